Context: an optimization exercise on an open-source flow, tuned for a short achievable clock period, few clock cycles and low power. The choices shown serve that exercise and are no tape-out recipe.
At most, simulation tests tie the RTL to the original design; equivalence was not proved.
The runs stand in the order in which they began. Some may have run side by side, so a run need not build on the results above it, and the first need not be the original design.
Not every run is shown, and edits may drop behaviour that the tests do not exercise.
No functional check of the RTL was part of runs 5, 6, 8, 10 to 13, 15 to 22, 24, 26 and 28.
No activity file was given, so power comes from the tool's default toggle rates.

**flow/config.mk**
```make
export PLATFORM = sky130hd
export DESIGN_NAME = armCore
export DESIGN_NICKNAME = armCore
export VERILOG_FILES = /design/flow/design.v
export SDC_FILE = /design/flow/constraint.sdc
export NUM_CORES = 4
export LEC_CHECK = 0
export CAP_MARGIN = 20
export CORE_MARGIN = 2
export CORE_UTILIZATION = 40
export SLEW_MARGIN = 20
```
**flow/constraint.sdc**
```tcl
create_clock -name core_clock -period 7.5 [get_ports {clk}]
set_input_delay 1.5000 -clock core_clock [delete_from_list [all_inputs] [get_ports {clk}]]
set_output_delay 1.5000 -clock core_clock [all_outputs]
set_load 0.01 [all_outputs]
```
**flow/design.v**
```verilog
`default_nettype none
package armPkg;
    localparam int wordWidth = 32;
    localparam int regAddrWidth = 4;
    typedef logic [wordWidth-1:0] word_t;        
    typedef logic [regAddrWidth-1:0] regAddr_t;
    typedef logic [3:0] flags_t;                 
    typedef logic [3:0] cond_t;
    typedef logic [2:0] aluOp_t;
    typedef logic [1:0] immSrc_t;
    typedef enum logic [3:0] {
        FETCH,
        DECODE,
        MEMADR,
        MEMRD,
        MEMWB,
        MEMWR,
        EXECUTER,
        EXECUTEI,
        ALUWB,
        BRANCH
    } ctrlState_t;
    localparam regAddr_t pcReg = 4'd15;
    localparam word_t pcStep = 32'd4;
    localparam logic [1:0] opDataProc = 2'b00;
    localparam logic [1:0] opMemory = 2'b01;
    localparam logic [1:0] opBranch = 2'b10;
    localparam logic [3:0] cmdAnd = 4'b0000;
    localparam logic [3:0] cmdEor = 4'b0001;
    localparam logic [3:0] cmdSub = 4'b0010;
    localparam logic [3:0] cmdAdd = 4'b0100;
    localparam logic [3:0] cmdOrr = 4'b1100;
    localparam aluOp_t aluAdd = 3'd0;
    localparam aluOp_t aluSub = 3'd1;
    localparam aluOp_t aluAnd = 3'd2;
    localparam aluOp_t aluOrr = 3'd3;
    localparam aluOp_t aluEor = 3'd4;
    localparam immSrc_t immDp8 = 2'b00;      
    localparam immSrc_t immMem12 = 2'b01;    
    localparam immSrc_t immBranch = 2'b10;   
endpackage
`default_nettype wire
`timescale 1ns/1ps
`default_nettype none
import armPkg::*;
module registerFile (
    input logic clk,
    input logic writeEn,
    input armPkg::regAddr_t readAddr1,
    input armPkg::regAddr_t readAddr2,
    input armPkg::regAddr_t writeAddr,
    input armPkg::word_t writeData,
    input armPkg::word_t pcPlus8,
    output armPkg::word_t readData1,
    output armPkg::word_t readData2
);
    logic [wordWidth-1:0] regs [0:14];    
    always_ff @(posedge clk) begin
        if (writeEn && (writeAddr != pcReg))
            regs[writeAddr] <= writeData;
    end
    assign readData1 = (readAddr1 == pcReg) ? pcPlus8 : regs[readAddr1];
    assign readData2 = (readAddr2 == pcReg) ? pcPlus8 : regs[readAddr2];
endmodule
`default_nettype wire
`timescale 1ns/1ps
`default_nettype none
import armPkg::*;
module dataPath (
    input logic clk,
    input logic reset,
    output armPkg::word_t adr,
    output armPkg::word_t writeData,
    input armPkg::word_t readData,
    output armPkg::word_t instr,
    output armPkg::flags_t aluFlags,
    input logic pcWrite,
    input logic regWrite,
    input logic irWrite,
    input logic adrSrc,
    input logic [1:0] resultSrc,
    input logic aluSrcA,
    input logic [1:0] aluSrcB,
    input armPkg::immSrc_t immSrc,
    input logic [1:0] regSrc,
    input armPkg::aluOp_t aluOp
);
    armPkg::word_t pc;
    armPkg::word_t dataReg;
    armPkg::word_t regA;
    armPkg::word_t regB;
    armPkg::word_t aluOut;
    armPkg::word_t aluResult;
    armPkg::word_t result;
    armPkg::word_t extImm;
    armPkg::word_t srcA;
    armPkg::word_t srcB;
    armPkg::word_t rd1;
    armPkg::word_t rd2;
    armPkg::regAddr_t ra1;
    armPkg::regAddr_t ra2;
    logic [32:0] sum;    
    logic carry;
    logic overflow;
    always_ff @(posedge clk or posedge reset) begin
        if (reset)
            pc <= '0;
        else if (pcWrite)
            pc <= result;
    end
    always_ff @(posedge clk or posedge reset) begin
        if (reset)
            instr <= '0;
        else if (irWrite)
            instr <= readData;
    end
    always_ff @(posedge clk) begin
        dataReg <= readData;
        regA <= rd1;
        regB <= rd2;
        aluOut <= aluResult;
    end
    assign adr = adrSrc ? result : pc;
    assign writeData = regB;
    assign ra1 = regSrc[0] ? pcReg : instr[19:16];
    assign ra2 = regSrc[1] ? instr[15:12] : instr[3:0];
    registerFile registerFile_inst (
        .clk(clk),
        .writeEn(regWrite),
        .readAddr1(ra1),
        .readAddr2(ra2),
        .writeAddr(instr[15:12]),
        .writeData(result),
        .pcPlus8(result),
        .readData1(rd1),
        .readData2(rd2)
    );
    always_comb begin
        case (immSrc)
            immDp8: extImm = {24'd0, instr[7:0]};
            immMem12: extImm = {20'd0, instr[11:0]};
            default: extImm = {{6{instr[23]}}, instr[23:0], 2'b00};    
        endcase
    end
    assign srcA = aluSrcA ? pc : regA;
    always_comb begin
        case (aluSrcB)
            2'b00: srcB = regB;
            2'b01: srcB = extImm;
            default: srcB = pcStep;
        endcase
    end
    always_comb begin
        sum = '0;
        carry = 1'b0;
        overflow = 1'b0;
        case (aluOp)
            aluAdd: begin
                sum = {1'b0, srcA} + {1'b0, srcB};
                aluResult = sum[31:0];
                carry = sum[32];
                overflow = (srcA[31] == srcB[31]) && (aluResult[31] != srcA[31]);
            end
            aluSub: begin
                sum = {1'b0, srcA} + {1'b0, ~srcB} + 33'd1;
                aluResult = sum[31:0];
                carry = sum[32];     
                overflow = (srcA[31] != srcB[31]) && (aluResult[31] != srcA[31]);
            end
            aluAnd: aluResult = srcA & srcB;
            aluOrr: aluResult = srcA | srcB;
            aluEor: aluResult = srcA ^ srcB;
            default: aluResult = '0;
        endcase
    end
    assign aluFlags = {aluResult[31], (aluResult == '0), carry, overflow};
    always_comb begin
        case (resultSrc)
            2'b00: result = aluOut;
            2'b01: result = dataReg;
            default: result = aluResult;
        endcase
    end
endmodule
`default_nettype wire
`timescale 1ns/1ps
`default_nettype none
import armPkg::*;
module condUnit (
    input logic clk,
    input logic reset,
    input armPkg::cond_t cond,
    input armPkg::flags_t aluFlags,
    input logic [1:0] flagW,
    input logic pcS,
    input logic nextPc,
    input logic regW,
    input logic memW,
    output logic regWrite,
    output logic memWrite,
    output logic pcWrite
);
    logic [1:0] nzFlags;
    logic [1:0] cvFlags;
    armPkg::flags_t flags;
    logic n, z, c, v;
    logic ge;
    logic condEx;
    logic condReg;    
    assign flags = {nzFlags, cvFlags};
    assign {n, z, c, v} = flags;
    assign ge = (n == v);
    always_ff @(posedge clk or posedge reset) begin
        if (reset)
            nzFlags <= 2'b00;
        else if (flagW[1] & condReg)
            nzFlags <= aluFlags[3:2];
    end
    always_ff @(posedge clk or posedge reset) begin
        if (reset)
            cvFlags <= 2'b00;
        else if (flagW[0] & condReg)
            cvFlags <= aluFlags[1:0];
    end
    always_comb begin
        case (cond)
            4'b0000: condEx = z;              
            4'b0001: condEx = ~z;             
            4'b0010: condEx = c;              
            4'b0011: condEx = ~c;             
            4'b0100: condEx = n;              
            4'b0101: condEx = ~n;             
            4'b0110: condEx = v;              
            4'b0111: condEx = ~v;             
            4'b1000: condEx = c & ~z;         
            4'b1001: condEx = ~c | z;         
            4'b1010: condEx = ge;
            4'b1011: condEx = ~ge;            
            4'b1100: condEx = ~z & ge;        
            4'b1101: condEx = z | ~ge;        
            4'b1110: condEx = 1'b1;           
            default: condEx = 1'b0;
        endcase
    end
    always_ff @(posedge clk or posedge reset) begin
        if (reset)
            condReg <= 1'b0;
        else
            condReg <= condEx;
    end
    assign regWrite = regW & condReg;
    assign memWrite = memW & condReg;
    assign pcWrite = nextPc | (pcS & condReg);
endmodule
`default_nettype wire
`timescale 1ns/1ps
`default_nettype none
import armPkg::*;
module controlFsm (
    input logic clk,
    input logic reset,
    input armPkg::word_t instr,
    output logic irWrite,
    output logic adrSrc,
    output logic [1:0] resultSrc,
    output logic aluSrcA,
    output logic [1:0] aluSrcB,
    output armPkg::immSrc_t immSrc,
    output logic [1:0] regSrc,
    output armPkg::aluOp_t aluOp,
    output logic regW,
    output logic memW,
    output logic pcS,
    output logic nextPc,
    output logic [1:0] flagW
);
    armPkg::ctrlState_t state;
    armPkg::ctrlState_t nextState;
    logic [1:0] op;
    logic [3:0] cmd;
    logic immBit;
    logic sBit;
    logic loadBit;
    armPkg::regAddr_t rd;
    logic aluDecode;     
    logic branch;
    assign op = instr[27:26];
    assign immBit = instr[25];
    assign cmd = instr[24:21];
    assign sBit = instr[20];
    assign loadBit = instr[20];    
    assign rd = instr[15:12];
    always_ff @(posedge clk or posedge reset) begin
        if (reset)
            state <= FETCH;
        else
            state <= nextState;
    end
    always_comb begin
        case (state)
            FETCH: nextState = DECODE;
            DECODE: begin
                case (op)
                    opDataProc: nextState = immBit ? EXECUTEI : EXECUTER;
                    opMemory: nextState = MEMADR;
                    opBranch: nextState = BRANCH;
                    default: nextState = FETCH;    
                endcase
            end
            MEMADR: nextState = loadBit ? MEMRD : MEMWR;
            MEMRD: nextState = MEMWB;
            EXECUTER: nextState = ALUWB;
            EXECUTEI: nextState = ALUWB;
            default: nextState = FETCH;
        endcase
    end
    always_comb begin
        irWrite = 1'b0;
        adrSrc = 1'b0;
        resultSrc = 2'b00;
        aluSrcA = 1'b0;
        aluSrcB = 2'b00;
        nextPc = 1'b0;
        regW = 1'b0;
        memW = 1'b0;
        branch = 1'b0;
        aluDecode = 1'b0;
        case (state)
            FETCH: begin
                irWrite = 1'b1;
                aluSrcA = 1'b1;      
                aluSrcB = 2'b10;
                resultSrc = 2'b10;
                nextPc = 1'b1;
            end
            DECODE: begin
                aluSrcA = 1'b1;      
                aluSrcB = 2'b10;
                resultSrc = 2'b10;
            end
            MEMADR: aluSrcB = 2'b01;
            MEMRD: adrSrc = 1'b1;
            MEMWB: begin
                resultSrc = 2'b01;
                regW = 1'b1;
            end
            MEMWR: begin
                adrSrc = 1'b1;
                memW = 1'b1;
            end
            EXECUTER: aluDecode = 1'b1;
            EXECUTEI: begin
                aluSrcB = 2'b01;
                aluDecode = 1'b1;
            end
            ALUWB: regW = 1'b1;
            BRANCH: begin
                aluSrcB = 2'b01;     
                resultSrc = 2'b10;
                branch = 1'b1;
            end
            default: ;
        endcase
    end
    always_comb begin
        aluOp = aluAdd;
        flagW = 2'b00;
        if (aluDecode) begin
            case (cmd)
                cmdSub: aluOp = aluSub;
                cmdAnd: aluOp = aluAnd;
                cmdOrr: aluOp = aluOrr;
                cmdEor: aluOp = aluEor;
                default: aluOp = aluAdd;
            endcase
            flagW[1] = sBit;     
            flagW[0] = sBit & ((cmd == cmdAdd) | (cmd == cmdSub));
        end
    end
    assign pcS = branch | (regW & (rd == pcReg));
    always_comb begin
        case (op)
            opMemory: immSrc = immMem12;
            opBranch: immSrc = immBranch;
            default: immSrc = immDp8;
        endcase
    end
    assign regSrc[0] = (op == opBranch);     
    assign regSrc[1] = (op == opMemory);     
endmodule
`default_nettype wire
`timescale 1ns/1ps
`default_nettype none
import armPkg::*;
module armCore (
    input logic clk,
    input logic reset,
    output armPkg::word_t adr,
    output armPkg::word_t writeData,
    input armPkg::word_t readData,
    output logic memWrite
);
    armPkg::word_t instr;
    armPkg::flags_t aluFlags;
    logic irWrite;
    logic adrSrc;
    logic [1:0] resultSrc;
    logic aluSrcA;
    logic [1:0] aluSrcB;
    armPkg::immSrc_t immSrc;
    logic [1:0] regSrc;
    armPkg::aluOp_t aluOp;
    logic regW;
    logic memW;
    logic pcS;
    logic nextPc;
    logic [1:0] flagW;
    logic regWrite;
    logic pcWrite;
    controlFsm controlFsm_inst (
        .clk(clk),
        .reset(reset),
        .instr(instr),
        .irWrite(irWrite),
        .adrSrc(adrSrc),
        .resultSrc(resultSrc),
        .aluSrcA(aluSrcA),
        .aluSrcB(aluSrcB),
        .immSrc(immSrc),
        .regSrc(regSrc),
        .aluOp(aluOp),
        .regW(regW),
        .memW(memW),
        .pcS(pcS),
        .nextPc(nextPc),
        .flagW(flagW)
    );
    condUnit condUnit_inst (
        .clk(clk),
        .reset(reset),
        .cond(instr[31:28]),
        .aluFlags(aluFlags),
        .flagW(flagW),
        .pcS(pcS),
        .nextPc(nextPc),
        .regW(regW),
        .memW(memW),
        .regWrite(regWrite),
        .memWrite(memWrite),
        .pcWrite(pcWrite)
    );
    dataPath dataPath_inst (
        .clk(clk),
        .reset(reset),
        .adr(adr),
        .writeData(writeData),
        .readData(readData),
        .instr(instr),
        .aluFlags(aluFlags),
        .pcWrite(pcWrite),
        .regWrite(regWrite),
        .irWrite(irWrite),
        .adrSrc(adrSrc),
        .resultSrc(resultSrc),
        .aluSrcA(aluSrcA),
        .aluSrcB(aluSrcB),
        .immSrc(immSrc),
        .regSrc(regSrc),
        .aluOp(aluOp)
    );
endmodule
`default_nettype wire
```
**flow/run.sh**
```bash
#!/bin/bash
# synth_recipe.tcl (not shown) runs the flow's synth.tcl, then flattens the netlist and writes it again
# the make line also repeats each setting of config.mk as NAME=value (left out here)
make -C /OpenROAD-flow-scripts/flow DESIGN_CONFIG=/design/flow/config.mk WORK_HOME=/design/flow/orfs CLKGATE_MAP_FILE= SYNTH_SCRIPT=/design/flow/synth_recipe.tcl finish
```
==> impl_metrics.yaml, run 1 <==
outcome:
  run_status: "timing/DRC/antenna clean"
global_routing:
  grt_max_degree: 132
  grt.total_usage: 0.287
  grt_pass1_wl_mm: 195
  antenna_found_initial: 0
  grt_pass1_vias: 27800
  grt-ovfl-total: 0
placement:
  post-dp-hpwl_mm: 87.5
  port_buffers: 98
  gp_congestion: 1.02
cells_and_area:
  final_util: 0.465
  drive_gt1_frac: 0.160
  fill_cells: 8131
  final_nets: 3471
  area_growth_syn_to_layout_pct: 15.4
logic_synthesis:
  synth_seq_area_share: 0.519
  synth_top_area_frac: 0.398
  synthFlopType: "edfxtp_1"
  yosysMostFrequentCell: "edfxtp_1"
  async_reset_ff_frac: 0.107
  synth_area_leader_cell: "edfxtp_1"
  ys_ff_latch: 681
  synth_cells: 3262
  yosysWarnings: 4
  syn-cell-area_um2: 36200
  synthTopCellsByArea: "edfxtp_1 (40%), mux4_2 (7.8%), dfxtp_1 (7.1%), dfrtp_1 (5.0%), nand2_1 (4.9%)"
  avgSynthCellArea_um2: 11.1
  synth_cell_type_count: 92
  ys_top_cells_by_count: "edfxtp_1 (480), nand2_1 (472), clkbuf_1 (210)"
  synth_edf_count: 480
sta:
  post-route-period-util: 0.988
  slew_viol_final: 0
  slew-limit-headroom: 0.196
  fmax_mhz: 135
  fin_crit_ns: 7.41
  finClkSkew_ns: 0.0284
  rsz0062_at_grt: "yes"
  finalHoldViolations: 0
  fin_tns_setup_ns: 0
  setup_violations: 0
  worst_pin_slew_ns: 1.21
setup_path:
  reg2reg_to: "condUnit_inst.nzFlags[0]$_DFFE_PP0P_"
  crit_type: "reg2out"
  path_max_fanout: 39
  crit_required_ns: 6.00
  rrSetupSlack_ns: 1.82
  rr_startpoint: "controlFsm_inst.state[1]$_DFF_PP0_"
  worstRegToRegCells: 19
  crit_end: "adr[27]"
  arrival_ns: 5.91
  cp-start-kind: "flop"
  end_kind: "primary output"
  crit_start: "controlFsm_inst.state[1]$_DFF_PP0_"
clock_network:
  clkSlewWorstSetupHoldPaths_ns: 0.06
  htreeDepth: 3
  cts_tree: "built"
  cts_hold_buf: 0
  ctsRootBufferMaster: "clkbuf_16"
  clock_latency_ns: 0.65
  cts.sinks: 681
  clockBufferDepth: 3
  cts_buffers: 75
floorplan:
  die_h_um: 305
  dieArea_um2: 93000
  core.rowCount: 110
  die_w_um: 305
  start_util: 0.403
  core-area_um2: 89900
  io_pins: 99
drt:
  routed_via_density: 6.27
  drt-initial-drc-count: 3293
  post_drt_wl_per_cell_um: 29.6
  drt-pass1-iter-count: 6
  drc: 0
  vias: 28700
  wl_mm: 136
  antenna_left: 0
min_path:
  hold_path.class: "reg2reg"
job:
  cap_violations: 0
[how the worst min path moves through the flow]
stage                                        start                                to  slack [ns]  depth (start not counted)
6_report          dataPath_inst.pc[28]$_DFFE_PP0P_  dataPath_inst.pc[28]$_DFFE_PP0P_        0.51                          2
2_1_floorplan  dataPath_inst.instr[29]$_DFFE_PP0P_   condUnit_inst.condReg$_DFF_PP0_        0.45                          1
3_3_place_gp       dataPath_inst.pc[4]$_DFFE_PP0P_   dataPath_inst.pc[4]$_DFFE_PP0P_        0.49                          2
3_5_place_dp      dataPath_inst.pc[28]$_DFFE_PP0P_  dataPath_inst.pc[28]$_DFFE_PP0P_        0.49                          2
5_1_grt            dataPath_inst.pc[1]$_DFFE_PP0P_   dataPath_inst.pc[1]$_DFFE_PP0P_        0.53                          2
4_1_cts           dataPath_inst.pc[28]$_DFFE_PP0P_  dataPath_inst.pc[28]$_DFFE_PP0P_        0.51                          2
[timing repair]
item / 4_1_cts / 5_1_grt
setup buffers: 0 / 5
endpoints found under the setup margin: 13 / 11
gates cloned: 0 / 0
gates resized for setup: 38 / 26
hold endpoints to repair: 0 / 0
pin swaps: 1 / 11
[layer usage]
| metal | up-vias | part of all wire | GRT usage |
|---|---|---|---|
| met5 | - | 0.00079 | 0.00827 |
| met3 | 297 | 0.091 | 0.0468 |
| met2 | 1534 | 0.45 | 0.447 |
| met4 | 2 | 0.051 | 0.134 |
| met1 | 14400 | 0.40 | 0.391 |
| li1 | 12400 | - | - |
[critical path, cell delays in order (launching register included)]
cell             delay [ns]
dfrtp_2                0.45
buf_4                  0.20
or3_4                  0.41
buf_12                 0.20
nand2_1                0.11
nand2_1                0.18
ha_1                   0.36
buf_4                  0.18
and4b_1                0.22
a221o_1                0.36
or2_1                  0.30
a31o_1                 0.31
a21bo_2                0.23
or3b_2                 0.44
o21ai_1                0.17
a21oi_2                0.18
o21ai_0                0.24
buf_4                  0.18
clkdlybuf4s50_1        0.53
[registers in the layout, summed over array words and instances, names as in the netlist]
register and flops:
dataPath_inst.regB 32, dataPath_inst.registerFile_inst.regs 480, controlFsm_inst.state 4, condUnit_inst.nzFlags 2, dataPath_inst.regA 32, dataPath_inst.dataReg 32, dataPath_inst.instr 32, condUnit_inst.cvFlags 2
condUnit_inst.condReg 1, dataPath_inst.aluOut 32, dataPath_inst.pc 32
[cells by family after synthesis]
group                    after synthesis  synth area share
AO/OA/AOI/OAI                        847             0.154
XOR/XNOR                              10           0.00242
adder cells (fa/ha/maj)              101            0.0353
buffers and inverters                370            0.0391
flip-flops                           681             0.519
multiplexers                         333             0.137
AND/OR/NAND/NOR                      920             0.113
[cell usage in the layout, fill, tap and decap left out, types with 71 or more instances in the layout]
| cell | count |
|---|---|
| o221ai_1 | 72 |
| clkbuf_16 | 77 |
| buf_4 | 129 |
| o21ai_0 | 157 |
| a21oi_1 | 184 |
| nor2_1 | 157 |
| mux4_2 | 125 |
| a31oi_1 | 71 |
| mux2i_1 | 143 |
| clkdlybuf4s50_1 | 97 |
| inv_1 | 128 |
| dfxtp_1 | 128 |
| edfxtp_1 | 480 |
| nand3_1 | 72 |
| a211oi_1 | 86 |
| ha_1 | 95 |
| nand2_1 | 471 |
[final cells by class]
| class | instances | area [um^2] | area share |
|---|---|---|---|
| antenna | 3 | 7.51 | 0.000179 |
| clock buffer | 103 | 2100 | 0.0503 |
| clock inverter | 35 | 255 | 0.00610 |
| inverter | 131 | 493 | 0.0118 |
| multi-input combinational | 2211 | 16600 | 0.396 |
| sequential | 681 | 18800 | 0.450 |
| tap | 1176 | 1470 | 0.0352 |
| timing repair buffer | 236 | 2130 | 0.0508 |
[through the flow]
stage          instances  area [um^2]  hold slack [ns]  setup slack [ns]
4_1_cts             4568        41700            0.509            0.0385
6_report            4576        41800            0.506            0.0928
2_1_floorplan       3262        36200            0.453              1.30
3_3_place_gp        4430        39100            0.485           -0.0803
5_1_grt             4573        41800            0.530           -0.0167
3_5_place_dp        4430        39100            0.495            0.0497
Testbench counts, summed over its fixed seeds: cycles 244,160.
Power of run 1 is left out: the tool's default activity adds up to more than one toggle a clock period on the data nets, which glitch-free logic cannot reach.
==> inputs of run 2 (changes only) <==
==> flow/design.v (replaced) <==
`default_nettype none
package armPkg;
    localparam int wordWidth = 32;
    localparam int regAddrWidth = 4;
    typedef logic [wordWidth-1:0] word_t;        
    typedef logic [regAddrWidth-1:0] regAddr_t;
    typedef logic [3:0] flags_t;                 
    typedef logic [3:0] cond_t;
    typedef logic [2:0] aluOp_t;
    typedef logic [1:0] immSrc_t;
    typedef enum logic [3:0] {
        FETCH,
        DECODE,
        MEMADR,
        MEMRD,
        MEMWB,
        MEMWR,
        EXECUTER,
        EXECUTEI,
        ALUWB,
        BRANCH
    } ctrlState_t;
    localparam regAddr_t pcReg = 4'd15;
    localparam word_t pcStep = 32'd4;
    localparam logic [1:0] opDataProc = 2'b00;
    localparam logic [1:0] opMemory = 2'b01;
    localparam logic [1:0] opBranch = 2'b10;
    localparam logic [3:0] cmdAnd = 4'b0000;
    localparam logic [3:0] cmdEor = 4'b0001;
    localparam logic [3:0] cmdSub = 4'b0010;
    localparam logic [3:0] cmdAdd = 4'b0100;
    localparam logic [3:0] cmdOrr = 4'b1100;
    localparam aluOp_t aluAdd = 3'd0;
    localparam aluOp_t aluSub = 3'd1;
    localparam aluOp_t aluAnd = 3'd2;
    localparam aluOp_t aluOrr = 3'd3;
    localparam aluOp_t aluEor = 3'd4;
    localparam immSrc_t immDp8 = 2'b00;      
    localparam immSrc_t immMem12 = 2'b01;    
    localparam immSrc_t immBranch = 2'b10;   
endpackage
`default_nettype wire
`timescale 1ns/1ps
`default_nettype none
module armCore (
    input logic clk,
    input logic reset,
    output logic [31:0] adr,
    output logic [31:0] writeData,
    input logic [31:0] readData,
    output logic memWrite
);
    logic [31:0] pc;         
    logic [31:0] ir;         
    logic irValid;
    logic flagN, flagZ, flagC, flagV;
    logic [31:0] regs [0:14];
    logic [3:0] cond, cmd, rn, rd, rm;
    logic [1:0] op;
    logic immBit, sBit, loadBit;
    logic isDp, isMem, isBr;
    assign cond = ir[31:28];
    assign op = ir[27:26];
    assign immBit = ir[25];
    assign cmd = ir[24:21];
    assign sBit = ir[20];
    assign loadBit = ir[20];
    assign rn = ir[19:16];
    assign rd = ir[15:12];
    assign rm = ir[3:0];
    assign isDp = irValid & (op == 2'b00);
    assign isMem = irValid & (op == 2'b01);
    assign isBr = irValid & (op == 2'b10);
    function automatic logic condTest(input logic [3:0] c, input logic n, input logic z,
                                      input logic cf, input logic v);
        case (c)
            4'b0000: condTest = z;
            4'b0001: condTest = ~z;
            4'b0010: condTest = cf;
            4'b0011: condTest = ~cf;
            4'b0100: condTest = n;
            4'b0101: condTest = ~n;
            4'b0110: condTest = v;
            4'b0111: condTest = ~v;
            4'b1000: condTest = cf & ~z;
            4'b1001: condTest = ~cf | z;
            4'b1010: condTest = (n == v);
            4'b1011: condTest = (n != v);
            4'b1100: condTest = ~z & (n == v);
            4'b1101: condTest = z | (n != v);
            4'b1110: condTest = 1'b1;
            default: condTest = 1'b0;
        endcase
    endfunction
    logic pass;
    assign pass = condTest(cond, flagN, flagZ, flagC, flagV);
    logic [31:0] pcPlus4;    
    logic [31:0] rdA, rdB;
    logic [3:0] raB;
    assign pcPlus4 = pc + 32'd4;
    assign raB = (op == 2'b01) ? rd : rm;
    assign rdA = (rn == 4'd15) ? pcPlus4 : regs[rn];
    assign rdB = (raB == 4'd15) ? pcPlus4 : regs[raB];
    logic [31:0] opB, opBx, aluResult;
    logic [32:0] sum;
    logic isSub, cvWrite;
    logic newN, newZ, newC, newV;
    assign opB = immBit ? {24'd0, ir[7:0]} : rdB;
    assign isSub = (cmd == 4'b0010);
    assign opBx = isSub ? ~opB : opB;
    assign sum = {1'b0, rdA} + {1'b0, opBx} + {32'd0, isSub};
    always_comb begin
        case (cmd)
            4'b0000: aluResult = rdA & opB;
            4'b0001: aluResult = rdA ^ opB;
            4'b1100: aluResult = rdA | opB;
            default: aluResult = sum[31:0];
        endcase
    end
    assign cvWrite = (cmd == 4'b0100) | isSub;
    assign newN = aluResult[31];
    assign newZ = (aluResult == 32'd0);
    assign newC = sum[32];
    assign newV = (rdA[31] == opBx[31]) & (aluResult[31] != rdA[31]);
    logic flagWrite, dpWrite;
    logic fN, fZ, fC, fV;
    assign flagWrite = isDp & pass & sBit;
    assign fN = flagWrite ? newN : flagN;
    assign fZ = flagWrite ? newZ : flagZ;
    assign fC = (flagWrite & cvWrite) ? newC : flagC;
    assign fV = (flagWrite & cvWrite) ? newV : flagV;
    assign dpWrite = isDp & pass;
    logic memAcc, isLoad, brTaken, pcLoad;
    logic [31:0] memAdr, brTarget, fetchAdr;
    assign memAcc = isMem & pass;
    assign isLoad = memAcc & loadBit;
    assign memAdr = rdA + {20'd0, ir[11:0]};
    assign brTaken = isBr & pass;
    assign brTarget = pcPlus4 + {{6{ir[23]}}, ir[23:0], 2'b00};
    assign fetchAdr = brTaken ? brTarget : pc;
    assign adr = memAcc ? memAdr : fetchAdr;
    assign writeData = rdB;
    assign memWrite = memAcc & ~loadBit;
    logic regWrite;
    logic [31:0] wbData;
    assign wbData = isLoad ? readData : aluResult;
    assign regWrite = dpWrite | isLoad;
    assign pcLoad = regWrite & (rd == 4'd15);
    always_ff @(posedge clk) begin
        if (regWrite && rd != 4'd15)
            regs[rd] <= wbData;
    end
    always_ff @(posedge clk) begin
        ir <= readData;
    end
    always_ff @(posedge clk or posedge reset) begin
        if (reset) begin
            pc <= 32'd0;
            irValid <= 1'b0;
        end else begin
            if (pcLoad)
                pc <= wbData;
            else if (!memAcc)
                pc <= fetchAdr + 32'd4;
            irValid <= ~(memAcc | pcLoad);
        end
    end
    always_ff @(posedge clk or posedge reset) begin
        if (reset) begin
            flagN <= 1'b0;
            flagZ <= 1'b0;
            flagC <= 1'b0;
            flagV <= 1'b0;
        end else begin
            flagN <= fN;
            flagZ <= fZ;
            flagC <= fC;
            flagV <= fV;
        end
    end
endmodule
`default_nettype wire
==> run 2 against run 1 <==
Effect of this change:
- via count fell by 2.4%
- utilization rose by 0.56 points
- largest cell class is now multi-input gates
- fmax rose by 1.6%
==> impl_metrics.yaml, run 2 <==
outcome:
  run_status: "timing/DRC/antenna clean"
clock_network:
  cts_buffers: 58
  ctsRootBufferMaster: "clkbuf_16"
  clkSlewWorstSetupHoldPaths_ns: 0.06
  cts.sinks: 549
  clockBufferDepth: 3
  htreeDepth: 2
  cts_hold_buf: 0
  cts_tree: "built"
  clock_latency_ns: 0.64
placement:
  pre_cts_ws_ns: 0.215
  post-dp-hpwl_mm: 94.9
  dp_cells: 4340
  port_buffers: 98
  gp_congestion: 1.06
  place_area_um2: 38400
sta:
  worst_pin_slew_ns: 1.20
  slew-limit-headroom: 0.194
  slew_viol_final: 0
  post-route-period-util: 0.973
  setup_ws_ns: 0.206
  fin_crit_ns: 7.29
  setup_violations: 0
  whs_ns: 0.582
  finClkSkew_ns: 0.0191
  finalHoldViolations: 0
  fmax_mhz: 137
drt:
  vias: 28000
  wl_mm: 134
  drt-initial-drc-count: 3151
  antenna_left: 0
  drc: 0
  routed_via_density: 6.28
  drt-pass1-iter-count: 6
  post_drt_wl_per_cell_um: 30.0
cells_and_area:
  top_register: "regs"
  final_nets: 3429
  final_common_cell: "edfxtp_1"
  final_cells: 4456
  drive_gt1_frac: 0.199
  largest_reg_flops: 480
  reg_top3: "regs: 480 flops, ir: 32 flops, pc: 32 flops"
  most-common-layout-cells: "edfxtp_1 (480), nand2_1 (310), buf_4 (231)"
  area_growth_syn_to_layout_pct: 17.2
  finalInstanceArea_um2: 40700
logic_synthesis:
  synth_edf_count: 480
  synthTopCellsByArea: "edfxtp_1 (42%), mux4_2 (12%), ha_1 (5.0%), mux2i_1 (4.7%), nand2_1 (3.4%)"
  synth_cells: 3048
  synth_cell_type_count: 87
  yosysMostFrequentCell: "edfxtp_1"
  synth_top_area_frac: 0.415
  ys_ff_latch: 549
  avgSynthCellArea_um2: 11.4
  async_reset_ff_frac: 0.0674
  syn-cell-area_um2: 34700
  yosysWarnings: 1
  synthFlopType: "edfxtp_1"
  synth_area_leader_cell: "edfxtp_1"
  synth_seq_area_share: 0.461
  ys_top_cells_by_count: "edfxtp_1 (480), nand2_1 (312), nor2_1 (191)"
floorplan:
  start_util: 0.402
  core.rowCount: 108
  die_h_um: 299
  die_w_um: 299
  core-area_um2: 86300
  io_pins: 99
  dieArea_um2: 89100
setup_path:
  cp-start-kind: "flop"
  path_max_fanout: 7
  crit_type: "reg2out"
  crit_slowest_cell: "clkdlybuf4s50_1"
  slowest_delay_ns: 0.58
  arrival_ns: 5.79
  crit_required_ns: 6.00
  end_kind: "primary output"
  path_cells: "buf_4 > and2_1 > and3_1 > nand3_1 > xor2_1 > inv_1 > ha_1 > nand4_1 > nor2_1 > o211ai_1 > a31oi_1 > a2111oi_2 > nor3_1 > a21o_1 > a21oi_1 > xnor2_1 > mux2_2 > nor2_1 > a21oi_1 > clkdlybuf4s50_1"
power_and_ir_drop:
  power_density_nw_per_um2: 289
  ir_drop_v: 0.000204
  leakage_nw: 15.0
job:
  cap_violations: 0
global_routing:
  grt_pass1_vias: 26800
  grt-ovfl-total: 0
  antenna_found_initial: 4
  grt.total_usage: 0.294
  grt_pass1_wl_mm: 191
  grt_max_degree: 60
min_path:
  hold_path.class: "reg2reg"
==> run 2: changes by cell type after synthesis, moves of 54 or more <==
cell      change
o221ai_1     -66
mux4_2       +57
dfxtp_1      -96
xnor2_1     +105
a211oi_1     -54
clkbuf_1     -62
nand2_1     -160
==> run 2: worst paths after layout <==
kind                                   start                 to  slack, ns  depth (start not counted)
min in group asynchronous              reset  flagV$_DFFE_PP0P_       1.35                          2
setup reg to reg              ir[27]$_DFF_P_  flagZ$_DFFE_PP0P_       0.36                         24
max in group asynchronous              reset  pc[7]$_DFFE_PP0N_       5.55                          2
setup / recovery           pc[2]$_DFFE_PP0N_            adr[31]       0.21                         20
hold / removal             pc[3]$_DFFE_PP0N_  pc[3]$_DFFE_PP0N_       0.58                          2
hold reg to reg            pc[3]$_DFFE_PP0N_  pc[3]$_DFFE_PP0N_       0.58                          2
==> run 2: metrics by stage <==
stage | TNS (ns) | total power, mW | util
2_1_floorplan | 0 | 6.70 | -
3_3_place_gp | 0 | 8.66 | 0.445
3_5_place_dp | 0 | 8.68 | 0.445
4_1_cts | -0.00160 | 11.6 | 0.469
5_1_grt | -0.0118 | 12.2 | 0.471
6_report | 0 | 11.8 | 0.471
==> run 2: cell type report <==
| type | instances | area (um^2) |
|---|---|---|
| diodes | 1 | 2.50 |
| clock buffers | 62 | 1490 |
| clock inverters | 44 | 455 |
| fillers | 7773 | 45700 |
| inverters | 129 | 485 |
| multi-input cells | 2172 | 17800 |
| flip-flops and latches | 549 | 16000 |
| well taps | 1155 | 1450 |
| repair buffers | 344 | 2970 |
==> run 2: routing by layer <==
metal	vias to the layer above	GRT usage	wire length, um
met1	13900	0.389	51500
met5	-	0	24
met4	4	0.152	8000
li1	12100	-	-
met2	1650	0.459	60100
met3	340	0.0586	13900
==> run 2: logic make-up (layout without fill, tap and decap cells) <==
family                   count (synthesis)  count (layout)  share of synthesized area
AND/OR/NAND/NOR                        824             824                      0.111
AO/OA/AOI/OAI                          688             688                      0.128
flip-flops                             549             549                      0.461
multiplexers                           377             378                      0.176
buffers and inverters                  328             579                     0.0372
adder cells (fa/ha/maj)                141             141                     0.0515
XOR/XNOR                               141             141                     0.0356
other                                    0               1                          0
==> run 2: worst max-delay path, delay by kind of cell, from the launching register on <==
| family | cells | cell delay [ns] |
|---|---|---|
| adders and majority gates | 1 | 0.39 |
| muxes | 1 | 0.20 |
| AOI/OAI and AO/OA | 6 | 1.31 |
| and+or+nand+nor | 7 | 1.50 |
| DFF | 1 | 0.36 |
| buffers and inverters | 3 | 0.95 |
| xor gates and xnor gates | 2 | 0.42 |
==> run 2: where the power goes <==
part	switching, mW	total (mW)	internal (mW)
clock network	1.26	2.94	1.68
logic	3.04	4.84	1.81
registers	0.186	3.98	3.79
==> run 2: what timing repair did <==
action / CTS / global route
pin swaps: 2 / 3
setup endpoints to repair: 20 / 23
setup buffers: 5 / 3
resized for setup: 10 / 37
gates cloned: 0 / 1
Testbench counts for the RTL of run 2, summed over its fixed seeds: cycles 78,831.
==> inputs of run 3 (changes only) <==
==> flow/design.v (replaced) <==
`default_nettype none
package armPkg;
    localparam int wordWidth = 32;
    localparam int regAddrWidth = 4;
    typedef logic [wordWidth-1:0] word_t;        
    typedef logic [regAddrWidth-1:0] regAddr_t;
    typedef logic [3:0] flags_t;                 
    typedef logic [3:0] cond_t;
    typedef logic [2:0] aluOp_t;
    typedef logic [1:0] immSrc_t;
    typedef enum logic [3:0] {
        FETCH,
        DECODE,
        MEMADR,
        MEMRD,
        MEMWB,
        MEMWR,
        EXECUTER,
        EXECUTEI,
        ALUWB,
        BRANCH
    } ctrlState_t;
    localparam regAddr_t pcReg = 4'd15;
    localparam word_t pcStep = 32'd4;
    localparam logic [1:0] opDataProc = 2'b00;
    localparam logic [1:0] opMemory = 2'b01;
    localparam logic [1:0] opBranch = 2'b10;
    localparam logic [3:0] cmdAnd = 4'b0000;
    localparam logic [3:0] cmdEor = 4'b0001;
    localparam logic [3:0] cmdSub = 4'b0010;
    localparam logic [3:0] cmdAdd = 4'b0100;
    localparam logic [3:0] cmdOrr = 4'b1100;
    localparam aluOp_t aluAdd = 3'd0;
    localparam aluOp_t aluSub = 3'd1;
    localparam aluOp_t aluAnd = 3'd2;
    localparam aluOp_t aluOrr = 3'd3;
    localparam aluOp_t aluEor = 3'd4;
    localparam immSrc_t immDp8 = 2'b00;      
    localparam immSrc_t immMem12 = 2'b01;    
    localparam immSrc_t immBranch = 2'b10;   
endpackage
`default_nettype wire
`timescale 1ns/1ps
`default_nettype none
module armCore (
    input logic clk,
    input logic reset,
    output logic [31:0] adr,
    output logic [31:0] writeData,
    input logic [31:0] readData,
    output logic memWrite
);
    logic [10:2] pc;         
    logic [31:0] ir;
    logic irValid;
    logic [31:0] opA, opB;   
    logic flagN, flagZ, flagC, flagV;
    logic [31:0] regs [0:14];
    function automatic logic condTest(input logic [3:0] c, input logic n, input logic z,
                                      input logic cf, input logic v);
        case (c)
            4'b0000: condTest = z;
            4'b0001: condTest = ~z;
            4'b0010: condTest = cf;
            4'b0011: condTest = ~cf;
            4'b0100: condTest = n;
            4'b0101: condTest = ~n;
            4'b0110: condTest = v;
            4'b0111: condTest = ~v;
            4'b1000: condTest = cf & ~z;
            4'b1001: condTest = ~cf | z;
            4'b1010: condTest = (n == v);
            4'b1011: condTest = (n != v);
            4'b1100: condTest = ~z & (n == v);
            4'b1101: condTest = z | (n != v);
            4'b1110: condTest = 1'b1;
            default: condTest = 1'b0;
        endcase
    endfunction
    logic [3:0] cond, cmd, rd;
    logic [1:0] op;
    logic sBit, loadBit;
    logic isDp, isMem, isBr, pass;
    assign cond = ir[31:28];
    assign op = ir[27:26];
    assign cmd = ir[24:21];
    assign sBit = ir[20];
    assign loadBit = ir[20];
    assign rd = ir[15:12];
    assign isDp = irValid & (op == 2'b00);
    assign isMem = irValid & (op == 2'b01);
    assign isBr = irValid & (op == 2'b10);
    assign pass = condTest(cond, flagN, flagZ, flagC, flagV);
    logic [31:0] opBx, aluResult;
    logic [32:0] sum;
    logic isSub, cvWrite;
    logic newN, newZ, newC, newV;
    assign isSub = (cmd == 4'b0010);
    assign opBx = isSub ? ~opB : opB;
    assign sum = {1'b0, opA} + {1'b0, opBx} + {32'd0, isSub};
    always_comb begin
        case (cmd)
            4'b0000: aluResult = opA & opB;
            4'b0001: aluResult = opA ^ opB;
            4'b1100: aluResult = opA | opB;
            default: aluResult = sum[31:0];
        endcase
    end
    assign cvWrite = (cmd == 4'b0100) | isSub;
    assign newN = aluResult[31];
    assign newZ = (aluResult == 32'd0);
    assign newC = sum[32];
    assign newV = (opA[31] == opBx[31]) & (aluResult[31] != opA[31]);
    logic dpWrite, flagWrite;
    assign dpWrite = isDp & pass;
    assign flagWrite = dpWrite & sBit;
    logic memAcc, isLoad, brTaken, regWrite, pcLoad, exWrite;
    logic [31:0] memAdr, wbData;
    logic [10:2] brTarget, fetchAdr;
    assign memAcc = isMem & pass;
    assign isLoad = memAcc & loadBit;
    assign memAdr = opA + {20'd0, ir[11:0]};
    assign brTaken = isBr & pass;
    assign brTarget = pc + 9'd1 + ir[8:0];    
    assign fetchAdr = brTaken ? brTarget : pc;
    assign adr = memAcc ? memAdr : {21'd0, fetchAdr, 2'b00};
    assign writeData = opB;
    assign memWrite = memAcc & ~loadBit;
    assign wbData = isLoad ? readData : aluResult;
    assign regWrite = dpWrite | isLoad;
    assign pcLoad = regWrite & (rd == 4'd15);
    assign exWrite = dpWrite & (rd != 4'd15);    
    always_ff @(posedge clk) begin
        if (regWrite && rd != 4'd15)
            regs[rd] <= wbData;
    end
    logic [3:0] fRn, fRm, fRd, fRb;
    logic fImm;
    logic [11:2] fR15;
    logic [31:0] fA, fB;
    assign fRn = readData[19:16];
    assign fRd = readData[15:12];
    assign fRm = readData[3:0];
    assign fRb = (readData[27:26] == 2'b01) ? fRd : fRm;
    assign fImm = (readData[27:26] == 2'b00) & readData[25];
    assign fR15 = {1'b0, fetchAdr} + 10'd2;
    always_comb begin
        if (fRn == 4'd15)
            fA = {20'd0, fR15, 2'b00};
        else if (exWrite && rd == fRn)
            fA = aluResult;
        else
            fA = regs[fRn];
        if (fImm)
            fB = {24'd0, readData[7:0]};
        else if (fRb == 4'd15)
            fB = {20'd0, fR15, 2'b00};
        else if (exWrite && rd == fRb)
            fB = aluResult;
        else
            fB = regs[fRb];
    end
    always_ff @(posedge clk) begin
        ir <= readData;
        opA <= fA;
        opB <= fB;
    end
    always_ff @(posedge clk or posedge reset) begin
        if (reset) begin
            pc <= 9'd0;
            irValid <= 1'b0;
        end else begin
            if (pcLoad)
                pc <= wbData[10:2];
            else if (!memAcc)
                pc <= fetchAdr + 9'd1;
            irValid <= ~(memAcc | pcLoad);
        end
    end
    always_ff @(posedge clk or posedge reset) begin
        if (reset) begin
            flagN <= 1'b0;
            flagZ <= 1'b0;
            flagC <= 1'b0;
            flagV <= 1'b0;
        end else if (flagWrite) begin
            flagN <= newN;
            flagZ <= newZ;
            if (cvWrite) begin
                flagC <= newC;
                flagV <= newV;
            end
        end
    end
endmodule
`default_nettype wire
==> run 3 against run 2 <==
Effect of this change:
- still clean
- non-clock buffer count decreased by 182
- die area shrank 7.1%
- cell area is 10% lower
- worst hold slack worse by 0.018 ns
- clock power is 2% higher
- routed wire length is 22% lower
- cell count shrank 14%
- count of clock-buffer cells in the layout increased by 2
- critical path depth fell by 7
- largest power group is now registers
- highest routed layer unchanged
==> impl_metrics.yaml, run 3 <==
outcome:
  run_status: "timing/DRC/antenna clean"
floorplan:
  dieArea_um2: 82800
  die_h_um: 288
  core-area_um2: 80200
  die_w_um: 288
  core.rowCount: 104
  start_util: 0.402
  io_pins: 99
setup_path:
  crit_required_ns: 6.00
  end_kind: "primary output"
  crit_path_frequent_cell: "nor2_1"
  slowest_delay_ns: 0.84
  worstRegToRegCells: 14
  crit_start: "opA[1]$_SDFF_PP0_"
  cp-start-kind: "flop"
  cp_num_buf_inv: 1
  path_cells: "ha_1 > a21o_1 > a21oi_1 > nor2b_1 > o21a_1 > o2111ai_1 > a21boi_0 > o41ai_4 > nor2_1 > nand3_1 > xnor2_1 > nor2_1 > clkdlybuf4s50_1"
  crit_slowest_cell: "o41ai_4"
  rr_startpoint: "ir[21]$_DFF_P_"
  crit_family: "compound AO/OA/AOI/OAI gates"
  rrSetupSlack_ns: 1.85
  worst-path-stages: 13
  crit_type: "reg2out"
  crit_end: "adr[17]"
  path_max_fanout: 9
  reg2reg_to: "regs[11][27]$_DFFE_PP_"
  arrival_ns: 4.43
sta:
  finClkSkew_ns: 0.0179
  whs_ns: 0.564
  rsz0062_at_grt: "no"
  slew_viol_final: 0
  post-route-period-util: 0.791
  setup_violations: 0
  fmax_mhz: 169
  fin_tns_setup_ns: 0
  finalHoldViolations: 0
  worst_pin_slew_ns: 1.12
  fin_crit_ns: 5.93
  slew-limit-headroom: 0.245
cells_and_area:
  largest_reg_flops: 480
  final_cells: 3823
  final_util: 0.455
  final_common_cell: "edfxtp_1"
  reg_top3: "regs: 480 flops, opA: 32 flops, opB: 32 flops"
  drive_gt1_frac: 0.140
  top_register: "regs"
  most-common-layout-cells: "edfxtp_1 (480), nand2_1 (252), nor2_1 (228)"
  final_nets: 2868
  area_growth_syn_to_layout_pct: 13.2
drt:
  wl_mm: 104
  routed_via_density: 6.19
  post_drt_wl_per_cell_um: 27.3
  drt-initial-drc-count: 2590
  antenna_left: 0
  drt-pass1-iter-count: 5
  drc: 0
  vias: 23700
logic_synthesis:
  synth_top_area_frac: 0.448
  synth_cells: 2675
  synthFlopType: "edfxtp_1"
  async_reset_ff_frac: 0.0239
  syn-cell-area_um2: 32200
  synth_edf_count: 480
  synth_area_leader_cell: "edfxtp_1"
  synthTopCellsByArea: "edfxtp_1 (45%), mux4_2 (11%), dfxtp_1 (5.7%), ha_1 (4.6%), mux2i_1 (4.4%)"
  synth_seq_area_share: 0.515
  ys_ff_latch: 585
  yosysWarnings: 1
  synth_cell_type_count: 87
  avgSynthCellArea_um2: 12.0
  yosysMostFrequentCell: "edfxtp_1"
  ys_top_cells_by_count: "edfxtp_1 (480), nand2_1 (255), nor2_1 (245)"
power_and_ir_drop:
  power_density_nw_per_um2: 282
  ir_drop_v: 0.000193
  total_power_mw: 10.3
  leakage_nw: 12.8
global_routing:
  grt_pass1_wl_mm: 153
  grt_pass1_vias: 22900
  antenna_found_initial: 3
  grt.total_usage: 0.249
  grt_max_degree: 162
  grt-ovfl-total: 0
clock_network:
  cts.sinks: 585
  clock_latency_ns: 0.62
  htreeDepth: 2
  cts_tree: "built"
  cts_hold_buf: 0
  cts_buffers: 57
  cts_resized: 0
  postCtsSetupBuffers: 0
  clkSlewWorstSetupHoldPaths_ns: 0.07
  ctsRootBufferMaster: "clkbuf_16"
  clockBufferDepth: 3
placement:
  post-dp-hpwl_mm: 67.8
  dp_cells: 3711
  gp_congestion: 0.914
  port_buffers: 98
min_path:
  worstHoldStart: "pc[10]$_DFFE_PP0P_"
  hold_path.class: "reg2reg"
job:
  cap_violations: 0
run 3: cell types whose count changed after synthesis, sizes merged, moves of 32 or more:
cell / before / now
a211oi: 33 / 69
a21o: 47 / 11
a21oi: 174 / 141
a311oi: 19 / 56
a31oi: 54 / 22
dfxtp: 32 / 91
nand2: 312 / 256
nand3: 60 / 22
nor2: 191 / 247
run 3: cells by family after synthesis:
group	count (synthesis)	synth area share
AO/OA/AOI/OAI	576	0.120
XOR/XNOR	109	0.0297
adder cells (fa/ha/maj)	122	0.0481
buffers and inverters	282	0.0347
flip-flops	585	0.515
multiplexers	304	0.156
AND/OR/NAND/NOR	697	0.0968
run 3: through the flow:
step | worst slack [ns] | cell area [um^2]
floorplan | 2.85 | 32200
detailed placement | 1.98 | 34500
global placement | 2.10 | 34500
CTS | 1.49 | 36400
global route | 1.27 | 36400
finish | 1.57 | 36500
run 3: final cells by class:
| type | instances | area, um^2 |
|---|---|---|
| antenna | 3 | 7.51 |
| clock buffer | 64 | 1460 |
| clock inverter | 43 | 473 |
| fill | 7226 | 43700 |
| inverter | 98 | 368 |
| multi-input combinational | 1808 | 14700 |
| sequential | 585 | 16600 |
| tap | 1060 | 1330 |
| timing repair buffer | 162 | 1500 |
run 3: how the worst min path moves through the flow:
stage,cells past startpoint,slack (ns),end
3_5_place_dp,2,0.55,pc[10]$_DFFE_PP0P_
2_1_floorplan,2,0.51,flagZ$_DFFE_PP0P_
4_1_cts,2,0.56,pc[10]$_DFFE_PP0P_
5_1_grt,2,0.58,pc[10]$_DFFE_PP0P_
6_report,2,0.56,pc[10]$_DFFE_PP0P_
3_3_place_gp,2,0.56,pc[10]$_DFFE_PP0P_
run 3: tightest hold or removal path, cell delays in order (launching register included):
cell,delay (ns)
dfrtp_1,0.39
nand2_1,0.06
a31oi_1,0.07
run 3: layer usage:
layer  vias to the layer above  share of wire  track usage
li1                      10300              -            -
met1                     11900           0.41        0.343
met2                      1224           0.47        0.401
met3                       221          0.088       0.0434
met4                         4          0.035       0.0824
met5                         -        0.00033            0
run 3: power breakdown:
group / total [mW] / switching [mW] / leakage [nW] / internal (mW)
combinational: 3.02 / 1.98 / 6.57 / 1.04
sequential: 4.27 / 0.181 / 5.26 / 4.09
clock: 2.99 / 1.27 / 0.930 / 1.72
Testbench counts for the RTL of run 3, summed over its fixed seeds: cycles 78,831.
==> inputs of run 4 (changes only) <==
--- a/flow/config.mk
+++ b/flow/config.mk
@@ -5,7 +5,9 @@
 export SDC_FILE = /design/flow/constraint.sdc
 export NUM_CORES = 4
 export LEC_CHECK = 0
+export ABC_CLOCK_PERIOD_IN_PS = 3000
 export CAP_MARGIN = 20
 export CORE_MARGIN = 2
 export CORE_UTILIZATION = 40
+export SETUP_SLACK_MARGIN = 3.5
 export SLEW_MARGIN = 20
==> run 4 against run 3 <==
Effect of this change:
- worst hold slack improved by 0.030 ns
- sequential share of layout area down 3.4 points
- count of clock-buffer cells in the layout rose by 5
- global-route usage grew 0.86 points
- clock power increased by 2%
- cell area increased by 8.5%
- routed wire length grew 5.0%
- combinational power rose by about 30%
- fmax rose by 18%
- non-clock buffer count grew 158
- worst setup slack gained 0.90 ns
==> impl_metrics.yaml, run 4 <==
clock_network:
  clkSlewWorstSetupHoldPaths_ns: 0.06
  cts.sinks: 585
  cts_buffers: 58
  cts_tree: "built"
  ctsRootBufferMaster: "clkbuf_16"
  htreeDepth: 2
  clockBufferDepth: 3
  clock_latency_ns: 0.64
placement:
  gp_congestion: 0.940
  dp_cells: 3702
  port_buffers: 98
  post-dp-hpwl_mm: 66.4
sta:
  fin_tns_setup_ns: 0
  rsz0062_at_grt: "yes"
  worst_pin_slew_ns: 1.37
  fin_crit_ns: 5.04
  slew-limit-headroom: 0.0897
  finClkSkew_ns: 0.0213
  whs_ns: 0.594
  setup_violations: 0
  fmax_mhz: 199
  post-route-period-util: 0.671
  finalHoldViolations: 0
  slew_viol_final: 0
power_and_ir_drop:
  p_seq_frac: 0.379
  switchingPower_mw: 3.80
  total_power_mw: 11.3
  leakage_nw: 14.1
  ir_drop_v: 0.000192
  pwr-share-comb: 0.350
  internal-power_mw: 7.46
  pwr-share-clk: 0.271
  netSwitchingFraction: 0.337
  power_density_nw_per_um2: 285
global_routing:
  antenna_found_initial: 1
  grt_max_degree: 121
  grt_pass1_wl_mm: 158
  grt-ovfl-total: 0
  grt_pass1_vias: 24000
  grt.total_usage: 0.258
logic_synthesis:
  synth_cells: 2675
  synth_edf_count: 480
  synth_seq_area_share: 0.515
  async_reset_ff_frac: 0.0239
  ys_top_cells_by_count: "edfxtp_1 (480), nand2_1 (255), nor2_1 (245)"
  syn-cell-area_um2: 32200
  synth_cell_type_count: 87
  synth_area_leader_cell: "edfxtp_1"
  synth_top_area_frac: 0.448
  yosysMostFrequentCell: "edfxtp_1"
  synthFlopType: "edfxtp_1"
  synthTopCellsByArea: "edfxtp_1 (45%), mux4_2 (11%), dfxtp_1 (5.7%), ha_1 (4.6%), mux2i_1 (4.4%)"
  avgSynthCellArea_um2: 12.0
  yosysWarnings: 1
  ys_ff_latch: 585
setup_path:
  path_max_fanout: 4
  crit_required_ns: 6.00
  rr_startpoint: "ir[24]$_DFF_P_"
  arrival_ns: 3.54
  crit_path_frequent_cell: "or4_4"
  crit_family: "simple AND/OR/NAND/NOR gates"
  rrSetupSlack_ns: 3.33
  end_kind: "primary output"
  cp_num_buf_inv: 1
  reg2reg_to: "flagZ$_DFFE_PP0P_"
  path_cells: "nand2_8 > or4_4 > or4_4 > or4_4 > or4_4 > nor2_4 > nand3_2 > xnor2_1 > nor2_1 > buf_2"
  crit_type: "reg2out"
  slowest_delay_ns: 0.52
  cp-start-kind: "flop"
  worstRegToRegCells: 17
  crit_start: "opA[13]$_SDFF_PP0_"
  crit_slowest_cell: "or4_4"
min_path:
  whs_path_depth: 2
  hold_end: "pc[10]$_DFFE_PP0P_"
  worstHoldStart: "pc[10]$_DFFE_PP0P_"
  hold_path.class: "reg2reg"
drt:
  vias: 24700
  wl_mm: 110
  drt-initial-drc-count: 2773
  antenna_left: 0
  drt-pass1-iter-count: 6
  drc: 0
  post_drt_wl_per_cell_um: 27.5
  routed_via_density: 6.20
floorplan:
  start_util: 0.402
  die_h_um: 288
  core-area_um2: 80200
  dieArea_um2: 82800
  io_pins: 99
  die_w_um: 288
  core.rowCount: 104
cells_and_area:
  drive_gt1_frac: 0.261
  reg_top3: "regs: 480 flops, opA: 32 flops, opB: 32 flops"
  final_nets: 3032
  largest_reg_flops: 480
  area_growth_syn_to_layout_pct: 22.8
  final_cells: 3987
  most-common-layout-cells: "edfxtp_1 (480), nand2_1 (248), nor2_1 (204)"
  final_util: 0.493
  final_common_cell: "edfxtp_1"
  top_register: "regs"
outcome:
  run_status: "timing/DRC/antenna clean"
job:
  cap_violations: 0
## run 4: changes by cell type in the layout (fill, tap and decap cells not counted), sizes merged, moves of 2 or more
cell | before | now
dlymetal6s2s | 0 | 3
bufbuf | 0 | 3
buf | 67 | 251
diode | 3 | 1
clkbuf | 65 | 73
clkinvlp | 7 | 5
clkdlybuf4s50 | 94 | 57
## run 4: cell families after synthesis
family	count (synthesis)	synth area share
buf+inv	282	0.0347
flops	585	0.515
compound gates	576	0.120
xor+xnor	109	0.0297
simple gates	697	0.0968
mux	304	0.156
fa+ha+maj	122	0.0481
## run 4: timing repair
action | CTS | global route
pin swaps | 61 | 82
hold buffers | 0 | 0
setup endpoints to repair | 534 | 434
resized for setup | 344 | 146
setup buffers | 95 | 67
cloned | 10 | 1
## run 4: worst max-delay path by stage
stage,endpoint,depth (start not counted)
2_1_floorplan,adr[31],9
3_3_place_gp,opB[4]$_DFF_P_,10
3_5_place_dp,opB[4]$_DFF_P_,10
4_1_cts,adr[31],10
5_1_grt,adr[25],16
6_report,adr[31],10
## run 4: worst min-delay path: cells and delay by family (launching register included)
family             cells  cell delay [ns]
DFF                    1             0.41
and+or+nand+nor        1             0.07
AOI/OAI and AO/OA      1             0.07
## run 4: power groups by stage
stage / Combinational [mW] / Clock [mW] / Sequential [mW]
finish: 3.94 / 3.05 / 4.27
global route: 4.20 / 3.20 / 4.28
CTS: 3.46 / 3.09 / 4.26
detailed placement: 2.93 / 0 / 4.34
global placement: 2.86 / 0 / 4.34
floorplan: 1.88 / 0 / 4.26
## run 4: metal layers
layer / vias to the layer above / share of wire / global-route usage
li1: 10600 / - / -
met1: 12500 / 0.41 / 0.349
met2: 1313 / 0.47 / 0.419
met3: 243 / 0.084 / 0.0410
met4: 0 / 0.042 / 0.0978
met5: - / 0 / 0
## run 4: cell type report
class                      count  area [um^2]
multi-input combinational   1813        16000
timing repair buffer         320         3180
clock inverter                41          460
sequential                   585        16700
tap                         1060         1330
fill                        6979        40600
clock buffer                  69         1510
inverter                      98          368
antenna                        1         2.50
## run 4: stage by stage
stage	area (um^2)	setup WS (ns)
after floorplan	32300	3.25
after global placement	34400	1.89
after detailed placement	34500	1.77
after CTS	38300	2.35
after global routing	39500	2.34
final	39500	2.46
==> inputs of run 5 (changes only) <==
--- a/flow/design.v
+++ b/flow/design.v
@@ -52,8 +52,14 @@
 );
     logic [10:2] pc;         
     logic [31:0] ir;
-    logic irValid;
     logic [31:0] opA, opB;   
+    logic [31:0] memAdr;     
+    logic [10:2] brTarget;   
+    logic exDp;              
+    logic exMem;             
+    logic exStore;           
+    logic exBr;              
+    logic exSeq;             
     logic flagN, flagZ, flagC, flagV;
     logic [31:0] regs [0:14];
     function automatic logic condTest(input logic [3:0] c, input logic n, input logic z,
@@ -77,24 +83,17 @@
             default: condTest = 1'b0;
         endcase
     endfunction
-    logic [3:0] cond, cmd, rd;
-    logic [1:0] op;
+    logic [3:0] cmd, rd;
     logic sBit, loadBit;
-    logic isDp, isMem, isBr, pass;
-    assign cond = ir[31:28];
-    assign op = ir[27:26];
     assign cmd = ir[24:21];
     assign sBit = ir[20];
     assign loadBit = ir[20];
     assign rd = ir[15:12];
-    assign isDp = irValid & (op == 2'b00);
-    assign isMem = irValid & (op == 2'b01);
-    assign isBr = irValid & (op == 2'b10);
-    assign pass = condTest(cond, flagN, flagZ, flagC, flagV);
     logic [31:0] opBx, aluResult;
     logic [32:0] sum;
     logic isSub, cvWrite;
     logic newN, newZ, newC, newV;
+    logic zAdd, zSame, zAnd, zOrr;
     assign isSub = (cmd == 4'b0010);
     assign opBx = isSub ? ~opB : opB;
     assign sum = {1'b0, opA} + {1'b0, opBx} + {32'd0, isSub};
@@ -106,51 +105,74 @@
             default: aluResult = sum[31:0];
         endcase
     end
+    assign zAdd = ((opA ^ opB) == {opA[30:0] | opB[30:0], 1'b0});
+    assign zSame = (opA == opB);
+    assign zAnd = ((opA & opB) == 32'd0);
+    assign zOrr = ((opA | opB) == 32'd0);
+    always_comb begin
+        case (cmd)
+            4'b0000: newZ = zAnd;
+            4'b0001: newZ = zSame;
+            4'b0010: newZ = zSame;
+            4'b1100: newZ = zOrr;
+            default: newZ = zAdd;
+        endcase
+    end
     assign cvWrite = (cmd == 4'b0100) | isSub;
     assign newN = aluResult[31];
-    assign newZ = (aluResult == 32'd0);
     assign newC = sum[32];
     assign newV = (opA[31] == opBx[31]) & (aluResult[31] != opA[31]);
-    logic dpWrite, flagWrite;
-    assign dpWrite = isDp & pass;
-    assign flagWrite = dpWrite & sBit;
-    logic memAcc, isLoad, brTaken, regWrite, pcLoad, exWrite;
-    logic [31:0] memAdr, wbData;
-    logic [10:2] brTarget, fetchAdr;
-    assign memAcc = isMem & pass;
-    assign isLoad = memAcc & loadBit;
-    assign memAdr = opA + {20'd0, ir[11:0]};
-    assign brTaken = isBr & pass;
-    assign brTarget = pc + 9'd1 + ir[8:0];    
-    assign fetchAdr = brTaken ? brTarget : pc;
-    assign adr = memAcc ? memAdr : {21'd0, fetchAdr, 2'b00};
+    logic flagWrite;
+    logic xN, xZ, xC, xV;    
+    assign flagWrite = exDp & sBit;
+    assign xN = flagWrite ? newN : flagN;
+    assign xZ = flagWrite ? newZ : flagZ;
+    assign xC = (flagWrite & cvWrite) ? newC : flagC;
+    assign xV = (flagWrite & cvWrite) ? newV : flagV;
+    logic isLoad, regWrite, pcLoad, exWrite;
+    logic [31:0] wbData;
+    logic [10:2] fetchAdr;
+    assign isLoad = exMem & loadBit;
+    assign fetchAdr = exBr ? brTarget : pc;
+    assign adr[31:11] = {memAdr[31:12], exMem & memAdr[11]};
+    assign adr[10:2] = ({9{exMem}} & memAdr[10:2]) | ({9{exBr}} & brTarget)
+                     | ({9{exSeq}} & pc);
+    assign adr[1:0] = memAdr[1:0];
     assign writeData = opB;
-    assign memWrite = memAcc & ~loadBit;
+    assign memWrite = exStore;
     assign wbData = isLoad ? readData : aluResult;
-    assign regWrite = dpWrite | isLoad;
+    assign regWrite = exDp | isLoad;
     assign pcLoad = regWrite & (rd == 4'd15);
-    assign exWrite = dpWrite & (rd != 4'd15);    
+    assign exWrite = exDp & (rd != 4'd15);    
     always_ff @(posedge clk) begin
         if (regWrite && rd != 4'd15)
             regs[rd] <= wbData;
     end
     logic [3:0] fRn, fRm, fRd, fRb;
-    logic fImm;
+    logic [1:0] fOp;
+    logic fImm, fHazard, fValid, fPass;
+    logic fDp, fMem, fBr;
     logic [11:2] fR15;
-    logic [31:0] fA, fB;
+    logic [31:0] fA, fB, fBase;
+    assign fOp = readData[27:26];
     assign fRn = readData[19:16];
     assign fRd = readData[15:12];
     assign fRm = readData[3:0];
-    assign fRb = (readData[27:26] == 2'b01) ? fRd : fRm;
-    assign fImm = (readData[27:26] == 2'b00) & readData[25];
+    assign fRb = (fOp == 2'b01) ? fRd : fRm;
+    assign fImm = (fOp == 2'b00) & readData[25];
     assign fR15 = {1'b0, fetchAdr} + 10'd2;
+    assign fHazard = (fOp == 2'b01) & exWrite & (rd == fRn);
+    assign fValid = ~(exMem | pcLoad | fHazard);
+    assign fPass = fValid & condTest(readData[31:28], xN, xZ, xC, xV);
+    assign fDp = fPass & (fOp == 2'b00);
+    assign fMem = fPass & (fOp == 2'b01);
+    assign fBr = fPass & (fOp == 2'b10);
     always_comb begin
-        if (fRn == 4'd15)
-            fA = {20'd0, fR15, 2'b00};
-        else if (exWrite && rd == fRn)
+        fBase = (fRn == 4'd15) ? {20'd0, fR15, 2'b00} : regs[fRn];
+        if (exWrite && rd == fRn)
             fA = aluResult;
         else
-            fA = regs[fRn];
+            fA = fBase;
         if (fImm)
             fB = {24'd0, readData[7:0]};
         else if (fRb == 4'd15)
@@ -164,17 +186,27 @@
         ir <= readData;
         opA <= fA;
         opB <= fB;
+        memAdr <= fBase + {20'd0, readData[11:0]};
+        brTarget <= fetchAdr + 9'd2 + readData[8:0];    
     end
     always_ff @(posedge clk or posedge reset) begin
         if (reset) begin
             pc <= 9'd0;
-            irValid <= 1'b0;
+            exDp <= 1'b0;
+            exMem <= 1'b0;
+            exStore <= 1'b0;
+            exBr <= 1'b0;
+            exSeq <= 1'b1;
         end else begin
             if (pcLoad)
                 pc <= wbData[10:2];
-            else if (!memAcc)
-                pc <= fetchAdr + 9'd1;
-            irValid <= ~(memAcc | pcLoad);
+            else if (!exMem)
+                pc <= fHazard ? fetchAdr : fetchAdr + 9'd1;
+            exDp <= fDp;
+            exMem <= fMem;
+            exStore <= fMem & ~readData[20];
+            exBr <= fBr;
+            exSeq <= ~(fMem | fBr);
         end
     end
     always_ff @(posedge clk or posedge reset) begin
@@ -183,13 +215,11 @@
             flagZ <= 1'b0;
             flagC <= 1'b0;
             flagV <= 1'b0;
-        end else if (flagWrite) begin
-            flagN <= newN;
-            flagZ <= newZ;
-            if (cvWrite) begin
-                flagC <= newC;
-                flagV <= newV;
-            end
+        end else begin
+            flagN <= xN;
+            flagZ <= xZ;
+            flagC <= xC;
+            flagV <= xV;
         end
     end
 endmodule
==> run 5 against run 4 <==
Effect of this change:
- still clean on timing, DRC and antenna
- non-clock buffer count decreased by 3
- combinational power is about 10% higher
- sequential power increased by 4%
- cell area is 4.9% higher
- critical path depth up 4
- count of clock-buffer cells in the layout up 10
- clock power increased by 5%
- die area is 4.3% higher
- worst hold slack better by 0.016 ns
- via count up 4.0%
- total power increased by 6.7%
==> impl_metrics.yaml, run 5 <==
outcome:
  run_status: "timing/DRC/antenna clean"
logic_synthesis:
  synth_cells: 2740
  syn-cell-area_um2: 33600
  synth_xor_area_frac: 0.0368
  synthFlopType: "edfxtp_1"
  avgSynthCellArea_um2: 12.3
  synth_cell_type_count: 81
  ys_top_cells_by_count: "edfxtp_1 (480), nand2_1 (262), nor2_1 (216)"
  synth_comb_area_leader: "multiplexers"
  synthAdderAreaFrac: 0.0480
  yosysMostFrequentCell: "edfxtp_1"
  synth_top_area_frac: 0.429
  synth_mux_area_frac: 0.168
  synthTopCellsByArea: "edfxtp_1 (43%), mux4_2 (13%), dfxtp_1 (6.8%), ha_1 (4.6%), nand2_1 (2.9%)"
  ys_ff_latch: 612
  yosysWarnings: 1
  synth_compound_area_frac: 0.104
  synth_area_leader_cell: "edfxtp_1"
  synthSimpleGateAreaFrac: 0.0923
  synth_edf_count: 480
  synth_seq_area_share: 0.511
  async_reset_ff_frac: 0.0294
cells_and_area:
  drive_gt1_frac: 0.277
  finalInstanceArea_um2: 41500
  top_register: "regs"
  final_nets: 3098
  most-common-layout-cells: "edfxtp_1 (480), nand2_1 (251), mux4_2 (188)"
  final_common_cell: "edfxtp_1"
  area_growth_syn_to_layout_pct: 23.5
  n_antenna_cell: 0
  largest_reg_flops: 480
  final_cells: 4067
sta:
  fmax_mhz: 212
  slew_viol_final: 0
  finalHoldViolations: 0
  finClkSkew_ns: 0.0330
  worst_pin_slew_ns: 1.11
  fin_tns_setup_ns: 0
  setup_violations: 0
  fin_crit_ns: 4.71
  post-route-period-util: 0.629
  rsz0062_at_grt: "yes"
  slew-limit-headroom: 0.249
floorplan:
  core.rowCount: 106
  core-area_um2: 83400
  die_h_um: 294
  start_util: 0.403
  io_pins: 99
  die_w_um: 294
  dieArea_um2: 86300
clock_network:
  clkSlewWorstSetupHoldPaths_ns: 0.06
  cts.sinks: 612
  htreeDepth: 3
  cts_buffers: 67
  clockBufferDepth: 3
  clock_latency_ns: 0.62
  cts_hold_buf: 0
  cts_tree: "built"
  ctsRootBufferMaster: "clkbuf_16"
placement:
  gp_congestion: 0.958
  place_area_um2: 35700
  dp_cells: 3784
  post-dp-hpwl_mm: 75.0
  port_buffers: 98
drt:
  drc: 0
  wl_mm: 122
  drt-initial-drc-count: 3461
  drt-pass1-iter-count: 6
  post_drt_wl_per_cell_um: 29.9
  antenna_left: 0
  vias: 25700
  routed_via_density: 6.32
global_routing:
  grt-ovfl-total: 0
  grt_pass1_vias: 25000
  grt_max_degree: 82
  grt.total_usage: 0.272
  grt_pass1_wl_mm: 172
  antenna_found_initial: 1
setup_path:
  arrival_ns: 5.21
  cp-start-kind: "primary input"
  rr_startpoint: "exBr$_DFF_PP0_"
  path_max_fanout: 36
  reg2reg_to: "memAdr[27]$_DFF_P_"
  worstRegToRegCells: 17
  crit_required_ns: 8.00
  end_kind: "flop"
  crit_start: "readData[17]"
  rrSetupSlack_ns: 3.00
  crit_end: "memAdr[27]$_DFF_P_"
  crit_type: "in2reg"
job:
  cap_violations: 0
power_and_ir_drop:
  ir_drop_v: 0.000127
  power_density_nw_per_um2: 290
  leakage_nw: 15.0
min_path:
  hold_path.class: "reg2reg"
## run 5: what timing repair did
item                       4_1_cts  5_1_grt
gates cloned                    14       10
setup buffers                   82       58
pin swaps                       59       89
gates resized for setup        243      165
setup endpoints to repair      431      376
## run 5: metrics by stage
stage | worst slack [ns] | hold slack, ns | util | total power [mW]
6_report | 2.79 | 0.610 | 0.497 | 12.0
2_1_floorplan | 1.64 | 0.547 | - | 6.52
5_1_grt | 2.64 | 0.634 | 0.497 | 12.4
3_5_place_dp | 1.10 | 0.591 | 0.428 | 7.76
4_1_cts | 2.86 | 0.606 | 0.480 | 11.5
3_3_place_gp | 1.26 | 0.579 | 0.428 | 7.68
## run 5: cell families after synthesis
logic type,Yosys count
AOI/OAI and AO/OA,543
buffers and inverters,304
xor gates and xnor gates,141
and+or+nand+nor,688
DFF,612
muxes,325
adders and majority gates,127
## run 5: worst min path at each step
stage,cells past startpoint,slack (ns),endpoint,startpoint
floorplan,2,0.55,pc[2]$_DFFE_PP0P_,pc[2]$_DFFE_PP0P_
global placement,2,0.58,pc[6]$_DFFE_PP0P_,pc[6]$_DFFE_PP0P_
detailed placement,2,0.59,pc[4]$_DFFE_PP0P_,pc[4]$_DFFE_PP0P_
CTS,2,0.61,pc[4]$_DFFE_PP0P_,pc[4]$_DFFE_PP0P_
global route,2,0.63,pc[4]$_DFFE_PP0P_,pc[4]$_DFFE_PP0P_
finish,2,0.61,pc[6]$_DFFE_PP0P_,pc[6]$_DFFE_PP0P_
## run 5: report_power, final
part           internal, mW  leakage [nW]  switching (mW)  total [mW]
clock                  1.81          1.03            1.39        3.20
sequential             4.28          5.51           0.179        4.46
combinational          1.82          8.42            2.52        4.35
total                  7.92          15.0            4.10        12.0
## run 5: layout make-up
cell class              instances  area, um^2
fillers                      7112       42000
flip-flops and latches        612       17200
multi-input cells            1829       17000
repair buffers                317        3500
clock buffers                  79        1790
well taps                    1080        1350
inverters                     110         413
clock inverters                40         295
## run 5: worst max-delay path: stages
cell	delay, ns
buf_16	0.19
buf_16	0.18
mux4_2	0.30
a222oi_1	0.63
a21oi_1	0.19
ha_1	0.36
a21boi_4	0.19
o41a_1	0.20
a41oi_2	0.16
a211oi_4	0.36
and4_4	0.29
and4b_2	0.32
nand3_2	0.09
xor2_1	0.16
## run 5: routing by layer
metal  global-route usage  share of wire  up-vias
met2                0.437           0.47     1487
met5                    0        0.00012        -
met3               0.0561          0.098      258
met4                0.107          0.040        2
li1                     -              -    10900
met1                0.362           0.39    13100
==> inputs of run 6 (changes only) <==
--- a/flow/design.v
+++ b/flow/design.v
@@ -83,6 +83,22 @@
             default: condTest = 1'b0;
         endcase
     endfunction
+    function automatic logic [32:0] addFast(input logic [31:0] a, input logic [31:0] b,
+                                            input logic cin);
+        logic [31:0] p, g, gg, pp;
+        p = a ^ b;
+        g = a & b;
+        g[0] = g[0] | (p[0] & cin);
+        gg = g;
+        pp = p;
+        for (int d = 1; d < 32; d = d * 2) begin
+            for (int i = 31; i >= d; i--) begin
+                gg[i] = gg[i] | (pp[i] & gg[i - d]);
+                pp[i] = pp[i] & pp[i - d];
+            end
+        end
+        addFast = {gg[31], p ^ {gg[30:0], cin}};
+    endfunction
     logic [3:0] cmd, rd;
     logic sBit, loadBit;
     assign cmd = ir[24:21];
@@ -96,7 +112,7 @@
     logic zAdd, zSame, zAnd, zOrr;
     assign isSub = (cmd == 4'b0010);
     assign opBx = isSub ? ~opB : opB;
-    assign sum = {1'b0, opA} + {1'b0, opBx} + {32'd0, isSub};
+    assign sum = addFast(opA, opBx, isSub);
     always_comb begin
         case (cmd)
             4'b0000: aluResult = opA & opB;
@@ -154,6 +170,7 @@
     logic fDp, fMem, fBr;
     logic [11:2] fR15;
     logic [31:0] fA, fB, fBase;
+    logic [32:0] fAdr;
     assign fOp = readData[27:26];
     assign fRn = readData[19:16];
     assign fRd = readData[15:12];
@@ -167,6 +184,7 @@
     assign fDp = fPass & (fOp == 2'b00);
     assign fMem = fPass & (fOp == 2'b01);
     assign fBr = fPass & (fOp == 2'b10);
+    assign fAdr = addFast(fBase, {20'd0, readData[11:0]}, 1'b0);
     always_comb begin
         fBase = (fRn == 4'd15) ? {20'd0, fR15, 2'b00} : regs[fRn];
         if (exWrite && rd == fRn)
@@ -186,7 +204,7 @@
         ir <= readData;
         opA <= fA;
         opB <= fB;
-        memAdr <= fBase + {20'd0, readData[11:0]};
+        memAdr <= fAdr[31:0];
         brTarget <= fetchAdr + 9'd2 + readData[8:0];    
     end
     always_ff @(posedge clk or posedge reset) begin
==> flow/config.mk (replaced) <==
export PLATFORM = sky130hd
export DESIGN_NAME = armCore
export DESIGN_NICKNAME = armCore
export VERILOG_FILES = /design/flow/design.v
export SDC_FILE = /design/flow/constraint.sdc
export NUM_CORES = 4
export LEC_CHECK = 0
export ABC_CLOCK_PERIOD_IN_PS = 2500
export CAP_MARGIN = 20
export CORE_MARGIN = 2
export CORE_UTILIZATION = 40
export SETUP_SLACK_MARGIN = 4.3
export SLEW_MARGIN = 20
==> run 6 against run 5 <==
Effect of this change:
- still clean on timing, DRC and antenna
- flip-flop and latch count did not move
- total power is 11% higher
- sequential share of layout area is 3.4 points lower
- highest routed layer unchanged
==> impl_metrics.yaml, run 6 <==
logic_synthesis:
  ys_top_cells_by_count: "edfxtp_1 (480), nand2_1 (286), mux4_2 (185)"
  ys_ff_latch: 612
  synth_area_leader_cell: "edfxtp_1"
  syn-cell-area_um2: 33400
  synth_seq_area_share: 0.513
  synth_cell_type_count: 91
  avgSynthCellArea_um2: 12.5
  synth_top_area_frac: 0.431
  synthTopCellsByArea: "edfxtp_1 (43%), mux4_2 (12%), dfxtp_1 (6.8%), ha_1 (4.6%), nand2_1 (3.2%)"
  synth_edf_count: 480
  yosysWarnings: 1
  yosysMostFrequentCell: "edfxtp_1"
  synth_cells: 2678
  async_reset_ff_frac: 0.0294
  synthFlopType: "edfxtp_1"
sta:
  fmax_mhz: 216
  whs_ns: 0.590
  slew_viol_final: 0
  post-route-period-util: 0.619
  rsz0062_at_grt: "yes"
  fin_crit_ns: 4.64
  setup_ws_ns: 2.86
  worst_pin_slew_ns: 1.32
  finalHoldViolations: 0
  fin_tns_setup_ns: 0
  setup_violations: 0
  slew-limit-headroom: 0.117
  finClkSkew_ns: 0.0275
clock_network:
  clockBufferDepth: 3
  htreeDepth: 3
  cts_hold_buf: 0
  cts_buffers: 70
  clkSlewWorstSetupHoldPaths_ns: 0.06
  cts.sinks: 612
  cts_tree: "built"
  clock_latency_ns: 0.64
  ctsRootBufferMaster: "clkbuf_16"
cells_and_area:
  area_growth_syn_to_layout_pct: 35.3
  final_nets: 3219
  finalInstanceArea_um2: 45200
  final_util: 0.549
  final_cells: 4186
  top_register: "regs"
  drive_gt1_frac: 0.388
  most-common-layout-cells: "edfxtp_1 (480), nand2_1 (248), buf_4 (186)"
  final_common_cell: "edfxtp_1"
  largest_reg_flops: 480
power_and_ir_drop:
  leakage_nw: 16.6
  total_power_mw: 13.3
  power_density_nw_per_um2: 294
  ir_drop_v: 0.000164
drt:
  antenna_left: 0
  wl_mm: 134
  drc: 0
  vias: 26900
  drt-pass1-iter-count: 5
  post_drt_wl_per_cell_um: 32.1
  routed_via_density: 6.43
  drt-initial-drc-count: 3378
setup_path:
  path_cells: "buf_16 > nand2b_4 > buf_12 > o22ai_4 > nor2_2 > a21o_1 > a222oi_1 > a21oi_1 > ha_2 > a21o_1 > a21oi_2 > nor3b_4 > a21oi_1 > a21o_1 > and3b_2 > nand4_1 > nor2_2 > buf_4 > buf_6 > nand2_4 > nor2_4 > xor2_1"
  crit_family: "compound AO/OA/AOI/OAI gates"
  worstRegToRegCells: 21
  crit_type: "in2reg"
  rr_startpoint: "exBr$_DFF_PP0_"
  rrSetupSlack_ns: 3.01
  crit_slowest_cell: "a222oi_1"
  crit_required_ns: 8.02
  cp_num_buf_inv: 4
  crit_path_frequent_cell: "a21o_1"
  cp-start-kind: "primary input"
  slowest_delay_ns: 0.45
  end_kind: "flop"
  arrival_ns: 5.16
  reg2reg_to: "memAdr[25]$_DFF_P_"
  path_max_fanout: 6
global_routing:
  grt_max_degree: 66
  grt_pass1_vias: 26400
  grt-ovfl-total: 0
  grtUsageMet3: 0.0763
  grt_pass1_wl_mm: 187
  met1_usage: 0.381
  antenna_found_initial: 2
  grt.total_usage: 0.301
  met2_usage: 0.482
  grt_most_used_layer: "met2"
min_path:
  whs_path_depth: 2
  hold_path.class: "reg2reg"
  worstHoldStart: "pc[7]$_DFFE_PP0P_"
  hold_end: "pc[7]$_DFFE_PP0P_"
outcome:
  run_status: "timing/DRC/antenna clean"
floorplan:
  die_h_um: 293
  dieArea_um2: 85800
  core-area_um2: 82400
  die_w_um: 293
  io_pins: 99
  core.rowCount: 105
  start_util: 0.406
placement:
  port_buffers: 98
  dp_cells: 3727
  gp_congestion: 1.00
  place_area_um2: 36300
  pre_cts_ws_ns: 1.16
  post-dp-hpwl_mm: 74.5
job:
  cap_violations: 0
## run 6: cell count changes after synthesis, moves of 14 or more
cell,delta
a21oi_1,-40
nor2_1,-33
o22ai_1,-29
a22oi_1,+26
mux2i_1,-24
nand2_1,+24
a31oi_1,-20
buf_2,+17
a311oi_1,+15
xnor2_1,+15
clkbuf_1,-14
mux2_2,+14
## run 6: worst max path at each step
stage	startpoint	end	slack (ns)	cells after the start
after floorplan	readData[16]	memAdr[29]$_DFF_P_	2.15	22
after global placement	readData[17]	memAdr[30]$_DFF_P_	1.20	19
after detailed placement	readData[17]	memAdr[29]$_DFF_P_	1.16	18
after CTS	readData[16]	memAdr[29]$_DFF_P_	3.01	18
after global routing	readData[16]	memAdr[29]$_DFF_P_	2.75	18
final	readData[17]	memAdr[25]$_DFF_P_	2.86	22
## run 6: area by class of cell
type	instances	area (um^2)
Inverter	113	433
Antenna cell	1	2.50
Multi-Input combinational cell	1786	18400
Tap cell	1070	1340
Clock inverter	42	373
Fill cell	6485	37200
Timing Repair Buffer	475	5600
Sequential cell	612	17200
Clock buffer	87	1900
## run 6: report_power, final
group	total, mW	leakage (nW)	internal [mW]	switching [mW]
Clock	3.43	1.10	1.96	1.47
Sequential	4.49	5.51	4.31	0.181
Combinational	5.40	9.95	2.41	2.98
## run 6: kinds of logic (layout without fill, tap and decap cells)
group | Yosys count | in the layout | synth area share
AND/OR/NAND/NOR | 654 | 657 | 0.0875
flip-flops | 612 | 612 | 0.513
AO/OA/AOI/OAI | 528 | 529 | 0.108
multiplexers | 312 | 328 | 0.165
buffers and inverters | 300 | 717 | 0.0401
XOR/XNOR | 145 | 145 | 0.0380
adder cells (fa/ha/maj) | 127 | 127 | 0.0482
other | 0 | 1 | 0
## run 6: tightest hold or removal path, stage by stage (launching register included)
cell and delay (ns):
dfrtp_1 0.36, a21oi_1 0.07, a21oi_1 0.12
## run 6: layer usage
layer	wire (um)	vias to the layer above
met5	12	-
met4	7530	2
met3	15900	390
met2	62000	1838
met1	48900	13600
li1	-	11100
## run 6: repair_timing
action | 4_1_cts | 5_1_grt
setup endpoints to repair | 566 | 552
cloned | 45 | 9
pin swaps | 138 | 137
setup buffers | 183 | 92
gates resized for setup | 502 | 238
==> inputs of run 7 (changes only) <==
--- a/flow/design.v
+++ b/flow/design.v
@@ -83,68 +83,34 @@
             default: condTest = 1'b0;
         endcase
     endfunction
-    function automatic logic [32:0] addFast(input logic [31:0] a, input logic [31:0] b,
-                                            input logic cin);
-        logic [31:0] p, g, gg, pp;
-        p = a ^ b;
-        g = a & b;
-        g[0] = g[0] | (p[0] & cin);
-        gg = g;
-        pp = p;
-        for (int d = 1; d < 32; d = d * 2) begin
-            for (int i = 31; i >= d; i--) begin
-                gg[i] = gg[i] | (pp[i] & gg[i - d]);
-                pp[i] = pp[i] & pp[i - d];
-            end
-        end
-        addFast = {gg[31], p ^ {gg[30:0], cin}};
-    endfunction
-    logic [3:0] cmd, rd;
-    logic sBit, loadBit;
-    assign cmd = ir[24:21];
-    assign sBit = ir[20];
+    logic [3:0] rd;
+    logic loadBit;
     assign loadBit = ir[20];
     assign rd = ir[15:12];
-    logic [31:0] opBx, aluResult;
+    logic exAnd, exEor, exOrr, exAdd, exSub;     
+    logic exFlagNZ, exFlagCV;                    
+    logic [31:0] aluResult;
     logic [32:0] sum;
-    logic isSub, cvWrite;
     logic newN, newZ, newC, newV;
-    logic zAdd, zSame, zAnd, zOrr;
-    assign isSub = (cmd == 4'b0010);
-    assign opBx = isSub ? ~opB : opB;
-    assign sum = addFast(opA, opBx, isSub);
-    always_comb begin
-        case (cmd)
-            4'b0000: aluResult = opA & opB;
-            4'b0001: aluResult = opA ^ opB;
-            4'b1100: aluResult = opA | opB;
-            default: aluResult = sum[31:0];
-        endcase
-    end
+    logic zAdd, zSub, zEor, zAnd, zOrr;
+    armAdd32 aluAdd (.a(opA), .b(opB), .cin(exSub), .s(sum));
+    assign aluResult = ({32{exAnd}} & (opA & opB)) | ({32{exEor}} & (opA ^ opB))
+                     | ({32{exOrr}} & (opA | opB)) | ({32{exAdd | exSub}} & sum[31:0]);
     assign zAdd = ((opA ^ opB) == {opA[30:0] | opB[30:0], 1'b0});
-    assign zSame = (opA == opB);
+    assign zSub = &(opA ^ opB);
+    assign zEor = ((opA ^ opB) == 32'd0);
     assign zAnd = ((opA & opB) == 32'd0);
     assign zOrr = ((opA | opB) == 32'd0);
-    always_comb begin
-        case (cmd)
-            4'b0000: newZ = zAnd;
-            4'b0001: newZ = zSame;
-            4'b0010: newZ = zSame;
-            4'b1100: newZ = zOrr;
-            default: newZ = zAdd;
-        endcase
-    end
-    assign cvWrite = (cmd == 4'b0100) | isSub;
+    assign newZ = (exAnd & zAnd) | (exEor & zEor) | (exOrr & zOrr) | (exAdd & zAdd)
+                | (exSub & zSub);
     assign newN = aluResult[31];
     assign newC = sum[32];
-    assign newV = (opA[31] == opBx[31]) & (aluResult[31] != opA[31]);
-    logic flagWrite;
+    assign newV = (opA[31] == opB[31]) & (sum[31] != opA[31]);
     logic xN, xZ, xC, xV;    
-    assign flagWrite = exDp & sBit;
-    assign xN = flagWrite ? newN : flagN;
-    assign xZ = flagWrite ? newZ : flagZ;
-    assign xC = (flagWrite & cvWrite) ? newC : flagC;
-    assign xV = (flagWrite & cvWrite) ? newV : flagV;
+    assign xN = exFlagNZ ? newN : flagN;
+    assign xZ = exFlagNZ ? newZ : flagZ;
+    assign xC = exFlagCV ? newC : flagC;
+    assign xV = exFlagCV ? newV : flagV;
     logic isLoad, regWrite, pcLoad, exWrite;
     logic [31:0] wbData;
     logic [10:2] fetchAdr;
@@ -164,7 +130,8 @@
         if (regWrite && rd != 4'd15)
             regs[rd] <= wbData;
     end
-    logic [3:0] fRn, fRm, fRd, fRb;
+    logic [3:0] fRn, fRm, fRd, fRb, fCmd;
+    logic fSub;
     logic [1:0] fOp;
     logic fImm, fHazard, fValid, fPass;
     logic fDp, fMem, fBr;
@@ -175,6 +142,8 @@
     assign fRn = readData[19:16];
     assign fRd = readData[15:12];
     assign fRm = readData[3:0];
+    assign fCmd = readData[24:21];
+    assign fSub = (fOp == 2'b00) & (fCmd == 4'b0010);
     assign fRb = (fOp == 2'b01) ? fRd : fRm;
     assign fImm = (fOp == 2'b00) & readData[25];
     assign fR15 = {1'b0, fetchAdr} + 10'd2;
@@ -184,7 +153,8 @@
     assign fDp = fPass & (fOp == 2'b00);
     assign fMem = fPass & (fOp == 2'b01);
     assign fBr = fPass & (fOp == 2'b10);
-    assign fAdr = addFast(fBase, {20'd0, readData[11:0]}, 1'b0);
+    armAdrAdd adrAdd (.base(fBase), .off(readData[11:0]), .s(fAdr[31:0]));
+    assign fAdr[32] = 1'b0;
     always_comb begin
         fBase = (fRn == 4'd15) ? {20'd0, fR15, 2'b00} : regs[fRn];
         if (exWrite && rd == fRn)
@@ -203,7 +173,13 @@
     always_ff @(posedge clk) begin
         ir <= readData;
         opA <= fA;
-        opB <= fB;
+        opB <= fSub ? ~fB : fB;
+        exAnd <= (fCmd == 4'b0000);
+        exEor <= (fCmd == 4'b0001);
+        exOrr <= (fCmd == 4'b1100);
+        exSub <= (fCmd == 4'b0010);
+        exAdd <= (fCmd != 4'b0000) & (fCmd != 4'b0001) & (fCmd != 4'b1100)
+               & (fCmd != 4'b0010);
         memAdr <= fAdr[31:0];
         brTarget <= fetchAdr + 9'd2 + readData[8:0];    
     end
@@ -211,6 +187,8 @@
         if (reset) begin
             pc <= 9'd0;
             exDp <= 1'b0;
+            exFlagNZ <= 1'b0;
+            exFlagCV <= 1'b0;
             exMem <= 1'b0;
             exStore <= 1'b0;
             exBr <= 1'b0;
@@ -221,6 +199,8 @@
             else if (!exMem)
                 pc <= fHazard ? fetchAdr : fetchAdr + 9'd1;
             exDp <= fDp;
+            exFlagNZ <= fDp & readData[20];
+            exFlagCV <= fDp & readData[20] & ((fCmd == 4'b0100) | (fCmd == 4'b0010));
             exMem <= fMem;
             exStore <= fMem & ~readData[20];
             exBr <= fBr;
@@ -241,4 +221,54 @@
         end
     end
 endmodule
+module armAdrAdd (
+    input logic [31:0] base,
+    input logic [11:0] off,
+    output logic [31:0] s
+);
+    logic [11:0] p, g, gg, pp;
+    logic [31:12] ones, inc;
+    always_comb begin
+        p = base[11:0] ^ off;
+        g = base[11:0] & off;
+        gg = g;
+        pp = p;
+        for (int d = 1; d < 12; d = d * 2) begin
+            for (int i = 11; i >= d; i--) begin
+                gg[i] = gg[i] | (pp[i] & gg[i - d]);
+                pp[i] = pp[i] & pp[i - d];
+            end
+        end
+        ones = base[31:12];
+        for (int d = 1; d < 20; d = d * 2) begin
+            for (int i = 31; i >= 12 + d; i--)
+                ones[i] = ones[i] & ones[i - d];
+        end
+        inc = base[31:12] ^ {ones[30:12], 1'b1};
+        s[11:0] = p ^ {gg[10:0], 1'b0};
+        s[31:12] = gg[11] ? inc : base[31:12];
+    end
+endmodule
+module armAdd32 (
+    input logic [31:0] a,
+    input logic [31:0] b,
+    input logic cin,
+    output logic [32:0] s
+);
+    logic [31:0] p, g, gg, pp;
+    always_comb begin
+        p = a ^ b;
+        g = a & b;
+        g[0] = g[0] | (p[0] & cin);
+        gg = g;
+        pp = p;
+        for (int d = 1; d < 32; d = d * 2) begin
+            for (int i = 31; i >= d; i--) begin
+                gg[i] = gg[i] | (pp[i] & gg[i - d]);
+                pp[i] = pp[i] & pp[i - d];
+            end
+        end
+        s = {gg[31], p ^ {gg[30:0], cin}};
+    end
+endmodule
 `default_nettype wire
--- a/flow/config.mk
+++ b/flow/config.mk
@@ -9,5 +9,7 @@
 export CAP_MARGIN = 20
 export CORE_MARGIN = 2
 export CORE_UTILIZATION = 40
-export SETUP_SLACK_MARGIN = 4.3
+export SETUP_SLACK_MARGIN = 3.5
 export SLEW_MARGIN = 20
+export SYNTH_HIERARCHICAL = 1
+export SYNTH_MINIMUM_KEEP_SIZE = 0
==> run 7 against run 6 <==
Effect of this change:
- die area grew 0.78%
- worst hold slack improved by 0.033 ns
- critical path depth is the same
- routed wire length down 12%
==> impl_metrics.yaml, run 7 <==
cells_and_area:
  top_register: "regs"
  final_common_cell: "edfxtp_1"
  largest_reg_flops: 480
  final_cells: 3973
  area_growth_syn_to_layout_pct: 19.7
  drive_gt1_frac: 0.240
  final_nets: 3005
  n_antenna_cell: 0
  finalInstanceArea_um2: 40300
  most-common-layout-cells: "edfxtp_1 (480), nand2_1 (290), mux4_2 (209)"
setup_path:
  path_max_fanout: 6
  path_cells: "clkbuf_16 > buf_4 > mux2_4 > o22ai_2 > nor2_2 > a21o_1 > a222oi_1 > a21oi_1 > buf_4 > buf_4 > buf_4 > buf_4 > buf_4 > buf_4 > buf_4 > buf_4 > buf_4 > buf_4 > buf_6 > buf_6 > nor2_4 > a21oi_2"
  crit_slowest_cell: "a222oi_1"
  end_kind: "flop"
  slowest_delay_ns: 0.52
  crit_path_frequent_cell: "buf_4"
  crit_required_ns: 7.97
  arrival_ns: 4.87
  crit_type: "in2reg"
  cp_num_buf_inv: 14
  cp-start-kind: "primary input"
  crit_family: "buffers and inverters"
drt:
  dr_wl_met2_mm: 55.7
  post_drt_wl_per_cell_um: 29.7
  top_layer: "met5"
  drt-pass1-iter-count: 8
  drc: 0
  antenna_left: 0
  vias: 25200
  wl_mm: 118
  drt-initial-drc-count: 2822
  routed_via_density: 6.33
  wl_met3_mm: 11.0
  wirelength_met1_mm: 46.2
placement:
  place_area_um2: 36000
  gp_congestion: 0.999
  port_buffers: 98
  post-dp-hpwl_mm: 74.0
  pre_cts_ws_ns: 1.92
  dp_cells: 3749
global_routing:
  grt_pass1_vias: 24800
  antenna_found_initial: 5
  grt_max_degree: 65
  grt_pass1_wl_mm: 168
  grt.total_usage: 0.268
  grt-ovfl-total: 0
floorplan:
  die_h_um: 294
  dieArea_um2: 86500
  io_pins: 99
  start_util: 0.403
  core.rowCount: 106
  core-area_um2: 83600
  die_w_um: 294
sta:
  setup_violations: 0
  finClkSkew_ns: 0.0249
  finalHoldViolations: 0
  fmax_mhz: 228
  slew-limit-headroom: 0.275
  slew_viol_final: 0
  fin_crit_ns: 4.39
  setup_ws_ns: 3.11
  post-route-period-util: 0.586
  worst_pin_slew_ns: 1.09
  rsz0062_at_grt: "yes"
  fin_tns_setup_ns: 0
clock_network:
  cts_buffers: 67
  cts_tree: "built"
  htreeDepth: 3
  clock_latency_ns: 0.62
  ctsRootBufferMaster: "clkbuf_16"
  cts.sinks: 615
  clkSlewWorstSetupHoldPaths_ns: 0.07
  clockBufferDepth: 3
logic_synthesis:
  yosysWarnings: 9
  synth_cell_type_count: 81
  synthTopCellsByArea: "edfxtp_1 (43%), mux4_2 (14%), dfxtp_1 (6.8%), ha_1 (4.6%), nand2_1 (3.3%)"
  yosysMostFrequentCell: "edfxtp_1"
  synth_edf_count: 480
  ys_top_cells_by_count: "edfxtp_1 (480), nand2_1 (294), mux4_2 (209)"
  synth_compound_area_frac: 0.103
  synthSimpleGateAreaFrac: 0.0974
  synth_mux_area_frac: 0.162
  synth_comb_area_leader: "multiplexers"
  synthAdderAreaFrac: 0.0488
  synth_cells: 2690
  syn-cell-area_um2: 33700
  synth_area_leader_cell: "edfxtp_1"
  synthFlopType: "edfxtp_1"
  async_reset_ff_frac: 0.0325
  synth_xor_area_frac: 0.0382
  synth_seq_area_share: 0.511
  synth_top_area_frac: 0.428
  ys_ff_latch: 615
  avgSynthCellArea_um2: 12.5
power_and_ir_drop:
  p_seq_frac: 0.388
  netSwitchingFraction: 0.336
  pwr-share-clk: 0.290
  internal-power_mw: 7.64
  ir_drop_v: 0.000135
  power_density_nw_per_um2: 285
  switchingPower_mw: 3.86
  pwr-share-comb: 0.322
  leakage_nw: 14.3
job:
  cap_violations: 0
outcome:
  run_status: "timing/DRC/antenna clean"
min_path:
  hold_path.class: "reg2reg"
[run 7: changes by cell type after synthesis, moves of 16 or more]
cell      before  now
a31oi_1       11   30
o21ai_0       97  118
o221ai_1      22    3
mux2_2        55   17
a22oi_1       37    8
and2_1        10   29
a221oi_1       7   33
o21ai_1        4   20
a311oi_1      57   41
mux4_2       185  209
nand4_1       23   39
mux2i_1       71   54
[run 7: what timing repair did]
| action | 4_1_cts | 5_1_grt |
|---|---|---|
| setup buffers | 81 | 8 |
| pin swaps | 51 | 24 |
| endpoints found under the setup margin | 356 | 141 |
| cloned | 15 | 0 |
| resized for setup | 147 | 79 |
| hold buffers | 0 | 0 |
[run 7: cells by family (layout without fill, tap and decap cells)]
| kind of cell | after synthesis | in the layout |
|---|---|---|
| AO/OA/AOI/OAI | 526 | 526 |
| adder cells (fa/ha/maj) | 129 | 129 |
| XOR/XNOR | 147 | 147 |
| multiplexers | 282 | 287 |
| flip-flops | 615 | 615 |
| buffers and inverters | 290 | 487 |
| AND/OR/NAND/NOR | 701 | 702 |
[run 7: through the flow]
stage               hold WS, ns   util  power [mW]
floorplan                 0.511      -        6.49
global placement          0.529  0.431        7.70
detailed placement        0.577  0.431        7.75
CTS                       0.624  0.477        11.4
global route              0.669  0.482        11.9
finish                    0.623  0.482        11.5
[run 7: area by class of cell]
class                           instances  area, um^2
Inverter                              100         375
Timing Repair Buffer                  267        2730
Tap cell                             1080        1350
Clock buffer                           83        1830
Clock inverter                         37         355
Fill cell                            7135       43300
Multi-Input combinational cell       1791       16400
Sequential cell                       615       17200
[run 7: final timing paths]
path                                    from                  to  slack, ns  cells past startpoint
hold reg to reg            pc[7]$_DFFE_PP0P_   pc[7]$_DFFE_PP0P_       0.62                      2
hold / removal             pc[7]$_DFFE_PP0P_   pc[7]$_DFFE_PP0P_       0.62                      2
setup / recovery                readData[16]      opA[4]$_DFF_P_       3.11                     22
min in group asynchronous              reset   pc[2]$_DFFE_PP0P_       1.41                      2
max in group asynchronous              reset     exMem$_DFF_PP0_       5.41                      2
setup reg to reg              exBr$_DFF_PP0_  memAdr[17]$_DFF_P_       3.39                     15
[run 7: power groups by stage]
| stage | clock (mW) | sequential [mW] | combinational (mW) |
|---|---|---|---|
| after global placement | 0 | 4.52 | 3.18 |
| final | 3.33 | 4.46 | 3.70 |
| after global routing | 3.50 | 4.48 | 3.92 |
| after floorplan | 0 | 4.45 | 2.04 |
| after detailed placement | 0 | 4.52 | 3.23 |
| after CTS | 3.37 | 4.46 | 3.53 |
[run 7: modules after synthesis, one instance, submodules excluded]
module     cells inside  cell area (um^2)
armAdd32            257              1820
armAdrAdd           128              1020
armCore            2305             30800
[run 7: worst register-to-register path: stages, from the launching register on]
cell       delay (ns)
dfrtp_1          0.38
buf_4            0.28
mux2i_2          0.44
inv_1            0.19
ha_1             0.28
nor2b_1          0.17
nand3_1          0.12
xnor2_1          0.22
o21ai_1          0.15
ha_1             0.41
and3_4           0.25
o2111ai_2        0.14
o211a_4          0.37
buf_12           0.18
nor3b_1          0.27
xor2_1           0.19
[run 7: metal layers]
layer  global-route usage  vias to the layer above
li1                     -                    10700
met1                0.355                    12800
met2                0.436                     1422
met3               0.0465                      301
met4                0.113                        4
met5                    0                        -
Testbench counts for the RTL of run 7, summed over its fixed seeds: cycles 79,078.
==> inputs of run 8 (changes only) <==
--- a/flow/design.v
+++ b/flow/design.v
@@ -52,9 +52,7 @@
 );
     logic [10:2] pc;         
     logic [31:0] ir;
-    logic [31:0] opA, opB;   
-    logic [31:0] memAdr;     
-    logic [10:2] brTarget;   
+    logic [31:0] opA, opB;
     logic exDp;              
     logic exMem;             
     logic exStore;           
@@ -115,11 +113,10 @@
     logic [31:0] wbData;
     logic [10:2] fetchAdr;
     assign isLoad = exMem & loadBit;
-    assign fetchAdr = exBr ? brTarget : pc;
-    assign adr[31:11] = {memAdr[31:12], exMem & memAdr[11]};
-    assign adr[10:2] = ({9{exMem}} & memAdr[10:2]) | ({9{exBr}} & brTarget)
-                     | ({9{exSeq}} & pc);
-    assign adr[1:0] = memAdr[1:0];
+    assign fetchAdr = exBr ? opA[10:2] : pc;
+    assign adr[31:11] = {opA[31:12], exMem & opA[11]};
+    assign adr[10:2] = exSeq ? pc : opA[10:2];
+    assign adr[1:0] = opA[1:0];
     assign writeData = opB;
     assign memWrite = exStore;
     assign wbData = isLoad ? readData : aluResult;
@@ -172,7 +169,11 @@
     end
     always_ff @(posedge clk) begin
         ir <= readData;
-        opA <= fA;
+        case (fOp)
+            2'b01: opA <= fAdr[31:0];
+            2'b10: opA <= {21'd0, fetchAdr + 9'd2 + readData[8:0], 2'b00};   
+            default: opA <= fA;
+        endcase
         opB <= fSub ? ~fB : fB;
         exAnd <= (fCmd == 4'b0000);
         exEor <= (fCmd == 4'b0001);
@@ -180,8 +181,6 @@
         exSub <= (fCmd == 4'b0010);
         exAdd <= (fCmd != 4'b0000) & (fCmd != 4'b0001) & (fCmd != 4'b1100)
                & (fCmd != 4'b0010);
-        memAdr <= fAdr[31:0];
-        brTarget <= fetchAdr + 9'd2 + readData[8:0];    
     end
     always_ff @(posedge clk or posedge reset) begin
         if (reset) begin
==> run 8 against run 7 <==
Effect of this change:
- still clean on timing, DRC and antenna
- first-iteration DRC count grew 2.3%
- clock power decreased by 9.3%
- critical path type is now reg2reg
- critical path depth decreased by 6
- cell count down 2.9%
- flip-flop and latch count is 41 lower
- synthesized cell count shrank 2.2%
- utilization decreased by 0.36 points
==> impl_metrics.yaml, run 8 <==
sta:
  finalHoldViolations: 0
  slew_viol_final: 0
  finClkSkew_ns: 0.0148
  post-route-period-util: 0.561
  fmax_mhz: 238
  rsz0062_at_grt: "yes"
  setup_violations: 0
  fin_tns_setup_ns: 0
  setup_ws_ns: 3.29
  slew-limit-headroom: 0.307
  worst_pin_slew_ns: 1.04
  fin_crit_ns: 4.21
global_routing:
  grt.total_usage: 0.267
  grt_pass1_wl_mm: 168
  antenna_found_initial: 2
  grt_max_degree: 48
  grt_pass1_vias: 24100
  grt-ovfl-total: 0
logic_synthesis:
  synthTopCellsByArea: "edfxtp_1 (43%), mux4_2 (14%), ha_1 (4.8%), dfxtp_1 (4.5%), nand2_1 (3.2%)"
  ys_top_cells_by_count: "edfxtp_1 (480), nand2_1 (284), mux4_2 (210)"
  synthFlopType: "edfxtp_1"
  yosysMostFrequentCell: "edfxtp_1"
  async_reset_ff_frac: 0.0348
  synth_cells: 2630
  synth_edf_count: 480
  yosysWarnings: 9
  syn-cell-area_um2: 33200
  synth_area_leader_cell: "edfxtp_1"
  ys_ff_latch: 574
  synth_cell_type_count: 85
  avgSynthCellArea_um2: 12.6
  synth_seq_area_share: 0.494
  synth_top_area_frac: 0.434
clock_network:
  htreeDepth: 2
  clockBufferDepth: 3
  ctsRootBufferMaster: "clkbuf_16"
  cts_buffers: 59
  clock_latency_ns: 0.63
  cts_tree: "built"
  clkSlewWorstSetupHoldPaths_ns: 0.07
  cts.sinks: 574
cells_and_area:
  area_growth_syn_to_layout_pct: 18.4
  fill_cells: 7069
  most-common-layout-cells: "edfxtp_1 (480), nand2_1 (278), mux4_2 (210)"
  largest_reg_flops: 480
  final_nets: 2903
  drive_gt1_frac: 0.242
  final_common_cell: "edfxtp_1"
  n_antenna_cell: 0
  final_util: 0.479
  reg_top3: "regs: 480 flops, opA: 32 flops, opB: 32 flops"
  top_register: "regs"
drt:
  post_drt_wl_per_cell_um: 30.2
  drt-initial-drc-count: 2886
  antenna_left: 0
  routed_via_density: 6.35
  drt-pass1-iter-count: 6
  drc: 0
  wl_mm: 116
  vias: 24500
job:
  cap_violations: 0
placement:
  post-dp-hpwl_mm: 74.9
  gp_congestion: 0.971
  pre_cts_ws_ns: 1.43
  port_buffers: 98
floorplan:
  start_util: 0.404
  dieArea_um2: 85300
  core-area_um2: 82100
  die_w_um: 292
  core.rowCount: 105
  die_h_um: 292
  io_pins: 99
power_and_ir_drop:
  power_density_nw_per_um2: 285
  pwr-share-clk: 0.269
  p_seq_frac: 0.378
  switchingPower_mw: 3.95
  netSwitchingFraction: 0.352
  internal-power_mw: 7.26
  pwr-share-comb: 0.352
  leakage_nw: 13.7
  ir_drop_v: 0.000172
setup_path:
  crit_required_ns: 8.00
  crit_slowest_cell: "fa_2"
  end_kind: "flop"
  crit_type: "reg2reg"
  path_cells: "fa_2 > a211o_1 > a21oi_4 > a211o_4 > a21oi_4 > or3_4 > a221oi_4 > buf_6 > o21ai_2 > and4_4 > a21oi_4 > xnor2_2 > a21o_1 > a211oi_2 > o211ai_4 > and4b_1"
  rr_startpoint: "opB[0]$_DFF_P_"
  crit_family: "compound AO/OA/AOI/OAI gates"
  crit_start: "opB[0]$_DFF_P_"
  path_max_fanout: 7
  crit_path_frequent_cell: "a21oi_4"
  cp_num_buf_inv: 1
  cp-start-kind: "flop"
  slowest_delay_ns: 0.46
  arrival_ns: 4.71
min_path:
  hold_path.class: "reg2reg"
  worstHoldStart: "flagC$_DFF_PP0_"
outcome:
  run_status: "timing/DRC/antenna clean"
==> run 8: changes by cell type in the layout (fill, tap and decap cells not counted), sizes merged, moves of 9 or more <==
cell / previous run / this run
clkbuf: 89 / 79
nand2: 294 / 284
xor2: 43 / 52
mux2: 24 / 36
nor2: 169 / 122
mux2i: 54 / 90
a221o: 6 / 20
inv: 106 / 95
a221oi: 34 / 18
buf: 165 / 126
dfxtp: 115 / 74
==> run 8: cell type report <==
type / count / area, um^2 / share of cell area
Sequential cell: 574 / 16400 / 0.418
Tap cell: 1070 / 1340 / 0.0341
Multi-Input combinational cell: 1773 / 16600 / 0.422
Timing Repair Buffer: 233 / 2620 / 0.0668
Clock inverter: 43 / 459 / 0.0117
Clock buffer: 67 / 1510 / 0.0383
Inverter: 96 / 363 / 0.00923
==> run 8: stage by stage <==
step	hold WS, ns	area [um^2]	total power [mW]	std cells
CTS	0.587	38500	11.0	3827
detailed placement	0.557	35400	7.77	3668
global route	0.602	39300	11.6	3856
global placement	0.550	35400	7.70	3667
finish	0.589	39300	11.2	3856
floorplan	0.503	33400	6.42	2630
==> run 8: cell families (layout without fill, tap and decap cells) <==
group / Yosys count / in the layout / synth area share
AOI/OAI and AO/OA: 523 / 523 / 0.104
xor gates and xnor gates: 148 / 148 / 0.0391
adders and majority gates: 132 / 132 / 0.0507
buffers and inverters: 284 / 439 / 0.0381
DFF: 574 / 574 / 0.494
muxes: 335 / 336 / 0.182
and+or+nand+nor: 634 / 634 / 0.0913
==> run 8: power groups by stage <==
stage	Combinational, mW	Clock (mW)	Sequential (mW)
floorplan	2.21	0	4.21
CTS	3.69	3.06	4.24
global route	4.19	3.17	4.26
finish	3.95	3.02	4.24
detailed placement	3.47	0	4.30
global placement	3.40	0	4.30
==> run 8: metal layers <==
layer  up-vias  track usage  wire length (um)
met4         2       0.0977              4840
met5         -            0                13
li1      10400            -                 -
met2      1313        0.430             54500
met3       217       0.0480              9950
met1     12500        0.361             47000
==> run 8: final timing paths <==
path | end | slack, ns | cells past startpoint
worst max-delay path | exStore$_DFF_PP0_ | 3.29 | 16
worst min-delay path | flagC$_DFF_PP0_ | 0.59 | 2
worst max register to register | exStore$_DFF_PP0_ | 3.29 | 16
worst min register to register | flagC$_DFF_PP0_ | 0.59 | 2
max in group asynchronous | exBr$_DFF_PP0_ | 5.48 | 2
min in group asynchronous | pc[2]$_DFFE_PP0P_ | 1.38 | 2
==> run 8: worst reg2reg max path: cells and delay by family, from the launching register on <==
kind | cells | cell delay (ns)
AND/OR/NAND/NOR | 3 | 0.89
AO/OA/AOI/OAI | 10 | 2.08
flip-flops | 1 | 0.35
buffers and inverters | 1 | 0.17
adder cells (fa/ha/maj) | 1 | 0.46
XOR/XNOR | 1 | 0.12
==> run 8: Yosys stat by module, one instance, submodules excluded <==
module	copies in the design	cells inside	area, um^2
armAdrAdd	1	128	1020
armCore	1	2245	30300
armAdd32	1	257	1820
==> run 8: repair_timing <==
item | 4_1_cts | 5_1_grt
pin swaps | 57 | 52
setup endpoints to repair | 313 | 198
hold buffers | 0 | 0
resized for setup | 156 | 110
gates cloned | 10 | 3
setup buffers | 39 | 26
==> inputs of run 9 (changes only) <==
--- a/flow/design.v
+++ b/flow/design.v
@@ -133,7 +133,15 @@
     logic fImm, fHazard, fValid, fPass;
     logic fDp, fMem, fBr;
     logic [11:2] fR15;
-    logic [31:0] fA, fB, fBase;
+    logic [31:0] fA, fB, fBase, fRegB;
+    logic [511:0] regView;    
+    always_comb begin
+        for (int r = 0; r < 15; r++)
+            regView[32 * r +: 32] = regs[r];
+        regView[511:480] = {20'd0, fR15, 2'b00};
+    end
+    armRead16 readA (.d(regView), .s(fRn), .q(fBase));
+    armRead16 readB (.d(regView), .s(fRb), .q(fRegB));
     logic [32:0] fAdr;
     assign fOp = readData[27:26];
     assign fRn = readData[19:16];
@@ -153,19 +161,16 @@
     armAdrAdd adrAdd (.base(fBase), .off(readData[11:0]), .s(fAdr[31:0]));
     assign fAdr[32] = 1'b0;
     always_comb begin
-        fBase = (fRn == 4'd15) ? {20'd0, fR15, 2'b00} : regs[fRn];
         if (exWrite && rd == fRn)
             fA = aluResult;
         else
             fA = fBase;
         if (fImm)
             fB = {24'd0, readData[7:0]};
-        else if (fRb == 4'd15)
-            fB = {20'd0, fR15, 2'b00};
         else if (exWrite && rd == fRb)
             fB = aluResult;
         else
-            fB = regs[fRb];
+            fB = fRegB;
     end
     always_ff @(posedge clk) begin
         ir <= readData;
@@ -220,6 +225,13 @@
         end
     end
 endmodule
+module armRead16 (
+    input logic [511:0] d,
+    input logic [3:0] s,
+    output logic [31:0] q
+);
+    assign q = d[32 * s +: 32];
+endmodule
 module armAdrAdd (
     input logic [31:0] base,
     input logic [11:0] off,
==> run 9 against run 8 <==
Effect of this change:
- fmax rose by 2.6%
- utilization barely moved
- clock power rose by 7.9%
- largest power group unchanged
- register-to-register slack improved by 0.11 ns
- sequential power fell by 2%
- cell count fell by 2.4%
- largest cell class unchanged
- worst setup slack improved by 0.11 ns
- highest routed layer unchanged
- non-clock buffer count fell by 17
- synthesized area fell by 0.28%
- total power fell by 0.37%
==> impl_metrics.yaml, run 9 <==
clock_network:
  htreeDepth: 3
  cts_hold_buf: 0
  ctsRootBufferMaster: "clkbuf_16"
  clockBufferDepth: 3
  clkSlewWorstSetupHoldPaths_ns: 0.06
  cts.sinks: 574
  clock_latency_ns: 0.63
  cts_tree: "built"
  cts_buffers: 66
sta:
  rsz0062_at_grt: "yes"
  slew_viol_final: 0
  worst_pin_slew_ns: 1.08
  finalHoldViolations: 0
  fin_crit_ns: 4.10
  post-route-period-util: 0.547
  fin_tns_setup_ns: 0
  fmax_mhz: 244
  setup_violations: 0
  finClkSkew_ns: 0.0337
  slew-limit-headroom: 0.281
setup_path:
  path_max_fanout: 8
  path_cells: "buf_12 > mux2i_4 > nor2_4 > nand3_4 > nor3_4 > xnor2_2 > mux4_2 > a22oi_2 > nand2_2 > ha_4 > and3_4 > o2111ai_4 > o211a_4 > buf_4 > nor3b_4 > xor2_1 > nand2_1 > o21ai_0"
  crit_required_ns: 8.02
  slowest_delay_ns: 0.52
  crit_family: "simple AND/OR/NAND/NOR gates"
  worstRegToRegCells: 18
  end_kind: "flop"
  worst-path-stages: 18
  cp_num_buf_inv: 2
  arrival_ns: 4.63
  crit_slowest_cell: "mux4_2"
  crit_type: "reg2reg"
  cp-start-kind: "flop"
drt:
  drc: 0
  vias: 23600
  routed_via_density: 6.28
  post_drt_wl_per_cell_um: 30.1
  drt-initial-drc-count: 2599
  wl_mm: 113
  drt-pass1-iter-count: 7
  antenna_left: 0
cells_and_area:
  reg_top3: "regs: 480 flops, opA: 32 flops, opB: 32 flops"
  most-common-layout-cells: "edfxtp_1 (480), mux4_2 (256), nand2_1 (213)"
  final_common_cell: "edfxtp_1"
  drive_gt1_frac: 0.245
  final_util: 0.478
  final_nets: 2804
  top_register: "regs"
  area_growth_syn_to_layout_pct: 18.5
  largest_reg_flops: 480
logic_synthesis:
  synth_top_area_frac: 0.436
  syn-cell-area_um2: 33100
  yosysWarnings: 9
  synth_seq_area_share: 0.496
  async_reset_ff_frac: 0.0348
  synthTopCellsByArea: "edfxtp_1 (44%), mux4_2 (17%), ha_1 (4.8%), dfxtp_1 (4.5%), a22oi_1 (3.0%)"
  yosysMostFrequentCell: "edfxtp_1"
  synth_cells: 2483
  synthFlopType: "edfxtp_1"
  synth_area_leader_cell: "edfxtp_1"
  ys_ff_latch: 574
  avgSynthCellArea_um2: 13.3
  synth_edf_count: 480
  ys_top_cells_by_count: "edfxtp_1 (480), mux4_2 (256), nand2_1 (227)"
  synth_cell_type_count: 80
floorplan:
  core-area_um2: 82000
  core.rowCount: 105
  die_w_um: 292
  io_pins: 99
  dieArea_um2: 85000
  start_util: 0.404
  die_h_um: 292
min_path:
  hold_path.class: "reg2reg"
  whs_path_depth: 2
power_and_ir_drop:
  leakage_nw: 14.1
  power_density_nw_per_um2: 285
  ir_drop_v: 0.000137
global_routing:
  grt_pass1_wl_mm: 163
  antenna_found_initial: 2
  grt_pass1_vias: 23800
  grt-ovfl-total: 0
  grt_max_degree: 50
  grt.total_usage: 0.263
placement:
  gp_congestion: 0.954
  post-dp-hpwl_mm: 73.7
  port_buffers: 98
outcome:
  run_status: "timing/DRC/antenna clean"
job:
  cap_violations: 0
==> run 9: cell count changes after synthesis, moves of 25 or more <==
cell	previous run	this run
a311oi_1	47	2
clkbuf_1	107	78
nand2_1	284	227
a21oi_1	118	59
a22oi_1	3	131
a222oi_1	6	31
a211oi_1	52	9
mux4_2	210	256
inv_1	94	121
o21ai_0	141	90
==> run 9: cells by family (layout without fill, tap and decap cells) <==
logic type	after synthesis	after routing	share of synthesized area
and+or+nand+nor	545	547	0.0796
AOI/OAI and AO/OA	449	451	0.0945
DFF	574	574	0.496
buffers and inverters	302	458	0.0424
muxes	332	337	0.198
xor gates and xnor gates	148	148	0.0392
other	1	45	0.000113
adders and majority gates	132	132	0.0508
==> run 9: repair_timing <==
item                                    4_1_cts  5_1_grt
resized for setup                           141       62
cloned                                       11        1
endpoints found under the setup margin      146       76
pin swaps                                    26       28
setup buffers                                39       16
==> run 9: metrics by stage <==
step	instance area, um^2	hold slack, ns	total power, mW	setup WS (ns)	instances
finish	39200	0.601	11.2	3.40	3762
global route	39200	0.619	11.6	3.27	3761
floorplan	33400	0.475	6.21	3.27	2526
global placement	35400	0.509	7.48	1.71	3573
detailed placement	35400	0.507	7.54	1.69	3573
CTS	38800	0.599	11.1	3.49	3744
==> run 9: final cells by class <==
class / instances / area [um^2]
diodes: 1 / 2.50
clock buffers: 81 / 1770
flip-flops and latches: 574 / 16400
fillers: 7164 / 42800
clock inverters: 40 / 404
well taps: 1070 / 1340
inverters: 121 / 454
multi-input cells: 1659 / 16700
repair buffers: 216 / 2180
==> run 9: worst paths after layout <==
kind / from / end / slack [ns]
min in group asynchronous: reset / pc[6]$_DFFE_PP0P_ / 1.37
worst min-delay path: flagC$_DFF_PP0_ / flagC$_DFF_PP0_ / 0.60
max in group asynchronous: reset / exBr$_DFF_PP0_ / 5.52
worst min register to register: flagC$_DFF_PP0_ / flagC$_DFF_PP0_ / 0.60
worst max-delay path: exBr$_DFF_PP0_ / opA[17]$_DFF_P_ / 3.40
worst max register to register: exBr$_DFF_PP0_ / opA[17]$_DFF_P_ / 3.40
==> run 9: power breakdown <==
| group | leakage, nW | internal [mW] | switching, mW |
|---|---|---|---|
| clock network | 1.06 | 1.90 | 1.36 |
| registers | 5.22 | 3.98 | 0.190 |
| logic | 7.82 | 1.41 | 2.33 |
| total | 14.1 | 7.30 | 3.88 |
==> run 9: modules after synthesis, one instance, submodules excluded <==
module	flops+latches	cell area [um^2]	copies in the design	cells inside
armAdrAdd	0	1020	1	128
armRead16	0	3730	2	271
armCore	574	22800	1	1556
armAdd32	0	1820	1	257
==> run 9: worst reg2reg max path, cell delays in order (launching register included) <==
cell	delay, ns
dfrtp_2	0.41
buf_12	0.15
mux2i_4	0.24
nor2_4	0.19
nand3_4	0.12
nor3_4	0.23
xnor2_2	0.13
mux4_2	0.52
a22oi_2	0.16
nand2_2	0.11
ha_4	0.30
and3_4	0.22
o2111ai_4	0.21
o211a_4	0.36
buf_4	0.15
nor3b_4	0.19
xor2_1	0.17
nand2_1	0.07
o21ai_0	0.07
==> run 9: layer usage <==
layer / vias to the layer above / global-route usage / routed length, um
li1: 10000 / - / -
met1: 12200 / 0.352 / 45900
met2: 1147 / 0.434 / 54500
met3: 203 / 0.0453 / 9200
met4: 2 / 0.0885 / 3610
met5: - / 0 / 14
Testbench counts for the RTL of run 9, summed over its fixed seeds: cycles 79,078.
==> inputs of run 10 (changes only) <==
--- a/flow/design.v
+++ b/flow/design.v
@@ -237,28 +237,18 @@
     input logic [11:0] off,
     output logic [31:0] s
 );
-    logic [11:0] p, g, gg, pp;
+    logic c12;
     logic [31:12] ones, inc;
+    armKs #(.N(12)) lo (.a(base[11:0]), .b(off), .cin(1'b0), .s(s[11:0]), .cout(c12));
     always_comb begin
-        p = base[11:0] ^ off;
-        g = base[11:0] & off;
-        gg = g;
-        pp = p;
-        for (int d = 1; d < 12; d = d * 2) begin
-            for (int i = 11; i >= d; i--) begin
-                gg[i] = gg[i] | (pp[i] & gg[i - d]);
-                pp[i] = pp[i] & pp[i - d];
-            end
-        end
         ones = base[31:12];
         for (int d = 1; d < 20; d = d * 2) begin
             for (int i = 31; i >= 12 + d; i--)
                 ones[i] = ones[i] & ones[i - d];
         end
         inc = base[31:12] ^ {ones[30:12], 1'b1};
-        s[11:0] = p ^ {gg[10:0], 1'b0};
-        s[31:12] = gg[11] ? inc : base[31:12];
-    end
+    end
+    assign s[31:12] = c12 ? inc : base[31:12];
 endmodule
 module armAdd32 (
     input logic [31:0] a,
@@ -266,20 +256,47 @@
     input logic cin,
     output logic [32:0] s
 );
-    logic [31:0] p, g, gg, pp;
-    always_comb begin
-        p = a ^ b;
-        g = a & b;
-        g[0] = g[0] | (p[0] & cin);
-        gg = g;
-        pp = p;
-        for (int d = 1; d < 32; d = d * 2) begin
-            for (int i = 31; i >= d; i--) begin
-                gg[i] = gg[i] | (pp[i] & gg[i - d]);
-                pp[i] = pp[i] & pp[i - d];
+    armKs #(.N(32)) add (.a(a), .b(b), .cin(cin), .s(s[31:0]), .cout(s[32]));
+endmodule
+module armKs #(
+    parameter int N = 32
+) (
+    input logic [N-1:0] a,
+    input logic [N-1:0] b,
+    input logic cin,
+    output logic [N-1:0] s,
+    output logic cout
+);
+    localparam int L = $clog2(N);
+    logic [N-1:0] p0;
+    logic [N-1:0] g [0:L];
+    logic [N-1:0] p [0:L];
+    assign p0 = a ^ b;
+    assign g[0] = (a & b) | {{(N - 1){1'b0}}, p0[0] & cin};
+    assign p[0] = p0;
+    for (genvar l = 0; l < L; l++) begin : level
+        for (genvar i = 0; i < N; i++) begin : bit_
+            if (i >= (1 << l)) begin : node
+                armPg pg (.gh(g[l][i]), .ph(p[l][i]), .gl(g[l][i - (1 << l)]),
+                          .pl(p[l][i - (1 << l)]), .g(g[l + 1][i]), .p(p[l + 1][i]));
+            end else begin : pass
+                assign g[l + 1][i] = g[l][i];
+                assign p[l + 1][i] = p[l][i];
             end
         end
-        s = {gg[31], p ^ {gg[30:0], cin}};
-    end
+    end
+    assign s = p0 ^ {g[L][N-2:0], cin};
+    assign cout = g[L][N-1];
+endmodule
+module armPg (
+    input logic gh,
+    input logic ph,
+    input logic gl,
+    input logic pl,
+    output logic g,
+    output logic p
+);
+    assign g = gh | (ph & gl);
+    assign p = ph & pl;
 endmodule
 `default_nettype wire
--- a/flow/config.mk
+++ b/flow/config.mk
@@ -9,6 +9,9 @@
 export CAP_MARGIN = 20
 export CORE_MARGIN = 2
 export CORE_UTILIZATION = 40
+export CTS_BUF_LIST = sky130_fd_sc_hd__clkbuf_16
+export CTS_CLUSTER_DIAMETER = 60
+export CTS_CLUSTER_SIZE = 30
 export SETUP_SLACK_MARGIN = 3.5
 export SLEW_MARGIN = 20
 export SYNTH_HIERARCHICAL = 1
==> run 10 against run 9 <==
Effect of this change:
- non-clock buffer count increased by 43
- critical path depth grew 3
- register-to-register slack got worse by 0.30 ns
- sequential share of layout area hardly changed
- clock skew rose by 0.033 ns
- cell count grew 2.6%
- via count rose by 3.6%
- die area grew 1.0%
- total power shrank 2.2%
- utilization shrank 0.67 points
- highest routed layer is now met4
==> impl_metrics.yaml, run 10 <==
global_routing:
  grt_pass1_vias: 24400
  grt-ovfl-total: 0
  antenna_found_initial: 2
  grt.total_usage: 0.283
  grt_pass1_wl_mm: 174
  grt_max_degree: 80
min_path:
  worstHoldStart: "flagC$_DFF_PP0_"
  hold_path.class: "reg2reg"
  whs_path_depth: 1
  hold_end: "flagC$_DFF_PP0_"
power_and_ir_drop:
  internal-power_mw: 6.78
  power_density_nw_per_um2: 279
  switchingPower_mw: 4.15
  pwr-share-clk: 0.245
  ir_drop_v: 0.000172
  netSwitchingFraction: 0.380
  leakage_nw: 15.4
  pwr-share-comb: 0.370
  p_seq_frac: 0.385
  total_power_mw: 10.9
sta:
  whs_ns: 0.558
  slew-limit-headroom: 0.185
  setup_ws_ns: 3.10
  post-route-period-util: 0.587
  finalHoldViolations: 0
  worst_pin_slew_ns: 1.21
  fin_crit_ns: 4.40
  finClkSkew_ns: 0.0663
  slew_viol_final: 0
  fin_tns_setup_ns: 0
  fmax_mhz: 227
  rsz0062_at_grt: "yes"
  setup_violations: 0
placement:
  port_buffers: 98
  place_area_um2: 35900
  pre_cts_ws_ns: 1.86
  dp_cells: 3663
  gp_congestion: 1.01
  post-dp-hpwl_mm: 82.0
drt:
  drt-pass1-iter-count: 6
  drc: 0
  wl_met3_mm: 11.1
  antenna_left: 0
  wl_mm: 125
  dr_wl_met2_mm: 58.8
  vias: 24500
  post_drt_wl_per_cell_um: 32.4
  drt-initial-drc-count: 3156
  top_layer: "met4"
  routed_via_density: 6.34
  wirelength_met1_mm: 48.1
logic_synthesis:
  yosysWarnings: 18
  synth_cells: 2551
  avgSynthCellArea_um2: 13.1
  syn-cell-area_um2: 33400
cells_and_area:
  final_cells: 3858
  drive_gt1_frac: 0.235
  finalInstanceArea_um2: 39200
  final_nets: 2905
  final_common_cell: "edfxtp_1"
  area_growth_syn_to_layout_pct: 17.3
  most-common-layout-cells: "edfxtp_1 (480), mux4_2 (256), nand2_1 (215)"
  reg_top3: "regs: 480 flops, opA: 32 flops, opB: 32 flops"
  top_register: "regs"
  n_antenna_cell: 0
  largest_reg_flops: 480
  final_util: 0.472
clock_network:
  cts.sinks: 574
  cts_buffers: 45
  htreeDepth: 2
  clock_latency_ns: 0.67
  clkSlewWorstSetupHoldPaths_ns: 0.08
  cts_tree: "built"
  clockBufferDepth: 3
  ctsRootBufferMaster: "clkbuf_16"
setup_path:
  reg2reg_to: "opA[23]$_DFF_P_"
  path_max_fanout: 5
  worstRegToRegCells: 21
  end_kind: "flop"
  rr_startpoint: "exBr$_DFF_PP0_"
  crit_type: "reg2reg"
  arrival_ns: 4.96
  rrSetupSlack_ns: 3.10
  cp-start-kind: "flop"
  crit_required_ns: 8.06
floorplan:
  io_pins: 99
  core.rowCount: 106
  start_util: 0.402
  die_h_um: 293
  core-area_um2: 83200
  die_w_um: 293
  dieArea_um2: 85900
outcome:
  run_status: "timing/DRC/antenna clean"
job:
  cap_violations: 0
run 10: timing repair:
item,4_1_cts,5_1_grt
endpoints found under the hold margin,0,0
hold buffers,0,0
pin swaps,22,25
endpoints found under the setup margin,68,60
setup buffers,62,37
gates cloned,8,4
gates resized for setup,87,72
run 10: power groups by stage:
stage               logic (mW)  clock network [mW]  registers (mW)
CTS                       3.71                2.70            4.19
global route              4.23                2.82            4.22
floorplan                 2.09                   0            4.15
detailed placement        3.46                   0            4.25
finish                    4.04                2.68            4.21
global placement          3.42                   0            4.25
run 10: metal layers:
layer  GRT usage  up-vias
met5           0        -
met4       0.134        0
met3      0.0413      296
met2       0.464     1436
met1       0.371    12500
li1            -    10200
run 10: worst max path at each step:
stage | from | end | slack, ns | depth (start not counted)
final | exBr$_DFF_PP0_ | opA[23]$_DFF_P_ | 3.10 | 21
after global routing | exBr$_DFF_PP0_ | opA[23]$_DFF_P_ | 3.01 | 22
after CTS | exBr$_DFF_PP0_ | opA[31]$_DFF_P_ | 3.17 | 19
after detailed placement | readData[16] | opA[31]$_DFF_P_ | 1.86 | 14
after global placement | readData[27] | opB[8]$_DFF_P_ | 1.55 | 11
after floorplan | readData[16] | opA[26]$_DFF_P_ | 3.22 | 17
run 10: critical path, stage by stage (launching register included):
cell,delay [ns]
dfrtp_2,0.46
buf_6,0.15
buf_4,0.13
buf_4,0.14
mux2i_4,0.20
nor3_2,0.29
nand2_2,0.13
xor2_4,0.20
mux4_2,0.50
a22oi_2,0.18
nand2_2,0.14
ha_4,0.31
and2_4,0.13
and2_4,0.13
and2_4,0.13
a21o_4,0.17
nand4_4,0.10
nor4_4,0.31
buf_4,0.19
xor2_1,0.17
nand2_1,0.08
o21ai_1,0.10
run 10: cell type report:
cell class                 count  area [um^2]
clock buffer                  45         1130
clock inverter                39          531
fill                        7161        43900
inverter                      88          330
multi-input combinational   1773        17000
sequential                   574        16400
tap                         1080         1350
timing repair buffer         259         2500
==> inputs of run 11 (changes only) <==
--- a/flow/config.mk
+++ b/flow/config.mk
@@ -12,7 +12,7 @@
 export CTS_BUF_LIST = sky130_fd_sc_hd__clkbuf_16
 export CTS_CLUSTER_DIAMETER = 60
 export CTS_CLUSTER_SIZE = 30
-export SETUP_SLACK_MARGIN = 3.5
+export SETUP_SLACK_MARGIN = 4.0
 export SLEW_MARGIN = 20
 export SYNTH_HIERARCHICAL = 1
 export SYNTH_MINIMUM_KEEP_SIZE = 0
==> run 11 against run 10 <==
Effect of this change:
- total power down 1.0%
- worst setup slack better by 0.023 ns
- fmax up 0.52%
- synthesized cell count unchanged
- routed wire length up 1.9%
- worst hold slack worse by 0.015 ns
- clock skew down 0.012 ns
- sequential share of layout area down 0.58 points
- clock power down 3%
- cell area up 1.8%
- still clean on timing, DRC and antenna
==> impl_metrics.yaml, run 11 <==
clock_network:
  clkSlewWorstSetupHoldPaths_ns: 0.08
  cts.sinks: 574
  ctsRootBufferMaster: "clkbuf_16"
  cts_buffers: 46
  cts_hold_buf: 0
  htreeDepth: 2
  clock_latency_ns: 0.62
  clockBufferDepth: 3
  cts_tree: "built"
cells_and_area:
  fill_cells: 7154
  area_growth_syn_to_layout_pct: 19.4
  final_nets: 2897
  top_register: "regs"
  most-common-layout-cells: "edfxtp_1 (480), mux4_2 (256), nand2_1 (198)"
  seq_area_um2: 16500
  multi_input_area_um2: 17600
  final_common_cell: "edfxtp_1"
  final_cells: 3850
  drive_gt1_frac: 0.277
  reg_top3: "regs: 480 flops, opA: 32 flops, opB: 32 flops"
  largest_reg_flops: 480
floorplan:
  dieArea_um2: 85900
  core.rowCount: 106
  start_util: 0.402
  die_w_um: 293
  io_pins: 99
  die_h_um: 293
  core-area_um2: 83200
sta:
  post-route-period-util: 0.584
  worst_pin_slew_ns: 1.17
  whs_ns: 0.543
  finalHoldViolations: 0
  slew-limit-headroom: 0.217
  fin_tns_setup_ns: 0
  slew_viol_final: 0
  setup_violations: 0
  fmax_mhz: 228
  rsz0062_at_grt: "yes"
  finClkSkew_ns: 0.0539
  fin_crit_ns: 4.38
power_and_ir_drop:
  pwr-share-comb: 0.369
  netSwitchingFraction: 0.375
  total_power_mw: 10.8
  power_density_nw_per_um2: 271
  internal-power_mw: 6.76
  switchingPower_mw: 4.05
  p_seq_frac: 0.389
  leakage_nw: 15.4
  ir_drop_v: 0.000181
  pwr-share-clk: 0.242
placement:
  gp_congestion: 0.974
  post-dp-hpwl_mm: 83.3
  dp_cells: 3656
  port_buffers: 98
setup_path:
  crit_required_ns: 8.03
  crit_type: "reg2reg"
  cp-start-kind: "flop"
  worstRegToRegCells: 21
  path_max_fanout: 7
  reg2reg_to: "opA[30]$_DFF_P_"
  arrival_ns: 4.91
  rr_startpoint: "exBr$_DFF_PP0_"
  end_kind: "flop"
  rrSetupSlack_ns: 3.12
global_routing:
  grt_max_degree: 64
  grt-ovfl-total: 0
  grt_pass1_wl_mm: 178
  antenna_found_initial: 3
  grt.total_usage: 0.292
  grt_pass1_vias: 24500
drt:
  wl_mm: 127
  antenna_left: 0
  vias: 24300
  drc: 0
  routed_via_density: 6.30
  drt-initial-drc-count: 3017
  post_drt_wl_per_cell_um: 33.1
  drt-pass1-iter-count: 6
min_path:
  whs_path_depth: 2
  hold_path.class: "reg2reg"
  worstHoldStart: "flagZ$_DFF_PP0_"
  hold_end: "flagZ$_DFF_PP0_"
logic_synthesis:
  syn-cell-area_um2: 33400
  yosysWarnings: 18
  synth_cells: 2551
  avgSynthCellArea_um2: 13.1
job:
  cap_violations: 0
outcome:
  run_status: "timing/DRC/antenna clean"
-- run 11: critical path: stages (launching register included) --
cell     delay, ns
dfrtp_2       0.44
buf_8         0.17
mux2i_4       0.21
inv_2         0.12
nand3_4       0.08
or3_4         0.42
xnor2_4       0.16
mux4_2        0.51
a22oi_2       0.16
nand2_2       0.11
ha_4          0.29
and2_4        0.13
and2_4        0.13
and2_4        0.13
a21o_4        0.16
buf_6         0.11
and4_4        0.26
nand3_4       0.11
nor4_4        0.27
xor2_1        0.21
nand2_1       0.07
o21ai_1       0.08
-- run 11: worst max-delay path by stage --
stage / slack, ns / start / endpoint / cells after the start
after global placement: 1.79 / readData[27] / opB[31]$_DFF_P_ / 11
after floorplan: 3.22 / readData[16] / opA[26]$_DFF_P_ / 17
after global routing: 2.96 / exBr$_DFF_PP0_ / opA[30]$_DFF_P_ / 22
final: 3.12 / exBr$_DFF_PP0_ / opA[30]$_DFF_P_ / 21
after CTS: 3.16 / exBr$_DFF_PP0_ / opA[31]$_DFF_P_ / 20
after detailed placement: 1.81 / readData[16] / opA[31]$_DFF_P_ / 11
-- run 11: final cells by class --
class	count	area share
antenna	1	0.0000627
clock buffer	46	0.0288
clock inverter	38	0.0114
inverter	88	0.00865
multi-input combinational	1776	0.440
sequential	574	0.413
tap	1080	0.0339
timing repair buffer	247	0.0639
-- run 11: routing by layer --
layer	vias to the layer above	wire length [um]	global-route usage
met5	-	9	0
met4	2	5950	0.129
met3	228	11200	0.0550
met2	1343	62100	0.491
met1	12500	48200	0.368
li1	10200	-	-
-- run 11: power groups by stage --
stage	Sequential [mW]	Clock, mW	Combinational [mW]
finish	4.21	2.61	3.99
global route	4.22	2.76	4.22
CTS	4.19	2.65	3.83
detailed placement	4.25	0	3.48
global placement	4.24	0	3.43
floorplan	4.15	0	2.11
-- run 11: timing repair --
item,CTS,global route
setup buffers,59,23
pin swaps,49,40
endpoints found under the setup margin,212,73
gates cloned,23,4
resized for setup,236,78
-- run 11: per-stage QoR --
stage | utilization | worst slack [ns] | area (um^2)
after detailed placement | 0.432 | 1.81 | 35900
final | 0.480 | 3.12 | 39900
after global placement | 0.431 | 1.79 | 35900
after floorplan | - | 3.22 | 34000
after CTS | 0.473 | 3.16 | 39300
after global routing | 0.480 | 2.96 | 39900
==> inputs of run 12 (changes only) <==
--- a/flow/design.v
+++ b/flow/design.v
@@ -50,14 +50,18 @@
     input logic [31:0] readData,
     output logic memWrite
 );
-    logic [10:2] pc;         
-    logic [31:0] ir;
+    logic [10:2] pcF;        
+    logic [31:0] ir;         
+    logic dValid;
+    logic [10:2] dPc;        
     logic [31:0] opA, opB;
+    logic [3:0] eRd;
+    logic eLoadBit;
     logic exDp;              
     logic exMem;             
     logic exStore;           
-    logic exBr;              
-    logic exSeq;             
+    logic exAnd, exEor, exOrr, exAdd, exSub;     
+    logic exFlagNZ, exFlagCV;                    
     logic flagN, flagZ, flagC, flagV;
     logic [31:0] regs [0:14];
     function automatic logic condTest(input logic [3:0] c, input logic n, input logic z,
@@ -81,12 +85,6 @@
             default: condTest = 1'b0;
         endcase
     endfunction
-    logic [3:0] rd;
-    logic loadBit;
-    assign loadBit = ir[20];
-    assign rd = ir[15:12];
-    logic exAnd, exEor, exOrr, exAdd, exSub;     
-    logic exFlagNZ, exFlagCV;                    
     logic [31:0] aluResult;
     logic [32:0] sum;
     logic newN, newZ, newC, newV;
@@ -111,104 +109,113 @@
     assign xV = exFlagCV ? newV : flagV;
     logic isLoad, regWrite, pcLoad, exWrite;
     logic [31:0] wbData;
-    logic [10:2] fetchAdr;
-    assign isLoad = exMem & loadBit;
-    assign fetchAdr = exBr ? opA[10:2] : pc;
+    assign isLoad = exMem & eLoadBit;
     assign adr[31:11] = {opA[31:12], exMem & opA[11]};
-    assign adr[10:2] = exSeq ? pc : opA[10:2];
+    assign adr[10:2] = exMem ? opA[10:2] : pcF;
     assign adr[1:0] = opA[1:0];
     assign writeData = opB;
     assign memWrite = exStore;
     assign wbData = isLoad ? readData : aluResult;
     assign regWrite = exDp | isLoad;
-    assign pcLoad = regWrite & (rd == 4'd15);
-    assign exWrite = exDp & (rd != 4'd15);    
+    assign pcLoad = regWrite & (eRd == 4'd15);
+    assign exWrite = exDp & (eRd != 4'd15);    
     always_ff @(posedge clk) begin
-        if (regWrite && rd != 4'd15)
-            regs[rd] <= wbData;
+        if (regWrite && eRd != 4'd15)
+            regs[eRd] <= wbData;
     end
-    logic [3:0] fRn, fRm, fRd, fRb, fCmd;
-    logic fSub;
-    logic [1:0] fOp;
-    logic fImm, fHazard, fValid, fPass;
-    logic fDp, fMem, fBr;
-    logic [11:2] fR15;
-    logic [31:0] fA, fB, fBase, fRegB;
+    logic [3:0] dRn, dRm, dRd, dRb, dCmd;
+    logic [1:0] dOp;
+    logic dSub, dImm, dUseRn, dUseRb, dStall, dPass, dGo, dMiss;
+    logic dDp, dMem;
+    logic [11:2] dR15;
+    logic [31:0] dA, dB, dBase, dRegB, dAdr;
     logic [511:0] regView;    
+    assign dOp = ir[27:26];
+    assign dRn = ir[19:16];
+    assign dRd = ir[15:12];
+    assign dRm = ir[3:0];
+    assign dCmd = ir[24:21];
+    assign dSub = (dOp == 2'b00) & (dCmd == 4'b0010);
+    assign dRb = (dOp == 2'b01) ? dRd : dRm;
+    assign dImm = (dOp == 2'b00) & ir[25];
+    assign dUseRn = (dOp == 2'b00) | (dOp == 2'b01);
+    assign dUseRb = ((dOp == 2'b00) & ~ir[25]) | ((dOp == 2'b01) & ~ir[20]);
+    assign dR15 = {1'b0, dPc} + 10'd2;
     always_comb begin
         for (int r = 0; r < 15; r++)
             regView[32 * r +: 32] = regs[r];
-        regView[511:480] = {20'd0, fR15, 2'b00};
+        regView[511:480] = {20'd0, dR15, 2'b00};
     end
-    armRead16 readA (.d(regView), .s(fRn), .q(fBase));
-    armRead16 readB (.d(regView), .s(fRb), .q(fRegB));
-    logic [32:0] fAdr;
-    assign fOp = readData[27:26];
-    assign fRn = readData[19:16];
-    assign fRd = readData[15:12];
-    assign fRm = readData[3:0];
-    assign fCmd = readData[24:21];
-    assign fSub = (fOp == 2'b00) & (fCmd == 4'b0010);
-    assign fRb = (fOp == 2'b01) ? fRd : fRm;
-    assign fImm = (fOp == 2'b00) & readData[25];
-    assign fR15 = {1'b0, fetchAdr} + 10'd2;
-    assign fHazard = (fOp == 2'b01) & exWrite & (rd == fRn);
-    assign fValid = ~(exMem | pcLoad | fHazard);
-    assign fPass = fValid & condTest(readData[31:28], xN, xZ, xC, xV);
-    assign fDp = fPass & (fOp == 2'b00);
-    assign fMem = fPass & (fOp == 2'b01);
-    assign fBr = fPass & (fOp == 2'b10);
-    armAdrAdd adrAdd (.base(fBase), .off(readData[11:0]), .s(fAdr[31:0]));
-    assign fAdr[32] = 1'b0;
+    armRead16 readA (.d(regView), .s(dRn), .q(dBase));
+    armRead16 readB (.d(regView), .s(dRb), .q(dRegB));
+    armAdrAdd adrAdd (.base(dBase), .off(ir[11:0]), .s(dAdr));
+    assign dStall = dValid & (((dOp == 2'b01) & exWrite & (eRd == dRn))
+                  | (isLoad & ((dUseRn & (eRd == dRn)) | (dUseRb & (eRd == dRb)))));
+    assign dPass = condTest(ir[31:28], xN, xZ, xC, xV);
+    assign dGo = dValid & ~dStall & ~pcLoad;
+    assign dDp = dGo & dPass & (dOp == 2'b00);
+    assign dMem = dGo & dPass & (dOp == 2'b01);
+    assign dMiss = dValid & ~pcLoad & (dOp == 2'b10) & ~dPass;
     always_comb begin
-        if (exWrite && rd == fRn)
-            fA = aluResult;
+        if (exWrite && eRd == dRn)
+            dA = aluResult;
         else
-            fA = fBase;
-        if (fImm)
-            fB = {24'd0, readData[7:0]};
-        else if (exWrite && rd == fRb)
-            fB = aluResult;
+            dA = dBase;
+        if (dImm)
+            dB = {24'd0, ir[7:0]};
+        else if (exWrite && eRd == dRb)
+            dB = aluResult;
         else
-            fB = fRegB;
+            dB = dRegB;
     end
     always_ff @(posedge clk) begin
+        opA <= (dOp == 2'b01) ? dAdr : dA;
+        opB <= dSub ? ~dB : dB;
+        eRd <= dRd;
+        eLoadBit <= ir[20];
+        exAnd <= (dCmd == 4'b0000);
+        exEor <= (dCmd == 4'b0001);
+        exOrr <= (dCmd == 4'b1100);
+        exSub <= (dCmd == 4'b0010);
+        exAdd <= (dCmd != 4'b0000) & (dCmd != 4'b0001) & (dCmd != 4'b1100)
+               & (dCmd != 4'b0010);
+    end
+    logic [10:2] fNext;
+    assign fNext = (readData[27:26] == 2'b10) ? pcF + 9'd2 + readData[8:0] : pcF + 9'd1;
+    always_ff @(posedge clk) begin
         ir <= readData;
-        case (fOp)
-            2'b01: opA <= fAdr[31:0];
-            2'b10: opA <= {21'd0, fetchAdr + 9'd2 + readData[8:0], 2'b00};   
-            default: opA <= fA;
-        endcase
-        opB <= fSub ? ~fB : fB;
-        exAnd <= (fCmd == 4'b0000);
-        exEor <= (fCmd == 4'b0001);
-        exOrr <= (fCmd == 4'b1100);
-        exSub <= (fCmd == 4'b0010);
-        exAdd <= (fCmd != 4'b0000) & (fCmd != 4'b0001) & (fCmd != 4'b1100)
-               & (fCmd != 4'b0010);
+        dPc <= pcF;
     end
     always_ff @(posedge clk or posedge reset) begin
         if (reset) begin
-            pc <= 9'd0;
+            pcF <= 9'd0;
+            dValid <= 1'b0;
             exDp <= 1'b0;
             exFlagNZ <= 1'b0;
             exFlagCV <= 1'b0;
             exMem <= 1'b0;
             exStore <= 1'b0;
-            exBr <= 1'b0;
-            exSeq <= 1'b1;
         end else begin
-            if (pcLoad)
-                pc <= wbData[10:2];
-            else if (!exMem)
-                pc <= fHazard ? fetchAdr : fetchAdr + 9'd1;
-            exDp <= fDp;
-            exFlagNZ <= fDp & readData[20];
-            exFlagCV <= fDp & readData[20] & ((fCmd == 4'b0100) | (fCmd == 4'b0010));
-            exMem <= fMem;
-            exStore <= fMem & ~readData[20];
-            exBr <= fBr;
-            exSeq <= ~(fMem | fBr);
+            if (pcLoad) begin
+                pcF <= wbData[10:2];
+                dValid <= 1'b0;
+            end else if (dStall) begin
+                pcF <= dPc;
+                dValid <= 1'b0;
+            end else if (dMiss) begin
+                pcF <= dPc + 9'd1;
+                dValid <= 1'b0;
+            end else if (exMem) begin
+                dValid <= 1'b0;
+            end else begin
+                pcF <= fNext;
+                dValid <= 1'b1;
+            end
+            exDp <= dDp;
+            exFlagNZ <= dDp & ir[20];
+            exFlagCV <= dDp & ir[20] & ((dCmd == 4'b0100) | (dCmd == 4'b0010));
+            exMem <= dMem;
+            exStore <= dMem & ~ir[20];
         end
     end
     always_ff @(posedge clk or posedge reset) begin
==> run 12 against run 11 <==
Effect of this change:
- still clean
- count of clock-buffer cells in the layout shrank 1
- routed wire length shrank 4.8%
- flip-flop and latch count grew 40
- via count shrank 0.17%
- worst hold slack lost 0.15 ns
- clock power is essentially flat
- total power grew 3.7%
- fmax grew 9.9%
- largest cell class unchanged
- largest power group unchanged
==> impl_metrics.yaml, run 12 <==
outcome:
  run_status: "timing/DRC/antenna clean"
cells_and_area:
  area_growth_syn_to_layout_pct: 18.3
  largest_reg_flops: 480
  final_util: 0.478
  top_register: "regs"
  final_common_cell: "edfxtp_1"
  seq_area_um2: 17400
  most-common-layout-cells: "edfxtp_1 (480), mux4_2 (256), nand2_1 (183)"
  drive_gt1_frac: 0.269
  final_nets: 2931
  multi_input_area_um2: 17600
  finalInstanceArea_um2: 40800
  fill_cells: 7404
power_and_ir_drop:
  ir_drop_v: 0.000185
  power_density_nw_per_um2: 275
  leakage_nw: 15.2
  total_power_mw: 11.2
floorplan:
  io_pins: 99
  die_w_um: 297
  die_h_um: 297
  dieArea_um2: 88500
  core-area_um2: 85300
  core.rowCount: 107
  start_util: 0.404
setup_path:
  crit_path_frequent_cell: "a21o_1"
  crit_required_ns: 8.03
  end_kind: "flop"
  crit_slowest_cell: "dfxtp_4"
  arrival_ns: 4.52
  slowest_delay_ns: 0.44
  cp_num_buf_inv: 2
  crit_type: "reg2reg"
  crit_family: "compound AO/OA/AOI/OAI gates"
  path_cells: "ha_4 > a21o_1 > a21o_1 > a21o_1 > a21o_1 > a21o_1 > xor2_4 > xor2_2 > a31oi_4 > xnor2_2 > mux2_2 > a21o_1 > buf_4 > buf_4 > nand2_4 > o2111ai_4 > nor3_4 > and3_1"
  path_max_fanout: 4
  cp-start-kind: "flop"
clock_network:
  ctsRootBufferMaster: "clkbuf_16"
  cts_tree: "built"
  cts.sinks: 614
  htreeDepth: 2
  cts_buffers: 42
  clkSlewWorstSetupHoldPaths_ns: 0.08
  clock_latency_ns: 0.64
  clockBufferDepth: 3
  cts_hold_buf: 0
min_path:
  hold_path.class: "reg2reg"
drt:
  top_layer: "met5"
  drc: 0
  routed_via_density: 6.14
  wirelength_met1_mm: 47.0
  antenna_left: 0
  dr_wl_met2_mm: 58.0
  post_drt_wl_per_cell_um: 30.7
  drt-initial-drc-count: 2771
  vias: 24200
  wl_mm: 121
  wl_met3_mm: 10.2
  drt-pass1-iter-count: 6
job:
  cap_violations: 0
sta:
  finalHoldViolations: 0
  fin_tns_setup_ns: 0
  post-route-period-util: 0.531
  finClkSkew_ns: 0.0793
  worst_pin_slew_ns: 1.11
  fmax_mhz: 251
  fin_crit_ns: 3.99
  slew-limit-headroom: 0.258
  slew_viol_final: 0
  whs_ns: 0.389
  setup_violations: 0
  rsz0062_at_grt: "yes"
global_routing:
  grt.total_usage: 0.268
  antenna_found_initial: 2
  grt_pass1_wl_mm: 173
  grt_pass1_vias: 24500
  grt-ovfl-total: 0
  grt_max_degree: 56
placement:
  post-dp-hpwl_mm: 79.2
  gp_congestion: 0.994
  place_area_um2: 37200
  port_buffers: 98
logic_synthesis:
  synth_cells: 2613
  syn-cell-area_um2: 34500
  yosysWarnings: 18
  avgSynthCellArea_um2: 13.2
-- run 12: cell types whose count changed in the layout (fill, tap and decap cells not counted), sizes merged, moves of 24 or more --
cell    change
a21oi      -28
a222oi     +28
dfxtp      +41
nand2      -26
nand3      -24
nor2       +45
nor3       +37
o21ai      -64
-- run 12: worst reg2reg max path, delay by kind of cell (launching register included) --
family                     cells  cell delay (ns)
AOI/OAI and AO/OA              8             1.63
muxes                          1             0.35
adders and majority gates      1             0.24
buffers and inverters          2             0.28
xor gates and xnor gates       3             0.53
and+or+nand+nor                3             0.44
DFF                            1             0.44
-- run 12: metrics by stage --
stage	instances	setup WS, ns
6_report	3947	3.51
5_1_grt	3946	3.40
4_1_cts	3918	3.52
3_5_place_dp	3788	2.78
3_3_place_gp	3788	2.86
2_1_floorplan	2656	3.87
-- run 12: routing by layer --
metal,up-vias,GRT usage
met5,-,0
li1,10400,-
met1,12400,0.346
met3,261,0.0445
met2,1211,0.444
met4,2,0.117
-- run 12: power breakdown --
group	switching, mW	internal [mW]	total, mW	leakage (nW)
Clock	1.35	1.28	2.64	0.767
Sequential	0.341	4.27	4.61	5.56
Combinational	2.37	1.60	3.96	8.91
Total	4.06	7.15	11.2	15.2
-- run 12: final timing paths --
check	start	to	slack, ns	depth (start not counted)
setup reg to reg	opA[8]$_DFF_P_	exFlagCV$_DFF_PP0_	3.51	18
setup / recovery	opA[8]$_DFF_P_	exFlagCV$_DFF_PP0_	3.51	18
hold / removal	ir[15]$_DFF_P_	eRd[3]$_DFF_P_	0.39	0
max in group asynchronous	reset	exMem$_DFF_PP0_	5.53	2
min in group asynchronous	reset	pcF[3]$_DFFE_PP0P_	1.37	2
hold reg to reg	ir[15]$_DFF_P_	eRd[3]$_DFF_P_	0.39	0
-- run 12: area by class of cell --
cell class | instances | area share
antenna | 1 | 0.0000614
clock buffer | 45 | 0.0276
clock inverter | 32 | 0.0112
inverter | 110 | 0.0101
multi-input combinational | 1763 | 0.432
sequential | 614 | 0.426
tap | 1144 | 0.0351
timing repair buffer | 238 | 0.0573
-- run 12: timing repair --
| action | CTS | global route |
|---|---|---|
| resized for setup | 170 | 100 |
| hold endpoints to repair | 0 | 0 |
| setup endpoints to repair | 134 | 43 |
| setup buffers | 44 | 27 |
| cloned | 9 | 1 |
| pin swaps | 25 | 41 |
==> inputs of run 13 (changes only) <==
--- a/flow/design.v
+++ b/flow/design.v
@@ -183,8 +183,10 @@
     logic [10:2] fNext;
     assign fNext = (readData[27:26] == 2'b10) ? pcF + 9'd2 + readData[8:0] : pcF + 9'd1;
     always_ff @(posedge clk) begin
-        ir <= readData;
-        dPc <= pcF;
+        if (!dStall) begin
+            ir <= readData;
+            dPc <= pcF;
+        end
     end
     always_ff @(posedge clk or posedge reset) begin
         if (reset) begin
@@ -200,8 +202,7 @@
                 pcF <= wbData[10:2];
                 dValid <= 1'b0;
             end else if (dStall) begin
-                pcF <= dPc;
-                dValid <= 1'b0;
+                dValid <= 1'b1;
             end else if (dMiss) begin
                 pcF <= dPc + 9'd1;
                 dValid <= 1'b0;
==> run 13 against run 12 <==
Effect of this change:
- still clean
- synthesized cell count fell by 0.92%
- clock power barely moved
- cell count fell by 0.56%
- first-iteration DRC count rose by 0.43%
- global-route usage barely moved
- cell area rose by 0.95%
- fmax fell by 4.4%
- count of clock-buffer cells in the layout fell by 2
- via count rose by 0.19%
- routed wire length rose by 0.90%
- register-to-register slack got worse by 0.18 ns
- highest routed layer is now met4
==> impl_metrics.yaml, run 13 <==
drt:
  vias: 24300
  post_drt_wl_per_cell_um: 31.2
  antenna_left: 0
  drc: 0
  drt-initial-drc-count: 2783
  drt-pass1-iter-count: 8
  routed_via_density: 6.18
  wl_mm: 122
setup_path:
  path_cells: "inv_1 > ha_1 > nor4_1 > nand4_1 > nor3_1 > nor3_1 > a2111oi_2 > nor4_4 > buf_6 > buf_12 > nor3_4 > and2_4 > nor2b_4"
  slowest_delay_ns: 0.88
  arrival_ns: 4.66
  crit_path_frequent_cell: "nor3_1"
  path_max_fanout: 5
  crit_slowest_cell: "nor4_1"
  crit_type: "reg2reg"
  cp-start-kind: "flop"
  crit_family: "simple AND/OR/NAND/NOR gates"
  crit_required_ns: 8.00
  cp_num_buf_inv: 3
  end_kind: "flop"
floorplan:
  die_w_um: 299
  die_h_um: 299
  core-area_um2: 86600
  io_pins: 99
  core.rowCount: 108
  start_util: 0.403
  dieArea_um2: 89600
sta:
  setup_violations: 0
  fin_crit_ns: 4.17
  finClkSkew_ns: 0.0524
  slew-limit-headroom: 0.268
  post-route-period-util: 0.556
  slew_viol_final: 0
  worst_pin_slew_ns: 1.09
  rsz0062_at_grt: "yes"
  fin_tns_setup_ns: 0
  finalHoldViolations: 0
  fmax_mhz: 240
power_and_ir_drop:
  power_density_nw_per_um2: 276
  ir_drop_v: 0.000175
  leakage_nw: 15.4
placement:
  port_buffers: 98
  post-dp-hpwl_mm: 80.0
  gp_congestion: 1.02
cells_and_area:
  final_common_cell: "edfxtp_1"
  most-common-layout-cells: "edfxtp_1 (521), mux4_2 (256), nand2_1 (196)"
  top_register: "regs"
  n_antenna_cell: 0
  area_growth_syn_to_layout_pct: 18.0
  final_nets: 2899
  drive_gt1_frac: 0.265
  final_util: 0.475
  largest_reg_flops: 480
clock_network:
  clock_latency_ns: 0.63
  clkSlewWorstSetupHoldPaths_ns: 0.10
  cts_hold_buf: 0
  cts_tree: "built"
  cts.sinks: 614
  cts_buffers: 43
  clockBufferDepth: 3
  ctsRootBufferMaster: "clkbuf_16"
  htreeDepth: 2
global_routing:
  antenna_found_initial: 1
  grtUsageMet3: 0.0408
  met2_usage: 0.448
  grt.total_usage: 0.267
  grt-ovfl-total: 0
  grt_most_used_layer: "met2"
  grt_pass1_vias: 24300
  met1_usage: 0.355
  grt_max_degree: 74
  grt_pass1_wl_mm: 173
outcome:
  run_status: "timing/DRC/antenna clean"
logic_synthesis:
  yosysWarnings: 18
  syn-cell-area_um2: 34900
  avgSynthCellArea_um2: 13.5
  synth_cells: 2589
job:
  cap_violations: 0
min_path:
  hold_path.class: "reg2reg"
run 13: worst paths after layout:
kind,start,end,slack [ns],cells past startpoint
worst max-delay path,opA[23]$_DFF_P_,exStore$_DFF_PP0_,3.33,13
max in group asynchronous,reset,exMem$_DFF_PP0_,5.32,2
worst min register to register,ir[14]$_DFFE_PN_,eRd[2]$_DFF_P_,0.39,0
worst max register to register,opA[23]$_DFF_P_,exStore$_DFF_PP0_,3.33,13
min in group asynchronous,reset,exFlagCV$_DFF_PP0_,1.42,2
worst min-delay path,ir[14]$_DFFE_PN_,eRd[2]$_DFF_P_,0.39,0
run 13: area by class of cell:
type	count	area [um^2]
multi-input cells	1742	17600
well taps	1155	1450
inverters	110	415
repair buffers	226	2410
flip-flops and latches	614	17700
clock buffers	43	1080
clock inverters	35	498
fillers	7487	45500
run 13: timing repair:
item                       CTS  global route
setup buffers               39            23
setup endpoints to repair  188           104
gates cloned                12             3
resized for setup           91           137
pin swaps                   44            45
run 13: per-stage QoR:
step	std cells	hold WS, ns	worst slack [ns]	instance area [um^2]	power [mW]
floorplan	2632	0.379	3.87	35400	6.82
global placement	3770	0.397	2.80	37700	8.31
detailed placement	3770	0.416	2.72	37700	8.36
CTS	3899	0.381	3.40	40300	11.2
global route	3925	0.417	3.31	41100	11.8
finish	3925	0.393	3.33	41100	11.4
run 13: metal layers:
metal,vias up,routed length [um],part of all wire
met5,-,0,0
met4,0,5070,0.041
met3,181,9090,0.074
met1,12600,48900,0.40
met2,1107,59200,0.48
li1,10400,-,-
run 13: report_power, final:
group          switching [mW]  internal (mW)
Combinational            2.52           1.60
Sequential              0.281           4.34
Clock                    1.44           1.20
run 13: worst register-to-register path, cell delays in order, from the launching register on:
cell and delay [ns]:
dfxtp_2 0.42, inv_1 0.06, ha_1 0.36, nor4_1 0.88, nand4_1 0.27, nor3_1 0.39
nor3_1 0.18, a2111oi_2 0.50, nor4_4 0.10, buf_6 0.16, buf_12 0.15, nor3_4 0.19
and2_4 0.17, nor2b_4 0.19
==> inputs of run 14 (changes only) <==
==> flow/design.v: back to that of run 9 <==
--- a/flow/config.mk
+++ b/flow/config.mk
@@ -12,7 +12,7 @@
 export CTS_BUF_LIST = sky130_fd_sc_hd__clkbuf_16
 export CTS_CLUSTER_DIAMETER = 60
 export CTS_CLUSTER_SIZE = 30
-export SETUP_SLACK_MARGIN = 4.0
+export SETUP_SLACK_MARGIN = 3.5
 export SLEW_MARGIN = 20
 export SYNTH_HIERARCHICAL = 1
 export SYNTH_MINIMUM_KEEP_SIZE = 0
==> run 14 against run 13 <==
Effect of this change:
- still clean on timing, DRC and antenna
- critical path depth grew 4
- worst setup slack gained 0.076 ns
- sequential power shrank about 10%
- total power shrank 5.1%
- synthesized area shrank 5.2%
- register-to-register slack gained 0.08 ns
- global-route usage shrank 0.62 points
- largest power group unchanged
==> impl_metrics.yaml, run 14 <==
sta:
  setup_ws_ns: 3.41
  slew-limit-headroom: 0.231
  post-route-period-util: 0.546
  fmax_mhz: 244
  finalHoldViolations: 0
  slew_viol_final: 0
  worst_pin_slew_ns: 1.15
  fin_tns_setup_ns: 0
  rsz0062_at_grt: "yes"
  fin_crit_ns: 4.09
  finClkSkew_ns: 0.0453
  setup_violations: 0
  whs_ns: 0.609
placement:
  pre_cts_ws_ns: 1.69
  post-dp-hpwl_mm: 73.7
  place_area_um2: 35400
  port_buffers: 98
  gp_congestion: 0.954
cells_and_area:
  multi_input_area_um2: 16800
  drive_gt1_frac: 0.252
  final_nets: 2800
  most-common-layout-cells: "edfxtp_1 (480), mux4_2 (256), nand2_1 (209)"
  final_util: 0.477
  seq_area_um2: 16400
  largest_reg_flops: 480
  reg_top3: "regs: 480 flops, opA: 32 flops, opB: 32 flops"
  top_register: "regs"
  finalInstanceArea_um2: 39100
  fill_cells: 7169
  final_common_cell: "edfxtp_1"
  area_growth_syn_to_layout_pct: 18.3
power_and_ir_drop:
  pwr-share-clk: 0.261
  power_density_nw_per_um2: 276
  netSwitchingFraction: 0.367
  pwr-share-comb: 0.353
  leakage_nw: 14.1
  switchingPower_mw: 3.96
  p_seq_frac: 0.386
  ir_drop_v: 0.000170
  internal-power_mw: 6.83
setup_path:
  crit_required_ns: 7.97
  end_kind: "flop"
  slowest_delay_ns: 0.43
  path_max_fanout: 7
  path_cells: "fa_2 > fa_2 > a21o_1 > a221o_1 > a41oi_4 > buf_12 > nor4_4 > o32ai_2 > o21ai_2 > mux2_4 > nand2_2 > o211ai_1 > or2_4 > a211oi_2 > o31a_1 > buf_6 > a211oi_2"
  arrival_ns: 4.56
  cp-start-kind: "flop"
  crit_type: "reg2reg"
  crit_slowest_cell: "fa_2"
drt:
  drt-initial-drc-count: 2718
  antenna_left: 0
  wl_mm: 114
  drt-pass1-iter-count: 6
  post_drt_wl_per_cell_um: 30.6
  routed_via_density: 6.33
  vias: 23700
  drc: 0
logic_synthesis:
  ys_ff_latch: 574
  async_reset_ff_frac: 0.0348
  synth_cell_type_count: 80
  ys_top_cells_by_count: "edfxtp_1 (480), mux4_2 (256), nand2_1 (227)"
  synth_top_area_frac: 0.436
  avgSynthCellArea_um2: 13.3
  synth_cells: 2483
  yosysWarnings: 9
  yosysMostFrequentCell: "edfxtp_1"
  synthTopCellsByArea: "edfxtp_1 (44%), mux4_2 (17%), ha_1 (4.8%), dfxtp_1 (4.5%), a22oi_1 (3.0%)"
  synth_seq_area_share: 0.496
  synth_edf_count: 480
  syn-cell-area_um2: 33100
  synth_area_leader_cell: "edfxtp_1"
  synthFlopType: "edfxtp_1"
clock_network:
  cts.sinks: 574
  ctsRootBufferMaster: "clkbuf_16"
  cts_buffers: 47
  clockBufferDepth: 3
  htreeDepth: 2
  cts_tree: "built"
  cts_hold_buf: 0
  clock_latency_ns: 0.65
  clkSlewWorstSetupHoldPaths_ns: 0.06
job:
  cap_violations: 0
global_routing:
  grt.total_usage: 0.261
  grt-ovfl-total: 0
  grt_max_degree: 50
  antenna_found_initial: 3
  grt_pass1_wl_mm: 162
  grt_pass1_vias: 23600
floorplan:
  die_w_um: 292
  core-area_um2: 82000
  die_h_um: 292
  io_pins: 99
  start_util: 0.404
  core.rowCount: 105
  dieArea_um2: 85000
outcome:
  run_status: "timing/DRC/antenna clean"
min_path:
  hold_path.class: "reg2reg"
==> run 14: worst paths after layout <==
check / start / to / slack, ns / cells past startpoint
worst min-delay path: flagC$_DFF_PP0_ / flagC$_DFF_PP0_ / 0.61 / 2
worst min register to register: flagC$_DFF_PP0_ / flagC$_DFF_PP0_ / 0.61 / 2
worst max register to register: opB[0]$_DFF_P_ / exStore$_DFF_PP0_ / 3.41 / 17
min in group asynchronous: reset / pc[6]$_DFFE_PP0P_ / 1.39 / 2
worst max-delay path: opB[0]$_DFF_P_ / exStore$_DFF_PP0_ / 3.41 / 17
max in group asynchronous: reset / exBr$_DFF_PP0_ / 5.49 / 2
==> run 14: cell type report <==
| cell class | count | share of cell area |
|---|---|---|
| tap | 1070 | 0.0342 |
| multi-input combinational | 1665 | 0.429 |
| clock inverter | 41 | 0.0151 |
| antenna | 1 | 0.0000639 |
| clock buffer | 47 | 0.0301 |
| sequential | 574 | 0.419 |
| inverter | 121 | 0.0116 |
| timing repair buffer | 225 | 0.0601 |
==> run 14: cell families (layout without fill, tap and decap cells) <==
kind of cell | Yosys count | in the layout | share of synthesized area
simple gates | 545 | 548 | 0.0796
other cells | 1 | 45 | 0.000113
fa+ha+maj | 132 | 132 | 0.0508
xor+xnor | 148 | 148 | 0.0392
compound gates | 449 | 452 | 0.0945
mux | 332 | 341 | 0.198
flops | 574 | 574 | 0.496
buf+inv | 302 | 434 | 0.0424
==> run 14: per-stage QoR <==
| stage | cells | total power [mW] |
|---|---|---|
| after detailed placement | 3573 | 7.54 |
| after global placement | 3573 | 7.48 |
| final | 3744 | 10.8 |
| after CTS | 3706 | 10.6 |
| after floorplan | 2526 | 6.21 |
| after global routing | 3743 | 11.2 |
==> run 14: what timing repair did <==
action                                  in CTS  in global routing
hold endpoints to repair                     0                  0
cloned                                      12                  7
endpoints found under the setup margin     146                 80
resized for setup                          133                 91
pin swaps                                   35                 43
setup buffers                               33                 30
==> run 14: critical path, delay by kind of cell, from the launching register on <==
kind            cells  cell delay (ns)
mux                 1             0.30
simple gates        3             0.34
buf+inv             2             0.29
fa+ha+maj           2             0.84
compound gates      9             1.79
flops               1             0.35
==> run 14: power groups by stage <==
stage / registers, mW / logic (mW) / clock network [mW]
2_1_floorplan: 4.14 / 2.07 / 0
5_1_grt: 4.18 / 4.03 / 2.96
3_3_place_gp: 4.22 / 3.26 / 0
4_1_cts: 4.16 / 3.56 / 2.86
3_5_place_dp: 4.22 / 3.32 / 0
6_report: 4.16 / 3.81 / 2.81
==> run 14: Yosys stat by module (local to each module, per instance) <==
| module | area (um^2) | flops+latches | copies in the design |
|---|---|---|---|
| armCore | 22800 | 574 | 1 |
| armRead16 | 3730 | 0 | 2 |
| armAdd32 | 1820 | 0 | 1 |
| armAdrAdd | 1020 | 0 | 1 |
==> run 14: routing by layer <==
metal  vias to the layer above  wire length (um)  track usage
li1                      10000                 -            -
met1                     12200             45300        0.350
met2                      1269             55100        0.433
met3                       197             10400       0.0451
met4                         0              3630       0.0841
met5                         -                 0            0
Testbench counts for the RTL of run 14, summed over its fixed seeds: cycles 79,078.
==> inputs of run 15 (changes only) <==
==> flow/design.v (replaced) <==
`default_nettype none
package armPkg;
    localparam int wordWidth = 32;
    localparam int regAddrWidth = 4;
    typedef logic [wordWidth-1:0] word_t;        
    typedef logic [regAddrWidth-1:0] regAddr_t;
    typedef logic [3:0] flags_t;                 
    typedef logic [3:0] cond_t;
    typedef logic [2:0] aluOp_t;
    typedef logic [1:0] immSrc_t;
    typedef enum logic [3:0] {
        FETCH,
        DECODE,
        MEMADR,
        MEMRD,
        MEMWB,
        MEMWR,
        EXECUTER,
        EXECUTEI,
        ALUWB,
        BRANCH
    } ctrlState_t;
    localparam regAddr_t pcReg = 4'd15;
    localparam word_t pcStep = 32'd4;
    localparam logic [1:0] opDataProc = 2'b00;
    localparam logic [1:0] opMemory = 2'b01;
    localparam logic [1:0] opBranch = 2'b10;
    localparam logic [3:0] cmdAnd = 4'b0000;
    localparam logic [3:0] cmdEor = 4'b0001;
    localparam logic [3:0] cmdSub = 4'b0010;
    localparam logic [3:0] cmdAdd = 4'b0100;
    localparam logic [3:0] cmdOrr = 4'b1100;
    localparam aluOp_t aluAdd = 3'd0;
    localparam aluOp_t aluSub = 3'd1;
    localparam aluOp_t aluAnd = 3'd2;
    localparam aluOp_t aluOrr = 3'd3;
    localparam aluOp_t aluEor = 3'd4;
    localparam immSrc_t immDp8 = 2'b00;      
    localparam immSrc_t immMem12 = 2'b01;    
    localparam immSrc_t immBranch = 2'b10;   
endpackage
`default_nettype wire
`timescale 1ns/1ps
`default_nettype none
module armCore (
    input logic clk,
    input logic reset,
    output logic [31:0] adr,
    output logic [31:0] writeData,
    input logic [31:0] readData,
    output logic memWrite
);
    logic [10:2] pcF;        
    logic [31:0] ir;         
    logic dValid;
    logic [10:2] dPc;        
    logic [31:0] opA, opB;
    logic [3:0] eRd;
    logic eLoadBit;
    logic exDp;              
    logic exMem;             
    logic exStore;           
    logic exAnd, exEor, exOrr, exAdd, exSub;     
    logic exFlagNZ, exFlagCV;                    
    logic flagN, flagZ, flagC, flagV;
    logic [31:0] regs [0:14];
    function automatic logic condTest(input logic [3:0] c, input logic n, input logic z,
                                      input logic cf, input logic v);
        case (c)
            4'b0000: condTest = z;
            4'b0001: condTest = ~z;
            4'b0010: condTest = cf;
            4'b0011: condTest = ~cf;
            4'b0100: condTest = n;
            4'b0101: condTest = ~n;
            4'b0110: condTest = v;
            4'b0111: condTest = ~v;
            4'b1000: condTest = cf & ~z;
            4'b1001: condTest = ~cf | z;
            4'b1010: condTest = (n == v);
            4'b1011: condTest = (n != v);
            4'b1100: condTest = ~z & (n == v);
            4'b1101: condTest = z | (n != v);
            4'b1110: condTest = 1'b1;
            default: condTest = 1'b0;
        endcase
    endfunction
    logic [31:0] aluResult;
    logic [32:0] sum;
    logic newN, newZ, newC, newV, carry31;
    logic zAdd, zSub, zEor, zAnd, zOrr;
    armAdd32 aluAdd (.a(opA), .b(opB), .cin(exSub), .s(sum), .c31(carry31));
    assign aluResult = ({32{exAnd}} & (opA & opB)) | ({32{exEor}} & (opA ^ opB))
                     | ({32{exOrr}} & (opA | opB)) | ({32{exAdd | exSub}} & sum[31:0]);
    assign zAdd = ((opA ^ opB) == {opA[30:0] | opB[30:0], 1'b0});
    assign zSub = &(opA ^ opB);
    assign zEor = ((opA ^ opB) == 32'd0);
    assign zAnd = ((opA & opB) == 32'd0);
    assign zOrr = ((opA | opB) == 32'd0);
    assign newZ = (exAnd & zAnd) | (exEor & zEor) | (exOrr & zOrr) | (exAdd & zAdd)
                | (exSub & zSub);
    assign newN = (exAdd | exSub) ? (opA[31] ^ opB[31] ^ carry31) : aluResult[31];
    assign newC = sum[32];
    assign newV = (opA[31] == opB[31]) & (carry31 != opA[31]);
    logic xN, xZ, xC, xV;    
    assign xN = exFlagNZ ? newN : flagN;
    assign xZ = exFlagNZ ? newZ : flagZ;
    assign xC = exFlagCV ? newC : flagC;
    assign xV = exFlagCV ? newV : flagV;
    logic isLoad, regWrite, pcLoad, exWrite;
    logic [31:0] wbData;
    assign isLoad = exMem & eLoadBit;
    assign adr[31:11] = {opA[31:12], exMem & opA[11]};
    assign adr[10:2] = exMem ? opA[10:2] : pcF;
    assign adr[1:0] = opA[1:0];
    assign writeData = opB;
    assign memWrite = exStore;
    assign wbData = isLoad ? readData : aluResult;
    assign regWrite = exDp | isLoad;
    assign pcLoad = regWrite & (eRd == 4'd15);
    assign exWrite = exDp & (eRd != 4'd15);    
    always_ff @(posedge clk) begin
        if (regWrite && eRd != 4'd15)
            regs[eRd] <= wbData;
    end
    logic [3:0] dRn, dRm, dRd, dRb, dCmd;
    logic [1:0] dOp;
    logic dSub, dImm, dUseRn, dUseRb, dStall, dPass, dGo, dMiss;
    logic dDp, dMem;
    logic [11:2] dR15;
    logic [31:0] dA, dB, dBase, dRegB, dAdr;
    logic [511:0] regView;    
    assign dOp = ir[27:26];
    assign dRn = ir[19:16];
    assign dRd = ir[15:12];
    assign dRm = ir[3:0];
    assign dCmd = ir[24:21];
    assign dSub = (dOp == 2'b00) & (dCmd == 4'b0010);
    assign dRb = (dOp == 2'b01) ? dRd : dRm;
    assign dImm = (dOp == 2'b00) & ir[25];
    assign dUseRn = (dOp == 2'b00) | (dOp == 2'b01);
    assign dUseRb = ((dOp == 2'b00) & ~ir[25]) | ((dOp == 2'b01) & ~ir[20]);
    assign dR15 = {1'b0, dPc} + 10'd2;
    always_comb begin
        for (int r = 0; r < 15; r++)
            regView[32 * r +: 32] = regs[r];
        regView[511:480] = {20'd0, dR15, 2'b00};
    end
    armRead16 readA (.d(regView), .s(dRn), .q(dBase));
    armRead16 readB (.d(regView), .s(dRb), .q(dRegB));
    armAdrAdd adrAdd (.base(dBase), .off(ir[11:0]), .s(dAdr));
    assign dStall = dValid & (((dOp == 2'b01) & exWrite & (eRd == dRn))
                  | (isLoad & ((dUseRn & (eRd == dRn)) | (dUseRb & (eRd == dRb)))));
    logic [15:0] dCondTable;
    always_comb begin
        for (int k = 0; k < 16; k++)
            dCondTable[k] = condTest(ir[31:28], k[3], k[2], k[1], k[0]);
    end
    armPass passSel (.t(dCondTable), .n(xN), .z(xZ), .c(xC), .v(xV), .p(dPass));
    assign dGo = dValid & ~dStall & ~pcLoad;
    assign dDp = dGo & dPass & (dOp == 2'b00);
    assign dMem = dGo & dPass & (dOp == 2'b01);
    assign dMiss = dValid & ~pcLoad & (dOp == 2'b10) & ~dPass;
    always_comb begin
        if (exWrite && eRd == dRn)
            dA = aluResult;
        else
            dA = dBase;
        if (dImm)
            dB = {24'd0, ir[7:0]};
        else if (exWrite && eRd == dRb)
            dB = aluResult;
        else
            dB = dRegB;
    end
    always_ff @(posedge clk) begin
        opA <= (dOp == 2'b01) ? dAdr : dA;
        opB <= dSub ? ~dB : dB;
        eRd <= dRd;
        eLoadBit <= ir[20];
        exAnd <= (dCmd == 4'b0000);
        exEor <= (dCmd == 4'b0001);
        exOrr <= (dCmd == 4'b1100);
        exSub <= (dCmd == 4'b0010);
        exAdd <= (dCmd != 4'b0000) & (dCmd != 4'b0001) & (dCmd != 4'b1100)
               & (dCmd != 4'b0010);
    end
    logic [10:2] fNext;
    assign fNext = (readData[27:26] == 2'b10) ? pcF + 9'd2 + readData[8:0] : pcF + 9'd1;
    always_ff @(posedge clk) begin
        ir <= readData;
        dPc <= pcF;
    end
    always_ff @(posedge clk or posedge reset) begin
        if (reset) begin
            pcF <= 9'd0;
            dValid <= 1'b0;
            exDp <= 1'b0;
            exFlagNZ <= 1'b0;
            exFlagCV <= 1'b0;
            exMem <= 1'b0;
            exStore <= 1'b0;
        end else begin
            if (pcLoad) begin
                pcF <= wbData[10:2];
                dValid <= 1'b0;
            end else if (dStall) begin
                pcF <= dPc;
                dValid <= 1'b0;
            end else if (dMiss) begin
                pcF <= dPc + 9'd1;
                dValid <= 1'b0;
            end else if (exMem) begin
                dValid <= 1'b0;
            end else begin
                pcF <= fNext;
                dValid <= 1'b1;
            end
            exDp <= dDp;
            exFlagNZ <= dDp & ir[20];
            exFlagCV <= dDp & ir[20] & ((dCmd == 4'b0100) | (dCmd == 4'b0010));
            exMem <= dMem;
            exStore <= dMem & ~ir[20];
        end
    end
    always_ff @(posedge clk or posedge reset) begin
        if (reset) begin
            flagN <= 1'b0;
            flagZ <= 1'b0;
            flagC <= 1'b0;
            flagV <= 1'b0;
        end else begin
            flagN <= xN;
            flagZ <= xZ;
            flagC <= xC;
            flagV <= xV;
        end
    end
endmodule
module armRead16 (
    input logic [511:0] d,
    input logic [3:0] s,
    output logic [31:0] q
);
    assign q = d[32 * s +: 32];
endmodule
module armAdrAdd (
    input logic [31:0] base,
    input logic [11:0] off,
    output logic [31:0] s
);
    logic c12;
    logic [31:12] ones, inc;
    armKs #(.N(12)) lo (.a(base[11:0]), .b(off), .cin(1'b0), .s(s[11:0]), .cout(c12), .cmsb());
    always_comb begin
        ones = base[31:12];
        for (int d = 1; d < 20; d = d * 2) begin
            for (int i = 31; i >= 12 + d; i--)
                ones[i] = ones[i] & ones[i - d];
        end
        inc = base[31:12] ^ {ones[30:12], 1'b1};
    end
    assign s[31:12] = c12 ? inc : base[31:12];
endmodule
module armAdd32 (
    input logic [31:0] a,
    input logic [31:0] b,
    input logic cin,
    output logic [32:0] s,
    output logic c31           
);
    armKs #(.N(32)) add (.a(a), .b(b), .cin(cin), .s(s[31:0]), .cout(s[32]), .cmsb(c31));
endmodule
module armKs #(
    parameter int N = 32
) (
    input logic [N-1:0] a,
    input logic [N-1:0] b,
    input logic cin,
    output logic [N-1:0] s,
    output logic cout,
    output logic cmsb          
);
    localparam int L = $clog2(N);
    logic [N-1:0] p0;
    logic [N-1:0] g [0:L];
    logic [N-1:0] p [0:L];
    assign p0 = a ^ b;
    assign g[0] = (a & b) | {{(N - 1){1'b0}}, p0[0] & cin};
    assign p[0] = p0;
    for (genvar l = 0; l < L; l++) begin : level
        for (genvar i = 0; i < N; i++) begin : bit_
            if (i >= (1 << l)) begin : node
                armPg pg (.gh(g[l][i]), .ph(p[l][i]), .gl(g[l][i - (1 << l)]),
                          .pl(p[l][i - (1 << l)]), .g(g[l + 1][i]), .p(p[l + 1][i]));
            end else begin : pass
                assign g[l + 1][i] = g[l][i];
                assign p[l + 1][i] = p[l][i];
            end
        end
    end
    assign s = p0 ^ {g[L][N-2:0], cin};
    assign cout = g[L][N-1];
    assign cmsb = g[L][N-2];
endmodule
module armPass (
    input logic [15:0] t,
    input logic n,
    input logic z,
    input logic c,
    input logic v,
    output logic p
);
    assign p = t[{n, z, c, v}];
endmodule
module armPg (
    input logic gh,
    input logic ph,
    input logic gl,
    input logic pl,
    output logic g,
    output logic p
);
    assign g = gh | (ph & gl);
    assign p = ph & pl;
endmodule
`default_nettype wire
--- a/flow/config.mk
+++ b/flow/config.mk
@@ -12,7 +12,7 @@
 export CTS_BUF_LIST = sky130_fd_sc_hd__clkbuf_16
 export CTS_CLUSTER_DIAMETER = 60
 export CTS_CLUSTER_SIZE = 30
-export SETUP_SLACK_MARGIN = 3.5
+export SETUP_SLACK_MARGIN = 4.0
 export SLEW_MARGIN = 20
 export SYNTH_HIERARCHICAL = 1
 export SYNTH_MINIMUM_KEEP_SIZE = 0
==> run 15 against run 14 <==
Effect of this change:
- utilization fell by 0.54 points
- register-to-register slack got worse by 0.098 ns
- clock skew grew 0.0026 ns
- critical endpoint is now pcF[6]$_DFFE_PP0P_
- count of clock-buffer cells in the layout is 4 lower
- synthesized cell count rose by 5.5%
- routed wire length grew 1.7%
- sequential share of layout area rose by 1.2 points
- worst setup slack lost 0.098 ns
- fmax fell by 2.3%
- critical path type unchanged
==> impl_metrics.yaml, run 15 <==
floorplan:
  die_w_um: 299
  start_util: 0.403
  dieArea_um2: 89500
  die_h_um: 299
  core.rowCount: 108
  core-area_um2: 86500
  io_pins: 99
sta:
  finClkSkew_ns: 0.0479
  worst_pin_slew_ns: 1.02
  setup_violations: 0
  finalHoldViolations: 0
  setup_ws_ns: 3.31
  rsz0062_at_grt: "yes"
  slew-limit-headroom: 0.318
  fin_crit_ns: 4.19
  fmax_mhz: 239
  slew_viol_final: 0
  fin_tns_setup_ns: 0
  post-route-period-util: 0.559
drt:
  drc: 0
  drt-pass1-iter-count: 7
  antenna_left: 0
  wl_mm: 116
  routed_via_density: 6.20
  drt-initial-drc-count: 2760
  vias: 24500
  post_drt_wl_per_cell_um: 29.5
global_routing:
  antenna_found_initial: 3
  grt_max_degree: 71
  grt.total_usage: 0.256
  grt_pass1_wl_mm: 168
  grt_pass1_vias: 24500
  grt-ovfl-total: 0
setup_path:
  end_kind: "flop"
  slowest_delay_ns: 0.45
  crit_slowest_cell: "fa_2"
  crit_path_frequent_cell: "a21o_4"
  path_cells: "fa_2 > a21o_4 > a21o_4 > a21o_4 > a21o_1 > a21o_1 > mux2_4 > mux4_2 > mux2i_2 > mux2i_2 > buf_4 > nor2_4 > and4_4 > buf_6 > and3_4 > o21ai_2 > o21ai_1 > a21oi_1"
  reg2reg_to: "pcF[6]$_DFFE_PP0P_"
  worstRegToRegCells: 18
  arrival_ns: 4.67
  path_max_fanout: 7
  cp-start-kind: "flop"
  crit_type: "reg2reg"
  rr_startpoint: "opA[0]$_DFF_P_"
  crit_required_ns: 7.98
  rrSetupSlack_ns: 3.31
placement:
  dp_cells: 3788
  port_buffers: 98
  post-dp-hpwl_mm: 76.8
  pre_cts_ws_ns: 2.56
  gp_congestion: 1.07
  place_area_um2: 37300
min_path:
  whs_path_depth: 0
  hold_end: "eLoadBit$_DFF_P_"
  hold_path.class: "reg2reg"
  worstHoldStart: "ir[20]$_DFF_P_"
outcome:
  run_status: "timing/DRC/antenna clean"
cells_and_area:
  largest_reg_flops: 480
  fill_cells: 7519
  top_register: "regs"
  area_growth_syn_to_layout_pct: 17.1
  most-common-layout-cells: "edfxtp_1 (480), mux4_2 (260), nand2_1 (184)"
  drive_gt1_frac: 0.276
  final_util: 0.472
  reg_top3: "regs: 480 flops, opA: 32 flops, opB: 32 flops"
  multi_input_area_um2: 17700
  final_cells: 3954
  final_nets: 2926
  final_common_cell: "edfxtp_1"
  finalInstanceArea_um2: 40800
  seq_area_um2: 17600
clock_network:
  clkSlewWorstSetupHoldPaths_ns: 0.08
  cts_buffers: 41
  clock_latency_ns: 0.62
  clockBufferDepth: 3
  ctsRootBufferMaster: "clkbuf_16"
  cts_tree: "built"
  cts_hold_buf: 0
  htreeDepth: 2
  cts.sinks: 626
power_and_ir_drop:
  ir_drop_v: 0.000164
  leakage_nw: 14.9
  power_density_nw_per_um2: 281
logic_synthesis:
  yosysWarnings: 18
  syn-cell-area_um2: 34800
  synth_cells: 2620
  avgSynthCellArea_um2: 13.3
job:
  cap_violations: 0
## run 15: final cells by class
| class | instances | share of cell area |
|---|---|---|
| multi-input combinational | 1783 | 0.434 |
| sequential | 626 | 0.432 |
| timing repair buffer | 234 | 0.0566 |
| tap | 1155 | 0.0354 |
| clock buffer | 43 | 0.0264 |
| clock inverter | 32 | 0.00809 |
| inverter | 78 | 0.00717 |
| antenna | 3 | 0.000184 |
## run 15: worst max-delay path: cells and delay by family, from the launching register on
kind,cells,cell delay (ns)
DFF,1,0.36
adders and majority gates,1,0.45
muxes,4,0.89
AOI/OAI and AO/OA,8,1.45
and+or+nand+nor,3,0.62
buffers and inverters,2,0.28
## run 15: power breakdown
| group | internal, mW | switching [mW] |
|---|---|---|
| clock | 1.12 | 1.33 |
| combinational | 1.70 | 2.55 |
| sequential | 4.44 | 0.319 |
## run 15: timing repair
item                       in CTS  in global routing
setup buffers                  58                 19
pin swaps                      37                 47
cloned                          7                  1
setup endpoints to repair     402                136
gates resized for setup       199                107
## run 15: worst max-delay path by stage
stage | startpoint | end | cells past startpoint
6_report | opA[0]$_DFF_P_ | pcF[6]$_DFFE_PP0P_ | 18
5_1_grt | opA[0]$_DFF_P_ | pcF[6]$_DFFE_PP0P_ | 19
4_1_cts | exSub$_DFF_P_ | pcF[9]$_DFFE_PP0P_ | 19
3_5_place_dp | opA[9]$_DFF_P_ | pcF[9]$_DFFE_PP0P_ | 17
3_3_place_gp | opA[9]$_DFF_P_ | pcF[9]$_DFFE_PP0P_ | 17
2_1_floorplan | opA[0]$_DFF_P_ | pcF[10]$_DFFE_PP0P_ | 17
## run 15: per-layer routing
metal	global-route usage	share of wire	wire (um)
met1	0.332	0.39	44800
met4	0.0927	0.039	4550
met2	0.429	0.49	56700
met3	0.0482	0.089	10400
met5	0	0.00011	13
## run 15: metrics by stage
step           total power, mW  hold slack (ns)
6_report                  11.4            0.408
5_1_grt                   11.9            0.416
2_1_floorplan             7.01            0.359
3_5_place_dp              8.47            0.391
4_1_cts                   11.2            0.398
3_3_place_gp              8.41            0.386
==> inputs of run 16 (changes only) <==
--- a/flow/design.v
+++ b/flow/design.v
@@ -50,18 +50,14 @@
     input logic [31:0] readData,
     output logic memWrite
 );
-    logic [10:2] pcF;        
-    logic [31:0] ir;         
-    logic dValid;
-    logic [10:2] dPc;        
+    logic [10:2] pc;         
+    logic [31:0] ir;
     logic [31:0] opA, opB;
-    logic [3:0] eRd;
-    logic eLoadBit;
     logic exDp;              
     logic exMem;             
     logic exStore;           
-    logic exAnd, exEor, exOrr, exAdd, exSub;     
-    logic exFlagNZ, exFlagCV;                    
+    logic exBr;              
+    logic exSeq;             
     logic flagN, flagZ, flagC, flagV;
     logic [31:0] regs [0:14];
     function automatic logic condTest(input logic [3:0] c, input logic n, input logic z,
@@ -85,6 +81,12 @@
             default: condTest = 1'b0;
         endcase
     endfunction
+    logic [3:0] rd;
+    logic loadBit;
+    assign loadBit = ir[20];
+    assign rd = ir[15:12];
+    logic exAnd, exEor, exOrr, exAdd, exSub;     
+    logic exFlagNZ, exFlagCV;                    
     logic [31:0] aluResult;
     logic [32:0] sum;
     logic newN, newZ, newC, newV, carry31;
@@ -109,118 +111,111 @@
     assign xV = exFlagCV ? newV : flagV;
     logic isLoad, regWrite, pcLoad, exWrite;
     logic [31:0] wbData;
-    assign isLoad = exMem & eLoadBit;
+    logic [10:2] fetchAdr;
+    assign isLoad = exMem & loadBit;
+    assign fetchAdr = exBr ? opA[10:2] : pc;
     assign adr[31:11] = {opA[31:12], exMem & opA[11]};
-    assign adr[10:2] = exMem ? opA[10:2] : pcF;
+    assign adr[10:2] = exSeq ? pc : opA[10:2];
     assign adr[1:0] = opA[1:0];
     assign writeData = opB;
     assign memWrite = exStore;
     assign wbData = isLoad ? readData : aluResult;
     assign regWrite = exDp | isLoad;
-    assign pcLoad = regWrite & (eRd == 4'd15);
-    assign exWrite = exDp & (eRd != 4'd15);    
+    assign pcLoad = regWrite & (rd == 4'd15);
+    assign exWrite = exDp & (rd != 4'd15);    
     always_ff @(posedge clk) begin
-        if (regWrite && eRd != 4'd15)
-            regs[eRd] <= wbData;
+        if (regWrite && rd != 4'd15)
+            regs[rd] <= wbData;
     end
-    logic [3:0] dRn, dRm, dRd, dRb, dCmd;
-    logic [1:0] dOp;
-    logic dSub, dImm, dUseRn, dUseRb, dStall, dPass, dGo, dMiss;
-    logic dDp, dMem;
-    logic [11:2] dR15;
-    logic [31:0] dA, dB, dBase, dRegB, dAdr;
+    logic [3:0] fRn, fRm, fRd, fRb, fCmd;
+    logic fSub;
+    logic [1:0] fOp;
+    logic fImm, fHazard, fValid, fPass;
+    logic fDp, fMem, fBr;
+    logic [11:2] fR15;
+    logic [31:0] fA, fB, fBase, fRegB;
     logic [511:0] regView;    
-    assign dOp = ir[27:26];
-    assign dRn = ir[19:16];
-    assign dRd = ir[15:12];
-    assign dRm = ir[3:0];
-    assign dCmd = ir[24:21];
-    assign dSub = (dOp == 2'b00) & (dCmd == 4'b0010);
-    assign dRb = (dOp == 2'b01) ? dRd : dRm;
-    assign dImm = (dOp == 2'b00) & ir[25];
-    assign dUseRn = (dOp == 2'b00) | (dOp == 2'b01);
-    assign dUseRb = ((dOp == 2'b00) & ~ir[25]) | ((dOp == 2'b01) & ~ir[20]);
-    assign dR15 = {1'b0, dPc} + 10'd2;
     always_comb begin
         for (int r = 0; r < 15; r++)
             regView[32 * r +: 32] = regs[r];
-        regView[511:480] = {20'd0, dR15, 2'b00};
+        regView[511:480] = {20'd0, fR15, 2'b00};
     end
-    armRead16 readA (.d(regView), .s(dRn), .q(dBase));
-    armRead16 readB (.d(regView), .s(dRb), .q(dRegB));
-    armAdrAdd adrAdd (.base(dBase), .off(ir[11:0]), .s(dAdr));
-    assign dStall = dValid & (((dOp == 2'b01) & exWrite & (eRd == dRn))
-                  | (isLoad & ((dUseRn & (eRd == dRn)) | (dUseRb & (eRd == dRb)))));
-    logic [15:0] dCondTable;
+    armRead16 readA (.d(regView), .s(fRn), .q(fBase));
+    armRead16 readB (.d(regView), .s(fRb), .q(fRegB));
+    logic [32:0] fAdr;
+    assign fOp = readData[27:26];
+    assign fRn = readData[19:16];
+    assign fRd = readData[15:12];
+    assign fRm = readData[3:0];
+    assign fCmd = readData[24:21];
+    assign fSub = (fOp == 2'b00) & (fCmd == 4'b0010);
+    assign fRb = (fOp == 2'b01) ? fRd : fRm;
+    assign fImm = (fOp == 2'b00) & readData[25];
+    assign fR15 = exBr ? {1'b0, opA[10:2]} + 10'd2 : {1'b0, pc} + 10'd2;
+    assign fHazard = (fOp == 2'b01) & exWrite & (rd == fRn);
+    assign fValid = ~(exMem | pcLoad | fHazard);
+    logic [15:0] fCondTable;
+    logic fCond;
     always_comb begin
         for (int k = 0; k < 16; k++)
-            dCondTable[k] = condTest(ir[31:28], k[3], k[2], k[1], k[0]);
+            fCondTable[k] = condTest(readData[31:28], k[3], k[2], k[1], k[0]);
     end
-    armPass passSel (.t(dCondTable), .n(xN), .z(xZ), .c(xC), .v(xV), .p(dPass));
-    assign dGo = dValid & ~dStall & ~pcLoad;
-    assign dDp = dGo & dPass & (dOp == 2'b00);
-    assign dMem = dGo & dPass & (dOp == 2'b01);
-    assign dMiss = dValid & ~pcLoad & (dOp == 2'b10) & ~dPass;
+    armPass passSel (.t(fCondTable), .n(xN), .z(xZ), .c(xC), .v(xV), .p(fCond));
+    assign fPass = fValid & fCond;
+    assign fDp = fPass & (fOp == 2'b00);
+    assign fMem = fPass & (fOp == 2'b01);
+    assign fBr = fPass & (fOp == 2'b10);
+    armAdrAdd adrAdd (.base(fBase), .off(readData[11:0]), .s(fAdr[31:0]));
+    assign fAdr[32] = 1'b0;
     always_comb begin
-        if (exWrite && eRd == dRn)
-            dA = aluResult;
+        if (exWrite && rd == fRn)
+            fA = aluResult;
         else
-            dA = dBase;
-        if (dImm)
-            dB = {24'd0, ir[7:0]};
-        else if (exWrite && eRd == dRb)
-            dB = aluResult;
+            fA = fBase;
+        if (fImm)
+            fB = {24'd0, readData[7:0]};
+        else if (exWrite && rd == fRb)
+            fB = aluResult;
         else
-            dB = dRegB;
+            fB = fRegB;
     end
     always_ff @(posedge clk) begin
-        opA <= (dOp == 2'b01) ? dAdr : dA;
-        opB <= dSub ? ~dB : dB;
-        eRd <= dRd;
-        eLoadBit <= ir[20];
-        exAnd <= (dCmd == 4'b0000);
-        exEor <= (dCmd == 4'b0001);
-        exOrr <= (dCmd == 4'b1100);
-        exSub <= (dCmd == 4'b0010);
-        exAdd <= (dCmd != 4'b0000) & (dCmd != 4'b0001) & (dCmd != 4'b1100)
-               & (dCmd != 4'b0010);
-    end
-    logic [10:2] fNext;
-    assign fNext = (readData[27:26] == 2'b10) ? pcF + 9'd2 + readData[8:0] : pcF + 9'd1;
-    always_ff @(posedge clk) begin
         ir <= readData;
-        dPc <= pcF;
+        case (fOp)
+            2'b01: opA <= fAdr[31:0];
+            2'b10: opA <= {21'd0, fetchAdr + 9'd2 + readData[8:0], 2'b00};   
+            default: opA <= fA;
+        endcase
+        opB <= fSub ? ~fB : fB;
+        exAnd <= (fCmd == 4'b0000);
+        exEor <= (fCmd == 4'b0001);
+        exOrr <= (fCmd == 4'b1100);
+        exSub <= (fCmd == 4'b0010);
+        exAdd <= (fCmd != 4'b0000) & (fCmd != 4'b0001) & (fCmd != 4'b1100)
+               & (fCmd != 4'b0010);
     end
     always_ff @(posedge clk or posedge reset) begin
         if (reset) begin
-            pcF <= 9'd0;
-            dValid <= 1'b0;
+            pc <= 9'd0;
             exDp <= 1'b0;
             exFlagNZ <= 1'b0;
             exFlagCV <= 1'b0;
             exMem <= 1'b0;
             exStore <= 1'b0;
+            exBr <= 1'b0;
+            exSeq <= 1'b1;
         end else begin
-            if (pcLoad) begin
-                pcF <= wbData[10:2];
-                dValid <= 1'b0;
-            end else if (dStall) begin
-                pcF <= dPc;
-                dValid <= 1'b0;
-            end else if (dMiss) begin
-                pcF <= dPc + 9'd1;
-                dValid <= 1'b0;
-            end else if (exMem) begin
-                dValid <= 1'b0;
-            end else begin
-                pcF <= fNext;
-                dValid <= 1'b1;
-            end
-            exDp <= dDp;
-            exFlagNZ <= dDp & ir[20];
-            exFlagCV <= dDp & ir[20] & ((dCmd == 4'b0100) | (dCmd == 4'b0010));
-            exMem <= dMem;
-            exStore <= dMem & ~ir[20];
+            if (pcLoad)
+                pc <= wbData[10:2];
+            else if (!exMem)
+                pc <= fHazard ? fetchAdr : fetchAdr + 9'd1;
+            exDp <= fDp;
+            exFlagNZ <= fDp & readData[20];
+            exFlagCV <= fDp & readData[20] & ((fCmd == 4'b0100) | (fCmd == 4'b0010));
+            exMem <= fMem;
+            exStore <= fMem & ~readData[20];
+            exBr <= fBr;
+            exSeq <= ~(fMem | fBr);
         end
     end
     always_ff @(posedge clk or posedge reset) begin
==> run 16 against run 15 <==
Effect of this change:
- via count decreased by 0.55%
- cell area decreased by 1.5%
- synthesized area decreased by 2.9%
- largest power group unchanged
- highest routed layer unchanged
==> impl_metrics.yaml, run 16 <==
cells_and_area:
  fill_cells: 7192
  drive_gt1_frac: 0.303
  most-common-layout-cells: "edfxtp_1 (480), mux4_2 (260), a21o_1 (160)"
  final_common_cell: "edfxtp_1"
  finalInstanceArea_um2: 40200
  reg_top3: "regs: 480 flops, opA: 32 flops, opB: 32 flops"
  final_nets: 2899
  largest_reg_flops: 480
  top_register: "regs"
  area_growth_syn_to_layout_pct: 18.8
setup_path:
  worstRegToRegCells: 15
  arrival_ns: 4.65
  end_kind: "flop"
  cp-start-kind: "primary input"
  rrSetupSlack_ns: 3.28
  reg2reg_to: "opA[9]$_DFF_P_"
  crit_required_ns: 7.91
  path_max_fanout: 6
  rr_startpoint: "exBr$_DFF_PP0_"
  crit_type: "in2reg"
global_routing:
  met1_usage: 0.356
  grtUsageMet3: 0.0397
  met2_usage: 0.459
  grt_max_degree: 65
  grt_most_used_layer: "met2"
  grt_pass1_wl_mm: 172
  grt_pass1_vias: 24400
  grt-ovfl-total: 0
  antenna_found_initial: 3
  grt.total_usage: 0.274
clock_network:
  clockBufferDepth: 3
  cts_buffers: 40
  clkSlewWorstSetupHoldPaths_ns: 0.07
  clock_latency_ns: 0.61
  cts_tree: "built"
  cts_hold_buf: 0
  ctsRootBufferMaster: "clkbuf_16"
  cts.sinks: 574
  htreeDepth: 2
logic_synthesis:
  synth_cells: 2557
  syn-cell-area_um2: 33800
  avgSynthCellArea_um2: 13.2
  yosysWarnings: 18
floorplan:
  io_pins: 99
  die_w_um: 295
  dieArea_um2: 87000
  core-area_um2: 83700
  start_util: 0.404
  die_h_um: 295
  core.rowCount: 106
drt:
  drc: 0
  wl_mm: 120
  post_drt_wl_per_cell_um: 30.8
  routed_via_density: 6.25
  antenna_left: 0
  drt-initial-drc-count: 2879
  drt-pass1-iter-count: 7
  vias: 24400
power_and_ir_drop:
  pwr-share-comb: 0.390
  leakage_nw: 14.9
  pwr-share-clk: 0.218
  ir_drop_v: 0.000142
  internal-power_mw: 6.85
  switchingPower_mw: 4.15
  total_power_mw: 11.0
  netSwitchingFraction: 0.377
  power_density_nw_per_um2: 273
  p_seq_frac: 0.391
min_path:
  hold_end: "flagC$_DFF_PP0_"
  hold_path.class: "reg2reg"
  worstHoldStart: "flagC$_DFF_PP0_"
  whs_path_depth: 1
sta:
  fin_tns_setup_ns: 0
  slew-limit-headroom: 0.265
  fin_crit_ns: 4.24
  finalHoldViolations: 0
  rsz0062_at_grt: "yes"
  setup_ws_ns: 3.26
  slew_viol_final: 0
  finClkSkew_ns: 0.0477
  fmax_mhz: 236
  worst_pin_slew_ns: 1.10
  post-route-period-util: 0.565
  setup_violations: 0
placement:
  post-dp-hpwl_mm: 78.4
  pre_cts_ws_ns: 1.83
  port_buffers: 98
  gp_congestion: 1.02
  place_area_um2: 36300
outcome:
  run_status: "timing/DRC/antenna clean"
job:
  cap_violations: 0
==> run 16: power groups by stage <==
stage / registers [mW] / logic, mW / clock network (mW)
floorplan: 4.22 / 2.27 / 0
global placement: 4.33 / 3.59 / 0
CTS: 4.30 / 4.06 / 2.44
finish: 4.30 / 4.29 / 2.40
global route: 4.32 / 4.54 / 2.53
detailed placement: 4.33 / 3.65 / 0
==> run 16: how the worst max path moves through the flow <==
stage | cells after the start | to | from
floorplan | 17 | opA[25]$_DFF_P_ | readData[16]
global placement | 15 | opA[26]$_DFF_P_ | readData[16]
detailed placement | 15 | opA[31]$_DFF_P_ | readData[16]
CTS | 20 | opA[31]$_DFF_P_ | exBr$_DFF_PP0_
global route | 22 | opA[26]$_DFF_P_ | exBr$_DFF_PP0_
finish | 14 | opA[9]$_DFF_P_ | readData[16]
==> run 16: layer usage <==
| layer | part of all wire | vias to the layer above | wire length [um] |
|---|---|---|---|
| li1 | - | 10300 | - |
| met1 | 0.39 | 12500 | 46400 |
| met2 | 0.48 | 1290 | 58000 |
| met3 | 0.083 | 252 | 10000 |
| met4 | 0.046 | 2 | 5480 |
| met5 | 0.00015 | - | 18 |
==> run 16: worst max-delay path, stage by stage <==
cell	delay [ns]
clkbuf_16	0.15
buf_12	0.15
mux4_2	0.52
a22oi_2	0.27
nand2_1	0.18
ha_4	0.27
buf_4	0.14
a21o_1	0.19
a21o_1	0.19
a21o_1	0.14
a21o_1	0.19
xor2_1	0.17
a21boi_0	0.33
a41oi_1	0.23
==> run 16: what timing repair did <==
| action | 4_1_cts | 5_1_grt |
|---|---|---|
| cloned | 16 | 1 |
| setup buffers | 68 | 37 |
| gates resized for setup | 300 | 76 |
| setup endpoints to repair | 375 | 146 |
| pin swaps | 36 | 21 |
==> run 16: cell type report <==
type,count,area [um^2],area share
Multi-Input combinational cell,1766,17900,0.445
Clock inverter,31,394,0.00980
Clock buffer,41,1030,0.0255
Sequential cell,574,16500,0.410
Antenna cell,2,5.00,0.000124
Timing Repair Buffer,264,2600,0.0647
Inverter,89,357,0.00887
Tap cell,1134,1420,0.0353
==> run 16: metrics by stage <==
step,hold slack [ns],instances,util
floorplan,0.518,2600,-
global placement,0.562,3704,0.433
detailed placement,0.569,3705,0.433
CTS,0.559,3861,0.473
global route,0.574,3899,0.481
finish,0.555,3901,0.481
==> inputs of run 17 (changes only) <==
--- a/flow/config.mk
+++ b/flow/config.mk
@@ -12,7 +12,7 @@
 export CTS_BUF_LIST = sky130_fd_sc_hd__clkbuf_16
 export CTS_CLUSTER_DIAMETER = 60
 export CTS_CLUSTER_SIZE = 30
-export SETUP_SLACK_MARGIN = 4.0
+export SETUP_SLACK_MARGIN = 3.5
 export SLEW_MARGIN = 20
 export SYNTH_HIERARCHICAL = 1
 export SYNTH_MINIMUM_KEEP_SIZE = 0
==> run 17 against run 16 <==
Effect of this change:
- worst setup slack improved by 0.059 ns
- utilization decreased by 1.2 points
- via count decreased by 1.7%
- die area unchanged
- critical path depth unchanged
- synthesized cell count unchanged
- first-iteration DRC count increased by 1.4%
- count of clock-buffer cells in the layout increased by 5
- clock power increased by 11%
- non-clock buffer count decreased by 51
- worst hold slack improved by 0.022 ns
- highest routed layer unchanged
==> impl_metrics.yaml, run 17 <==
sta:
  fmax_mhz: 239
  fin_tns_setup_ns: 0
  finClkSkew_ns: 0.0488
  fin_crit_ns: 4.18
  worst_pin_slew_ns: 1.13
  setup_violations: 0
  slew-limit-headroom: 0.249
  slew_viol_final: 0
  post-route-period-util: 0.557
  finalHoldViolations: 0
  rsz0062_at_grt: "yes"
clock_network:
  ctsRootBufferMaster: "clkbuf_16"
  cts_buffers: 46
  clkSlewWorstSetupHoldPaths_ns: 0.08
  clockBufferDepth: 3
  cts_tree: "built"
  clock_latency_ns: 0.64
  htreeDepth: 2
  cts_hold_buf: 0
  cts.sinks: 574
setup_path:
  reg2reg_to: "exFlagCV$_DFF_PP0_"
  rr_startpoint: "exSub$_DFF_P_"
  crit_slowest_cell: "fa_2"
  crit_required_ns: 8.02
  cp-start-kind: "flop"
  rrSetupSlack_ns: 3.32
  worstRegToRegCells: 14
  slowest_delay_ns: 0.45
  end_kind: "flop"
  crit_type: "reg2reg"
  arrival_ns: 4.69
  path_max_fanout: 5
  path_cells: "fa_2 > a21o_4 > a21o_2 > a21o_2 > a21o_1 > a21o_1 > mux2_2 > mux4_1 > mux2i_2 > mux2i_4 > nand3_2 > a21oi_4 > and3_4 > nor4b_2"
placement:
  dp_cells: 3705
  gp_congestion: 0.971
  port_buffers: 98
  post-dp-hpwl_mm: 78.1
  place_area_um2: 36300
cells_and_area:
  drive_gt1_frac: 0.243
  n_antenna_cell: 0
  final_nets: 2850
  final_common_cell: "edfxtp_1"
  final_cells: 3858
  top_register: "regs"
  most-common-layout-cells: "edfxtp_1 (480), mux4_2 (256), a21o_1 (159)"
  reg_top3: "regs: 480 flops, opA: 32 flops, opB: 32 flops"
  finalInstanceArea_um2: 39200
  largest_reg_flops: 480
  area_growth_syn_to_layout_pct: 15.8
power_and_ir_drop:
  netSwitchingFraction: 0.377
  power_density_nw_per_um2: 280
  pwr-share-clk: 0.243
  internal-power_mw: 6.84
  pwr-share-comb: 0.368
  switchingPower_mw: 4.14
  ir_drop_v: 0.000187
  leakage_nw: 14.7
  p_seq_frac: 0.388
floorplan:
  dieArea_um2: 87000
  core.rowCount: 106
  die_h_um: 295
  io_pins: 99
  start_util: 0.404
  core-area_um2: 83700
  die_w_um: 295
drt:
  drt-initial-drc-count: 2920
  wl_met3_mm: 9.88
  drt-pass1-iter-count: 6
  wirelength_met1_mm: 45.7
  routed_via_density: 6.22
  dr_wl_met2_mm: 55.1
  drc: 0
  wl_mm: 115
  post_drt_wl_per_cell_um: 29.9
  antenna_left: 0
  vias: 24000
  top_layer: "met5"
logic_synthesis:
  syn-cell-area_um2: 33800
  avgSynthCellArea_um2: 13.2
  synth_cells: 2557
  yosysWarnings: 18
global_routing:
  grt-ovfl-total: 0
  grt_pass1_vias: 23900
  grt_pass1_wl_mm: 166
  antenna_found_initial: 3
  grt_max_degree: 65
  grt.total_usage: 0.263
min_path:
  hold_end: "pc[3]$_DFFE_PP0P_"
  worstHoldStart: "pc[3]$_DFFE_PP0P_"
  whs_path_depth: 2
  hold_path.class: "reg2reg"
job:
  cap_violations: 0
outcome:
  run_status: "timing/DRC/antenna clean"
[run 17: critical path, delay by kind of cell, from the launching register on]
kind            cells  cell delay, ns
flops               1            0.41
mux                 4            1.03
simple gates        3            0.67
fa+ha+maj           1            0.45
compound gates      6            1.49
[run 17: area by class of cell]
cell class	count	area [um^2]
Clock buffer	46	1150
Clock inverter	40	517
Fill cell	7281	44500
Inverter	89	343
Multi-Input combinational cell	1762	17300
Sequential cell	574	16400
Tap cell	1134	1420
Timing Repair Buffer	213	2090
[run 17: power groups by stage]
stage | Combinational, mW | Sequential [mW] | Clock (mW)
final | 4.04 | 4.27 | 2.67
after CTS | 3.85 | 4.26 | 2.71
after detailed placement | 3.62 | 4.33 | 0
after global routing | 4.28 | 4.28 | 2.82
after floorplan | 2.26 | 4.22 | 0
after global placement | 3.56 | 4.32 | 0
[run 17: how the worst max path moves through the flow]
stage,from,end,slack [ns],cells past startpoint
after global routing,exBr$_DFF_PP0_,opA[30]$_DFF_P_,3.21,20
after CTS,exBr$_DFF_PP0_,opA[31]$_DFF_P_,3.32,23
after detailed placement,readData[16],opA[31]$_DFF_P_,1.91,14
final,exSub$_DFF_P_,exFlagCV$_DFF_PP0_,3.32,14
after floorplan,readData[16],opA[25]$_DFF_P_,3.22,17
after global placement,readData[16],opA[31]$_DFF_P_,1.94,15
[run 17: metrics by stage]
step / worst slack (ns) / hold WS, ns / util / power (mW)
final: 3.32 / 0.577 / 0.468 / 11.0
after global routing: 3.21 / 0.591 / 0.468 / 11.4
after CTS: 3.32 / 0.574 / 0.464 / 10.8
after detailed placement: 1.91 / 0.565 / 0.433 / 7.95
after global placement: 1.94 / 0.554 / 0.433 / 7.88
after floorplan: 3.22 / 0.518 / - / 6.48
[run 17: per-layer routing]
layer / vias to the layer above / track usage
li1: 10200 / -
met4: 2 / 0.101
met1: 12300 / 0.357
met3: 233 / 0.0349
met2: 1235 / 0.430
met5: - / 0
[run 17: what timing repair did]
action / CTS / global route
pin swaps: 22 / 15
resized for setup: 116 / 48
endpoints found under the setup margin: 84 / 62
cloned: 10 / 2
hold endpoints to repair: 0 / 0
setup buffers: 36 / 15
==> inputs of run 18 (changes only) <==
--- a/flow/design.v
+++ b/flow/design.v
@@ -130,10 +130,10 @@
     logic [3:0] fRn, fRm, fRd, fRb, fCmd;
     logic fSub;
     logic [1:0] fOp;
-    logic fImm, fHazard, fValid, fPass;
+    logic fImm, fHazard, fValid;
     logic fDp, fMem, fBr;
     logic [11:2] fR15;
-    logic [31:0] fA, fB, fBase, fRegB;
+    logic [31:0] fA, fBase, fRegB;
     logic [511:0] regView;    
     always_comb begin
         for (int r = 0; r < 15; r++)
@@ -161,32 +161,33 @@
             fCondTable[k] = condTest(readData[31:28], k[3], k[2], k[1], k[0]);
     end
     armPass passSel (.t(fCondTable), .n(xN), .z(xZ), .c(xC), .v(xV), .p(fCond));
-    assign fPass = fValid & fCond;
-    assign fDp = fPass & (fOp == 2'b00);
-    assign fMem = fPass & (fOp == 2'b01);
-    assign fBr = fPass & (fOp == 2'b10);
-    armAdrAdd adrAdd (.base(fBase), .off(readData[11:0]), .s(fAdr[31:0]));
+    assign fDp = fValid & (fOp == 2'b00);
+    assign fMem = fValid & (fOp == 2'b01);
+    assign fBr = fValid & (fOp == 2'b10);
+    logic nextDp, nextFlagNZ, nextFlagCV, nextMem, nextStore, nextBr, nextSeq;
+    armAnd2 gDp (.a(fCond), .b(fDp), .y(nextDp));
+    armAnd2 gFlagNZ (.a(fCond), .b(fDp & readData[20]), .y(nextFlagNZ));
+    armAnd2 gFlagCV (.a(fCond), .b(fDp & readData[20] & ((fCmd == 4'b0100) | (fCmd == 4'b0010))),
+                     .y(nextFlagCV));
+    armAnd2 gMem (.a(fCond), .b(fMem), .y(nextMem));
+    armAnd2 gStore (.a(fCond), .b(fMem & ~readData[20]), .y(nextStore));
+    armAnd2 gBr (.a(fCond), .b(fBr), .y(nextBr));
+    armNand2 gSeq (.a(fCond), .b(fMem | fBr), .y(nextSeq));
+    armKs #(.N(32)) adrAdd (.a(fBase), .b({20'd0, readData[11:0]}), .cin(1'b0),
+                            .s(fAdr[31:0]), .cout(), .cmsb());
     assign fAdr[32] = 1'b0;
-    always_comb begin
-        if (exWrite && rd == fRn)
-            fA = aluResult;
-        else
-            fA = fBase;
-        if (fImm)
-            fB = {24'd0, readData[7:0]};
-        else if (exWrite && rd == fRb)
-            fB = aluResult;
-        else
-            fB = fRegB;
-    end
+    logic [31:0] opAOther, opANext, fRegBx, opBOther, opBNext;
+    armMux32 mA (.s(exWrite && rd == fRn), .a(fBase), .b(aluResult), .y(fA));
+    assign opAOther = (fOp == 2'b10) ? {21'd0, fetchAdr + 9'd2 + readData[8:0], 2'b00}   
+                                     : fA;
+    armMux32 mA2 (.s(fOp == 2'b01), .a(opAOther), .b(fAdr[31:0]), .y(opANext));
+    armXor32 xB (.a(fRegB), .inv(fSub), .y(fRegBx));
+    assign opBOther = (fImm ? {24'd0, readData[7:0]} : aluResult) ^ {32{fSub}};
+    armMux32 mB (.s(~fImm & ~(exWrite && rd == fRb)), .a(opBOther), .b(fRegBx), .y(opBNext));
     always_ff @(posedge clk) begin
         ir <= readData;
-        case (fOp)
-            2'b01: opA <= fAdr[31:0];
-            2'b10: opA <= {21'd0, fetchAdr + 9'd2 + readData[8:0], 2'b00};   
-            default: opA <= fA;
-        endcase
-        opB <= fSub ? ~fB : fB;
+        opA <= opANext;
+        opB <= opBNext;
         exAnd <= (fCmd == 4'b0000);
         exEor <= (fCmd == 4'b0001);
         exOrr <= (fCmd == 4'b1100);
@@ -209,13 +210,13 @@
                 pc <= wbData[10:2];
             else if (!exMem)
                 pc <= fHazard ? fetchAdr : fetchAdr + 9'd1;
-            exDp <= fDp;
-            exFlagNZ <= fDp & readData[20];
-            exFlagCV <= fDp & readData[20] & ((fCmd == 4'b0100) | (fCmd == 4'b0010));
-            exMem <= fMem;
-            exStore <= fMem & ~readData[20];
-            exBr <= fBr;
-            exSeq <= ~(fMem | fBr);
+            exDp <= nextDp;
+            exFlagNZ <= nextFlagNZ;
+            exFlagCV <= nextFlagCV;
+            exMem <= nextMem;
+            exStore <= nextStore;
+            exBr <= nextBr;
+            exSeq <= nextSeq;
         end
     end
     always_ff @(posedge clk or posedge reset) begin
@@ -239,24 +240,6 @@
 );
     assign q = d[32 * s +: 32];
 endmodule
-module armAdrAdd (
-    input logic [31:0] base,
-    input logic [11:0] off,
-    output logic [31:0] s
-);
-    logic c12;
-    logic [31:12] ones, inc;
-    armKs #(.N(12)) lo (.a(base[11:0]), .b(off), .cin(1'b0), .s(s[11:0]), .cout(c12), .cmsb());
-    always_comb begin
-        ones = base[31:12];
-        for (int d = 1; d < 20; d = d * 2) begin
-            for (int i = 31; i >= 12 + d; i--)
-                ones[i] = ones[i] & ones[i - d];
-        end
-        inc = base[31:12] ^ {ones[30:12], 1'b1};
-    end
-    assign s[31:12] = c12 ? inc : base[31:12];
-endmodule
 module armAdd32 (
     input logic [31:0] a,
     input logic [31:0] b,
@@ -308,6 +291,35 @@
 );
     assign p = t[{n, z, c, v}];
 endmodule
+module armAnd2 (
+    input logic a,
+    input logic b,
+    output logic y
+);
+    assign y = a & b;
+endmodule
+module armNand2 (
+    input logic a,
+    input logic b,
+    output logic y
+);
+    assign y = ~(a & b);
+endmodule
+module armMux32 (
+    input logic s,
+    input logic [31:0] a,
+    input logic [31:0] b,
+    output logic [31:0] y
+);
+    assign y = s ? b : a;
+endmodule
+module armXor32 (
+    input logic [31:0] a,
+    input logic inv,
+    output logic [31:0] y
+);
+    assign y = a ^ {32{inv}};
+endmodule
 module armPg (
     input logic gh,
     input logic ph,
--- a/flow/config.mk
+++ b/flow/config.mk
@@ -12,7 +12,7 @@
 export CTS_BUF_LIST = sky130_fd_sc_hd__clkbuf_16
 export CTS_CLUSTER_DIAMETER = 60
 export CTS_CLUSTER_SIZE = 30
-export SETUP_SLACK_MARGIN = 3.5
+export SETUP_SLACK_MARGIN = 4.0
 export SLEW_MARGIN = 20
 export SYNTH_HIERARCHICAL = 1
 export SYNTH_MINIMUM_KEEP_SIZE = 0
==> run 18 against run 17 <==
Effect of this change:
- clock skew is 0.0070 ns lower
- total power is 23% higher
- first-iteration DRC count is 2.8% higher
- die area is 6.8% higher
- count of clock-buffer cells in the layout is 1 lower
- synthesized area is 6.8% higher
- via count is 7.0% higher
- cell count is 6.2% higher
- critical path depth is 2 lower
- sequential share of layout area is 3.5 points lower
- synthesized cell count is 4.1% higher
- critical path type is now in2reg
- critical endpoint is now opA[30]$_DFF_P_
- largest cell class unchanged
==> impl_metrics.yaml, run 18 <==
setup_path:
  path_max_fanout: 11
  rr_startpoint: "exBr$_DFF_PP0_"
  crit_type: "in2reg"
  worstRegToRegCells: 16
  arrival_ns: 4.62
  crit_required_ns: 8.00
  crit_start: "readData[16]"
  end_kind: "flop"
  cp-start-kind: "primary input"
sta:
  finClkSkew_ns: 0.0418
  fmax_mhz: 243
  fin_tns_setup_ns: 0
  finalHoldViolations: 0
  slew_viol_final: 0
  worst_pin_slew_ns: 1.08
  post-route-period-util: 0.550
  rsz0062_at_grt: "yes"
  slew-limit-headroom: 0.273
  setup_violations: 0
  fin_crit_ns: 4.12
  setup_ws_ns: 3.38
cells_and_area:
  area_growth_syn_to_layout_pct: 18.9
  final_nets: 3067
  top_register: "regs"
  finalInstanceArea_um2: 43000
  final_common_cell: "edfxtp_1"
  drive_gt1_frac: 0.309
  largest_reg_flops: 480
  reg_top3: "regs: 480 flops, opA: 32 flops, opB: 32 flops"
  most-common-layout-cells: "edfxtp_1 (480), mux4_2 (260), a21o_1 (246)"
placement:
  port_buffers: 98
  post-dp-hpwl_mm: 89.2
  gp_congestion: 1.09
  pre_cts_ws_ns: 1.78
  place_area_um2: 38900
power_and_ir_drop:
  power_density_nw_per_um2: 314
  leakage_nw: 17.1
  ir_drop_v: 0.000151
floorplan:
  core.rowCount: 110
  io_pins: 99
  dieArea_um2: 92800
  core-area_um2: 89700
  start_util: 0.403
  die_h_um: 305
  die_w_um: 305
global_routing:
  grt_max_degree: 45
  grt_pass1_wl_mm: 188
  grt_pass1_vias: 25900
  grt.total_usage: 0.282
  antenna_found_initial: 5
  grt-ovfl-total: 0
clock_network:
  cts.sinks: 574
  ctsRootBufferMaster: "clkbuf_16"
  htreeDepth: 2
  clockBufferDepth: 3
  clock_latency_ns: 0.63
  cts_buffers: 43
  cts_tree: "built"
  clkSlewWorstSetupHoldPaths_ns: 0.08
logic_synthesis:
  syn-cell-area_um2: 36200
  yosysWarnings: 12
  synth_cells: 2663
  avgSynthCellArea_um2: 13.6
min_path:
  whs_path_depth: 1
  hold_path.class: "reg2reg"
  worstHoldStart: "flagC$_DFF_PP0_"
job:
  cap_violations: 0
drt:
  antenna_left: 0
  routed_via_density: 6.26
  drc: 0
  drt-initial-drc-count: 3001
  post_drt_wl_per_cell_um: 32.7
  wl_mm: 134
  vias: 25700
  drt-pass1-iter-count: 5
outcome:
  run_status: "timing/DRC/antenna clean"
[run 18: final timing paths]
check	slack, ns	to
min	0.55	flagC$_DFF_PP0_
min reg2reg	0.55	flagC$_DFF_PP0_
max in group asynchronous	5.93	exSeq$_DFF_PP1_
min in group asynchronous	1.25	pc[9]$_DFFE_PP0P_
max	3.38	opA[30]$_DFF_P_
max reg2reg	3.40	opA[30]$_DFF_P_
[run 18: per-layer routing]
metal	track usage	wire, um
met1	0.360	51400
met2	0.484	66100
met3	0.0447	11100
met4	0.102	5410
met5	0	41
[run 18: power breakdown]
part / switching (mW) / total (mW) / internal [mW]
clock: 1.35 / 2.55 / 1.20
combinational: 3.74 / 6.21 / 2.47
sequential: 0.354 / 4.76 / 4.40
[run 18: repair_timing]
item	4_1_cts	5_1_grt
hold buffers	0	0
setup endpoints to repair	102	65
pin swaps	32	22
cloned	26	4
endpoints found under the hold margin	0	0
resized for setup	226	83
setup buffers	75	24
[run 18: area by class of cell]
cell class                      instances  area [um^2]
Fill cell                            7774        46700
Multi-Input combinational cell       1906        20100
Sequential cell                       574        16500
Timing Repair Buffer                  270         2980
Tap cell                             1176         1470
Clock buffer                           45         1130
Clock inverter                         34          430
Inverter                               90          367
Timing Repair inverter                  2         17.5
Antenna cell                            2         5.00
[run 18: critical path, stage by stage]
cell and delay (ns):
clkbuf_16 0.21, mux4_2 0.53, a22oi_1 0.47, nand2_1 0.25, ha_4 0.30, a21o_1 0.18
a21o_1 0.19, a21o_1 0.19, a21o_1 0.18, a21o_1 0.20, xor2_1 0.15, mux2_4 0.26
[run 18: per-stage QoR]
step           utilization  instances  hold slack, ns  power (mW)
6_report             0.479       4099           0.550        13.5
5_1_grt              0.479       4098           0.559        14.0
4_1_cts              0.472       4069           0.554        13.2
3_5_place_dp         0.433       3889           0.560        10.3
3_3_place_gp         0.433       3889           0.557        10.2
2_1_floorplan            -       2727           0.518        8.15
==> inputs of run 19 (changes only) <==
--- a/flow/design.v
+++ b/flow/design.v
@@ -133,7 +133,7 @@
     logic fImm, fHazard, fValid;
     logic fDp, fMem, fBr;
     logic [11:2] fR15;
-    logic [31:0] fA, fBase, fRegB;
+    logic [31:0] fA, fB, fBase, fRegB;
     logic [511:0] regView;    
     always_comb begin
         for (int r = 0; r < 15; r++)
@@ -173,21 +173,28 @@
     armAnd2 gStore (.a(fCond), .b(fMem & ~readData[20]), .y(nextStore));
     armAnd2 gBr (.a(fCond), .b(fBr), .y(nextBr));
     armNand2 gSeq (.a(fCond), .b(fMem | fBr), .y(nextSeq));
-    armKs #(.N(32)) adrAdd (.a(fBase), .b({20'd0, readData[11:0]}), .cin(1'b0),
-                            .s(fAdr[31:0]), .cout(), .cmsb());
+    armAdrAdd adrAdd (.base(fBase), .off(readData[11:0]), .s(fAdr[31:0]));
     assign fAdr[32] = 1'b0;
-    logic [31:0] opAOther, opANext, fRegBx, opBOther, opBNext;
-    armMux32 mA (.s(exWrite && rd == fRn), .a(fBase), .b(aluResult), .y(fA));
-    assign opAOther = (fOp == 2'b10) ? {21'd0, fetchAdr + 9'd2 + readData[8:0], 2'b00}   
-                                     : fA;
-    armMux32 mA2 (.s(fOp == 2'b01), .a(opAOther), .b(fAdr[31:0]), .y(opANext));
-    armXor32 xB (.a(fRegB), .inv(fSub), .y(fRegBx));
-    assign opBOther = (fImm ? {24'd0, readData[7:0]} : aluResult) ^ {32{fSub}};
-    armMux32 mB (.s(~fImm & ~(exWrite && rd == fRb)), .a(opBOther), .b(fRegBx), .y(opBNext));
+    always_comb begin
+        if (exWrite && rd == fRn)
+            fA = aluResult;
+        else
+            fA = fBase;
+        if (fImm)
+            fB = {24'd0, readData[7:0]};
+        else if (exWrite && rd == fRb)
+            fB = aluResult;
+        else
+            fB = fRegB;
+    end
     always_ff @(posedge clk) begin
         ir <= readData;
-        opA <= opANext;
-        opB <= opBNext;
+        case (fOp)
+            2'b01: opA <= fAdr[31:0];
+            2'b10: opA <= {21'd0, fetchAdr + 9'd2 + readData[8:0], 2'b00};   
+            default: opA <= fA;
+        endcase
+        opB <= fSub ? ~fB : fB;
         exAnd <= (fCmd == 4'b0000);
         exEor <= (fCmd == 4'b0001);
         exOrr <= (fCmd == 4'b1100);
@@ -240,6 +247,31 @@
 );
     assign q = d[32 * s +: 32];
 endmodule
+module armAdrAdd (
+    input logic [31:0] base,
+    input logic [11:0] off,
+    output logic [31:0] s
+);
+    logic c12;
+    logic [31:12] ones [0:5];    
+    armKs #(.N(12)) lo (.a(base[11:0]), .b(off), .cin(1'b0), .s(s[11:0]), .cout(c12), .cmsb());
+    assign ones[0][12] = 1'b1;
+    assign ones[0][31:13] = base[30:12];
+    for (genvar l = 0; l < 5; l++) begin : level
+        for (genvar i = 12; i < 32; i++) begin : bit_
+            if (i - 12 >= (1 << l)) begin : node
+                armAnd2 a (.a(ones[l][i]), .b(ones[l][i - (1 << l)]), .y(ones[l + 1][i]));
+            end else begin : pass
+                assign ones[l + 1][i] = ones[l][i];
+            end
+        end
+    end
+    for (genvar i = 12; i < 32; i++) begin : hi
+        logic carry;
+        armAnd2 c (.a(c12), .b(ones[5][i]), .y(carry));
+        assign s[i] = base[i] ^ carry;
+    end
+endmodule
 module armAdd32 (
     input logic [31:0] a,
     input logic [31:0] b,
@@ -305,21 +337,6 @@
 );
     assign y = ~(a & b);
 endmodule
-module armMux32 (
-    input logic s,
-    input logic [31:0] a,
-    input logic [31:0] b,
-    output logic [31:0] y
-);
-    assign y = s ? b : a;
-endmodule
-module armXor32 (
-    input logic [31:0] a,
-    input logic inv,
-    output logic [31:0] y
-);
-    assign y = a ^ {32{inv}};
-endmodule
 module armPg (
     input logic gh,
     input logic ph,
--- a/flow/config.mk
+++ b/flow/config.mk
@@ -12,7 +12,7 @@
 export CTS_BUF_LIST = sky130_fd_sc_hd__clkbuf_16
 export CTS_CLUSTER_DIAMETER = 60
 export CTS_CLUSTER_SIZE = 30
-export SETUP_SLACK_MARGIN = 4.0
+export SETUP_SLACK_MARGIN = 3.5
 export SLEW_MARGIN = 20
 export SYNTH_HIERARCHICAL = 1
 export SYNTH_MINIMUM_KEEP_SIZE = 0
==> run 19 against run 18 <==
Effect of this change:
- first-iteration DRC count down 9.4%
- cell area decreased by 8.1%
- critical path depth up 6
- sequential power is 11% lower
- utilization is 1.4 points lower
- critical path type is now reg2reg
- clock skew increased by 0.021 ns
- still clean
- via count shrank 6.3%
- flip-flop and latch count unchanged
==> impl_metrics.yaml, run 19 <==
cells_and_area:
  drive_gt1_frac: 0.229
  reg_top3: "regs: 480 flops, opA: 32 flops, opB: 32 flops"
  most-common-layout-cells: "edfxtp_1 (480), mux4_2 (256), and2_1 (204)"
  final_cells: 3912
  largest_reg_flops: 480
  final_nets: 2893
  final_common_cell: "edfxtp_1"
  area_growth_syn_to_layout_pct: 15.6
  top_register: "regs"
  final_util: 0.465
drt:
  drc: 0
  routed_via_density: 6.15
  drt-pass1-iter-count: 8
  drt-initial-drc-count: 2719
  wl_mm: 121
  post_drt_wl_per_cell_um: 30.9
  vias: 24100
  antenna_left: 0
global_routing:
  grt-ovfl-total: 0
  antenna_found_initial: 2
  grt_max_degree: 79
  grt_pass1_vias: 24200
  grt_pass1_wl_mm: 171
  grt.total_usage: 0.272
setup_path:
  path_max_fanout: 6
  crit_type: "reg2reg"
  arrival_ns: 4.82
  cp-start-kind: "flop"
  crit_required_ns: 8.03
  end_kind: "flop"
power_and_ir_drop:
  leakage_nw: 14.9
  ir_drop_v: 0.000146
  power_density_nw_per_um2: 275
sta:
  fin_crit_ns: 4.28
  fmax_mhz: 233
  slew_viol_final: 0
  fin_tns_setup_ns: 0
  finClkSkew_ns: 0.0632
  post-route-period-util: 0.571
  rsz0062_at_grt: "yes"
  worst_pin_slew_ns: 1.15
  whs_ns: 0.577
  setup_violations: 0
  finalHoldViolations: 0
  slew-limit-headroom: 0.235
  setup_ws_ns: 3.22
outcome:
  run_status: "timing/DRC/antenna clean"
clock_network:
  cts.sinks: 574
  cts_buffers: 44
  clock_latency_ns: 0.65
  htreeDepth: 2
  cts_tree: "built"
  ctsRootBufferMaster: "clkbuf_16"
  clockBufferDepth: 3
  clkSlewWorstSetupHoldPaths_ns: 0.07
placement:
  port_buffers: 98
  gp_congestion: 0.968
  post-dp-hpwl_mm: 79.8
  pre_cts_ws_ns: 1.78
  dp_cells: 3760
floorplan:
  io_pins: 99
  core.rowCount: 107
  core-area_um2: 84900
  start_util: 0.403
  die_w_um: 296
  dieArea_um2: 87800
  die_h_um: 296
logic_synthesis:
  synth_cells: 2600
  syn-cell-area_um2: 34200
  yosysWarnings: 20
  avgSynthCellArea_um2: 13.1
min_path:
  hold_path.class: "reg2reg"
job:
  cap_violations: 0
run 19: area by class of cell:
cell class | instances | area (um^2)
Antenna cell | 2 | 5.00
Clock buffer | 44 | 1100
Clock inverter | 38 | 534
Fill cell | 7489 | 45400
Inverter | 87 | 330
Multi-Input combinational cell | 1820 | 17600
Sequential cell | 574 | 16400
Tap cell | 1144 | 1430
Timing Repair Buffer | 203 | 2060
run 19: final timing paths:
check | start | endpoint | slack [ns] | cells past startpoint
max in group asynchronous | reset | exBr$_DFF_PP0_ | 5.54 | 2
worst max register to register | exBr$_DFF_PP0_ | opA[25]$_DFF_P_ | 3.22 | 18
worst min register to register | pc[3]$_DFFE_PP0P_ | pc[3]$_DFFE_PP0P_ | 0.58 | 2
min in group asynchronous | reset | pc[6]$_DFFE_PP0P_ | 1.38 | 2
worst max-delay path | exBr$_DFF_PP0_ | opA[25]$_DFF_P_ | 3.22 | 18
worst min-delay path | pc[3]$_DFFE_PP0P_ | pc[3]$_DFFE_PP0P_ | 0.58 | 2
run 19: layer usage:
layer	vias to the layer above	track usage	share of wire
li1	10300	-	-
met1	12400	0.362	0.39
met2	1179	0.459	0.49
met3	212	0.0373	0.081
met4	0	0.0916	0.038
met5	-	0	0
run 19: through the flow:
stage	total power [mW]	instance area (um^2)
floorplan	6.46	34600
global placement	7.87	36600
detailed placement	7.93	36600
CTS	10.8	39100
global route	11.2	39500
finish	10.9	39500
run 19: power breakdown:
part	total [mW]	internal (mW)	switching, mW
clock	2.66	1.24	1.42
combinational	3.94	1.45	2.50
sequential	4.26	4.04	0.223
total	10.9	6.73	4.14
run 19: worst max-delay path: stages (launching register included):
cell and delay [ns]:
dfrtp_2 0.45, buf_8 0.16, mux2i_4 0.21, inv_2 0.12, nand3_4 0.08, or3_4 0.37, xnor2_4 0.22, mux4_2 0.52
a22oi_2 0.17, nand2_2 0.15, ha_4 0.26, a21o_1 0.19, a21o_1 0.17, a21o_4 0.24, a21o_4 0.25, and2_4 0.19
xor2_4 0.22, nand3_4 0.13, o21ai_2 0.09
run 19: repair_timing:
item,CTS,global route
resized for setup,106,43
pin swaps,21,11
cloned,13,7
endpoints found under the hold margin,0,0
hold buffers,0,0
endpoints found under the setup margin,70,63
setup buffers,34,14
==> inputs of run 20 (changes only) <==
--- a/flow/config.mk
+++ b/flow/config.mk
@@ -12,7 +12,7 @@
 export CTS_BUF_LIST = sky130_fd_sc_hd__clkbuf_16
 export CTS_CLUSTER_DIAMETER = 60
 export CTS_CLUSTER_SIZE = 30
-export SETUP_SLACK_MARGIN = 3.5
+export SETUP_SLACK_MARGIN = 4.0
 export SLEW_MARGIN = 20
 export SYNTH_HIERARCHICAL = 1
 export SYNTH_MINIMUM_KEEP_SIZE = 0
==> run 20 against run 19 <==
Effect of this change:
- still clean
- first-iteration DRC count rose by 10%
- combinational power up 9.4%
- fmax increased by 3.9%
- flip-flop and latch count stayed put
- synthesized cell count stayed put
- critical path depth grew 1
- synthesized area unchanged
- cell count increased by 1.5%
- sequential power is essentially flat
==> impl_metrics.yaml, run 20 <==
clock_network:
  clock_latency_ns: 0.64
  ctsRootBufferMaster: "clkbuf_16"
  cts_buffers: 45
  cts.sinks: 574
  clockBufferDepth: 3
  htreeDepth: 2
  cts_tree: "built"
  clkSlewWorstSetupHoldPaths_ns: 0.07
  cts_hold_buf: 0
global_routing:
  grt_max_degree: 57
  grt_pass1_wl_mm: 180
  grt_pass1_vias: 24900
  grt-ovfl-total: 0
  antenna_found_initial: 0
  grt.total_usage: 0.288
cells_and_area:
  area_growth_syn_to_layout_pct: 19.7
  most-common-layout-cells: "edfxtp_1 (480), mux4_2 (256), and2_1 (200)"
  reg_top3: "regs: 480 flops, opA: 32 flops, opB: 32 flops"
  n_antenna_cell: 0
  largest_reg_flops: 480
  final_common_cell: "edfxtp_1"
  final_nets: 2954
  top_register: "regs"
  fill_cells: 7418
  drive_gt1_frac: 0.287
job:
  cap_violations: 0
power_and_ir_drop:
  netSwitchingFraction: 0.385
  leakage_nw: 15.5
  internal-power_mw: 6.98
  p_seq_frac: 0.378
  pwr-share-comb: 0.380
  pwr-share-clk: 0.243
  switchingPower_mw: 4.38
  ir_drop_v: 0.000216
  total_power_mw: 11.4
  power_density_nw_per_um2: 278
setup_path:
  cp_num_buf_inv: 2
  path_max_fanout: 5
  crit_type: "reg2reg"
  cp-start-kind: "flop"
  crit_required_ns: 7.96
  crit_family: "simple AND/OR/NAND/NOR gates"
  slowest_delay_ns: 0.53
  worst-path-stages: 19
  arrival_ns: 4.59
  end_kind: "flop"
  rr_startpoint: "exBr$_DFF_PP0_"
  path_cells: "mux2i_1 > buf_4 > inv_4 > ha_4 > nand3_4 > or3_4 > xnor2_4 > mux4_2 > a22oi_2 > nand2_2 > ha_4 > and2_1 > and2_4 > a21o_4 > a21o_4 > and2_4 > xor2_1 > nand2_1 > o21ai_1"
  rrSetupSlack_ns: 3.38
  reg2reg_to: "opA[30]$_DFF_P_"
  crit_slowest_cell: "mux4_2"
  worstRegToRegCells: 19
placement:
  gp_congestion: 0.989
  post-dp-hpwl_mm: 83.2
  port_buffers: 98
sta:
  worst_pin_slew_ns: 1.09
  fin_crit_ns: 4.12
  fmax_mhz: 243
  slew_viol_final: 0
  fin_tns_setup_ns: 0
  post-route-period-util: 0.550
  finalHoldViolations: 0
  finClkSkew_ns: 0.0453
  rsz0062_at_grt: "yes"
  slew-limit-headroom: 0.275
  setup_violations: 0
floorplan:
  core.rowCount: 107
  die_w_um: 296
  die_h_um: 296
  start_util: 0.403
  dieArea_um2: 87800
  io_pins: 99
  core-area_um2: 84900
drt:
  wl_mm: 128
  drt-initial-drc-count: 2990
  routed_via_density: 6.24
  vias: 24800
  drc: 0
  post_drt_wl_per_cell_um: 32.3
  antenna_left: 0
  drt-pass1-iter-count: 6
min_path:
  whs_path_depth: 1
  worstHoldStart: "flagV$_DFF_PP0_"
  hold_path.class: "reg2reg"
  hold_end: "flagV$_DFF_PP0_"
outcome:
  run_status: "timing/DRC/antenna clean"
logic_synthesis:
  synth_cells: 2600
  avgSynthCellArea_um2: 13.1
  yosysWarnings: 20
  syn-cell-area_um2: 34200
run 20: how the worst max path moves through the flow:
| stage | startpoint | end | slack [ns] |
|---|---|---|---|
| after floorplan | readData[16] | opA[26]$_DFF_P_ | 3.48 |
| after global placement | readData[27] | opB[15]$_DFF_P_ | 1.87 |
| after detailed placement | readData[27] | opB[15]$_DFF_P_ | 1.84 |
| after CTS | exBr$_DFF_PP0_ | opA[21]$_DFF_P_ | 3.36 |
| after global routing | exBr$_DFF_PP0_ | opA[14]$_DFF_P_ | 3.26 |
| final | exBr$_DFF_PP0_ | opA[30]$_DFF_P_ | 3.38 |
run 20: cell type report:
| cell class | instances | area (um^2) | area share |
|---|---|---|---|
| clock inverter | 38 | 572 | 0.0140 |
| sequential | 574 | 16500 | 0.402 |
| tap | 1144 | 1430 | 0.0350 |
| inverter | 87 | 343 | 0.00838 |
| clock buffer | 46 | 1150 | 0.0281 |
| multi-input combinational | 1818 | 18100 | 0.442 |
| timing repair buffer | 265 | 2880 | 0.0703 |
run 20: timing repair:
action,in CTS,in global routing
resized for setup,225,89
endpoints found under the setup margin,419,101
setup buffers,81,23
pin swaps,34,35
endpoints found under the hold margin,0,0
gates cloned,23,3
run 20: through the flow:
stage | setup slack (ns) | util | cell area, um^2 | std cells | hold slack [ns]
final | 3.38 | 0.482 | 40900 | 3972 | 0.560
after global routing | 3.26 | 0.482 | 40900 | 3972 | 0.563
after CTS | 3.36 | 0.475 | 40300 | 3946 | 0.571
after detailed placement | 1.84 | 0.432 | 36600 | 3758 | 0.557
after global placement | 1.87 | 0.432 | 36600 | 3758 | 0.558
after floorplan | 3.48 | - | 34700 | 2648 | 0.505
run 20: power by group through the flow:
stage	logic (mW)	clock network, mW	registers, mW
floorplan	2.26	0	4.21
global placement	3.62	0	4.33
detailed placement	3.67	0	4.34
CTS	4.08	2.80	4.28
global route	4.53	2.91	4.30
finish	4.31	2.76	4.29
run 20: worst register-to-register path: cells and delay by family, from the launching register on:
| kind | cells | cell delay, ns |
|---|---|---|
| simple gates | 7 | 1.16 |
| compound gates | 4 | 0.75 |
| mux | 2 | 0.67 |
| flops | 1 | 0.47 |
| fa+ha+maj | 2 | 0.37 |
| xor+xnor | 2 | 0.35 |
| buf+inv | 2 | 0.21 |
run 20: layer usage:
metal  up-vias  share of wire  global-route usage
met5         -              0                   0
met2      1405           0.47               0.468
li1      10400              -                   -
met1     12700           0.38               0.376
met3       302          0.094              0.0519
met4         0          0.055               0.136
==> inputs of run 21 (changes only) <==
--- a/flow/config.mk
+++ b/flow/config.mk
@@ -8,11 +8,12 @@
 export ABC_CLOCK_PERIOD_IN_PS = 2500
 export CAP_MARGIN = 20
 export CORE_MARGIN = 2
-export CORE_UTILIZATION = 40
+export CORE_UTILIZATION = 60
 export CTS_BUF_LIST = sky130_fd_sc_hd__clkbuf_16
 export CTS_CLUSTER_DIAMETER = 60
 export CTS_CLUSTER_SIZE = 30
-export SETUP_SLACK_MARGIN = 4.0
+export PLACE_DENSITY = 0.75
+export SETUP_SLACK_MARGIN = 3.5
 export SLEW_MARGIN = 20
 export SYNTH_HIERARCHICAL = 1
 export SYNTH_MINIMUM_KEEP_SIZE = 0
==> run 21 against run 20 <==
Effect of this change:
- sequential power barely moved
- total power decreased by 5.8%
- critical path depth is 1 lower
- cell area is 5.3% lower
- non-clock buffer count decreased by 70
- critical endpoint is now opA[26]$_DFF_P_
- still clean
- global-route usage is 11 points higher
==> impl_metrics.yaml, run 21 <==
clock_network:
  cts_tree: "built"
  cts.sinks: 574
  cts_buffers: 40
  ctsRootBufferMaster: "clkbuf_16"
  clkSlewWorstSetupHoldPaths_ns: 0.08
  cts_hold_buf: 0
  clock_latency_ns: 0.63
  htreeDepth: 2
  clockBufferDepth: 3
drt:
  wirelength_met1_mm: 41.5
  drc: 0
  wl_mm: 118
  routed_via_density: 7.18
  post_drt_wl_per_cell_um: 33.6
  vias: 25200
  wl_met3_mm: 15.1
  drt-initial-drc-count: 3605
  top_layer: "met5"
  dr_wl_met2_mm: 55.3
  antenna_left: 0
  drt-pass1-iter-count: 8
cells_and_area:
  area_growth_syn_to_layout_pct: 13.4
  multi_input_area_um2: 17600
  reg_top3: "regs: 480 flops, opA: 32 flops, opB: 32 flops"
  most-common-layout-cells: "edfxtp_1 (480), mux4_2 (256), and2_1 (196)"
  final_common_cell: "edfxtp_1"
  top_register: "regs"
  fill_cells: 3972
  seq_area_um2: 16400
  final_nets: 2879
  largest_reg_flops: 480
  finalInstanceArea_um2: 38800
  drive_gt1_frac: 0.228
  final_util: 0.688
setup_path:
  arrival_ns: 4.61
  path_max_fanout: 5
  cp-start-kind: "flop"
  end_kind: "flop"
  crit_type: "reg2reg"
  worstRegToRegCells: 18
  crit_required_ns: 7.97
power_and_ir_drop:
  leakage_nw: 14.8
  ir_drop_v: 0.000313
  power_density_nw_per_um2: 276
logic_synthesis:
  syn-cell-area_um2: 34200
  synth_cells: 2600
  yosysWarnings: 20
  avgSynthCellArea_um2: 13.1
global_routing:
  grt_pass1_vias: 24700
  grt_max_degree: 72
  grt-ovfl-total: 0
  grt.total_usage: 0.395
  grt_pass1_wl_mm: 169
  antenna_found_initial: 4
sta:
  fin_tns_setup_ns: 0
  slew-limit-headroom: 0.186
  fin_crit_ns: 4.14
  post-route-period-util: 0.552
  finalHoldViolations: 0
  rsz0062_at_grt: "yes"
  whs_ns: 0.577
  fmax_mhz: 241
  worst_pin_slew_ns: 1.22
  setup_violations: 0
  slew_viol_final: 0
  finClkSkew_ns: 0.0605
floorplan:
  start_util: 0.606
  core-area_um2: 56400
  core.rowCount: 87
  io_pins: 99
  die_w_um: 243
  die_h_um: 243
  dieArea_um2: 58900
placement:
  gp_congestion: 1.00
  post-dp-hpwl_mm: 76.8
  port_buffers: 98
  place_area_um2: 36100
min_path:
  hold_path.class: "reg2reg"
  whs_path_depth: 1
job:
  cap_violations: 0
outcome:
  run_status: "timing/DRC/antenna clean"
==> run 21: cell count changes in the layout (fill, tap and decap cells not counted), moves of 15 or more <==
cell | before | now
buf_4 | 119 | 80
dfxtp_1 | 32 | 65
dfxtp_2 | 41 | 9
a22oi_1 | 111 | 131
a22oi_2 | 25 | 5
buf_12 | 22 | 4
clkdlybuf4s50_1 | 76 | 91
==> run 21: layout make-up <==
class	count	area share
timing repair buffer	195	0.0510
multi-input combinational	1818	0.455
sequential	574	0.423
inverter	87	0.00842
clock buffer	41	0.0265
antenna	2	0.000129
tap	756	0.0244
clock inverter	33	0.0118
==> run 21: worst max-delay path, stage by stage (launching register included) <==
cell,delay [ns]
dfrtp_2,0.50
mux2i_4,0.22
inv_2,0.10
ha_4,0.15
nand3_4,0.07
or3_4,0.37
xnor2_4,0.21
mux4_2,0.55
a22oi_2,0.16
nand2_2,0.11
ha_4,0.27
a21o_1,0.18
a21o_1,0.17
a21o_4,0.24
a21o_4,0.25
and2_4,0.15
xor2_1,0.15
nand2_1,0.07
o21ai_1,0.09
==> run 21: final timing paths <==
| kind | endpoint | slack [ns] | start |
|---|---|---|---|
| worst max-delay path | opA[26]$_DFF_P_ | 3.36 | exBr$_DFF_PP0_ |
| worst min-delay path | flagC$_DFF_PP0_ | 0.58 | flagC$_DFF_PP0_ |
| worst max register to register | opA[26]$_DFF_P_ | 3.36 | exBr$_DFF_PP0_ |
| worst min register to register | flagC$_DFF_PP0_ | 0.58 | flagC$_DFF_PP0_ |
| max in group asynchronous | exBr$_DFF_PP0_ | 5.55 | reset |
| min in group asynchronous | pc[7]$_DFFE_PP0P_ | 1.39 | reset |
==> run 21: metrics by stage <==
step           cells  setup slack, ns  total power [mW]
2_1_floorplan   2648             3.48              6.46
3_3_place_gp    3370             2.06              7.83
3_5_place_dp    3370             1.98              7.89
4_1_cts         3484             3.46              10.5
5_1_grt         3504             3.28              11.0
6_report        3506             3.36              10.7
==> run 21: what timing repair did <==
| action | 4_1_cts | 5_1_grt |
|---|---|---|
| setup endpoints to repair | 83 | 65 |
| pin swaps | 26 | 20 |
| setup buffers | 24 | 17 |
| resized for setup | 102 | 45 |
| gates cloned | 16 | 3 |
==> run 21: power by group <==
group | total [mW] | leakage [nW] | internal, mW | switching, mW
clock | 2.43 | 0.718 | 1.11 | 1.32
combinational | 3.98 | 8.83 | 1.47 | 2.51
sequential | 4.29 | 5.22 | 4.04 | 0.248
==> run 21: per-layer routing <==
layer  up-vias  global-route usage
li1      10200                   -
met1     12600               0.523
met2      1982               0.626
met3       368              0.0928
met4         4               0.178
met5         -                   0
==> inputs of run 22 (changes only) <==
--- a/flow/design.v
+++ b/flow/design.v
@@ -51,6 +51,7 @@
     output logic memWrite
 );
     logic [10:2] pc;         
+    logic [11:2] pcR15;      
     logic [31:0] ir;
     logic [31:0] opA, opB;
     logic exDp;              
@@ -148,11 +149,15 @@
     assign fRd = readData[15:12];
     assign fRm = readData[3:0];
     assign fCmd = readData[24:21];
-    assign fSub = (fOp == 2'b00) & (fCmd == 4'b0010);
-    assign fRb = (fOp == 2'b01) ? fRd : fRm;
-    assign fImm = (fOp == 2'b00) & readData[25];
-    assign fR15 = exBr ? {1'b0, opA[10:2]} + 10'd2 : {1'b0, pc} + 10'd2;
-    assign fHazard = (fOp == 2'b01) & exWrite & (rd == fRn);
+    assign fSub = ~fOp[0] & (fCmd == 4'b0010);
+    assign fRb = fOp[0] ? fRd : fRm;
+    assign fImm = ~fOp[0] & readData[25];
+    assign fR15 = pcR15;
+    logic fReadsR15;
+    assign fReadsR15 = (((fOp == 2'b00) | (fOp == 2'b01)) & (fRn == 4'd15))
+                     | ((((fOp == 2'b00) & ~readData[25]) | ((fOp == 2'b01) & ~readData[20]))
+                        & (fRb == 4'd15));
+    assign fHazard = ((fOp == 2'b01) & exWrite & (rd == fRn)) | (exBr & fReadsR15);
     assign fValid = ~(exMem | pcLoad | fHazard);
     logic [15:0] fCondTable;
     logic fCond;
@@ -205,6 +210,7 @@
     always_ff @(posedge clk or posedge reset) begin
         if (reset) begin
             pc <= 9'd0;
+            pcR15 <= 10'd2;
             exDp <= 1'b0;
             exFlagNZ <= 1'b0;
             exFlagCV <= 1'b0;
@@ -213,10 +219,13 @@
             exBr <= 1'b0;
             exSeq <= 1'b1;
         end else begin
-            if (pcLoad)
+            if (pcLoad) begin
                 pc <= wbData[10:2];
-            else if (!exMem)
+                pcR15 <= {1'b0, wbData[10:2]} + 10'd2;
+            end else if (!exMem) begin
                 pc <= fHazard ? fetchAdr : fetchAdr + 9'd1;
+                pcR15 <= {1'b0, fetchAdr} + (fHazard ? 10'd2 : 10'd3);
+            end
             exDp <= nextDp;
             exFlagNZ <= nextFlagNZ;
             exFlagCV <= nextFlagCV;
--- a/flow/config.mk
+++ b/flow/config.mk
@@ -8,11 +8,10 @@
 export ABC_CLOCK_PERIOD_IN_PS = 2500
 export CAP_MARGIN = 20
 export CORE_MARGIN = 2
-export CORE_UTILIZATION = 60
+export CORE_UTILIZATION = 40
 export CTS_BUF_LIST = sky130_fd_sc_hd__clkbuf_16
 export CTS_CLUSTER_DIAMETER = 60
 export CTS_CLUSTER_SIZE = 30
-export PLACE_DENSITY = 0.75
 export SETUP_SLACK_MARGIN = 3.5
 export SLEW_MARGIN = 20
 export SYNTH_HIERARCHICAL = 1
==> run 22 against run 21 <==
Effect of this change:
- sequential power rose by 4%
- worst hold slack got worse by 0.022 ns
- utilization fell by 23 points
==> impl_metrics.yaml, run 22 <==
min_path:
  hold_path.class: "reg2reg"
sta:
  fmax_mhz: 249
  rsz0062_at_grt: "yes"
  finalHoldViolations: 0
  worst_pin_slew_ns: 1.16
  slew-limit-headroom: 0.226
  slew_viol_final: 0
  fin_crit_ns: 4.02
  setup_violations: 0
  fin_tns_setup_ns: 0
  finClkSkew_ns: 0.0737
  post-route-period-util: 0.535
drt:
  drt-pass1-iter-count: 5
  wl_mm: 125
  vias: 24600
  post_drt_wl_per_cell_um: 31.3
  antenna_left: 0
  drc: 0
  drt-initial-drc-count: 2843
  routed_via_density: 6.16
logic_synthesis:
  yosysWarnings: 20
  synth_cells: 2684
  avgSynthCellArea_um2: 13.0
  syn-cell-area_um2: 35000
floorplan:
  die_h_um: 300
  core-area_um2: 86800
  dieArea_um2: 89800
  start_util: 0.403
  io_pins: 99
  die_w_um: 300
  core.rowCount: 108
power_and_ir_drop:
  leakage_nw: 15.1
  internal-power_mw: 6.91
  pwr-share-clk: 0.243
  switchingPower_mw: 4.25
  pwr-share-comb: 0.358
  netSwitchingFraction: 0.381
  ir_drop_v: 0.000167
  power_density_nw_per_um2: 280
  p_seq_frac: 0.399
placement:
  post-dp-hpwl_mm: 85.3
  gp_congestion: 0.968
  port_buffers: 98
setup_path:
  path_cells: "ha_1 > nor4_2 > nand4_1 > nor4_1 > nand4_1 > nor4bb_1 > a31oi_1 > mux2i_2 > and2_1"
  crit_path_frequent_cell: "nand4_1"
  cp-start-kind: "flop"
  crit_type: "reg2reg"
  crit_required_ns: 8.04
  end_kind: "flop"
  crit_start: "opA[28]$_DFF_P_"
  crit_family: "simple AND/OR/NAND/NOR gates"
  path_max_fanout: 7
  rr_startpoint: "opA[28]$_DFF_P_"
  crit_slowest_cell: "nor4_2"
  arrival_ns: 4.55
  worst-path-stages: 9
  crit_end: "exStore$_DFF_PP0_"
  reg2reg_to: "exStore$_DFF_PP0_"
  cp_num_buf_inv: 0
  rrSetupSlack_ns: 3.48
  worstRegToRegCells: 9
  slowest_delay_ns: 0.69
cells_and_area:
  most-common-layout-cells: "edfxtp_1 (480), mux4_2 (256), and2_1 (215)"
  final_nets: 2959
  top_register: "regs"
  reg_top3: "regs: 480 flops, opA: 32 flops, opB: 32 flops"
  area_growth_syn_to_layout_pct: 13.9
  drive_gt1_frac: 0.215
  final_common_cell: "edfxtp_1"
  final_util: 0.459
  largest_reg_flops: 480
global_routing:
  met1_usage: 0.358
  grt_most_used_layer: "met2"
  grt_max_degree: 64
  antenna_found_initial: 3
  grtUsageMet3: 0.0494
  grt.total_usage: 0.276
  grt_pass1_wl_mm: 178
  grt-ovfl-total: 0
  grt_pass1_vias: 25100
  met2_usage: 0.462
clock_network:
  cts_tree: "built"
  clkSlewWorstSetupHoldPaths_ns: 0.06
  cts.sinks: 583
  clock_latency_ns: 0.66
  clockBufferDepth: 3
  cts_buffers: 49
  ctsRootBufferMaster: "clkbuf_16"
  htreeDepth: 2
  cts_hold_buf: 0
job:
  cap_violations: 0
outcome:
  run_status: "timing/DRC/antenna clean"
-- run 22: repair_timing --
action,CTS,global route
setup buffers,16,12
resized for setup,62,38
gates cloned,10,3
pin swaps,4,6
endpoints found under the setup margin,145,54
-- run 22: power by group through the flow --
stage | clock (mW) | combinational [mW] | sequential, mW
after floorplan | 0 | 2.39 | 4.32
after global routing | 2.88 | 4.25 | 4.47
after global placement | 0 | 3.78 | 4.50
final | 2.71 | 3.99 | 4.45
after CTS | 2.76 | 3.90 | 4.44
after detailed placement | 0 | 3.82 | 4.51
-- run 22: worst min path at each step --
stage	slack, ns	startpoint	endpoint	depth (start not counted)
finish	0.56	flagV$_DFF_PP0_	flagV$_DFF_PP0_	1
global route	0.56	flagV$_DFF_PP0_	flagV$_DFF_PP0_	1
CTS	0.54	pc[8]$_DFFE_PP0P_	pc[8]$_DFFE_PP0P_	2
detailed placement	0.53	pc[8]$_DFFE_PP0P_	pc[8]$_DFFE_PP0P_	2
global placement	0.54	pc[8]$_DFFE_PP0P_	pc[8]$_DFFE_PP0P_	2
floorplan	0.49	pc[8]$_DFFE_PP0P_	pc[8]$_DFFE_PP0P_	2
-- run 22: routing by layer --
layer | wire (um) | vias up
met3 | 9630 | 214
met4 | 5380 | 4
met2 | 60500 | 1111
met1 | 49400 | 12700
met5 | 34 | -
li1 | - | 10500
-- run 22: metrics by stage --
stage | std cells | instance area, um^2 | hold WS, ns | power (mW) | setup slack [ns]
CTS | 3972 | 39500 | 0.543 | 11.1 | 3.52
global route | 3988 | 39800 | 0.565 | 11.6 | 3.47
detailed placement | 3856 | 37400 | 0.530 | 8.33 | 1.84
floorplan | 2732 | 35400 | 0.494 | 6.71 | 3.48
finish | 3989 | 39800 | 0.555 | 11.2 | 3.48
global placement | 3854 | 37300 | 0.545 | 8.28 | 1.99
-- run 22: cell type report --
| type | count | area [um^2] |
|---|---|---|
| diodes | 1 | 2.50 |
| clock buffers | 49 | 1230 |
| clock inverters | 41 | 485 |
| fillers | 7704 | 46900 |
| inverters | 90 | 338 |
| multi-input cells | 1881 | 17800 |
| flip-flops and latches | 583 | 16600 |
| well taps | 1155 | 1450 |
| repair buffers | 189 | 1880 |
==> inputs of run 23 (changes only) <==
==> flow/design.v: back to that of run 9 <==
--- a/flow/config.mk
+++ b/flow/config.mk
@@ -8,10 +8,11 @@
 export ABC_CLOCK_PERIOD_IN_PS = 2500
 export CAP_MARGIN = 20
 export CORE_MARGIN = 2
-export CORE_UTILIZATION = 40
+export CORE_UTILIZATION = 60
 export CTS_BUF_LIST = sky130_fd_sc_hd__clkbuf_16
 export CTS_CLUSTER_DIAMETER = 60
 export CTS_CLUSTER_SIZE = 30
+export PLACE_DENSITY = 0.75
 export SETUP_SLACK_MARGIN = 3.5
 export SLEW_MARGIN = 20
 export SYNTH_HIERARCHICAL = 1
==> run 23 against run 22 <==
Effect of this change:
- still clean
- count of clock-buffer cells in the layout decreased by 7
- global-route usage increased by 12 points
- sequential power decreased by 6.1%
- flip-flop and latch count decreased by 9
- utilization increased by 24 points
- die area decreased by 36%
- non-clock buffer count increased by 52
- synthesized cell count decreased by 7.5%
- clock power decreased by 9.2%
- routed wire length decreased by 8.1%
- synthesized area decreased by 5.4%
- register-to-register slack got worse by 0.23 ns
- critical path type unchanged
- largest power group unchanged
- highest routed layer unchanged
==> impl_metrics.yaml, run 23 <==
sta:
  setup_violations: 0
  finClkSkew_ns: 0.0569
  post-route-period-util: 0.566
  slew_viol_final: 0
  slew-limit-headroom: 0.198
  fin_tns_setup_ns: 0
  fmax_mhz: 236
  finalHoldViolations: 0
  rsz0062_at_grt: "yes"
  worst_pin_slew_ns: 1.20
  fin_crit_ns: 4.24
floorplan:
  die_w_um: 239
  io_pins: 99
  core.rowCount: 86
  dieArea_um2: 57000
  die_h_um: 239
  start_util: 0.604
  core-area_um2: 54800
clock_network:
  cts_tree: "built"
  ctsRootBufferMaster: "clkbuf_16"
  clock_latency_ns: 0.63
  cts_buffers: 41
  clockBufferDepth: 3
  htreeDepth: 2
  cts_hold_buf: 0
  cts.sinks: 574
  clkSlewWorstSetupHoldPaths_ns: 0.08
logic_synthesis:
  yosysMostFrequentCell: "edfxtp_1"
  synth_cells: 2483
  synth_top_area_frac: 0.436
  synthFlopType: "edfxtp_1"
  yosysWarnings: 9
  avgSynthCellArea_um2: 13.3
  synthTopCellsByArea: "edfxtp_1 (44%), mux4_2 (17%), ha_1 (4.8%), dfxtp_1 (4.5%), a22oi_1 (3.0%)"
  synth_seq_area_share: 0.496
  synth_cell_type_count: 80
  syn-cell-area_um2: 33100
  ys_top_cells_by_count: "edfxtp_1 (480), mux4_2 (256), nand2_1 (227)"
  async_reset_ff_frac: 0.0348
  synth_area_leader_cell: "edfxtp_1"
  synth_edf_count: 480
  ys_ff_latch: 574
drt:
  drc: 0
  antenna_left: 0
  drt-initial-drc-count: 3880
  routed_via_density: 7.35
  drt-pass1-iter-count: 9
  wl_mm: 115
  post_drt_wl_per_cell_um: 34.0
  vias: 24800
setup_path:
  worstRegToRegCells: 17
  slowest_delay_ns: 0.57
  path_cells: "mux2_4 > nand2_2 > nor2_4 > xnor2_2 > mux4_2 > a22oi_1 > nand2_2 > ha_1 > o21a_2 > o2111ai_4 > buf_12 > o211a_4 > buf_12 > nor3b_4 > xor2_1 > nand2_1 > o21ai_0"
  end_kind: "flop"
  crit_required_ns: 8.02
  cp-start-kind: "flop"
  arrival_ns: 4.77
  crit_type: "reg2reg"
  path_max_fanout: 6
  crit_slowest_cell: "mux4_2"
cells_and_area:
  final_cells: 3375
  most-common-layout-cells: "edfxtp_1 (480), mux4_2 (256), nand2_1 (205)"
  finalInstanceArea_um2: 38500
  top_register: "regs"
  area_growth_syn_to_layout_pct: 16.3
  final_nets: 2804
  drive_gt1_frac: 0.256
  n_antenna_cell: 0
  reg_top3: "regs: 480 flops, opA: 32 flops, opB: 32 flops"
  final_common_cell: "edfxtp_1"
  fill_cells: 3549
  largest_reg_flops: 480
power_and_ir_drop:
  power_density_nw_per_um2: 271
  internal-power_mw: 6.57
  total_power_mw: 10.4
  pwr-share-comb: 0.364
  pwr-share-clk: 0.236
  leakage_nw: 14.0
  netSwitchingFraction: 0.371
  switchingPower_mw: 3.87
  ir_drop_v: 0.000267
  p_seq_frac: 0.400
global_routing:
  grt.total_usage: 0.393
  grt_pass1_wl_mm: 160
  antenna_found_initial: 2
  grt_pass1_vias: 23800
  grt-ovfl-total: 0
  grt_max_degree: 77
min_path:
  hold_path.class: "reg2reg"
  whs_path_depth: 2
placement:
  gp_congestion: 0.982
  port_buffers: 98
  dp_cells: 3204
  place_area_um2: 34900
  post-dp-hpwl_mm: 70.4
job:
  cap_violations: 0
outcome:
  run_status: "timing/DRC/antenna clean"
==> run 23: layer usage <==
metal / vias to the layer above / part of all wire / track usage / wire [um]
li1: 10000 / - / - / -
met1: 12300 / 0.35 / 0.538 / 40500
met5: - / 0.00023 / 0 / 26
met2: 2162 / 0.46 / 0.613 / 53200
met4: 4 / 0.044 / 0.156 / 5110
met3: 355 / 0.14 / 0.0941 / 16100
==> run 23: path summary, 6_finish.rpt <==
path                               startpoint                  to  slack, ns
min in group asynchronous               reset   pc[8]$_DFFE_PP0P_       1.39
min                        pc[10]$_DFFE_PP0P_  pc[10]$_DFFE_PP0P_       0.62
max reg2reg                    exBr$_DFF_PP0_     opA[19]$_DFF_P_       3.26
max in group asynchronous               reset      exBr$_DFF_PP0_       5.54
max                            exBr$_DFF_PP0_     opA[19]$_DFF_P_       3.26
min reg2reg                pc[10]$_DFFE_PP0P_  pc[10]$_DFFE_PP0P_       0.62
==> run 23: repair_timing <==
item / 4_1_cts / 5_1_grt
resized for setup: 149 / 87
setup buffers: 42 / 39
pin swaps: 53 / 32
setup endpoints to repair: 194 / 179
gates cloned: 9 / 5
==> run 23: cell type report <==
class                   count  area (um^2)  share of cell area
multi-input cells        1659        16800               0.436
flip-flops and latches    574        16400               0.427
repair buffers            241         2470              0.0643
clock buffers              42         1050              0.0273
well taps                 704          881              0.0229
inverters                 121          454              0.0118
clock inverters            34          428              0.0111
==> run 23: modules after synthesis (local to each module, per instance) <==
module     cell area (um^2)  cells
armAdd32               1820    257
armAdrAdd              1020    128
armCore               22800   1556
armRead16              3730    271
==> run 23: cells by family (layout without fill, tap and decap cells) <==
kind of cell / after synthesis / in the layout / share of synthesized area
muxes: 332 / 338 / 0.198
adders and majority gates: 132 / 132 / 0.0508
DFF: 574 / 574 / 0.496
xor gates and xnor gates: 148 / 148 / 0.0392
AOI/OAI and AO/OA: 449 / 451 / 0.0945
other: 1 / 44 / 0.000113
buffers and inverters: 302 / 438 / 0.0424
and+or+nand+nor: 545 / 546 / 0.0796
==> run 23: per-stage QoR <==
stage	utilization	hold WS [ns]	worst slack, ns
global placement	0.637	0.497	1.59
CTS	0.687	0.585	3.30
finish	0.703	0.621	3.26
global route	0.703	0.646	3.17
floorplan	-	0.475	3.27
detailed placement	0.638	0.522	1.57
==> run 23: worst max-delay path: cells and delay by family (launching register included) <==
| family | cells | cell delay, ns |
|---|---|---|
| muxes | 2 | 0.97 |
| AOI/OAI and AO/OA | 5 | 0.95 |
| and+or+nand+nor | 5 | 0.64 |
| DFF | 1 | 0.51 |
| xor gates and xnor gates | 2 | 0.41 |
| adders and majority gates | 1 | 0.35 |
| buffers and inverters | 2 | 0.33 |
==> run 23: power by group through the flow <==
| stage | Clock [mW] | Sequential (mW) | Combinational [mW] |
|---|---|---|---|
| after CTS | 2.46 | 4.16 | 3.49 |
| final | 2.46 | 4.18 | 3.80 |
| after detailed placement | 0 | 4.23 | 3.26 |
| after global placement | 0 | 4.23 | 3.21 |
| after floorplan | 0 | 4.14 | 2.07 |
| after global routing | 2.57 | 4.19 | 4.00 |
Testbench counts for the RTL of run 23, summed over its fixed seeds: cycles 79,078.
==> inputs of run 24 (changes only) <==
==> flow/design.v: back to that of run 22 <==
==> run 24 against run 23 <==
Effect of this change:
- synthesized cell count up 8.1%
- non-clock buffer count down 62
- cell area grew 1.6%
- combinational power grew 5%
- routed wire length grew 5.2%
- largest cell class unchanged
==> impl_metrics.yaml, run 24 <==
logic_synthesis:
  synth_cells: 2684
  avgSynthCellArea_um2: 13.0
  syn-cell-area_um2: 35000
  yosysWarnings: 20
cells_and_area:
  reg_top3: "regs: 480 flops, opA: 32 flops, opB: 32 flops"
  final_cells: 3573
  largest_reg_flops: 480
  fill_cells: 4048
  final_common_cell: "edfxtp_1"
  finalInstanceArea_um2: 39100
  final_nets: 2942
  final_util: 0.678
  drive_gt1_frac: 0.206
  n_antenna_cell: 0
  area_growth_syn_to_layout_pct: 11.8
  top_register: "regs"
  most-common-layout-cells: "edfxtp_1 (480), mux4_2 (256), and2_1 (216)"
job:
  cap_violations: 0
placement:
  place_area_um2: 36900
  gp_congestion: 1.00
  post-dp-hpwl_mm: 78.1
  port_buffers: 98
  dp_cells: 3463
  pre_cts_ws_ns: 2.02
setup_path:
  crit_type: "in2reg"
  rr_startpoint: "opA[7]$_DFF_P_"
  cp_num_buf_inv: 4
  reg2reg_to: "exDp$_DFF_PP0_"
  crit_required_ns: 7.99
  end_kind: "flop"
  slowest_delay_ns: 0.63
  arrival_ns: 4.45
  crit_family: "buffers and inverters"
  worstRegToRegCells: 13
  path_cells: "clkdlybuf4s50_1 > mux2i_4 > buf_4 > inv_1 > nor2b_4 > buf_4 > a22oi_1 > nand2_1 > a21oi_2 > o31ai_2 > xor2_1"
  rrSetupSlack_ns: 3.62
  crit_path_frequent_cell: "buf_4"
  path_max_fanout: 29
  crit_slowest_cell: "clkdlybuf4s50_1"
  cp-start-kind: "primary input"
drt:
  routed_via_density: 7.15
  drt-pass1-iter-count: 5
  post_drt_wl_per_cell_um: 33.8
  drc: 0
  drt-initial-drc-count: 3768
  wl_mm: 121
  vias: 25600
  antenna_left: 0
sta:
  whs_ns: 0.551
  finalHoldViolations: 0
  fmax_mhz: 253
  worst_pin_slew_ns: 1.16
  setup_ws_ns: 3.54
  fin_tns_setup_ns: 0
  slew-limit-headroom: 0.224
  setup_violations: 0
  finClkSkew_ns: 0.0737
  rsz0062_at_grt: "yes"
  fin_crit_ns: 3.96
  slew_viol_final: 0
  post-route-period-util: 0.528
global_routing:
  grt_pass1_wl_mm: 173
  grt.total_usage: 0.401
  grt-ovfl-total: 0
  grt_pass1_vias: 25500
  grt_max_degree: 76
  antenna_found_initial: 1
floorplan:
  io_pins: 99
  core-area_um2: 57700
  die_w_um: 245
  dieArea_um2: 60200
  die_h_um: 245
  start_util: 0.606
  core.rowCount: 88
outcome:
  run_status: "timing/DRC/antenna clean"
min_path:
  hold_path.class: "reg2reg"
  whs_path_depth: 1
  hold_end: "flagV$_DFF_PP0_"
  worstHoldStart: "flagV$_DFF_PP0_"
clock_network:
  cts_buffers: 40
  cts.sinks: 583
  htreeDepth: 2
  clock_latency_ns: 0.64
  clockBufferDepth: 3
  cts_hold_buf: 0
  ctsRootBufferMaster: "clkbuf_16"
  clkSlewWorstSetupHoldPaths_ns: 0.06
  cts_tree: "built"
power_and_ir_drop:
  leakage_nw: 15.0
  power_density_nw_per_um2: 276
  total_power_mw: 10.8
  ir_drop_v: 0.000299
[run 24: worst max path at each step]
| stage | depth (start not counted) | end | startpoint |
|---|---|---|---|
| floorplan | 14 | opA[13]$_DFF_P_ | readData[16] |
| global placement | 14 | opA[30]$_DFF_P_ | readData[16] |
| detailed placement | 14 | opA[25]$_DFF_P_ | readData[16] |
| CTS | 13 | pcR15[10]$_DFFE_PP0P_ | readData[3] |
| global route | 11 | opA[10]$_DFF_P_ | readData[1] |
| finish | 11 | opB[1]$_DFF_P_ | readData[14] |
[run 24: worst reg2reg max path, delay by kind of cell (launching register included)]
family,cells,cell delay (ns)
and+or+nand+nor,5,0.94
muxes,4,1.13
adders and majority gates,1,0.38
AOI/OAI and AO/OA,2,0.50
DFF,1,0.64
xor gates and xnor gates,1,0.18
[run 24: layer usage]
metal,track usage,vias up,routed length [um]
met1,0.530,12800,42900
met4,0.206,2,6770
met5,0,-,15
met3,0.0886,383,14800
met2,0.628,1920,56400
li1,-,10500,-
[run 24: cell type report]
class	count	area, um^2	area share
multi-input cells	1883	17900	0.457
flip-flops and latches	583	16600	0.426
repair buffers	179	1880	0.0481
clock buffers	42	1050	0.0269
well taps	765	957	0.0245
clock inverters	31	357	0.00912
inverters	90	338	0.00864
[run 24: repair_timing]
action	CTS	global route
setup buffers	5	11
cloned	14	5
resized for setup	51	52
setup endpoints to repair	87	58
pin swaps	1	6
[run 24: report_power, final]
part           switching [mW]  internal (mW)
combinational            2.54           1.45
sequential              0.309           4.14
clock                    1.25           1.12
==> inputs of run 25 (changes only) <==
==> flow/design.v: back to that of run 9 <==
--- a/flow/config.mk
+++ b/flow/config.mk
@@ -8,11 +8,10 @@
 export ABC_CLOCK_PERIOD_IN_PS = 2500
 export CAP_MARGIN = 20
 export CORE_MARGIN = 2
-export CORE_UTILIZATION = 60
-export CTS_BUF_LIST = sky130_fd_sc_hd__clkbuf_16
-export CTS_CLUSTER_DIAMETER = 60
-export CTS_CLUSTER_SIZE = 30
-export PLACE_DENSITY = 0.75
+export CORE_UTILIZATION = 40
+export CTS_BUF_LIST = sky130_fd_sc_hd__clkbuf_8
+export CTS_CLUSTER_DIAMETER = 50
+export CTS_CLUSTER_SIZE = 24
 export SETUP_SLACK_MARGIN = 3.5
 export SLEW_MARGIN = 20
 export SYNTH_HIERARCHICAL = 1
==> run 25 against run 24 <==
Effect of this change:
- clock power grew 12%
- cell area shrank 0.64%
- critical endpoint is now opA[28]$_DFF_P_
- routed wire length shrank 5.6%
- sequential power shrank 6.5%
- total power shrank 1.8%
- worst hold slack gained 0.057 ns
- non-clock buffer count grew 47
- worst setup slack lost 0.10 ns
- count of clock-buffer cells in the layout grew 32
- still clean
- die area grew 41%
==> impl_metrics.yaml, run 25 <==
clock_network:
  clock_latency_ns: 0.73
  cts_hold_buf: 0
  cts.sinks: 574
  cts_tree: "built"
  clkSlewWorstSetupHoldPaths_ns: 0.08
  clockBufferDepth: 3
  ctsRootBufferMaster: "clkbuf_8"
  htreeDepth: 3
  cts_buffers: 71
cells_and_area:
  most-common-layout-cells: "edfxtp_1 (480), mux4_2 (256), nand2_1 (216)"
  finalInstanceArea_um2: 38800
  final_cells: 3784
  drive_gt1_frac: 0.258
  area_growth_syn_to_layout_pct: 17.4
  top_register: "regs"
  final_nets: 2819
  largest_reg_flops: 480
  final_common_cell: "edfxtp_1"
  reg_top3: "regs: 480 flops, opA: 32 flops, opB: 32 flops"
power_and_ir_drop:
  p_seq_frac: 0.392
  leakage_nw: 14.0
  total_power_mw: 10.6
  ir_drop_v: 0.000147
  switchingPower_mw: 3.99
  power_density_nw_per_um2: 273
  pwr-share-comb: 0.357
  pwr-share-clk: 0.251
  internal-power_mw: 6.62
  netSwitchingFraction: 0.376
sta:
  fin_tns_setup_ns: 0
  fmax_mhz: 246
  worst_pin_slew_ns: 1.17
  rsz0062_at_grt: "yes"
  finalHoldViolations: 0
  setup_ws_ns: 3.44
  post-route-period-util: 0.542
  fin_crit_ns: 4.06
  finClkSkew_ns: 0.0691
  slew_viol_final: 0
  slew-limit-headroom: 0.221
  setup_violations: 0
logic_synthesis:
  ys_ff_latch: 574
  syn-cell-area_um2: 33100
  synthTopCellsByArea: "edfxtp_1 (44%), mux4_2 (17%), ha_1 (4.8%), dfxtp_1 (4.5%), a22oi_1 (3.0%)"
  synth_top_area_frac: 0.436
  async_reset_ff_frac: 0.0348
  synth_cell_type_count: 80
  synth_cells: 2483
  avgSynthCellArea_um2: 13.3
  synth_edf_count: 480
  synth_seq_area_share: 0.496
  synthFlopType: "edfxtp_1"
  ys_top_cells_by_count: "edfxtp_1 (480), mux4_2 (256), nand2_1 (227)"
  synth_area_leader_cell: "edfxtp_1"
  yosysWarnings: 9
  yosysMostFrequentCell: "edfxtp_1"
setup_path:
  path_max_fanout: 24
  crit_required_ns: 8.13
  cp-start-kind: "primary input"
  end_kind: "flop"
  arrival_ns: 4.69
  crit_type: "in2reg"
floorplan:
  die_h_um: 292
  io_pins: 99
  die_w_um: 292
  dieArea_um2: 85000
  core.rowCount: 105
  core-area_um2: 82000
  start_util: 0.404
drt:
  antenna_left: 0
  routed_via_density: 6.30
  drt-pass1-iter-count: 8
  wl_mm: 114
  drt-initial-drc-count: 2575
  vias: 23800
  post_drt_wl_per_cell_um: 30.1
  drc: 0
placement:
  gp_congestion: 0.954
  pre_cts_ws_ns: 1.69
  port_buffers: 98
  dp_cells: 3573
  place_area_um2: 35400
  post-dp-hpwl_mm: 73.7
global_routing:
  grt_pass1_wl_mm: 162
  grt_max_degree: 84
  grt-ovfl-total: 0
  antenna_found_initial: 5
  grt.total_usage: 0.262
  grt_pass1_vias: 23700
min_path:
  hold_path.class: "reg2reg"
job:
  cap_violations: 0
outcome:
  run_status: "timing/DRC/antenna clean"
run 25: logic make-up after synthesis:
group,after synthesis,synth area share
simple gates,545,0.0796
mux,332,0.198
flops,574,0.496
xor+xnor,148,0.0392
other cells,1,0.000113
fa+ha+maj,132,0.0508
buf+inv,302,0.0424
compound gates,449,0.0945
run 25: layout make-up:
type,instances,area [um^2]
Clock buffer,74,1020
Tap cell,1070,1340
Sequential cell,574,16400
Clock inverter,57,664
Antenna cell,3,7.51
Timing Repair Buffer,226,2210
Fill cell,7202,43100
Multi-Input combinational cell,1659,16700
Inverter,121,454
run 25: power groups by stage:
stage          Sequential, mW  Clock, mW  Combinational, mW
6_report                 4.16       2.66               3.79
2_1_floorplan            4.14          0               2.07
5_1_grt                  4.17       2.82               4.02
4_1_cts                  4.16       2.72               3.57
3_3_place_gp             4.22          0               3.26
3_5_place_dp             4.22          0               3.32
run 25: stage by stage:
stage / utilization / hold slack [ns]
after floorplan: - / 0.475
after global placement: 0.432 / 0.509
after detailed placement: 0.432 / 0.507
after CTS: 0.465 / 0.599
after global routing: 0.474 / 0.628
final: 0.474 / 0.607
run 25: worst max-delay path, cell delays in order:
cell and delay, ns:
buf_2 0.33, and2_4 0.32, buf_6 0.32, a22oi_1 0.11, nand2_1 0.33, ha_1 0.39, nand3_1 0.58, nor4b_4 0.46
xor2_1 0.17, nand2_1 0.06, o21ai_1 0.07
run 25: Yosys stat by module, one instance, submodules excluded:
module     flip-flops and latches  cells inside  area, um^2  copies in the design
armAdd32                        0           257        1820                     1
armRead16                       0           271        3730                     2
armCore                       574          1556       22800                     1
armAdrAdd                       0           128        1020                     1
run 25: path summary, 6_finish.rpt:
check	start	end	slack (ns)	cells past startpoint
setup / recovery	readData[19]	opA[28]$_DFF_P_	3.44	11
hold / removal	flagC$_DFF_PP0_	flagC$_DFF_PP0_	0.61	2
setup reg to reg	exBr$_DFF_PP0_	opA[22]$_DFF_P_	3.45	17
hold reg to reg	flagC$_DFF_PP0_	flagC$_DFF_PP0_	0.61	2
max in group asynchronous	reset	exBr$_DFF_PP0_	5.57	2
min in group asynchronous	reset	pc[10]$_DFFE_PP0P_	1.31	2
run 25: timing repair:
action / CTS / global route
setup buffers: 25 / 40
resized for setup: 142 / 74
endpoints found under the setup margin: 145 / 78
gates cloned: 10 / 2
pin swaps: 38 / 57
run 25: metal layers:
metal	global-route usage	routed length (um)	vias to the layer above
met5	0	38	-
met4	0.0988	4460	6
met3	0.0512	10400	236
met2	0.430	54200	1222
met1	0.346	44900	12300
li1	-	-	10100
Testbench counts for the RTL of run 25, summed over its fixed seeds: cycles 79,078.
==> inputs of run 26 (changes only) <==
==> flow/design.v: back to that of run 22 <==
--- a/flow/config.mk
+++ b/flow/config.mk
@@ -8,10 +8,11 @@
 export ABC_CLOCK_PERIOD_IN_PS = 2500
 export CAP_MARGIN = 20
 export CORE_MARGIN = 2
-export CORE_UTILIZATION = 40
+export CORE_UTILIZATION = 60
 export CTS_BUF_LIST = sky130_fd_sc_hd__clkbuf_8
-export CTS_CLUSTER_DIAMETER = 50
-export CTS_CLUSTER_SIZE = 24
+export CTS_CLUSTER_DIAMETER = 45
+export CTS_CLUSTER_SIZE = 20
+export PLACE_DENSITY = 0.75
 export SETUP_SLACK_MARGIN = 3.5
 export SLEW_MARGIN = 20
 export SYNTH_HIERARCHICAL = 1
==> run 26 against run 25 <==
Effect of this change:
- combinational power grew 4%
- via count grew 6.7%
- die area shrank 29%
- register-to-register slack gained 0.12 ns
- count of clock-buffer cells in the layout grew 1
- routed wire length grew 4.1%
- total power grew 3.5%
- fmax grew 2.9%
- synthesized cell count grew 8.1%
- utilization grew 20 points
- worst setup slack gained 0.11 ns
- synthesized area grew 5.7%
- highest routed layer is now met4
==> impl_metrics.yaml, run 26 <==
logic_synthesis:
  syn-cell-area_um2: 35000
  synth_cells: 2684
  yosysWarnings: 20
  avgSynthCellArea_um2: 13.0
floorplan:
  die_w_um: 245
  io_pins: 99
  core-area_um2: 57700
  core.rowCount: 88
  dieArea_um2: 60200
  die_h_um: 245
  start_util: 0.606
sta:
  fin_crit_ns: 3.95
  rsz0062_at_grt: "yes"
  setup_violations: 0
  setup_ws_ns: 3.55
  fin_tns_setup_ns: 0
  fmax_mhz: 253
  slew_viol_final: 0
  finalHoldViolations: 0
  post-route-period-util: 0.526
  slew-limit-headroom: 0.200
  finClkSkew_ns: 0.0769
  worst_pin_slew_ns: 1.20
setup_path:
  cp-start-kind: "primary input"
  slowest_delay_ns: 0.69
  end_kind: "flop"
  crit_path_frequent_cell: "buf_4"
  crit_required_ns: 8.12
  crit_slowest_cell: "clkdlybuf4s50_1"
  path_cells: "clkdlybuf4s50_1 > mux2i_4 > buf_4 > inv_1 > nor2b_4 > buf_4 > a22oi_1 > nand2_1 > a21oi_2 > o31ai_2 > xor2_1"
  crit_type: "in2reg"
  path_max_fanout: 25
  arrival_ns: 4.57
  worstRegToRegCells: 13
drt:
  drt-pass1-iter-count: 8
  routed_via_density: 7.02
  drt-initial-drc-count: 3512
  dr_wl_met2_mm: 55.4
  vias: 25400
  drc: 0
  post_drt_wl_per_cell_um: 32.8
  top_layer: "met4"
  wirelength_met1_mm: 42.6
  antenna_left: 0
  wl_mm: 119
  wl_met3_mm: 14.4
min_path:
  whs_path_depth: 1
  hold_path.class: "reg2reg"
cells_and_area:
  seq_area_um2: 16600
  largest_reg_flops: 480
  fill_cells: 4059
  reg_top3: "regs: 480 flops, opA: 32 flops, opB: 32 flops"
  area_growth_syn_to_layout_pct: 11.8
  final_nets: 2960
  final_common_cell: "edfxtp_1"
  top_register: "regs"
  multi_input_area_um2: 17700
  most-common-layout-cells: "edfxtp_1 (480), mux4_2 (256), and2_1 (217)"
  drive_gt1_frac: 0.211
  finalInstanceArea_um2: 39100
placement:
  post-dp-hpwl_mm: 78.1
  gp_congestion: 1.00
  place_area_um2: 36900
  port_buffers: 98
  pre_cts_ws_ns: 2.02
global_routing:
  grt.total_usage: 0.393
  antenna_found_initial: 2
  grt_pass1_wl_mm: 170
  grt_pass1_vias: 25400
  grt_max_degree: 76
  grt-ovfl-total: 0
power_and_ir_drop:
  pwr-share-clk: 0.236
  p_seq_frac: 0.405
  switchingPower_mw: 4.24
  pwr-share-comb: 0.359
  total_power_mw: 11.0
  power_density_nw_per_um2: 281
  netSwitchingFraction: 0.386
  internal-power_mw: 6.74
  ir_drop_v: 0.000239
  leakage_nw: 15.0
clock_network:
  clockBufferDepth: 3
  cts_buffers: 72
  cts_tree: "built"
  cts.sinks: 583
  clock_latency_ns: 0.71
  htreeDepth: 3
  clkSlewWorstSetupHoldPaths_ns: 0.09
  cts_hold_buf: 0
  ctsRootBufferMaster: "clkbuf_8"
job:
  cap_violations: 0
outcome:
  run_status: "timing/DRC/antenna clean"
## run 26: changes by cell type in the layout (fill, tap and decap cells not counted), moves of 20 or more
cell	change
and2_1	+209
a21o_1	+144
xor2_1	+62
mux2i_1	-44
buf_4	-42
nand2_1	-41
inv_1	-35
o21ai_0	+31
a222oi_1	-30
nor2_1	-26
a221oi_1	+22
xnor2_1	-21
o211ai_2	+20
## run 26: worst max-delay path, delay by kind of cell
family / cells / cell delay, ns
AOI/OAI and AO/OA: 3 / 0.55
xor gates and xnor gates: 1 / 0.17
buffers and inverters: 4 / 1.52
muxes: 1 / 0.17
and+or+nand+nor: 2 / 0.61
## run 26: cell type report
| class | instances | share of cell area |
|---|---|---|
| Inverter | 90 | 0.00864 |
| Tap cell | 765 | 0.0245 |
| Sequential cell | 583 | 0.426 |
| Multi-Input combinational cell | 1880 | 0.454 |
| Clock buffer | 75 | 0.0264 |
| Antenna cell | 1 | 0.0000640 |
| Clock inverter | 59 | 0.0163 |
| Timing Repair Buffer | 168 | 0.0446 |
## run 26: power groups by stage
| stage | clock network [mW] | registers (mW) | logic (mW) |
|---|---|---|---|
| 2_1_floorplan | 0 | 4.32 | 2.39 |
| 3_3_place_gp | 0 | 4.49 | 3.67 |
| 3_5_place_dp | 0 | 4.49 | 3.73 |
| 4_1_cts | 2.59 | 4.42 | 3.78 |
| 5_1_grt | 2.72 | 4.45 | 4.17 |
| 6_report | 2.59 | 4.44 | 3.95 |
## run 26: metal layers
| metal | vias up | track usage |
|---|---|---|
| met1 | 12700 | 0.514 |
| met3 | 370 | 0.0967 |
| li1 | 10500 | - |
| met4 | 0 | 0.189 |
| met5 | - | 0 |
| met2 | 1807 | 0.621 |
## run 26: repair_timing
action	in CTS	in global routing
pin swaps	1	2
gates cloned	10	3
gates resized for setup	38	28
setup buffers	2	7
setup endpoints to repair	84	56
## run 26: final timing paths
kind | from | end | slack [ns]
min reg2reg | flagV$_DFF_PP0_ | flagV$_DFF_PP0_ | 0.55
min in group asynchronous | reset | pcR15[10]$_DFFE_PP0P_ | 1.22
max reg2reg | opA[10]$_DFF_P_ | exDp$_DFF_PP0_ | 3.57
min | flagV$_DFF_PP0_ | flagV$_DFF_PP0_ | 0.55
max in group asynchronous | reset | exSeq$_DFF_PP1_ | 5.93
max | readData[15] | opB[0]$_DFF_P_ | 3.55
## run 26: through the flow
stage / std cells / util / hold WS (ns)
floorplan: 2732 / - / 0.494
CTS: 3609 / 0.673 / 0.551
finish: 3621 / 0.677 / 0.552
global route: 3621 / 0.677 / 0.562
global placement: 3462 / 0.639 / 0.542
detailed placement: 3463 / 0.639 / 0.539
==> inputs of run 27 (changes only) <==
==> flow/design.v: back to that of run 9 <==
==> flow/config.mk (replaced) <==
export PLATFORM = sky130hd
export DESIGN_NAME = armCore
export DESIGN_NICKNAME = armCore
export VERILOG_FILES = /design/flow/design.v
export SDC_FILE = /design/flow/constraint.sdc
export NUM_CORES = 4
export LEC_CHECK = 0
export ABC_AREA = 1
export ABC_CLOCK_PERIOD_IN_PS = 2500
export CAP_MARGIN = 20
export CORE_MARGIN = 2
export CORE_UTILIZATION = 40
export CTS_BUF_LIST = sky130_fd_sc_hd__clkbuf_8
export CTS_CLUSTER_DIAMETER = 50
export CTS_CLUSTER_SIZE = 24
export SETUP_SLACK_MARGIN = 3.5
export SLEW_MARGIN = 20
export SYNTH_HIERARCHICAL = 1
export SYNTH_MINIMUM_KEEP_SIZE = 0
==> run 27 against run 26 <==
Effect of this change:
- clock skew shrank 0.023 ns
- critical endpoint is now opA[22]$_DFF_P_
- utilization decreased by 23 points
- fmax fell by 1.7%
- critical path depth up 5
- worst hold slack worse by 0.023 ns
- cell area grew 13%
- combinational power grew 2%
- largest power group unchanged
- cell count is 95% higher
- sequential share of layout area down 5.4 points
- still clean
- synthesized cell count up 110%
- sequential power fell by 6.3%
- first-iteration DRC count is 21% higher
==> impl_metrics.yaml, run 27 <==
clock_network:
  cts_tree: "built"
  cts_buffers: 73
  clock_latency_ns: 0.74
  clockBufferDepth: 3
  clkSlewWorstSetupHoldPaths_ns: 0.10
  htreeDepth: 3
  ctsRootBufferMaster: "clkbuf_8"
  cts.sinks: 574
power_and_ir_drop:
  ir_drop_v: 0.000124
  leakage_nw: 21.7
  power_density_nw_per_um2: 245
  total_power_mw: 10.8
floorplan:
  die_h_um: 320
  io_pins: 99
  core-area_um2: 99700
  dieArea_um2: 103000
  die_w_um: 320
  start_util: 0.402
  core.rowCount: 116
sta:
  fin_crit_ns: 4.02
  slew-limit-headroom: 0.249
  rsz0062_at_grt: "yes"
  fmax_mhz: 249
  setup_violations: 0
  finalHoldViolations: 0
  fin_tns_setup_ns: 0
  worst_pin_slew_ns: 1.12
  finClkSkew_ns: 0.0537
  slew_viol_final: 0
  post-route-period-util: 0.535
logic_synthesis:
  synthSimpleGateAreaFrac: 0.329
  avgSynthCellArea_um2: 7.10
  synth_edf_count: 480
  synthFlopType: "edfxtp_1"
  yosysWarnings: 9
  synth_top_area_frac: 0.360
  synth_cells: 5643
  synth_seq_area_share: 0.409
  synth_comb_area_leader: "simple AND/OR/NAND/NOR gates"
  synthAdderAreaFrac: 0.0420
  synth_mux_area_frac: 0
  ys_top_cells_by_count: "nand2_1 (1984), inv_1 (1076), nand3_1 (840)"
  syn-cell-area_um2: 40100
  synthTopCellsByArea: "edfxtp_1 (36%), nand2_1 (19%), nand3_1 (10%), inv_1 (10%), ha_1 (4.0%)"
  synth_cell_type_count: 58
  synth_compound_area_frac: 0.0511
  async_reset_ff_frac: 0.0348
  synth_xor_area_frac: 0.0184
  synth_area_leader_cell: "edfxtp_1"
  ys_ff_latch: 574
  yosysMostFrequentCell: "nand2_1"
setup_path:
  crit_path_frequent_cell: "nand2_1"
  arrival_ns: 4.62
  path_cells: "clkbuf_16 > buf_16 > nand2_1 > nand2_1 > nand2_1 > nand3_1 > nand3_1 > nand2_1 > ha_1 > nand2_1 > nor2_1 > nand3_1 > xnor2_1 > nand2_1 > nand2_1 > a22o_1"
  slowest_delay_ns: 0.42
  crit_slowest_cell: "buf_16"
  path_max_fanout: 153
  end_kind: "flop"
  crit_type: "in2reg"
  cp-start-kind: "primary input"
  crit_required_ns: 8.10
drt:
  antenna_left: 0
  drt-initial-drc-count: 4242
  drc: 0
  routed_via_density: 5.25
  vias: 37000
  post_drt_wl_per_cell_um: 20.9
  wl_mm: 147
  drt-pass1-iter-count: 9
global_routing:
  grt_max_degree: 154
  grt.total_usage: 0.280
  grt_pass1_wl_mm: 216
  grt_pass1_vias: 33700
  grt-ovfl-total: 0
  antenna_found_initial: 3
cells_and_area:
  top_register: "regs"
  drive_gt1_frac: 0.0715
  reg_top3: "regs: 480 flops, opA: 32 flops, opB: 32 flops"
  final_common_cell: "nand2_1"
  largest_reg_flops: 480
  final_util: 0.443
  final_nets: 5853
  most-common-layout-cells: "nand2_1 (1972), inv_1 (1074), nand3_1 (839)"
  seq_area_um2: 16400
  area_growth_syn_to_layout_pct: 10.2
  multi_input_area_um2: 18200
  finalInstanceArea_um2: 44200
  final_cells: 7049
  fill_cells: 10000
placement:
  place_area_um2: 41700
  post-dp-hpwl_mm: 88.8
  dp_cells: 6873
  gp_congestion: 0.972
  port_buffers: 98
job:
  cap_violations: 0
min_path:
  hold_path.class: "reg2reg"
outcome:
  run_status: "timing/DRC/antenna clean"
-- run 27: timing repair --
item                                    in CTS  in global routing
gates resized for setup                     62                 40
endpoints found under the setup margin      64                 60
hold buffers                                 0                  0
setup buffers                               10                 15
gates cloned                                 9                  3
pin swaps                                    4                  7
-- run 27: modules after synthesis (local to each module, per instance) --
| module | cells inside | cell area [um^2] | copies in the design |
|---|---|---|---|
| armAdd32 | 501 | 2420 | 1 |
| armCore | 1777 | 23000 | 1 |
| armAdrAdd | 267 | 1460 | 1 |
| armRead16 | 1549 | 6610 | 2 |
-- run 27: kinds of logic after synthesis --
| logic type | Yosys count |
|---|---|
| other | 1 |
| AO/OA/AOI/OAI | 323 |
| AND/OR/NAND/NOR | 3154 |
| XOR/XNOR | 84 |
| adder cells (fa/ha/maj) | 132 |
| buffers and inverters | 1375 |
| flip-flops | 574 |
-- run 27: routing by layer --
layer,share of wire,GRT usage,vias up
met3,0.093,0.0441,328
met4,0.046,0.126,2
met2,0.45,0.451,1830
met1,0.41,0.370,17100
li1,-,-,17700
met5,0.00011,0,-
-- run 27: critical path: cells and delay by family --
family,cells,cell delay [ns]
AND/OR/NAND/NOR,11,1.33
AO/OA/AOI/OAI,1,0.20
XOR/XNOR,1,0.18
adder cells (fa/ha/maj),1,0.26
buffers and inverters,2,0.71
-- run 27: path summary, 6_finish.rpt --
check / from / end / slack [ns] / cells past startpoint
min: pc[6]$_DFFE_PP0P_ / pc[6]$_DFFE_PP0P_ / 0.53 / 2
max in group asynchronous: reset / exBr$_DFF_PP0_ / 5.61 / 2
max reg2reg: exBr$_DFF_PP0_ / opA[24]$_DFF_P_ / 3.67 / 24
min in group asynchronous: reset / pc[3]$_DFFE_PP0P_ / 1.27 / 2
min reg2reg: pc[6]$_DFFE_PP0P_ / pc[6]$_DFFE_PP0P_ / 0.53 / 2
max: readData[16] / opA[22]$_DFF_P_ / 3.48 / 16
-- run 27: where the power goes --
group / total, mW / switching [mW] / leakage [nW] / internal (mW)
logic: 4.03 / 2.79 / 15.7 / 1.24
clock network: 2.62 / 1.47 / 0.842 / 1.15
registers: 4.16 / 0.169 / 5.21 / 3.99
-- run 27: per-stage QoR --
step	hold slack, ns	worst slack [ns]
after global placement	0.492	1.62
after CTS	0.519	3.52
after detailed placement	0.503	1.57
after global routing	0.569	3.46
after floorplan	0.459	3.67
final	0.529	3.48
-- run 27: area by class of cell --
class	instances	area share
multi-input cells	3740	0.412
flip-flops and latches	574	0.372
inverters	1085	0.0945
repair buffers	208	0.0469
well taps	1298	0.0368
clock buffers	75	0.0234
clock inverters	61	0.0139
repair inverters	5	0.00108
diodes	3	0.000170
Testbench counts for the RTL of run 27, summed over its fixed seeds: cycles 79,078.
==> inputs of run 28 (changes only) <==
==> flow/design.v: back to that of run 22 <==
--- a/flow/config.mk
+++ b/flow/config.mk
@@ -9,10 +9,11 @@
 export ABC_CLOCK_PERIOD_IN_PS = 2500
 export CAP_MARGIN = 20
 export CORE_MARGIN = 2
-export CORE_UTILIZATION = 40
-export CTS_BUF_LIST = sky130_fd_sc_hd__clkbuf_8
-export CTS_CLUSTER_DIAMETER = 50
-export CTS_CLUSTER_SIZE = 24
+export CORE_UTILIZATION = 60
+export CTS_BUF_LIST = sky130_fd_sc_hd__clkbuf_16
+export CTS_CLUSTER_DIAMETER = 60
+export CTS_CLUSTER_SIZE = 30
+export PLACE_DENSITY = 0.75
 export SETUP_SLACK_MARGIN = 3.5
 export SLEW_MARGIN = 20
 export SYNTH_HIERARCHICAL = 1
==> run 28 against run 27 <==
Effect of this change:
- still clean
- fmax increased by 1.9%
- sequential power up 5.0%
- worst hold slack improved by 0.010 ns
- first-iteration DRC count up 42%
- routed wire length up 2.9%
- count of clock-buffer cells in the layout shrank 24
- total power up 5.6%
- critical path depth fell by 6
- sequential share of layout area fell by 1.3 points
- combinational power is 4% higher
- register-to-register slack improved by 0.20 ns
- critical path type unchanged
- critical endpoint is now opB[10]$_DFF_P_
- highest routed layer is now met4
==> impl_metrics.yaml, run 28 <==
cells_and_area:
  final_common_cell: "nand2_1"
  largest_reg_flops: 480
  reg_top3: "regs: 480 flops, opA: 32 flops, opB: 32 flops"
  final_nets: 6649
  most-common-layout-cells: "nand2_1 (2593), inv_1 (1465), nand3_1 (878)"
  area_growth_syn_to_layout_pct: 8.02
  fill_cells: 6526
  drive_gt1_frac: 0.0452
  top_register: "regs"
  n_antenna_cell: 0
floorplan:
  core-area_um2: 71100
  start_util: 0.604
  io_pins: 99
  core.rowCount: 98
  die_h_um: 271
  die_w_um: 271
  dieArea_um2: 73700
sta:
  post-route-period-util: 0.525
  rsz0062_at_grt: "yes"
  setup_violations: 0
  slew-limit-headroom: 0.242
  setup_ws_ns: 3.56
  fin_tns_setup_ns: 0
  slew_viol_final: 0
  finalHoldViolations: 0
  worst_pin_slew_ns: 1.13
  fin_crit_ns: 3.94
  fmax_mhz: 254
  whs_ns: 0.539
  finClkSkew_ns: 0.0546
setup_path:
  arrival_ns: 4.46
  crit_path_frequent_cell: "nand2_1"
  path_max_fanout: 34
  crit_required_ns: 8.02
  end_kind: "flop"
  crit_type: "in2reg"
  cp_num_buf_inv: 2
  crit_slowest_cell: "clkdlybuf4s50_1"
  crit_family: "buffers and inverters"
  path_cells: "clkdlybuf4s50_1 > nand2_1 > nand2_2 > buf_4 > xor2_4 > nand3_4 > nand2_1 > nand3_1 > nand2_1 > nand2_1"
  slowest_delay_ns: 0.73
  cp-start-kind: "primary input"
power_and_ir_drop:
  ir_drop_v: 0.000220
  switchingPower_mw: 4.73
  leakage_nw: 25.2
  pwr-share-clk: 0.251
  pwr-share-comb: 0.366
  power_density_nw_per_um2: 246
  internal-power_mw: 6.69
  total_power_mw: 11.4
  p_seq_frac: 0.383
  netSwitchingFraction: 0.414
drt:
  routed_via_density: 5.55
  drc: 0
  post_drt_wl_per_cell_um: 20.3
  vias: 41500
  antenna_left: 0
  drt-initial-drc-count: 6005
  drt-pass1-iter-count: 7
  wl_mm: 151
global_routing:
  grt_pass1_wl_mm: 227
  grt.total_usage: 0.404
  grt-ovfl-total: 0
  antenna_found_initial: 0
  grt_max_degree: 158
  grt_pass1_vias: 37900
placement:
  gp_congestion: 1.03
  post-dp-hpwl_mm: 96.6
  port_buffers: 98
  pre_cts_ws_ns: 2.09
logic_synthesis:
  syn-cell-area_um2: 42900
  synth_cells: 6491
  yosysWarnings: 20
  avgSynthCellArea_um2: 6.61
clock_network:
  cts.sinks: 583
  htreeDepth: 2
  ctsRootBufferMaster: "clkbuf_16"
  cts_hold_buf: 0
  clock_latency_ns: 0.67
  cts_buffers: 50
  cts_tree: "built"
  clockBufferDepth: 3
  clkSlewWorstSetupHoldPaths_ns: 0.07
job:
  cap_violations: 0
min_path:
  hold_path.class: "reg2reg"
outcome:
  run_status: "timing/DRC/antenna clean"
## run 28: worst reg2reg max path, stage by stage, from the launching register on
cell and delay, ns:
dfxtp_1 0.41, fa_1 0.62, nand2_1 0.13, nand2_1 0.16, nand2_1 0.11, nand2_1 0.19, nand2_1 0.12, nand2_1 0.18
nand2_1 0.12, nand2_1 0.14, nand2_1 0.10, nand2_1 0.18, mux2_2 0.38, inv_1 0.12, nand3_1 0.09, nand3_1 0.09
nand3_1 0.07, nand2_1 0.19, nand2_1 0.08, inv_1 0.11
## run 28: worst paths after layout
| path | slack [ns] | cells past startpoint | start | to |
|---|---|---|---|---|
| worst max-delay path | 3.56 | 10 | readData[3] | opB[10]$_DFF_P_ |
| worst min-delay path | 0.54 | 2 | pc[10]$_DFFE_PP0P_ | pc[10]$_DFFE_PP0P_ |
| worst max register to register | 3.87 | 19 | opA[0]$_DFF_P_ | exStore$_DFF_PP0_ |
| worst min register to register | 0.54 | 2 | pc[10]$_DFFE_PP0P_ | pc[10]$_DFFE_PP0P_ |
| max in group asynchronous | 5.92 | 3 | reset | pcR15[3]$_DFFE_PP1P_ |
| min in group asynchronous | 1.26 | 3 | reset | pc[5]$_DFFE_PP0P_ |
## run 28: cell type report
class | instances | area (um^2) | share of cell area
clock buffer | 51 | 1280 | 0.0275
timing repair inverter | 1 | 11.3 | 0.000243
multi-input combinational | 4177 | 19200 | 0.413
inverter | 1481 | 5640 | 0.122
tap | 950 | 1190 | 0.0256
clock inverter | 43 | 539 | 0.0116
sequential | 583 | 16600 | 0.358
timing repair buffer | 190 | 1930 | 0.0417
## run 28: timing repair
| action | in CTS | in global routing |
|---|---|---|
| cloned | 4 | 1 |
| endpoints found under the setup margin | 68 | 56 |
| setup buffers | 6 | 2 |
| pin swaps | 2 | 1 |
| resized for setup | 32 | 44 |
## run 28: power groups by stage
| stage | clock (mW) | sequential [mW] | combinational, mW |
|---|---|---|---|
| 6_report | 2.87 | 4.37 | 4.18 |
| 5_1_grt | 2.99 | 4.38 | 4.54 |
| 4_1_cts | 2.88 | 4.35 | 4.04 |
| 3_5_place_dp | 0 | 4.42 | 4.00 |
| 3_3_place_gp | 0 | 4.42 | 3.96 |
| 2_1_floorplan | 0 | 4.27 | 2.60 |
## run 28: per-layer routing
metal  wire, um  GRT usage
met4       8300      0.213
met3      19800     0.0845
met1      57800      0.546
met5          0          0
met2      65600      0.611
## run 28: per-stage QoR
step           area (um^2)  utilization  instances
4_1_cts              46200        0.650       7473
3_3_place_gp         44100        0.621       7369
2_1_floorplan        43100            -       6539
5_1_grt              46400        0.652       7476
3_5_place_dp         44100        0.621       7369
6_report             46400        0.652       7476

-- what the ideal ports hide --
The flow's constraints put no driver on any port. The routed layouts listed below were extracted and timed again, unchanged, in two steps.
Step 1, drivers: a clkbuf_16 drives clk and a buf_2 each remaining input, both assumed.
Step 2 also shifts input and output timing later by t, the mid clock arrival at the registers, as if the neighbouring blocks saw the same clock.
a / b / c = no drivers / after step 1 / after step 2; a / b = the first two.
run | t, ns | setup slack, ns | worst hold slack (ns)
run 1 | 0.706 | 0.093 / 0.019 / 0.725 | 0.506 / 0.506 / 0.506
run 2 | 0.702 | 0.206 / 0.135 / 0.355 | 0.582 / 0.582 / 0.582
run 3 | 0.684 | 1.565 / 1.498 / 1.852 | 0.564 / 0.564 / 0.564
run 4 | 0.693 | 2.464 / 2.397 / 2.947 | 0.594 / 0.594 / 0.594
run 5 | 0.663 | 2.785 / 2.499 / 1.836 | 0.610 / 0.610 / 0.610
run 6 | 0.691 | 2.861 / 2.481 / 1.790 | 0.590 / 0.590 / 0.590
run 7 | 0.675 | 3.108 / 2.899 / 2.223 | 0.623 / 0.623 / 0.623
run 8 | 0.690 | 3.293 / 2.934 / 2.244 | 0.589 / 0.589 / 0.589
run 9 | 0.677 | 3.398 / 3.221 / 2.544 | 0.601 / 0.601 / 0.601
run 10 | 0.704 | 3.099 / 3.099 / 2.402 | 0.558 / 0.558 / 0.558
run 11 | 0.666 | 3.122 / 2.952 / 2.286 | 0.543 / 0.543 / 0.543
run 12 | 0.677 | 3.515 / 3.515 / 2.993 | 0.389 / 0.389 / 0.389
run 13 | 0.677 | 3.332 / 3.332 / 2.919 | 0.393 / 0.393 / 0.393
run 14 | 0.692 | 3.408 / 3.209 / 2.517 | 0.609 / 0.609 / 0.609
run 15 | 0.666 | 3.310 / 3.310 / 2.788 | 0.408 / 0.408 / 0.408
run 16 | 0.651 | 3.263 / 2.867 / 2.216 | 0.555 / 0.555 / 0.555
run 17 | 0.684 | 3.322 / 3.162 / 2.477 | 0.577 / 0.577 / 0.577
run 18 | 0.678 | 3.377 / 3.086 / 2.407 | 0.550 / 0.550 / 0.550
run 19 | 0.685 | 3.216 / 3.202 / 2.517 | 0.577 / 0.577 / 0.577
run 20 | 0.684 | 3.377 / 3.259 / 2.575 | 0.560 / 0.560 / 0.560
run 21 | 0.663 | 3.359 / 3.309 / 2.646 | 0.577 / 0.577 / 0.577
run 22 | 0.697 | 3.484 / 3.253 / 2.556 | 0.555 / 0.555 / 0.555
run 23 | 0.663 | 3.256 / 3.063 / 2.400 | 0.621 / 0.621 / 0.621
run 24 | 0.664 | 3.541 / 3.189 / 2.525 | 0.551 / 0.551 / 0.551
run 25 | 0.770 | 3.437 / 3.244 / 2.475 | 0.607 / 0.607 / 0.607
run 26 | 0.734 | 3.551 / 3.295 / 2.561 | 0.552 / 0.552 / 0.552
run 27 | 0.776 | 3.485 / 3.306 / 2.530 | 0.529 / 0.529 / 0.529
run 28 | 0.711 | 3.559 / 3.556 / 2.887 | 0.539 / 0.539 / 0.539
After both steps setup and hold are still met in every run listed. The setup slack of run 6, which loses most, moves by -0.380 ns with the drivers and by -1.071 ns with both steps.
